This is an optimization exercise on Yosys and OpenROAD, whose aim is small area and a short achievable clock period, not a production implementation. RTL that was checked went through simulation tests only; none was proved equivalent to the original. Order is by start time. A run may have started before the one above it ended, and the first run may already hold edits. Some runs may be left out. An edit can pass the tests and still lose a function that they never use. Only the layout flow was run in runs 3 to 13, 18 to 23, 28, 30, 35, 36 and 39; the RTL was not checked for function there. Power is estimated from default activity; no workload was simulated.

==> config.mk <==
export PLATFORM = sky130hd
export DESIGN_NAME = rs_alu
export DESIGN_NICKNAME = rs_alu
export VERILOG_FILES = /design/flow/design.v
export SDC_FILE = /design/flow/constraint.sdc
export NUM_CORES = 4
export LEC_CHECK = 0
export CAP_MARGIN = 20
export CORE_MARGIN = 2
export CORE_UTILIZATION = 40
export SLEW_MARGIN = 20
==> constraint.sdc <==
create_clock -name core_clock -period 7.5 [get_ports {clk}]
set_input_delay 1.5000 -clock core_clock [delete_from_list [all_inputs] [get_ports {clk}]]
set_output_delay 1.5000 -clock core_clock [all_outputs]
set_load 0.01 [all_outputs]
==> design.v <==
`timescale 1ns/1ps
package rs_pkg;
  localparam int N_ENT     = 8;
  localparam int ENT_SEL   = 3;
  localparam int TAG_W     = 6;    
  localparam int DATA_W    = 32;
  localparam int SPECTAG_W = 5;
  localparam int AGE_W     = 6;    
  localparam int DLY_W     = 3;    
  localparam int OP_W      = 4;
  typedef enum logic [OP_W-1:0] {
    ALU_ADD  = 4'd0,
    ALU_SUB  = 4'd1,
    ALU_AND  = 4'd2,
    ALU_OR   = 4'd3,
    ALU_XOR  = 4'd4,
    ALU_SLL  = 4'd5,
    ALU_SRL  = 4'd6,
    ALU_SRA  = 4'd7,
    ALU_SLT  = 4'd8,
    ALU_SLTU = 4'd9
  } alu_op_e;
  typedef struct packed {
    logic [TAG_W-1:0]     src_a;
    logic [TAG_W-1:0]     src_b;
    logic [DATA_W-1:0]    imm;
    logic [TAG_W-1:0]     dest;
    logic                 dest_valid;
    alu_op_e              alu_op;
    logic [SPECTAG_W-1:0] spectag;
    logic [AGE_W-1:0]     age;
    logic [DLY_W-1:0]     delay;     
  } rs_payload_t;
  localparam int PL_W = 2*TAG_W + DATA_W + TAG_W + 1 + OP_W + SPECTAG_W + AGE_W + DLY_W;   
endpackage
`timescale 1ns/1ps
import rs_pkg::*;
module rs_alloc (
  input  logic             disp_valid,
  input  logic [N_ENT-1:0] busy,          
  output logic [N_ENT-1:0] we,            
  output logic             full
);
  logic [ENT_SEL-1:0] free_idx;
  logic               found;
  always_comb
  begin
    found    = 1'b0;
    free_idx = '0;
    for (int i = N_ENT - 1; i >= 0; i--)
    begin
      if (!busy[i])
      begin
        found    = 1'b1;
        free_idx = ENT_SEL'(i);
      end
    end
  end
  always_comb
  begin
    we = '0;
    if (disp_valid && found)    
      we[free_idx] = 1'b1;
  end
  assign full = !found;
endmodule
`timescale 1ns/1ps
import rs_pkg::*;
module rs_entry (
  input  logic                 clk,
  input  logic                 rst,
  input  logic                 we,
  input  rs_pkg::rs_payload_t          wr_payload,
  input  logic                 wr_rdy_a,     
  input  logic                 wr_rdy_b,
  input  logic                 wr_specbit,
  input  logic                 grant,
  output logic                 ready,
  output logic                 busy,
  output rs_pkg::rs_payload_t          payload,
  output logic                 specbit_o,
  input  logic                 wk_valid,
  input  logic [TAG_W-1:0]     wk_tag,
  input  logic [DLY_W-1:0]     wk_delay,
  input  logic                 br_valid,
  input  logic                 br_success,
  input  logic [SPECTAG_W-1:0] br_tag
);
  rs_pkg::rs_payload_t      pl;
  logic             specbit;
  logic [1:0]       waiting;         
  logic [DLY_W-1:0] cnt [2];         
  logic [TAG_W-1:0] src_tag [2];
  logic [TAG_W-1:0] new_tag [2];
  logic [1:0]       new_rdy;
  logic [1:0]       hit;
  logic [1:0]       new_hit;
  logic [1:0]       src_rdy;
  logic [DLY_W-1:0] wk_load;
  logic             br_match;
  logic             kill;
  logic             disp_br_match;
  logic             disp_kill;
  assign wk_load = (wk_delay == '0) ? '0 : wk_delay - 1'b1;
  always_comb
  begin
    src_tag[0] = pl.src_a;
    src_tag[1] = pl.src_b;
    new_tag[0] = wr_payload.src_a;
    new_tag[1] = wr_payload.src_b;
    new_rdy    = {wr_rdy_b, wr_rdy_a};
    for (int s = 0; s < 2; s++)
    begin
      hit[s]     = wk_valid && (wk_tag == src_tag[s]);
      new_hit[s] = wk_valid && (wk_tag == new_tag[s]);
      src_rdy[s] = waiting[s] ? (hit[s] && wk_delay == '0) : (cnt[s] == '0);
    end
  end
  assign br_match      = br_valid && (br_tag == pl.spectag);
  assign kill          = br_match && !br_success && specbit;
  assign disp_br_match = br_valid && (br_tag == wr_payload.spectag);
  assign disp_kill     = disp_br_match && !br_success && wr_specbit;
  always_ff @(posedge clk)
  begin
    if (!rst)
    begin
      busy    <= 1'b0;
      specbit <= 1'b0;
      waiting <= '0;
      cnt[0]  <= '0;
      cnt[1]  <= '0;
    end
    else if (we)
    begin
      busy    <= !disp_kill;
      specbit <= wr_specbit && !disp_br_match;
      for (int s = 0; s < 2; s++)
      begin
        waiting[s] <= !new_rdy[s] && !new_hit[s];
        cnt[s]     <= (!new_rdy[s] && new_hit[s]) ? wk_load : '0;
      end
    end
    else
    begin
      if (grant || kill)
        busy <= 1'b0;
      if (br_match && br_success)
        specbit <= 1'b0;        
      for (int s = 0; s < 2; s++)
      begin
        if (waiting[s] && hit[s])
        begin
          waiting[s] <= 1'b0;
          cnt[s]     <= wk_load;
        end
        else if (cnt[s] != '0)
          cnt[s] <= cnt[s] - 1'b1;
      end
    end
  end
  always_ff @(posedge clk)
  begin
    if (we)
      pl <= wr_payload;
  end
  assign ready     = busy && src_rdy[0] && src_rdy[1];
  assign payload   = pl;
  assign specbit_o = specbit;
endmodule
`timescale 1ns/1ps
import rs_pkg::*;
module rs_issue_select (
  input  logic                        clk,
  input  logic                        rst,
  input  logic [N_ENT-1:0]            ready,
  input  logic [N_ENT*PL_W-1:0]       payloads,   
  input  logic [N_ENT-1:0]            specbits,
  output logic [N_ENT-1:0]            grant,      
  output logic                        issue_valid,
  output rs_pkg::rs_payload_t                 issue_op,
  output logic                        issue_specbit,
  output logic                        wk_valid,
  output logic [TAG_W-1:0]            wk_tag,
  output logic [DLY_W-1:0]            wk_delay
);
  logic               nd_v   [2*N_ENT-1];
  logic [AGE_W-1:0]   nd_age [2*N_ENT-1];
  logic [ENT_SEL-1:0] nd_idx [2*N_ENT-1];
  logic               pick_l;
  rs_pkg::rs_payload_t ent_pl;
  always_comb
  begin
    pick_l = 1'b0;
    ent_pl = '0;
    for (int i = 0; i < N_ENT; i++)
    begin
      nd_v[N_ENT-1+i]   = ready[i];
      ent_pl            = payloads[i*PL_W +: PL_W];
      nd_age[N_ENT-1+i] = ent_pl.age;
      nd_idx[N_ENT-1+i] = ENT_SEL'(i);
    end
    for (int n = N_ENT - 2; n >= 0; n--)
    begin
      pick_l    = nd_v[2*n+1] && (!nd_v[2*n+2] || nd_age[2*n+1] <= nd_age[2*n+2]);
      nd_v[n]   = nd_v[2*n+1] || nd_v[2*n+2];
      nd_age[n] = pick_l ? nd_age[2*n+1] : nd_age[2*n+2];
      nd_idx[n] = pick_l ? nd_idx[2*n+1] : nd_idx[2*n+2];
    end
  end
  always_comb
  begin
    grant = '0;
    if (nd_v[0])
      grant[nd_idx[0]] = 1'b1;
  end
  always_ff @(posedge clk)
  begin
    if (!rst)
      issue_valid <= 1'b0;
    else
      issue_valid <= nd_v[0];
  end
  always_ff @(posedge clk)
  begin
    if (nd_v[0])
    begin
      issue_op      <= payloads[nd_idx[0]*PL_W +: PL_W];
      issue_specbit <= specbits[nd_idx[0]];
    end
  end
  assign wk_valid = issue_valid && issue_op.dest_valid;
  assign wk_tag   = issue_op.dest;
  assign wk_delay = issue_op.delay;
endmodule
`timescale 1ns/1ps
import rs_pkg::*;
module rs_alu (
  input  logic                 clk,
  input  logic                 rst,
  input  logic                 disp_valid,
  input  logic [TAG_W-1:0]     disp_src_a,
  input  logic [TAG_W-1:0]     disp_src_b,
  input  logic [TAG_W-1:0]     disp_dest,
  input  logic                 disp_rdy_a,
  input  logic                 disp_rdy_b,
  input  logic [DATA_W-1:0]    disp_imm,
  input  logic                 disp_dest_valid,
  input  logic [OP_W-1:0]      disp_alu_op,
  input  logic [SPECTAG_W-1:0] disp_spectag,
  input  logic                 disp_specbit,
  input  logic [AGE_W-1:0]     disp_age,
  input  logic [DLY_W-1:0]     disp_delay,
  input  logic                 br_valid,
  input  logic                 br_success,
  input  logic [SPECTAG_W-1:0] br_tag,
  output logic                 full,
  output logic                 issue_valid,
  output logic [TAG_W-1:0]     issue_src_a,
  output logic [TAG_W-1:0]     issue_src_b,
  output logic [TAG_W-1:0]     issue_dest,
  output logic [DATA_W-1:0]    issue_imm,
  output logic                 issue_dest_valid,
  output logic [OP_W-1:0]      issue_alu_op,
  output logic [SPECTAG_W-1:0] issue_spectag,
  output logic                 issue_specbit
);
  rs_pkg::rs_payload_t               disp_payload;
  rs_pkg::rs_payload_t               issue_op;
  logic                      wk_valid;
  logic [TAG_W-1:0]          wk_tag;
  logic [DLY_W-1:0]          wk_delay;
  logic [N_ENT-1:0]          we;
  logic [N_ENT-1:0]          ready;
  logic [N_ENT-1:0]          busy;
  logic [N_ENT*PL_W-1:0]     payloads;
  logic [N_ENT-1:0]          specbits;
  logic [N_ENT-1:0]          grant;
  always_comb
  begin
    disp_payload.src_a      = disp_src_a;
    disp_payload.src_b      = disp_src_b;
    disp_payload.imm        = disp_imm;
    disp_payload.dest       = disp_dest;
    disp_payload.dest_valid = disp_dest_valid;
    disp_payload.alu_op     = rs_pkg::alu_op_e'(disp_alu_op);
    disp_payload.spectag    = disp_spectag;
    disp_payload.age        = disp_age;
    disp_payload.delay      = disp_delay;
  end
  rs_alloc u_alloc (
    .disp_valid (disp_valid),
    .busy       (busy),
    .we         (we),
    .full       (full)
  );
  genvar g;
  generate
    for (g = 0; g < N_ENT; g++)
    begin : g_ent
      rs_entry u_ent (
        .clk        (clk),
        .rst        (rst),
        .we         (we[g]),
        .wr_payload (disp_payload),
        .wr_rdy_a   (disp_rdy_a),
        .wr_rdy_b   (disp_rdy_b),
        .wr_specbit (disp_specbit),
        .grant      (grant[g]),
        .ready      (ready[g]),
        .busy       (busy[g]),
        .payload    (payloads[g*PL_W +: PL_W]),
        .specbit_o  (specbits[g]),
        .wk_valid   (wk_valid),
        .wk_tag     (wk_tag),
        .wk_delay   (wk_delay),
        .br_valid   (br_valid),
        .br_success (br_success),
        .br_tag     (br_tag)
      );
    end
  endgenerate
  rs_issue_select u_sel (
    .clk           (clk),
    .rst           (rst),
    .ready         (ready),
    .payloads      (payloads),
    .specbits      (specbits),
    .grant         (grant),
    .issue_valid   (issue_valid),
    .issue_op      (issue_op),
    .issue_specbit (issue_specbit),
    .wk_valid      (wk_valid),
    .wk_tag        (wk_tag),
    .wk_delay      (wk_delay)
  );
  assign issue_src_a      = issue_op.src_a;
  assign issue_src_b      = issue_op.src_b;
  assign issue_dest       = issue_op.dest;
  assign issue_imm        = issue_op.imm;
  assign issue_dest_valid = issue_op.dest_valid;
  assign issue_alu_op     = issue_op.alu_op;
  assign issue_spectag    = issue_op.spectag;
endmodule
==> run.sh <==
#!/bin/bash
# synth_recipe.tcl (not shown) runs the flow's synth.tcl, then flattens the netlist and writes it again
# the make line also repeats each setting of config.mk as NAME=value (left out here)
make -C /OpenROAD-flow-scripts/flow DESIGN_CONFIG=/design/flow/config.mk WORK_HOME=/design/flow/orfs CLKGATE_MAP_FILE= SYNTH_SCRIPT=/design/flow/synth_recipe.tcl finish
==> impl_metrics.prom, run 1 <==
# TYPE chip_impl_metric gauge
chip_impl_metric{name="clock_transition_at_the_registers_of_the_reported_paths",unit="ns"} 0.06
chip_impl_info{name="hp-class",value="flip-flop to flip-flop"} 1
chip_impl_metric{name="cp_max_fo",unit=""} 56
chip_impl_metric{name="worstMarginPinSlew",unit="ns"} 1.17
chip_impl_info{name="status",value="no timing/DRC/antenna violations"} 1
chip_impl_metric{name="die_h",unit="um"} 295
chip_impl_info{name="slowest_stage",value="sky130_fd_sc_hd__edfxtp_1"} 1
chip_impl_metric{name="final_layout_size_suffix_gt1_share",unit="%"} 11.8
chip_impl_metric{name="placement.setup.worst_slack",unit="ns"} -0.269
chip_impl_info{name="cts-root-buf",value="sky130_fd_sc_hd__clkbuf_16"} 1
chip_impl_metric{name="globalplace.congestion",unit=""} 0.951
chip_impl_metric{name="floorplan.die_area",unit="sq um"} 86900
chip_impl_metric{name="ios",unit=""} 145
chip_impl_metric{name="power.static_leakage",unit="nW"} 13.2
chip_impl_metric{name="cts_buffer_depth",unit=""} 3
chip_impl_metric{name="routed_via_density",unit=""} 6.02
chip_impl_metric{name="placement_rows",unit=""} 106
chip_impl_metric{name="number_of_cells_on_the_worst_reg_to_reg_path",unit=""} 29
chip_impl_metric{name="drt-total-wl",unit="um"} 107000
chip_impl_metric{name="core_region_area",unit="sq um"} 83700
chip_impl_metric{name="htree_num_levels",unit=""} 3
chip_impl_info{name="postSynth.topFlopCell",value="sky130_fd_sc_hd__edfxtp_1"} 1
chip_impl_metric{name="r2r_slack",unit="ns"} 0.37
chip_impl_metric{name="final_critical_path_setup_slack",unit="ns"} 0.367
chip_impl_metric{name="post-route-drc-count",unit=""} 0
chip_impl_metric{name="postRouteAntennaNets",unit=""} 0
chip_impl_metric{name="peakVddDrop",unit="mV"} 0.258
chip_impl_metric{name="dp_hpwl",unit="um"} 62600
chip_impl_metric{name="grt_pass1_wl",unit="um"} 157000
chip_impl_info{name="r2r_end",value="u_sel.issue_op[61]"} 1
chip_impl_metric{name="dr_total_vias",unit=""} 24200
chip_impl_metric{name="async_flop_share",unit="%"} 0
chip_impl_metric{name="layout_nets",unit=""} 2979
chip_impl_metric{name="critPathMaxStageDelay",unit="ns"} 0.51
chip_impl_metric{name="antenna_found_initial",unit=""} 12
chip_impl_metric{name="postSynthRegisterBits",unit=""} 697
chip_impl_metric{name="worst_hold_path.num_cells",unit=""} 2
chip_impl_metric{name="number_of_failing_setup_endpoints_in_the_final_timing_report",unit=""} 0
chip_impl_info{name="layout_commonest_cell",value="sky130_fd_sc_hd__edfxtp_1"} 1
chip_impl_metric{name="groute.usage.overall",unit="%"} 24.2
chip_impl_metric{name="synth-edff-count",unit=""} 616
chip_impl_info{name="mostFrequentLayoutCells",value="sky130_fd_sc_hd__edfxtp_1 (616), sky130_fd_sc_hd__a2111oi_0 (251), sky130_fd_sc_hd__inv_1 (211), sky130_fd_sc_hd__a211oi_1 (152), sky130_fd_sc_hd__nor3_1 (145)"} 1
chip_impl_metric{name="syn-cell-area",unit="sq um"} 33800
chip_impl_info{name="worst_hold_startpoint",value="g_ent[6].u_ent.cnt[0][2]"} 1
chip_impl_metric{name="io_buffer_count",unit=""} 144
chip_impl_metric{name="post_dp_cell_area",unit="sq um"} 36300
chip_impl_metric{name="initial_core_utilization",unit="%"} 40.4
chip_impl_metric{name="synth_fp_nets",unit=""} 2904
chip_impl_metric{name="drt_first_pass_iters",unit=""} 6
chip_impl_metric{name="cts_inserted_buffers",unit=""} 80
chip_impl_metric{name="wl_per_cell",unit="um"} 26.6
chip_impl_metric{name="cts_hold_repair.buffers",unit=""} 0
chip_impl_metric{name="final_core_util",unit="%"} 46.9
chip_impl_metric{name="skew",unit="ns"} 0.0263
chip_impl_metric{name="grt.overflow.total",unit=""} 0
chip_impl_metric{name="clock_sinks",unit=""} 697
chip_impl_metric{name="number_of_global_route_vias_before_repair",unit=""} 23900
chip_impl_metric{name="maxCapViolCount",unit=""} 0
chip_impl_metric{name="area_growth_syn_to_layout",unit="%"} 16.1
chip_impl_metric{name="yosysSeqAreaShare",unit="%"} 59.5
chip_impl_info{name="setup.worst_path.start_class",value="flip-flop"} 1
chip_impl_info{name="timing.critical_path.to_type",value="flip-flop"} 1
chip_impl_metric{name="slew_violations",unit=""} 0
chip_impl_metric{name="final_area",unit="sq um"} 39300
chip_impl_metric{name="yosys_warnings",unit=""} 10
chip_impl_metric{name="worstPathRequired",unit="ns"} 7.99
chip_impl_metric{name="synthesis.instances",unit=""} 2740
chip_impl_metric{name="dp_cell_count",unit=""} 3840
chip_impl_metric{name="synth_area_per_cell",unit="sq um"} 12.3
chip_impl_metric{name="detailedRoute.firstIterationViolations",unit=""} 2458
chip_impl_metric{name="finalHoldViolations",unit=""} 0
chip_impl_metric{name="time_the_worst_path_needs_with_i_o_delays_and_setup",unit="ns"} 7.13
chip_impl_metric{name="maxClockFrequency",unit="MHz"} 140
chip_impl_metric{name="clock_latency_on_the_worst_skew_pair",unit="ns"} 0.63
chip_impl_metric{name="arrival_time_of_the_worst_setup_path",unit="ns"} 7.62
chip_impl_info{name="r2r_start",value="u_sel.issue_op[1]"} 1
chip_impl_metric{name="pin_count_of_the_biggest_net_entering_global_routing",unit=""} 149
chip_impl_info{name="cts_tree",value="done"} 1
chip_impl_metric{name="fin_setup_tns",unit="ns"} 0
chip_impl_metric{name="power.density",unit="nW/um^2"} 289
chip_impl_info{name="worstSetupPathType",value="flip-flop to flip-flop"} 1
chip_impl_metric{name="timing.slew.headroom",unit="%"} 22.1
chip_impl_info{name="timing.hold.worst_endpoint",value="g_ent[6].u_ent.cnt[0][2]"} 1
chip_impl_metric{name="horizontal_die_dimension",unit="um"} 295
chip_impl_metric{name="post-route-period-util",unit="%"} 95.1
chip_impl_metric{name="synth.distinct_cells",unit=""} 86
chip_impl_metric{name="layoutNonFillerInstCount",unit=""} 4017
==> worst max path at each step <==
stage                                  start             endpoint
final                      u_sel.issue_op[1]   u_sel.issue_op[61]
after global placement    u_sel.issue_op[21]   u_sel.issue_op[65]
after CTS                  u_sel.issue_op[0]  g_ent[1].u_ent.busy
after detailed placement  u_sel.issue_op[21]    u_sel.issue_op[1]
after global routing      u_sel.issue_op[21]  g_ent[2].u_ent.busy
after floorplan           u_sel.issue_op[24]  g_ent[2].u_ent.busy
==> cell usage after synthesis, drive strengths merged (39+ instances only) <==
library cell	number	area [sq um]
edfxtp	616	18500
xnor2	64	561
o21ai	51	255
inv	220	826
a211oi	153	1150
ha	82	1030
mux2	74	833
buf	133	892
nor3	145	726
a21oi	62	314
nand3	39	200
xor2	105	920
clkbuf	133	499
nand2	92	345
dfxtp	81	1620
a2111oi	257	2250
nor2	111	417
==> layer usage <==
layer	track usage, %	wire, um	vias up
met5	0	82	-
met4	8.57	3470	12
met3	4.78	8640	235
met2	39.7	51100	1080
met1	31.8	43700	12200
li1	-	-	10700
==> cell families after synthesis <==
group / Yosys count / share of synthesized area, %
XOR/XNOR: 169 / 4.37
AND/OR/NAND/NOR: 551 / 8.38
buffers and inverters: 487 / 6.56
flip-flops: 697 / 59.5
adder cells (fa/ha/maj): 82 / 3.03
multiplexers: 95 / 3.10
AO/OA/AOI/OAI: 659 / 15.1
==> final cells by class <==
cell class              instances  area (sq um)
flip-flops and latches        697         20100
clock inverters                36           315
repair buffers                259          2600
fillers                      7389         44400
inverters                     221           853
multi-input cells            1556         11700
well taps                    1134          1420
clock buffers                 109          2270
diodes                          5          12.5
==> power breakdown <==
part	total, mW	internal, mW	switching [mW]
combinational	2.71	1.02	1.69
clock	3.86	2.29	1.57
sequential	4.77	4.61	0.162
==> metrics by stage <==
stage / hold WS [ns] / total power [mW]
3_3_place_gp: 0.456 / 7.30
6_report: 0.482 / 11.3
4_1_cts: 0.478 / 11.3
2_1_floorplan: 0.445 / 6.49
5_1_grt: 0.511 / 11.8
3_5_place_dp: 0.469 / 7.39
==> critical path: cells and delay by family, from the launching register on <==
family	cells	cell delay, ns
flops	1	0.51
mux	2	0.55
simple gates	7	0.92
buf+inv	5	1.19
compound gates	12	2.97
fa+ha+maj	3	0.84
==> state kept, by name, summed over array words and instances, names as in the netlist <==
| register | cells |
|---|---|
| u_sel.issue_op | 63 |
| g_ent.u_ent.cnt | 48 |
| u_sel.issue_valid | 1 |
| g_ent.u_ent.busy | 8 |
| g_ent.u_ent.specbit | 8 |
| g_ent.u_ent.pl | 552 |
| g_ent.u_ent.waiting | 16 |
| u_sel.issue_specbit | 1 |
==> timing repair <==
| action | 4_1_cts | 5_1_grt |
|---|---|---|
| resized for setup | 5 | 30 |
| setup buffers | 4 | 19 |
| endpoints found under the setup margin | 53 | 72 |
| gates cloned | 3 | 1 |
| pin swaps | 1 | 3 |
==> inputs of run 2 (changes only) <==
==> design.v (replaced) <==
`timescale 1ns/1ps
package rs_pkg;
  localparam int N_ENT     = 8;
  localparam int ENT_SEL   = 3;
  localparam int TAG_W     = 6;    
  localparam int DATA_W    = 32;
  localparam int SPECTAG_W = 5;
  localparam int AGE_W     = 6;    
  localparam int DLY_W     = 3;    
  localparam int OP_W      = 4;
  typedef enum logic [OP_W-1:0] {
    ALU_ADD  = 4'd0,
    ALU_SUB  = 4'd1,
    ALU_AND  = 4'd2,
    ALU_OR   = 4'd3,
    ALU_XOR  = 4'd4,
    ALU_SLL  = 4'd5,
    ALU_SRL  = 4'd6,
    ALU_SRA  = 4'd7,
    ALU_SLT  = 4'd8,
    ALU_SLTU = 4'd9
  } alu_op_e;
  typedef struct packed {
    logic [TAG_W-1:0]     src_a;
    logic [TAG_W-1:0]     src_b;
    logic [DATA_W-1:0]    imm;
    logic [TAG_W-1:0]     dest;
    logic                 dest_valid;
    alu_op_e              alu_op;
    logic [SPECTAG_W-1:0] spectag;
    logic [AGE_W-1:0]     age;
    logic [DLY_W-1:0]     delay;     
  } rs_payload_t;
  localparam int PL_W = 2*TAG_W + DATA_W + TAG_W + 1 + OP_W + SPECTAG_W + AGE_W + DLY_W;   
  localparam int OFS_DLY  = 0;
  localparam int OFS_AGE  = OFS_DLY + DLY_W;
  localparam int OFS_STAG = OFS_AGE + AGE_W;
  localparam int OFS_OP   = OFS_STAG + SPECTAG_W;
  localparam int OFS_DV   = OFS_OP + OP_W;
  localparam int OFS_DEST = OFS_DV + 1;
  localparam int OFS_IMM  = OFS_DEST + TAG_W;
  localparam int OFS_SRCB = OFS_IMM + DATA_W;
  localparam int OFS_SRCA = OFS_SRCB + TAG_W;
endpackage
`timescale 1ns/1ps
import rs_pkg::*;
module rs_alloc (
  input  logic             disp_valid,
  input  logic [N_ENT-1:0] busy,
  output logic [N_ENT-1:0] we,            
  output logic             full
);
  always_comb
  begin
    for (int i = 0; i < N_ENT; i++)
    begin
      we[i] = disp_valid && !busy[i];
      for (int k = 0; k < i; k++)
        we[i] = we[i] && busy[k];
    end
  end
  assign full = &busy;
endmodule
`timescale 1ns/1ps
import rs_pkg::*;
module rs_entry (
  input  logic                 clk,
  input  logic                 rst,
  input  logic                 we,
  input  rs_pkg::rs_payload_t  wr_payload,
  input  logic                 wr_rdy_a,
  input  logic                 wr_rdy_b,
  input  logic                 wr_specbit,
  input  logic                 grant,
  output logic                 ready,
  output logic                 busy,
  output rs_pkg::rs_payload_t  payload,
  output logic                 specbit_o,
  input  logic                 wk_valid,
  input  logic [TAG_W-1:0]     wk_tag,
  input  logic                 wk_d0,       
  input  logic [DLY_W-1:0]     wk_load,     
  input  logic                 br_valid,
  input  logic                 br_success,
  input  logic [SPECTAG_W-1:0] br_tag
);
  localparam logic [DLY_W-1:0] WAIT = '1;
  rs_pkg::rs_payload_t pl;
  logic             specbit;
  logic [DLY_W-1:0] cnt [2];
  logic [TAG_W-1:0] src_tag [2];
  logic [TAG_W-1:0] new_tag [2];
  logic [1:0]       new_rdy;
  logic [1:0]       hit;
  logic [1:0]       new_hit;
  logic [1:0]       src_rdy;
  logic             br_match;
  logic             kill;
  logic             disp_br_match;
  logic             disp_kill;
  always_comb
  begin
    src_tag[0] = pl.src_a;
    src_tag[1] = pl.src_b;
    new_tag[0] = wr_payload.src_a;
    new_tag[1] = wr_payload.src_b;
    new_rdy    = {wr_rdy_b, wr_rdy_a};
    for (int s = 0; s < 2; s++)
    begin
      hit[s]     = wk_valid && (wk_tag == src_tag[s]);
      new_hit[s] = wk_valid && (wk_tag == new_tag[s]);
      src_rdy[s] = (cnt[s] == WAIT) ? (hit[s] && wk_d0) : (cnt[s] == '0);
    end
  end
  assign br_match      = br_valid && (br_tag == pl.spectag);
  assign kill          = br_match && !br_success && specbit;
  assign disp_br_match = br_valid && (br_tag == wr_payload.spectag);
  assign disp_kill     = disp_br_match && !br_success && wr_specbit;
  always_ff @(posedge clk)
  begin
    if (!rst)
      busy <= 1'b0;
    else if (we)
      busy <= !disp_kill;
    else if (grant || kill)
      busy <= 1'b0;
  end
  always_ff @(posedge clk)
  begin
    if (we)
    begin
      specbit <= wr_specbit && !disp_br_match;
      for (int s = 0; s < 2; s++)
        cnt[s] <= new_rdy[s] ? '0 : new_hit[s] ? wk_load : WAIT;
    end
    else
    begin
      if (br_match && br_success)
        specbit <= 1'b0;
      for (int s = 0; s < 2; s++)
      begin
        if (cnt[s] == WAIT)
        begin
          if (hit[s])
            cnt[s] <= wk_load;
        end
        else if (cnt[s] != '0)
          cnt[s] <= cnt[s] - 1'b1;
      end
    end
  end
  always_ff @(posedge clk)
  begin
    if (we)
      pl <= wr_payload;
  end
  assign ready     = busy && src_rdy[0] && src_rdy[1];
  assign payload   = pl;
  assign specbit_o = specbit;
endmodule
`timescale 1ns/1ps
import rs_pkg::*;
module rs_issue_select (
  input  logic                  clk,
  input  logic [N_ENT-1:0]      we,
  input  logic [AGE_W-1:0]      wr_age,
  input  logic [N_ENT*AGE_W-1:0] ages,       
  input  logic [N_ENT-1:0]      ready,
  output logic [N_ENT-1:0]      grant,
  output logic                  any
);
  logic             older [N_ENT][N_ENT];
  logic [N_ENT-1:0] le;      
  logic [N_ENT-1:0] lt;      
  always_comb
  begin
    for (int k = 0; k < N_ENT; k++)
    begin
      le[k] = ages[k*AGE_W +: AGE_W] <= wr_age;
      lt[k] = ages[k*AGE_W +: AGE_W] <  wr_age;
    end
  end
  always_ff @(posedge clk)
  begin
    for (int i = 0; i < N_ENT; i++)
      for (int j = i + 1; j < N_ENT; j++)
        if (we[j])
          older[i][j] <= le[i];        
        else if (we[i])
          older[i][j] <= !lt[j];       
  end
  always_comb
  begin
    for (int j = 0; j < N_ENT; j++)
    begin
      grant[j] = ready[j];
      for (int i = 0; i < N_ENT; i++)
        if (i < j)
          grant[j] = grant[j] && !(ready[i] && older[i][j]);
        else if (i > j)
          grant[j] = grant[j] && !(ready[i] && !older[j][i]);
    end
  end
  assign any = |ready;
endmodule
`timescale 1ns/1ps
import rs_pkg::*;
module rs_alu (
  input  logic                 clk,
  input  logic                 rst,
  input  logic                 disp_valid,
  input  logic [TAG_W-1:0]     disp_src_a,
  input  logic [TAG_W-1:0]     disp_src_b,
  input  logic [TAG_W-1:0]     disp_dest,
  input  logic                 disp_rdy_a,
  input  logic                 disp_rdy_b,
  input  logic [DATA_W-1:0]    disp_imm,
  input  logic                 disp_dest_valid,
  input  logic [OP_W-1:0]      disp_alu_op,
  input  logic [SPECTAG_W-1:0] disp_spectag,
  input  logic                 disp_specbit,
  input  logic [AGE_W-1:0]     disp_age,
  input  logic [DLY_W-1:0]     disp_delay,
  input  logic                 br_valid,
  input  logic                 br_success,
  input  logic [SPECTAG_W-1:0] br_tag,
  output logic                 full,
  output logic                 issue_valid,
  output logic [TAG_W-1:0]     issue_src_a,
  output logic [TAG_W-1:0]     issue_src_b,
  output logic [TAG_W-1:0]     issue_dest,
  output logic [DATA_W-1:0]    issue_imm,
  output logic                 issue_dest_valid,
  output logic [OP_W-1:0]      issue_alu_op,
  output logic [SPECTAG_W-1:0] issue_spectag,
  output logic                 issue_specbit
);
  rs_pkg::rs_payload_t       disp_payload;
  logic [N_ENT*PL_W-1:0]     payloads;
  logic [N_ENT-1:0]          we;
  logic [N_ENT-1:0]          ready;
  logic [N_ENT-1:0]          busy;
  logic [N_ENT-1:0]          specbits;
  logic [N_ENT-1:0]          grant;
  logic                      any;
  logic [N_ENT*AGE_W-1:0]    ages;
  logic [N_ENT-1:0]          iss_sel;
  logic [TAG_W-1:0]          iss_dest;
  logic                      iss_dv;
  logic [DLY_W-1:0]          iss_dly;
  logic                      wk_valid;
  logic                      wk_d0;
  logic [DLY_W-1:0]          wk_load;
  always_comb
  begin
    disp_payload.src_a      = disp_src_a;
    disp_payload.src_b      = disp_src_b;
    disp_payload.imm        = disp_imm;
    disp_payload.dest       = disp_dest;
    disp_payload.dest_valid = disp_dest_valid;
    disp_payload.alu_op     = rs_pkg::alu_op_e'(disp_alu_op);
    disp_payload.spectag    = disp_spectag;
    disp_payload.age        = disp_age;
    disp_payload.delay      = disp_delay;
  end
  rs_alloc u_alloc (
    .disp_valid (disp_valid),
    .busy       (busy),
    .we         (we),
    .full       (full)
  );
  assign wk_valid = issue_valid && iss_dv;
  assign wk_d0    = (iss_dly == '0);
  assign wk_load  = wk_d0 ? '0 : iss_dly - 1'b1;
  genvar g;
  generate
    for (g = 0; g < N_ENT; g++)
    begin : g_ent
      rs_entry u_ent (
        .clk        (clk),
        .rst        (rst),
        .we         (we[g]),
        .wr_payload (disp_payload),
        .wr_rdy_a   (disp_rdy_a),
        .wr_rdy_b   (disp_rdy_b),
        .wr_specbit (disp_specbit),
        .grant      (grant[g]),
        .ready      (ready[g]),
        .busy       (busy[g]),
        .payload    (payloads[g*PL_W +: PL_W]),
        .specbit_o  (specbits[g]),
        .wk_valid   (wk_valid),
        .wk_tag     (iss_dest),
        .wk_d0      (wk_d0),
        .wk_load    (wk_load),
        .br_valid   (br_valid),
        .br_success (br_success),
        .br_tag     (br_tag)
      );
    end
  endgenerate
  always_comb
  begin
    for (int i = 0; i < N_ENT; i++)
    begin
      ages[i*AGE_W +: AGE_W] = payloads[i*PL_W+OFS_AGE +: AGE_W];
    end
  end
  rs_issue_select u_sel (
    .clk    (clk),
    .we     (we),
    .wr_age (disp_age),
    .ages   (ages),
    .ready  (ready),
    .grant  (grant),
    .any    (any)
  );
  always_ff @(posedge clk)
  begin
    if (!rst)
      issue_valid <= 1'b0;
    else
      issue_valid <= any;
  end
  always_ff @(posedge clk)
  begin
    logic [TAG_W-1:0]     d;
    logic                 dv;
    logic [DLY_W-1:0]     dl;
    logic                 sb;
    d  = '0;
    dv = 1'b0;
    dl = '0;
    sb = 1'b0;
    for (int i = 0; i < N_ENT; i++)
    begin
      d  = d  | ({TAG_W{grant[i]}} & payloads[i*PL_W+OFS_DEST +: TAG_W]);
      dv = dv | (grant[i] & payloads[i*PL_W+OFS_DV]);
      dl = dl | ({DLY_W{grant[i]}} & payloads[i*PL_W+OFS_DLY +: DLY_W]);
      sb = sb | (grant[i] & specbits[i]);
    end
    iss_sel       <= grant;
    iss_dest      <= d;
    iss_dv        <= dv;
    iss_dly       <= dl;
    issue_specbit <= sb;
  end
  always_comb
  begin
    issue_src_a   = '0;
    issue_src_b   = '0;
    issue_imm     = '0;
    issue_alu_op  = '0;
    issue_spectag = '0;
    for (int i = 0; i < N_ENT; i++)
    begin
      issue_src_a   = issue_src_a   | ({TAG_W{iss_sel[i]}}     & payloads[i*PL_W+OFS_SRCA +: TAG_W]);
      issue_src_b   = issue_src_b   | ({TAG_W{iss_sel[i]}}     & payloads[i*PL_W+OFS_SRCB +: TAG_W]);
      issue_imm     = issue_imm     | ({DATA_W{iss_sel[i]}}    & payloads[i*PL_W+OFS_IMM +: DATA_W]);
      issue_alu_op  = issue_alu_op  | ({OP_W{iss_sel[i]}}      & payloads[i*PL_W+OFS_OP +: OP_W]);
      issue_spectag = issue_spectag | ({SPECTAG_W{iss_sel[i]}} & payloads[i*PL_W+OFS_STAG +: SPECTAG_W]);
    end
  end
  assign issue_dest       = iss_dest;
  assign issue_dest_valid = iss_dv;
endmodule
==> run 2 against run 1 <==
Final area is 14% lower. Synthesized cell count fell by 24%. First-iteration DRC count decreased by 25%. Clock skew fell by 0.0035 ns. Clock power shrank 9.6%. Final cell count fell by 20%. Flip-flop and latch count is 33 lower. Area after synthesis fell by 14%. Via count shrank 23%. Utilization rose by 0.10 points. Sequential share of layout area grew 7.0 points.
==> impl_metrics.prom, run 2 <==
# TYPE chip_impl_metric gauge
chip_impl_metric{name="post-route-drc-count",unit=""} 0
chip_impl_info{name="worstSetupPathType",value="flip-flop to output pin"} 1
chip_impl_metric{name="globalplace.congestion",unit=""} 0.865
chip_impl_metric{name="fin_setup_tns",unit="ns"} 0
chip_impl_metric{name="postCtsResizedCells",unit=""} 0
chip_impl_metric{name="layout_nets",unit=""} 2381
chip_impl_metric{name="global_route.usage.met2",unit="%"} 35.3
chip_impl_metric{name="globalRouteMet3Util",unit="%"} 4.22
chip_impl_info{name="mostFrequentLayoutCells",value="sky130_fd_sc_hd__edfxtp_1 (636), sky130_fd_sc_hd__a22oi_1 (239), sky130_fd_sc_hd__clkdlybuf4s50_1 (144), sky130_fd_sc_hd__nand2_1 (141), sky130_fd_sc_hd__nand4_1 (115)"} 1
chip_impl_metric{name="post-cts-setup-buffer-count",unit=""} 0
chip_impl_metric{name="synth_area_per_cell",unit="sq um"} 14.1
chip_impl_info{name="rsz_0062_raised_after_global_routing",value="false"} 1
chip_impl_info{name="slowest_stage",value="sky130_fd_sc_hd__dfxtp_2"} 1
chip_impl_metric{name="groute.usage.overall",unit="%"} 21.7
chip_impl_info{name="critical_path.cell_chain",value="buf_4 > a22oi_1 > nand4_1 > clkdlybuf4s50_1"} 1
chip_impl_metric{name="dr_total_vias",unit=""} 18700
chip_impl_info{name="cell_family_with_the_largest_share_of_critical_path_delay",value="buffers and inverters"} 1
chip_impl_info{name="postSynth.topFlopCell",value="sky130_fd_sc_hd__edfxtp_1"} 1
chip_impl_metric{name="timing.slew.headroom",unit="%"} 21.4
chip_impl_metric{name="yosysTopAreaCellShare",unit="%"} 65.5
chip_impl_metric{name="syn-cell-area",unit="sq um"} 29100
chip_impl_metric{name="switching_power",unit="mW"} 2.07
chip_impl_metric{name="r2r_slack",unit="ns"} 3.46
chip_impl_metric{name="clock_sinks",unit=""} 664
chip_impl_metric{name="clock_power_share",unit="%"} 39.9
chip_impl_metric{name="htree_num_levels",unit=""} 3
chip_impl_metric{name="grt_pass1_wl",unit="um"} 121000
chip_impl_metric{name="pin_count_of_the_biggest_net_entering_global_routing",unit=""} 69
chip_impl_metric{name="ios",unit=""} 145
chip_impl_metric{name="horizontal_die_dimension",unit="um"} 274
chip_impl_metric{name="power.density",unit="nW/um^2"} 259
chip_impl_metric{name="cts_buffer_depth",unit=""} 3
chip_impl_metric{name="maxCapViolCount",unit=""} 0
chip_impl_metric{name="synth.distinct_cells",unit=""} 64
chip_impl_metric{name="power.static_leakage",unit="nW"} 11.4
chip_impl_metric{name="slew_violations",unit=""} 0
chip_impl_info{name="reg.largest.list",value="g_ent.u_ent.pl (552), g_ent.u_ent.cnt (48), u_sel.older (28)"} 1
chip_impl_metric{name="placement_rows",unit=""} 98
chip_impl_info{name="timing.hold.worst_endpoint",value="iss_dest[0]"} 1
chip_impl_metric{name="fillers",unit=""} 6324
chip_impl_metric{name="worstPathRequired",unit="ns"} 6.00
chip_impl_metric{name="clock_transition_at_the_registers_of_the_reported_paths",unit="ns"} 0.06
chip_impl_info{name="top_usage_layer",value="met2"} 1
chip_impl_metric{name="grt.overflow.total",unit=""} 0
chip_impl_metric{name="maxClockFrequency",unit="MHz"} 217
chip_impl_info{name="cts_tree",value="done"} 1
chip_impl_metric{name="finalHoldViolations",unit=""} 0
chip_impl_metric{name="yosysSeqAreaShare",unit="%"} 67.5
chip_impl_metric{name="cp_max_fo",unit=""} 27
chip_impl_metric{name="clock_latency_on_the_worst_skew_pair",unit="ns"} 0.61
chip_impl_metric{name="routed_via_density",unit=""} 5.82
chip_impl_metric{name="total_power",unit="mW"} 8.75
chip_impl_metric{name="synth-edff-count",unit=""} 636
chip_impl_metric{name="number_of_cells_on_the_worst_reg_to_reg_path",unit=""} 9
chip_impl_info{name="status",value="no timing/DRC/antenna violations"} 1
chip_impl_metric{name="number_of_failing_setup_endpoints_in_the_final_timing_report",unit=""} 0
chip_impl_metric{name="drt-total-wl",unit="um"} 81800
chip_impl_metric{name="post-route-period-util",unit="%"} 61.3
chip_impl_metric{name="drt_first_pass_iters",unit=""} 6
chip_impl_info{name="setup.worst_path.start_class",value="flip-flop"} 1
chip_impl_info{name="timing.critical_path.to_type",value="output pin"} 1
chip_impl_metric{name="cts_hold_repair.buffers",unit=""} 0
chip_impl_metric{name="async_flop_share",unit="%"} 0
chip_impl_metric{name="detailedRoute.firstIterationViolations",unit=""} 1838
chip_impl_metric{name="critPathMaxStageDelay",unit="ns"} 0.93
chip_impl_info{name="post-synth-top-area-cell",value="sky130_fd_sc_hd__edfxtp_1"} 1
chip_impl_info{name="netlist_top_cells_area",value="sky130_fd_sc_hd__edfxtp_1 (66%), sky130_fd_sc_hd__a22oi_1 (6.2%), sky130_fd_sc_hd__ha_1 (4.2%), sky130_fd_sc_hd__xnor2_1 (3.2%), sky130_fd_sc_hd__nand4_1 (2.5%)"} 1
chip_impl_metric{name="initial_core_utilization",unit="%"} 40.6
chip_impl_metric{name="time_the_worst_path_needs_with_i_o_delays_and_setup",unit="ns"} 4.60
chip_impl_metric{name="cts_inserted_buffers",unit=""} 70
chip_impl_metric{name="cellInternalPower",unit="mW"} 6.68
chip_impl_info{name="hp-class",value="flip-flop to flip-flop"} 1
chip_impl_info{name="layout_commonest_cell",value="sky130_fd_sc_hd__edfxtp_1"} 1
chip_impl_info{name="r2r_end",value="issue_specbit"} 1
chip_impl_metric{name="arrival_time_of_the_worst_setup_path",unit="ns"} 3.10
chip_impl_metric{name="synthesis.instances",unit=""} 2074
chip_impl_metric{name="worst_hold_path.num_cells",unit=""} 2
chip_impl_metric{name="floorplan.die_area",unit="sq um"} 75000
chip_impl_metric{name="synth_fp_nets",unit=""} 2253
chip_impl_metric{name="global_route.usage.met1",unit="%"} 29.3
chip_impl_metric{name="area_growth_syn_to_layout",unit="%"} 16.0
chip_impl_metric{name="share_comb_of_total_power",unit="%"} 9.9
chip_impl_metric{name="wl_per_cell",unit="um"} 25.5
chip_impl_metric{name="postRouteAntennaNets",unit=""} 0
chip_impl_metric{name="antenna_found_initial",unit=""} 8
chip_impl_metric{name="postSynthRegisterBits",unit=""} 664
chip_impl_metric{name="fraction_of_power_spent_switching_nets",unit="%"} 23.7
chip_impl_metric{name="skew",unit="ns"} 0.0229
chip_impl_metric{name="worst-path-buf-inv",unit=""} 2
chip_impl_info{name="post-synth-top-count-cell",value="sky130_fd_sc_hd__edfxtp_1"} 1
chip_impl_metric{name="worstMarginPinSlew",unit="ns"} 1.18
chip_impl_info{name="worst_hold_startpoint",value="g_ent[5].u_ent.pl[19]"} 1
chip_impl_info{name="r2r_start",value="iss_dly[0]"} 1
chip_impl_info{name="cts-root-buf",value="sky130_fd_sc_hd__clkbuf_16"} 1
chip_impl_metric{name="dp_hpwl",unit="um"} 50800
chip_impl_metric{name="number_of_global_route_vias_before_repair",unit=""} 18800
chip_impl_metric{name="peakVddDrop",unit="mV"} 0.204
chip_impl_metric{name="die_h",unit="um"} 274
chip_impl_metric{name="io_buffer_count",unit=""} 144
chip_impl_metric{name="largest_reg_flops",unit=""} 552
chip_impl_info{name="regMostFlops",value="g_ent.u_ent.pl"} 1
chip_impl_metric{name="seq_power_share",unit="%"} 50.1
chip_impl_info{name="synth.cells.most_frequent",value="sky130_fd_sc_hd__edfxtp_1 (636), sky130_fd_sc_hd__a22oi_1 (239), sky130_fd_sc_hd__nand2_1 (141)"} 1
chip_impl_metric{name="final_layout_size_suffix_gt1_share",unit="%"} 7.26
chip_impl_metric{name="yosys_warnings",unit=""} 8
chip_impl_metric{name="core_region_area",unit="sq um"} 71900
==> run 2: cell count changes in the layout (fill, tap and decap cells not counted), sizes merged, moves of 65 or more <==
cell,previous run,this run
nand4,20,115
a211oi,153,6
nor3,145,23
mux2,74,0
buf,113,25
nor2,111,46
inv,219,81
a2111oi,257,4
a22oi,0,239
==> run 2: how the worst max path moves through the flow <==
stage	depth (start not counted)	end	from
floorplan	8	g_ent[5].u_ent.cnt[0][0]	disp_valid
global placement	7	g_ent[7].u_ent.pl[4]	disp_valid
detailed placement	7	g_ent[7].u_ent.pl[5]	disp_valid
CTS	4	issue_spectag[2]	iss_sel[1]
global route	4	issue_spectag[2]	iss_sel[1]
finish	4	issue_spectag[2]	iss_sel[1]
==> run 2: layout make-up <==
cell class,count,area (sq um),area share (%)
sequential,664,19700,58.2
multi-input combinational,1221,8670,25.6
clock buffer,93,1960,5.80
timing repair buffer,169,1650,4.88
tap,950,1190,3.52
clock inverter,35,353,1.04
inverter,76,305,0.903
antenna,2,5.00,0.0148
==> run 2: routing by layer <==
layer	vias up	wire, um	part of all wire [%]
li1	8308	-	-
met1	9464	34400	42
met2	782	39000	48
met3	131	6540	8.0
met4	10	1870	2.3
met5	-	67	0.082
==> run 2: metrics by stage <==
stage	util, %	hold slack [ns]	setup slack, ns	area, sq um	std cells
after floorplan	-	0.453	2.37	29100	2074
after global placement	43.8	0.460	2.63	31500	3079
after detailed placement	43.8	0.468	2.64	31500	3079
after CTS	47.0	0.471	2.86	33800	3207
after global routing	47.0	0.505	2.74	33800	3210
final	47.0	0.480	2.90	33800	3210
==> run 2: logic make-up after synthesis <==
family / share of synthesized area [%]
compound gates: 11.3
fa+ha+maj: 4.16
flops: 67.5
buf+inv: 2.92
xor+xnor: 4.60
mux: 1.27
simple gates: 8.30
==> run 2: worst register-to-register path, stage by stage (launching register included) <==
cell,delay (ns)
sky130_fd_sc_hd__dfxtp_1,0.36
sky130_fd_sc_hd__nor2_1,0.19
sky130_fd_sc_hd__ha_1,0.24
sky130_fd_sc_hd__nand3_1,0.47
sky130_fd_sc_hd__o41ai_1,0.87
sky130_fd_sc_hd__and2_1,0.53
sky130_fd_sc_hd__o31a_1,0.67
sky130_fd_sc_hd__nand4_1,0.21
sky130_fd_sc_hd__o2111ai_1,0.17
sky130_fd_sc_hd__nand3b_1,0.23
==> run 2: power by group through the flow <==
stage | Sequential [mW] | Clock, mW | Combinational, mW
detailed placement | 4.46 | 0 | 0.859
global placement | 4.45 | 0 | 0.808
global route | 4.40 | 3.69 | 0.967
CTS | 4.39 | 3.54 | 0.863
floorplan | 4.43 | 0 | 0.569
finish | 4.39 | 3.49 | 0.869
==> inputs of run 3 (changes only) <==
--- a/design.v
+++ b/design.v
@@ -245,5 +245,4 @@
   logic                      any;
   logic [N_ENT*AGE_W-1:0]    ages;
-  logic [N_ENT-1:0]          iss_sel;
   logic [TAG_W-1:0]          iss_dest;
   logic                      iss_dv;
@@ -325,41 +324,23 @@
   always_ff @(posedge clk)
   begin
-    logic [TAG_W-1:0]     d;
-    logic                 dv;
-    logic [DLY_W-1:0]     dl;
-    logic                 sb;
-    d  = '0;
-    dv = 1'b0;
-    dl = '0;
+    logic [PL_W-1:0] p;
+    logic            sb;
+    p  = '0;
     sb = 1'b0;
     for (int i = 0; i < N_ENT; i++)
     begin
-      d  = d  | ({TAG_W{grant[i]}} & payloads[i*PL_W+OFS_DEST +: TAG_W]);
-      dv = dv | (grant[i] & payloads[i*PL_W+OFS_DV]);
-      dl = dl | ({DLY_W{grant[i]}} & payloads[i*PL_W+OFS_DLY +: DLY_W]);
+      p  = p  | ({PL_W{grant[i]}} & payloads[i*PL_W +: PL_W]);
       sb = sb | (grant[i] & specbits[i]);
     end
-    iss_sel       <= grant;
-    iss_dest      <= d;
-    iss_dv        <= dv;
-    iss_dly       <= dl;
+    issue_src_a   <= p[OFS_SRCA +: TAG_W];
+    issue_src_b   <= p[OFS_SRCB +: TAG_W];
+    issue_imm     <= p[OFS_IMM +: DATA_W];
+    issue_alu_op  <= p[OFS_OP +: OP_W];
+    issue_spectag <= p[OFS_STAG +: SPECTAG_W];
+    iss_dest      <= p[OFS_DEST +: TAG_W];
+    iss_dv        <= p[OFS_DV];
+    iss_dly       <= p[OFS_DLY +: DLY_W];
     issue_specbit <= sb;
   end
-  always_comb
-  begin
-    issue_src_a   = '0;
-    issue_src_b   = '0;
-    issue_imm     = '0;
-    issue_alu_op  = '0;
-    issue_spectag = '0;
-    for (int i = 0; i < N_ENT; i++)
-    begin
-      issue_src_a   = issue_src_a   | ({TAG_W{iss_sel[i]}}     & payloads[i*PL_W+OFS_SRCA +: TAG_W]);
-      issue_src_b   = issue_src_b   | ({TAG_W{iss_sel[i]}}     & payloads[i*PL_W+OFS_SRCB +: TAG_W]);
-      issue_imm     = issue_imm     | ({DATA_W{iss_sel[i]}}    & payloads[i*PL_W+OFS_IMM +: DATA_W]);
-      issue_alu_op  = issue_alu_op  | ({OP_W{iss_sel[i]}}      & payloads[i*PL_W+OFS_OP +: OP_W]);
-      issue_spectag = issue_spectag | ({SPECTAG_W{iss_sel[i]}} & payloads[i*PL_W+OFS_STAG +: SPECTAG_W]);
-    end
-  end
   assign issue_dest       = iss_dest;
   assign issue_dest_valid = iss_dv;
--- a/config.mk
+++ b/config.mk
@@ -6,6 +6,8 @@
 export NUM_CORES = 4
 export LEC_CHECK = 0
+export ABC_AREA = 1
 export CAP_MARGIN = 20
 export CORE_MARGIN = 2
 export CORE_UTILIZATION = 40
+export SETUP_SLACK_MARGIN = 4.8
 export SLEW_MARGIN = 20
==> run 3 against run 2 <==
Die area rose by 12%. Critical path depth rose by 1. Utilization rose by 7.5 points. Still clean. Via count rose by 47%. Non-clock buffer count rose by 293. Maximum frequency rose by 39%. Critical endpoint is now full.
==> impl_metrics.prom, run 3 <==
# TYPE chip_impl_metric gauge
chip_impl_metric{name="postRouteAntennaNets",unit=""} 0
chip_impl_metric{name="postSynthRegisterBits",unit=""} 709
chip_impl_info{name="post-synth-top-area-cell",value="sky130_fd_sc_hd__edfxtp_1"} 1
chip_impl_metric{name="cts_inserted_buffers",unit=""} 77
chip_impl_metric{name="fin_setup_tns",unit="ns"} 0
chip_impl_metric{name="globalplace.congestion",unit=""} 0.912
chip_impl_metric{name="horizontal_die_dimension",unit="um"} 290
chip_impl_metric{name="slew_violations",unit=""} 0
chip_impl_metric{name="worstPathRequired",unit="ns"} 6.00
chip_impl_metric{name="yosysTopAreaCellShare",unit="%"} 58.2
chip_impl_metric{name="clock_transition_at_the_registers_of_the_reported_paths",unit="ns"} 0.07
chip_impl_metric{name="syn-cell-area",unit="sq um"} 32800
chip_impl_metric{name="cts_buffer_depth",unit=""} 3
chip_impl_metric{name="fraction_of_power_spent_switching_nets",unit="%"} 26.9
chip_impl_metric{name="post-route-drc-count",unit=""} 0
chip_impl_info{name="hp-class",value="flip-flop to flip-flop"} 1
chip_impl_metric{name="core_region_area",unit="sq um"} 81700
chip_impl_metric{name="maxClockFrequency",unit="MHz"} 303
chip_impl_metric{name="synth_area_per_cell",unit="sq um"} 10.3
chip_impl_metric{name="time_the_worst_path_needs_with_i_o_delays_and_setup",unit="ns"} 3.30
chip_impl_metric{name="routed_via_density",unit=""} 5.83
chip_impl_metric{name="number_of_global_route_vias_before_repair",unit=""} 25400
chip_impl_metric{name="synth.distinct_cells",unit=""} 42
chip_impl_metric{name="cellInternalPower",unit="mW"} 7.35
chip_impl_info{name="timing.critical_path.to_type",value="output pin"} 1
chip_impl_metric{name="placement_rows",unit=""} 105
chip_impl_metric{name="power.static_leakage",unit="nW"} 17.7
chip_impl_metric{name="final_layout_size_suffix_gt1_share",unit="%"} 26.8
chip_impl_info{name="postSynth.topFlopCell",value="sky130_fd_sc_hd__edfxtp_1"} 1
chip_impl_info{name="critical_path.cell_chain",value="nand2_4 > nor3_4 > inv_2 > nor4_4 > buf_2"} 1
chip_impl_metric{name="post-route-period-util",unit="%"} 44.0
chip_impl_metric{name="synth-edff-count",unit=""} 636
chip_impl_metric{name="final_core_util",unit="%"} 54.5
chip_impl_metric{name="synth_fp_nets",unit=""} 3358
chip_impl_metric{name="groute.usage.overall",unit="%"} 27.7
chip_impl_metric{name="layout_nets",unit=""} 3746
chip_impl_info{name="regMostFlops",value="g_ent.u_ent.pl"} 1
chip_impl_metric{name="number_of_failing_setup_endpoints_in_the_final_timing_report",unit=""} 0
chip_impl_metric{name="share_comb_of_total_power",unit="%"} 15.5
chip_impl_metric{name="skew",unit="ns"} 0.0341
chip_impl_metric{name="switching_power",unit="mW"} 2.70
chip_impl_info{name="rsz_0062_raised_after_global_routing",value="true"} 1
chip_impl_metric{name="antenna_found_initial",unit=""} 6
chip_impl_metric{name="clock_latency_on_the_worst_skew_pair",unit="ns"} 0.65
chip_impl_info{name="worstSetupPathType",value="flip-flop to output pin"} 1
chip_impl_metric{name="pin_count_of_the_biggest_net_entering_global_routing",unit=""} 66
chip_impl_metric{name="multi_input_area",unit="sq um"} 12800
chip_impl_metric{name="timing.slew.headroom",unit="%"} 45.0
chip_impl_metric{name="peakVddDrop",unit="mV"} 0.165
chip_impl_info{name="setup.worst_path.start_class",value="flip-flop"} 1
chip_impl_metric{name="finalHoldViolations",unit=""} 0
chip_impl_metric{name="io_buffer_count",unit=""} 144
chip_impl_metric{name="largest_reg_flops",unit=""} 552
chip_impl_metric{name="area.sequential",unit="sq um"} 20600
chip_impl_info{name="cts_tree",value="done"} 1
chip_impl_metric{name="yosysSeqAreaShare",unit="%"} 62.6
chip_impl_info{name="netlist_top_cells_area",value="sky130_fd_sc_hd__edfxtp_1 (58%), sky130_fd_sc_hd__nand3_1 (8.4%), sky130_fd_sc_hd__nand2_1 (8.4%), sky130_fd_sc_hd__dfxtp_1 (4.5%), sky130_fd_sc_hd__ha_1 (3.7%)"} 1
chip_impl_metric{name="arrival_time_of_the_worst_setup_path",unit="ns"} 1.80
chip_impl_metric{name="power.density",unit="nW/um^2"} 226
chip_impl_metric{name="grt.overflow.total",unit=""} 0
chip_impl_metric{name="yosys_warnings",unit=""} 8
chip_impl_metric{name="maxCapViolCount",unit=""} 0
chip_impl_info{name="reg.largest.list",value="g_ent.u_ent.pl (552), g_ent.u_ent.cnt (48), issue_imm (32)"} 1
chip_impl_metric{name="synthesis.instances",unit=""} 3179
chip_impl_info{name="slowest_stage",value="sky130_fd_sc_hd__dfxtp_4"} 1
chip_impl_metric{name="wl_per_cell",unit="um"} 27.1
chip_impl_metric{name="clock_power_share",unit="%"} 37.2
chip_impl_metric{name="htree_num_levels",unit=""} 3
chip_impl_metric{name="dr_total_vias",unit=""} 27400
chip_impl_metric{name="cts_hold_repair.buffers",unit=""} 0
chip_impl_metric{name="grt_pass1_wl",unit="um"} 171000
chip_impl_info{name="post-synth-top-count-cell",value="sky130_fd_sc_hd__nand2_1"} 1
chip_impl_metric{name="die_h",unit="um"} 290
chip_impl_info{name="layout_commonest_cell",value="sky130_fd_sc_hd__edfxtp_1"} 1
chip_impl_info{name="mostFrequentLayoutCells",value="sky130_fd_sc_hd__edfxtp_1 (636), sky130_fd_sc_hd__nand2_1 (607), sky130_fd_sc_hd__nand3_1 (437), sky130_fd_sc_hd__inv_1 (181), sky130_fd_sc_hd__nor2_1 (176)"} 1
chip_impl_metric{name="worstMarginPinSlew",unit="ns"} 0.824
chip_impl_metric{name="dp_hpwl",unit="um"} 57400
chip_impl_metric{name="clock_sinks",unit=""} 709
chip_impl_metric{name="initial_core_utilization",unit="%"} 40.2
chip_impl_metric{name="detailedRoute.firstIterationViolations",unit=""} 3250
chip_impl_metric{name="fillers",unit=""} 6689
chip_impl_metric{name="drt-total-wl",unit="um"} 128000
chip_impl_metric{name="drt_first_pass_iters",unit=""} 6
chip_impl_metric{name="critPathMaxStageDelay",unit="ns"} 0.36
chip_impl_metric{name="cp_max_fo",unit=""} 2
chip_impl_info{name="status",value="no timing/DRC/antenna violations"} 1
chip_impl_metric{name="ios",unit=""} 145
chip_impl_metric{name="seq_power_share",unit="%"} 47.3
chip_impl_metric{name="area_growth_syn_to_layout",unit="%"} 35.7
chip_impl_info{name="cts-root-buf",value="sky130_fd_sc_hd__clkbuf_16"} 1
chip_impl_metric{name="async_flop_share",unit="%"} 0
chip_impl_metric{name="floorplan.die_area",unit="sq um"} 84400
chip_impl_info{name="synth.cells.most_frequent",value="sky130_fd_sc_hd__nand2_1 (733), sky130_fd_sc_hd__edfxtp_1 (636), sky130_fd_sc_hd__nand3_1 (552)"} 1
## run 3: path summary, 6_finish.rpt
check	start	to	slack (ns)	cells past startpoint
max	g_ent[0].u_ent.busy	full	4.20	5
min	g_ent[5].u_ent.busy	g_ent[5].u_ent.busy	0.53	2
max reg2reg	iss_dly[1]	issue_imm[12]	4.38	21
min reg2reg	g_ent[5].u_ent.busy	g_ent[5].u_ent.busy	0.53	2
## run 3: per-stage QoR
step	setup WS, ns	instances	instance area (sq um)	hold slack, ns	power (mW)
2_1_floorplan	1.87	3179	33300	0.513	5.72
3_3_place_gp	2.85	4268	35400	0.528	6.09
3_5_place_dp	2.82	4269	35400	0.530	6.12
4_1_cts	4.09	4605	41900	0.542	9.90
5_1_grt	4.16	4703	44500	0.547	10.4
6_report	4.20	4704	44500	0.529	10.1
## run 3: timing repair
action | CTS | global route
gates cloned | 60 | 20
endpoints found under the setup margin | 744 | 215
pin swaps | 82 | 258
gates resized for setup | 632 | 410
setup buffers | 132 | 77
## run 3: cells by family (layout without fill, tap and decap cells)
logic type      after synthesis  count (layout)  share of synthesized area [%]
other cells                   0               2                              0
flops                       709             709                           62.6
simple gates               1657            1666                           22.0
compound gates              291             291                           5.13
xor+xnor                     36              36                          0.960
fa+ha+maj                    97              97                           3.70
buf+inv                     389             833                           5.58
## run 3: critical path: cells and delay by family (launching register included)
| family | cells | cell delay [ns] |
|---|---|---|
| buf+inv | 2 | 0.29 |
| flops | 1 | 0.36 |
| simple gates | 3 | 0.53 |
## run 3: final cells by class
cell class,count,share of cell area (%)
Inverter,224,2.11
Sequential cell,709,46.3
Timing Repair Buffer,462,14.2
Timing Repair inverter,3,0.0449
Antenna cell,2,0.0112
Clock buffer,107,4.86
Multi-Input combinational cell,2090,28.8
Tap cell,1070,3.01
Clock inverter,37,0.629
## run 3: layer usage
layer  vias up  share of wire [%]  track usage [%]
li1      11900                  -                -
met1     13300                 36             35.3
met2      1753                 45             42.9
met3       476                 12             6.68
met4         8                7.3             16.8
met5         -              0.038                0
## run 3: power by group through the flow
stage / clock [mW] / sequential, mW / combinational [mW]
floorplan: 0 / 4.81 / 0.912
global route: 3.91 / 4.78 / 1.72
finish: 3.74 / 4.75 / 1.55
detailed placement: 0 / 4.84 / 1.28
global placement: 0 / 4.83 / 1.26
CTS: 3.74 / 4.75 / 1.40
==> inputs of run 4 (changes only) <==
--- a/config.mk
+++ b/config.mk
@@ -6,5 +6,4 @@
 export NUM_CORES = 4
 export LEC_CHECK = 0
-export ABC_AREA = 1
 export CAP_MARGIN = 20
 export CORE_MARGIN = 2
==> run 4 against run 3 <==
Maximum frequency down 3.7%. Wire length down 1.3%. Highest routed layer unchanged. Worst setup slack worse by 0.13 ns. Combinational power down 15%. Critical endpoint is now issue_src_b[1]. Critical path type is now flip-flop to flip-flop.
==> impl_metrics.prom, run 4 <==
# TYPE chip_impl_metric gauge
chip_impl_metric{name="globalplace.congestion",unit=""} 0.934
chip_impl_info{name="setup.worst_path.start_class",value="flip-flop"} 1
chip_impl_metric{name="synth_area_per_cell",unit="sq um"} 12.7
chip_impl_metric{name="largest_reg_flops",unit=""} 552
chip_impl_metric{name="time_the_worst_path_needs_with_i_o_delays_and_setup",unit="ns"} 3.43
chip_impl_metric{name="floorplan.die_area",unit="sq um"} 82700
chip_impl_metric{name="core_region_area",unit="sq um"} 79300
chip_impl_metric{name="worst-path-buf-inv",unit=""} 6
chip_impl_metric{name="peakVddDrop",unit="mV"} 0.190
chip_impl_metric{name="final_layout_size_suffix_gt1_share",unit="%"} 30.4
chip_impl_info{name="worstSetupPathType",value="flip-flop to flip-flop"} 1
chip_impl_metric{name="postSynthRegisterBits",unit=""} 709
chip_impl_info{name="critical_path.cell_chain",value="buf_12 > buf_12 > buf_4 > xnor2_1 > nand4_1 > buf_4 > o31a_1 > or3_1 > o2111a_2 > buf_6 > clkbuf_16 > and3_4 > a2111oi_4 > nand3_1"} 1
chip_impl_metric{name="area_growth_syn_to_layout",unit="%"} 35.1
chip_impl_metric{name="pin_count_of_the_biggest_net_entering_global_routing",unit=""} 76
chip_impl_info{name="synth.cells.most_frequent",value="sky130_fd_sc_hd__edfxtp_1 (636), sky130_fd_sc_hd__nand3_1 (232), sky130_fd_sc_hd__and3_1 (192)"} 1
chip_impl_metric{name="layout_nets",unit=""} 3074
chip_impl_info{name="cts_tree",value="done"} 1
chip_impl_info{name="cell_family_with_the_largest_share_of_critical_path_delay",value="compound AO/OA/AOI/OAI gates"} 1
chip_impl_metric{name="yosysSeqAreaShare",unit="%"} 63.9
chip_impl_info{name="regMostFlops",value="g_ent.u_ent.pl"} 1
chip_impl_metric{name="detailedRoute.firstIterationViolations",unit=""} 3450
chip_impl_info{name="hp-class",value="flip-flop to flip-flop"} 1
chip_impl_metric{name="arrival_time_of_the_worst_setup_path",unit="ns"} 3.95
chip_impl_metric{name="worstPathRequired",unit="ns"} 8.02
chip_impl_metric{name="layoutNonFillerInstCount",unit=""} 4016
chip_impl_metric{name="yosys_warnings",unit=""} 8
chip_impl_metric{name="seq_power_share",unit="%"} 46.4
chip_impl_metric{name="cts_buffer_depth",unit=""} 3
chip_impl_metric{name="synth-edff-count",unit=""} 636
chip_impl_info{name="rsz_0062_raised_after_global_routing",value="true"} 1
chip_impl_metric{name="grt.overflow.total",unit=""} 0
chip_impl_metric{name="drt_first_pass_iters",unit=""} 6
chip_impl_metric{name="power.static_leakage",unit="nW"} 16.2
chip_impl_metric{name="share_comb_of_total_power",unit="%"} 13.2
chip_impl_metric{name="timing.slew.headroom",unit="%"} 38.2
chip_impl_metric{name="yosysTopAreaCellShare",unit="%"} 59.4
chip_impl_metric{name="maxCapViolCount",unit=""} 0
chip_impl_metric{name="postRouteAntennaNets",unit=""} 0
chip_impl_info{name="slowest_stage",value="sky130_fd_sc_hd__dfxtp_4"} 1
chip_impl_metric{name="antenna_found_initial",unit=""} 16
chip_impl_metric{name="groute.usage.overall",unit="%"} 28.4
chip_impl_info{name="post-synth-top-count-cell",value="sky130_fd_sc_hd__edfxtp_1"} 1
chip_impl_metric{name="syn-cell-area",unit="sq um"} 32200
chip_impl_metric{name="dp_cell_count",unit=""} 3602
chip_impl_metric{name="wl_per_cell",unit="um"} 31.3
chip_impl_metric{name="clock_sinks",unit=""} 709
chip_impl_metric{name="slew_violations",unit=""} 0
chip_impl_metric{name="dr_total_vias",unit=""} 24600
chip_impl_metric{name="die_h",unit="um"} 288
chip_impl_metric{name="post-route-drc-count",unit=""} 0
chip_impl_metric{name="ios",unit=""} 145
chip_impl_metric{name="cellInternalPower",unit="mW"} 7.38
chip_impl_metric{name="number_of_failing_setup_endpoints_in_the_final_timing_report",unit=""} 0
chip_impl_metric{name="number_of_global_route_vias_before_repair",unit=""} 23900
chip_impl_metric{name="clock_transition_at_the_registers_of_the_reported_paths",unit="ns"} 0.06
chip_impl_metric{name="placement_rows",unit=""} 103
chip_impl_metric{name="grt_pass1_wl",unit="um"} 169000
chip_impl_info{name="status",value="no timing/DRC/antenna violations"} 1
chip_impl_metric{name="final.hold.worst_slack",unit="ns"} 0.472
chip_impl_metric{name="post-route-period-util",unit="%"} 45.7
chip_impl_metric{name="finalHoldViolations",unit=""} 0
chip_impl_metric{name="switching_power",unit="mW"} 2.62
chip_impl_metric{name="maxClockFrequency",unit="MHz"} 292
chip_impl_metric{name="routed_via_density",unit=""} 6.13
chip_impl_metric{name="fin_setup_tns",unit="ns"} 0
chip_impl_metric{name="htree_num_levels",unit=""} 3
chip_impl_info{name="postSynth.topFlopCell",value="sky130_fd_sc_hd__edfxtp_1"} 1
chip_impl_metric{name="synth.distinct_cells",unit=""} 64
chip_impl_info{name="layout_commonest_cell",value="sky130_fd_sc_hd__edfxtp_1"} 1
chip_impl_info{name="cts-root-buf",value="sky130_fd_sc_hd__clkbuf_16"} 1
chip_impl_metric{name="power.density",unit="nW/um^2"} 230
chip_impl_metric{name="synthesis.instances",unit=""} 2528
chip_impl_metric{name="cp_max_fo",unit=""} 7
chip_impl_metric{name="skew",unit="ns"} 0.0292
chip_impl_metric{name="dp_hpwl",unit="um"} 60500
chip_impl_info{name="mostFrequentLayoutCells",value="sky130_fd_sc_hd__edfxtp_1 (636), sky130_fd_sc_hd__nand3_1 (220), sky130_fd_sc_hd__buf_4 (157), sky130_fd_sc_hd__nor2_1 (148), sky130_fd_sc_hd__nand2_1 (136)"} 1
chip_impl_metric{name="clock_latency_on_the_worst_skew_pair",unit="ns"} 0.66
chip_impl_metric{name="worstMarginPinSlew",unit="ns"} 0.926
chip_impl_metric{name="initial_core_utilization",unit="%"} 40.6
chip_impl_metric{name="async_flop_share",unit="%"} 0
chip_impl_info{name="timing.critical_path.to_type",value="flip-flop"} 1
chip_impl_info{name="reg.largest.list",value="g_ent.u_ent.pl (552), g_ent.u_ent.cnt (48), issue_imm (32)"} 1
chip_impl_metric{name="drt-total-wl",unit="um"} 126000
chip_impl_metric{name="cts_inserted_buffers",unit=""} 79
chip_impl_info{name="post-synth-top-area-cell",value="sky130_fd_sc_hd__edfxtp_1"} 1
chip_impl_info{name="netlist_top_cells_area",value="sky130_fd_sc_hd__edfxtp_1 (59%), sky130_fd_sc_hd__dfxtp_1 (4.5%), sky130_fd_sc_hd__ha_1 (3.8%), sky130_fd_sc_hd__and3_1 (3.7%), sky130_fd_sc_hd__nand3_1 (3.6%)"} 1
chip_impl_metric{name="final_core_util",unit="%"} 54.8
chip_impl_metric{name="fraction_of_power_spent_switching_nets",unit="%"} 26.2
chip_impl_metric{name="horizontal_die_dimension",unit="um"} 288
chip_impl_metric{name="io_buffer_count",unit=""} 144
chip_impl_metric{name="synth_fp_nets",unit=""} 2707
chip_impl_metric{name="clock_power_share",unit="%"} 40.4
chip_impl_metric{name="critPathMaxStageDelay",unit="ns"} 0.39
==> run 4: cell types whose count changed after synthesis, moves of 85 or more <==
| cell | change |
|---|---|
| sky130_fd_sc_hd__nor2_1 | -109 |
| sky130_fd_sc_hd__xnor2_1 | +85 |
| sky130_fd_sc_hd__inv_1 | -138 |
| sky130_fd_sc_hd__and3_1 | +190 |
| sky130_fd_sc_hd__nand2_1 | -566 |
| sky130_fd_sc_hd__a22oi_1 | +125 |
| sky130_fd_sc_hd__nand3_1 | -320 |
==> run 4: layout make-up <==
cell class	count	area [sq um]
diodes	5	12.5
clock inverters	41	522
repair inverters	5	58.8
fillers	6380	35800
clock buffers	106	2180
repair buffers	433	5030
flip-flops and latches	709	20700
multi-input cells	1599	13300
well taps	1050	1310
inverters	68	402
==> run 4: repair_timing <==
| item | CTS | global route |
|---|---|---|
| endpoints found under the setup margin | 831 | 290 |
| pin swaps | 98 | 139 |
| hold buffers | 0 | 0 |
| setup buffers | 144 | 63 |
| gates resized for setup | 658 | 164 |
| cloned | 36 | 19 |
==> run 4: path summary, 6_finish.rpt <==
kind | from | endpoint | slack, ns | cells past startpoint
worst max-delay path | iss_dest[0] | issue_src_b[1] | 4.07 | 14
worst min register to register | g_ent[6].u_ent.pl[18] | iss_dv | 0.47 | 2
worst max register to register | iss_dest[0] | issue_src_b[1] | 4.07 | 14
worst min-delay path | g_ent[6].u_ent.pl[18] | iss_dv | 0.47 | 2
==> run 4: logic make-up after synthesis <==
logic type / share of synthesized area (%)
AO/OA/AOI/OAI: 9.52
XOR/XNOR: 4.17
adder cells (fa/ha/maj): 3.77
buffers and inverters: 3.08
flip-flops: 63.9
multiplexers: 1.24
AND/OR/NAND/NOR: 14.3
==> run 4: routing by layer <==
layer,GRT usage [%],part of all wire [%],up-vias
met1,37.0,38,12300
met5,0,0.065,-
met4,13.5,5.5,12
met2,43.9,45,1581
li1,-,-,10400
met3,7.87,12,388
==> run 4: worst reg2reg max path: stages, from the launching register on <==
cell and delay [ns]:
sky130_fd_sc_hd__dfxtp_4 0.39, sky130_fd_sc_hd__buf_12 0.16, sky130_fd_sc_hd__buf_12 0.13, sky130_fd_sc_hd__buf_4 0.13, sky130_fd_sc_hd__xnor2_1 0.17, sky130_fd_sc_hd__nand4_1 0.10
sky130_fd_sc_hd__buf_4 0.18, sky130_fd_sc_hd__o31a_1 0.35, sky130_fd_sc_hd__or3_1 0.36, sky130_fd_sc_hd__o2111a_2 0.30, sky130_fd_sc_hd__buf_6 0.19, sky130_fd_sc_hd__clkbuf_16 0.18
sky130_fd_sc_hd__and3_4 0.17, sky130_fd_sc_hd__a2111oi_4 0.38, sky130_fd_sc_hd__nand3_1 0.10
==> run 4: power groups by stage <==
stage | Sequential, mW | Combinational, mW | Clock (mW)
6_report | 4.64 | 1.32 | 4.04
5_1_grt | 4.66 | 1.41 | 4.21
4_1_cts | 4.63 | 1.25 | 4.07
3_5_place_dp | 4.73 | 1.06 | 0
3_3_place_gp | 4.72 | 1.02 | 0
2_1_floorplan | 4.69 | 0.708 | 0
==> run 4: per-stage QoR <==
stage	power, mW	area, sq um	setup WS [ns]
floorplan	5.40	34200	4.34
global placement	5.74	36000	2.80
detailed placement	5.79	36000	2.73
CTS	9.95	42000	4.17
global route	10.3	43400	4.06
finish	10.0	43500	4.07
==> inputs of run 5 (changes only) <==
--- a/config.mk
+++ b/config.mk
@@ -11,2 +11,3 @@
 export SETUP_SLACK_MARGIN = 4.8
 export SLEW_MARGIN = 20
+export TNS_END_PERCENT = 0
==> run 5 against run 4 <==
Still clean on timing, DRC and antenna. Final area decreased by 8.4%. Via count decreased by 6.1%. Non-clock buffer count decreased by 155. Utilization decreased by 4.6 points. Area after synthesis unchanged. Wire length decreased by 13%. Combinational power decreased by 7%. Final cell count decreased by 4.0%. Critical path depth decreased by 3. Flip-flop and latch count unchanged. Synthesized cell count unchanged. Die area unchanged. Highest routed layer unchanged.
==> impl_metrics.prom, run 5 <==
# TYPE chip_impl_metric gauge
chip_impl_metric{name="peakVddDrop",unit="mV"} 0.188
chip_impl_info{name="reg.largest.list",value="g_ent.u_ent.pl (552), g_ent.u_ent.cnt (48), issue_imm (32)"} 1
chip_impl_metric{name="drt-total-wl",unit="um"} 109000
chip_impl_metric{name="dp_hpwl",unit="um"} 60400
chip_impl_metric{name="met2WireLength",unit="um"} 50400
chip_impl_metric{name="final_layout_size_suffix_gt1_share",unit="%"} 15.1
chip_impl_metric{name="postRouteAntennaNets",unit=""} 0
chip_impl_metric{name="post-route-period-util",unit="%"} 46.2
chip_impl_metric{name="fin_setup_tns",unit="ns"} 0
chip_impl_metric{name="placement_rows",unit=""} 103
chip_impl_metric{name="detailedRoute.firstIterationViolations",unit=""} 2936
chip_impl_metric{name="maxCapViolCount",unit=""} 0
chip_impl_metric{name="core_region_area",unit="sq um"} 79300
chip_impl_metric{name="grt.overflow.total",unit=""} 0
chip_impl_metric{name="power.static_leakage",unit="nW"} 14.8
chip_impl_info{name="layout_commonest_cell",value="sky130_fd_sc_hd__edfxtp_1"} 1
chip_impl_metric{name="drt_first_pass_iters",unit=""} 6
chip_impl_metric{name="pin_count_of_the_biggest_net_entering_global_routing",unit=""} 76
chip_impl_info{name="netlist_top_cells_area",value="sky130_fd_sc_hd__edfxtp_1 (59%), sky130_fd_sc_hd__dfxtp_1 (4.5%), sky130_fd_sc_hd__ha_1 (3.8%), sky130_fd_sc_hd__and3_1 (3.7%), sky130_fd_sc_hd__nand3_1 (3.6%)"} 1
chip_impl_metric{name="placement.setup.worst_slack",unit="ns"} 2.45
chip_impl_metric{name="routed_length_on_met3",unit="um"} 10300
chip_impl_info{name="synth.cells.most_frequent",value="sky130_fd_sc_hd__edfxtp_1 (636), sky130_fd_sc_hd__nand3_1 (232), sky130_fd_sc_hd__and3_1 (192)"} 1
chip_impl_metric{name="area_growth_syn_to_layout",unit="%"} 23.8
chip_impl_info{name="timing.critical_path.to_type",value="flip-flop"} 1
chip_impl_info{name="timing.hold.worst_endpoint",value="iss_dest[4]"} 1
chip_impl_metric{name="dr_total_vias",unit=""} 23100
chip_impl_info{name="post-synth-top-count-cell",value="sky130_fd_sc_hd__edfxtp_1"} 1
chip_impl_metric{name="initial_core_utilization",unit="%"} 40.6
chip_impl_info{name="status",value="no timing/DRC/antenna violations"} 1
chip_impl_metric{name="finalHoldViolations",unit=""} 0
chip_impl_metric{name="grt_pass1_wl",unit="um"} 154000
chip_impl_metric{name="number_of_cells_on_the_worst_reg_to_reg_path",unit=""} 11
chip_impl_metric{name="number_of_failing_setup_endpoints_in_the_final_timing_report",unit=""} 0
chip_impl_metric{name="fillers",unit=""} 6726
chip_impl_metric{name="async_flop_share",unit="%"} 0
chip_impl_info{name="post-synth-top-area-cell",value="sky130_fd_sc_hd__edfxtp_1"} 1
chip_impl_metric{name="yosysTopAreaCellShare",unit="%"} 59.4
chip_impl_metric{name="synthesis.instances",unit=""} 2528
chip_impl_metric{name="met1Wirelength",unit="um"} 44100
chip_impl_metric{name="synth.distinct_cells",unit=""} 64
chip_impl_metric{name="synth-edff-count",unit=""} 636
chip_impl_metric{name="clock_sinks",unit=""} 709
chip_impl_metric{name="yosysSeqAreaShare",unit="%"} 63.9
chip_impl_info{name="worstSetupPathType",value="flip-flop to flip-flop"} 1
chip_impl_metric{name="number_of_global_route_vias_before_repair",unit=""} 23000
chip_impl_metric{name="layout_nets",unit=""} 2913
chip_impl_metric{name="worstPathRequired",unit="ns"} 7.95
chip_impl_info{name="regMostFlops",value="g_ent.u_ent.pl"} 1
chip_impl_metric{name="synth_fp_nets",unit=""} 2707
chip_impl_metric{name="synth_area_per_cell",unit="sq um"} 12.7
chip_impl_metric{name="slew_violations",unit=""} 0
chip_impl_info{name="r2r_start",value="issue_valid"} 1
chip_impl_info{name="postSynth.topFlopCell",value="sky130_fd_sc_hd__edfxtp_1"} 1
chip_impl_info{name="cts-root-buf",value="sky130_fd_sc_hd__clkbuf_16"} 1
chip_impl_metric{name="worstMarginPinSlew",unit="ns"} 1.02
chip_impl_metric{name="final_critical_path_setup_slack",unit="ns"} 4.04
chip_impl_metric{name="yosys_warnings",unit=""} 8
chip_impl_info{name="setup.worst_path.start_class",value="flip-flop"} 1
chip_impl_metric{name="antenna_found_initial",unit=""} 15
chip_impl_metric{name="ios",unit=""} 145
chip_impl_metric{name="syn-cell-area",unit="sq um"} 32200
chip_impl_metric{name="cts_buffer_depth",unit=""} 3
chip_impl_metric{name="timing.slew.headroom",unit="%"} 32.1
chip_impl_metric{name="horizontal_die_dimension",unit="um"} 288
chip_impl_info{name="top_layer_reached_by_signal_wires",value="met5"} 1
chip_impl_metric{name="worst_hold_path.num_cells",unit=""} 2
chip_impl_info{name="worst_hold_startpoint",value="g_ent[6].u_ent.pl[23]"} 1
chip_impl_info{name="hp-class",value="flip-flop to flip-flop"} 1
chip_impl_metric{name="io_buffer_count",unit=""} 144
chip_impl_metric{name="time_the_worst_path_needs_with_i_o_delays_and_setup",unit="ns"} 3.46
chip_impl_metric{name="die_h",unit="um"} 288
chip_impl_metric{name="skew",unit="ns"} 0.0332
chip_impl_metric{name="routed_via_density",unit=""} 6.00
chip_impl_metric{name="cp_max_fo",unit=""} 63
chip_impl_metric{name="floorplan.die_area",unit="sq um"} 82700
chip_impl_metric{name="wl_per_cell",unit="um"} 28.3
chip_impl_info{name="r2r_end",value="issue_imm[4]"} 1
chip_impl_info{name="rsz_0062_raised_after_global_routing",value="true"} 1
chip_impl_info{name="mostFrequentLayoutCells",value="sky130_fd_sc_hd__edfxtp_1 (636), sky130_fd_sc_hd__nand3_1 (229), sky130_fd_sc_hd__and3_1 (180), sky130_fd_sc_hd__nand2_1 (162), sky130_fd_sc_hd__nor2_1 (150)"} 1
chip_impl_metric{name="postSynthRegisterBits",unit=""} 709
chip_impl_metric{name="clock_transition_at_the_registers_of_the_reported_paths",unit="ns"} 0.06
chip_impl_metric{name="cts_inserted_buffers",unit=""} 79
chip_impl_metric{name="htree_num_levels",unit=""} 3
chip_impl_metric{name="largest_reg_flops",unit=""} 552
chip_impl_metric{name="r2r_slack",unit="ns"} 4.04
chip_impl_metric{name="clock_latency_on_the_worst_skew_pair",unit="ns"} 0.65
chip_impl_metric{name="power.density",unit="nW/um^2"} 247
chip_impl_metric{name="globalplace.congestion",unit=""} 0.943
chip_impl_info{name="cts_tree",value="done"} 1
chip_impl_metric{name="arrival_time_of_the_worst_setup_path",unit="ns"} 3.91
chip_impl_metric{name="groute.usage.overall",unit="%"} 25.3
chip_impl_metric{name="maxClockFrequency",unit="MHz"} 289
chip_impl_metric{name="post-route-drc-count",unit=""} 0
-- run 5: worst max-delay path: stages, from the launching register on --
cell and delay [ns]:
sky130_fd_sc_hd__dfxtp_1 0.63, sky130_fd_sc_hd__and3_4 0.41, sky130_fd_sc_hd__nand4_1 0.23, sky130_fd_sc_hd__o31ai_4 0.34, sky130_fd_sc_hd__buf_12 0.22, sky130_fd_sc_hd__and2_2 0.27
sky130_fd_sc_hd__a22oi_2 0.10, sky130_fd_sc_hd__buf_12 0.22, sky130_fd_sc_hd__and4b_2 0.30, sky130_fd_sc_hd__buf_4 0.15, sky130_fd_sc_hd__a22oi_1 0.14, sky130_fd_sc_hd__nand4b_1 0.24
-- run 5: worst max-delay path by stage --
stage | from | endpoint | slack [ns]
5_1_grt | iss_dest[0] | issue_alu_op[1] | 3.93
6_report | issue_valid | issue_imm[4] | 4.04
4_1_cts | iss_dly[0] | iss_dest[5] | 4.07
3_5_place_dp | disp_valid | g_ent[4].u_ent.cnt[1][2] | 2.45
3_3_place_gp | disp_valid | g_ent[4].u_ent.cnt[1][2] | 2.56
2_1_floorplan | disp_age[1] | u_sel.older[14] | 4.33
-- run 5: per-stage QoR --
step	power [mW]	std cells	utilization, %	area (sq um)	hold slack [ns]
global route	10.1	3852	50.2	39800	0.487
finish	9.83	3855	50.2	39800	0.453
global placement	5.70	3607	43.7	34600	0.441
floorplan	5.36	2528	-	32300	0.434
detailed placement	5.76	3607	43.7	34600	0.447
CTS	9.83	3817	49.2	39000	0.454
-- run 5: what timing repair did --
item / in CTS / in global routing
pin swaps: 38 / 41
setup buffers: 49 / 22
cloned: 14 / 11
endpoints found under the hold margin: 0 / 0
resized for setup: 227 / 75
setup endpoints to repair: 839 / 844
hold buffers: 0 / 0
-- run 5: layer usage --
layer  up-vias  global-route usage (%)
li1      10000                       -
met2      1199                    40.4
met4        20                    9.06
met5         -                       0
met3       258                    5.28
met1     11600                    34.1
-- run 5: kinds of logic (layout without fill, tap and decap cells) --
family	count (synthesis)	after routing	share of synthesized area, %
and+or+nand+nor	903	907	14.3
DFF	709	709	63.9
AOI/OAI and AO/OA	400	400	9.52
buffers and inverters	226	494	3.08
xor gates and xnor gates	153	153	4.17
adders and majority gates	97	97	3.77
muxes	40	40	1.24
other	0	5	0
-- run 5: final cells by class --
type                    instances  area (sq um)  share of cell area (%)
clock buffers                 110          2240                    5.62
flip-flops and latches        709         20600                    51.7
diodes                          5          12.5                  0.0314
repair buffers                278          3250                    8.16
well taps                    1050          1310                    3.30
clock inverters                37           429                    1.08
inverters                      68           372                   0.933
repair inverters                1          8.76                  0.0220
multi-input cells            1597         11600                    29.2
-- run 5: report_power, final --
part / switching, mW / internal [mW] / leakage [nW]
registers: 0.114 / 4.53 / 6.46
logic: 0.761 / 0.472 / 7.07
clock network: 1.64 / 2.31 / 1.31
==> inputs of run 6 (changes only) <==
--- a/config.mk
+++ b/config.mk
@@ -8,6 +8,6 @@
 export CAP_MARGIN = 20
 export CORE_MARGIN = 2
-export CORE_UTILIZATION = 40
-export SETUP_SLACK_MARGIN = 4.8
+export CORE_UTILIZATION = 60
+export SETUP_SLACK_MARGIN = 4.5
 export SLEW_MARGIN = 20
 export TNS_END_PERCENT = 0
==> run 6 against run 5 <==
Clock power fell by 6.3%. Combinational power about the same. Worst setup slack improved by 0.12 ns. Area after synthesis did not move. Critical path type unchanged. Still clean on timing, DRC and antenna. Wire length down 3.5%. Clock skew down 0.015 ns. Critical path depth grew 1. Global-route usage rose by 11 points. Non-clock buffer count rose by 17. Via count increased by 2.1%. Synthesized cell count unchanged.
==> impl_metrics.prom, run 6 <==
# TYPE chip_impl_metric gauge
chip_impl_info{name="hp-class",value="flip-flop to flip-flop"} 1
chip_impl_metric{name="post-route-period-util",unit="%"} 44.5
chip_impl_metric{name="clock_latency_on_the_worst_skew_pair",unit="ns"} 0.64
chip_impl_metric{name="slew_violations",unit=""} 0
chip_impl_info{name="status",value="no timing/DRC/antenna violations"} 1
chip_impl_metric{name="yosys_warnings",unit=""} 8
chip_impl_metric{name="cts_hold_repair.buffers",unit=""} 0
chip_impl_metric{name="pin_count_of_the_biggest_net_entering_global_routing",unit=""} 76
chip_impl_metric{name="synth-edff-count",unit=""} 636
chip_impl_metric{name="yosys-mux-area-fraction",unit="%"} 1.24
chip_impl_metric{name="fin_setup_tns",unit="ns"} 0
chip_impl_metric{name="ios",unit=""} 145
chip_impl_metric{name="post_dp_cell_area",unit="sq um"} 34100
chip_impl_info{name="cts_tree",value="done"} 1
chip_impl_metric{name="dr_total_vias",unit=""} 23600
chip_impl_metric{name="clock_sinks",unit=""} 709
chip_impl_metric{name="cp_max_fo",unit=""} 37
chip_impl_metric{name="largest_reg_flops",unit=""} 552
chip_impl_metric{name="layout_nets",unit=""} 2928
chip_impl_metric{name="arrival_time_of_the_worst_setup_path",unit="ns"} 3.80
chip_impl_info{name="slowest_stage",value="sky130_fd_sc_hd__dfxtp_4"} 1
chip_impl_info{name="rsz_0062_raised_after_global_routing",value="true"} 1
chip_impl_metric{name="io_buffer_count",unit=""} 144
chip_impl_info{name="mostFrequentLayoutCells",value="sky130_fd_sc_hd__edfxtp_1 (636), sky130_fd_sc_hd__nand3_1 (228), sky130_fd_sc_hd__and3_1 (178), sky130_fd_sc_hd__nand2_1 (162), sky130_fd_sc_hd__nor2_1 (151)"} 1
chip_impl_metric{name="grt.overflow.total",unit=""} 0
chip_impl_metric{name="synth_fp_nets",unit=""} 2707
chip_impl_metric{name="post-route-drc-count",unit=""} 0
chip_impl_metric{name="number_of_failing_setup_endpoints_in_the_final_timing_report",unit=""} 0
chip_impl_metric{name="r2r_slack",unit="ns"} 4.16
chip_impl_metric{name="worstMarginPinSlew",unit="ns"} 1.03
chip_impl_metric{name="synth_area_per_cell",unit="sq um"} 12.7
chip_impl_metric{name="synthXorXnorAreaFrac",unit="%"} 4.17
chip_impl_metric{name="initial_core_utilization",unit="%"} 61.0
chip_impl_metric{name="skew",unit="ns"} 0.0181
chip_impl_info{name="regMostFlops",value="g_ent.u_ent.pl"} 1
chip_impl_info{name="synth.cells.most_frequent",value="sky130_fd_sc_hd__edfxtp_1 (636), sky130_fd_sc_hd__nand3_1 (232), sky130_fd_sc_hd__and3_1 (192)"} 1
chip_impl_metric{name="core_region_area",unit="sq um"} 52800
chip_impl_metric{name="yosysSeqAreaShare",unit="%"} 63.9
chip_impl_metric{name="groute.usage.overall",unit="%"} 36.3
chip_impl_metric{name="peakVddDrop",unit="mV"} 0.280
chip_impl_metric{name="maxCapViolCount",unit=""} 0
chip_impl_info{name="postSynth.topFlopCell",value="sky130_fd_sc_hd__edfxtp_1"} 1
chip_impl_info{name="r2r_start",value="iss_dest[3]"} 1
chip_impl_metric{name="synth-adder-area-share",unit="%"} 3.77
chip_impl_metric{name="number_of_cells_on_the_worst_reg_to_reg_path",unit=""} 12
chip_impl_metric{name="postRouteAntennaNets",unit=""} 0
chip_impl_metric{name="grt_pass1_wl",unit="um"} 148000
chip_impl_metric{name="simple_gate_area_share_of_the_yosys_netlist",unit="%"} 14.3
chip_impl_metric{name="synth-compound-area-share",unit="%"} 9.52
chip_impl_info{name="layout_commonest_cell",value="sky130_fd_sc_hd__edfxtp_1"} 1
chip_impl_metric{name="timing.slew.headroom",unit="%"} 31.4
chip_impl_info{name="timing.critical_path.mode_cell",value="sky130_fd_sc_hd__buf_12"} 1
chip_impl_metric{name="number_of_global_route_vias_before_repair",unit=""} 22700
chip_impl_metric{name="maxClockFrequency",unit="MHz"} 300
chip_impl_info{name="timing.critical_path.to_type",value="flip-flop"} 1
chip_impl_info{name="critical_path.cell_chain",value="buf_12 > buf_12 > xnor2_1 > nand4_1 > o31ai_4 > nand2_4 > buf_4 > o22a_2 > and3_4 > buf_8 > a22oi_1 > nand3_1"} 1
chip_impl_metric{name="globalplace.congestion",unit=""} 0.964
chip_impl_metric{name="placement.setup.worst_slack",unit="ns"} 2.69
chip_impl_metric{name="async_flop_share",unit="%"} 0
chip_impl_metric{name="worstPathRequired",unit="ns"} 7.96
chip_impl_metric{name="synth.distinct_cells",unit=""} 64
chip_impl_info{name="timing.hold.worst_endpoint",value="issue_imm[8]"} 1
chip_impl_metric{name="clock_transition_at_the_registers_of_the_reported_paths",unit="ns"} 0.06
chip_impl_metric{name="die_h",unit="um"} 236
chip_impl_info{name="post-synth-top-area-cell",value="sky130_fd_sc_hd__edfxtp_1"} 1
chip_impl_metric{name="placement_rows",unit=""} 84
chip_impl_metric{name="synthesis.instances",unit=""} 2528
chip_impl_metric{name="floorplan.die_area",unit="sq um"} 55500
chip_impl_info{name="cell_family_with_the_largest_share_of_critical_path_delay",value="compound AO/OA/AOI/OAI gates"} 1
chip_impl_metric{name="dp_hpwl",unit="um"} 55000
chip_impl_metric{name="worst-path-buf-inv",unit=""} 4
chip_impl_metric{name="wl_per_cell",unit="um"} 30.1
chip_impl_metric{name="htree_num_levels",unit=""} 3
chip_impl_metric{name="power.density",unit="nW/um^2"} 243
chip_impl_metric{name="power.static_leakage",unit="nW"} 14.9
chip_impl_info{name="cts-root-buf",value="sky130_fd_sc_hd__clkbuf_16"} 1
chip_impl_metric{name="final_critical_path_setup_slack",unit="ns"} 4.16
chip_impl_info{name="worstSetupPathType",value="flip-flop to flip-flop"} 1
chip_impl_metric{name="final_layout_size_suffix_gt1_share",unit="%"} 15.9
chip_impl_info{name="r2r_end",value="iss_dly[2]"} 1
chip_impl_metric{name="area_growth_syn_to_layout",unit="%"} 22.5
chip_impl_metric{name="drt_first_pass_iters",unit=""} 6
chip_impl_info{name="worst_hold_startpoint",value="g_ent[6].u_ent.pl[33]"} 1
chip_impl_metric{name="cts_buffer_depth",unit=""} 3
chip_impl_metric{name="routed_via_density",unit=""} 6.75
chip_impl_metric{name="critPathMaxStageDelay",unit="ns"} 0.40
chip_impl_metric{name="antenna_found_initial",unit=""} 14
chip_impl_metric{name="horizontal_die_dimension",unit="um"} 236
chip_impl_metric{name="worst_hold_path.num_cells",unit=""} 2
chip_impl_metric{name="drt-total-wl",unit="um"} 105000
chip_impl_metric{name="final_area",unit="sq um"} 39400
chip_impl_metric{name="yosysTopAreaCellShare",unit="%"} 59.4
chip_impl_metric{name="detailedRoute.firstIterationViolations",unit=""} 3130
chip_impl_info{name="reg.largest.list",value="g_ent.u_ent.pl (552), g_ent.u_ent.cnt (48), issue_imm (32)"} 1
chip_impl_metric{name="cts_inserted_buffers",unit=""} 74
chip_impl_info{name="synth_comb_area_leader",value="simple AND/OR/NAND/NOR gates"} 1
chip_impl_metric{name="postSynthRegisterBits",unit=""} 709
chip_impl_info{name="setup.worst_path.start_class",value="flip-flop"} 1
chip_impl_info{name="netlist_top_cells_area",value="sky130_fd_sc_hd__edfxtp_1 (59%), sky130_fd_sc_hd__dfxtp_1 (4.5%), sky130_fd_sc_hd__ha_1 (3.8%), sky130_fd_sc_hd__and3_1 (3.7%), sky130_fd_sc_hd__nand3_1 (3.6%)"} 1
chip_impl_info{name="post-synth-top-count-cell",value="sky130_fd_sc_hd__edfxtp_1"} 1
chip_impl_metric{name="time_the_worst_path_needs_with_i_o_delays_and_setup",unit="ns"} 3.34
chip_impl_metric{name="syn-cell-area",unit="sq um"} 32200
chip_impl_metric{name="finalHoldViolations",unit=""} 0
-- run 6: cell types whose count changed in the layout (fill, tap and decap cells not counted), sizes merged --
cell	delta
buf	+23
clkbuf	-11
clkdlybuf4s50	-11
dlymetal6s2s	+9
bufbuf	-6
inv	+6
clkinv	-3
diode	-3
dlygate4sd2	+3
and3	+1
bufinv	-1
-- run 6: kinds of logic after synthesis --
| group | Yosys count |
|---|---|
| and+or+nand+nor | 903 |
| DFF | 709 |
| AOI/OAI and AO/OA | 400 |
| buffers and inverters | 226 |
| xor gates and xnor gates | 153 |
| adders and majority gates | 97 |
| muxes | 40 |
-- run 6: worst max-delay path by stage --
stage,start,endpoint,cells after the start
after CTS,iss_dly[0],issue_imm[4],12
after detailed placement,disp_valid,g_ent[6].u_ent.pl[18],7
after global routing,iss_dest[3],iss_dv,11
after global placement,disp_valid,g_ent[6].u_ent.pl[19],7
final,iss_dest[3],iss_dly[2],12
after floorplan,disp_valid,g_ent[7].u_ent.cnt[0][2],7
-- run 6: metrics by stage --
stage	hold WS (ns)	util [%]	std cells	total power, mW
after floorplan	0.434	-	2528	5.36
after detailed placement	0.460	64.6	3236	5.74
after CTS	0.472	72.5	3447	9.51
after global routing	0.495	74.7	3500	9.84
after global placement	0.445	64.6	3235	5.70
final	0.468	74.7	3500	9.56
-- run 6: timing repair --
item                                    4_1_cts  5_1_grt
pin swaps                                    61       73
gates resized for setup                     258      110
gates cloned                                 15        9
hold endpoints to repair                      0        0
endpoints found under the setup margin      761      631
setup buffers                                59       42
-- run 6: routing by layer --
layer / up-vias / wire [um] / part of all wire, % / GRT usage, %
met5: - / 103 / 0.098 / 0
met2: 1650 / 47500 / 45 / 56.0
li1: 10000 / - / - / -
met3: 347 / 12700 / 12 / 8.30
met4: 16 / 5730 / 5.4 / 17.7
met1: 11600 / 39300 / 37 / 48.9
-- run 6: area by class of cell --
cell class	instances	area (sq um)
sequential	709	20600
fill	3395	13400
multi-input combinational	1598	11800
timing repair buffer	295	3260
clock buffer	100	2030
tap	688	861
clock inverter	37	405
inverter	68	403
timing repair inverter	3	36.3
antenna	2	5.00
-- run 6: report_power, final --
part	leakage, nW	total (mW)	internal [mW]	switching (mW)
registers	6.46	4.64	4.53	0.116
logic	7.28	1.22	0.462	0.753
clock network	1.19	3.70	2.10	1.60
total	14.9	9.56	7.09	2.47
-- run 6: worst reg2reg max path, cell delays in order, from the launching register on --
cell and delay, ns:
sky130_fd_sc_hd__dfxtp_4 0.40, sky130_fd_sc_hd__buf_12 0.17, sky130_fd_sc_hd__buf_12 0.14, sky130_fd_sc_hd__xnor2_1 0.18
sky130_fd_sc_hd__nand4_1 0.29, sky130_fd_sc_hd__o31ai_4 0.40, sky130_fd_sc_hd__nand2_4 0.13, sky130_fd_sc_hd__buf_4 0.16
sky130_fd_sc_hd__o22a_2 0.30, sky130_fd_sc_hd__and3_4 0.25, sky130_fd_sc_hd__buf_8 0.21, sky130_fd_sc_hd__a22oi_1 0.32
sky130_fd_sc_hd__nand3_1 0.20
==> inputs of run 7 (changes only) <==
--- a/config.mk
+++ b/config.mk
@@ -9,5 +9,5 @@
 export CORE_MARGIN = 2
 export CORE_UTILIZATION = 60
-export SETUP_SLACK_MARGIN = 4.5
+export SETUP_SLACK_MARGIN = 5.0
 export SLEW_MARGIN = 20
 export TNS_END_PERCENT = 0
==> run 7 against run 6 <==
Flip-flop and latch count unchanged. Maximum frequency shrank 0.85%. Area after synthesis unchanged. Sequential power about the same. Power fell by 0.38%. Worst setup slack got worse by 0.029 ns. Global-route usage is 0.81 points higher. Via count decreased by 0.59%. Clock power is essentially flat. Synthesized cell count unchanged. Largest power group unchanged.
==> impl_metrics.prom, run 7 <==
# TYPE chip_impl_metric gauge
chip_impl_info{name="status",value="no timing/DRC/antenna violations"} 1
chip_impl_metric{name="synth-edff-count",unit=""} 636
chip_impl_metric{name="htree_num_levels",unit=""} 3
chip_impl_metric{name="cts_inserted_buffers",unit=""} 75
chip_impl_metric{name="final_area",unit="sq um"} 39000
chip_impl_metric{name="die_h",unit="um"} 236
chip_impl_metric{name="worstMarginPinSlew",unit="ns"} 0.990
chip_impl_metric{name="post-route-drc-count",unit=""} 0
chip_impl_metric{name="timing.slew.headroom",unit="%"} 33.8
chip_impl_info{name="cts_tree",value="done"} 1
chip_impl_metric{name="floorplan.die_area",unit="sq um"} 55500
chip_impl_metric{name="synth.distinct_cells",unit=""} 64
chip_impl_metric{name="worstPathRequired",unit="ns"} 7.93
chip_impl_metric{name="arrival_time_of_the_worst_setup_path",unit="ns"} 3.80
chip_impl_metric{name="ios",unit=""} 145
chip_impl_metric{name="clock_sinks",unit=""} 709
chip_impl_metric{name="io_buffer_count",unit=""} 144
chip_impl_metric{name="globalplace.congestion",unit=""} 1.00
chip_impl_metric{name="placement_rows",unit=""} 84
chip_impl_info{name="postSynth.topFlopCell",value="sky130_fd_sc_hd__edfxtp_1"} 1
chip_impl_metric{name="fillers",unit=""} 3409
chip_impl_info{name="timing.critical_path.to_type",value="flip-flop"} 1
chip_impl_metric{name="met1Wirelength",unit="um"} 38300
chip_impl_metric{name="wl_per_cell",unit="um"} 29.9
chip_impl_metric{name="post_dp_cell_area",unit="sq um"} 34200
chip_impl_metric{name="clock_transition_at_the_registers_of_the_reported_paths",unit="ns"} 0.06
chip_impl_metric{name="synth_fp_nets",unit=""} 2707
chip_impl_info{name="hp-class",value="flip-flop to flip-flop"} 1
chip_impl_metric{name="postRouteAntennaNets",unit=""} 0
chip_impl_metric{name="horizontal_die_dimension",unit="um"} 236
chip_impl_info{name="post-synth-top-area-cell",value="sky130_fd_sc_hd__edfxtp_1"} 1
chip_impl_metric{name="routed_via_density",unit=""} 6.72
chip_impl_metric{name="pin_count_of_the_biggest_net_entering_global_routing",unit=""} 76
chip_impl_metric{name="power.static_leakage",unit="nW"} 14.7
chip_impl_metric{name="largest_reg_flops",unit=""} 552
chip_impl_metric{name="number_of_failing_setup_endpoints_in_the_final_timing_report",unit=""} 0
chip_impl_info{name="top_layer_reached_by_signal_wires",value="met5"} 1
chip_impl_metric{name="layout_nets",unit=""} 2919
chip_impl_metric{name="synth_area_per_cell",unit="sq um"} 12.7
chip_impl_metric{name="grt_pass1_wl",unit="um"} 150000
chip_impl_metric{name="final.hold.worst_slack",unit="ns"} 0.469
chip_impl_info{name="cell_family_with_the_largest_share_of_critical_path_delay",value="simple AND/OR/NAND/NOR gates"} 1
chip_impl_info{name="cts-root-buf",value="sky130_fd_sc_hd__clkbuf_16"} 1
chip_impl_info{name="worstSetupPathType",value="flip-flop to flip-flop"} 1
chip_impl_metric{name="yosysSeqAreaShare",unit="%"} 63.9
chip_impl_metric{name="drt-total-wl",unit="um"} 104000
chip_impl_metric{name="async_flop_share",unit="%"} 0
chip_impl_metric{name="dp_hpwl",unit="um"} 57200
chip_impl_metric{name="finalHoldViolations",unit=""} 0
chip_impl_metric{name="yosysTopAreaCellShare",unit="%"} 59.4
chip_impl_metric{name="cts_buffer_depth",unit=""} 3
chip_impl_metric{name="maxCapViolCount",unit=""} 0
chip_impl_metric{name="grt.overflow.total",unit=""} 0
chip_impl_metric{name="number_of_global_route_vias_before_repair",unit=""} 22600
chip_impl_metric{name="yosys_warnings",unit=""} 8
chip_impl_metric{name="critPathMaxStageDelay",unit="ns"} 0.59
chip_impl_info{name="slowest_stage",value="sky130_fd_sc_hd__or4_4"} 1
chip_impl_metric{name="fin_setup_tns",unit="ns"} 0
chip_impl_metric{name="final_layout_size_suffix_gt1_share",unit="%"} 15.2
chip_impl_metric{name="time_the_worst_path_needs_with_i_o_delays_and_setup",unit="ns"} 3.37
chip_impl_metric{name="maxClockFrequency",unit="MHz"} 297
chip_impl_metric{name="postSynthRegisterBits",unit=""} 709
chip_impl_metric{name="detailedRoute.firstIterationViolations",unit=""} 3223
chip_impl_metric{name="skew",unit="ns"} 0.0157
chip_impl_metric{name="clock_latency_on_the_worst_skew_pair",unit="ns"} 0.63
chip_impl_metric{name="slew_violations",unit=""} 0
chip_impl_metric{name="dr_total_vias",unit=""} 23500
chip_impl_info{name="critical_path.cell_chain",value="ha_4 > nand3_1 > or4_4 > o21a_4 > or3_4 > o2111a_2 > buf_12 > buf_16 > and4b_2 > buf_4 > nand2_1 > nand4b_1"} 1
chip_impl_info{name="netlist_top_cells_area",value="sky130_fd_sc_hd__edfxtp_1 (59%), sky130_fd_sc_hd__dfxtp_1 (4.5%), sky130_fd_sc_hd__ha_1 (3.8%), sky130_fd_sc_hd__and3_1 (3.7%), sky130_fd_sc_hd__nand3_1 (3.6%)"} 1
chip_impl_info{name="regMostFlops",value="g_ent.u_ent.pl"} 1
chip_impl_info{name="layout_commonest_cell",value="sky130_fd_sc_hd__edfxtp_1"} 1
chip_impl_metric{name="initial_core_utilization",unit="%"} 61.0
chip_impl_metric{name="area_growth_syn_to_layout",unit="%"} 21.2
chip_impl_metric{name="peakVddDrop",unit="mV"} 0.203
chip_impl_metric{name="area.sequential",unit="sq um"} 20600
chip_impl_metric{name="multi_input_area",unit="sq um"} 11500
chip_impl_metric{name="power.density",unit="nW/um^2"} 244
chip_impl_metric{name="core_region_area",unit="sq um"} 52800
chip_impl_metric{name="routed_length_on_met3",unit="um"} 13300
chip_impl_info{name="rsz_0062_raised_after_global_routing",value="true"} 1
chip_impl_metric{name="worst-path-buf-inv",unit=""} 3
chip_impl_metric{name="synthesis.instances",unit=""} 2528
chip_impl_metric{name="met2WireLength",unit="um"} 46700
chip_impl_metric{name="syn-cell-area",unit="sq um"} 32200
chip_impl_metric{name="cp_max_fo",unit=""} 8
chip_impl_metric{name="groute.usage.overall",unit="%"} 37.1
chip_impl_info{name="setup.worst_path.start_class",value="flip-flop"} 1
chip_impl_metric{name="drt_first_pass_iters",unit=""} 8
chip_impl_info{name="post-synth-top-count-cell",value="sky130_fd_sc_hd__edfxtp_1"} 1
chip_impl_info{name="mostFrequentLayoutCells",value="sky130_fd_sc_hd__edfxtp_1 (636), sky130_fd_sc_hd__nand3_1 (227), sky130_fd_sc_hd__and3_1 (185), sky130_fd_sc_hd__nand2_1 (163), sky130_fd_sc_hd__nor2_1 (152)"} 1
chip_impl_metric{name="antenna_found_initial",unit=""} 7
chip_impl_info{name="reg.largest.list",value="g_ent.u_ent.pl (552), g_ent.u_ent.cnt (48), issue_imm (32)"} 1
chip_impl_metric{name="total_power",unit="mW"} 9.52
chip_impl_metric{name="post-route-period-util",unit="%"} 44.9
chip_impl_info{name="synth.cells.most_frequent",value="sky130_fd_sc_hd__edfxtp_1 (636), sky130_fd_sc_hd__nand3_1 (232), sky130_fd_sc_hd__and3_1 (192)"} 1
==> run 7: cell counts after synthesis <==
No cell type changed its count.
==> run 7: per-layer routing <==
layer,vias to the layer above,track usage (%)
met5,-,0
met2,1597,55.9
met1,11500,49.2
met3,351,10.9
li1,10000,-
met4,6,18.7
==> run 7: area by class of cell <==
class | instances | area share [%]
flip-flops and latches | 709 | 52.9
multi-input cells | 1598 | 29.5
repair buffers | 285 | 8.10
clock buffers | 120 | 5.80
well taps | 688 | 2.21
inverters | 68 | 0.918
clock inverters | 19 | 0.533
repair inverters | 3 | 0.0867
diodes | 2 | 0.0128
==> run 7: repair_timing <==
item                       in CTS  in global routing
setup endpoints to repair     832                846
hold endpoints to repair        0                  0
pin swaps                      62                 38
setup buffers                  41                 49
resized for setup             259                 52
hold buffers                    0                  0
gates cloned                   18                  3
==> run 7: logic make-up (layout without fill, tap and decap cells) <==
group                      Yosys count  in the layout  synth area share [%]
other                                0              2                     0
xor gates and xnor gates           153            153                  4.17
AOI/OAI and AO/OA                  400            400                  9.52
muxes                               40             40                  1.24
buffers and inverters              226            495                  3.08
DFF                                709            709                  63.9
adders and majority gates           97             97                  3.77
and+or+nand+nor                    903            908                  14.3
==> run 7: through the flow <==
stage                     cells  utilization (%)  setup slack [ns]
final                      3492             73.9              4.13
after global routing       3490             73.9              4.10
after floorplan            2528                -              4.33
after detailed placement   3240             64.7              2.65
after CTS                  3438             72.5              4.20
after global placement     3239             64.7              2.66
==> run 7: worst register-to-register path: cells and delay by family, from the launching register on <==
kind | cells | cell delay, ns
simple gates | 6 | 1.61
compound gates | 2 | 0.47
flops | 1 | 0.41
fa+ha+maj | 1 | 0.18
buf+inv | 3 | 0.48
==> run 7: worst paths after layout <==
check,start,end,slack (ns),cells past startpoint
worst max-delay path,g_ent[1].u_ent.cnt[1][0],iss_dest[4],4.13,12
worst max register to register,g_ent[1].u_ent.cnt[1][0],iss_dest[4],4.13,12
worst min-delay path,g_ent[1].u_ent.pl[32],issue_imm[7],0.47,2
worst min register to register,g_ent[1].u_ent.pl[32],issue_imm[7],0.47,2
==> run 7: where the power goes <==
group | switching (mW) | internal, mW
registers | 0.120 | 4.52
clock network | 1.54 | 2.18
logic | 0.736 | 0.431
total | 2.39 | 7.13
==> inputs of run 8 (changes only) <==
--- a/config.mk
+++ b/config.mk
@@ -6,8 +6,9 @@
 export NUM_CORES = 4
 export LEC_CHECK = 0
+export ABC_CLOCK_PERIOD_IN_PS = 2000
 export CAP_MARGIN = 20
 export CORE_MARGIN = 2
 export CORE_UTILIZATION = 60
-export SETUP_SLACK_MARGIN = 5.0
+export SETUP_SLACK_MARGIN = 4.5
 export SLEW_MARGIN = 20
 export TNS_END_PERCENT = 0
==> run 8 against run 7 <==
Final cell count rose by 0.23%. Die area stayed put. Clock-buffer cell count decreased by 20. First-iteration DRC count is 2.9% lower. Global-route usage decreased by 0.81 points. Flip-flop and latch count is the same. Utilization increased by 0.81 points. Synthesized cell count stayed put.
==> impl_metrics.prom, run 8 <==
# TYPE chip_impl_metric gauge
chip_impl_metric{name="arrival_time_of_the_worst_setup_path",unit="ns"} 3.80
chip_impl_info{name="layout_commonest_cell",value="sky130_fd_sc_hd__edfxtp_1"} 1
chip_impl_metric{name="synth_fp_nets",unit=""} 2707
chip_impl_metric{name="fillers",unit=""} 3395
chip_impl_metric{name="initial_core_utilization",unit="%"} 61.0
chip_impl_metric{name="power.static_leakage",unit="nW"} 14.9
chip_impl_metric{name="postSynthRegisterBits",unit=""} 709
chip_impl_metric{name="final_core_util",unit="%"} 74.7
chip_impl_metric{name="skew",unit="ns"} 0.0181
chip_impl_metric{name="drt-total-wl",unit="um"} 105000
chip_impl_metric{name="clock_sinks",unit=""} 709
chip_impl_metric{name="dr_total_vias",unit=""} 23600
chip_impl_metric{name="final_layout_size_suffix_gt1_share",unit="%"} 15.9
chip_impl_info{name="setup.worst_path.start_class",value="flip-flop"} 1
chip_impl_metric{name="htree_num_levels",unit=""} 3
chip_impl_metric{name="fraction_of_power_spent_switching_nets",unit="%"} 25.8
chip_impl_metric{name="synth_area_per_cell",unit="sq um"} 12.7
chip_impl_metric{name="seq_power_share",unit="%"} 48.5
chip_impl_metric{name="die_h",unit="um"} 236
chip_impl_metric{name="placement_rows",unit=""} 84
chip_impl_metric{name="cts_buffer_depth",unit=""} 3
chip_impl_metric{name="core_region_area",unit="sq um"} 52800
chip_impl_metric{name="finalHoldViolations",unit=""} 0
chip_impl_metric{name="power.density",unit="nW/um^2"} 243
chip_impl_metric{name="number_of_global_route_vias_before_repair",unit=""} 22700
chip_impl_info{name="post-synth-top-area-cell",value="sky130_fd_sc_hd__edfxtp_1"} 1
chip_impl_metric{name="post_dp_cell_area",unit="sq um"} 34100
chip_impl_metric{name="worstPathRequired",unit="ns"} 7.96
chip_impl_info{name="timing.critical_path.to_type",value="flip-flop"} 1
chip_impl_metric{name="number_of_failing_setup_endpoints_in_the_final_timing_report",unit=""} 0
chip_impl_metric{name="cp_max_fo",unit=""} 37
chip_impl_metric{name="groute.usage.overall",unit="%"} 36.3
chip_impl_metric{name="postRouteAntennaNets",unit=""} 0
chip_impl_info{name="cts_tree",value="done"} 1
chip_impl_metric{name="worstMarginPinSlew",unit="ns"} 1.03
chip_impl_info{name="postSynth.topFlopCell",value="sky130_fd_sc_hd__edfxtp_1"} 1
chip_impl_metric{name="clock_power_share",unit="%"} 38.7
chip_impl_metric{name="pin_count_of_the_biggest_net_entering_global_routing",unit=""} 76
chip_impl_metric{name="clock_transition_at_the_registers_of_the_reported_paths",unit="ns"} 0.06
chip_impl_metric{name="io_buffer_count",unit=""} 144
chip_impl_metric{name="cellInternalPower",unit="mW"} 7.09
chip_impl_metric{name="globalplace.congestion",unit=""} 0.964
chip_impl_info{name="hp-class",value="flip-flop to flip-flop"} 1
chip_impl_metric{name="final_area",unit="sq um"} 39400
chip_impl_info{name="mostFrequentLayoutCells",value="sky130_fd_sc_hd__edfxtp_1 (636), sky130_fd_sc_hd__nand3_1 (228), sky130_fd_sc_hd__and3_1 (178), sky130_fd_sc_hd__nand2_1 (162), sky130_fd_sc_hd__nor2_1 (151)"} 1
chip_impl_metric{name="wl_per_cell",unit="um"} 30.1
chip_impl_info{name="worstSetupPathType",value="flip-flop to flip-flop"} 1
chip_impl_metric{name="syn-cell-area",unit="sq um"} 32200
chip_impl_metric{name="yosysTopAreaCellShare",unit="%"} 59.4
chip_impl_info{name="regMostFlops",value="g_ent.u_ent.pl"} 1
chip_impl_metric{name="timing.slew.headroom",unit="%"} 31.4
chip_impl_metric{name="synth-edff-count",unit=""} 636
chip_impl_metric{name="yosysSeqAreaShare",unit="%"} 63.9
chip_impl_metric{name="layout_nets",unit=""} 2928
chip_impl_metric{name="time_the_worst_path_needs_with_i_o_delays_and_setup",unit="ns"} 3.34
chip_impl_metric{name="async_flop_share",unit="%"} 0
chip_impl_info{name="post-synth-top-count-cell",value="sky130_fd_sc_hd__edfxtp_1"} 1
chip_impl_metric{name="floorplan.die_area",unit="sq um"} 55500
chip_impl_metric{name="slew_violations",unit=""} 0
chip_impl_info{name="cts-root-buf",value="sky130_fd_sc_hd__clkbuf_16"} 1
chip_impl_metric{name="grt_pass1_wl",unit="um"} 148000
chip_impl_info{name="reg.largest.list",value="g_ent.u_ent.pl (552), g_ent.u_ent.cnt (48), issue_imm (32)"} 1
chip_impl_metric{name="area_growth_syn_to_layout",unit="%"} 22.5
chip_impl_metric{name="maxCapViolCount",unit=""} 0
chip_impl_info{name="status",value="no timing/DRC/antenna violations"} 1
chip_impl_metric{name="yosys_warnings",unit=""} 8
chip_impl_metric{name="synthesis.instances",unit=""} 2528
chip_impl_metric{name="post-route-drc-count",unit=""} 0
chip_impl_metric{name="detailedRoute.firstIterationViolations",unit=""} 3130
chip_impl_metric{name="cts_hold_repair.buffers",unit=""} 0
chip_impl_metric{name="fin_setup_tns",unit="ns"} 0
chip_impl_metric{name="post-route-period-util",unit="%"} 44.5
chip_impl_metric{name="total_power",unit="mW"} 9.56
chip_impl_info{name="rsz_0062_raised_after_global_routing",value="true"} 1
chip_impl_metric{name="cts_inserted_buffers",unit=""} 74
chip_impl_metric{name="synth.distinct_cells",unit=""} 64
chip_impl_metric{name="horizontal_die_dimension",unit="um"} 236
chip_impl_metric{name="largest_reg_flops",unit=""} 552
chip_impl_metric{name="routed_via_density",unit=""} 6.75
chip_impl_metric{name="switching_power",unit="mW"} 2.47
chip_impl_metric{name="peakVddDrop",unit="mV"} 0.280
chip_impl_metric{name="ios",unit=""} 145
chip_impl_metric{name="share_comb_of_total_power",unit="%"} 12.7
chip_impl_metric{name="dp_hpwl",unit="um"} 55000
chip_impl_metric{name="grt.overflow.total",unit=""} 0
chip_impl_metric{name="drt_first_pass_iters",unit=""} 6
chip_impl_metric{name="maxClockFrequency",unit="MHz"} 300
chip_impl_metric{name="antenna_found_initial",unit=""} 14
chip_impl_info{name="synth.cells.most_frequent",value="sky130_fd_sc_hd__edfxtp_1 (636), sky130_fd_sc_hd__nand3_1 (232), sky130_fd_sc_hd__and3_1 (192)"} 1
chip_impl_metric{name="clock_latency_on_the_worst_skew_pair",unit="ns"} 0.64
chip_impl_info{name="netlist_top_cells_area",value="sky130_fd_sc_hd__edfxtp_1 (59%), sky130_fd_sc_hd__dfxtp_1 (4.5%), sky130_fd_sc_hd__ha_1 (3.8%), sky130_fd_sc_hd__and3_1 (3.7%), sky130_fd_sc_hd__nand3_1 (3.6%)"} 1
run 8: cell count changes in the layout (fill, tap and decap cells not counted), sizes merged, moves of 3 or more:
cell,before,now
clkbuf,124,110
clkinv,20,32
dlymetal6s2s,0,10
buf,133,140
clkdlybuf4s50,129,123
inv,62,66
bufbuf,6,3
dlygate4sd2,11,8
run 8: routing by layer:
| metal | GRT usage [%] | wire length (um) | vias to the layer above |
|---|---|---|---|
| met4 | 17.7 | 5730 | 16 |
| met5 | 0 | 103 | - |
| met2 | 56.0 | 47500 | 1650 |
| met1 | 48.9 | 39300 | 11600 |
| met3 | 8.30 | 12700 | 347 |
| li1 | - | - | 10000 |
run 8: final timing paths:
path / endpoint / cells past startpoint / from / slack [ns]
setup / recovery: iss_dly[2] / 12 / iss_dest[3] / 4.16
hold / removal: issue_imm[8] / 2 / g_ent[6].u_ent.pl[33] / 0.47
setup reg to reg: iss_dly[2] / 12 / iss_dest[3] / 4.16
hold reg to reg: issue_imm[8] / 2 / g_ent[6].u_ent.pl[33] / 0.47
run 8: timing repair:
action / in CTS / in global routing
endpoints found under the hold margin: 0 / 0
pin swaps: 61 / 73
resized for setup: 258 / 110
endpoints found under the setup margin: 761 / 631
setup buffers: 59 / 42
cloned: 15 / 9
run 8: cell families (layout without fill, tap and decap cells):
logic type                 after synthesis  in the layout  synth area share [%]
muxes                                   40             40                  1.24
AOI/OAI and AO/OA                      400            400                  9.52
buffers and inverters                  226            503                  3.08
xor gates and xnor gates               153            153                  4.17
adders and majority gates               97             97                  3.77
DFF                                    709            709                  63.9
other                                    0              2                     0
and+or+nand+nor                        903            908                  14.3
run 8: critical path, stage by stage, from the launching register on:
cell	delay, ns
sky130_fd_sc_hd__dfxtp_4	0.40
sky130_fd_sc_hd__buf_12	0.17
sky130_fd_sc_hd__buf_12	0.13
sky130_fd_sc_hd__xnor2_1	0.18
sky130_fd_sc_hd__nand4_1	0.29
sky130_fd_sc_hd__o31ai_4	0.40
sky130_fd_sc_hd__nand2_4	0.13
sky130_fd_sc_hd__buf_4	0.16
sky130_fd_sc_hd__o22a_2	0.30
sky130_fd_sc_hd__and3_4	0.25
sky130_fd_sc_hd__buf_8	0.20
sky130_fd_sc_hd__a22oi_1	0.28
sky130_fd_sc_hd__nand3_1	0.20
run 8: layout make-up:
cell class / count / area (sq um) / share of cell area [%]
repair inverters: 3 / 36.3 / 0.0921
clock inverters: 37 / 405 / 1.03
multi-input cells: 1598 / 11800 / 30.0
inverters: 68 / 403 / 1.02
clock buffers: 100 / 2030 / 5.15
flip-flops and latches: 709 / 20600 / 52.2
well taps: 688 / 861 / 2.18
repair buffers: 295 / 3260 / 8.27
diodes: 2 / 5.00 / 0.0127
run 8: power by group through the flow:
stage               logic (mW)  registers, mW  clock network [mW]
finish                    1.22           4.64                3.70
global route              1.31           4.66                3.86
CTS                       1.16           4.63                3.71
detailed placement        1.03           4.72                   0
global placement         0.989           4.71                   0
floorplan                0.672           4.69                   0
run 8: stage by stage:
step | worst slack (ns) | hold slack [ns] | cells
after floorplan | 4.15 | 0.434 | 2528
after global placement | 2.76 | 0.445 | 3235
after detailed placement | 2.69 | 0.460 | 3236
after CTS | 4.19 | 0.472 | 3447
after global routing | 4.15 | 0.495 | 3500
final | 4.16 | 0.468 | 3500
==> inputs of run 9 (changes only) <==
--- a/config.mk
+++ b/config.mk
@@ -6,9 +6,8 @@
 export NUM_CORES = 4
 export LEC_CHECK = 0
-export ABC_CLOCK_PERIOD_IN_PS = 2000
 export CAP_MARGIN = 20
 export CORE_MARGIN = 2
 export CORE_UTILIZATION = 60
-export SETUP_SLACK_MARGIN = 4.5
+export SETUP_SLACK_MARGIN = 3.8
 export SLEW_MARGIN = 20
 export TNS_END_PERCENT = 0
==> run 9 against run 8 <==
Still clean on timing, DRC and antenna. Area after synthesis stayed put. Global-route usage is 1.7 points lower. Final area is 5.5% lower. Largest cell class unchanged.
==> impl_metrics.prom, run 9 <==
# TYPE chip_impl_metric gauge
chip_impl_info{name="layout_commonest_cell",value="sky130_fd_sc_hd__edfxtp_1"} 1
chip_impl_info{name="r2r_end",value="iss_dest[5]"} 1
chip_impl_metric{name="time_the_worst_path_needs_with_i_o_delays_and_setup",unit="ns"} 3.92
chip_impl_metric{name="area_growth_syn_to_layout",unit="%"} 15.8
chip_impl_metric{name="synthesis.instances",unit=""} 2528
chip_impl_metric{name="grt.overflow.total",unit=""} 0
chip_impl_metric{name="routed_via_density",unit=""} 6.67
chip_impl_metric{name="clock_sinks",unit=""} 709
chip_impl_metric{name="fin_setup_tns",unit="ns"} 0
chip_impl_metric{name="skew",unit="ns"} 0.0200
chip_impl_metric{name="synth-edff-count",unit=""} 636
chip_impl_info{name="timing.critical_path.to_type",value="flip-flop"} 1
chip_impl_metric{name="post-route-drc-count",unit=""} 0
chip_impl_info{name="post-synth-top-area-cell",value="sky130_fd_sc_hd__edfxtp_1"} 1
chip_impl_info{name="setup.worst_path.start_class",value="flip-flop"} 1
chip_impl_metric{name="layoutNonFillerInstCount",unit=""} 3405
chip_impl_metric{name="worst_hold_path.num_cells",unit=""} 2
chip_impl_metric{name="clock_latency_on_the_worst_skew_pair",unit="ns"} 0.64
chip_impl_metric{name="finalHoldViolations",unit=""} 0
chip_impl_metric{name="antenna_found_initial",unit=""} 7
chip_impl_metric{name="maxCapViolCount",unit=""} 0
chip_impl_metric{name="worstPathRequired",unit="ns"} 7.93
chip_impl_info{name="status",value="no timing/DRC/antenna violations"} 1
chip_impl_metric{name="arrival_time_of_the_worst_setup_path",unit="ns"} 4.35
chip_impl_metric{name="synth_fp_nets",unit=""} 2707
chip_impl_metric{name="htree_num_levels",unit=""} 3
chip_impl_metric{name="horizontal_die_dimension",unit="um"} 236
chip_impl_metric{name="synth_area_per_cell",unit="sq um"} 12.7
chip_impl_metric{name="number_of_global_route_vias_before_repair",unit=""} 22600
chip_impl_metric{name="yosysSeqAreaShare",unit="%"} 63.9
chip_impl_info{name="reg.largest.list",value="g_ent.u_ent.pl (552), g_ent.u_ent.cnt (48), issue_imm (32)"} 1
chip_impl_metric{name="maxClockFrequency",unit="MHz"} 255
chip_impl_info{name="destination_of_the_critical_timing_path",value="iss_dest[5]"} 1
chip_impl_metric{name="number_of_cells_on_the_worst_reg_to_reg_path",unit=""} 10
chip_impl_metric{name="largest_reg_flops",unit=""} 552
chip_impl_metric{name="post-route-period-util",unit="%"} 52.3
chip_impl_metric{name="initial_core_utilization",unit="%"} 61.0
chip_impl_metric{name="wl_per_cell",unit="um"} 28.5
chip_impl_info{name="timing.critical_path.from",value="iss_dest[1]"} 1
chip_impl_metric{name="synth.distinct_cells",unit=""} 64
chip_impl_metric{name="postSynthRegisterBits",unit=""} 709
chip_impl_metric{name="placement.setup.worst_slack",unit="ns"} 2.62
chip_impl_metric{name="placement_rows",unit=""} 84
chip_impl_metric{name="groute.usage.overall",unit="%"} 34.6
chip_impl_info{name="mostFrequentLayoutCells",value="sky130_fd_sc_hd__edfxtp_1 (636), sky130_fd_sc_hd__nand3_1 (232), sky130_fd_sc_hd__and3_1 (186), sky130_fd_sc_hd__nand2_1 (165), sky130_fd_sc_hd__nor2_1 (152)"} 1
chip_impl_info{name="rsz_0062_raised_after_global_routing",value="true"} 1
chip_impl_info{name="hp-class",value="flip-flop to flip-flop"} 1
chip_impl_info{name="synth.cells.most_frequent",value="sky130_fd_sc_hd__edfxtp_1 (636), sky130_fd_sc_hd__nand3_1 (232), sky130_fd_sc_hd__and3_1 (192)"} 1
chip_impl_metric{name="cp_max_fo",unit=""} 60
chip_impl_metric{name="yosys_warnings",unit=""} 8
chip_impl_metric{name="layout_nets",unit=""} 2829
chip_impl_metric{name="cts_buffer_depth",unit=""} 3
chip_impl_metric{name="postRouteAntennaNets",unit=""} 0
chip_impl_info{name="cts-root-buf",value="sky130_fd_sc_hd__clkbuf_16"} 1
chip_impl_metric{name="globalplace.congestion",unit=""} 1.04
chip_impl_metric{name="clock_transition_at_the_registers_of_the_reported_paths",unit="ns"} 0.06
chip_impl_info{name="postSynth.topFlopCell",value="sky130_fd_sc_hd__edfxtp_1"} 1
chip_impl_metric{name="power.density",unit="nW/um^2"} 260
chip_impl_metric{name="die_h",unit="um"} 236
chip_impl_info{name="r2r_start",value="iss_dest[1]"} 1
chip_impl_metric{name="drt_first_pass_iters",unit=""} 5
chip_impl_info{name="cts_tree",value="done"} 1
chip_impl_metric{name="dr_total_vias",unit=""} 22700
chip_impl_metric{name="r2r_slack",unit="ns"} 3.58
chip_impl_metric{name="power.static_leakage",unit="nW"} 13.9
chip_impl_metric{name="cts_inserted_buffers",unit=""} 75
chip_impl_metric{name="final_critical_path_setup_slack",unit="ns"} 3.58
chip_impl_metric{name="final_core_util",unit="%"} 70.6
chip_impl_info{name="netlist_top_cells_area",value="sky130_fd_sc_hd__edfxtp_1 (59%), sky130_fd_sc_hd__dfxtp_1 (4.5%), sky130_fd_sc_hd__ha_1 (3.8%), sky130_fd_sc_hd__and3_1 (3.7%), sky130_fd_sc_hd__nand3_1 (3.6%)"} 1
chip_impl_info{name="regMostFlops",value="g_ent.u_ent.pl"} 1
chip_impl_metric{name="timing.slew.headroom",unit="%"} 23.3
chip_impl_info{name="post-synth-top-count-cell",value="sky130_fd_sc_hd__edfxtp_1"} 1
chip_impl_metric{name="drt-total-wl",unit="um"} 97000
chip_impl_metric{name="syn-cell-area",unit="sq um"} 32200
chip_impl_metric{name="async_flop_share",unit="%"} 0
chip_impl_metric{name="peakVddDrop",unit="mV"} 0.223
chip_impl_metric{name="io_buffer_count",unit=""} 144
chip_impl_metric{name="core_region_area",unit="sq um"} 52800
chip_impl_metric{name="dp_cell_count",unit=""} 3242
chip_impl_metric{name="pin_count_of_the_biggest_net_entering_global_routing",unit=""} 64
chip_impl_metric{name="ios",unit=""} 145
chip_impl_metric{name="final_layout_size_suffix_gt1_share",unit="%"} 9.81
chip_impl_metric{name="number_of_failing_setup_endpoints_in_the_final_timing_report",unit=""} 0
chip_impl_metric{name="yosysTopAreaCellShare",unit="%"} 59.4
chip_impl_metric{name="slew_violations",unit=""} 0
chip_impl_info{name="worstSetupPathType",value="flip-flop to flip-flop"} 1
chip_impl_metric{name="floorplan.die_area",unit="sq um"} 55500
chip_impl_metric{name="worstMarginPinSlew",unit="ns"} 1.15
chip_impl_metric{name="dp_hpwl",unit="um"} 57700
chip_impl_metric{name="grt_pass1_wl",unit="um"} 143000
chip_impl_metric{name="detailedRoute.firstIterationViolations",unit=""} 2795
-- run 9: area by class of cell --
type / count / area [sq um]
Inverter: 68 / 305
Antenna cell: 5 / 12.5
Clock inverter: 39 / 552
Tap cell: 688 / 861
Sequential cell: 709 / 20600
Multi-Input combinational cell: 1596 / 10900
Timing Repair Buffer: 200 / 1980
Fill cell: 3674 / 15500
Clock buffer: 100 / 2070
-- run 9: stage by stage --
stage	power (mW)	instance area (sq um)	hold slack, ns
floorplan	5.36	32200	0.434
global placement	5.72	34100	0.462
detailed placement	5.77	34100	0.467
CTS	9.65	37000	0.478
global route	9.96	37200	0.493
finish	9.67	37300	0.472
-- run 9: logic make-up after synthesis --
logic type | share of synthesized area (%)
xor+xnor | 4.17
compound gates | 9.52
fa+ha+maj | 3.77
simple gates | 14.3
buf+inv | 3.08
flops | 63.9
mux | 1.24
-- run 9: power by group --
part           total [mW]  internal (mW)  leakage (nW)  switching [mW]
clock network        3.93           2.32          1.27            1.61
registers            4.64           4.53          6.46           0.118
logic                1.10          0.392          6.18           0.713
total                9.67           7.24          13.9            2.44
-- run 9: critical path, stage by stage, from the launching register on --
cell and delay, ns:
sky130_fd_sc_hd__dfxtp_1 0.30, sky130_fd_sc_hd__buf_4 0.26, sky130_fd_sc_hd__xnor2_1 0.52, sky130_fd_sc_hd__nand4_1 0.34
sky130_fd_sc_hd__o41ai_4 0.46, sky130_fd_sc_hd__nand2_2 0.20, sky130_fd_sc_hd__o22a_2 0.27, sky130_fd_sc_hd__buf_4 0.38
sky130_fd_sc_hd__and3_1 0.30, sky130_fd_sc_hd__a2111oi_0 0.40, sky130_fd_sc_hd__nand3_1 0.27
-- run 9: repair_timing --
action,4_1_cts,5_1_grt
setup endpoints to repair,280,312
gates cloned,2,1
pin swaps,4,7
gates resized for setup,49,48
setup buffers,4,12
hold buffers,0,0
-- run 9: worst min-delay path by stage --
stage | to | from | slack, ns
after global placement | issue_imm[3] | g_ent[1].u_ent.pl[28] | 0.46
after floorplan | iss_dest[4] | g_ent[6].u_ent.pl[23] | 0.43
after CTS | issue_imm[18] | g_ent[4].u_ent.pl[43] | 0.48
after detailed placement | iss_dest[2] | g_ent[6].u_ent.pl[21] | 0.47
after global routing | issue_imm[20] | g_ent[6].u_ent.pl[45] | 0.49
final | issue_imm[18] | g_ent[4].u_ent.pl[43] | 0.47
-- run 9: routing by layer --
metal | up-vias | share of wire (%) | global-route usage [%]
met1 | 11200 | 39 | 47.2
li1 | 9822 | - | -
met5 | - | 0.029 | 0
met3 | 276 | 10 | 7.26
met2 | 1411 | 47 | 53.4
met4 | 4 | 4.4 | 16.7
==> inputs of run 10 (changes only) <==
--- a/config.mk
+++ b/config.mk
@@ -9,5 +9,5 @@
 export CORE_MARGIN = 2
 export CORE_UTILIZATION = 60
-export SETUP_SLACK_MARGIN = 3.8
+export SETUP_SLACK_MARGIN = 4.2
 export SLEW_MARGIN = 20
 export TNS_END_PERCENT = 0
==> run 10 against run 9 <==
Via count increased by 1.2%. Sequential power is essentially flat. Die area did not move. Critical path type unchanged.
==> impl_metrics.prom, run 10 <==
# TYPE chip_impl_metric gauge
chip_impl_metric{name="final_layout_size_suffix_gt1_share",unit="%"} 13.0
chip_impl_metric{name="number_of_global_route_vias_before_repair",unit=""} 22900
chip_impl_metric{name="switching_power",unit="mW"} 2.42
chip_impl_metric{name="synth-adder-area-share",unit="%"} 3.77
chip_impl_info{name="postSynth.topFlopCell",value="sky130_fd_sc_hd__edfxtp_1"} 1
chip_impl_metric{name="yosys-mux-area-fraction",unit="%"} 1.24
chip_impl_metric{name="initial_core_utilization",unit="%"} 61.0
chip_impl_info{name="layout_commonest_cell",value="sky130_fd_sc_hd__edfxtp_1"} 1
chip_impl_metric{name="htree_num_levels",unit=""} 3
chip_impl_metric{name="fillers",unit=""} 3585
chip_impl_info{name="regMostFlops",value="g_ent.u_ent.pl"} 1
chip_impl_metric{name="time_the_worst_path_needs_with_i_o_delays_and_setup",unit="ns"} 3.50
chip_impl_metric{name="timing.slew.headroom",unit="%"} 21.7
chip_impl_metric{name="synth.distinct_cells",unit=""} 64
chip_impl_metric{name="wl_per_cell",unit="um"} 29.4
chip_impl_metric{name="worstPathRequired",unit="ns"} 7.93
chip_impl_info{name="timing.critical_path.to_type",value="flip-flop"} 1
chip_impl_metric{name="cts_inserted_buffers",unit=""} 74
chip_impl_info{name="setup.worst_path.start_class",value="flip-flop"} 1
chip_impl_metric{name="floorplan.die_area",unit="sq um"} 55500
chip_impl_metric{name="post-route-drc-count",unit=""} 0
chip_impl_metric{name="pin_count_of_the_biggest_net_entering_global_routing",unit=""} 71
chip_impl_metric{name="cellInternalPower",unit="mW"} 7.21
chip_impl_info{name="cts-root-buf",value="sky130_fd_sc_hd__clkbuf_16"} 1
chip_impl_metric{name="placement_rows",unit=""} 84
chip_impl_metric{name="clock_sinks",unit=""} 709
chip_impl_metric{name="synth_area_per_cell",unit="sq um"} 12.7
chip_impl_metric{name="postSynthRegisterBits",unit=""} 709
chip_impl_metric{name="dp_hpwl",unit="um"} 55900
chip_impl_metric{name="grt.overflow.total",unit=""} 0
chip_impl_metric{name="fin_setup_tns",unit="ns"} 0
chip_impl_metric{name="synthesis.instances",unit=""} 2528
chip_impl_metric{name="horizontal_die_dimension",unit="um"} 236
chip_impl_info{name="status",value="no timing/DRC/antenna violations"} 1
chip_impl_metric{name="routed_via_density",unit=""} 6.66
chip_impl_metric{name="synth_fp_nets",unit=""} 2707
chip_impl_info{name="worstSetupPathType",value="flip-flop to flip-flop"} 1
chip_impl_metric{name="area_growth_syn_to_layout",unit="%"} 19.1
chip_impl_metric{name="worst_hold_path.num_cells",unit=""} 2
chip_impl_metric{name="grt_pass1_wl",unit="um"} 145000
chip_impl_metric{name="clock_power_share",unit="%"} 39.1
chip_impl_metric{name="share_comb_of_total_power",unit="%"} 12.7
chip_impl_metric{name="area.sequential",unit="sq um"} 20600
chip_impl_metric{name="number_of_failing_setup_endpoints_in_the_final_timing_report",unit=""} 0
chip_impl_info{name="mostFrequentLayoutCells",value="sky130_fd_sc_hd__edfxtp_1 (636), sky130_fd_sc_hd__nand3_1 (232), sky130_fd_sc_hd__and3_1 (186), sky130_fd_sc_hd__nand2_1 (164), sky130_fd_sc_hd__nor2_1 (152)"} 1
chip_impl_metric{name="seq_power_share",unit="%"} 48.2
chip_impl_metric{name="cts_buffer_depth",unit=""} 3
chip_impl_metric{name="fraction_of_power_spent_switching_nets",unit="%"} 25.2
chip_impl_metric{name="largest_reg_flops",unit=""} 552
chip_impl_info{name="synth_comb_area_leader",value="simple AND/OR/NAND/NOR gates"} 1
chip_impl_info{name="netlist_top_cells_area",value="sky130_fd_sc_hd__edfxtp_1 (59%), sky130_fd_sc_hd__dfxtp_1 (4.5%), sky130_fd_sc_hd__ha_1 (3.8%), sky130_fd_sc_hd__and3_1 (3.7%), sky130_fd_sc_hd__nand3_1 (3.6%)"} 1
chip_impl_metric{name="final.hold.worst_slack",unit="ns"} 0.474
chip_impl_metric{name="power.static_leakage",unit="nW"} 14.4
chip_impl_metric{name="layout_nets",unit=""} 2881
chip_impl_metric{name="drt-total-wl",unit="um"} 101000
chip_impl_metric{name="async_flop_share",unit="%"} 0
chip_impl_metric{name="skew",unit="ns"} 0.0219
chip_impl_metric{name="ios",unit=""} 145
chip_impl_metric{name="synth-edff-count",unit=""} 636
chip_impl_metric{name="peakVddDrop",unit="mV"} 0.229
chip_impl_metric{name="cp_max_fo",unit=""} 30
chip_impl_metric{name="dp_cell_count",unit=""} 3240
chip_impl_metric{name="detailedRoute.firstIterationViolations",unit=""} 2731
chip_impl_metric{name="total_power",unit="mW"} 9.64
chip_impl_info{name="synth.cells.most_frequent",value="sky130_fd_sc_hd__edfxtp_1 (636), sky130_fd_sc_hd__nand3_1 (232), sky130_fd_sc_hd__and3_1 (192)"} 1
chip_impl_metric{name="core_region_area",unit="sq um"} 52800
chip_impl_info{name="rsz_0062_raised_after_global_routing",value="true"} 1
chip_impl_metric{name="worstMarginPinSlew",unit="ns"} 1.17
chip_impl_metric{name="post-route-period-util",unit="%"} 46.7
chip_impl_info{name="reg.largest.list",value="g_ent.u_ent.pl (552), g_ent.u_ent.cnt (48), issue_imm (32)"} 1
chip_impl_metric{name="postRouteAntennaNets",unit=""} 0
chip_impl_metric{name="clock_transition_at_the_registers_of_the_reported_paths",unit="ns"} 0.06
chip_impl_metric{name="maxClockFrequency",unit="MHz"} 286
chip_impl_metric{name="power.density",unit="nW/um^2"} 252
chip_impl_metric{name="multi_input_area",unit="sq um"} 11300
chip_impl_metric{name="drt_first_pass_iters",unit=""} 6
chip_impl_metric{name="finalHoldViolations",unit=""} 0
chip_impl_info{name="post-synth-top-area-cell",value="sky130_fd_sc_hd__edfxtp_1"} 1
chip_impl_metric{name="yosysSeqAreaShare",unit="%"} 63.9
chip_impl_metric{name="slew_violations",unit=""} 0
chip_impl_metric{name="clock_latency_on_the_worst_skew_pair",unit="ns"} 0.63
chip_impl_metric{name="number_of_cells_on_the_worst_reg_to_reg_path",unit=""} 10
chip_impl_metric{name="synth-compound-area-share",unit="%"} 9.52
chip_impl_metric{name="simple_gate_area_share_of_the_yosys_netlist",unit="%"} 14.3
chip_impl_metric{name="dr_total_vias",unit=""} 23000
chip_impl_metric{name="groute.usage.overall",unit="%"} 35.3
chip_impl_info{name="post-synth-top-count-cell",value="sky130_fd_sc_hd__edfxtp_1"} 1
chip_impl_metric{name="yosysTopAreaCellShare",unit="%"} 59.4
chip_impl_metric{name="synthXorXnorAreaFrac",unit="%"} 4.17
chip_impl_metric{name="syn-cell-area",unit="sq um"} 32200
chip_impl_info{name="cts_tree",value="done"} 1
chip_impl_metric{name="io_buffer_count",unit=""} 144
chip_impl_metric{name="globalplace.congestion",unit=""} 0.949
chip_impl_metric{name="antenna_found_initial",unit=""} 8
chip_impl_metric{name="arrival_time_of_the_worst_setup_path",unit="ns"} 3.93
chip_impl_metric{name="die_h",unit="um"} 236
chip_impl_metric{name="yosys_warnings",unit=""} 8
chip_impl_info{name="hp-class",value="flip-flop to flip-flop"} 1
chip_impl_metric{name="maxCapViolCount",unit=""} 0
chip_impl_metric{name="layoutNonFillerInstCount",unit=""} 3453
run 10: cell counts after synthesis:
No cell type changed its count.
run 10: path summary, 6_finish.rpt:
check | to | start | slack [ns]
hold reg to reg | issue_imm[22] | g_ent[6].u_ent.pl[47] | 0.47
setup reg to reg | iss_dest[5] | iss_dest[4] | 4.00
setup / recovery | iss_dest[5] | iss_dest[4] | 4.00
hold / removal | issue_imm[22] | g_ent[6].u_ent.pl[47] | 0.47
run 10: cell families (layout without fill, tap and decap cells):
family | after synthesis | in the layout
other | 0 | 3
muxes | 40 | 40
xor gates and xnor gates | 153 | 153
adders and majority gates | 97 | 97
and+or+nand+nor | 903 | 908
DFF | 709 | 709
buffers and inverters | 226 | 455
AOI/OAI and AO/OA | 400 | 400
run 10: final cells by class:
cell class                      instances  area share [%]
Sequential cell                       709            53.7
Multi-Input combinational cell       1598            29.5
Timing Repair Buffer                  250            7.06
Clock buffer                          105            5.56
Tap cell                              688            2.25
Inverter                               68           0.960
Clock inverter                         31           0.944
Timing Repair inverter                  1          0.0229
Antenna cell                            3          0.0196
run 10: metrics by stage:
| stage | area (sq um) | setup slack, ns | utilization (%) |
|---|---|---|---|
| floorplan | 32200 | 3.29 | - |
| global placement | 34100 | 2.58 | 64.6 |
| detailed placement | 34100 | 2.50 | 64.6 |
| CTS | 37600 | 4.03 | 71.3 |
| global route | 38300 | 3.95 | 72.6 |
| finish | 38300 | 4.00 | 72.6 |
run 10: power by group through the flow:
| stage | sequential [mW] | clock, mW | combinational [mW] |
|---|---|---|---|
| final | 4.64 | 3.77 | 1.23 |
| after global routing | 4.65 | 3.93 | 1.33 |
| after CTS | 4.64 | 3.78 | 1.18 |
| after detailed placement | 4.72 | 0 | 1.03 |
| after global placement | 4.71 | 0 | 0.988 |
| after floorplan | 4.69 | 0 | 0.672 |
run 10: repair_timing:
item / in CTS / in global routing
gates resized for setup: 159 / 82
pin swaps: 14 / 24
gates cloned: 8 / 8
setup endpoints to repair: 563 / 403
hold buffers: 0 / 0
setup buffers: 33 / 25
run 10: layer usage:
metal	track usage (%)	vias up	wire length, um
li1	-	9933	-
met1	46.7	11300	38000
met2	56.0	1438	47200
met3	8.97	294	11700
met4	14.6	12	4490
met5	0	-	82
run 10: critical path, cell delays in order (launching register included):
cell and delay (ns):
sky130_fd_sc_hd__dfxtp_1 0.34, sky130_fd_sc_hd__buf_8 0.28, sky130_fd_sc_hd__xnor2_4 0.17, sky130_fd_sc_hd__nand4_1 0.22
sky130_fd_sc_hd__o41a_1 0.63, sky130_fd_sc_hd__or3_1 0.42, sky130_fd_sc_hd__o2111a_2 0.22, sky130_fd_sc_hd__buf_12 0.21
sky130_fd_sc_hd__and3_1 0.19, sky130_fd_sc_hd__a2111oi_2 0.36, sky130_fd_sc_hd__nand3_1 0.24
==> inputs of run 11 (changes only) <==
==> flow/run.sh (new file) <==
#!/bin/bash
# Standard layout, with plain buffers on the ports and sizing not tied to cell footprints.
set -euo pipefail
bash standard.sh BUFFER_PORTS_ARGS="-buffer_cell sky130_fd_sc_hd__buf_2" MATCH_CELL_FOOTPRINT=0 finish > flow_make.log 2>&1
==> standard.sh (new file) <==
#!/bin/bash
# synth_recipe.tcl (not shown) runs the flow's synth.tcl, then flattens the netlist and writes it again
# the make line also repeats each setting of config.mk as NAME=value (left out here)
make -C /OpenROAD-flow-scripts/flow DESIGN_CONFIG=/design/flow/config.mk WORK_HOME=/design/flow/orfs CLKGATE_MAP_FILE= SYNTH_SCRIPT=/design/flow/synth_recipe.tcl "${@:-finish}"
--- a/config.mk
+++ b/config.mk
@@ -9,5 +9,5 @@
 export CORE_MARGIN = 2
 export CORE_UTILIZATION = 60
-export SETUP_SLACK_MARGIN = 4.2
+export SETUP_SLACK_MARGIN = 5.0
 export SLEW_MARGIN = 20
 export TNS_END_PERCENT = 0
removed: run.sh
==> run 11 against run 10 <==
Non-clock buffer count is 37 higher. Die area did not move. Flip-flop and latch count stayed put. Area after synthesis did not move. Clock power shrank 2%. Register-to-register slack gained 0.19 ns. Sequential power about the same. Global-route usage increased by 3.2 points. Via count is 3.6% higher. Critical endpoint is now iss_dly[1]. Highest routed layer unchanged.
==> impl_metrics.prom, run 11 <==
# TYPE chip_impl_metric gauge
chip_impl_metric{name="synth.distinct_cells",unit=""} 64
chip_impl_metric{name="power.static_leakage",unit="nW"} 14.8
chip_impl_info{name="mostFrequentLayoutCells",value="sky130_fd_sc_hd__edfxtp_1 (636), sky130_fd_sc_hd__nand3_1 (229), sky130_fd_sc_hd__and3_1 (176), sky130_fd_sc_hd__nand2_1 (162), sky130_fd_sc_hd__nor2_1 (152)"} 1
chip_impl_metric{name="antenna_found_initial",unit=""} 24
chip_impl_metric{name="horizontal_die_dimension",unit="um"} 236
chip_impl_metric{name="htree_num_levels",unit=""} 3
chip_impl_metric{name="syn-cell-area",unit="sq um"} 32200
chip_impl_metric{name="final_core_util",unit="%"} 72.5
chip_impl_metric{name="cts_inserted_buffers",unit=""} 74
chip_impl_info{name="postSynth.topFlopCell",value="sky130_fd_sc_hd__edfxtp_1"} 1
chip_impl_metric{name="time_the_worst_path_needs_with_i_o_delays_and_setup",unit="ns"} 3.31
chip_impl_metric{name="switching_power",unit="mW"} 2.50
chip_impl_metric{name="postSynthRegisterBits",unit=""} 709
chip_impl_metric{name="power.density",unit="nW/um^2"} 251
chip_impl_metric{name="maxClockFrequency",unit="MHz"} 302
chip_impl_metric{name="cellInternalPower",unit="mW"} 7.11
chip_impl_metric{name="global_route.usage.met1",unit="%"} 50.1
chip_impl_info{name="cts-root-buf",value="sky130_fd_sc_hd__clkbuf_16"} 1
chip_impl_metric{name="layoutNonFillerInstCount",unit=""} 3499
chip_impl_metric{name="wl_per_cell",unit="um"} 31.0
chip_impl_metric{name="grt_pass1_wl",unit="um"} 155000
chip_impl_metric{name="r2r_slack",unit="ns"} 4.19
chip_impl_metric{name="post_dp_cell_area",unit="sq um"} 33400
chip_impl_metric{name="number_of_failing_setup_endpoints_in_the_final_timing_report",unit=""} 0
chip_impl_metric{name="dp_cell_count",unit=""} 3238
chip_impl_info{name="r2r_start",value="iss_dest[3]"} 1
chip_impl_metric{name="dp_hpwl",unit="um"} 57300
chip_impl_metric{name="share_comb_of_total_power",unit="%"} 13.0
chip_impl_metric{name="final_area",unit="sq um"} 38200
chip_impl_info{name="reg.largest.list",value="g_ent.u_ent.pl (552), g_ent.u_ent.cnt (48), issue_imm (32)"} 1
chip_impl_metric{name="peakVddDrop",unit="mV"} 0.293
chip_impl_metric{name="globalRouteMet3Util",unit="%"} 11.8
chip_impl_metric{name="finalHoldViolations",unit=""} 0
chip_impl_metric{name="area_growth_syn_to_layout",unit="%"} 18.9
chip_impl_metric{name="die_h",unit="um"} 236
chip_impl_metric{name="fraction_of_power_spent_switching_nets",unit="%"} 26.0
chip_impl_metric{name="skew",unit="ns"} 0.0203
chip_impl_metric{name="maxCapViolCount",unit=""} 0
chip_impl_metric{name="async_flop_share",unit="%"} 0
chip_impl_metric{name="worstPathRequired",unit="ns"} 7.94
chip_impl_metric{name="globalplace.congestion",unit=""} 1.03
chip_impl_metric{name="critPathMaxStageDelay",unit="ns"} 0.51
chip_impl_info{name="critical_path.cell_chain",value="buf_4 > xnor2_1 > nand2_1 > o41a_1 > or3_1 > o2111a_2 > buf_12 > and3_1 > a2111oi_4 > nand3_2"} 1
chip_impl_metric{name="synth_fp_nets",unit=""} 2707
chip_impl_metric{name="clock_latency_on_the_worst_skew_pair",unit="ns"} 0.63
chip_impl_metric{name="pin_count_of_the_biggest_net_entering_global_routing",unit=""} 67
chip_impl_metric{name="global_route.usage.met2",unit="%"} 58.2
chip_impl_metric{name="final_layout_size_suffix_gt1_share",unit="%"} 20.6
chip_impl_metric{name="worst_hold_path.num_cells",unit=""} 2
chip_impl_info{name="worst_hold_startpoint",value="g_ent[4].u_ent.pl[48]"} 1
chip_impl_metric{name="seq_power_share",unit="%"} 48.3
chip_impl_metric{name="post-route-drc-count",unit=""} 0
chip_impl_metric{name="grt.overflow.total",unit=""} 0
chip_impl_metric{name="slew_violations",unit=""} 0
chip_impl_info{name="rsz_0062_raised_after_global_routing",value="true"} 1
chip_impl_info{name="post-synth-top-area-cell",value="sky130_fd_sc_hd__edfxtp_1"} 1
chip_impl_metric{name="post-route-period-util",unit="%"} 44.1
chip_impl_metric{name="clock_sinks",unit=""} 709
chip_impl_info{name="r2r_end",value="iss_dly[1]"} 1
chip_impl_metric{name="number_of_global_route_vias_before_repair",unit=""} 23100
chip_impl_info{name="hp-class",value="flip-flop to flip-flop"} 1
chip_impl_metric{name="layout_nets",unit=""} 2919
chip_impl_info{name="timing.critical_path.to_type",value="flip-flop"} 1
chip_impl_info{name="layout_commonest_cell",value="sky130_fd_sc_hd__edfxtp_1"} 1
chip_impl_metric{name="yosysTopAreaCellShare",unit="%"} 59.4
chip_impl_metric{name="core_region_area",unit="sq um"} 52800
chip_impl_info{name="worstSetupPathType",value="flip-flop to flip-flop"} 1
chip_impl_info{name="status",value="no timing/DRC/antenna violations"} 1
chip_impl_metric{name="cp_max_fo",unit=""} 63
chip_impl_metric{name="drt-total-wl",unit="um"} 109000
chip_impl_metric{name="largest_reg_flops",unit=""} 552
chip_impl_metric{name="floorplan.die_area",unit="sq um"} 55500
chip_impl_metric{name="clock_transition_at_the_registers_of_the_reported_paths",unit="ns"} 0.07
chip_impl_info{name="cts_tree",value="done"} 1
chip_impl_metric{name="synthesis.instances",unit=""} 2528
chip_impl_metric{name="yosysSeqAreaShare",unit="%"} 63.9
chip_impl_metric{name="initial_core_utilization",unit="%"} 61.0
chip_impl_info{name="regMostFlops",value="g_ent.u_ent.pl"} 1
chip_impl_info{name="top_usage_layer",value="met2"} 1
chip_impl_metric{name="placement_rows",unit=""} 84
chip_impl_info{name="post-synth-top-count-cell",value="sky130_fd_sc_hd__edfxtp_1"} 1
chip_impl_metric{name="arrival_time_of_the_worst_setup_path",unit="ns"} 3.75
chip_impl_metric{name="io_buffer_count",unit=""} 144
chip_impl_metric{name="dr_total_vias",unit=""} 23800
chip_impl_metric{name="clock_power_share",unit="%"} 38.6
chip_impl_metric{name="cts_buffer_depth",unit=""} 3
chip_impl_info{name="synth.cells.most_frequent",value="sky130_fd_sc_hd__edfxtp_1 (636), sky130_fd_sc_hd__nand3_1 (232), sky130_fd_sc_hd__and3_1 (192)"} 1
chip_impl_info{name="setup.worst_path.start_class",value="flip-flop"} 1
chip_impl_metric{name="ios",unit=""} 145
chip_impl_info{name="netlist_top_cells_area",value="sky130_fd_sc_hd__edfxtp_1 (59%), sky130_fd_sc_hd__dfxtp_1 (4.5%), sky130_fd_sc_hd__ha_1 (3.8%), sky130_fd_sc_hd__and3_1 (3.7%), sky130_fd_sc_hd__nand3_1 (3.6%)"} 1
chip_impl_metric{name="timing.slew.headroom",unit="%"} 32.3
chip_impl_metric{name="groute.usage.overall",unit="%"} 38.4
chip_impl_metric{name="worstMarginPinSlew",unit="ns"} 1.02
chip_impl_metric{name="synth_area_per_cell",unit="sq um"} 12.7
chip_impl_metric{name="fin_setup_tns",unit="ns"} 0
chip_impl_metric{name="total_power",unit="mW"} 9.61
chip_impl_metric{name="synth-edff-count",unit=""} 636
chip_impl_metric{name="detailedRoute.firstIterationViolations",unit=""} 3060
chip_impl_metric{name="drt_first_pass_iters",unit=""} 6
chip_impl_metric{name="yosys_warnings",unit=""} 8
chip_impl_metric{name="postRouteAntennaNets",unit=""} 0
chip_impl_info{name="slowest_stage",value="sky130_fd_sc_hd__o41a_1"} 1
chip_impl_metric{name="routed_via_density",unit=""} 6.81
chip_impl_info{name="timing.hold.worst_endpoint",value="issue_imm[23]"} 1
chip_impl_metric{name="number_of_cells_on_the_worst_reg_to_reg_path",unit=""} 10
run 11: how the worst max path moves through the flow:
stage | to | slack (ns) | start | cells past startpoint
after detailed placement | iss_dly[2] | 2.60 | iss_dest[0] | 10
after global routing | iss_dly[1] | 4.15 | iss_dly[1] | 14
after floorplan | g_ent[1].u_ent.cnt[0][1] | 4.16 | disp_valid | 6
final | iss_dly[1] | 4.19 | iss_dest[3] | 10
after CTS | iss_dest[5] | 4.26 | iss_dly[0] | 11
after global placement | iss_dly[2] | 2.70 | iss_dest[0] | 10
run 11: cell families after synthesis:
logic type / count (synthesis) / share of synthesized area, %
AND/OR/NAND/NOR: 903 / 14.3
flip-flops: 709 / 63.9
AO/OA/AOI/OAI: 400 / 9.52
buffers and inverters: 226 / 3.08
XOR/XNOR: 153 / 4.17
adder cells (fa/ha/maj): 97 / 3.77
multiplexers: 40 / 1.24
run 11: stage by stage:
step	setup slack, ns	hold WS, ns
after floorplan	4.16	0.434
after global routing	4.15	0.491
after global placement	2.70	0.445
after detailed placement	2.60	0.448
final	4.19	0.469
after CTS	4.26	0.469
run 11: layout make-up:
cell class | instances | area [sq um]
clock inverter | 32 | 350
antenna | 11 | 27.5
timing repair inverter | 2 | 17.5
inverter | 68 | 343
multi-input combinational | 1598 | 11700
fill | 3544 | 14500
sequential | 709 | 20600
clock buffer | 104 | 2110
tap | 688 | 861
timing repair buffer | 287 | 2280
run 11: power by group through the flow:
stage | Sequential, mW | Clock (mW) | Combinational [mW]
2_1_floorplan | 4.69 | 0 | 0.679
3_3_place_gp | 4.71 | 0 | 0.967
3_5_place_dp | 4.72 | 0 | 1.01
4_1_cts | 4.64 | 3.73 | 1.19
5_1_grt | 4.66 | 3.87 | 1.33
6_report | 4.65 | 3.71 | 1.25
run 11: layer usage:
metal / routed length [um] / up-vias
li1: - / 10000
met1: 39600 / 11700
met2: 49000 / 1691
met3: 13600 / 417
met4: 6190 / 28
met5: 171 / -
run 11: what timing repair did:
| item | 4_1_cts | 5_1_grt |
|---|---|---|
| pin swaps | 61 | 49 |
| resized for setup | 239 | 67 |
| hold buffers | 0 | 0 |
| gates cloned | 19 | 4 |
| setup buffers | 80 | 11 |
| endpoints found under the setup margin | 823 | 811 |
run 11: worst max-delay path, delay by kind of cell, from the launching register on:
family | cells | cell delay, ns
flip-flops | 1 | 0.39
XOR/XNOR | 1 | 0.21
AO/OA/AOI/OAI | 3 | 0.97
buffers and inverters | 2 | 0.35
AND/OR/NAND/NOR | 4 | 1.08
==> inputs of run 12 (changes only) <==
--- a/config.mk
+++ b/config.mk
@@ -9,5 +9,5 @@
 export CORE_MARGIN = 2
 export CORE_UTILIZATION = 60
-export SETUP_SLACK_MARGIN = 5.0
+export SETUP_SLACK_MARGIN = 4.5
 export SLEW_MARGIN = 20
 export TNS_END_PERCENT = 0
==> run 12 against run 11 <==
Still clean. Clock power barely moved. First-iteration DRC count is 4.0% lower. Sequential power about the same. Non-clock buffer count is 3 lower. Critical path depth up 1.
==> impl_metrics.prom, run 12 <==
# TYPE chip_impl_metric gauge
chip_impl_metric{name="placement.setup.worst_slack",unit="ns"} 2.60
chip_impl_metric{name="synth-adder-area-share",unit="%"} 3.77
chip_impl_metric{name="ios",unit=""} 145
chip_impl_metric{name="dp_hpwl",unit="um"} 57300
chip_impl_metric{name="dr_total_vias",unit=""} 23600
chip_impl_info{name="worstSetupPathType",value="flip-flop to flip-flop"} 1
chip_impl_info{name="cts-root-buf",value="sky130_fd_sc_hd__clkbuf_16"} 1
chip_impl_metric{name="syn-cell-area",unit="sq um"} 32200
chip_impl_metric{name="htree_num_levels",unit=""} 3
chip_impl_metric{name="number_of_cells_on_the_worst_reg_to_reg_path",unit=""} 11
chip_impl_metric{name="initial_core_utilization",unit="%"} 61.0
chip_impl_metric{name="synth-edff-count",unit=""} 636
chip_impl_metric{name="async_flop_share",unit="%"} 0
chip_impl_metric{name="arrival_time_of_the_worst_setup_path",unit="ns"} 3.79
chip_impl_info{name="hp-class",value="flip-flop to flip-flop"} 1
chip_impl_info{name="synth_comb_area_leader",value="simple AND/OR/NAND/NOR gates"} 1
chip_impl_metric{name="final_core_util",unit="%"} 71.9
chip_impl_info{name="netlist_top_cells_area",value="sky130_fd_sc_hd__edfxtp_1 (59%), sky130_fd_sc_hd__dfxtp_1 (4.5%), sky130_fd_sc_hd__ha_1 (3.8%), sky130_fd_sc_hd__and3_1 (3.7%), sky130_fd_sc_hd__nand3_1 (3.6%)"} 1
chip_impl_metric{name="placement_rows",unit=""} 84
chip_impl_info{name="critical_path.cell_chain",value="buf_4 > xnor2_1 > nand4_1 > o41ai_4 > buf_4 > nand2_2 > o22a_2 > buf_6 > and3_1 > a2111oi_4 > nand3_2"} 1
chip_impl_metric{name="post-route-period-util",unit="%"} 44.5
chip_impl_metric{name="clock_transition_at_the_registers_of_the_reported_paths",unit="ns"} 0.06
chip_impl_metric{name="fin_setup_tns",unit="ns"} 0
chip_impl_metric{name="synth.distinct_cells",unit=""} 64
chip_impl_metric{name="io_buffer_count",unit=""} 144
chip_impl_metric{name="worstPathRequired",unit="ns"} 7.95
chip_impl_metric{name="postSynthRegisterBits",unit=""} 709
chip_impl_metric{name="maxClockFrequency",unit="MHz"} 300
chip_impl_metric{name="drt_first_pass_iters",unit=""} 5
chip_impl_metric{name="detailedRoute.firstIterationViolations",unit=""} 2937
chip_impl_metric{name="fillers",unit=""} 3575
chip_impl_metric{name="multi_input_area",unit="sq um"} 11500
chip_impl_metric{name="grt.overflow.total",unit=""} 0
chip_impl_metric{name="cts_inserted_buffers",unit=""} 74
chip_impl_metric{name="area.sequential",unit="sq um"} 20600
chip_impl_metric{name="post_dp_cell_area",unit="sq um"} 33400
chip_impl_metric{name="post-route-drc-count",unit=""} 0
chip_impl_metric{name="final_critical_path_setup_slack",unit="ns"} 4.16
chip_impl_metric{name="groute.usage.overall",unit="%"} 37.6
chip_impl_metric{name="yosys_warnings",unit=""} 8
chip_impl_info{name="mostFrequentLayoutCells",value="sky130_fd_sc_hd__edfxtp_1 (636), sky130_fd_sc_hd__nand3_1 (229), sky130_fd_sc_hd__and3_1 (186), sky130_fd_sc_hd__nand2_1 (161), sky130_fd_sc_hd__nor2_1 (152)"} 1
chip_impl_metric{name="worst_hold_path.num_cells",unit=""} 2
chip_impl_metric{name="time_the_worst_path_needs_with_i_o_delays_and_setup",unit="ns"} 3.34
chip_impl_info{name="post-synth-top-area-cell",value="sky130_fd_sc_hd__edfxtp_1"} 1
chip_impl_metric{name="power.density",unit="nW/um^2"} 253
chip_impl_metric{name="horizontal_die_dimension",unit="um"} 236
chip_impl_info{name="setup.worst_path.start_class",value="flip-flop"} 1
chip_impl_metric{name="postRouteAntennaNets",unit=""} 0
chip_impl_info{name="synth.cells.most_frequent",value="sky130_fd_sc_hd__edfxtp_1 (636), sky130_fd_sc_hd__nand3_1 (232), sky130_fd_sc_hd__and3_1 (192)"} 1
chip_impl_metric{name="number_of_failing_setup_endpoints_in_the_final_timing_report",unit=""} 0
chip_impl_metric{name="synth-compound-area-share",unit="%"} 9.52
chip_impl_info{name="rsz_0062_raised_after_global_routing",value="true"} 1
chip_impl_metric{name="antenna_found_initial",unit=""} 13
chip_impl_metric{name="timing.slew.headroom",unit="%"} 27.5
chip_impl_info{name="regMostFlops",value="g_ent.u_ent.pl"} 1
chip_impl_metric{name="number_of_global_route_vias_before_repair",unit=""} 23000
chip_impl_metric{name="floorplan.die_area",unit="sq um"} 55500
chip_impl_info{name="timing.critical_path.to_type",value="flip-flop"} 1
chip_impl_metric{name="skew",unit="ns"} 0.0232
chip_impl_metric{name="clock_sinks",unit=""} 709
chip_impl_info{name="timing.critical_path.mode_cell",value="sky130_fd_sc_hd__buf_4"} 1
chip_impl_metric{name="cp_max_fo",unit=""} 60
chip_impl_metric{name="final_area",unit="sq um"} 37900
chip_impl_metric{name="layout_nets",unit=""} 2916
chip_impl_metric{name="peakVddDrop",unit="mV"} 0.292
chip_impl_metric{name="clock_latency_on_the_worst_skew_pair",unit="ns"} 0.63
chip_impl_metric{name="simple_gate_area_share_of_the_yosys_netlist",unit="%"} 14.3
chip_impl_metric{name="grt_pass1_wl",unit="um"} 153000
chip_impl_metric{name="routed_via_density",unit=""} 6.76
chip_impl_metric{name="synthXorXnorAreaFrac",unit="%"} 4.17
chip_impl_metric{name="area_growth_syn_to_layout",unit="%"} 17.9
chip_impl_metric{name="finalHoldViolations",unit=""} 0
chip_impl_metric{name="yosysSeqAreaShare",unit="%"} 63.9
chip_impl_metric{name="synth_fp_nets",unit=""} 2707
chip_impl_info{name="status",value="no timing/DRC/antenna violations"} 1
chip_impl_info{name="layout_commonest_cell",value="sky130_fd_sc_hd__edfxtp_1"} 1
chip_impl_metric{name="cts_buffer_depth",unit=""} 3
chip_impl_metric{name="synthesis.instances",unit=""} 2528
chip_impl_metric{name="maxCapViolCount",unit=""} 0
chip_impl_info{name="post-synth-top-count-cell",value="sky130_fd_sc_hd__edfxtp_1"} 1
chip_impl_metric{name="critPathMaxStageDelay",unit="ns"} 0.46
chip_impl_metric{name="power.static_leakage",unit="nW"} 14.7
chip_impl_metric{name="yosys-mux-area-fraction",unit="%"} 1.24
chip_impl_info{name="slowest_stage",value="sky130_fd_sc_hd__dfxtp_4"} 1
chip_impl_metric{name="pin_count_of_the_biggest_net_entering_global_routing",unit=""} 67
chip_impl_info{name="cts_tree",value="done"} 1
chip_impl_metric{name="synth_area_per_cell",unit="sq um"} 12.7
chip_impl_metric{name="yosysTopAreaCellShare",unit="%"} 59.4
chip_impl_metric{name="largest_reg_flops",unit=""} 552
chip_impl_metric{name="slew_violations",unit=""} 0
chip_impl_metric{name="final_layout_size_suffix_gt1_share",unit="%"} 19.8
chip_impl_info{name="postSynth.topFlopCell",value="sky130_fd_sc_hd__edfxtp_1"} 1
chip_impl_metric{name="drt-total-wl",unit="um"} 106000
chip_impl_metric{name="die_h",unit="um"} 236
chip_impl_metric{name="globalplace.congestion",unit=""} 1.03
chip_impl_info{name="reg.largest.list",value="g_ent.u_ent.pl (552), g_ent.u_ent.cnt (48), issue_imm (32)"} 1
chip_impl_metric{name="wl_per_cell",unit="um"} 30.3
chip_impl_metric{name="core_region_area",unit="sq um"} 52800
chip_impl_metric{name="worstMarginPinSlew",unit="ns"} 1.09
chip_impl_metric{name="cts_hold_repair.buffers",unit=""} 0
[run 12: cell counts after synthesis]
No cell type changed its count.
[run 12: layout make-up]
type | count | share of cell area [%]
Antenna cell | 15 | 0.0989
Tap cell | 688 | 2.27
Timing Repair Buffer | 284 | 5.54
Inverter | 68 | 0.904
Timing Repair inverter | 2 | 0.0462
Clock inverter | 32 | 0.923
Clock buffer | 104 | 5.55
Multi-Input combinational cell | 1598 | 30.4
Sequential cell | 709 | 54.3
[run 12: per-stage QoR]
step / instances / hold WS [ns] / power [mW]
after floorplan: 2528 / 0.434 / 5.37
after global placement: 3238 / 0.445 / 5.68
after detailed placement: 3238 / 0.448 / 5.73
after CTS: 3448 / 0.469 / 9.52
after global routing: 3489 / 0.491 / 9.85
final: 3500 / 0.470 / 9.59
[run 12: worst max-delay path, delay by kind of cell (launching register included)]
| family | cells | cell delay [ns] |
|---|---|---|
| simple gates | 4 | 0.91 |
| xor+xnor | 1 | 0.10 |
| buf+inv | 3 | 0.62 |
| flops | 1 | 0.46 |
| compound gates | 3 | 0.99 |
[run 12: metal layers]
layer | vias up | GRT usage (%) | part of all wire, %
li1 | 10000 | - | -
met1 | 11600 | 49.1 | 37
met2 | 1620 | 57.2 | 45
met3 | 375 | 11.6 | 13
met4 | 14 | 19.1 | 5.3
met5 | - | 0 | 0.095
[run 12: where the power goes]
part           internal [mW]  leakage, nW  total, mW  switching [mW]
Combinational          0.438         7.04       1.24           0.807
Clock                   2.15         1.20       3.70            1.55
Sequential              4.52         6.46       4.64           0.121
Total                   7.11         14.7       9.59            2.48
[run 12: final timing paths]
path | startpoint | end | slack (ns)
max | iss_dest[1] | iss_dly[0] | 4.16
min | g_ent[6].u_ent.pl[49] | issue_imm[24] | 0.47
max reg2reg | iss_dest[1] | iss_dly[0] | 4.16
min reg2reg | g_ent[6].u_ent.pl[49] | issue_imm[24] | 0.47
[run 12: kinds of logic (layout without fill, tap and decap cells)]
group,after synthesis,after routing
simple gates,903,908
flops,709,709
compound gates,400,400
buf+inv,226,490
xor+xnor,153,153
fa+ha+maj,97,97
mux,40,40
other cells,0,15
[run 12: repair_timing]
item,4_1_cts,5_1_grt
setup buffers,60,34
pin swaps,29,28
gates resized for setup,173,92
cloned,14,3
endpoints found under the setup margin,501,396
==> inputs of run 13 (changes only) <==
--- a/design.v
+++ b/design.v
@@ -48,6 +48,5 @@
   input  logic             disp_valid,
   input  logic [N_ENT-1:0] busy,
-  output logic [N_ENT-1:0] we,            
-  output logic             full
+  output logic [N_ENT-1:0] we             
 );
   always_comb
@@ -60,5 +59,4 @@
     end
   end
-  assign full = &busy;
 endmodule
 `timescale 1ns/1ps
@@ -75,9 +73,10 @@
   output logic                 ready,
   output logic                 busy,
+  output logic                 busy_nx,     
   output rs_pkg::rs_payload_t  payload,
   output logic                 specbit_o,
-  input  logic                 wk_valid,
+  input  logic                 wk_valid,    
+  input  logic                 wk_fast,     
   input  logic [TAG_W-1:0]     wk_tag,
-  input  logic                 wk_d0,       
   input  logic [DLY_W-1:0]     wk_load,     
   input  logic                 br_valid,
@@ -92,5 +91,5 @@
   logic [TAG_W-1:0] new_tag [2];
   logic [1:0]       new_rdy;
-  logic [1:0]       hit;
+  logic [1:0]       eq;
   logic [1:0]       new_hit;
   logic [1:0]       src_rdy;
@@ -108,7 +107,7 @@
     for (int s = 0; s < 2; s++)
     begin
-      hit[s]     = wk_valid && (wk_tag == src_tag[s]);
+      eq[s]      = (wk_tag == src_tag[s]);
       new_hit[s] = wk_valid && (wk_tag == new_tag[s]);
-      src_rdy[s] = (cnt[s] == WAIT) ? (hit[s] && wk_d0) : (cnt[s] == '0);
+      src_rdy[s] = (cnt[s] == WAIT) ? (wk_fast && eq[s]) : (cnt[s] == '0);
     end
   end
@@ -117,17 +116,17 @@
   assign disp_br_match = br_valid && (br_tag == wr_payload.spectag);
   assign disp_kill     = disp_br_match && !br_success && wr_specbit;
+  assign busy_nx = we ? !disp_kill : (busy && !kill);
   always_ff @(posedge clk)
   begin
     if (!rst)
       busy <= 1'b0;
-    else if (we)
-      busy <= !disp_kill;
-    else if (grant || kill)
-      busy <= 1'b0;
+    else
+      busy <= busy_nx && !grant;
   end
   always_ff @(posedge clk)
   begin
-    if (we)
+    if (!busy)
     begin
+      pl      <= wr_payload;
       specbit <= wr_specbit && !disp_br_match;
       for (int s = 0; s < 2; s++)
@@ -142,5 +141,5 @@
         if (cnt[s] == WAIT)
         begin
-          if (hit[s])
+          if (wk_valid && eq[s])
             cnt[s] <= wk_load;
         end
@@ -150,9 +149,4 @@
     end
   end
-  always_ff @(posedge clk)
-  begin
-    if (we)
-      pl <= wr_payload;
-  end
   assign ready     = busy && src_rdy[0] && src_rdy[1];
   assign payload   = pl;
@@ -163,5 +157,5 @@
 module rs_issue_select (
   input  logic                  clk,
-  input  logic [N_ENT-1:0]      we,
+  input  logic [N_ENT-1:0]      busy,
   input  logic [AGE_W-1:0]      wr_age,
   input  logic [N_ENT*AGE_W-1:0] ages,       
@@ -171,12 +165,24 @@
 );
   logic             older [N_ENT][N_ENT];
-  logic [N_ENT-1:0] le;      
-  logic [N_ENT-1:0] lt;      
+  logic [N_ENT-1:0] below;   
+  logic [AGE_W:0]   cmp_a, cmp_b;
+  logic             cmp_eq;
+  logic [N_ENT-1:0] c;       
   always_comb
   begin
     for (int k = 0; k < N_ENT; k++)
     begin
-      le[k] = ages[k*AGE_W +: AGE_W] <= wr_age;
-      lt[k] = ages[k*AGE_W +: AGE_W] <  wr_age;
+      below[k] = 1'b1;
+      for (int m = 0; m <= k; m++)
+        below[k] = below[k] && busy[m];
+      cmp_a  = {ages[k*AGE_W +: AGE_W], 1'b0};
+      cmp_b  = {wr_age, below[k]};
+      c[k]   = 1'b0;
+      cmp_eq = 1'b1;
+      for (int n = AGE_W; n >= 0; n--)
+      begin
+        c[k]   = c[k] || (cmp_eq && !cmp_a[n] && cmp_b[n]);
+        cmp_eq = cmp_eq && (cmp_a[n] == cmp_b[n]);
+      end
     end
   end
@@ -185,8 +191,8 @@
     for (int i = 0; i < N_ENT; i++)
       for (int j = i + 1; j < N_ENT; j++)
-        if (we[j])
-          older[i][j] <= le[i];        
-        else if (we[i])
-          older[i][j] <= !lt[j];       
+        if (!busy[j])
+          older[i][j] <= c[i];         
+        else if (!busy[i])
+          older[i][j] <= !c[j];        
   end
   always_comb
@@ -241,13 +247,13 @@
   logic [N_ENT-1:0]          ready;
   logic [N_ENT-1:0]          busy;
+  logic [N_ENT-1:0]          busy_nx;
   logic [N_ENT-1:0]          specbits;
   logic [N_ENT-1:0]          grant;
   logic                      any;
   logic [N_ENT*AGE_W-1:0]    ages;
-  logic [TAG_W-1:0]          iss_dest;
-  logic                      iss_dv;
-  logic [DLY_W-1:0]          iss_dly;
-  logic                      wk_valid;
-  logic                      wk_d0;
+  logic                      wk_valid;    
+  logic                      wk_fast;     
+  logic [TAG_W-1:0]          wk_tag;      
+  logic [DLY_W-1:0]          wk_dly;
   logic [DLY_W-1:0]          wk_load;
   always_comb
@@ -266,10 +272,7 @@
     .disp_valid (disp_valid),
     .busy       (busy),
-    .we         (we),
-    .full       (full)
+    .we         (we)
   );
-  assign wk_valid = issue_valid && iss_dv;
-  assign wk_d0    = (iss_dly == '0);
-  assign wk_load  = wk_d0 ? '0 : iss_dly - 1'b1;
+  assign wk_load = (wk_dly == '0) ? '0 : wk_dly - 1'b1;
   genvar g;
   generate
@@ -287,9 +290,10 @@
         .ready      (ready[g]),
         .busy       (busy[g]),
+        .busy_nx    (busy_nx[g]),
         .payload    (payloads[g*PL_W +: PL_W]),
         .specbit_o  (specbits[g]),
         .wk_valid   (wk_valid),
-        .wk_tag     (iss_dest),
-        .wk_d0      (wk_d0),
+        .wk_fast    (wk_fast),
+        .wk_tag     (wk_tag),
         .wk_load    (wk_load),
         .br_valid   (br_valid),
@@ -302,11 +306,9 @@
   begin
     for (int i = 0; i < N_ENT; i++)
-    begin
       ages[i*AGE_W +: AGE_W] = payloads[i*PL_W+OFS_AGE +: AGE_W];
-    end
   end
   rs_issue_select u_sel (
     .clk    (clk),
-    .we     (we),
+    .busy   (busy),
     .wr_age (disp_age),
     .ages   (ages),
@@ -318,30 +320,49 @@
   begin
     if (!rst)
+    begin
       issue_valid <= 1'b0;
+      full        <= 1'b0;
+    end
     else
+    begin
       issue_valid <= any;
+      full        <= !any && (&busy_nx);
+    end
   end
-  always_ff @(posedge clk)
+  logic [PL_W-1:0]  p;
+  logic [N_ENT-1:0] gd;
+  logic             sb;
+  logic             fast;
+  logic [TAG_W-1:0] t;
+  always_comb
   begin
-    logic [PL_W-1:0] p;
-    logic            sb;
-    p  = '0;
-    sb = 1'b0;
+    p    = '0;
+    sb   = 1'b0;
+    fast = 1'b0;
     for (int i = 0; i < N_ENT; i++)
     begin
-      p  = p  | ({PL_W{grant[i]}} & payloads[i*PL_W +: PL_W]);
-      sb = sb | (grant[i] & specbits[i]);
+      gd[i] = grant[i] && payloads[i*PL_W+OFS_DV];
+      p     = p    | ({PL_W{grant[i]}} & payloads[i*PL_W +: PL_W]);
+      sb    = sb   | (grant[i] && specbits[i]);
+      fast  = fast | (gd[i] && payloads[i*PL_W+OFS_DLY +: DLY_W] == '0);
     end
-    issue_src_a   <= p[OFS_SRCA +: TAG_W];
-    issue_src_b   <= p[OFS_SRCB +: TAG_W];
-    issue_imm     <= p[OFS_IMM +: DATA_W];
-    issue_alu_op  <= p[OFS_OP +: OP_W];
-    issue_spectag <= p[OFS_STAG +: SPECTAG_W];
-    iss_dest      <= p[OFS_DEST +: TAG_W];
-    iss_dv        <= p[OFS_DV];
-    iss_dly       <= p[OFS_DLY +: DLY_W];
-    issue_specbit <= sb;
+    t = '0;
+    for (int i = 0; i < N_ENT; i++)
+      t = t | ({TAG_W{gd[i]}} & payloads[i*PL_W+OFS_DEST +: TAG_W]);
+  end
+  always_ff @(posedge clk)
+  begin
+    issue_src_a      <= p[OFS_SRCA +: TAG_W];
+    issue_src_b      <= p[OFS_SRCB +: TAG_W];
+    issue_imm        <= p[OFS_IMM +: DATA_W];
+    issue_alu_op     <= p[OFS_OP +: OP_W];
+    issue_spectag    <= p[OFS_STAG +: SPECTAG_W];
+    issue_dest       <= p[OFS_DEST +: TAG_W];
+    issue_dest_valid <= p[OFS_DV];
+    issue_specbit    <= sb;
+    wk_dly           <= p[OFS_DLY +: DLY_W];
+    wk_valid         <= rst && (|gd);
+    wk_fast          <= rst && fast;
+    wk_tag           <= t;
   end
-  assign issue_dest       = iss_dest;
-  assign issue_dest_valid = iss_dv;
 endmodule
--- a/config.mk
+++ b/config.mk
@@ -9,5 +9,5 @@
 export CORE_MARGIN = 2
 export CORE_UTILIZATION = 60
-export SETUP_SLACK_MARGIN = 4.5
+export SETUP_SLACK_MARGIN = 5.0
 export SLEW_MARGIN = 20
 export TNS_END_PERCENT = 0
==> run 13 against run 12 <==
Critical path type unchanged. Non-clock buffer count grew 26. Die area shrank 2.7%. Sequential power grew 2%. Clock power grew 4%.
==> impl_metrics.prom, run 13 <==
# TYPE chip_impl_metric gauge
chip_impl_metric{name="wl_per_cell",unit="um"} 29.8
chip_impl_metric{name="clock_latency_on_the_worst_skew_pair",unit="ns"} 0.63
chip_impl_metric{name="final_core_util",unit="%"} 73.1
chip_impl_metric{name="routed_via_density",unit=""} 6.69
chip_impl_metric{name="postRouteAntennaNets",unit=""} 0
chip_impl_metric{name="yosysSeqAreaShare",unit="%"} 66.3
chip_impl_metric{name="final_layout_size_suffix_gt1_share",unit="%"} 22.1
chip_impl_metric{name="total_power",unit="mW"} 9.05
chip_impl_metric{name="clock_power_share",unit="%"} 42.4
chip_impl_metric{name="fin_setup_tns",unit="ns"} 0
chip_impl_metric{name="fraction_of_power_spent_switching_nets",unit="%"} 21.8
chip_impl_metric{name="synth-edff-count",unit=""} 636
chip_impl_metric{name="r2r_slack",unit="ns"} 4.33
chip_impl_metric{name="htree_num_levels",unit=""} 3
chip_impl_metric{name="cts_hold_repair.buffers",unit=""} 0
chip_impl_info{name="status",value="no timing/DRC/antenna violations"} 1
chip_impl_info{name="top_usage_layer",value="met2"} 1
chip_impl_metric{name="cts_buffer_depth",unit=""} 3
chip_impl_metric{name="dp_hpwl",unit="um"} 55600
chip_impl_metric{name="die_h",unit="um"} 232
chip_impl_metric{name="global_route.usage.met2",unit="%"} 57.8
chip_impl_metric{name="yosysTopAreaCellShare",unit="%"} 61.1
chip_impl_metric{name="arrival_time_of_the_worst_setup_path",unit="ns"} 3.71
chip_impl_metric{name="power.density",unit="nW/um^2"} 241
chip_impl_metric{name="finalHoldViolations",unit=""} 0
chip_impl_info{name="layout_commonest_cell",value="sky130_fd_sc_hd__edfxtp_1"} 1
chip_impl_metric{name="switching_power",unit="mW"} 1.98
chip_impl_info{name="cts-root-buf",value="sky130_fd_sc_hd__clkbuf_16"} 1
chip_impl_metric{name="placement_rows",unit=""} 83
chip_impl_metric{name="syn-cell-area",unit="sq um"} 31300
chip_impl_metric{name="post_dp_cell_area",unit="sq um"} 32600
chip_impl_metric{name="grt_pass1_wl",unit="um"} 142000
chip_impl_metric{name="share_comb_of_total_power",unit="%"} 5.1
chip_impl_info{name="rsz_0062_raised_after_global_routing",value="true"} 1
chip_impl_info{name="synth.cells.most_frequent",value="sky130_fd_sc_hd__edfxtp_1 (636), sky130_fd_sc_hd__nand3_1 (234), sky130_fd_sc_hd__nand2_1 (168)"} 1
chip_impl_metric{name="worstMarginPinSlew",unit="ns"} 1.19
chip_impl_metric{name="yosys_warnings",unit=""} 8
chip_impl_metric{name="antenna_cells",unit=""} 0
chip_impl_metric{name="ios",unit=""} 145
chip_impl_info{name="slowest_stage",value="sky130_fd_sc_hd__nor4_4"} 1
chip_impl_metric{name="core_region_area",unit="sq um"} 51400
chip_impl_metric{name="largest_reg_flops",unit=""} 552
chip_impl_metric{name="final.hold.worst_slack",unit="ns"} 0.466
chip_impl_info{name="critical_path.cell_chain",value="buf_4 > xor2_1 > nor4_4 > a41oi_4 > buf_4 > or2_1 > a2111oi_4 > buf_12 > and2_4 > buf_12 > a22oi_1 > nand3b_1"} 1
chip_impl_metric{name="postSynthRegisterBits",unit=""} 718
chip_impl_metric{name="worstPathRequired",unit="ns"} 8.04
chip_impl_info{name="timing.critical_path.to_type",value="flip-flop"} 1
chip_impl_metric{name="power.static_leakage",unit="nW"} 14.4
chip_impl_metric{name="global_route.usage.met1",unit="%"} 48.5
chip_impl_metric{name="fillers",unit=""} 3335
chip_impl_metric{name="post-route-period-util",unit="%"} 42.3
chip_impl_metric{name="final_area",unit="sq um"} 37600
chip_impl_metric{name="maxCapViolCount",unit=""} 0
chip_impl_metric{name="horizontal_die_dimension",unit="um"} 232
chip_impl_metric{name="slew_violations",unit=""} 0
chip_impl_metric{name="async_flop_share",unit="%"} 0
chip_impl_metric{name="pin_count_of_the_biggest_net_entering_global_routing",unit=""} 60
chip_impl_metric{name="peakVddDrop",unit="mV"} 0.223
chip_impl_metric{name="globalRouteMet3Util",unit="%"} 6.66
chip_impl_metric{name="timing.slew.headroom",unit="%"} 20.7
chip_impl_info{name="regMostFlops",value="g_ent.u_ent.pl"} 1
chip_impl_metric{name="seq_power_share",unit="%"} 52.5
chip_impl_metric{name="synth_fp_nets",unit=""} 2504
chip_impl_metric{name="antenna_found_initial",unit=""} 5
chip_impl_info{name="worstSetupPathType",value="flip-flop to flip-flop"} 1
chip_impl_info{name="setup.worst_path.start_class",value="flip-flop"} 1
chip_impl_metric{name="maxClockFrequency",unit="MHz"} 316
chip_impl_metric{name="drt-total-wl",unit="um"} 100000
chip_impl_metric{name="synth.distinct_cells",unit=""} 75
chip_impl_info{name="post-synth-top-area-cell",value="sky130_fd_sc_hd__edfxtp_1"} 1
chip_impl_metric{name="dp_cell_count",unit=""} 3091
chip_impl_metric{name="grt.overflow.total",unit=""} 0
chip_impl_metric{name="area_growth_syn_to_layout",unit="%"} 20.2
chip_impl_info{name="netlist_top_cells_area",value="sky130_fd_sc_hd__edfxtp_1 (61%), sky130_fd_sc_hd__dfxtp_1 (5.2%), sky130_fd_sc_hd__nand3_1 (3.7%), sky130_fd_sc_hd__a22oi_1 (2.7%), sky130_fd_sc_hd__xor2_1 (2.5%)"} 1
chip_impl_metric{name="clock_sinks",unit=""} 718
chip_impl_metric{name="number_of_failing_setup_endpoints_in_the_final_timing_report",unit=""} 0
chip_impl_metric{name="synth_area_per_cell",unit="sq um"} 13.2
chip_impl_metric{name="time_the_worst_path_needs_with_i_o_delays_and_setup",unit="ns"} 3.17
chip_impl_metric{name="detailedRoute.firstIterationViolations",unit=""} 2992
chip_impl_metric{name="dr_total_vias",unit=""} 22400
chip_impl_metric{name="placement.setup.worst_slack",unit="ns"} 2.63
chip_impl_info{name="reg.largest.list",value="g_ent.u_ent.pl (552), g_ent.u_ent.cnt (48), issue_imm (32)"} 1
chip_impl_metric{name="cts_inserted_buffers",unit=""} 74
chip_impl_info{name="cts_tree",value="done"} 1
chip_impl_metric{name="post-route-drc-count",unit=""} 0
chip_impl_metric{name="drt_first_pass_iters",unit=""} 5
chip_impl_metric{name="globalplace.congestion",unit=""} 0.938
chip_impl_metric{name="clock_transition_at_the_registers_of_the_reported_paths",unit="ns"} 0.06
chip_impl_info{name="postSynth.topFlopCell",value="sky130_fd_sc_hd__edfxtp_1"} 1
chip_impl_metric{name="floorplan.die_area",unit="sq um"} 54000
chip_impl_metric{name="cp_max_fo",unit=""} 10
chip_impl_metric{name="groute.usage.overall",unit="%"} 36.6
chip_impl_metric{name="cellInternalPower",unit="mW"} 7.07
chip_impl_metric{name="io_buffer_count",unit=""} 144
chip_impl_metric{name="initial_core_utilization",unit="%"} 60.8
chip_impl_metric{name="layoutNonFillerInstCount",unit=""} 3351
chip_impl_info{name="hp-class",value="flip-flop to flip-flop"} 1
chip_impl_metric{name="synthesis.instances",unit=""} 2364
chip_impl_metric{name="layout_nets",unit=""} 2752
chip_impl_metric{name="final_critical_path_setup_slack",unit="ns"} 4.33
chip_impl_metric{name="critPathMaxStageDelay",unit="ns"} 0.41
chip_impl_metric{name="skew",unit="ns"} 0.0292
chip_impl_metric{name="number_of_global_route_vias_before_repair",unit=""} 21700
chip_impl_info{name="mostFrequentLayoutCells",value="sky130_fd_sc_hd__edfxtp_1 (636), sky130_fd_sc_hd__nand3_1 (233), sky130_fd_sc_hd__nand2_1 (166), sky130_fd_sc_hd__buf_2 (139), sky130_fd_sc_hd__a22oi_1 (108)"} 1
chip_impl_info{name="post-synth-top-count-cell",value="sky130_fd_sc_hd__edfxtp_1"} 1
## run 13: changes by cell type after synthesis, sizes merged, moves of 20 or more
| cell | change |
|---|---|
| and3 | -126 |
| nor2 | -76 |
| xor2 | +47 |
| xnor2 | -46 |
| clkbuf | -44 |
| ha | -39 |
| nand4 | +34 |
| a2111oi | -31 |
| a21oi | -30 |
| buf | +29 |
| maj3 | +24 |
| o21ai | +23 |
| nand4b | +20 |
## run 13: cells by family after synthesis
kind of cell | count (synthesis) | share of synthesized area, %
xor+xnor | 154 | 4.36
mux | 31 | 1.00
buf+inv | 215 | 3.22
flops | 718 | 66.3
fa+ha+maj | 82 | 3.10
simple gates | 789 | 13.3
compound gates | 375 | 8.74
## run 13: critical path: cells and delay by family, from the launching register on
kind | cells | cell delay [ns]
AO/OA/AOI/OAI | 3 | 0.64
AND/OR/NAND/NOR | 4 | 1.09
XOR/XNOR | 1 | 0.20
buffers and inverters | 4 | 0.80
flip-flops | 1 | 0.37
## run 13: timing repair
action,in CTS,in global routing
setup endpoints to repair,441,281
pin swaps,45,29
setup buffers,84,21
gates resized for setup,223,46
gates cloned,14,6
## run 13: power by group through the flow
stage / registers [mW] / logic [mW] / clock network [mW]
floorplan: 4.77 / 0.255 / 0
global placement: 4.81 / 0.397 / 0
detailed placement: 4.82 / 0.411 / 0
CTS: 4.74 / 0.446 / 3.85
global route: 4.76 / 0.504 / 4.01
finish: 4.75 / 0.465 / 3.84
## run 13: per-layer routing
layer / vias up / part of all wire (%)
met3: 368 / 11
met2: 1513 / 46
met1: 11000 / 37
li1: 9519 / -
met4: 8 / 5.8
met5: - / 0.056
## run 13: final cells by class
type	count	area (sq um)	area share (%)
repair buffers	310	2690	7.16
repair inverters	1	7.51	0.0200
inverters	72	290	0.772
flip-flops and latches	718	20800	55.2
multi-input cells	1435	10500	27.8
clock inverters	37	493	1.31
clock buffers	98	2030	5.41
well taps	680	851	2.26
## run 13: final timing paths
| path | start | to | cells past startpoint |
|---|---|---|---|
| worst max-delay path | wk_tag[2] | issue_src_a[0] | 12 |
| worst min-delay path | g_ent[0].u_ent.pl[37] | issue_imm[12] | 2 |
| worst max register to register | wk_tag[2] | issue_src_a[0] | 12 |
| worst min register to register | g_ent[0].u_ent.pl[37] | issue_imm[12] | 2 |
==> inputs of run 14 (changes only) <==
--- a/design.v
+++ b/design.v
@@ -48,5 +48,6 @@
   input  logic             disp_valid,
   input  logic [N_ENT-1:0] busy,
-  output logic [N_ENT-1:0] we             
+  output logic [N_ENT-1:0] we,            
+  output logic             full
 );
   always_comb
@@ -59,4 +60,5 @@
     end
   end
+  assign full = &busy;
 endmodule
 `timescale 1ns/1ps
@@ -73,10 +75,9 @@
   output logic                 ready,
   output logic                 busy,
-  output logic                 busy_nx,     
   output rs_pkg::rs_payload_t  payload,
   output logic                 specbit_o,
-  input  logic                 wk_valid,    
-  input  logic                 wk_fast,     
+  input  logic                 wk_valid,
   input  logic [TAG_W-1:0]     wk_tag,
+  input  logic                 wk_d0,       
   input  logic [DLY_W-1:0]     wk_load,     
   input  logic                 br_valid,
@@ -91,5 +92,5 @@
   logic [TAG_W-1:0] new_tag [2];
   logic [1:0]       new_rdy;
-  logic [1:0]       eq;
+  logic [1:0]       hit;
   logic [1:0]       new_hit;
   logic [1:0]       src_rdy;
@@ -107,7 +108,7 @@
     for (int s = 0; s < 2; s++)
     begin
-      eq[s]      = (wk_tag == src_tag[s]);
+      hit[s]     = wk_valid && (wk_tag == src_tag[s]);
       new_hit[s] = wk_valid && (wk_tag == new_tag[s]);
-      src_rdy[s] = (cnt[s] == WAIT) ? (wk_fast && eq[s]) : (cnt[s] == '0);
+      src_rdy[s] = (cnt[s] == WAIT) ? (hit[s] && wk_d0) : (cnt[s] == '0);
     end
   end
@@ -116,17 +117,17 @@
   assign disp_br_match = br_valid && (br_tag == wr_payload.spectag);
   assign disp_kill     = disp_br_match && !br_success && wr_specbit;
-  assign busy_nx = we ? !disp_kill : (busy && !kill);
   always_ff @(posedge clk)
   begin
     if (!rst)
       busy <= 1'b0;
-    else
-      busy <= busy_nx && !grant;
+    else if (we)
+      busy <= !disp_kill;
+    else if (grant || kill)
+      busy <= 1'b0;
   end
   always_ff @(posedge clk)
   begin
-    if (!busy)
+    if (we)
     begin
-      pl      <= wr_payload;
       specbit <= wr_specbit && !disp_br_match;
       for (int s = 0; s < 2; s++)
@@ -141,5 +142,5 @@
         if (cnt[s] == WAIT)
         begin
-          if (wk_valid && eq[s])
+          if (hit[s])
             cnt[s] <= wk_load;
         end
@@ -149,4 +150,9 @@
     end
   end
+  always_ff @(posedge clk)
+  begin
+    if (we)
+      pl <= wr_payload;
+  end
   assign ready     = busy && src_rdy[0] && src_rdy[1];
   assign payload   = pl;
@@ -157,4 +163,5 @@
 module rs_issue_select (
   input  logic                  clk,
+  input  logic [N_ENT-1:0]      we,
   input  logic [N_ENT-1:0]      busy,
   input  logic [AGE_W-1:0]      wr_age,
@@ -191,7 +198,7 @@
     for (int i = 0; i < N_ENT; i++)
       for (int j = i + 1; j < N_ENT; j++)
-        if (!busy[j])
+        if (we[j])
           older[i][j] <= c[i];         
-        else if (!busy[i])
+        else if (we[i])
           older[i][j] <= !c[j];        
   end
@@ -247,13 +254,13 @@
   logic [N_ENT-1:0]          ready;
   logic [N_ENT-1:0]          busy;
-  logic [N_ENT-1:0]          busy_nx;
   logic [N_ENT-1:0]          specbits;
   logic [N_ENT-1:0]          grant;
   logic                      any;
   logic [N_ENT*AGE_W-1:0]    ages;
-  logic                      wk_valid;    
-  logic                      wk_fast;     
-  logic [TAG_W-1:0]          wk_tag;      
-  logic [DLY_W-1:0]          wk_dly;
+  logic [TAG_W-1:0]          iss_dest;
+  logic                      iss_dv;
+  logic [DLY_W-1:0]          iss_dly;
+  logic                      wk_valid;
+  logic                      wk_d0;
   logic [DLY_W-1:0]          wk_load;
   always_comb
@@ -272,7 +279,10 @@
     .disp_valid (disp_valid),
     .busy       (busy),
-    .we         (we)
+    .we         (we),
+    .full       (full)
   );
-  assign wk_load = (wk_dly == '0) ? '0 : wk_dly - 1'b1;
+  assign wk_valid = issue_valid && iss_dv;
+  assign wk_d0    = (iss_dly == '0);
+  assign wk_load  = wk_d0 ? '0 : iss_dly - 1'b1;
   genvar g;
   generate
@@ -290,10 +300,9 @@
         .ready      (ready[g]),
         .busy       (busy[g]),
-        .busy_nx    (busy_nx[g]),
         .payload    (payloads[g*PL_W +: PL_W]),
         .specbit_o  (specbits[g]),
         .wk_valid   (wk_valid),
-        .wk_fast    (wk_fast),
-        .wk_tag     (wk_tag),
+        .wk_tag     (iss_dest),
+        .wk_d0      (wk_d0),
         .wk_load    (wk_load),
         .br_valid   (br_valid),
@@ -306,8 +315,11 @@
   begin
     for (int i = 0; i < N_ENT; i++)
+    begin
       ages[i*AGE_W +: AGE_W] = payloads[i*PL_W+OFS_AGE +: AGE_W];
+    end
   end
   rs_issue_select u_sel (
     .clk    (clk),
+    .we     (we),
     .busy   (busy),
     .wr_age (disp_age),
@@ -320,49 +332,30 @@
   begin
     if (!rst)
-    begin
       issue_valid <= 1'b0;
-      full        <= 1'b0;
-    end
     else
-    begin
       issue_valid <= any;
-      full        <= !any && (&busy_nx);
-    end
   end
-  logic [PL_W-1:0]  p;
-  logic [N_ENT-1:0] gd;
-  logic             sb;
-  logic             fast;
-  logic [TAG_W-1:0] t;
-  always_comb
+  always_ff @(posedge clk)
   begin
-    p    = '0;
-    sb   = 1'b0;
-    fast = 1'b0;
+    logic [PL_W-1:0] p;
+    logic            sb;
+    p  = '0;
+    sb = 1'b0;
     for (int i = 0; i < N_ENT; i++)
     begin
-      gd[i] = grant[i] && payloads[i*PL_W+OFS_DV];
-      p     = p    | ({PL_W{grant[i]}} & payloads[i*PL_W +: PL_W]);
-      sb    = sb   | (grant[i] && specbits[i]);
-      fast  = fast | (gd[i] && payloads[i*PL_W+OFS_DLY +: DLY_W] == '0);
+      p  = p  | ({PL_W{grant[i]}} & payloads[i*PL_W +: PL_W]);
+      sb = sb | (grant[i] & specbits[i]);
     end
-    t = '0;
-    for (int i = 0; i < N_ENT; i++)
-      t = t | ({TAG_W{gd[i]}} & payloads[i*PL_W+OFS_DEST +: TAG_W]);
-  end
-  always_ff @(posedge clk)
-  begin
-    issue_src_a      <= p[OFS_SRCA +: TAG_W];
-    issue_src_b      <= p[OFS_SRCB +: TAG_W];
-    issue_imm        <= p[OFS_IMM +: DATA_W];
-    issue_alu_op     <= p[OFS_OP +: OP_W];
-    issue_spectag    <= p[OFS_STAG +: SPECTAG_W];
-    issue_dest       <= p[OFS_DEST +: TAG_W];
-    issue_dest_valid <= p[OFS_DV];
-    issue_specbit    <= sb;
-    wk_dly           <= p[OFS_DLY +: DLY_W];
-    wk_valid         <= rst && (|gd);
-    wk_fast          <= rst && fast;
-    wk_tag           <= t;
+    issue_src_a   <= p[OFS_SRCA +: TAG_W];
+    issue_src_b   <= p[OFS_SRCB +: TAG_W];
+    issue_imm     <= p[OFS_IMM +: DATA_W];
+    issue_alu_op  <= p[OFS_OP +: OP_W];
+    issue_spectag <= p[OFS_STAG +: SPECTAG_W];
+    iss_dest      <= p[OFS_DEST +: TAG_W];
+    iss_dv        <= p[OFS_DV];
+    iss_dly       <= p[OFS_DLY +: DLY_W];
+    issue_specbit <= sb;
   end
+  assign issue_dest       = iss_dest;
+  assign issue_dest_valid = iss_dv;
 endmodule
==> run 14 against run 13 <==
Still clean on timing, DRC and antenna. Wire length fell by 13%. Worst hold slack got worse by 0.025 ns. Clock skew fell by 0.0032 ns. Maximum frequency fell by 3.8%. Critical path depth fell by 1. First-iteration DRC count fell by 17%. Flip-flop and latch count fell by 9. Synthesized cell count fell by 12%. Sequential share of layout area rose by 4.2 points. Global-route usage fell by 2.6 points. Sequential power fell by 3%. Register-to-register slack got worse by 0.13 ns. Highest routed layer unchanged.
==> impl_metrics.prom, run 14 <==
# TYPE chip_impl_metric gauge
chip_impl_info{name="status",value="no timing/DRC/antenna violations"} 1
chip_impl_metric{name="cts_buffer_depth",unit=""} 3
chip_impl_metric{name="ios",unit=""} 145
chip_impl_info{name="r2r_end",value="g_ent[4].u_ent.busy"} 1
chip_impl_info{name="reg.largest.list",value="g_ent.u_ent.pl (552), g_ent.u_ent.cnt (48), issue_imm (32)"} 1
chip_impl_metric{name="grt_pass1_wl",unit="um"} 124000
chip_impl_metric{name="core_region_area",unit="sq um"} 48800
chip_impl_metric{name="placement.setup.worst_slack",unit="ns"} 2.86
chip_impl_metric{name="number_of_failing_setup_endpoints_in_the_final_timing_report",unit=""} 0
chip_impl_metric{name="postSynthRegisterBits",unit=""} 709
chip_impl_info{name="destination_of_the_critical_timing_path",value="g_ent[4].u_ent.busy"} 1
chip_impl_metric{name="synth-edff-count",unit=""} 636
chip_impl_metric{name="peakVddDrop",unit="mV"} 0.330
chip_impl_metric{name="post-route-period-util",unit="%"} 43.9
chip_impl_metric{name="synthesis.instances",unit=""} 2073
chip_impl_metric{name="total_power",unit="mW"} 9.04
chip_impl_metric{name="htree_num_levels",unit=""} 3
chip_impl_metric{name="drt_first_pass_iters",unit=""} 6
chip_impl_info{name="timing.critical_path.from",value="iss_dest[4]"} 1
chip_impl_metric{name="dp_hpwl",unit="um"} 49600
chip_impl_info{name="postSynth.topFlopCell",value="sky130_fd_sc_hd__edfxtp_1"} 1
chip_impl_metric{name="largest_reg_flops",unit=""} 552
chip_impl_metric{name="clock_latency_on_the_worst_skew_pair",unit="ns"} 0.63
chip_impl_metric{name="post_dp_cell_area",unit="sq um"} 30800
chip_impl_metric{name="worstMarginPinSlew",unit="ns"} 1.25
chip_impl_metric{name="drt-total-wl",unit="um"} 87400
chip_impl_metric{name="number_of_cells_on_the_worst_reg_to_reg_path",unit=""} 11
chip_impl_metric{name="clock_transition_at_the_registers_of_the_reported_paths",unit="ns"} 0.07
chip_impl_metric{name="initial_core_utilization",unit="%"} 60.6
chip_impl_metric{name="post-route-drc-count",unit=""} 0
chip_impl_metric{name="io_buffer_count",unit=""} 144
chip_impl_metric{name="cp_max_fo",unit=""} 11
chip_impl_info{name="r2r_start",value="iss_dest[4]"} 1
chip_impl_info{name="cts-root-buf",value="sky130_fd_sc_hd__clkbuf_16"} 1
chip_impl_metric{name="groute.usage.overall",unit="%"} 34.0
chip_impl_metric{name="slew_violations",unit=""} 0
chip_impl_metric{name="arrival_time_of_the_worst_setup_path",unit="ns"} 3.82
chip_impl_info{name="timing.critical_path.mode_cell",value="sky130_fd_sc_hd__buf_12"} 1
chip_impl_metric{name="dp_cell_count",unit=""} 2796
chip_impl_metric{name="timing.slew.headroom",unit="%"} 16.4
chip_impl_metric{name="synth.distinct_cells",unit=""} 81
chip_impl_metric{name="pin_count_of_the_biggest_net_entering_global_routing",unit=""} 66
chip_impl_metric{name="r2r_slack",unit="ns"} 4.20
chip_impl_info{name="setup.worst_path.start_class",value="flip-flop"} 1
chip_impl_info{name="hp-class",value="flip-flop to flip-flop"} 1
chip_impl_metric{name="area_growth_syn_to_layout",unit="%"} 17.0
chip_impl_metric{name="final.hold.worst_slack",unit="ns"} 0.442
chip_impl_metric{name="wl_per_cell",unit="um"} 29.1
chip_impl_metric{name="floorplan.die_area",unit="sq um"} 51100
chip_impl_metric{name="detailedRoute.firstIterationViolations",unit=""} 2473
chip_impl_metric{name="syn-cell-area",unit="sq um"} 29600
chip_impl_info{name="slowest_stage",value="sky130_fd_sc_hd__and4b_4"} 1
chip_impl_metric{name="antenna_found_initial",unit=""} 9
chip_impl_metric{name="final_critical_path_setup_slack",unit="ns"} 4.20
chip_impl_info{name="timing.critical_path.to_type",value="flip-flop"} 1
chip_impl_metric{name="yosys_warnings",unit=""} 8
chip_impl_metric{name="placement_rows",unit=""} 81
chip_impl_metric{name="horizontal_die_dimension",unit="um"} 226
chip_impl_info{name="regMostFlops",value="g_ent.u_ent.pl"} 1
chip_impl_info{name="layout_commonest_cell",value="sky130_fd_sc_hd__edfxtp_1"} 1
chip_impl_metric{name="cts_hold_repair.buffers",unit=""} 0
chip_impl_metric{name="number_of_global_route_vias_before_repair",unit=""} 18700
chip_impl_metric{name="routed_via_density",unit=""} 6.49
chip_impl_metric{name="critPathMaxStageDelay",unit="ns"} 0.57
chip_impl_metric{name="postRouteAntennaNets",unit=""} 0
chip_impl_metric{name="skew",unit="ns"} 0.0260
chip_impl_metric{name="die_h",unit="um"} 226
chip_impl_metric{name="maxClockFrequency",unit="MHz"} 303
chip_impl_metric{name="layout_nets",unit=""} 2423
chip_impl_metric{name="dr_total_vias",unit=""} 19500
chip_impl_metric{name="yosysSeqAreaShare",unit="%"} 69.4
chip_impl_metric{name="globalplace.congestion",unit=""} 0.946
chip_impl_info{name="synth.cells.most_frequent",value="sky130_fd_sc_hd__edfxtp_1 (636), sky130_fd_sc_hd__nand2_1 (205), sky130_fd_sc_hd__a22oi_1 (134)"} 1
chip_impl_info{name="worstSetupPathType",value="flip-flop to flip-flop"} 1
chip_impl_info{name="cell_family_with_the_largest_share_of_critical_path_delay",value="simple AND/OR/NAND/NOR gates"} 1
chip_impl_metric{name="power.static_leakage",unit="nW"} 12.2
chip_impl_info{name="critical_path.cell_chain",value="buf_12 > buf_12 > xor2_1 > nor4_2 > a32oi_1 > nor2_4 > a2bb2oi_1 > and4b_4 > buf_6 > o22ai_1 > and2_1"} 1
chip_impl_info{name="post-synth-top-area-cell",value="sky130_fd_sc_hd__edfxtp_1"} 1
chip_impl_metric{name="maxCapViolCount",unit=""} 0
chip_impl_metric{name="final_area",unit="sq um"} 34600
chip_impl_info{name="rsz_0062_raised_after_global_routing",value="true"} 1
chip_impl_metric{name="async_flop_share",unit="%"} 0
chip_impl_metric{name="finalHoldViolations",unit=""} 0
chip_impl_metric{name="synth_area_per_cell",unit="sq um"} 14.3
chip_impl_info{name="cts_tree",value="done"} 1
chip_impl_metric{name="worstPathRequired",unit="ns"} 8.03
chip_impl_metric{name="synth_fp_nets",unit=""} 2213
chip_impl_info{name="netlist_top_cells_area",value="sky130_fd_sc_hd__edfxtp_1 (64%), sky130_fd_sc_hd__dfxtp_1 (4.9%), sky130_fd_sc_hd__a22oi_1 (3.4%), sky130_fd_sc_hd__xnor2_1 (2.6%), sky130_fd_sc_hd__nand2_1 (2.6%)"} 1
chip_impl_metric{name="final_core_util",unit="%"} 70.9
chip_impl_metric{name="cts_inserted_buffers",unit=""} 72
chip_impl_info{name="post-synth-top-count-cell",value="sky130_fd_sc_hd__edfxtp_1"} 1
chip_impl_info{name="mostFrequentLayoutCells",value="sky130_fd_sc_hd__edfxtp_1 (636), sky130_fd_sc_hd__nand2_1 (200), sky130_fd_sc_hd__buf_2 (142), sky130_fd_sc_hd__a22oi_1 (117), sky130_fd_sc_hd__nand4_1 (90)"} 1
chip_impl_metric{name="cp.depth",unit=""} 11
chip_impl_metric{name="clock_sinks",unit=""} 709
chip_impl_metric{name="fin_setup_tns",unit="ns"} 0
chip_impl_metric{name="power.density",unit="nW/um^2"} 261
chip_impl_metric{name="grt.overflow.total",unit=""} 0
chip_impl_metric{name="layoutNonFillerInstCount",unit=""} 3005
chip_impl_metric{name="worst-path-buf-inv",unit=""} 3
chip_impl_metric{name="final_layout_size_suffix_gt1_share",unit="%"} 20.6
chip_impl_metric{name="yosysTopAreaCellShare",unit="%"} 64.5
chip_impl_metric{name="time_the_worst_path_needs_with_i_o_delays_and_setup",unit="ns"} 3.30
## run 14: worst min-delay path by stage
stage / cells past startpoint / startpoint / slack [ns] / end
2_1_floorplan: 2 / g_ent[3].u_ent.pl[19] / 0.43 / iss_dest[0]
3_3_place_gp: 2 / g_ent[3].u_ent.pl[49] / 0.44 / issue_imm[24]
3_5_place_dp: 2 / g_ent[3].u_ent.pl[50] / 0.44 / issue_imm[25]
4_1_cts: 2 / g_ent[3].u_ent.pl[47] / 0.44 / issue_imm[22]
5_1_grt: 2 / g_ent[3].u_ent.pl[55] / 0.47 / issue_imm[30]
6_report: 2 / g_ent[3].u_ent.pl[47] / 0.44 / issue_imm[22]
## run 14: report_power, final
group          switching [mW]  total, mW  internal (mW)
sequential              0.105       4.63           4.52
clock                    1.51       3.54           2.04
combinational           0.535      0.865          0.330
total                    2.15       9.04           6.89
## run 14: layout make-up
class,instances,area [sq um]
sequential,709,20600
fill,3354,14200
multi-input combinational,1180,8690
clock buffer,93,1960
timing repair buffer,238,1830
tap,664,831
clock inverter,35,349
inverter,78,344
timing repair inverter,4,20.0
antenna,4,10.0
## run 14: cell families after synthesis
group	share of synthesized area, %
flip-flops	69.4
AND/OR/NAND/NOR	8.49
AO/OA/AOI/OAI	9.92
buffers and inverters	3.12
XOR/XNOR	4.61
adder cells (fa/ha/maj)	3.34
multiplexers	1.08
## run 14: timing repair
action,CTS,global route
setup endpoints to repair,781,748
resized for setup,130,51
pin swaps,31,25
cloned,13,4
setup buffers,49,10
## run 14: routing by layer
layer / track usage [%] / vias up / share of wire, %
met4: 15.0 / 10 / 4.4
met2: 53.0 / 1051 / 47
met5: 0 / - / 0.065
met1: 46.6 / 9749 / 40
li1: - / 8463 / -
met3: 7.26 / 217 / 9.2
## run 14: tightest hold or removal path, cell delays in order (launching register included)
cell,delay [ns]
sky130_fd_sc_hd__edfxtp_1,0.32
sky130_fd_sc_hd__nand2_1,0.05
sky130_fd_sc_hd__nand4_1,0.07
==> inputs of run 15 (changes only) <==
--- a/config.mk
+++ b/config.mk
@@ -9,4 +9,7 @@
 export CORE_MARGIN = 2
 export CORE_UTILIZATION = 60
+export CTS_BUF_LIST = sky130_fd_sc_hd__clkbuf_8
+export CTS_CLUSTER_DIAMETER = 60
+export CTS_CLUSTER_SIZE = 14
 export SETUP_SLACK_MARGIN = 5.0
 export SLEW_MARGIN = 20
==> run 15 against run 14 <==
Critical path depth decreased by 4. Still clean. Non-clock buffer count down 7. Sequential share of layout area is 2.8 points higher. Critical path type is now input pin to flip-flop. Worst setup slack worse by 0.059 ns. Clock-buffer cell count down 34. Area after synthesis unchanged.
==> impl_metrics.prom, run 15 <==
# TYPE chip_impl_metric gauge
chip_impl_metric{name="floorplan.die_area",unit="sq um"} 51100
chip_impl_metric{name="grt.overflow.total",unit=""} 0
chip_impl_metric{name="maxClockFrequency",unit="MHz"} 298
chip_impl_info{name="postSynth.topFlopCell",value="sky130_fd_sc_hd__edfxtp_1"} 1
chip_impl_metric{name="groute.usage.overall",unit="%"} 32.6
chip_impl_metric{name="synthesis.instances",unit=""} 2073
chip_impl_metric{name="post-route-period-util",unit="%"} 44.7
chip_impl_metric{name="maxCapViolCount",unit=""} 0
chip_impl_metric{name="peakVddDrop",unit="mV"} 0.215
chip_impl_info{name="synth.cells.most_frequent",value="sky130_fd_sc_hd__edfxtp_1 (636), sky130_fd_sc_hd__nand2_1 (205), sky130_fd_sc_hd__a22oi_1 (134)"} 1
chip_impl_metric{name="cts_inserted_buffers",unit=""} 59
chip_impl_info{name="timing.critical_path.mode_cell",value="sky130_fd_sc_hd__a21oi_1"} 1
chip_impl_metric{name="placement.setup.worst_slack",unit="ns"} 2.86
chip_impl_metric{name="synth_area_per_cell",unit="sq um"} 14.3
chip_impl_metric{name="worst_hold_path.num_cells",unit=""} 2
chip_impl_metric{name="synth_fp_nets",unit=""} 2213
chip_impl_metric{name="largest_reg_flops",unit=""} 552
chip_impl_info{name="slowest_stage",value="sky130_fd_sc_hd__nor4_1"} 1
chip_impl_info{name="netlist_top_cells_area",value="sky130_fd_sc_hd__edfxtp_1 (64%), sky130_fd_sc_hd__dfxtp_1 (4.9%), sky130_fd_sc_hd__a22oi_1 (3.4%), sky130_fd_sc_hd__xnor2_1 (2.6%), sky130_fd_sc_hd__nand2_1 (2.6%)"} 1
chip_impl_metric{name="yosysTopAreaCellShare",unit="%"} 64.5
chip_impl_metric{name="power.density",unit="nW/um^2"} 228
chip_impl_info{name="r2r_end",value="iss_dly[0]"} 1
chip_impl_info{name="rsz_0062_raised_after_global_routing",value="true"} 1
chip_impl_info{name="post-synth-top-count-cell",value="sky130_fd_sc_hd__edfxtp_1"} 1
chip_impl_metric{name="postSynthRegisterBits",unit=""} 709
chip_impl_metric{name="horizontal_die_dimension",unit="um"} 226
chip_impl_metric{name="drt_first_pass_iters",unit=""} 6
chip_impl_info{name="timing.critical_path.to_type",value="flip-flop"} 1
chip_impl_metric{name="area_growth_syn_to_layout",unit="%"} 11.8
chip_impl_metric{name="clock_sinks",unit=""} 709
chip_impl_metric{name="dr_total_vias",unit=""} 19300
chip_impl_metric{name="drt-total-wl",unit="um"} 85000
chip_impl_metric{name="routed_length_on_met3",unit="um"} 7780
chip_impl_metric{name="synth-edff-count",unit=""} 636
chip_impl_metric{name="slew_violations",unit=""} 0
chip_impl_metric{name="timing.slew.headroom",unit="%"} 14.7
chip_impl_metric{name="yosys_warnings",unit=""} 8
chip_impl_metric{name="critPathMaxStageDelay",unit="ns"} 0.89
chip_impl_info{name="cts_tree",value="done"} 1
chip_impl_metric{name="clock_transition_at_the_registers_of_the_reported_paths",unit="ns"} 0.10
chip_impl_metric{name="dp_cell_count",unit=""} 2796
chip_impl_metric{name="post-route-drc-count",unit=""} 0
chip_impl_metric{name="worstPathRequired",unit="ns"} 7.94
chip_impl_metric{name="number_of_failing_setup_endpoints_in_the_final_timing_report",unit=""} 0
chip_impl_info{name="top_layer_reached_by_signal_wires",value="met5"} 1
chip_impl_info{name="timing.hold.worst_endpoint",value="issue_alu_op[0]"} 1
chip_impl_metric{name="detailedRoute.firstIterationViolations",unit=""} 2571
chip_impl_metric{name="final_layout_size_suffix_gt1_share",unit="%"} 17.8
chip_impl_metric{name="worstMarginPinSlew",unit="ns"} 1.27
chip_impl_metric{name="die_h",unit="um"} 226
chip_impl_metric{name="globalplace.congestion",unit=""} 0.946
chip_impl_metric{name="worst-path-buf-inv",unit=""} 1
chip_impl_metric{name="layoutNonFillerInstCount",unit=""} 2979
chip_impl_info{name="worst_hold_startpoint",value="g_ent[3].u_ent.pl[14]"} 1
chip_impl_metric{name="layout_nets",unit=""} 2401
chip_impl_info{name="reg.largest.list",value="g_ent.u_ent.pl (552), g_ent.u_ent.cnt (48), issue_imm (32)"} 1
chip_impl_info{name="worstSetupPathType",value="input pin to flip-flop"} 1
chip_impl_metric{name="ios",unit=""} 145
chip_impl_info{name="setup.worst_path.start_class",value="input pin"} 1
chip_impl_metric{name="initial_core_utilization",unit="%"} 60.6
chip_impl_metric{name="final.hold.worst_slack",unit="ns"} 0.451
chip_impl_metric{name="placement_rows",unit=""} 81
chip_impl_info{name="hp-class",value="flip-flop to flip-flop"} 1
chip_impl_info{name="cell_family_with_the_largest_share_of_critical_path_delay",value="simple AND/OR/NAND/NOR gates"} 1
chip_impl_metric{name="yosysSeqAreaShare",unit="%"} 69.4
chip_impl_metric{name="async_flop_share",unit="%"} 0
chip_impl_metric{name="grt_pass1_wl",unit="um"} 120000
chip_impl_info{name="regMostFlops",value="g_ent.u_ent.pl"} 1
chip_impl_info{name="status",value="no timing/DRC/antenna violations"} 1
chip_impl_metric{name="core_region_area",unit="sq um"} 48800
chip_impl_info{name="mostFrequentLayoutCells",value="sky130_fd_sc_hd__edfxtp_1 (636), sky130_fd_sc_hd__nand2_1 (200), sky130_fd_sc_hd__buf_2 (142), sky130_fd_sc_hd__a22oi_1 (131), sky130_fd_sc_hd__inv_1 (103)"} 1
chip_impl_metric{name="post_dp_cell_area",unit="sq um"} 30800
chip_impl_metric{name="clock_latency_on_the_worst_skew_pair",unit="ns"} 0.74
chip_impl_metric{name="wl_per_cell",unit="um"} 28.5
chip_impl_info{name="r2r_start",value="iss_dly[0]"} 1
chip_impl_metric{name="postRouteAntennaNets",unit=""} 0
chip_impl_metric{name="number_of_global_route_vias_before_repair",unit=""} 18200
chip_impl_metric{name="final_area",unit="sq um"} 33100
chip_impl_metric{name="cp_max_fo",unit=""} 9
chip_impl_metric{name="met2WireLength",unit="um"} 40100
chip_impl_metric{name="met1Wirelength",unit="um"} 33700
chip_impl_metric{name="r2r_slack",unit="ns"} 4.22
chip_impl_metric{name="cts_buffer_depth",unit=""} 3
chip_impl_metric{name="total_power",unit="mW"} 7.55
chip_impl_metric{name="pin_count_of_the_biggest_net_entering_global_routing",unit=""} 66
chip_impl_metric{name="final_core_util",unit="%"} 67.7
chip_impl_metric{name="number_of_cells_on_the_worst_reg_to_reg_path",unit=""} 10
chip_impl_metric{name="time_the_worst_path_needs_with_i_o_delays_and_setup",unit="ns"} 3.35
chip_impl_info{name="layout_commonest_cell",value="sky130_fd_sc_hd__edfxtp_1"} 1
chip_impl_metric{name="antenna_found_initial",unit=""} 8
chip_impl_metric{name="syn-cell-area",unit="sq um"} 29600
chip_impl_info{name="cts-root-buf",value="sky130_fd_sc_hd__clkbuf_8"} 1
chip_impl_metric{name="finalHoldViolations",unit=""} 0
chip_impl_metric{name="skew",unit="ns"} 0.0567
chip_impl_info{name="critical_path.cell_chain",value="buf_2 > xnor2_1 > nand4_1 > nor4_1 > a21oi_1 > nor2_1 > a21oi_1"} 1
chip_impl_metric{name="arrival_time_of_the_worst_setup_path",unit="ns"} 3.79
chip_impl_metric{name="synth.distinct_cells",unit=""} 81
chip_impl_metric{name="final_critical_path_setup_slack",unit="ns"} 4.15
chip_impl_metric{name="cp.depth",unit=""} 7
chip_impl_metric{name="routed_via_density",unit=""} 6.47
chip_impl_metric{name="io_buffer_count",unit=""} 144
chip_impl_metric{name="power.static_leakage",unit="nW"} 11.6
chip_impl_metric{name="dp_hpwl",unit="um"} 49600
chip_impl_info{name="post-synth-top-area-cell",value="sky130_fd_sc_hd__edfxtp_1"} 1
chip_impl_metric{name="fin_setup_tns",unit="ns"} 0
chip_impl_metric{name="htree_num_levels",unit=""} 2
## run 15: power breakdown
| group | leakage, nW | internal [mW] | switching [mW] |
|---|---|---|---|
| Combinational | 4.43 | 0.317 | 0.525 |
| Sequential | 6.47 | 4.52 | 0.103 |
| Clock | 0.691 | 0.788 | 1.30 |
| Total | 11.6 | 5.62 | 1.92 |
## run 15: metal layers
metal / track usage, % / vias to the layer above
li1: - / 8391
met4: 12.2 / 8
met1: 45.2 / 9630
met2: 52.0 / 1029
met5: 0 / -
met3: 5.74 / 206
## run 15: worst max path at each step
stage                             start                  endpoint  slack (ns)
floorplan                    disp_valid           u_sel.older[11]        3.99
CTS                 g_ent[0].u_ent.busy                      full        4.12
global route                 iss_dly[0]             issue_imm[21]        4.14
global placement            iss_dest[2]             issue_imm[17]        2.96
detailed placement          iss_dest[2]             issue_imm[12]        2.86
finish                    disp_src_a[2]  g_ent[4].u_ent.cnt[0][0]        4.15
## run 15: repair_timing
action / in CTS / in global routing
resized for setup: 90 / 53
pin swaps: 12 / 21
endpoints found under the setup margin: 777 / 762
gates cloned: 5 / 6
setup buffers: 22 / 35
hold buffers: 0 / 0
## run 15: cells by family after synthesis
| logic type | synth area share, % |
|---|---|
| multiplexers | 1.08 |
| AO/OA/AOI/OAI | 9.92 |
| adder cells (fa/ha/maj) | 3.34 |
| AND/OR/NAND/NOR | 8.49 |
| XOR/XNOR | 4.61 |
| flip-flops | 69.4 |
| buffers and inverters | 3.12 |
## run 15: worst register-to-register path: cells and delay by family (launching register included)
kind | cells | cell delay, ns
buffers and inverters | 1 | 0.23
AND/OR/NAND/NOR | 5 | 0.97
flip-flops | 1 | 0.38
AO/OA/AOI/OAI | 3 | 1.38
adder cells (fa/ha/maj) | 1 | 0.20
## run 15: area by class of cell
| type | count | area [sq um] |
|---|---|---|
| Multi-Input combinational cell | 1179 | 8540 |
| Clock buffer | 59 | 812 |
| Sequential cell | 709 | 20600 |
| Clock inverter | 51 | 273 |
| Inverter | 78 | 344 |
| Fill cell | 3537 | 15800 |
| Tap cell | 664 | 831 |
| Timing Repair Buffer | 231 | 1680 |
| Timing Repair inverter | 3 | 17.5 |
| Antenna cell | 5 | 12.5 |
==> inputs of run 16 (changes only) <==
--- a/config.mk
+++ b/config.mk
@@ -8,8 +8,9 @@
 export CAP_MARGIN = 20
 export CORE_MARGIN = 2
-export CORE_UTILIZATION = 60
+export CORE_UTILIZATION = 65
 export CTS_BUF_LIST = sky130_fd_sc_hd__clkbuf_8
 export CTS_CLUSTER_DIAMETER = 60
 export CTS_CLUSTER_SIZE = 14
+export PLACE_DENSITY = 0.75
 export SETUP_SLACK_MARGIN = 5.0
 export SLEW_MARGIN = 20
==> run 16 against run 15 <==
Maximum frequency down 0.36%. Wire length shrank 2.6%. Via count rose by 1.8%. Synthesized cell count did not move. Largest cell class unchanged. Non-clock buffer count up 3. Clock power increased by 2%. Largest power group unchanged. Global-route usage rose by 1.6 points. Clock-buffer cell count did not move. Critical path depth increased by 5. Final area is essentially flat. Utilization increased by 5.5 points.
==> impl_metrics.prom, run 16 <==
# TYPE chip_impl_metric gauge
chip_impl_metric{name="syn-cell-area",unit="sq um"} 29600
chip_impl_info{name="status",value="no timing/DRC/antenna violations"} 1
chip_impl_info{name="mostFrequentLayoutCells",value="sky130_fd_sc_hd__edfxtp_1 (636), sky130_fd_sc_hd__nand2_1 (199), sky130_fd_sc_hd__buf_2 (143), sky130_fd_sc_hd__a22oi_1 (133), sky130_fd_sc_hd__inv_1 (105)"} 1
chip_impl_metric{name="synthesis.instances",unit=""} 2073
chip_impl_metric{name="slew_violations",unit=""} 0
chip_impl_info{name="cts_tree",value="done"} 1
chip_impl_metric{name="grt.overflow.total",unit=""} 0
chip_impl_info{name="critical_path.cell_chain",value="buf_12 > xnor2_1 > nand4_1 > o41a_1 > or2_1 > nor4_2 > nor4b_4 > buf_4 > buf_4 > buf_6 > a22oi_1 > nand4_1"} 1
chip_impl_metric{name="clock_latency_on_the_worst_skew_pair",unit="ns"} 0.74
chip_impl_metric{name="fillers",unit=""} 2913
chip_impl_metric{name="synth_area_per_cell",unit="sq um"} 14.3
chip_impl_info{name="hp-class",value="flip-flop to flip-flop"} 1
chip_impl_metric{name="async_flop_share",unit="%"} 0
chip_impl_metric{name="groute.usage.overall",unit="%"} 34.2
chip_impl_metric{name="cts_buffer_depth",unit=""} 3
chip_impl_metric{name="area_growth_syn_to_layout",unit="%"} 11.7
chip_impl_metric{name="maxClockFrequency",unit="MHz"} 297
chip_impl_metric{name="detailedRoute.firstIterationViolations",unit=""} 2849
chip_impl_metric{name="io_buffer_count",unit=""} 144
chip_impl_metric{name="postSynthRegisterBits",unit=""} 709
chip_impl_metric{name="largest_reg_flops",unit=""} 552
chip_impl_metric{name="synth.distinct_cells",unit=""} 81
chip_impl_metric{name="synth-edff-count",unit=""} 636
chip_impl_metric{name="time_the_worst_path_needs_with_i_o_delays_and_setup",unit="ns"} 3.37
chip_impl_metric{name="final_critical_path_setup_slack",unit="ns"} 4.13
chip_impl_info{name="timing.critical_path.to_type",value="flip-flop"} 1
chip_impl_info{name="netlist_top_cells_area",value="sky130_fd_sc_hd__edfxtp_1 (64%), sky130_fd_sc_hd__dfxtp_1 (4.9%), sky130_fd_sc_hd__a22oi_1 (3.4%), sky130_fd_sc_hd__xnor2_1 (2.6%), sky130_fd_sc_hd__nand2_1 (2.6%)"} 1
chip_impl_metric{name="layoutNonFillerInstCount",unit=""} 2918
chip_impl_metric{name="power.density",unit="nW/um^2"} 230
chip_impl_info{name="regMostFlops",value="g_ent.u_ent.pl"} 1
chip_impl_metric{name="layout_nets",unit=""} 2406
chip_impl_metric{name="post-route-drc-count",unit=""} 0
chip_impl_info{name="rsz_0062_raised_after_global_routing",value="true"} 1
chip_impl_metric{name="routed_via_density",unit=""} 6.72
chip_impl_metric{name="timing.slew.headroom",unit="%"} 24.9
chip_impl_info{name="layout_commonest_cell",value="sky130_fd_sc_hd__edfxtp_1"} 1
chip_impl_metric{name="globalplace.congestion",unit=""} 0.979
chip_impl_metric{name="finalHoldViolations",unit=""} 0
chip_impl_metric{name="number_of_global_route_vias_before_repair",unit=""} 18900
chip_impl_metric{name="drt-total-wl",unit="um"} 82800
chip_impl_metric{name="wl_per_cell",unit="um"} 28.4
chip_impl_info{name="setup.worst_path.start_class",value="flip-flop"} 1
chip_impl_info{name="slowest_stage",value="sky130_fd_sc_hd__o41a_1"} 1
chip_impl_metric{name="power.static_leakage",unit="nW"} 11.7
chip_impl_metric{name="yosysTopAreaCellShare",unit="%"} 64.5
chip_impl_metric{name="post_dp_cell_area",unit="sq um"} 30800
chip_impl_metric{name="skew",unit="ns"} 0.0393
chip_impl_metric{name="final_layout_size_suffix_gt1_share",unit="%"} 18.1
chip_impl_metric{name="clock_sinks",unit=""} 709
chip_impl_metric{name="ios",unit=""} 145
chip_impl_metric{name="dr_total_vias",unit=""} 19600
chip_impl_metric{name="peakVddDrop",unit="mV"} 0.216
chip_impl_metric{name="core_region_area",unit="sq um"} 45200
chip_impl_metric{name="cp_max_fo",unit=""} 17
chip_impl_metric{name="cts_inserted_buffers",unit=""} 59
chip_impl_metric{name="final_area",unit="sq um"} 33100
chip_impl_metric{name="arrival_time_of_the_worst_setup_path",unit="ns"} 4.04
chip_impl_metric{name="yosys_warnings",unit=""} 8
chip_impl_metric{name="grt_pass1_wl",unit="um"} 118000
chip_impl_metric{name="critPathMaxStageDelay",unit="ns"} 0.54
chip_impl_metric{name="drt_first_pass_iters",unit=""} 7
chip_impl_metric{name="placement.setup.worst_slack",unit="ns"} 3.21
chip_impl_info{name="post-synth-top-count-cell",value="sky130_fd_sc_hd__edfxtp_1"} 1
chip_impl_info{name="post-synth-top-area-cell",value="sky130_fd_sc_hd__edfxtp_1"} 1
chip_impl_metric{name="yosysSeqAreaShare",unit="%"} 69.4
chip_impl_metric{name="clock_transition_at_the_registers_of_the_reported_paths",unit="ns"} 0.09
chip_impl_metric{name="dp_cell_count",unit=""} 2737
chip_impl_metric{name="placement_rows",unit=""} 78
chip_impl_metric{name="dp_hpwl",unit="um"} 47900
chip_impl_metric{name="worstPathRequired",unit="ns"} 8.17
chip_impl_info{name="reg.largest.list",value="g_ent.u_ent.pl (552), g_ent.u_ent.cnt (48), issue_imm (32)"} 1
chip_impl_metric{name="fin_setup_tns",unit="ns"} 0
chip_impl_metric{name="floorplan.die_area",unit="sq um"} 47300
chip_impl_metric{name="postRouteAntennaNets",unit=""} 0
chip_impl_metric{name="pin_count_of_the_biggest_net_entering_global_routing",unit=""} 53
chip_impl_info{name="worstSetupPathType",value="flip-flop to flip-flop"} 1
chip_impl_metric{name="r2r_slack",unit="ns"} 4.13
chip_impl_metric{name="maxCapViolCount",unit=""} 0
chip_impl_info{name="postSynth.topFlopCell",value="sky130_fd_sc_hd__edfxtp_1"} 1
chip_impl_metric{name="horizontal_die_dimension",unit="um"} 217
chip_impl_metric{name="initial_core_utilization",unit="%"} 65.5
chip_impl_metric{name="die_h",unit="um"} 217
chip_impl_metric{name="worstMarginPinSlew",unit="ns"} 1.12
chip_impl_info{name="cts-root-buf",value="sky130_fd_sc_hd__clkbuf_8"} 1
chip_impl_info{name="synth.cells.most_frequent",value="sky130_fd_sc_hd__edfxtp_1 (636), sky130_fd_sc_hd__nand2_1 (205), sky130_fd_sc_hd__a22oi_1 (134)"} 1
chip_impl_metric{name="htree_num_levels",unit=""} 2
chip_impl_metric{name="antenna_found_initial",unit=""} 11
chip_impl_metric{name="synth_fp_nets",unit=""} 2213
chip_impl_metric{name="post-route-period-util",unit="%"} 44.9
chip_impl_metric{name="number_of_failing_setup_endpoints_in_the_final_timing_report",unit=""} 0
chip_impl_metric{name="cts_hold_repair.buffers",unit=""} 0
chip_impl_metric{name="total_power",unit="mW"} 7.60
==> run 16: cell types whose count changed in the layout (fill, tap and decap cells not counted), sizes merged <==
cell / previous run / this run
and4b: 1 / 2
clkinvlp: 11 / 9
nand4b: 3 / 2
inv: 111 / 113
clkinv: 8 / 7
and4: 14 / 18
diode: 5 / 2
and2: 13 / 14
buf: 227 / 230
and3: 10 / 9
==> run 16: kinds of logic after synthesis <==
| kind of cell | after synthesis | synth area share, % |
|---|---|---|
| flip-flops | 709 | 69.4 |
| AND/OR/NAND/NOR | 505 | 8.49 |
| AO/OA/AOI/OAI | 398 | 9.92 |
| buffers and inverters | 190 | 3.12 |
| XOR/XNOR | 155 | 4.61 |
| adder cells (fa/ha/maj) | 84 | 3.34 |
| multiplexers | 32 | 1.08 |
==> run 16: what timing repair did <==
| item | in CTS | in global routing |
|---|---|---|
| gates cloned | 7 | 6 |
| setup buffers | 11 | 43 |
| setup endpoints to repair | 757 | 750 |
| pin swaps | 10 | 24 |
| resized for setup | 73 | 72 |
==> run 16: layout make-up <==
cell class	instances	area [sq um]	area share, %
Inverter	78	332	1.00
Timing Repair Buffer	234	1660	5.01
Clock buffer	59	812	2.45
Clock inverter	52	307	0.927
Timing Repair inverter	1	5.00	0.0151
Multi-Input combinational cell	1183	8630	26.1
Antenna cell	2	5.00	0.0151
Tap cell	600	751	2.27
Sequential cell	709	20600	62.2
==> run 16: worst max-delay path, delay by kind of cell (launching register included) <==
| kind | cells | cell delay, ns |
|---|---|---|
| buffers and inverters | 4 | 0.75 |
| AOI/OAI and AO/OA | 2 | 0.67 |
| xor gates and xnor gates | 1 | 0.14 |
| and+or+nand+nor | 5 | 1.36 |
| DFF | 1 | 0.38 |
==> run 16: layer usage <==
| layer | global-route usage, % | share of wire [%] | up-vias |
|---|---|---|---|
| met2 | 54.5 | 47 | 1267 |
| met5 | 0 | 0.13 | - |
| met3 | 6.64 | 11 | 308 |
| li1 | - | - | 8397 |
| met1 | 44.7 | 37 | 9632 |
| met4 | 18.6 | 5.5 | 16 |
==> run 16: through the flow <==
stage / utilization, % / hold slack, ns
global placement: 68.1 / 0.440
CTS: 71.5 / 0.466
floorplan: - / 0.435
detailed placement: 68.1 / 0.447
global route: 73.2 / 0.483
finish: 73.2 / 0.463
==> run 16: where the power goes <==
| group | total (mW) | internal (mW) | leakage (nW) | switching, mW |
|---|---|---|---|---|
| Clock | 2.12 | 0.825 | 0.710 | 1.30 |
| Combinational | 0.857 | 0.329 | 4.50 | 0.528 |
| Sequential | 4.62 | 4.52 | 6.46 | 0.102 |
==> run 16: path summary, 6_finish.rpt <==
path,depth (start not counted),start,endpoint
setup / recovery,12,iss_dest[3],issue_imm[9]
hold reg to reg,2,g_ent[3].u_ent.pl[54],issue_imm[29]
setup reg to reg,12,iss_dest[3],issue_imm[9]
hold / removal,2,g_ent[3].u_ent.pl[54],issue_imm[29]
==> inputs of run 17 (changes only) <==
--- a/config.mk
+++ b/config.mk
@@ -8,9 +8,8 @@
 export CAP_MARGIN = 20
 export CORE_MARGIN = 2
-export CORE_UTILIZATION = 65
-export CTS_BUF_LIST = sky130_fd_sc_hd__clkbuf_8
-export CTS_CLUSTER_DIAMETER = 60
-export CTS_CLUSTER_SIZE = 14
-export PLACE_DENSITY = 0.75
+export CORE_UTILIZATION = 60
+export CTS_BUF_LIST = sky130_fd_sc_hd__clkbuf_16
+export CTS_CLUSTER_DIAMETER = 100
+export CTS_CLUSTER_SIZE = 25
 export SETUP_SLACK_MARGIN = 5.0
 export SLEW_MARGIN = 20
==> run 17 against run 16 <==
Sequential share of layout area decreased by 0.91 points. Sequential power about the same. Final cell count increased by 1.6%. Final area increased by 1.5%. Worst hold slack got worse by 0.0085 ns. Maximum frequency increased by 3.6%.
==> impl_metrics.prom, run 17 <==
# TYPE chip_impl_metric gauge
chip_impl_metric{name="synth_fp_nets",unit=""} 2213
chip_impl_metric{name="initial_core_utilization",unit="%"} 60.6
chip_impl_metric{name="clock_transition_at_the_registers_of_the_reported_paths",unit="ns"} 0.09
chip_impl_info{name="worst_hold_startpoint",value="g_ent[3].u_ent.pl[27]"} 1
chip_impl_metric{name="final_core_util",unit="%"} 68.8
chip_impl_info{name="layout_commonest_cell",value="sky130_fd_sc_hd__edfxtp_1"} 1
chip_impl_metric{name="timing.slew.headroom",unit="%"} 19.5
chip_impl_metric{name="horizontal_die_dimension",unit="um"} 226
chip_impl_metric{name="number_of_global_route_vias_before_repair",unit=""} 18300
chip_impl_metric{name="htree_num_levels",unit=""} 2
chip_impl_metric{name="final_layout_size_suffix_gt1_share",unit="%"} 19.3
chip_impl_metric{name="yosysTopAreaCellShare",unit="%"} 64.5
chip_impl_metric{name="clock_latency_on_the_worst_skew_pair",unit="ns"} 0.60
chip_impl_metric{name="cts_buffer_depth",unit=""} 3
chip_impl_metric{name="synth.distinct_cells",unit=""} 81
chip_impl_metric{name="antenna_found_initial",unit=""} 11
chip_impl_metric{name="io_buffer_count",unit=""} 144
chip_impl_metric{name="fraction_of_power_spent_switching_nets",unit="%"} 24.7
chip_impl_metric{name="clock_sinks",unit=""} 709
chip_impl_metric{name="number_of_failing_setup_endpoints_in_the_final_timing_report",unit=""} 0
chip_impl_metric{name="multi_input_area",unit="sq um"} 8770
chip_impl_metric{name="core_region_area",unit="sq um"} 48800
chip_impl_metric{name="cts_inserted_buffers",unit=""} 34
chip_impl_metric{name="total_power",unit="mW"} 7.56
chip_impl_metric{name="area.sequential",unit="sq um"} 20600
chip_impl_metric{name="peakVddDrop",unit="mV"} 0.307
chip_impl_metric{name="maxClockFrequency",unit="MHz"} 308
chip_impl_info{name="regMostFlops",value="g_ent.u_ent.pl"} 1
chip_impl_metric{name="wl_per_cell",unit="um"} 29.7
chip_impl_metric{name="largest_reg_flops",unit=""} 552
chip_impl_info{name="post-synth-top-area-cell",value="sky130_fd_sc_hd__edfxtp_1"} 1
chip_impl_metric{name="power.density",unit="nW/um^2"} 225
chip_impl_metric{name="async_flop_share",unit="%"} 0
chip_impl_info{name="cts_tree",value="done"} 1
chip_impl_info{name="timing.critical_path.from",value="iss_dest[4]"} 1
chip_impl_metric{name="skew",unit="ns"} 0.0171
chip_impl_metric{name="dr_total_vias",unit=""} 19400
chip_impl_info{name="rsz_0062_raised_after_global_routing",value="true"} 1
chip_impl_metric{name="drt-total-wl",unit="um"} 88200
chip_impl_metric{name="layout_nets",unit=""} 2409
chip_impl_metric{name="cts_hold_repair.buffers",unit=""} 0
chip_impl_metric{name="cellInternalPower",unit="mW"} 5.70
chip_impl_metric{name="seq_power_share",unit="%"} 61.1
chip_impl_info{name="r2r_start",value="iss_dest[4]"} 1
chip_impl_metric{name="post-route-period-util",unit="%"} 43.3
chip_impl_metric{name="synth-edff-count",unit=""} 636
chip_impl_metric{name="worstMarginPinSlew",unit="ns"} 1.21
chip_impl_info{name="status",value="no timing/DRC/antenna violations"} 1
chip_impl_metric{name="power.static_leakage",unit="nW"} 11.7
chip_impl_metric{name="floorplan.die_area",unit="sq um"} 51100
chip_impl_metric{name="ios",unit=""} 145
chip_impl_info{name="mostFrequentLayoutCells",value="sky130_fd_sc_hd__edfxtp_1 (636), sky130_fd_sc_hd__nand2_1 (199), sky130_fd_sc_hd__buf_2 (142), sky130_fd_sc_hd__a22oi_1 (114), sky130_fd_sc_hd__nand4_1 (90)"} 1
chip_impl_metric{name="slew_violations",unit=""} 0
chip_impl_metric{name="post-route-drc-count",unit=""} 0
chip_impl_metric{name="switching_power",unit="mW"} 1.86
chip_impl_info{name="setup.worst_path.start_class",value="flip-flop"} 1
chip_impl_info{name="reg.largest.list",value="g_ent.u_ent.pl (552), g_ent.u_ent.cnt (48), issue_imm (32)"} 1
chip_impl_metric{name="postRouteAntennaNets",unit=""} 0
chip_impl_metric{name="area_growth_syn_to_layout",unit="%"} 13.5
chip_impl_metric{name="fillers",unit=""} 3458
chip_impl_metric{name="cp_max_fo",unit=""} 15
chip_impl_info{name="hp-class",value="flip-flop to flip-flop"} 1
chip_impl_info{name="post-synth-top-count-cell",value="sky130_fd_sc_hd__edfxtp_1"} 1
chip_impl_info{name="postSynth.topFlopCell",value="sky130_fd_sc_hd__edfxtp_1"} 1
chip_impl_metric{name="fin_setup_tns",unit="ns"} 0
chip_impl_metric{name="postSynthRegisterBits",unit=""} 709
chip_impl_metric{name="worstPathRequired",unit="ns"} 7.96
chip_impl_metric{name="synthesis.instances",unit=""} 2073
chip_impl_metric{name="grt_pass1_wl",unit="um"} 123000
chip_impl_metric{name="detailedRoute.firstIterationViolations",unit=""} 2546
chip_impl_metric{name="final_critical_path_setup_slack",unit="ns"} 4.25
chip_impl_metric{name="globalplace.congestion",unit=""} 0.946
chip_impl_metric{name="finalHoldViolations",unit=""} 0
chip_impl_metric{name="arrival_time_of_the_worst_setup_path",unit="ns"} 3.71
chip_impl_metric{name="groute.usage.overall",unit="%"} 33.7
chip_impl_metric{name="clock_power_share",unit="%"} 27.4
chip_impl_info{name="netlist_top_cells_area",value="sky130_fd_sc_hd__edfxtp_1 (64%), sky130_fd_sc_hd__dfxtp_1 (4.9%), sky130_fd_sc_hd__a22oi_1 (3.4%), sky130_fd_sc_hd__xnor2_1 (2.6%), sky130_fd_sc_hd__nand2_1 (2.6%)"} 1
chip_impl_info{name="synth.cells.most_frequent",value="sky130_fd_sc_hd__edfxtp_1 (636), sky130_fd_sc_hd__nand2_1 (205), sky130_fd_sc_hd__a22oi_1 (134)"} 1
chip_impl_metric{name="maxCapViolCount",unit=""} 0
chip_impl_metric{name="time_the_worst_path_needs_with_i_o_delays_and_setup",unit="ns"} 3.25
chip_impl_metric{name="die_h",unit="um"} 226
chip_impl_metric{name="placement_rows",unit=""} 81
chip_impl_info{name="timing.critical_path.to_type",value="flip-flop"} 1
chip_impl_metric{name="drt_first_pass_iters",unit=""} 8
chip_impl_info{name="worstSetupPathType",value="flip-flop to flip-flop"} 1
chip_impl_metric{name="routed_via_density",unit=""} 6.54
chip_impl_metric{name="yosysSeqAreaShare",unit="%"} 69.4
chip_impl_metric{name="dp_hpwl",unit="um"} 49600
chip_impl_metric{name="grt.overflow.total",unit=""} 0
chip_impl_metric{name="syn-cell-area",unit="sq um"} 29600
chip_impl_metric{name="synth_area_per_cell",unit="sq um"} 14.3
chip_impl_metric{name="yosys_warnings",unit=""} 8
chip_impl_info{name="cts-root-buf",value="sky130_fd_sc_hd__clkbuf_16"} 1
chip_impl_metric{name="pin_count_of_the_biggest_net_entering_global_routing",unit=""} 66
chip_impl_metric{name="placement.setup.worst_slack",unit="ns"} 2.86
chip_impl_metric{name="share_comb_of_total_power",unit="%"} 11.5
-- run 17: area by class of cell --
type                       count  share of cell area, %
tap                          664                   2.47
timing repair inverter         4                 0.0745
clock buffer                  34                   2.53
timing repair buffer         261                   6.03
multi-input combinational   1181                   26.1
inverter                      78                   1.02
sequential                   709                   61.3
clock inverter                26                  0.413
antenna                        7                 0.0521
-- run 17: worst max-delay path: stages, from the launching register on --
cell,delay [ns]
sky130_fd_sc_hd__dfxtp_2,0.35
sky130_fd_sc_hd__buf_12,0.16
sky130_fd_sc_hd__xnor2_1,0.19
sky130_fd_sc_hd__nand4_1,0.28
sky130_fd_sc_hd__o41a_1,0.46
sky130_fd_sc_hd__nor2_4,0.36
sky130_fd_sc_hd__nand2_4,0.20
sky130_fd_sc_hd__and4_4,0.29
sky130_fd_sc_hd__buf_4,0.16
sky130_fd_sc_hd__a222oi_1,0.48
sky130_fd_sc_hd__nand4_1,0.16
-- run 17: per-stage QoR --
step           hold slack [ns]  std cells  cell area [sq um]
2_1_floorplan            0.435       2073              29700
3_3_place_gp             0.439       2795              30800
3_5_place_dp             0.443       2796              30800
4_1_cts                  0.461       2925              33000
5_1_grt                  0.483       2957              33600
6_report                 0.454       2964              33600
-- run 17: repair_timing --
item	in CTS	in global routing
gates resized for setup	144	61
endpoints found under the setup margin	788	765
hold endpoints to repair	0	0
gates cloned	14	9
pin swaps	29	40
setup buffers	55	23
-- run 17: layer usage --
metal	share of wire, %	global-route usage, %	vias up
met5	0.068	0	-
met4	4.4	12.2	10
met1	39	46.6	9712
met3	9.4	6.52	215
li1	-	-	8387
met2	47	53.9	1061
-- run 17: final timing paths --
check	endpoint	slack [ns]	cells after the start
max	issue_src_b[3]	4.25	10
min reg2reg	issue_imm[2]	0.45	2
max reg2reg	issue_src_b[3]	4.25	10
min	issue_imm[2]	0.45	2
-- run 17: cells by family after synthesis --
group,share of synthesized area [%]
compound gates,9.92
xor+xnor,4.61
fa+ha+maj,3.34
buf+inv,3.12
flops,69.4
mux,1.08
simple gates,8.49
-- run 17: power by group through the flow --
stage	registers [mW]	clock network [mW]	logic [mW]
2_1_floorplan	4.68	0	0.551
6_report	4.62	2.07	0.872
4_1_cts	4.62	2.09	0.832
5_1_grt	4.64	2.22	0.964
3_3_place_gp	4.70	0	0.764
3_5_place_dp	4.71	0	0.797
==> inputs of run 18 (changes only) <==
--- a/design.v
+++ b/design.v
@@ -336,8 +336,9 @@
       issue_valid <= any;
   end
-  always_ff @(posedge clk)
+  logic [N_ENT-1:0] iss_sel;
+  logic [PL_W-1:0]  p;
+  logic             sb;
+  always_comb
   begin
-    logic [PL_W-1:0] p;
-    logic            sb;
     p  = '0;
     sb = 1'b0;
@@ -347,9 +348,8 @@
       sb = sb | (grant[i] & specbits[i]);
     end
-    issue_src_a   <= p[OFS_SRCA +: TAG_W];
-    issue_src_b   <= p[OFS_SRCB +: TAG_W];
-    issue_imm     <= p[OFS_IMM +: DATA_W];
-    issue_alu_op  <= p[OFS_OP +: OP_W];
-    issue_spectag <= p[OFS_STAG +: SPECTAG_W];
+  end
+  always_ff @(posedge clk)
+  begin
+    iss_sel       <= grant;
     iss_dest      <= p[OFS_DEST +: TAG_W];
     iss_dv        <= p[OFS_DV];
@@ -357,4 +357,20 @@
     issue_specbit <= sb;
   end
+  always_comb
+  begin
+    issue_src_a   = '0;
+    issue_src_b   = '0;
+    issue_imm     = '0;
+    issue_alu_op  = '0;
+    issue_spectag = '0;
+    for (int i = 0; i < N_ENT; i++)
+    begin
+      issue_src_a   = issue_src_a   | ({TAG_W{iss_sel[i]}}     & payloads[i*PL_W+OFS_SRCA +: TAG_W]);
+      issue_src_b   = issue_src_b   | ({TAG_W{iss_sel[i]}}     & payloads[i*PL_W+OFS_SRCB +: TAG_W]);
+      issue_imm     = issue_imm     | ({DATA_W{iss_sel[i]}}    & payloads[i*PL_W+OFS_IMM +: DATA_W]);
+      issue_alu_op  = issue_alu_op  | ({OP_W{iss_sel[i]}}      & payloads[i*PL_W+OFS_OP +: OP_W]);
+      issue_spectag = issue_spectag | ({SPECTAG_W{iss_sel[i]}} & payloads[i*PL_W+OFS_STAG +: SPECTAG_W]);
+    end
+  end
   assign issue_dest       = iss_dest;
   assign issue_dest_valid = iss_dv;
--- a/config.mk
+++ b/config.mk
@@ -11,5 +11,5 @@
 export CTS_BUF_LIST = sky130_fd_sc_hd__clkbuf_16
 export CTS_CLUSTER_DIAMETER = 100
-export CTS_CLUSTER_SIZE = 25
+export CTS_CLUSTER_SIZE = 20
 export SETUP_SLACK_MARGIN = 5.0
 export SLEW_MARGIN = 20
==> run 18 against run 17 <==
Critical path depth fell by 6. Clock power grew 4%. Combinational power is 6.7% lower. Wire length decreased by 2.2%.
==> impl_metrics.prom, run 18 <==
# TYPE chip_impl_metric gauge
chip_impl_info{name="status",value="no timing/DRC/antenna violations"} 1
chip_impl_metric{name="maxCapViolCount",unit=""} 0
chip_impl_info{name="cell_family_with_the_largest_share_of_critical_path_delay",value="buffers and inverters"} 1
chip_impl_metric{name="die_h",unit="um"} 223
chip_impl_info{name="timing.critical_path.to_type",value="output pin"} 1
chip_impl_metric{name="fin_setup_tns",unit="ns"} 0
chip_impl_metric{name="dr_total_vias",unit=""} 19000
chip_impl_info{name="layout_commonest_cell",value="sky130_fd_sc_hd__edfxtp_1"} 1
chip_impl_metric{name="time_the_worst_path_needs_with_i_o_delays_and_setup",unit="ns"} 3.37
chip_impl_metric{name="post-route-drc-count",unit=""} 0
chip_impl_metric{name="cts_inserted_buffers",unit=""} 39
chip_impl_metric{name="synth_fp_nets",unit=""} 2189
chip_impl_metric{name="worst-path-buf-inv",unit=""} 2
chip_impl_metric{name="async_flop_share",unit="%"} 0
chip_impl_metric{name="antenna_found_initial",unit=""} 7
chip_impl_metric{name="total_power",unit="mW"} 7.35
chip_impl_metric{name="synth_area_per_cell",unit="sq um"} 14.0
chip_impl_metric{name="power.density",unit="nW/um^2"} 226
chip_impl_metric{name="syn-cell-area",unit="sq um"} 28700
chip_impl_metric{name="layout_nets",unit=""} 2357
chip_impl_metric{name="cp_max_fo",unit=""} 14
chip_impl_metric{name="dp_hpwl",unit="um"} 46100
chip_impl_metric{name="wl_per_cell",unit="um"} 30.3
chip_impl_info{name="cts-root-buf",value="sky130_fd_sc_hd__clkbuf_16"} 1
chip_impl_metric{name="yosysTopAreaCellShare",unit="%"} 66.5
chip_impl_metric{name="htree_num_levels",unit=""} 2
chip_impl_metric{name="finalHoldViolations",unit=""} 0
chip_impl_metric{name="clock_sinks",unit=""} 664
chip_impl_info{name="cts_tree",value="done"} 1
chip_impl_metric{name="core_region_area",unit="sq um"} 47400
chip_impl_info{name="synth.cells.most_frequent",value="sky130_fd_sc_hd__edfxtp_1 (636), sky130_fd_sc_hd__a22oi_1 (221), sky130_fd_sc_hd__nand2_1 (132)"} 1
chip_impl_metric{name="postRouteAntennaNets",unit=""} 0
chip_impl_metric{name="globalplace.congestion",unit=""} 0.951
chip_impl_metric{name="groute.usage.overall",unit="%"} 34.3
chip_impl_metric{name="synth-edff-count",unit=""} 636
chip_impl_metric{name="cts_hold_repair.buffers",unit=""} 0
chip_impl_metric{name="pin_count_of_the_biggest_net_entering_global_routing",unit=""} 57
chip_impl_metric{name="area_growth_syn_to_layout",unit="%"} 13.5
chip_impl_metric{name="final_layout_size_suffix_gt1_share",unit="%"} 18.0
chip_impl_metric{name="number_of_global_route_vias_before_repair",unit=""} 18400
chip_impl_metric{name="routed_via_density",unit=""} 6.66
chip_impl_metric{name="worstPathRequired",unit="ns"} 6.00
chip_impl_metric{name="worstMarginPinSlew",unit="ns"} 1.08
chip_impl_info{name="worstSetupPathType",value="flip-flop to output pin"} 1
chip_impl_metric{name="number_of_failing_setup_endpoints_in_the_final_timing_report",unit=""} 0
chip_impl_metric{name="ios",unit=""} 145
chip_impl_info{name="netlist_top_cells_area",value="sky130_fd_sc_hd__edfxtp_1 (67%), sky130_fd_sc_hd__a22oi_1 (5.8%), sky130_fd_sc_hd__xnor2_1 (2.7%), sky130_fd_sc_hd__ha_1 (2.5%), sky130_fd_sc_hd__xor2_1 (2.1%)"} 1
chip_impl_info{name="postSynth.topFlopCell",value="sky130_fd_sc_hd__edfxtp_1"} 1
chip_impl_metric{name="power.static_leakage",unit="nW"} 11.2
chip_impl_metric{name="grt_pass1_wl",unit="um"} 123000
chip_impl_info{name="reg.largest.list",value="g_ent.u_ent.pl (552), g_ent.u_ent.cnt (48), u_sel.older (28)"} 1
chip_impl_info{name="post-synth-top-area-cell",value="sky130_fd_sc_hd__edfxtp_1"} 1
chip_impl_metric{name="drt-total-wl",unit="um"} 86200
chip_impl_metric{name="arrival_time_of_the_worst_setup_path",unit="ns"} 1.87
chip_impl_metric{name="horizontal_die_dimension",unit="um"} 223
chip_impl_metric{name="critPathMaxStageDelay",unit="ns"} 0.37
chip_impl_info{name="rsz_0062_raised_after_global_routing",value="true"} 1
chip_impl_metric{name="synth.distinct_cells",unit=""} 75
chip_impl_metric{name="initial_core_utilization",unit="%"} 60.5
chip_impl_metric{name="yosysSeqAreaShare",unit="%"} 68.5
chip_impl_metric{name="grt.overflow.total",unit=""} 0
chip_impl_metric{name="peakVddDrop",unit="mV"} 0.237
chip_impl_metric{name="synthesis.instances",unit=""} 2049
chip_impl_metric{name="timing.slew.headroom",unit="%"} 28.1
chip_impl_metric{name="postSynthRegisterBits",unit=""} 664
chip_impl_metric{name="detailedRoute.firstIterationViolations",unit=""} 2435
chip_impl_metric{name="slew_violations",unit=""} 0
chip_impl_metric{name="floorplan.die_area",unit="sq um"} 49600
chip_impl_metric{name="yosys_warnings",unit=""} 8
chip_impl_info{name="mostFrequentLayoutCells",value="sky130_fd_sc_hd__edfxtp_1 (636), sky130_fd_sc_hd__a22oi_1 (162), sky130_fd_sc_hd__buf_2 (142), sky130_fd_sc_hd__nand2_1 (131), sky130_fd_sc_hd__inv_1 (92)"} 1
chip_impl_info{name="setup.worst_path.start_class",value="flip-flop"} 1
chip_impl_metric{name="maxClockFrequency",unit="MHz"} 296
chip_impl_info{name="slowest_stage",value="sky130_fd_sc_hd__dfxtp_4"} 1
chip_impl_metric{name="clock_transition_at_the_registers_of_the_reported_paths",unit="ns"} 0.09
chip_impl_metric{name="skew",unit="ns"} 0.0195
chip_impl_metric{name="io_buffer_count",unit=""} 144
chip_impl_metric{name="post-route-period-util",unit="%"} 45.0
chip_impl_metric{name="cts_buffer_depth",unit=""} 3
chip_impl_metric{name="clock_latency_on_the_worst_skew_pair",unit="ns"} 0.60
chip_impl_info{name="regMostFlops",value="g_ent.u_ent.pl"} 1
chip_impl_metric{name="placement_rows",unit=""} 80
chip_impl_metric{name="final.hold.worst_slack",unit="ns"} 0.498
chip_impl_info{name="critical_path.cell_chain",value="buf_12 > a22oi_1 > nand4_1 > buf_2"} 1
chip_impl_metric{name="largest_reg_flops",unit=""} 552
chip_impl_info{name="hp-class",value="flip-flop to flip-flop"} 1
chip_impl_info{name="post-synth-top-count-cell",value="sky130_fd_sc_hd__edfxtp_1"} 1
chip_impl_metric{name="drt_first_pass_iters",unit=""} 6
[run 18: cell count changes after synthesis, sizes merged, moves of 14 or more]
| cell | delta |
|---|---|
| o211ai | -17 |
| clkbuf | +31 |
| a22oi | +87 |
| dfxtp | -45 |
| a222oi | -51 |
| nand2 | -73 |
| nand3 | +31 |
| inv | +14 |
| nor2 | +14 |
| nand4 | -18 |
| a21oi | +33 |
| buf | -36 |
[run 18: cells by family after synthesis]
logic type               synth area share [%]
AO/OA/AOI/OAI                            11.4
multiplexers                             1.05
buffers and inverters                    3.11
flip-flops                               68.5
AND/OR/NAND/NOR                          8.06
XOR/XNOR                                 4.73
adder cells (fa/ha/maj)                  3.21
[run 18: report_power, final]
part	internal, mW	leakage, nW	switching (mW)
Clock	0.972	0.577	1.19
Combinational	0.309	4.57	0.505
Sequential	4.27	6.10	0.109
Total	5.55	11.2	1.80
[run 18: path summary, 6_finish.rpt]
kind	start	end	slack (ns)	depth (start not counted)
worst min-delay path	g_ent[2].u_ent.pl[24]	iss_dest[5]	0.50	2
worst max-delay path	iss_sel[0]	issue_src_b[0]	4.13	4
worst min register to register	g_ent[2].u_ent.pl[24]	iss_dest[5]	0.50	2
worst max register to register	iss_dly[0]	iss_dest[5]	4.19	10
[run 18: timing repair]
action | in CTS | in global routing
cloned | 26 | 5
pin swaps | 15 | 15
setup endpoints to repair | 711 | 660
setup buffers | 26 | 3
endpoints found under the hold margin | 0 | 0
gates resized for setup | 102 | 47
[run 18: through the flow]
stage               setup slack [ns]  utilization, %  cells  area, sq um
floorplan                       3.81               -   2049        28800
global route                    4.11            68.7   2851        32600
finish                          4.13            68.7   2851        32600
detailed placement              3.17            63.1   2731        29900
CTS                             4.15            68.0   2839        32300
global placement                3.30            63.1   2731        29900
[run 18: worst min-delay path, stage by stage, from the launching register on]
cell                        delay (ns)
sky130_fd_sc_hd__edfxtp_1         0.33
sky130_fd_sc_hd__nand3_1          0.06
sky130_fd_sc_hd__nand4bb_1        0.09
[run 18: area by class of cell]
cell class	instances	area [sq um]
well taps	615	769
repair buffers	231	2010
clock inverters	16	90.1
inverters	96	408
flip-flops and latches	664	19700
diodes	4	10.0
fillers	3305	14900
multi-input cells	1183	8580
repair inverters	2	10.0
clock buffers	40	1000
[run 18: layer usage]
layer	routed length (um)	track usage [%]	vias up
met5	33	0	-
met3	8090	6.49	192
met2	40000	54.5	1039
li1	-	-	8225
met4	3540	12.0	6
met1	34500	47.8	9536
==> inputs of run 19 (changes only) <==
--- a/config.mk
+++ b/config.mk
@@ -11,5 +11,5 @@
 export CTS_BUF_LIST = sky130_fd_sc_hd__clkbuf_16
 export CTS_CLUSTER_DIAMETER = 100
-export CTS_CLUSTER_SIZE = 20
+export CTS_CLUSTER_SIZE = 25
 export SETUP_SLACK_MARGIN = 5.0
 export SLEW_MARGIN = 20
==> run 19 against run 18 <==
Wire length down 2.2%. Utilization down 0.85 points. Final area down 1.2%. Area after synthesis unchanged. Non-clock buffer count down 7. Flip-flop and latch count unchanged. Worst setup slack worse by 0.082 ns. Die area unchanged. Register-to-register slack worse by 0.07 ns. Power down 3.9%. Critical path depth unchanged. Critical path type unchanged. Highest routed layer unchanged.
==> impl_metrics.prom, run 19 <==
# TYPE chip_impl_metric gauge
chip_impl_info{name="status",value="no timing/DRC/antenna violations"} 1
chip_impl_metric{name="pin_count_of_the_biggest_net_entering_global_routing",unit=""} 57
chip_impl_metric{name="number_of_global_route_vias_before_repair",unit=""} 18100
chip_impl_metric{name="slew_violations",unit=""} 0
chip_impl_metric{name="post-route-period-util",unit="%"} 46.1
chip_impl_info{name="postSynth.topFlopCell",value="sky130_fd_sc_hd__edfxtp_1"} 1
chip_impl_metric{name="wl_per_cell",unit="um"} 29.7
chip_impl_metric{name="worstPathRequired",unit="ns"} 6.00
chip_impl_metric{name="cts_hold_repair.buffers",unit=""} 0
chip_impl_metric{name="placement_rows",unit=""} 80
chip_impl_metric{name="horizontal_die_dimension",unit="um"} 223
chip_impl_info{name="hp-class",value="flip-flop to flip-flop"} 1
chip_impl_metric{name="detailedRoute.firstIterationViolations",unit=""} 2521
chip_impl_metric{name="drt-total-wl",unit="um"} 84300
chip_impl_info{name="synth_comb_area_leader",value="compound AO/OA/AOI/OAI gates"} 1
chip_impl_metric{name="floorplan.die_area",unit="sq um"} 49600
chip_impl_metric{name="timing.slew.headroom",unit="%"} 25.9
chip_impl_info{name="r2r_end",value="iss_dly[2]"} 1
chip_impl_metric{name="post-route-drc-count",unit=""} 0
chip_impl_metric{name="initial_core_utilization",unit="%"} 60.5
chip_impl_metric{name="synth-compound-area-share",unit="%"} 11.4
chip_impl_metric{name="clock_latency_on_the_worst_skew_pair",unit="ns"} 0.63
chip_impl_metric{name="synthesis.instances",unit=""} 2049
chip_impl_info{name="cts-root-buf",value="sky130_fd_sc_hd__clkbuf_16"} 1
chip_impl_info{name="netlist_top_cells_area",value="sky130_fd_sc_hd__edfxtp_1 (67%), sky130_fd_sc_hd__a22oi_1 (5.8%), sky130_fd_sc_hd__xnor2_1 (2.7%), sky130_fd_sc_hd__ha_1 (2.5%), sky130_fd_sc_hd__xor2_1 (2.1%)"} 1
chip_impl_info{name="destination_of_the_critical_timing_path",value="issue_src_b[0]"} 1
chip_impl_metric{name="time_the_worst_path_needs_with_i_o_delays_and_setup",unit="ns"} 3.46
chip_impl_metric{name="grt.overflow.total",unit=""} 0
chip_impl_metric{name="synth_fp_nets",unit=""} 2189
chip_impl_metric{name="synth_area_per_cell",unit="sq um"} 14.0
chip_impl_metric{name="cts_inserted_buffers",unit=""} 30
chip_impl_metric{name="cts_buffer_depth",unit=""} 3
chip_impl_metric{name="arrival_time_of_the_worst_setup_path",unit="ns"} 1.96
chip_impl_metric{name="postSynthRegisterBits",unit=""} 664
chip_impl_info{name="timing.critical_path.to_type",value="output pin"} 1
chip_impl_metric{name="postRouteAntennaNets",unit=""} 0
chip_impl_metric{name="cp_max_fo",unit=""} 7
chip_impl_metric{name="number_of_cells_on_the_worst_reg_to_reg_path",unit=""} 8
chip_impl_metric{name="groute.usage.overall",unit="%"} 32.9
chip_impl_metric{name="clock_transition_at_the_registers_of_the_reported_paths",unit="ns"} 0.10
chip_impl_metric{name="fin_setup_tns",unit="ns"} 0
chip_impl_info{name="mostFrequentLayoutCells",value="sky130_fd_sc_hd__edfxtp_1 (636), sky130_fd_sc_hd__a22oi_1 (172), sky130_fd_sc_hd__buf_2 (144), sky130_fd_sc_hd__nand2_1 (131), sky130_fd_sc_hd__inv_1 (104)"} 1
chip_impl_metric{name="skew",unit="ns"} 0.0214
chip_impl_metric{name="maxClockFrequency",unit="MHz"} 289
chip_impl_metric{name="synthXorXnorAreaFrac",unit="%"} 4.73
chip_impl_metric{name="htree_num_levels",unit=""} 1
chip_impl_metric{name="dp_hpwl",unit="um"} 46100
chip_impl_metric{name="largest_reg_flops",unit=""} 552
chip_impl_metric{name="peakVddDrop",unit="mV"} 0.270
chip_impl_info{name="cts_tree",value="done"} 1
chip_impl_metric{name="area_growth_syn_to_layout",unit="%"} 12.1
chip_impl_metric{name="async_flop_share",unit="%"} 0
chip_impl_metric{name="drt_first_pass_iters",unit=""} 5
chip_impl_metric{name="globalplace.congestion",unit=""} 0.951
chip_impl_metric{name="finalHoldViolations",unit=""} 0
chip_impl_metric{name="r2r_slack",unit="ns"} 4.12
chip_impl_metric{name="dr_total_vias",unit=""} 18800
chip_impl_metric{name="synth-adder-area-share",unit="%"} 3.21
chip_impl_info{name="regMostFlops",value="g_ent.u_ent.pl"} 1
chip_impl_metric{name="yosysSeqAreaShare",unit="%"} 68.5
chip_impl_metric{name="placement.setup.worst_slack",unit="ns"} 3.17
chip_impl_metric{name="grt_pass1_wl",unit="um"} 120000
chip_impl_metric{name="io_buffer_count",unit=""} 144
chip_impl_metric{name="final_critical_path_setup_slack",unit="ns"} 4.04
chip_impl_metric{name="clock_sinks",unit=""} 664
chip_impl_metric{name="synth-edff-count",unit=""} 636
chip_impl_info{name="r2r_start",value="iss_dv"} 1
chip_impl_metric{name="synth.distinct_cells",unit=""} 75
chip_impl_metric{name="power.static_leakage",unit="nW"} 11.1
chip_impl_metric{name="routed_via_density",unit=""} 6.63
chip_impl_info{name="setup.worst_path.start_class",value="flip-flop"} 1
chip_impl_metric{name="core_region_area",unit="sq um"} 47400
chip_impl_info{name="post-synth-top-count-cell",value="sky130_fd_sc_hd__edfxtp_1"} 1
chip_impl_metric{name="yosysTopAreaCellShare",unit="%"} 66.5
chip_impl_metric{name="final_layout_size_suffix_gt1_share",unit="%"} 16.6
chip_impl_metric{name="layout_nets",unit=""} 2340
chip_impl_metric{name="ios",unit=""} 145
chip_impl_metric{name="antenna_found_initial",unit=""} 8
chip_impl_info{name="rsz_0062_raised_after_global_routing",value="true"} 1
chip_impl_metric{name="number_of_failing_setup_endpoints_in_the_final_timing_report",unit=""} 0
chip_impl_metric{name="simple_gate_area_share_of_the_yosys_netlist",unit="%"} 8.06
chip_impl_info{name="layout_commonest_cell",value="sky130_fd_sc_hd__edfxtp_1"} 1
chip_impl_metric{name="die_h",unit="um"} 223
chip_impl_metric{name="yosys-mux-area-fraction",unit="%"} 1.05
chip_impl_info{name="post-synth-top-area-cell",value="sky130_fd_sc_hd__edfxtp_1"} 1
chip_impl_metric{name="syn-cell-area",unit="sq um"} 28700
chip_impl_info{name="worstSetupPathType",value="flip-flop to output pin"} 1
chip_impl_metric{name="worstMarginPinSlew",unit="ns"} 1.11
chip_impl_metric{name="power.density",unit="nW/um^2"} 220
chip_impl_info{name="synth.cells.most_frequent",value="sky130_fd_sc_hd__edfxtp_1 (636), sky130_fd_sc_hd__a22oi_1 (221), sky130_fd_sc_hd__nand2_1 (132)"} 1
chip_impl_metric{name="yosys_warnings",unit=""} 8
chip_impl_info{name="reg.largest.list",value="g_ent.u_ent.pl (552), g_ent.u_ent.cnt (48), u_sel.older (28)"} 1
chip_impl_info{name="timing.critical_path.from",value="iss_sel[3]"} 1
chip_impl_metric{name="maxCapViolCount",unit=""} 0
## run 19: final cells by class
type | count | area [sq um]
Tap cell | 615 | 769
Multi-Input combinational cell | 1182 | 8490
Sequential cell | 664 | 19700
Clock inverter | 25 | 101
Inverter | 96 | 407
Antenna cell | 3 | 7.51
Timing Repair inverter | 2 | 10.0
Clock buffer | 31 | 776
Timing Repair Buffer | 224 | 1920
Fill cell | 3346 | 15300
## run 19: power by group
group          total (mW)  switching (mW)  internal, mW
Sequential           4.38           0.108          4.27
Clock                1.88            1.13         0.757
Combinational       0.808           0.501         0.307
## run 19: routing by layer
| layer | part of all wire, % | global-route usage [%] | vias to the layer above |
|---|---|---|---|
| met5 | 0.069 | 0 | - |
| met3 | 9.1 | 4.71 | 165 |
| met2 | 48 | 53.4 | 967 |
| met1 | 40 | 46.9 | 9500 |
| li1 | - | - | 8192 |
| met4 | 3.0 | 9.57 | 10 |
## run 19: metrics by stage
| step | instances | util [%] | hold slack [ns] | area [sq um] | total power, mW |
|---|---|---|---|---|---|
| 2_1_floorplan | 2049 | - | 0.466 | 28800 | 4.99 |
| 3_3_place_gp | 2731 | 63.1 | 0.471 | 29900 | 5.21 |
| 3_5_place_dp | 2731 | 63.1 | 0.489 | 29900 | 5.24 |
| 4_1_cts | 2817 | 66.8 | 0.515 | 31700 | 7.06 |
| 5_1_grt | 2842 | 67.8 | 0.529 | 32200 | 7.31 |
| 6_report | 2842 | 67.8 | 0.518 | 32200 | 7.07 |
## run 19: how the worst min path moves through the flow
stage / from / to / cells past startpoint / slack [ns]
floorplan: g_ent[2].u_ent.pl[19] / iss_dest[0] / 2 / 0.47
global placement: g_ent[2].u_ent.pl[18] / iss_dv / 2 / 0.47
detailed placement: g_ent[2].u_ent.pl[24] / iss_dest[5] / 2 / 0.49
CTS: g_ent[2].u_ent.pl[24] / iss_dest[5] / 2 / 0.51
global route: g_ent[2].u_ent.pl[21] / iss_dest[2] / 2 / 0.53
finish: g_ent[5].u_ent.pl[22] / iss_dest[3] / 2 / 0.52
## run 19: cell families after synthesis
kind of cell,after synthesis
flops,664
buf+inv,203
compound gates,472
fa+ha+maj,77
mux,30
xor+xnor,155
simple gates,448
## run 19: timing repair
item	4_1_cts	5_1_grt
pin swaps	9	7
cloned	16	7
gates resized for setup	81	46
setup buffers	14	14
endpoints found under the setup margin	691	710
hold endpoints to repair	0	0
## run 19: critical path, cell delays in order, from the launching register on
cell and delay [ns]:
sky130_fd_sc_hd__dfxtp_4 0.43, sky130_fd_sc_hd__buf_12 0.18, sky130_fd_sc_hd__a22oi_2 0.15, sky130_fd_sc_hd__nand4_1 0.30
sky130_fd_sc_hd__buf_2 0.26
==> inputs of run 20 (changes only) <==
--- a/design.v
+++ b/design.v
@@ -48,6 +48,5 @@
   input  logic             disp_valid,
   input  logic [N_ENT-1:0] busy,
-  output logic [N_ENT-1:0] we,            
-  output logic             full
+  output logic [N_ENT-1:0] we             
 );
   always_comb
@@ -60,5 +59,4 @@
     end
   end
-  assign full = &busy;
 endmodule
 `timescale 1ns/1ps
@@ -75,9 +73,10 @@
   output logic                 ready,
   output logic                 busy,
+  output logic                 busy_nx,     
   output rs_pkg::rs_payload_t  payload,
   output logic                 specbit_o,
-  input  logic                 wk_valid,
-  input  logic [TAG_W-1:0]     wk_tag,
+  input  logic                 wk_valid,    
   input  logic                 wk_d0,       
+  input  logic [TAG_W-1:0]     wk_tag,
   input  logic [DLY_W-1:0]     wk_load,     
   input  logic                 br_valid,
@@ -92,5 +91,5 @@
   logic [TAG_W-1:0] new_tag [2];
   logic [1:0]       new_rdy;
-  logic [1:0]       hit;
+  logic [1:0]       eq;
   logic [1:0]       new_hit;
   logic [1:0]       src_rdy;
@@ -108,7 +107,7 @@
     for (int s = 0; s < 2; s++)
     begin
-      hit[s]     = wk_valid && (wk_tag == src_tag[s]);
+      eq[s]      = (wk_tag == src_tag[s]);
       new_hit[s] = wk_valid && (wk_tag == new_tag[s]);
-      src_rdy[s] = (cnt[s] == WAIT) ? (hit[s] && wk_d0) : (cnt[s] == '0);
+      src_rdy[s] = (cnt[s] == WAIT) ? (wk_valid && wk_d0 && eq[s]) : (cnt[s] == '0);
     end
   end
@@ -117,17 +116,17 @@
   assign disp_br_match = br_valid && (br_tag == wr_payload.spectag);
   assign disp_kill     = disp_br_match && !br_success && wr_specbit;
+  assign busy_nx = we ? !disp_kill : (busy && !kill);
   always_ff @(posedge clk)
   begin
     if (!rst)
       busy <= 1'b0;
-    else if (we)
-      busy <= !disp_kill;
-    else if (grant || kill)
-      busy <= 1'b0;
+    else
+      busy <= busy_nx && !grant;
   end
   always_ff @(posedge clk)
   begin
-    if (we)
+    if (!busy)
     begin
+      pl      <= wr_payload;
       specbit <= wr_specbit && !disp_br_match;
       for (int s = 0; s < 2; s++)
@@ -142,5 +141,5 @@
         if (cnt[s] == WAIT)
         begin
-          if (hit[s])
+          if (wk_valid && eq[s])
             cnt[s] <= wk_load;
         end
@@ -150,9 +149,4 @@
     end
   end
-  always_ff @(posedge clk)
-  begin
-    if (we)
-      pl <= wr_payload;
-  end
   assign ready     = busy && src_rdy[0] && src_rdy[1];
   assign payload   = pl;
@@ -163,5 +157,4 @@
 module rs_issue_select (
   input  logic                  clk,
-  input  logic [N_ENT-1:0]      we,
   input  logic [N_ENT-1:0]      busy,
   input  logic [AGE_W-1:0]      wr_age,
@@ -198,7 +191,7 @@
     for (int i = 0; i < N_ENT; i++)
       for (int j = i + 1; j < N_ENT; j++)
-        if (we[j])
+        if (!busy[j])
           older[i][j] <= c[i];         
-        else if (we[i])
+        else if (!busy[i])
           older[i][j] <= !c[j];        
   end
@@ -254,4 +247,5 @@
   logic [N_ENT-1:0]          ready;
   logic [N_ENT-1:0]          busy;
+  logic [N_ENT-1:0]          busy_nx;
   logic [N_ENT-1:0]          specbits;
   logic [N_ENT-1:0]          grant;
@@ -279,6 +273,5 @@
     .disp_valid (disp_valid),
     .busy       (busy),
-    .we         (we),
-    .full       (full)
+    .we         (we)
   );
   assign wk_valid = issue_valid && iss_dv;
@@ -300,4 +293,5 @@
         .ready      (ready[g]),
         .busy       (busy[g]),
+        .busy_nx    (busy_nx[g]),
         .payload    (payloads[g*PL_W +: PL_W]),
         .specbit_o  (specbits[g]),
@@ -321,5 +315,4 @@
   rs_issue_select u_sel (
     .clk    (clk),
-    .we     (we),
     .busy   (busy),
     .wr_age (disp_age),
@@ -332,7 +325,13 @@
   begin
     if (!rst)
+    begin
       issue_valid <= 1'b0;
+      full        <= 1'b0;
+    end
     else
+    begin
       issue_valid <= any;
+      full        <= !any && (&busy_nx);
+    end
   end
   logic [N_ENT-1:0] iss_sel;
--- a/config.mk
+++ b/config.mk
@@ -11,5 +11,5 @@
 export CTS_BUF_LIST = sky130_fd_sc_hd__clkbuf_16
 export CTS_CLUSTER_DIAMETER = 100
-export CTS_CLUSTER_SIZE = 25
+export CTS_CLUSTER_SIZE = 20
 export SETUP_SLACK_MARGIN = 5.0
 export SLEW_MARGIN = 20
==> run 20 against run 19 <==
Via count increased by 1.6%. Final area increased by 1.6%. Clock-buffer cell count increased by 8. Wire length about the same. Global-route usage increased by 0.80 points. Largest cell class unchanged. Flip-flop and latch count increased by 1. Non-clock buffer count increased by 21. Clock power increased by 15%.
==> impl_metrics.prom, run 20 <==
# TYPE chip_impl_metric gauge
chip_impl_info{name="mostFrequentLayoutCells",value="sky130_fd_sc_hd__edfxtp_1 (636), sky130_fd_sc_hd__a22oi_1 (171), sky130_fd_sc_hd__nand2_1 (141), sky130_fd_sc_hd__buf_2 (141)"} 1
chip_impl_metric{name="number_of_global_route_vias_before_repair",unit=""} 18500
chip_impl_metric{name="skew",unit="ns"} 0.0230
chip_impl_metric{name="layout_nets",unit=""} 2381
chip_impl_info{name="layout_commonest_cell",value="sky130_fd_sc_hd__edfxtp_1"} 1
chip_impl_info{name="postSynth.topFlopCell",value="sky130_fd_sc_hd__edfxtp_1"} 1
chip_impl_metric{name="grt_pass1_wl",unit="um"} 122000
chip_impl_info{name="reg.largest.list",value="g_ent.u_ent.pl (552), g_ent.u_ent.cnt (48), u_sel.older (28)"} 1
chip_impl_info{name="timing.critical_path.to_type",value="output pin"} 1
chip_impl_metric{name="area_growth_syn_to_layout",unit="%"} 13.5
chip_impl_metric{name="clock_transition_at_the_registers_of_the_reported_paths",unit="ns"} 0.09
chip_impl_metric{name="syn-cell-area",unit="sq um"} 28800
chip_impl_metric{name="final.hold.worst_slack",unit="ns"} 0.467
chip_impl_metric{name="synth.distinct_cells",unit=""} 73
chip_impl_metric{name="drt_first_pass_iters",unit=""} 7
chip_impl_metric{name="dr_total_vias",unit=""} 19100
chip_impl_metric{name="clock_sinks",unit=""} 665
chip_impl_metric{name="maxClockFrequency",unit="MHz"} 295
chip_impl_metric{name="yosysSeqAreaShare",unit="%"} 68.3
chip_impl_metric{name="placement_rows",unit=""} 80
chip_impl_metric{name="routed_via_density",unit=""} 6.67
chip_impl_metric{name="ios",unit=""} 145
chip_impl_info{name="status",value="no timing/DRC/antenna violations"} 1
chip_impl_metric{name="synth-edff-count",unit=""} 636
chip_impl_metric{name="post-route-period-util",unit="%"} 45.1
chip_impl_metric{name="maxCapViolCount",unit=""} 0
chip_impl_info{name="slowest_stage",value="sky130_fd_sc_hd__dfxtp_4"} 1
chip_impl_info{name="hp-class",value="flip-flop to flip-flop"} 1
chip_impl_metric{name="peakVddDrop",unit="mV"} 0.264
chip_impl_metric{name="power.static_leakage",unit="nW"} 11.9
chip_impl_metric{name="dp_hpwl",unit="um"} 45300
chip_impl_info{name="setup.worst_path.start_class",value="flip-flop"} 1
chip_impl_metric{name="number_of_failing_setup_endpoints_in_the_final_timing_report",unit=""} 0
chip_impl_info{name="rsz_0062_raised_after_global_routing",value="true"} 1
chip_impl_metric{name="wl_per_cell",unit="um"} 29.4
chip_impl_metric{name="cts_buffer_depth",unit=""} 3
chip_impl_info{name="post-synth-top-area-cell",value="sky130_fd_sc_hd__edfxtp_1"} 1
chip_impl_metric{name="core_region_area",unit="sq um"} 47500
chip_impl_info{name="critical_path.cell_chain",value="buf_12 > a22oi_2 > nand4_1 > buf_2"} 1
chip_impl_metric{name="final_layout_size_suffix_gt1_share",unit="%"} 17.4
chip_impl_metric{name="cp_max_fo",unit=""} 11
chip_impl_metric{name="synth_fp_nets",unit=""} 2210
chip_impl_info{name="worstSetupPathType",value="flip-flop to output pin"} 1
chip_impl_metric{name="power.density",unit="nW/um^2"} 215
chip_impl_metric{name="grt.overflow.total",unit=""} 0
chip_impl_metric{name="clock_latency_on_the_worst_skew_pair",unit="ns"} 0.61
chip_impl_metric{name="yosys_warnings",unit=""} 8
chip_impl_metric{name="synthesis.instances",unit=""} 2070
chip_impl_metric{name="cts_hold_repair.buffers",unit=""} 0
chip_impl_metric{name="post-route-drc-count",unit=""} 0
chip_impl_info{name="cell_family_with_the_largest_share_of_critical_path_delay",value="buffers and inverters"} 1
chip_impl_metric{name="largest_reg_flops",unit=""} 552
chip_impl_info{name="cts_tree",value="done"} 1
chip_impl_metric{name="cts_inserted_buffers",unit=""} 39
chip_impl_metric{name="postSynthRegisterBits",unit=""} 665
chip_impl_metric{name="pin_count_of_the_biggest_net_entering_global_routing",unit=""} 61
chip_impl_metric{name="yosysTopAreaCellShare",unit="%"} 66.3
chip_impl_metric{name="io_buffer_count",unit=""} 144
chip_impl_info{name="netlist_top_cells_area",value="sky130_fd_sc_hd__edfxtp_1 (66%), sky130_fd_sc_hd__a22oi_1 (5.7%), sky130_fd_sc_hd__xnor2_1 (3.5%), sky130_fd_sc_hd__ha_1 (2.5%), sky130_fd_sc_hd__nand4_1 (2.5%)"} 1
chip_impl_metric{name="groute.usage.overall",unit="%"} 33.7
chip_impl_metric{name="time_the_worst_path_needs_with_i_o_delays_and_setup",unit="ns"} 3.39
chip_impl_metric{name="antenna_found_initial",unit=""} 7
chip_impl_metric{name="globalplace.congestion",unit=""} 0.928
chip_impl_metric{name="drt-total-wl",unit="um"} 84400
chip_impl_metric{name="async_flop_share",unit="%"} 0
chip_impl_metric{name="arrival_time_of_the_worst_setup_path",unit="ns"} 1.89
chip_impl_metric{name="timing.slew.headroom",unit="%"} 22.9
chip_impl_metric{name="fin_setup_tns",unit="ns"} 0
chip_impl_metric{name="worst-path-buf-inv",unit=""} 2
chip_impl_metric{name="critPathMaxStageDelay",unit="ns"} 0.37
chip_impl_metric{name="floorplan.die_area",unit="sq um"} 49800
chip_impl_info{name="cts-root-buf",value="sky130_fd_sc_hd__clkbuf_16"} 1
chip_impl_info{name="regMostFlops",value="g_ent.u_ent.pl"} 1
chip_impl_metric{name="final_core_util",unit="%"} 68.8
chip_impl_metric{name="slew_violations",unit=""} 0
chip_impl_metric{name="worstMarginPinSlew",unit="ns"} 1.16
chip_impl_metric{name="die_h",unit="um"} 223
chip_impl_metric{name="htree_num_levels",unit=""} 2
chip_impl_metric{name="total_power",unit="mW"} 7.02
chip_impl_metric{name="postRouteAntennaNets",unit=""} 0
chip_impl_info{name="synth.cells.most_frequent",value="sky130_fd_sc_hd__edfxtp_1 (636), sky130_fd_sc_hd__a22oi_1 (219), sky130_fd_sc_hd__nand2_1 (142)"} 1
chip_impl_metric{name="initial_core_utilization",unit="%"} 60.6
chip_impl_metric{name="synth_area_per_cell",unit="sq um"} 13.9
chip_impl_metric{name="detailedRoute.firstIterationViolations",unit=""} 2434
chip_impl_metric{name="worstPathRequired",unit="ns"} 6.00
chip_impl_metric{name="finalHoldViolations",unit=""} 0
chip_impl_metric{name="horizontal_die_dimension",unit="um"} 223
chip_impl_info{name="post-synth-top-count-cell",value="sky130_fd_sc_hd__edfxtp_1"} 1
[run 20: stage by stage]
stage | setup slack, ns | cell area, sq um | instances
after floorplan | 3.97 | 28800 | 2070
after global placement | 3.70 | 30100 | 2747
after detailed placement | 3.63 | 30100 | 2747
after CTS | 4.16 | 32400 | 2863
after global routing | 4.11 | 32700 | 2870
final | 4.11 | 32700 | 2872
[run 20: layout make-up]
cell class / instances / area, sq um
Antenna cell: 2 / 5.00
Clock buffer: 39 / 976
Timing Repair Buffer: 245 / 2130
Sequential cell: 665 / 19700
Fill cell: 3325 / 14900
Clock inverter: 16 / 110
Inverter: 82 / 334
Multi-Input combinational cell: 1207 / 8640
Tap cell: 615 / 769
Timing Repair inverter: 1 / 5.00
[run 20: logic make-up (layout without fill, tap and decap cells)]
| group | after synthesis | count (layout) | share of synthesized area (%) |
|---|---|---|---|
| AOI/OAI and AO/OA | 470 | 470 | 11.6 |
| xor gates and xnor gates | 156 | 156 | 4.77 |
| adders and majority gates | 82 | 82 | 3.36 |
| buffers and inverters | 198 | 383 | 2.99 |
| DFF | 665 | 665 | 68.3 |
| muxes | 23 | 23 | 0.799 |
| other | 0 | 2 | 0 |
| and+or+nand+nor | 476 | 476 | 8.20 |
[run 20: metal layers]
| layer | up-vias | part of all wire (%) | routed length (um) | global-route usage [%] |
|---|---|---|---|---|
| met5 | - | 0.075 | 63 | 0 |
| li1 | 8309 | - | - | - |
| met1 | 9621 | 40 | 33900 | 46.5 |
| met3 | 196 | 9.1 | 7670 | 6.44 |
| met4 | 10 | 3.9 | 3330 | 12.8 |
| met2 | 1008 | 47 | 39400 | 53.9 |
[run 20: worst reg2reg max path, cell delays in order, from the launching register on]
cell and delay, ns:
sky130_fd_sc_hd__dfxtp_1 0.41, sky130_fd_sc_hd__and2_1 0.36, sky130_fd_sc_hd__nand2_2 0.27, sky130_fd_sc_hd__o41a_1 0.57, sky130_fd_sc_hd__or2_1 0.37, sky130_fd_sc_hd__o32a_1 0.48, sky130_fd_sc_hd__nand4_1 0.21, sky130_fd_sc_hd__nand4_1 0.10
sky130_fd_sc_hd__a2111o_1 0.41
[run 20: final timing paths]
| kind | startpoint | depth (start not counted) | slack [ns] | end |
|---|---|---|---|---|
| hold / removal | g_ent[6].u_ent.pl[23] | 1 | 0.47 | iss_dest[4] |
| setup / recovery | iss_sel[0] | 4 | 4.11 | issue_src_a[1] |
| setup reg to reg | issue_valid | 8 | 4.19 | iss_dly[1] |
| hold reg to reg | g_ent[6].u_ent.pl[23] | 1 | 0.47 | iss_dest[4] |
[run 20: power breakdown]
group | switching, mW | internal (mW)
clock network | 1.20 | 0.959
registers | 0.130 | 4.31
logic | 0.263 | 0.156
total | 1.60 | 5.43
[run 20: repair_timing]
item	CTS	global route
setup buffers	34	6
pin swaps	4	7
cloned	27	1
gates resized for setup	73	43
endpoints found under the setup margin	168	171
==> inputs of run 21 (changes only) <==
--- a/config.mk
+++ b/config.mk
@@ -11,5 +11,5 @@
 export CTS_BUF_LIST = sky130_fd_sc_hd__clkbuf_16
 export CTS_CLUSTER_DIAMETER = 100
-export CTS_CLUSTER_SIZE = 20
+export CTS_CLUSTER_SIZE = 25
 export SETUP_SLACK_MARGIN = 5.0
 export SLEW_MARGIN = 20
==> run 21 against run 20 <==
Flip-flop and latch count unchanged. Synthesized cell count is the same. Global-route usage is 0.28 points lower. Maximum frequency decreased by 0.34%. Final area is 0.15% lower. Combinational power about the same. Largest power group unchanged.
==> impl_metrics.prom, run 21 <==
# TYPE chip_impl_metric gauge
chip_impl_info{name="timing.critical_path.mode_cell",value="sky130_fd_sc_hd__buf_4"} 1
chip_impl_metric{name="clock_transition_at_the_registers_of_the_reported_paths",unit="ns"} 0.09
chip_impl_info{name="post-synth-top-count-cell",value="sky130_fd_sc_hd__edfxtp_1"} 1
chip_impl_metric{name="area_growth_syn_to_layout",unit="%"} 13.3
chip_impl_metric{name="dr_total_vias",unit=""} 19100
chip_impl_metric{name="cts_inserted_buffers",unit=""} 30
chip_impl_metric{name="final_layout_size_suffix_gt1_share",unit="%"} 18.0
chip_impl_metric{name="skew",unit="ns"} 0.0221
chip_impl_metric{name="maxCapViolCount",unit=""} 0
chip_impl_info{name="cell_family_with_the_largest_share_of_critical_path_delay",value="buffers and inverters"} 1
chip_impl_info{name="worstSetupPathType",value="flip-flop to output pin"} 1
chip_impl_info{name="rsz_0062_raised_after_global_routing",value="true"} 1
chip_impl_metric{name="postRouteAntennaNets",unit=""} 0
chip_impl_metric{name="dp_hpwl",unit="um"} 45300
chip_impl_metric{name="wl_per_cell",unit="um"} 29.5
chip_impl_metric{name="core_region_area",unit="sq um"} 47500
chip_impl_metric{name="number_of_failing_setup_endpoints_in_the_final_timing_report",unit=""} 0
chip_impl_metric{name="floorplan.die_area",unit="sq um"} 49800
chip_impl_metric{name="post-route-period-util",unit="%"} 45.3
chip_impl_metric{name="die_h",unit="um"} 223
chip_impl_metric{name="largest_reg_flops",unit=""} 552
chip_impl_metric{name="clock_sinks",unit=""} 665
chip_impl_metric{name="syn-cell-area",unit="sq um"} 28800
chip_impl_info{name="cts-root-buf",value="sky130_fd_sc_hd__clkbuf_16"} 1
chip_impl_metric{name="placement.setup.worst_slack",unit="ns"} 3.63
chip_impl_metric{name="placement_rows",unit=""} 80
chip_impl_info{name="postSynth.topFlopCell",value="sky130_fd_sc_hd__edfxtp_1"} 1
chip_impl_metric{name="cp_max_fo",unit=""} 11
chip_impl_metric{name="power.density",unit="nW/um^2"} 206
chip_impl_metric{name="synth_fp_nets",unit=""} 2210
chip_impl_metric{name="met1Wirelength",unit="um"} 33800
chip_impl_metric{name="time_the_worst_path_needs_with_i_o_delays_and_setup",unit="ns"} 3.40
chip_impl_metric{name="postSynthRegisterBits",unit=""} 665
chip_impl_info{name="slowest_stage",value="sky130_fd_sc_hd__dfxtp_4"} 1
chip_impl_metric{name="routed_via_density",unit=""} 6.65
chip_impl_metric{name="peakVddDrop",unit="mV"} 0.241
chip_impl_info{name="regMostFlops",value="g_ent.u_ent.pl"} 1
chip_impl_metric{name="timing.slew.headroom",unit="%"} 22.8
chip_impl_metric{name="worstMarginPinSlew",unit="ns"} 1.16
chip_impl_metric{name="synthesis.instances",unit=""} 2070
chip_impl_metric{name="fin_setup_tns",unit="ns"} 0
chip_impl_metric{name="worst-path-buf-inv",unit=""} 3
chip_impl_metric{name="antenna_found_initial",unit=""} 6
chip_impl_metric{name="maxClockFrequency",unit="MHz"} 294
chip_impl_metric{name="initial_core_utilization",unit="%"} 60.6
chip_impl_metric{name="critPathMaxStageDelay",unit="ns"} 0.38
chip_impl_metric{name="cts_buffer_depth",unit=""} 3
chip_impl_metric{name="drt_first_pass_iters",unit=""} 5
chip_impl_metric{name="io_buffer_count",unit=""} 144
chip_impl_info{name="layout_commonest_cell",value="sky130_fd_sc_hd__edfxtp_1"} 1
chip_impl_metric{name="horizontal_die_dimension",unit="um"} 223
chip_impl_metric{name="slew_violations",unit=""} 0
chip_impl_metric{name="async_flop_share",unit="%"} 0
chip_impl_metric{name="groute.usage.overall",unit="%"} 33.5
chip_impl_metric{name="post-route-drc-count",unit=""} 0
chip_impl_info{name="reg.largest.list",value="g_ent.u_ent.pl (552), g_ent.u_ent.cnt (48), u_sel.older (28)"} 1
chip_impl_info{name="critical_path.cell_chain",value="buf_16 > buf_4 > a22oi_2 > nand4_1 > buf_4"} 1
chip_impl_metric{name="yosys_warnings",unit=""} 8
chip_impl_metric{name="drt-total-wl",unit="um"} 84800
chip_impl_metric{name="pin_count_of_the_biggest_net_entering_global_routing",unit=""} 61
chip_impl_info{name="hp-class",value="flip-flop to flip-flop"} 1
chip_impl_info{name="top_layer_reached_by_signal_wires",value="met5"} 1
chip_impl_metric{name="clock_latency_on_the_worst_skew_pair",unit="ns"} 0.63
chip_impl_info{name="synth.cells.most_frequent",value="sky130_fd_sc_hd__edfxtp_1 (636), sky130_fd_sc_hd__a22oi_1 (219), sky130_fd_sc_hd__nand2_1 (142)"} 1
chip_impl_metric{name="detailedRoute.firstIterationViolations",unit=""} 2369
chip_impl_info{name="post-synth-top-area-cell",value="sky130_fd_sc_hd__edfxtp_1"} 1
chip_impl_metric{name="final_critical_path_setup_slack",unit="ns"} 4.10
chip_impl_metric{name="area.sequential",unit="sq um"} 19700
chip_impl_info{name="timing.critical_path.to_type",value="output pin"} 1
chip_impl_metric{name="synth.distinct_cells",unit=""} 73
chip_impl_metric{name="power.static_leakage",unit="nW"} 11.9
chip_impl_metric{name="number_of_global_route_vias_before_repair",unit=""} 18300
chip_impl_metric{name="fillers",unit=""} 3325
chip_impl_info{name="status",value="no timing/DRC/antenna violations"} 1
chip_impl_metric{name="htree_num_levels",unit=""} 1
chip_impl_metric{name="worstPathRequired",unit="ns"} 6.00
chip_impl_metric{name="arrival_time_of_the_worst_setup_path",unit="ns"} 1.90
chip_impl_metric{name="routed_length_on_met3",unit="um"} 7910
chip_impl_metric{name="grt_pass1_wl",unit="um"} 121000
chip_impl_metric{name="yosysSeqAreaShare",unit="%"} 68.3
chip_impl_info{name="netlist_top_cells_area",value="sky130_fd_sc_hd__edfxtp_1 (66%), sky130_fd_sc_hd__a22oi_1 (5.7%), sky130_fd_sc_hd__xnor2_1 (3.5%), sky130_fd_sc_hd__ha_1 (2.5%), sky130_fd_sc_hd__nand4_1 (2.5%)"} 1
chip_impl_metric{name="multi_input_area",unit="sq um"} 8760
chip_impl_metric{name="layout_nets",unit=""} 2376
chip_impl_metric{name="met2WireLength",unit="um"} 39700
chip_impl_metric{name="synth_area_per_cell",unit="sq um"} 13.9
chip_impl_metric{name="grt.overflow.total",unit=""} 0
chip_impl_metric{name="synth-edff-count",unit=""} 636
chip_impl_info{name="cts_tree",value="done"} 1
chip_impl_metric{name="finalHoldViolations",unit=""} 0
chip_impl_info{name="setup.worst_path.start_class",value="flip-flop"} 1
chip_impl_info{name="mostFrequentLayoutCells",value="sky130_fd_sc_hd__edfxtp_1 (636), sky130_fd_sc_hd__a22oi_1 (146), sky130_fd_sc_hd__nand2_1 (141), sky130_fd_sc_hd__buf_2 (141)"} 1
chip_impl_metric{name="yosysTopAreaCellShare",unit="%"} 66.3
chip_impl_metric{name="globalplace.congestion",unit=""} 0.928
chip_impl_metric{name="ios",unit=""} 145
## run 21: cell counts after synthesis
No cell type changed its count.
## run 21: what timing repair did
action | 4_1_cts | 5_1_grt
gates cloned | 28 | 4
hold buffers | 0 | 0
pin swaps | 7 | 13
setup buffers | 33 | 7
gates resized for setup | 63 | 75
setup endpoints to repair | 168 | 177
## run 21: area by class of cell
cell class                 instances  area share [%]
inverter                          82            1.01
clock inverter                    23           0.280
timing repair inverter             1          0.0153
timing repair buffer             249            6.72
tap                              615            2.36
clock buffer                      31            2.38
multi-input combinational       1207            26.8
antenna                            1         0.00767
sequential                       665            60.4
## run 21: per-layer routing
metal | vias to the layer above | GRT usage (%)
met5 | - | 0
met4 | 10 | 11.7
met3 | 186 | 6.20
met2 | 1033 | 53.6
met1 | 9579 | 46.5
li1 | 8300 | -
## run 21: where the power goes
group	internal, mW	leakage (nW)	switching (mW)
sequential	4.31	6.93	0.131
combinational	0.157	4.48	0.263
clock	0.754	0.504	1.12
## run 21: per-stage QoR
stage | cell area (sq um) | std cells | total power, mW | util, % | hold slack (ns)
after floorplan | 28800 | 2070 | 4.73 | - | 0.436
after global placement | 30100 | 2747 | 4.90 | 63.4 | 0.444
after detailed placement | 30100 | 2747 | 4.92 | 63.4 | 0.446
after CTS | 32200 | 2862 | 6.73 | 67.7 | 0.471
after global routing | 32600 | 2873 | 6.93 | 68.6 | 0.495
final | 32600 | 2874 | 6.74 | 68.7 | 0.470
## run 21: cells by family after synthesis
group	after synthesis	synth area share, %
AO/OA/AOI/OAI	470	11.6
AND/OR/NAND/NOR	476	8.20
flip-flops	665	68.3
multiplexers	23	0.799
buffers and inverters	198	2.99
adder cells (fa/ha/maj)	82	3.36
XOR/XNOR	156	4.77
## run 21: path summary, 6_finish.rpt
| path | from | to | slack (ns) | depth (start not counted) |
|---|---|---|---|---|
| hold / removal | g_ent[6].u_ent.pl[0] | iss_dly[0] | 0.47 | 1 |
| setup / recovery | iss_sel[3] | issue_src_a[4] | 4.10 | 5 |
| setup reg to reg | issue_valid | issue_specbit | 4.15 | 8 |
| hold reg to reg | g_ent[6].u_ent.pl[0] | iss_dly[0] | 0.47 | 1 |
## run 21: worst register-to-register path, cell delays in order (launching register included)
cell	delay, ns
sky130_fd_sc_hd__dfxtp_1	0.42
sky130_fd_sc_hd__and2_1	0.38
sky130_fd_sc_hd__nand2_2	0.27
sky130_fd_sc_hd__o41a_1	0.57
sky130_fd_sc_hd__or2_1	0.38
sky130_fd_sc_hd__o32a_1	0.48
sky130_fd_sc_hd__nand4_1	0.21
sky130_fd_sc_hd__nand4_1	0.12
sky130_fd_sc_hd__a2111o_1	0.40
==> inputs of run 22 (changes only) <==
--- a/design.v
+++ b/design.v
@@ -77,5 +77,5 @@
   output logic                 specbit_o,
   input  logic                 wk_valid,    
-  input  logic                 wk_d0,       
+  input  logic                 wk_fast,     
   input  logic [TAG_W-1:0]     wk_tag,
   input  logic [DLY_W-1:0]     wk_load,     
@@ -109,5 +109,5 @@
       eq[s]      = (wk_tag == src_tag[s]);
       new_hit[s] = wk_valid && (wk_tag == new_tag[s]);
-      src_rdy[s] = (cnt[s] == WAIT) ? (wk_valid && wk_d0 && eq[s]) : (cnt[s] == '0);
+      src_rdy[s] = (cnt[s] == WAIT) ? (wk_fast && eq[s]) : (cnt[s] == '0);
     end
   end
@@ -255,6 +255,6 @@
   logic                      iss_dv;
   logic [DLY_W-1:0]          iss_dly;
-  logic                      wk_valid;
-  logic                      wk_d0;
+  logic                      wk_valid;    
+  logic                      wk_fast;     
   logic [DLY_W-1:0]          wk_load;
   always_comb
@@ -275,7 +275,5 @@
     .we         (we)
   );
-  assign wk_valid = issue_valid && iss_dv;
-  assign wk_d0    = (iss_dly == '0);
-  assign wk_load  = wk_d0 ? '0 : iss_dly - 1'b1;
+  assign wk_load  = (iss_dly == '0) ? '0 : iss_dly - 1'b1;
   genvar g;
   generate
@@ -298,5 +296,5 @@
         .wk_valid   (wk_valid),
         .wk_tag     (iss_dest),
-        .wk_d0      (wk_d0),
+        .wk_fast    (wk_fast),
         .wk_load    (wk_load),
         .br_valid   (br_valid),
@@ -338,12 +336,18 @@
   logic [PL_W-1:0]  p;
   logic             sb;
+  logic             gv;
+  logic             gf;
   always_comb
   begin
     p  = '0;
     sb = 1'b0;
+    gv = 1'b0;
+    gf = 1'b0;
     for (int i = 0; i < N_ENT; i++)
     begin
       p  = p  | ({PL_W{grant[i]}} & payloads[i*PL_W +: PL_W]);
       sb = sb | (grant[i] & specbits[i]);
+      gv = gv | (grant[i] & payloads[i*PL_W+OFS_DV]);
+      gf = gf | (grant[i] & payloads[i*PL_W+OFS_DV] & (payloads[i*PL_W+OFS_DLY +: DLY_W] == '0));
     end
   end
@@ -355,4 +359,6 @@
     iss_dly       <= p[OFS_DLY +: DLY_W];
     issue_specbit <= sb;
+    wk_valid      <= rst && gv;
+    wk_fast       <= rst && gf;
   end
   always_comb
--- a/config.mk
+++ b/config.mk
@@ -11,5 +11,5 @@
 export CTS_BUF_LIST = sky130_fd_sc_hd__clkbuf_16
 export CTS_CLUSTER_DIAMETER = 100
-export CTS_CLUSTER_SIZE = 25
+export CTS_CLUSTER_SIZE = 20
 export SETUP_SLACK_MARGIN = 5.0
 export SLEW_MARGIN = 20
==> run 22 against run 21 <==
Utilization fell by 1.2 points. Final cell count fell by 0.94%. Still clean. Sequential share of layout area rose by 0.99 points. Flip-flop and latch count rose by 2. Power rose by 4.4%. Synthesized cell count rose by 0.63%. Clock skew fell by 0.0025 ns. Wire length fell by 3.1%. Largest power group unchanged. Clock power rose by 15%. Worst setup slack improved by 0.034 ns.
==> impl_metrics.prom, run 22 <==
# TYPE chip_impl_metric gauge
chip_impl_info{name="status",value="no timing/DRC/antenna violations"} 1
chip_impl_metric{name="number_of_global_route_vias_before_repair",unit=""} 18100
chip_impl_info{name="cell_family_with_the_largest_share_of_critical_path_delay",value="flip-flops"} 1
chip_impl_metric{name="grt.overflow.total",unit=""} 0
chip_impl_metric{name="yosysSeqAreaShare",unit="%"} 67.8
chip_impl_metric{name="detailedRoute.firstIterationViolations",unit=""} 2209
chip_impl_metric{name="synthesis.instances",unit=""} 2083
chip_impl_metric{name="synth.distinct_cells",unit=""} 74
chip_impl_metric{name="io_buffer_count",unit=""} 144
chip_impl_metric{name="layout_nets",unit=""} 2354
chip_impl_metric{name="number_of_cells_on_the_worst_reg_to_reg_path",unit=""} 9
chip_impl_info{name="r2r_end",value="iss_dest[1]"} 1
chip_impl_metric{name="horizontal_die_dimension",unit="um"} 224
chip_impl_metric{name="synth-edff-count",unit=""} 636
chip_impl_metric{name="wl_per_cell",unit="um"} 28.9
chip_impl_metric{name="post-route-drc-count",unit=""} 0
chip_impl_metric{name="core_region_area",unit="sq um"} 47700
chip_impl_metric{name="groute.usage.overall",unit="%"} 32.7
chip_impl_metric{name="ios",unit=""} 145
chip_impl_metric{name="yosysTopAreaCellShare",unit="%"} 65.7
chip_impl_info{name="post-synth-top-count-cell",value="sky130_fd_sc_hd__edfxtp_1"} 1
chip_impl_metric{name="peakVddDrop",unit="mV"} 0.224
chip_impl_metric{name="cts_hold_repair.buffers",unit=""} 0
chip_impl_info{name="worstSetupPathType",value="flip-flop to output pin"} 1
chip_impl_metric{name="die_h",unit="um"} 224
chip_impl_metric{name="clock_sinks",unit=""} 667
chip_impl_info{name="slowest_stage",value="sky130_fd_sc_hd__dfxtp_4"} 1
chip_impl_metric{name="seq_power_share",unit="%"} 63.2
chip_impl_metric{name="clock_latency_on_the_worst_skew_pair",unit="ns"} 0.60
chip_impl_metric{name="yosys_warnings",unit=""} 8
chip_impl_metric{name="floorplan.die_area",unit="sq um"} 50200
chip_impl_metric{name="timing.slew.headroom",unit="%"} 28.3
chip_impl_metric{name="power.density",unit="nW/um^2"} 219
chip_impl_metric{name="drt-total-wl",unit="um"} 82200
chip_impl_info{name="netlist_top_cells_area",value="sky130_fd_sc_hd__edfxtp_1 (66%), sky130_fd_sc_hd__a22oi_1 (5.9%), sky130_fd_sc_hd__xor2_1 (2.9%), sky130_fd_sc_hd__ha_1 (2.5%), sky130_fd_sc_hd__dfxtp_1 (2.1%)"} 1
chip_impl_info{name="cts-root-buf",value="sky130_fd_sc_hd__clkbuf_16"} 1
chip_impl_metric{name="share_comb_of_total_power",unit="%"} 6.0
chip_impl_info{name="post-synth-top-area-cell",value="sky130_fd_sc_hd__edfxtp_1"} 1
chip_impl_info{name="regMostFlops",value="g_ent.u_ent.pl"} 1
chip_impl_metric{name="final_layout_size_suffix_gt1_share",unit="%"} 14.5
chip_impl_metric{name="largest_reg_flops",unit=""} 552
chip_impl_metric{name="routed_via_density",unit=""} 6.64
chip_impl_metric{name="final_core_util",unit="%"} 67.4
chip_impl_metric{name="fin_setup_tns",unit="ns"} 0
chip_impl_metric{name="area_growth_syn_to_layout",unit="%"} 10.7
chip_impl_info{name="hp-class",value="flip-flop to flip-flop"} 1
chip_impl_metric{name="final_critical_path_setup_slack",unit="ns"} 4.14
chip_impl_info{name="rsz_0062_raised_after_global_routing",value="true"} 1
chip_impl_metric{name="number_of_failing_setup_endpoints_in_the_final_timing_report",unit=""} 0
chip_impl_metric{name="final_area",unit="sq um"} 32200
chip_impl_info{name="cts_tree",value="done"} 1
chip_impl_metric{name="worstPathRequired",unit="ns"} 6.00
chip_impl_metric{name="drt_first_pass_iters",unit=""} 5
chip_impl_info{name="r2r_start",value="iss_dest[5]"} 1
chip_impl_metric{name="dp_cell_count",unit=""} 2767
chip_impl_metric{name="pin_count_of_the_biggest_net_entering_global_routing",unit=""} 61
chip_impl_metric{name="total_power",unit="mW"} 7.04
chip_impl_metric{name="critPathMaxStageDelay",unit="ns"} 0.43
chip_impl_info{name="timing.critical_path.to_type",value="output pin"} 1
chip_impl_info{name="worst_hold_startpoint",value="g_ent[7].u_ent.pl[20]"} 1
chip_impl_info{name="reg.largest.list",value="g_ent.u_ent.pl (552), g_ent.u_ent.cnt (48), u_sel.older (28)"} 1
chip_impl_metric{name="worst-path-buf-inv",unit=""} 2
chip_impl_metric{name="cts_inserted_buffers",unit=""} 39
chip_impl_metric{name="post_dp_cell_area",unit="sq um"} 30300
chip_impl_metric{name="grt_pass1_wl",unit="um"} 119000
chip_impl_metric{name="placement_rows",unit=""} 80
chip_impl_metric{name="fraction_of_power_spent_switching_nets",unit="%"} 22.4
chip_impl_info{name="mostFrequentLayoutCells",value="sky130_fd_sc_hd__edfxtp_1 (636), sky130_fd_sc_hd__a22oi_1 (222), sky130_fd_sc_hd__buf_2 (143), sky130_fd_sc_hd__nand2_1 (118), sky130_fd_sc_hd__xor2_1 (97)"} 1
chip_impl_metric{name="postRouteAntennaNets",unit=""} 0
chip_impl_metric{name="htree_num_levels",unit=""} 2
chip_impl_metric{name="arrival_time_of_the_worst_setup_path",unit="ns"} 1.86
chip_impl_metric{name="synth_area_per_cell",unit="sq um"} 14.0
chip_impl_metric{name="worst_hold_path.num_cells",unit=""} 1
chip_impl_metric{name="slew_violations",unit=""} 0
chip_impl_metric{name="clock_power_share",unit="%"} 30.8
chip_impl_metric{name="initial_core_utilization",unit="%"} 60.9
chip_impl_metric{name="multi_input_area",unit="sq um"} 8650
chip_impl_metric{name="power.static_leakage",unit="nW"} 12.1
chip_impl_metric{name="skew",unit="ns"} 0.0196
chip_impl_metric{name="async_flop_share",unit="%"} 0
chip_impl_metric{name="clock_transition_at_the_registers_of_the_reported_paths",unit="ns"} 0.08
chip_impl_info{name="synth.cells.most_frequent",value="sky130_fd_sc_hd__edfxtp_1 (636), sky130_fd_sc_hd__a22oi_1 (228), sky130_fd_sc_hd__nand2_1 (118)"} 1
chip_impl_metric{name="cp_max_fo",unit=""} 7
chip_impl_info{name="critical_path.cell_chain",value="buf_12 > a22oi_2 > nand4_1 > buf_2"} 1
chip_impl_metric{name="final.hold.worst_slack",unit="ns"} 0.484
chip_impl_metric{name="maxCapViolCount",unit=""} 0
chip_impl_metric{name="cts_buffer_depth",unit=""} 3
chip_impl_metric{name="post-route-period-util",unit="%"} 44.8
chip_impl_info{name="postSynth.topFlopCell",value="sky130_fd_sc_hd__edfxtp_1"} 1
chip_impl_metric{name="switching_power",unit="mW"} 1.58
chip_impl_metric{name="postSynthRegisterBits",unit=""} 667
chip_impl_metric{name="maxClockFrequency",unit="MHz"} 297
chip_impl_metric{name="synth_fp_nets",unit=""} 2223
chip_impl_info{name="timing.hold.worst_endpoint",value="iss_dest[1]"} 1
chip_impl_metric{name="finalHoldViolations",unit=""} 0
chip_impl_metric{name="area.sequential",unit="sq um"} 19800
chip_impl_metric{name="antenna_found_initial",unit=""} 11
chip_impl_info{name="setup.worst_path.start_class",value="flip-flop"} 1
chip_impl_metric{name="layoutNonFillerInstCount",unit=""} 2847
chip_impl_metric{name="syn-cell-area",unit="sq um"} 29100
chip_impl_metric{name="placement.setup.worst_slack",unit="ns"} 3.46
chip_impl_metric{name="dr_total_vias",unit=""} 18900
chip_impl_metric{name="fillers",unit=""} 3387
chip_impl_metric{name="r2r_slack",unit="ns"} 4.14
chip_impl_metric{name="dp_hpwl",unit="um"} 47700
chip_impl_metric{name="worstMarginPinSlew",unit="ns"} 1.08
chip_impl_info{name="layout_commonest_cell",value="sky130_fd_sc_hd__edfxtp_1"} 1
chip_impl_metric{name="time_the_worst_path_needs_with_i_o_delays_and_setup",unit="ns"} 3.36
chip_impl_metric{name="cellInternalPower",unit="mW"} 5.46
chip_impl_metric{name="globalplace.congestion",unit=""} 0.947
-- run 22: changes by cell type after synthesis, moves of 9 or more --
| cell | before | now |
|---|---|---|
| sky130_fd_sc_hd__clkbuf_1 | 87 | 78 |
| sky130_fd_sc_hd__a2111o_1 | 11 | 1 |
| sky130_fd_sc_hd__xor2_1 | 40 | 97 |
| sky130_fd_sc_hd__nor2b_1 | 10 | 20 |
| sky130_fd_sc_hd__and2_1 | 5 | 15 |
| sky130_fd_sc_hd__nand3_1 | 33 | 50 |
| sky130_fd_sc_hd__and3_1 | 4 | 33 |
| sky130_fd_sc_hd__nand4_1 | 115 | 78 |
| sky130_fd_sc_hd__nand2_1 | 142 | 118 |
| sky130_fd_sc_hd__mux2i_1 | 23 | 33 |
| sky130_fd_sc_hd__a21boi_0 | 17 | 4 |
| sky130_fd_sc_hd__a22oi_1 | 219 | 228 |
| sky130_fd_sc_hd__xnor2_1 | 115 | 55 |
-- run 22: logic make-up (layout without fill, tap and decap cells) --
group / Yosys count / in the layout / share of synthesized area, %
mux: 33 / 33 / 1.14
fa+ha+maj: 84 / 84 / 3.43
xor+xnor: 153 / 153 / 4.63
other cells: 0 / 4 / 0
buf+inv: 199 / 344 / 3.03
simple gates: 483 / 483 / 8.60
flops: 667 / 667 / 67.8
compound gates: 464 / 464 / 11.4
-- run 22: cell type report --
cell class / count / share of cell area (%)
repair inverters: 1 / 0.0156
flip-flops and latches: 667 / 61.4
multi-input cells: 1217 / 26.9
clock inverters: 16 / 0.428
diodes: 4 / 0.0311
repair buffers: 197 / 4.72
well taps: 615 / 2.39
clock buffers: 39 / 3.03
inverters: 91 / 1.13
-- run 22: power groups by stage --
stage / registers (mW) / logic [mW] / clock network, mW
global route: 4.47 / 0.464 / 2.31
global placement: 4.52 / 0.394 / 0
detailed placement: 4.53 / 0.407 / 0
floorplan: 4.48 / 0.255 / 0
CTS: 4.44 / 0.415 / 2.19
finish: 4.45 / 0.421 / 2.17
-- run 22: repair_timing --
item	4_1_cts	5_1_grt
endpoints found under the setup margin	207	181
resized for setup	72	9
pin swaps	3	3
cloned	14	2
endpoints found under the hold margin	0	0
setup buffers	3	2
-- run 22: how the worst max path moves through the flow --
stage	cells after the start	to	startpoint	slack [ns]
CTS	4	issue_src_a[5]	iss_sel[0]	4.19
global placement	9	u_sel.older[14]	disp_age[0]	3.51
detailed placement	9	u_sel.older[15]	disp_age[0]	3.46
floorplan	7	u_sel.older[28]	disp_age[0]	3.95
finish	4	issue_src_a[5]	iss_sel[0]	4.14
global route	4	issue_src_a[5]	iss_sel[0]	4.10
-- run 22: metal layers --
layer | routed length, um | part of all wire, % | global-route usage, %
met1 | 33200 | 40 | 46.1
met2 | 38900 | 47 | 52.3
met3 | 7630 | 9.3 | 5.93
met4 | 2360 | 2.9 | 10.2
met5 | 73 | 0.089 | 0
==> inputs of run 23 (changes only) <==
--- a/design.v
+++ b/design.v
@@ -333,5 +333,4 @@
     end
   end
-  logic [N_ENT-1:0] iss_sel;
   logic [PL_W-1:0]  p;
   logic             sb;
@@ -354,5 +353,9 @@
   always_ff @(posedge clk)
   begin
-    iss_sel       <= grant;
+    issue_src_a   <= p[OFS_SRCA +: TAG_W];
+    issue_src_b   <= p[OFS_SRCB +: TAG_W];
+    issue_imm     <= p[OFS_IMM +: DATA_W];
+    issue_alu_op  <= p[OFS_OP +: OP_W];
+    issue_spectag <= p[OFS_STAG +: SPECTAG_W];
     iss_dest      <= p[OFS_DEST +: TAG_W];
     iss_dv        <= p[OFS_DV];
@@ -362,20 +365,4 @@
     wk_fast       <= rst && gf;
   end
-  always_comb
-  begin
-    issue_src_a   = '0;
-    issue_src_b   = '0;
-    issue_imm     = '0;
-    issue_alu_op  = '0;
-    issue_spectag = '0;
-    for (int i = 0; i < N_ENT; i++)
-    begin
-      issue_src_a   = issue_src_a   | ({TAG_W{iss_sel[i]}}     & payloads[i*PL_W+OFS_SRCA +: TAG_W]);
-      issue_src_b   = issue_src_b   | ({TAG_W{iss_sel[i]}}     & payloads[i*PL_W+OFS_SRCB +: TAG_W]);
-      issue_imm     = issue_imm     | ({DATA_W{iss_sel[i]}}    & payloads[i*PL_W+OFS_IMM +: DATA_W]);
-      issue_alu_op  = issue_alu_op  | ({OP_W{iss_sel[i]}}      & payloads[i*PL_W+OFS_OP +: OP_W]);
-      issue_spectag = issue_spectag | ({SPECTAG_W{iss_sel[i]}} & payloads[i*PL_W+OFS_STAG +: SPECTAG_W]);
-    end
-  end
   assign issue_dest       = iss_dest;
   assign issue_dest_valid = iss_dv;
==> run 23 against run 22 <==
Still clean on timing, DRC and antenna. Final cell count is 11% higher. Flip-flop and latch count is 45 higher. Via count is 11% higher. Power is 5.2% higher. Global-route usage is 2.0 points higher. Critical path type is now flip-flop to flip-flop. Critical endpoint is now iss_dly[1]. Largest power group unchanged.
==> impl_metrics.prom, run 23 <==
# TYPE chip_impl_metric gauge
chip_impl_info{name="status",value="no timing/DRC/antenna violations"} 1
chip_impl_metric{name="detailedRoute.firstIterationViolations",unit=""} 2616
chip_impl_metric{name="htree_num_levels",unit=""} 2
chip_impl_metric{name="syn-cell-area",unit="sq um"} 30800
chip_impl_metric{name="maxClockFrequency",unit="MHz"} 299
chip_impl_metric{name="cts_inserted_buffers",unit=""} 41
chip_impl_metric{name="postSynthRegisterBits",unit=""} 712
chip_impl_metric{name="routed_via_density",unit=""} 6.63
chip_impl_metric{name="core_region_area",unit="sq um"} 51000
chip_impl_metric{name="postRouteAntennaNets",unit=""} 0
chip_impl_metric{name="placement.setup.worst_slack",unit="ns"} 2.54
chip_impl_metric{name="io_buffer_count",unit=""} 144
chip_impl_info{name="critical_path.cell_chain",value="xnor2_1 > nand4_1 > o21ai_4 > and2_1 > a2111oi_4 > bufbuf_16 > and2_1 > buf_12 > a22o_1 > or3_1"} 1
chip_impl_metric{name="slew_violations",unit=""} 0
chip_impl_metric{name="maxCapViolCount",unit=""} 0
chip_impl_info{name="cts_tree",value="done"} 1
chip_impl_metric{name="die_h",unit="um"} 230
chip_impl_metric{name="initial_core_utilization",unit="%"} 60.4
chip_impl_metric{name="clock_transition_at_the_registers_of_the_reported_paths",unit="ns"} 0.08
chip_impl_metric{name="antenna_found_initial",unit=""} 7
chip_impl_metric{name="synth-edff-count",unit=""} 636
chip_impl_info{name="mostFrequentLayoutCells",value="sky130_fd_sc_hd__edfxtp_1 (636), sky130_fd_sc_hd__nand3_1 (236), sky130_fd_sc_hd__buf_2 (143), sky130_fd_sc_hd__nand2_1 (131), sky130_fd_sc_hd__a22oi_1 (125)"} 1
chip_impl_info{name="worstSetupPathType",value="flip-flop to flip-flop"} 1
chip_impl_metric{name="seq_power_share",unit="%"} 63.4
chip_impl_info{name="timing.critical_path.mode_cell",value="sky130_fd_sc_hd__and2_1"} 1
chip_impl_info{name="cts-root-buf",value="sky130_fd_sc_hd__clkbuf_16"} 1
chip_impl_metric{name="async_flop_share",unit="%"} 0
chip_impl_info{name="slowest_stage",value="sky130_fd_sc_hd__xnor2_1"} 1
chip_impl_metric{name="cp_max_fo",unit=""} 29
chip_impl_metric{name="grt_pass1_wl",unit="um"} 135000
chip_impl_metric{name="clock_power_share",unit="%"} 30.5
chip_impl_metric{name="time_the_worst_path_needs_with_i_o_delays_and_setup",unit="ns"} 3.35
chip_impl_metric{name="final.hold.worst_slack",unit="ns"} 0.470
chip_impl_metric{name="fin_setup_tns",unit="ns"} 0
chip_impl_metric{name="post-route-drc-count",unit=""} 0
chip_impl_metric{name="critPathMaxStageDelay",unit="ns"} 0.52
chip_impl_metric{name="synth.distinct_cells",unit=""} 72
chip_impl_metric{name="post-route-period-util",unit="%"} 44.6
chip_impl_metric{name="switching_power",unit="mW"} 1.67
chip_impl_metric{name="ios",unit=""} 145
chip_impl_metric{name="largest_reg_flops",unit=""} 552
chip_impl_metric{name="worstPathRequired",unit="ns"} 7.99
chip_impl_metric{name="groute.usage.overall",unit="%"} 34.7
chip_impl_metric{name="finalHoldViolations",unit=""} 0
chip_impl_info{name="netlist_top_cells_area",value="sky130_fd_sc_hd__edfxtp_1 (62%), sky130_fd_sc_hd__dfxtp_1 (4.9%), sky130_fd_sc_hd__nand3_1 (3.9%), sky130_fd_sc_hd__a22oi_1 (3.0%), sky130_fd_sc_hd__ha_1 (2.4%)"} 1
chip_impl_info{name="postSynth.topFlopCell",value="sky130_fd_sc_hd__edfxtp_1"} 1
chip_impl_metric{name="placement_rows",unit=""} 83
chip_impl_metric{name="pin_count_of_the_biggest_net_entering_global_routing",unit=""} 66
chip_impl_metric{name="grt.overflow.total",unit=""} 0
chip_impl_metric{name="final_critical_path_setup_slack",unit="ns"} 4.15
chip_impl_metric{name="yosys_warnings",unit=""} 8
chip_impl_info{name="layout_commonest_cell",value="sky130_fd_sc_hd__edfxtp_1"} 1
chip_impl_metric{name="layout_nets",unit=""} 2588
chip_impl_metric{name="fraction_of_power_spent_switching_nets",unit="%"} 22.6
chip_impl_metric{name="dp_hpwl",unit="um"} 55200
chip_impl_info{name="post-synth-top-count-cell",value="sky130_fd_sc_hd__edfxtp_1"} 1
chip_impl_metric{name="final_area",unit="sq um"} 34500
chip_impl_metric{name="worstMarginPinSlew",unit="ns"} 1.08
chip_impl_info{name="regMostFlops",value="g_ent.u_ent.pl"} 1
chip_impl_metric{name="number_of_global_route_vias_before_repair",unit=""} 20200
chip_impl_metric{name="number_of_failing_setup_endpoints_in_the_final_timing_report",unit=""} 0
chip_impl_metric{name="horizontal_die_dimension",unit="um"} 230
chip_impl_metric{name="total_power",unit="mW"} 7.40
chip_impl_metric{name="floorplan.die_area",unit="sq um"} 53100
chip_impl_metric{name="peakVddDrop",unit="mV"} 0.220
chip_impl_info{name="rsz_0062_raised_after_global_routing",value="true"} 1
chip_impl_metric{name="yosysSeqAreaShare",unit="%"} 67.0
chip_impl_metric{name="arrival_time_of_the_worst_setup_path",unit="ns"} 3.83
chip_impl_metric{name="skew",unit="ns"} 0.0362
chip_impl_metric{name="power.static_leakage",unit="nW"} 13.1
chip_impl_metric{name="wl_per_cell",unit="um"} 30.0
chip_impl_metric{name="cellInternalPower",unit="mW"} 5.73
chip_impl_metric{name="dr_total_vias",unit=""} 20900
chip_impl_info{name="timing.critical_path.to_type",value="flip-flop"} 1
chip_impl_info{name="setup.worst_path.start_class",value="flip-flop"} 1
chip_impl_metric{name="drt-total-wl",unit="um"} 94700
chip_impl_info{name="hp-class",value="flip-flop to flip-flop"} 1
chip_impl_metric{name="clock_latency_on_the_worst_skew_pair",unit="ns"} 0.61
chip_impl_metric{name="area_growth_syn_to_layout",unit="%"} 12.1
chip_impl_metric{name="cts_buffer_depth",unit=""} 3
chip_impl_metric{name="synth_fp_nets",unit=""} 2424
chip_impl_metric{name="post_dp_cell_area",unit="sq um"} 32100
chip_impl_metric{name="timing.slew.headroom",unit="%"} 27.8
chip_impl_info{name="post-synth-top-area-cell",value="sky130_fd_sc_hd__edfxtp_1"} 1
chip_impl_metric{name="power.density",unit="nW/um^2"} 215
chip_impl_metric{name="drt_first_pass_iters",unit=""} 6
chip_impl_metric{name="cts_hold_repair.buffers",unit=""} 0
chip_impl_metric{name="clock_sinks",unit=""} 712
chip_impl_metric{name="share_comb_of_total_power",unit="%"} 6.1
chip_impl_metric{name="synth_area_per_cell",unit="sq um"} 13.5
chip_impl_metric{name="final_layout_size_suffix_gt1_share",unit="%"} 16.6
chip_impl_metric{name="synthesis.instances",unit=""} 2284
chip_impl_metric{name="globalplace.congestion",unit=""} 0.984
chip_impl_info{name="reg.largest.list",value="g_ent.u_ent.pl (552), g_ent.u_ent.cnt (48), issue_imm (32)"} 1
chip_impl_info{name="synth.cells.most_frequent",value="sky130_fd_sc_hd__edfxtp_1 (636), sky130_fd_sc_hd__nand3_1 (237), sky130_fd_sc_hd__nand2_1 (133)"} 1
chip_impl_metric{name="yosysTopAreaCellShare",unit="%"} 62.1
[run 23: repair_timing]
action                     4_1_cts  5_1_grt
setup buffers                   30       19
setup endpoints to repair      346      352
pin swaps                       15       22
resized for setup              122       54
cloned                           7        6
[run 23: worst paths after layout]
check | slack [ns] | to | from | cells past startpoint
setup / recovery | 4.15 | iss_dly[1] | g_ent[0].u_ent.pl[67] | 10
hold / removal | 0.47 | issue_imm[25] | g_ent[7].u_ent.pl[50] | 2
setup reg to reg | 4.15 | iss_dly[1] | g_ent[0].u_ent.pl[67] | 10
hold reg to reg | 0.47 | issue_imm[25] | g_ent[7].u_ent.pl[50] | 2
[run 23: area by class of cell]
cell class | count | area (sq um)
antenna | 4 | 10.0
fill | 3705 | 16500
multi-input combinational | 1368 | 9640
tap | 680 | 851
clock buffer | 41 | 1030
clock inverter | 29 | 124
timing repair buffer | 247 | 1880
inverter | 78 | 314
sequential | 712 | 20700
[run 23: cells by family (layout without fill, tap and decap cells)]
group | count (synthesis) | in the layout | synth area share, %
compound gates | 374 | 374 | 8.90
xor+xnor | 155 | 155 | 4.41
fa+ha+maj | 84 | 84 | 3.23
buf+inv | 210 | 395 | 3.27
flops | 712 | 712 | 67.0
mux | 28 | 28 | 0.911
other cells | 0 | 4 | 0
simple gates | 721 | 727 | 12.3
[run 23: power groups by stage]
stage / combinational [mW] / clock, mW / sequential [mW]
2_1_floorplan: 0.257 / 0 / 4.73
3_3_place_gp: 0.405 / 0 / 4.77
3_5_place_dp: 0.416 / 0 / 4.78
4_1_cts: 0.434 / 2.27 / 4.69
5_1_grt: 0.494 / 2.40 / 4.72
6_report: 0.453 / 2.26 / 4.69
[run 23: through the flow]
step                instances  utilization [%]
finish                   3159             67.7
CTS                      3130             66.7
global placement         3023             62.9
detailed placement       3023             62.9
global route             3158             67.6
floorplan                2284                -
[run 23: worst max-delay path, delay by kind of cell, from the launching register on]
family	cells	cell delay, ns
simple gates	4	1.08
buf+inv	2	0.53
flops	1	0.42
compound gates	3	0.65
xor+xnor	1	0.52
[run 23: routing by layer]
metal / share of wire (%) / up-vias / GRT usage, %
li1: - / 9005 / -
met1: 39 / 10400 / 47.8
met2: 46 / 1247 / 54.5
met3: 9.8 / 252 / 5.81
met4: 5.3 / 4 / 15.9
met5: 0.029 / - / 0
==> inputs of run 24 (changes only) <==
--- a/design.v
+++ b/design.v
@@ -84,12 +84,14 @@
   input  logic [SPECTAG_W-1:0] br_tag
 );
-  localparam logic [DLY_W-1:0] WAIT = '1;
   rs_pkg::rs_payload_t pl;
   logic             specbit;
-  logic [DLY_W-1:0] cnt [2];
+  logic [1:0]       wt;              
+  logic [DLY_W-1:0] ecnt;
+  logic [DLY_W-1:0] ecnt_dec;
   logic [TAG_W-1:0] src_tag [2];
   logic [TAG_W-1:0] new_tag [2];
   logic [1:0]       new_rdy;
   logic [1:0]       eq;
+  logic [1:0]       hit;
   logic [1:0]       new_hit;
   logic [1:0]       src_rdy;
@@ -108,8 +110,10 @@
     begin
       eq[s]      = (wk_tag == src_tag[s]);
+      hit[s]     = wt[s] && wk_valid && eq[s];
       new_hit[s] = wk_valid && (wk_tag == new_tag[s]);
-      src_rdy[s] = (cnt[s] == WAIT) ? (wk_fast && eq[s]) : (cnt[s] == '0);
+      src_rdy[s] = !wt[s] || (wk_fast && eq[s]);
     end
   end
+  assign ecnt_dec = (ecnt == '0) ? '0 : ecnt - 1'b1;
   assign br_match      = br_valid && (br_tag == pl.spectag);
   assign kill          = br_match && !br_success && specbit;
@@ -130,6 +134,6 @@
       pl      <= wr_payload;
       specbit <= wr_specbit && !disp_br_match;
-      for (int s = 0; s < 2; s++)
-        cnt[s] <= new_rdy[s] ? '0 : new_hit[s] ? wk_load : WAIT;
+      wt      <= ~new_rdy & ~new_hit;
+      ecnt    <= |(~new_rdy & new_hit) ? wk_load : '0;
     end
     else
@@ -137,17 +141,12 @@
       if (br_match && br_success)
         specbit <= 1'b0;
-      for (int s = 0; s < 2; s++)
-      begin
-        if (cnt[s] == WAIT)
-        begin
-          if (wk_valid && eq[s])
-            cnt[s] <= wk_load;
-        end
-        else if (cnt[s] != '0)
-          cnt[s] <= cnt[s] - 1'b1;
-      end
+      wt <= wt & ~hit;
+      if (|hit && wk_load > ecnt_dec)
+        ecnt <= wk_load;
+      else
+        ecnt <= ecnt_dec;
     end
   end
-  assign ready     = busy && src_rdy[0] && src_rdy[1];
+  assign ready     = busy && (ecnt == '0) && src_rdy[0] && src_rdy[1];
   assign payload   = pl;
   assign specbit_o = specbit;
@@ -333,4 +332,5 @@
     end
   end
+  logic [N_ENT-1:0] iss_sel;
   logic [PL_W-1:0]  p;
   logic             sb;
@@ -353,9 +353,5 @@
   always_ff @(posedge clk)
   begin
-    issue_src_a   <= p[OFS_SRCA +: TAG_W];
-    issue_src_b   <= p[OFS_SRCB +: TAG_W];
-    issue_imm     <= p[OFS_IMM +: DATA_W];
-    issue_alu_op  <= p[OFS_OP +: OP_W];
-    issue_spectag <= p[OFS_STAG +: SPECTAG_W];
+    iss_sel       <= grant;
     iss_dest      <= p[OFS_DEST +: TAG_W];
     iss_dv        <= p[OFS_DV];
@@ -365,4 +361,20 @@
     wk_fast       <= rst && gf;
   end
+  always_comb
+  begin
+    issue_src_a   = '0;
+    issue_src_b   = '0;
+    issue_imm     = '0;
+    issue_alu_op  = '0;
+    issue_spectag = '0;
+    for (int i = 0; i < N_ENT; i++)
+    begin
+      issue_src_a   = issue_src_a   | ({TAG_W{iss_sel[i]}}     & payloads[i*PL_W+OFS_SRCA +: TAG_W]);
+      issue_src_b   = issue_src_b   | ({TAG_W{iss_sel[i]}}     & payloads[i*PL_W+OFS_SRCB +: TAG_W]);
+      issue_imm     = issue_imm     | ({DATA_W{iss_sel[i]}}    & payloads[i*PL_W+OFS_IMM +: DATA_W]);
+      issue_alu_op  = issue_alu_op  | ({OP_W{iss_sel[i]}}      & payloads[i*PL_W+OFS_OP +: OP_W]);
+      issue_spectag = issue_spectag | ({SPECTAG_W{iss_sel[i]}} & payloads[i*PL_W+OFS_STAG +: SPECTAG_W]);
+    end
+  end
   assign issue_dest       = iss_dest;
   assign issue_dest_valid = iss_dv;
==> run 24 against run 23 <==
Area after synthesis decreased by 10%. Global-route usage decreased by 0.95 points. Maximum frequency increased by 0.75%. Clock power decreased by 8%. Worst hold slack improved by 0.040 ns. Largest cell class unchanged. Final cell count decreased by 14%. Non-clock buffer count decreased by 39. Utilization increased by 0.73 points. Still clean. Sequential power decreased by 7.0%. Wire length decreased by 16%. Final area decreased by 9.8%. Worst setup slack improved by 0.025 ns.
==> impl_metrics.prom, run 24 <==
# TYPE chip_impl_metric gauge
chip_impl_info{name="status",value="no timing/DRC/antenna violations"} 1
chip_impl_metric{name="floorplan.die_area",unit="sq um"} 47900
chip_impl_metric{name="post-route-drc-count",unit=""} 0
chip_impl_metric{name="area.sequential",unit="sq um"} 19100
chip_impl_metric{name="number_of_failing_setup_endpoints_in_the_final_timing_report",unit=""} 0
chip_impl_metric{name="synth-edff-count",unit=""} 588
chip_impl_metric{name="cts_inserted_buffers",unit=""} 38
chip_impl_metric{name="synth.distinct_cells",unit=""} 71
chip_impl_info{name="synth.cells.most_frequent",value="sky130_fd_sc_hd__edfxtp_1 (588), sky130_fd_sc_hd__a22oi_1 (258), sky130_fd_sc_hd__xor2_1 (125)"} 1
chip_impl_metric{name="fin_setup_tns",unit="ns"} 0
chip_impl_metric{name="ios",unit=""} 145
chip_impl_metric{name="wl_per_cell",unit="um"} 29.3
chip_impl_metric{name="yosysTopAreaCellShare",unit="%"} 63.8
chip_impl_metric{name="final_layout_size_suffix_gt1_share",unit="%"} 16.2
chip_impl_metric{name="skew",unit="ns"} 0.0236
chip_impl_metric{name="peakVddDrop",unit="mV"} 0.225
chip_impl_metric{name="postSynthRegisterBits",unit=""} 659
chip_impl_metric{name="synthesis.instances",unit=""} 1959
chip_impl_info{name="rsz_0062_raised_after_global_routing",value="true"} 1
chip_impl_metric{name="multi_input_area",unit="sq um"} 8140
chip_impl_metric{name="post-route-period-util",unit="%"} 44.3
chip_impl_metric{name="pin_count_of_the_biggest_net_entering_global_routing",unit=""} 61
chip_impl_info{name="layout_commonest_cell",value="sky130_fd_sc_hd__edfxtp_1"} 1
chip_impl_info{name="post-synth-top-count-cell",value="sky130_fd_sc_hd__edfxtp_1"} 1
chip_impl_metric{name="slew_violations",unit=""} 0
chip_impl_metric{name="async_flop_share",unit="%"} 0
chip_impl_metric{name="power.density",unit="nW/um^2"} 223
chip_impl_info{name="setup.worst_path.start_class",value="flip-flop"} 1
chip_impl_metric{name="dr_total_vias",unit=""} 18000
chip_impl_info{name="regMostFlops",value="g_ent.u_ent.pl"} 1
chip_impl_metric{name="maxCapViolCount",unit=""} 0
chip_impl_metric{name="final.hold.worst_slack",unit="ns"} 0.510
chip_impl_metric{name="number_of_global_route_vias_before_repair",unit=""} 17700
chip_impl_metric{name="worstMarginPinSlew",unit="ns"} 1.12
chip_impl_metric{name="yosys_warnings",unit=""} 7
chip_impl_metric{name="grt.overflow.total",unit=""} 0
chip_impl_metric{name="io_buffer_count",unit=""} 144
chip_impl_metric{name="grt_pass1_wl",unit="um"} 117000
chip_impl_metric{name="routed_via_density",unit=""} 6.64
chip_impl_info{name="cts-root-buf",value="sky130_fd_sc_hd__clkbuf_16"} 1
chip_impl_metric{name="drt_first_pass_iters",unit=""} 5
chip_impl_metric{name="area_growth_syn_to_layout",unit="%"} 12.4
chip_impl_metric{name="maxClockFrequency",unit="MHz"} 301
chip_impl_metric{name="worstPathRequired",unit="ns"} 6.00
chip_impl_metric{name="arrival_time_of_the_worst_setup_path",unit="ns"} 1.82
chip_impl_metric{name="finalHoldViolations",unit=""} 0
chip_impl_info{name="hp-class",value="flip-flop to flip-flop"} 1
chip_impl_metric{name="clock_sinks",unit=""} 659
chip_impl_info{name="post-synth-top-area-cell",value="sky130_fd_sc_hd__edfxtp_1"} 1
chip_impl_metric{name="die_h",unit="um"} 219
chip_impl_metric{name="time_the_worst_path_needs_with_i_o_delays_and_setup",unit="ns"} 3.32
chip_impl_metric{name="clock_transition_at_the_registers_of_the_reported_paths",unit="ns"} 0.09
chip_impl_metric{name="dp_hpwl",unit="um"} 44900
chip_impl_metric{name="clock_latency_on_the_worst_skew_pair",unit="ns"} 0.60
chip_impl_metric{name="total_power",unit="mW"} 6.94
chip_impl_metric{name="cts_hold_repair.buffers",unit=""} 0
chip_impl_metric{name="initial_core_utilization",unit="%"} 60.9
chip_impl_metric{name="layout_nets",unit=""} 2232
chip_impl_metric{name="cp_max_fo",unit=""} 7
chip_impl_info{name="reg.largest.list",value="g_ent.u_ent.pl (552), u_sel.older (28), g_ent.u_ent.ecnt (24)"} 1
chip_impl_metric{name="placement_rows",unit=""} 78
chip_impl_metric{name="synth_area_per_cell",unit="sq um"} 14.1
chip_impl_metric{name="horizontal_die_dimension",unit="um"} 219
chip_impl_metric{name="htree_num_levels",unit=""} 2
chip_impl_metric{name="power.static_leakage",unit="nW"} 11.5
chip_impl_metric{name="antenna_found_initial",unit=""} 5
chip_impl_metric{name="fillers",unit=""} 3231
chip_impl_info{name="timing.critical_path.to_type",value="output pin"} 1
chip_impl_metric{name="core_region_area",unit="sq um"} 45500
chip_impl_info{name="mostFrequentLayoutCells",value="sky130_fd_sc_hd__edfxtp_1 (588), sky130_fd_sc_hd__a22oi_1 (247), sky130_fd_sc_hd__buf_2 (143), sky130_fd_sc_hd__xor2_1 (125), sky130_fd_sc_hd__nand2_1 (93)"} 1
chip_impl_info{name="cts_tree",value="done"} 1
chip_impl_metric{name="detailedRoute.firstIterationViolations",unit=""} 2089
chip_impl_info{name="worstSetupPathType",value="flip-flop to output pin"} 1
chip_impl_metric{name="timing.slew.headroom",unit="%"} 25.1
chip_impl_info{name="postSynth.topFlopCell",value="sky130_fd_sc_hd__edfxtp_1"} 1
chip_impl_info{name="netlist_top_cells_area",value="sky130_fd_sc_hd__edfxtp_1 (64%), sky130_fd_sc_hd__a22oi_1 (7.0%), sky130_fd_sc_hd__dfxtp_1 (5.1%), sky130_fd_sc_hd__xor2_1 (4.0%), sky130_fd_sc_hd__ha_1 (2.2%)"} 1
chip_impl_metric{name="synth_fp_nets",unit=""} 2089
chip_impl_metric{name="globalplace.congestion",unit=""} 0.966
chip_impl_metric{name="largest_reg_flops",unit=""} 552
chip_impl_metric{name="yosysSeqAreaShare",unit="%"} 68.9
chip_impl_metric{name="syn-cell-area",unit="sq um"} 27700
chip_impl_metric{name="postRouteAntennaNets",unit=""} 0
chip_impl_metric{name="groute.usage.overall",unit="%"} 33.7
chip_impl_metric{name="cts_buffer_depth",unit=""} 3
chip_impl_metric{name="drt-total-wl",unit="um"} 79700
==> run 24: changes by cell type after synthesis, sizes merged, moves of 17 or more <==
cell     delta
o21ai      -38
xor2       +46
nand2      -38
a22oi     +133
nor4       +19
xnor2      -46
and3       -45
nand3     -200
a2111oi    -17
buf        -41
nand3b     -23
edfxtp     -48
==> run 24: final cells by class <==
cell class | instances | area share, %
Antenna cell | 1 | 0.00805
Clock buffer | 39 | 3.14
Clock inverter | 14 | 0.185
Inverter | 86 | 1.14
Multi-Input combinational cell | 1109 | 26.2
Sequential cell | 659 | 61.4
Tap cell | 600 | 2.41
Timing Repair Buffer | 208 | 5.50
==> run 24: layer usage <==
layer  part of all wire (%)  track usage [%]
met3                    8.0             5.11
met2                     48             55.2
met1                     40             46.3
met5                  0.064                0
met4                    3.7             12.2
==> run 24: logic make-up (layout without fill, tap and decap cells) <==
group / Yosys count / after routing / share of synthesized area [%]
AND/OR/NAND/NOR: 400 / 400 / 7.42
AO/OA/AOI/OAI: 466 / 466 / 12.2
buffers and inverters: 191 / 347 / 2.87
adder cells (fa/ha/maj): 75 / 75 / 3.17
other: 0 / 1 / 0
XOR/XNOR: 155 / 155 / 4.90
multiplexers: 13 / 13 / 0.470
flip-flops: 659 / 659 / 68.9
==> run 24: what timing repair did <==
action                     4_1_cts  5_1_grt
gates cloned                    19        0
hold endpoints to repair         0        0
pin swaps                       12        5
resized for setup               75       25
setup endpoints to repair      154      173
setup buffers                    6        2
==> run 24: worst max-delay path: stages (launching register included) <==
cell	delay (ns)
sky130_fd_sc_hd__dfxtp_4	0.41
sky130_fd_sc_hd__buf_16	0.17
sky130_fd_sc_hd__a22oi_2	0.16
sky130_fd_sc_hd__nand4_1	0.25
sky130_fd_sc_hd__buf_2	0.23
==> run 24: final timing paths <==
check / start / to / slack [ns] / depth (start not counted)
max reg2reg: iss_dest[5] / full / 4.27 / 9
max: iss_sel[5] / issue_src_b[2] / 4.18 / 4
min: g_ent[5].u_ent.wt[1] / g_ent[5].u_ent.wt[1] / 0.51 / 2
min reg2reg: g_ent[5].u_ent.wt[1] / g_ent[5].u_ent.wt[1] / 0.51 / 2
==> run 24: stage by stage <==
stage | setup WS, ns | util [%] | instance area (sq um) | std cells
floorplan | 4.01 | - | 27700 | 1959
global placement | 3.68 | 63.8 | 29000 | 2635
detailed placement | 3.62 | 63.8 | 29000 | 2635
CTS | 4.21 | 68.0 | 30900 | 2713
global route | 4.12 | 68.4 | 31100 | 2715
finish | 4.18 | 68.4 | 31100 | 2716
==> run 24: power breakdown <==
group          internal [mW]  switching (mW)  total [mW]
logic                  0.177           0.329       0.506
registers               4.24           0.121        4.36
clock network          0.939            1.14        2.07
total                   5.35            1.59        6.94
==> inputs of run 25 (changes only) <==
--- a/design.v
+++ b/design.v
@@ -166,5 +166,6 @@
   logic [N_ENT-1:0] below;   
   logic [AGE_W:0]   cmp_a, cmp_b;
-  logic             cmp_eq;
+  logic [AGE_W:0]   cmp_e;
+  logic             cmp_t;
   logic [N_ENT-1:0] c;       
   always_comb
@@ -175,12 +176,14 @@
       for (int m = 0; m <= k; m++)
         below[k] = below[k] && busy[m];
-      cmp_a  = {ages[k*AGE_W +: AGE_W], 1'b0};
-      cmp_b  = {wr_age, below[k]};
-      c[k]   = 1'b0;
-      cmp_eq = 1'b1;
-      for (int n = AGE_W; n >= 0; n--)
+      cmp_a = {ages[k*AGE_W +: AGE_W], 1'b0};
+      cmp_b = {wr_age, below[k]};
+      cmp_e = ~(cmp_a ^ cmp_b);
+      c[k]  = 1'b0;
+      for (int n = 0; n <= AGE_W; n++)
       begin
-        c[k]   = c[k] || (cmp_eq && !cmp_a[n] && cmp_b[n]);
-        cmp_eq = cmp_eq && (cmp_a[n] == cmp_b[n]);
+        cmp_t = !cmp_a[n] && cmp_b[n];
+        for (int m = n + 1; m <= AGE_W; m++)
+          cmp_t = cmp_t && cmp_e[m];
+        c[k] = c[k] || cmp_t;
       end
     end
@@ -332,5 +335,6 @@
     end
   end
-  logic [N_ENT-1:0] iss_sel;
+  logic [N_ENT-1:0] iss_sel;       
+  logic [N_ENT-1:0] iss_sel_imm;   
   logic [PL_W-1:0]  p;
   logic             sb;
@@ -354,4 +358,5 @@
   begin
     iss_sel       <= grant;
+    iss_sel_imm   <= rst ? grant : '0;
     iss_dest      <= p[OFS_DEST +: TAG_W];
     iss_dv        <= p[OFS_DV];
@@ -372,5 +377,5 @@
       issue_src_a   = issue_src_a   | ({TAG_W{iss_sel[i]}}     & payloads[i*PL_W+OFS_SRCA +: TAG_W]);
       issue_src_b   = issue_src_b   | ({TAG_W{iss_sel[i]}}     & payloads[i*PL_W+OFS_SRCB +: TAG_W]);
-      issue_imm     = issue_imm     | ({DATA_W{iss_sel[i]}}    & payloads[i*PL_W+OFS_IMM +: DATA_W]);
+      issue_imm     = issue_imm     | ({DATA_W{iss_sel_imm[i]}} & payloads[i*PL_W+OFS_IMM +: DATA_W]);
       issue_alu_op  = issue_alu_op  | ({OP_W{iss_sel[i]}}      & payloads[i*PL_W+OFS_OP +: OP_W]);
       issue_spectag = issue_spectag | ({SPECTAG_W{iss_sel[i]}} & payloads[i*PL_W+OFS_STAG +: SPECTAG_W]);
--- a/config.mk
+++ b/config.mk
@@ -12,5 +12,5 @@
 export CTS_CLUSTER_DIAMETER = 100
 export CTS_CLUSTER_SIZE = 20
-export SETUP_SLACK_MARGIN = 5.0
+export SETUP_SLACK_MARGIN = 4.4
 export SLEW_MARGIN = 20
 export TNS_END_PERCENT = 0
==> run 25 against run 24 <==
First-iteration DRC count shrank 2.9%. Power grew 1.4%. Global-route usage shrank 1.7 points. Non-clock buffer count shrank 18. Clock power grew 4%. Wire length shrank 1.5%. Via count grew 2.0%. Maximum frequency grew 2.6%. Worst hold slack lost 0.017 ns.
==> impl_metrics.prom, run 25 <==
# TYPE chip_impl_metric gauge
chip_impl_info{name="cell_family_with_the_largest_share_of_critical_path_delay",value="buffers and inverters"} 1
chip_impl_metric{name="placement_rows",unit=""} 79
chip_impl_info{name="setup.worst_path.start_class",value="flip-flop"} 1
chip_impl_metric{name="final_layout_size_suffix_gt1_share",unit="%"} 14.4
chip_impl_info{name="netlist_top_cells_area",value="sky130_fd_sc_hd__edfxtp_1 (62%), sky130_fd_sc_hd__a22oi_1 (6.5%), sky130_fd_sc_hd__dfxtp_1 (5.6%), sky130_fd_sc_hd__ha_1 (3.9%), sky130_fd_sc_hd__xor2_1 (2.5%)"} 1
chip_impl_metric{name="syn-cell-area",unit="sq um"} 28400
chip_impl_metric{name="pin_count_of_the_biggest_net_entering_global_routing",unit=""} 57
chip_impl_metric{name="final_area",unit="sq um"} 31400
chip_impl_info{name="r2r_end",value="wk_valid"} 1
chip_impl_metric{name="post-route-period-util",unit="%"} 43.2
chip_impl_metric{name="cts_inserted_buffers",unit=""} 39
chip_impl_info{name="regMostFlops",value="g_ent.u_ent.pl"} 1
chip_impl_metric{name="globalplace.congestion",unit=""} 0.998
chip_impl_metric{name="dr_total_vias",unit=""} 18400
chip_impl_metric{name="antenna_found_initial",unit=""} 3
chip_impl_metric{name="number_of_global_route_vias_before_repair",unit=""} 18300
chip_impl_metric{name="drt-total-wl",unit="um"} 78500
chip_impl_metric{name="horizontal_die_dimension",unit="um"} 222
chip_impl_metric{name="detailedRoute.firstIterationViolations",unit=""} 2029
chip_impl_metric{name="arrival_time_of_the_worst_setup_path",unit="ns"} 1.74
chip_impl_info{name="layout_commonest_cell",value="sky130_fd_sc_hd__edfxtp_1"} 1
chip_impl_metric{name="synth.distinct_cells",unit=""} 66
chip_impl_info{name="timing.critical_path.from",value="iss_sel[5]"} 1
chip_impl_metric{name="critPathMaxStageDelay",unit="ns"} 0.33
chip_impl_metric{name="maxCapViolCount",unit=""} 0
chip_impl_metric{name="yosysTopAreaCellShare",unit="%"} 62.1
chip_impl_metric{name="htree_num_levels",unit=""} 2
chip_impl_info{name="postSynth.topFlopCell",value="sky130_fd_sc_hd__edfxtp_1"} 1
chip_impl_metric{name="number_of_cells_on_the_worst_reg_to_reg_path",unit=""} 10
chip_impl_metric{name="floorplan.die_area",unit="sq um"} 49100
chip_impl_metric{name="clock_latency_on_the_worst_skew_pair",unit="ns"} 0.59
chip_impl_info{name="rsz_0062_raised_after_global_routing",value="true"} 1
chip_impl_metric{name="synthesis.instances",unit=""} 2042
chip_impl_metric{name="r2r_slack",unit="ns"} 4.37
chip_impl_info{name="mostFrequentLayoutCells",value="sky130_fd_sc_hd__edfxtp_1 (588), sky130_fd_sc_hd__a22oi_1 (233), sky130_fd_sc_hd__buf_2 (143), sky130_fd_sc_hd__inv_1 (137), sky130_fd_sc_hd__nand2_1 (99)"} 1
chip_impl_metric{name="timing.slew.headroom",unit="%"} 28.8
chip_impl_info{name="synth.cells.most_frequent",value="sky130_fd_sc_hd__edfxtp_1 (588), sky130_fd_sc_hd__a22oi_1 (246), sky130_fd_sc_hd__inv_1 (125)"} 1
chip_impl_metric{name="cp.depth",unit=""} 4
chip_impl_metric{name="layout_nets",unit=""} 2349
chip_impl_metric{name="power.static_leakage",unit="nW"} 11.9
chip_impl_info{name="worstSetupPathType",value="flip-flop to output pin"} 1
chip_impl_info{name="reg.largest.list",value="g_ent.u_ent.pl (552), u_sel.older (28), g_ent.u_ent.ecnt (24)"} 1
chip_impl_metric{name="worstPathRequired",unit="ns"} 6.00
chip_impl_metric{name="maxClockFrequency",unit="MHz"} 309
chip_impl_metric{name="clock_sinks",unit=""} 667
chip_impl_metric{name="postSynthRegisterBits",unit=""} 667
chip_impl_metric{name="peakVddDrop",unit="mV"} 0.237
chip_impl_metric{name="synth-edff-count",unit=""} 588
chip_impl_metric{name="slew_violations",unit=""} 0
chip_impl_info{name="cts_tree",value="done"} 1
chip_impl_info{name="post-synth-top-area-cell",value="sky130_fd_sc_hd__edfxtp_1"} 1
chip_impl_info{name="hp-class",value="flip-flop to flip-flop"} 1
chip_impl_metric{name="post_dp_cell_area",unit="sq um"} 29800
chip_impl_metric{name="power.density",unit="nW/um^2"} 224
chip_impl_metric{name="time_the_worst_path_needs_with_i_o_delays_and_setup",unit="ns"} 3.24
chip_impl_metric{name="core_region_area",unit="sq um"} 46700
chip_impl_metric{name="routed_via_density",unit=""} 6.54
chip_impl_metric{name="initial_core_utilization",unit="%"} 60.9
chip_impl_info{name="slowest_stage",value="sky130_fd_sc_hd__dfxtp_1"} 1
chip_impl_metric{name="post-route-drc-count",unit=""} 0
chip_impl_metric{name="groute.usage.overall",unit="%"} 32.0
chip_impl_info{name="critical_path.cell_chain",value="buf_8 > a22oi_1 > nand4_1 > buf_2"} 1
chip_impl_metric{name="finalHoldViolations",unit=""} 0
chip_impl_metric{name="fin_setup_tns",unit="ns"} 0
chip_impl_metric{name="grt.overflow.total",unit=""} 0
chip_impl_info{name="timing.critical_path.to_type",value="output pin"} 1
chip_impl_metric{name="cts_hold_repair.buffers",unit=""} 0
chip_impl_metric{name="postRouteAntennaNets",unit=""} 0
chip_impl_metric{name="synth_fp_nets",unit=""} 2212
chip_impl_metric{name="clock_transition_at_the_registers_of_the_reported_paths",unit="ns"} 0.09
chip_impl_metric{name="drt_first_pass_iters",unit=""} 17
chip_impl_metric{name="cts_buffer_depth",unit=""} 3
chip_impl_metric{name="async_flop_share",unit="%"} 0
chip_impl_metric{name="worst-path-buf-inv",unit=""} 2
chip_impl_metric{name="cp_max_fo",unit=""} 21
chip_impl_metric{name="largest_reg_flops",unit=""} 552
chip_impl_info{name="post-synth-top-count-cell",value="sky130_fd_sc_hd__edfxtp_1"} 1
chip_impl_metric{name="area_growth_syn_to_layout",unit="%"} 10.5
chip_impl_metric{name="die_h",unit="um"} 222
chip_impl_metric{name="skew",unit="ns"} 0.0258
chip_impl_metric{name="wl_per_cell",unit="um"} 27.9
chip_impl_info{name="cts-root-buf",value="sky130_fd_sc_hd__clkbuf_16"} 1
chip_impl_metric{name="grt_pass1_wl",unit="um"} 117000
chip_impl_metric{name="worstMarginPinSlew",unit="ns"} 1.07
chip_impl_metric{name="yosys_warnings",unit=""} 7
chip_impl_metric{name="ios",unit=""} 145
chip_impl_metric{name="synth_area_per_cell",unit="sq um"} 13.9
chip_impl_info{name="status",value="no timing/DRC/antenna violations"} 1
chip_impl_metric{name="dp_hpwl",unit="um"} 49400
chip_impl_metric{name="yosysSeqAreaShare",unit="%"} 67.7
chip_impl_metric{name="number_of_failing_setup_endpoints_in_the_final_timing_report",unit=""} 0
chip_impl_info{name="r2r_start",value="iss_dest[0]"} 1
chip_impl_metric{name="io_buffer_count",unit=""} 144
chip_impl_info{name="destination_of_the_critical_timing_path",value="issue_src_b[1]"} 1
## run 25: cell type report
type | count | area (sq um)
repair buffers | 190 | 1280
clock buffers | 40 | 1000
diodes | 2 | 5.00
clock inverters | 25 | 124
inverters | 126 | 493
fillers | 3290 | 15300
multi-input cells | 1155 | 8490
flip-flops and latches | 667 | 19300
well taps | 607 | 759
## run 25: cell families after synthesis
group                      count (synthesis)  synth area share [%]
DFF                                      667                  67.7
AOI/OAI and AO/OA                        478                  12.2
and+or+nand+nor                          422                  7.75
buffers and inverters                    220                  3.30
xor gates and xnor gates                 153                  4.71
adders and majority gates                 88                  3.87
muxes                                     14                 0.497
## run 25: worst min path at each step
stage | start | end | cells after the start
after global placement | g_ent[4].u_ent.pl[24] | iss_dest[5] | 2
after detailed placement | g_ent[4].u_ent.pl[22] | iss_dest[3] | 2
after CTS | g_ent[7].u_ent.pl[19] | iss_dest[0] | 2
after floorplan | g_ent[3].u_ent.pl[21] | iss_dest[2] | 2
after global routing | g_ent[4].u_ent.pl[22] | iss_dest[3] | 2
final | g_ent[7].u_ent.pl[19] | iss_dest[0] | 2
## run 25: power breakdown
group / switching, mW / internal [mW]
logic: 0.320 / 0.167
clock network: 1.17 / 0.977
registers: 0.124 / 4.27
## run 25: repair_timing
action	4_1_cts	5_1_grt
setup buffers	3	3
gates resized for setup	66	30
cloned	2	0
setup endpoints to repair	111	114
pin swaps	8	6
## run 25: stage by stage
step	hold WS (ns)	utilization (%)	worst slack (ns)	cells	total power, mW
2_1_floorplan	0.440	-	4.35	2042	4.71
3_3_place_gp	0.458	63.8	3.70	2737	4.93
3_5_place_dp	0.477	63.8	3.58	2737	4.95
4_1_cts	0.490	67.0	4.29	2807	7.04
5_1_grt	0.505	67.3	4.22	2811	7.26
6_report	0.493	67.3	4.26	2812	7.03
## run 25: metal layers
metal	global-route usage [%]	vias to the layer above	share of wire, %
met4	13.1	4	4.6
li1	-	8115	-
met1	43.0	9092	39
met3	4.82	203	7.9
met2	52.8	965	48
met5	0	-	0.031
## run 25: worst reg2reg max path: cells and delay by family, from the launching register on
family	cells	cell delay, ns
buffers and inverters	2	0.55
AOI/OAI and AO/OA	4	1.22
xor gates and xnor gates	1	0.18
DFF	1	0.31
and+or+nand+nor	3	0.75
==> inputs of run 26 (changes only) <==
--- a/config.mk
+++ b/config.mk
@@ -12,5 +12,5 @@
 export CTS_CLUSTER_DIAMETER = 100
 export CTS_CLUSTER_SIZE = 20
-export SETUP_SLACK_MARGIN = 4.4
+export SETUP_SLACK_MARGIN = 4.0
 export SLEW_MARGIN = 20
 export TNS_END_PERCENT = 0
==> run 26 against run 25 <==
Still clean on timing, DRC and antenna. Area after synthesis stayed put. Register-to-register slack got worse by 0.35 ns. Sequential share of layout area rose by 0.86 points. Clock power about the same. Critical endpoint unchanged.
==> impl_metrics.prom, run 26 <==
# TYPE chip_impl_metric gauge
chip_impl_metric{name="routed_length_on_met3",unit="um"} 6090
chip_impl_metric{name="maxClockFrequency",unit="MHz"} 285
chip_impl_metric{name="yosysSeqAreaShare",unit="%"} 67.7
chip_impl_info{name="regMostFlops",value="g_ent.u_ent.pl"} 1
chip_impl_metric{name="power.density",unit="nW/um^2"} 227
chip_impl_info{name="cts_tree",value="done"} 1
chip_impl_info{name="timing.critical_path.from",value="iss_sel[7]"} 1
chip_impl_metric{name="core_region_area",unit="sq um"} 46700
chip_impl_metric{name="fin_setup_tns",unit="ns"} 0
chip_impl_metric{name="peakVddDrop",unit="mV"} 0.238
chip_impl_metric{name="dr_total_vias",unit=""} 18400
chip_impl_metric{name="post-cts-setup-buffer-count",unit=""} 0
chip_impl_metric{name="area_growth_syn_to_layout",unit="%"} 8.86
chip_impl_metric{name="wl_per_cell",unit="um"} 27.3
chip_impl_info{name="timing.hold.worst_endpoint",value="iss_dest[5]"} 1
chip_impl_info{name="hp-class",value="flip-flop to flip-flop"} 1
chip_impl_metric{name="yosys_warnings",unit=""} 7
chip_impl_metric{name="postSynthRegisterBits",unit=""} 667
chip_impl_metric{name="met2WireLength",unit="um"} 36800
chip_impl_info{name="layout_commonest_cell",value="sky130_fd_sc_hd__edfxtp_1"} 1
chip_impl_info{name="rsz_0062_raised_after_global_routing",value="true"} 1
chip_impl_metric{name="antenna_found_initial",unit=""} 3
chip_impl_metric{name="detailedRoute.firstIterationViolations",unit=""} 2018
chip_impl_metric{name="synthesis.instances",unit=""} 2042
chip_impl_metric{name="largest_reg_flops",unit=""} 552
chip_impl_metric{name="cts_hold_repair.buffers",unit=""} 0
chip_impl_metric{name="cts_inserted_buffers",unit=""} 39
chip_impl_info{name="status",value="no timing/DRC/antenna violations"} 1
chip_impl_metric{name="multi_input_area",unit="sq um"} 8260
chip_impl_info{name="timing.critical_path.to_type",value="output pin"} 1
chip_impl_metric{name="synth_fp_nets",unit=""} 2212
chip_impl_metric{name="finalHoldViolations",unit=""} 0
chip_impl_metric{name="number_of_cells_on_the_worst_reg_to_reg_path",unit=""} 8
chip_impl_metric{name="synth_area_per_cell",unit="sq um"} 13.9
chip_impl_metric{name="horizontal_die_dimension",unit="um"} 222
chip_impl_metric{name="worstPathRequired",unit="ns"} 6.00
chip_impl_metric{name="worstMarginPinSlew",unit="ns"} 1.02
chip_impl_metric{name="arrival_time_of_the_worst_setup_path",unit="ns"} 2.01
chip_impl_metric{name="cts_buffer_depth",unit=""} 3
chip_impl_metric{name="power.static_leakage",unit="nW"} 11.8
chip_impl_metric{name="grt_pass1_wl",unit="um"} 115000
chip_impl_metric{name="skew",unit="ns"} 0.0337
chip_impl_info{name="postSynth.topFlopCell",value="sky130_fd_sc_hd__edfxtp_1"} 1
chip_impl_info{name="mostFrequentLayoutCells",value="sky130_fd_sc_hd__edfxtp_1 (588), sky130_fd_sc_hd__a22oi_1 (246), sky130_fd_sc_hd__inv_1 (146), sky130_fd_sc_hd__buf_2 (145), sky130_fd_sc_hd__nand2_1 (99)"} 1
chip_impl_metric{name="pin_count_of_the_biggest_net_entering_global_routing",unit=""} 56
chip_impl_metric{name="placement_rows",unit=""} 79
chip_impl_info{name="post-synth-top-count-cell",value="sky130_fd_sc_hd__edfxtp_1"} 1
chip_impl_metric{name="dp_cell_count",unit=""} 2742
chip_impl_metric{name="drt-total-wl",unit="um"} 76900
chip_impl_metric{name="die_h",unit="um"} 222
chip_impl_metric{name="worst_hold_path.num_cells",unit=""} 2
chip_impl_info{name="top_layer_reached_by_signal_wires",value="met5"} 1
chip_impl_metric{name="slew_violations",unit=""} 0
chip_impl_metric{name="synth.distinct_cells",unit=""} 66
chip_impl_metric{name="async_flop_share",unit="%"} 0
chip_impl_metric{name="grt.overflow.total",unit=""} 0
chip_impl_metric{name="io_buffer_count",unit=""} 144
chip_impl_metric{name="clock_sinks",unit=""} 667
chip_impl_metric{name="layout_nets",unit=""} 2346
chip_impl_metric{name="area.sequential",unit="sq um"} 19200
chip_impl_metric{name="groute.usage.overall",unit="%"} 31.4
chip_impl_metric{name="syn-cell-area",unit="sq um"} 28400
chip_impl_info{name="setup.worst_path.start_class",value="flip-flop"} 1
chip_impl_info{name="worstSetupPathType",value="flip-flop to output pin"} 1
chip_impl_info{name="cts-root-buf",value="sky130_fd_sc_hd__clkbuf_16"} 1
chip_impl_metric{name="routed_via_density",unit=""} 6.54
chip_impl_metric{name="fillers",unit=""} 3371
chip_impl_metric{name="final_core_util",unit="%"} 66.3
chip_impl_metric{name="final.hold.worst_slack",unit="ns"} 0.484
chip_impl_metric{name="dp_hpwl",unit="um"} 48400
chip_impl_metric{name="post-route-drc-count",unit=""} 0
chip_impl_metric{name="post-route-period-util",unit="%"} 46.8
chip_impl_metric{name="clock_transition_at_the_registers_of_the_reported_paths",unit="ns"} 0.09
chip_impl_info{name="reg.largest.list",value="g_ent.u_ent.pl (552), u_sel.older (28), g_ent.u_ent.ecnt (24)"} 1
chip_impl_info{name="r2r_end",value="wk_valid"} 1
chip_impl_metric{name="drt_first_pass_iters",unit=""} 17
chip_impl_metric{name="synth-edff-count",unit=""} 588
chip_impl_metric{name="globalplace.congestion",unit=""} 0.961
chip_impl_metric{name="floorplan.die_area",unit="sq um"} 49100
chip_impl_metric{name="cp_max_fo",unit=""} 15
chip_impl_info{name="post-synth-top-area-cell",value="sky130_fd_sc_hd__edfxtp_1"} 1
chip_impl_metric{name="r2r_slack",unit="ns"} 4.02
chip_impl_info{name="r2r_start",value="iss_dest[1]"} 1
chip_impl_metric{name="postCtsResizedCells",unit=""} 3
chip_impl_metric{name="htree_num_levels",unit=""} 2
chip_impl_metric{name="final_layout_size_suffix_gt1_share",unit="%"} 12.6
chip_impl_info{name="synth.cells.most_frequent",value="sky130_fd_sc_hd__edfxtp_1 (588), sky130_fd_sc_hd__a22oi_1 (246), sky130_fd_sc_hd__inv_1 (125)"} 1
chip_impl_metric{name="ios",unit=""} 145
chip_impl_metric{name="number_of_failing_setup_endpoints_in_the_final_timing_report",unit=""} 0
chip_impl_metric{name="final_critical_path_setup_slack",unit="ns"} 3.99
chip_impl_metric{name="timing.slew.headroom",unit="%"} 32.2
chip_impl_metric{name="maxCapViolCount",unit=""} 0
chip_impl_metric{name="clock_latency_on_the_worst_skew_pair",unit="ns"} 0.59
chip_impl_info{name="netlist_top_cells_area",value="sky130_fd_sc_hd__edfxtp_1 (62%), sky130_fd_sc_hd__a22oi_1 (6.5%), sky130_fd_sc_hd__dfxtp_1 (5.6%), sky130_fd_sc_hd__ha_1 (3.9%), sky130_fd_sc_hd__xor2_1 (2.5%)"} 1
chip_impl_metric{name="number_of_global_route_vias_before_repair",unit=""} 18300
chip_impl_metric{name="yosysTopAreaCellShare",unit="%"} 62.1
chip_impl_metric{name="layoutNonFillerInstCount",unit=""} 2816
chip_impl_metric{name="placement.setup.worst_slack",unit="ns"} 3.47
chip_impl_info{name="worst_hold_startpoint",value="g_ent[4].u_ent.pl[24]"} 1
chip_impl_metric{name="initial_core_utilization",unit="%"} 60.9
chip_impl_metric{name="met1Wirelength",unit="um"} 31200
chip_impl_metric{name="postRouteAntennaNets",unit=""} 0
chip_impl_metric{name="time_the_worst_path_needs_with_i_o_delays_and_setup",unit="ns"} 3.51
-- run 26: cell counts after synthesis --
No cell type changed its count.
-- run 26: kinds of logic (layout without fill, tap and decap cells) --
family / count (synthesis) / count (layout) / synth area share [%]
buffers and inverters: 220 / 385 / 3.30
AO/OA/AOI/OAI: 478 / 478 / 12.2
other: 0 / 2 / 0
XOR/XNOR: 153 / 153 / 4.71
adder cells (fa/ha/maj): 88 / 88 / 3.87
AND/OR/NAND/NOR: 422 / 422 / 7.75
flip-flops: 667 / 667 / 67.7
multiplexers: 14 / 14 / 0.497
-- run 26: stage by stage --
stage                     cell area (sq um)  power, mW
final                                 30900       7.03
after global routing                  30900       7.25
after CTS                             30900       7.05
after detailed placement              29800       4.94
after global placement                29800       4.93
after floorplan                       28400       4.71
-- run 26: final cells by class --
type                    count  share of cell area, %
flip-flops and latches    667                   62.2
multi-input cells        1155                   26.7
repair buffers            187                   3.36
clock buffers              40                   3.23
well taps                 607                   2.45
inverters                 126                   1.59
clock inverters            32                  0.485
diodes                      2                 0.0162
-- run 26: critical path: stages (launching register included) --
cell	delay (ns)
sky130_fd_sc_hd__dfxtp_1	0.60
sky130_fd_sc_hd__buf_4	0.38
sky130_fd_sc_hd__a22oi_1	0.11
sky130_fd_sc_hd__nand4_1	0.17
sky130_fd_sc_hd__buf_2	0.17
-- run 26: power breakdown --
group,switching [mW],internal (mW),total (mW)
clock,1.18,0.981,2.16
combinational,0.319,0.161,0.480
sequential,0.112,4.27,4.39
total,1.61,5.42,7.03
-- run 26: how the worst max path moves through the flow --
stage,slack (ns),endpoint
6_report,3.99,issue_src_b[1]
5_1_grt,3.88,wk_valid
4_1_cts,3.96,issue_src_a[1]
3_5_place_dp,3.47,wk_valid
3_3_place_gp,3.59,wk_valid
2_1_floorplan,4.18,u_sel.older[22]
-- run 26: per-layer routing --
metal,vias to the layer above,track usage (%)
met5,-,0
met4,2,11.8
met3,164,4.76
met2,898,51.7
met1,9234,42.9
li1,8109,-
==> inputs of run 27 (changes only) <==
--- a/config.mk
+++ b/config.mk
@@ -8,9 +8,10 @@
 export CAP_MARGIN = 20
 export CORE_MARGIN = 2
-export CORE_UTILIZATION = 60
+export CORE_UTILIZATION = 70
 export CTS_BUF_LIST = sky130_fd_sc_hd__clkbuf_16
 export CTS_CLUSTER_DIAMETER = 100
 export CTS_CLUSTER_SIZE = 20
-export SETUP_SLACK_MARGIN = 4.0
+export PLACE_DENSITY = 0.78
+export SETUP_SLACK_MARGIN = 5.0
 export SLEW_MARGIN = 20
 export TNS_END_PERCENT = 0
==> run 27 against run 26 <==
Still clean. Critical path depth grew 8. Clock power is essentially flat. Sequential power is essentially flat. Worst hold slack gained 0.0035 ns. Clock skew shrank 0.0032 ns. Highest routed layer unchanged.
==> impl_metrics.prom, run 27 <==
# TYPE chip_impl_metric gauge
chip_impl_info{name="status",value="no timing/DRC/antenna violations"} 1
chip_impl_metric{name="layout_nets",unit=""} 2347
chip_impl_metric{name="critPathMaxStageDelay",unit="ns"} 0.41
chip_impl_metric{name="core_region_area",unit="sq um"} 39900
chip_impl_metric{name="switching_power",unit="mW"} 1.62
chip_impl_info{name="post-synth-top-area-cell",value="sky130_fd_sc_hd__edfxtp_1"} 1
chip_impl_metric{name="clock_sinks",unit=""} 667
chip_impl_info{name="regMostFlops",value="g_ent.u_ent.pl"} 1
chip_impl_metric{name="total_power",unit="mW"} 7.02
chip_impl_info{name="setup.worst_path.start_class",value="flip-flop"} 1
chip_impl_metric{name="floorplan.die_area",unit="sq um"} 42200
chip_impl_metric{name="share_comb_of_total_power",unit="%"} 6.9
chip_impl_metric{name="worstPathRequired",unit="ns"} 7.94
chip_impl_metric{name="cts_hold_repair.buffers",unit=""} 0
chip_impl_metric{name="drt-total-wl",unit="um"} 76100
chip_impl_metric{name="number_of_global_route_vias_before_repair",unit=""} 18900
chip_impl_metric{name="layoutNonFillerInstCount",unit=""} 2728
chip_impl_info{name="postSynth.topFlopCell",value="sky130_fd_sc_hd__edfxtp_1"} 1
chip_impl_metric{name="power.density",unit="nW/um^2"} 225
chip_impl_metric{name="synthesis.instances",unit=""} 2042
chip_impl_metric{name="postRouteAntennaNets",unit=""} 0
chip_impl_info{name="timing.critical_path.mode_cell",value="sky130_fd_sc_hd__buf_4"} 1
chip_impl_metric{name="clock_latency_on_the_worst_skew_pair",unit="ns"} 0.59
chip_impl_metric{name="yosysTopAreaCellShare",unit="%"} 62.1
chip_impl_metric{name="synth-adder-area-share",unit="%"} 3.87
chip_impl_metric{name="cts_buffer_depth",unit=""} 3
chip_impl_metric{name="area_growth_syn_to_layout",unit="%"} 9.72
chip_impl_metric{name="routed_via_density",unit=""} 6.91
chip_impl_metric{name="final_layout_size_suffix_gt1_share",unit="%"} 14.3
chip_impl_metric{name="timing.slew.headroom",unit="%"} 27.3
chip_impl_metric{name="power.static_leakage",unit="nW"} 11.8
chip_impl_metric{name="drt_first_pass_iters",unit=""} 6
chip_impl_metric{name="grt.overflow.total",unit=""} 0
chip_impl_info{name="critical_path.cell_chain",value="buf_6 > xnor2_1 > nand4_1 > o31ai_1 > nand4_2 > buf_4 > buf_4 > o22ai_1 > nor3_2 > buf_4 > a2111oi_2 > nand3_1"} 1
chip_impl_metric{name="worstMarginPinSlew",unit="ns"} 1.09
chip_impl_metric{name="syn-cell-area",unit="sq um"} 28400
chip_impl_metric{name="simple_gate_area_share_of_the_yosys_netlist",unit="%"} 7.75
chip_impl_metric{name="pin_count_of_the_biggest_net_entering_global_routing",unit=""} 60
chip_impl_metric{name="cp_max_fo",unit=""} 19
chip_impl_metric{name="grt_pass1_wl",unit="um"} 114000
chip_impl_metric{name="horizontal_die_dimension",unit="um"} 206
chip_impl_metric{name="antenna_found_initial",unit=""} 3
chip_impl_metric{name="fraction_of_power_spent_switching_nets",unit="%"} 23.1
chip_impl_metric{name="post-route-drc-count",unit=""} 0
chip_impl_metric{name="dp_cell_count",unit=""} 2651
chip_impl_metric{name="synth-edff-count",unit=""} 588
chip_impl_metric{name="ios",unit=""} 145
chip_impl_metric{name="clock_power_share",unit="%"} 30.4
chip_impl_info{name="cts_tree",value="done"} 1
chip_impl_metric{name="dp_hpwl",unit="um"} 47100
chip_impl_info{name="rsz_0062_raised_after_global_routing",value="true"} 1
chip_impl_metric{name="time_the_worst_path_needs_with_i_o_delays_and_setup",unit="ns"} 3.28
chip_impl_metric{name="async_flop_share",unit="%"} 0
chip_impl_metric{name="yosys-mux-area-fraction",unit="%"} 0.497
chip_impl_info{name="worstSetupPathType",value="flip-flop to flip-flop"} 1
chip_impl_metric{name="finalHoldViolations",unit=""} 0
chip_impl_metric{name="clock_transition_at_the_registers_of_the_reported_paths",unit="ns"} 0.09
chip_impl_metric{name="maxCapViolCount",unit=""} 0
chip_impl_metric{name="synth-compound-area-share",unit="%"} 12.2
chip_impl_metric{name="yosys_warnings",unit=""} 7
chip_impl_metric{name="cellInternalPower",unit="mW"} 5.40
chip_impl_metric{name="seq_power_share",unit="%"} 62.7
chip_impl_info{name="mostFrequentLayoutCells",value="sky130_fd_sc_hd__edfxtp_1 (588), sky130_fd_sc_hd__a22oi_1 (239), sky130_fd_sc_hd__buf_2 (144), sky130_fd_sc_hd__inv_1 (137), sky130_fd_sc_hd__nand2_1 (99)"} 1
chip_impl_metric{name="synth_fp_nets",unit=""} 2212
chip_impl_metric{name="detailedRoute.firstIterationViolations",unit=""} 2463
chip_impl_metric{name="cts_inserted_buffers",unit=""} 39
chip_impl_metric{name="die_h",unit="um"} 206
chip_impl_metric{name="io_buffer_count",unit=""} 144
chip_impl_metric{name="maxClockFrequency",unit="MHz"} 305
chip_impl_metric{name="post-route-period-util",unit="%"} 43.7
chip_impl_info{name="reg.largest.list",value="g_ent.u_ent.pl (552), u_sel.older (28), g_ent.u_ent.ecnt (24)"} 1
chip_impl_info{name="timing.critical_path.to_type",value="flip-flop"} 1
chip_impl_metric{name="wl_per_cell",unit="um"} 27.9
chip_impl_metric{name="synth.distinct_cells",unit=""} 66
chip_impl_metric{name="placement_rows",unit=""} 73
chip_impl_metric{name="postSynthRegisterBits",unit=""} 667
chip_impl_info{name="netlist_top_cells_area",value="sky130_fd_sc_hd__edfxtp_1 (62%), sky130_fd_sc_hd__a22oi_1 (6.5%), sky130_fd_sc_hd__dfxtp_1 (5.6%), sky130_fd_sc_hd__ha_1 (3.9%), sky130_fd_sc_hd__xor2_1 (2.5%)"} 1
chip_impl_metric{name="synth_area_per_cell",unit="sq um"} 13.9
chip_impl_info{name="layout_commonest_cell",value="sky130_fd_sc_hd__edfxtp_1"} 1
chip_impl_metric{name="globalplace.congestion",unit=""} 0.963
chip_impl_info{name="slowest_stage",value="sky130_fd_sc_hd__o31ai_1"} 1
chip_impl_metric{name="fin_setup_tns",unit="ns"} 0
chip_impl_info{name="synth.cells.most_frequent",value="sky130_fd_sc_hd__edfxtp_1 (588), sky130_fd_sc_hd__a22oi_1 (246), sky130_fd_sc_hd__inv_1 (125)"} 1
chip_impl_metric{name="synthXorXnorAreaFrac",unit="%"} 4.71
chip_impl_info{name="cts-root-buf",value="sky130_fd_sc_hd__clkbuf_16"} 1
chip_impl_metric{name="groute.usage.overall",unit="%"} 36.7
chip_impl_info{name="post-synth-top-count-cell",value="sky130_fd_sc_hd__edfxtp_1"} 1
chip_impl_metric{name="slew_violations",unit=""} 0
chip_impl_metric{name="yosysSeqAreaShare",unit="%"} 67.7
chip_impl_metric{name="multi_input_area",unit="sq um"} 8510
chip_impl_metric{name="peakVddDrop",unit="mV"} 0.256
chip_impl_metric{name="number_of_failing_setup_endpoints_in_the_final_timing_report",unit=""} 0
chip_impl_metric{name="dr_total_vias",unit=""} 18900
chip_impl_metric{name="htree_num_levels",unit=""} 2
chip_impl_metric{name="fillers",unit=""} 2322
chip_impl_metric{name="skew",unit="ns"} 0.0305
chip_impl_metric{name="arrival_time_of_the_worst_setup_path",unit="ns"} 3.72
chip_impl_info{name="hp-class",value="flip-flop to flip-flop"} 1
chip_impl_metric{name="largest_reg_flops",unit=""} 552
chip_impl_metric{name="area.sequential",unit="sq um"} 19300
chip_impl_metric{name="initial_core_utilization",unit="%"} 71.2
chip_impl_info{name="synth_comb_area_leader",value="compound AO/OA/AOI/OAI gates"} 1
[run 27: changes by cell type in the layout (fill, tap and decap cells not counted), sizes merged]
cell and change:
buf +1, clkbuf -1, clkinv +5, inv -11
[run 27: stage by stage]
step                instance area (sq um)  utilization (%)  setup slack, ns  hold WS (ns)
floorplan                           28500                -             4.44         0.440
global placement                    29700             74.4             3.69         0.466
detailed placement                  29700             74.4             3.55         0.468
CTS                                 31000             77.7             4.28         0.489
global route                        31200             78.1             4.22         0.508
finish                              31200             78.1             4.22         0.487
[run 27: metal layers]
layer	up-vias	GRT usage, %	share of wire (%)
met5	-	0	0.033
li1	8097	-	-
met3	245	5.89	11
met1	9215	49.1	36
met2	1302	59.8	48
met4	4	16.9	4.8
[run 27: worst paths after layout]
kind	to	cells past startpoint	slack [ns]	from
worst min register to register	iss_dest[5]	2	0.49	g_ent[4].u_ent.pl[24]
worst min-delay path	iss_dest[5]	2	0.49	g_ent[4].u_ent.pl[24]
worst max register to register	iss_dest[1]	12	4.22	iss_dest[5]
worst max-delay path	iss_dest[1]	12	4.22	iss_dest[5]
[run 27: cell type report]
class	count	area share (%)
tap	525	2.11
sequential	667	61.8
clock buffer	39	3.13
clock inverter	26	0.401
antenna	2	0.0160
multi-input combinational	1155	27.3
inverter	126	1.56
timing repair buffer	188	3.73
[run 27: kinds of logic after synthesis]
kind of cell    after synthesis
xor+xnor                    153
flops                       667
buf+inv                     220
fa+ha+maj                    88
compound gates              478
mux                          14
simple gates                422
[run 27: worst max-delay path, delay by kind of cell, from the launching register on]
| family | cells | cell delay (ns) |
|---|---|---|
| buffers and inverters | 4 | 0.86 |
| AND/OR/NAND/NOR | 4 | 0.62 |
| AO/OA/AOI/OAI | 3 | 1.02 |
| XOR/XNOR | 1 | 0.21 |
| flip-flops | 1 | 0.38 |
[run 27: power groups by stage]
stage | clock, mW | combinational (mW) | sequential (mW)
2_1_floorplan | 0 | 0.281 | 4.43
3_3_place_gp | 0 | 0.448 | 4.47
3_5_place_dp | 0 | 0.462 | 4.48
4_1_cts | 2.14 | 0.469 | 4.40
5_1_grt | 2.26 | 0.524 | 4.42
6_report | 2.13 | 0.486 | 4.40
[run 27: what timing repair did]
item / 4_1_cts / 5_1_grt
resized for setup: 56 / 21
setup buffers: 4 / 6
hold endpoints to repair: 0 / 0
setup endpoints to repair: 168 / 202
pin swaps: 6 / 6
==> inputs of run 28 (changes only) <==
--- a/design.v
+++ b/design.v
@@ -335,6 +335,5 @@
     end
   end
-  logic [N_ENT-1:0] iss_sel;       
-  logic [N_ENT-1:0] iss_sel_imm;   
+  logic [N_ENT-1:0] iss_sel;
   logic [PL_W-1:0]  p;
   logic             sb;
@@ -358,5 +357,4 @@
   begin
     iss_sel       <= grant;
-    iss_sel_imm   <= rst ? grant : '0;
     iss_dest      <= p[OFS_DEST +: TAG_W];
     iss_dv        <= p[OFS_DV];
@@ -377,5 +375,5 @@
       issue_src_a   = issue_src_a   | ({TAG_W{iss_sel[i]}}     & payloads[i*PL_W+OFS_SRCA +: TAG_W]);
       issue_src_b   = issue_src_b   | ({TAG_W{iss_sel[i]}}     & payloads[i*PL_W+OFS_SRCB +: TAG_W]);
-      issue_imm     = issue_imm     | ({DATA_W{iss_sel_imm[i]}} & payloads[i*PL_W+OFS_IMM +: DATA_W]);
+      issue_imm     = issue_imm     | ({DATA_W{iss_sel[i]}}    & payloads[i*PL_W+OFS_IMM +: DATA_W]);
       issue_alu_op  = issue_alu_op  | ({OP_W{iss_sel[i]}}      & payloads[i*PL_W+OFS_OP +: OP_W]);
       issue_spectag = issue_spectag | ({SPECTAG_W{iss_sel[i]}} & payloads[i*PL_W+OFS_STAG +: SPECTAG_W]);
--- a/config.mk
+++ b/config.mk
@@ -8,9 +8,8 @@
 export CAP_MARGIN = 20
 export CORE_MARGIN = 2
-export CORE_UTILIZATION = 70
+export CORE_UTILIZATION = 60
 export CTS_BUF_LIST = sky130_fd_sc_hd__clkbuf_16
 export CTS_CLUSTER_DIAMETER = 100
 export CTS_CLUSTER_SIZE = 20
-export PLACE_DENSITY = 0.78
 export SETUP_SLACK_MARGIN = 5.0
 export SLEW_MARGIN = 20
==> run 28 against run 27 <==
Global-route usage down 4.6 points. Synthesized cell count down 0.69%. Power down 0.96%. Maximum frequency down 3.5%. Via count down 3.4%. Die area up 16%. Flip-flop and latch count down 8. Utilization down 11 points. Wire length up 3.8%. Final cell count up 2.2%.
==> impl_metrics.prom, run 28 <==
# TYPE chip_impl_metric gauge
chip_impl_metric{name="yosysTopAreaCellShare",unit="%"} 62.3
chip_impl_metric{name="detailedRoute.firstIterationViolations",unit=""} 2073
chip_impl_metric{name="post_dp_cell_area",unit="sq um"} 29600
chip_impl_metric{name="critPathMaxStageDelay",unit="ns"} 0.42
chip_impl_metric{name="synth_area_per_cell",unit="sq um"} 14.0
chip_impl_metric{name="area.sequential",unit="sq um"} 19100
chip_impl_metric{name="timing.slew.headroom",unit="%"} 25.6
chip_impl_metric{name="final_area",unit="sq um"} 31400
chip_impl_metric{name="yosysSeqAreaShare",unit="%"} 67.3
chip_impl_metric{name="final_layout_size_suffix_gt1_share",unit="%"} 14.5
chip_impl_metric{name="number_of_failing_setup_endpoints_in_the_final_timing_report",unit=""} 0
chip_impl_metric{name="arrival_time_of_the_worst_setup_path",unit="ns"} 1.90
chip_impl_metric{name="layout_nets",unit=""} 2334
chip_impl_info{name="netlist_top_cells_area",value="sky130_fd_sc_hd__edfxtp_1 (62%), sky130_fd_sc_hd__a22oi_1 (6.6%), sky130_fd_sc_hd__dfxtp_1 (5.0%), sky130_fd_sc_hd__ha_1 (3.9%), sky130_fd_sc_hd__xor2_1 (3.1%)"} 1
chip_impl_metric{name="worstPathRequired",unit="ns"} 6.00
chip_impl_metric{name="power.static_leakage",unit="nW"} 12.0
chip_impl_info{name="timing.critical_path.to_type",value="output pin"} 1
chip_impl_metric{name="dp_cell_count",unit=""} 2708
chip_impl_metric{name="maxCapViolCount",unit=""} 0
chip_impl_metric{name="routed_via_density",unit=""} 6.54
chip_impl_metric{name="postSynthRegisterBits",unit=""} 659
chip_impl_metric{name="area_growth_syn_to_layout",unit="%"} 10.7
chip_impl_info{name="status",value="no timing/DRC/antenna violations"} 1
chip_impl_metric{name="seq_power_share",unit="%"} 62.5
chip_impl_metric{name="cts_buffer_depth",unit=""} 3
chip_impl_info{name="reg.largest.list",value="g_ent.u_ent.pl (552), u_sel.older (28), g_ent.u_ent.ecnt (24)"} 1
chip_impl_info{name="postSynth.topFlopCell",value="sky130_fd_sc_hd__edfxtp_1"} 1
chip_impl_metric{name="cellInternalPower",unit="mW"} 5.35
chip_impl_metric{name="dr_total_vias",unit=""} 18200
chip_impl_metric{name="post-route-period-util",unit="%"} 45.3
chip_impl_metric{name="cts_inserted_buffers",unit=""} 38
chip_impl_metric{name="placement_rows",unit=""} 79
chip_impl_metric{name="synth_fp_nets",unit=""} 2198
chip_impl_metric{name="syn-cell-area",unit="sq um"} 28300
chip_impl_metric{name="share_comb_of_total_power",unit="%"} 7.3
chip_impl_metric{name="horizontal_die_dimension",unit="um"} 221
chip_impl_metric{name="clock_latency_on_the_worst_skew_pair",unit="ns"} 0.61
chip_impl_metric{name="cts_hold_repair.buffers",unit=""} 0
chip_impl_metric{name="global_route.usage.met2",unit="%"} 51.6
chip_impl_metric{name="finalHoldViolations",unit=""} 0
chip_impl_info{name="cts-root-buf",value="sky130_fd_sc_hd__clkbuf_16"} 1
chip_impl_info{name="hp-class",value="flip-flop to flip-flop"} 1
chip_impl_metric{name="fin_setup_tns",unit="ns"} 0
chip_impl_metric{name="async_flop_share",unit="%"} 0
chip_impl_metric{name="synth.distinct_cells",unit=""} 74
chip_impl_metric{name="postRouteAntennaNets",unit=""} 0
chip_impl_info{name="setup.worst_path.start_class",value="flip-flop"} 1
chip_impl_info{name="slowest_stage",value="sky130_fd_sc_hd__dfxtp_4"} 1
chip_impl_metric{name="htree_num_levels",unit=""} 2
chip_impl_info{name="regMostFlops",value="g_ent.u_ent.pl"} 1
chip_impl_metric{name="die_h",unit="um"} 221
chip_impl_info{name="timing.critical_path.from",value="iss_sel[3]"} 1
chip_impl_metric{name="skew",unit="ns"} 0.0337
chip_impl_metric{name="antenna_found_initial",unit=""} 8
chip_impl_metric{name="maxClockFrequency",unit="MHz"} 294
chip_impl_info{name="post-synth-top-count-cell",value="sky130_fd_sc_hd__edfxtp_1"} 1
chip_impl_metric{name="largest_reg_flops",unit=""} 552
chip_impl_metric{name="clock_sinks",unit=""} 659
chip_impl_metric{name="floorplan.die_area",unit="sq um"} 49000
chip_impl_metric{name="global_route.usage.met1",unit="%"} 42.0
chip_impl_info{name="critical_path.cell_chain",value="buf_16 > buf_12 > buf_4 > a22oi_2 > nand4_1 > buf_2"} 1
chip_impl_metric{name="drt-total-wl",unit="um"} 79100
chip_impl_metric{name="synth-edff-count",unit=""} 588
chip_impl_metric{name="switching_power",unit="mW"} 1.60
chip_impl_metric{name="multi_input_area",unit="sq um"} 8370
chip_impl_metric{name="layoutNonFillerInstCount",unit=""} 2788
chip_impl_metric{name="yosys_warnings",unit=""} 7
chip_impl_metric{name="drt_first_pass_iters",unit=""} 6
chip_impl_metric{name="globalRouteMet3Util",unit="%"} 7.86
chip_impl_metric{name="slew_violations",unit=""} 0
chip_impl_info{name="synth.cells.most_frequent",value="sky130_fd_sc_hd__edfxtp_1 (588), sky130_fd_sc_hd__a22oi_1 (249), sky130_fd_sc_hd__inv_1 (126)"} 1
chip_impl_metric{name="wl_per_cell",unit="um"} 28.4
chip_impl_metric{name="initial_core_utilization",unit="%"} 60.9
chip_impl_metric{name="number_of_global_route_vias_before_repair",unit=""} 18100
chip_impl_metric{name="ios",unit=""} 145
chip_impl_metric{name="clock_transition_at_the_registers_of_the_reported_paths",unit="ns"} 0.09
chip_impl_info{name="cts_tree",value="done"} 1
chip_impl_info{name="mostFrequentLayoutCells",value="sky130_fd_sc_hd__edfxtp_1 (588), sky130_fd_sc_hd__a22oi_1 (241), sky130_fd_sc_hd__buf_2 (144), sky130_fd_sc_hd__inv_1 (129), sky130_fd_sc_hd__xor2_1 (100)"} 1
chip_impl_metric{name="synthesis.instances",unit=""} 2028
chip_impl_metric{name="clock_power_share",unit="%"} 30.2
chip_impl_metric{name="core_region_area",unit="sq um"} 46600
chip_impl_info{name="r2r_start",value="iss_dest[4]"} 1
chip_impl_info{name="worst_hold_startpoint",value="g_ent[4].u_ent.pl[24]"} 1
chip_impl_info{name="top_usage_layer",value="met2"} 1
chip_impl_metric{name="power.density",unit="nW/um^2"} 222
chip_impl_metric{name="pin_count_of_the_biggest_net_entering_global_routing",unit=""} 60
chip_impl_metric{name="worstMarginPinSlew",unit="ns"} 1.12
chip_impl_metric{name="post-route-drc-count",unit=""} 0
chip_impl_info{name="layout_commonest_cell",value="sky130_fd_sc_hd__edfxtp_1"} 1
chip_impl_metric{name="peakVddDrop",unit="mV"} 0.232
chip_impl_metric{name="fillers",unit=""} 3318
chip_impl_info{name="rsz_0062_raised_after_global_routing",value="true"} 1
chip_impl_metric{name="io_buffer_count",unit=""} 144
chip_impl_metric{name="grt_pass1_wl",unit="um"} 116000
chip_impl_info{name="worstSetupPathType",value="flip-flop to output pin"} 1
chip_impl_metric{name="dp_hpwl",unit="um"} 44800
chip_impl_metric{name="cp_max_fo",unit=""} 5
chip_impl_metric{name="fraction_of_power_spent_switching_nets",unit="%"} 23.0
chip_impl_metric{name="grt.overflow.total",unit=""} 0
chip_impl_metric{name="globalplace.congestion",unit=""} 0.970
chip_impl_metric{name="time_the_worst_path_needs_with_i_o_delays_and_setup",unit="ns"} 3.40
chip_impl_metric{name="groute.usage.overall",unit="%"} 32.1
chip_impl_info{name="post-synth-top-area-cell",value="sky130_fd_sc_hd__edfxtp_1"} 1
-- run 28: cell count changes in the layout (fill, tap and decap cells not counted), sizes merged, moves of 4 or more --
cell	change
a21o	+7
and3	+8
clkbuf	+13
clkinv	-6
dfxtp	-8
inv	-5
nand2	-7
nand3	-19
nor3	-16
nor4b	+4
o2111ai	-4
xnor2	-18
xor2	+18
-- run 28: metal layers --
metal / vias up / share of wire [%] / routed length (um)
li1: 8057 / - / -
met4: 10 / 3.9 / 3080
met5: - / 0.086 / 68
met1: 9116 / 39 / 31100
met3: 197 / 9.3 / 7320
met2: 847 / 47 / 37500
-- run 28: cell type report --
class	count	area share, %
clock buffers	39	3.11
clock inverters	15	0.259
multi-input cells	1138	26.7
diodes	3	0.0239
flip-flops and latches	659	60.9
inverters	126	1.57
well taps	607	2.42
repair buffers	201	5.04
-- run 28: kinds of logic (layout without fill, tap and decap cells) --
family / count (synthesis) / in the layout / synth area share [%]
other: 0 / 3 / 0
buffers and inverters: 231 / 381 / 3.58
and+or+nand+nor: 399 / 399 / 7.58
muxes: 14 / 14 / 0.494
AOI/OAI and AO/OA: 484 / 484 / 12.4
adders and majority gates: 88 / 88 / 3.88
DFF: 659 / 659 / 67.3
xor gates and xnor gates: 153 / 153 / 4.73
-- run 28: power by group through the flow --
stage	sequential (mW)	combinational, mW	clock [mW]
4_1_cts	4.34	0.505	2.12
6_report	4.35	0.508	2.10
2_1_floorplan	4.39	0.297	0
3_5_place_dp	4.43	0.489	0
3_3_place_gp	4.42	0.480	0
5_1_grt	4.37	0.553	2.24
-- run 28: stage by stage --
| stage | hold WS, ns | setup slack, ns | power [mW] | utilization [%] |
|---|---|---|---|---|
| final | 0.494 | 4.10 | 6.95 | 67.4 |
| after global routing | 0.513 | 4.08 | 7.16 | 67.4 |
| after CTS | 0.495 | 4.17 | 6.97 | 67.2 |
| after detailed placement | 0.476 | 3.55 | 4.92 | 63.6 |
| after global placement | 0.463 | 3.48 | 4.90 | 63.6 |
| after floorplan | 0.438 | 4.39 | 4.68 | - |
-- run 28: worst max-delay path: cells and delay by family (launching register included) --
| family | cells | cell delay (ns) |
|---|---|---|
| AO/OA/AOI/OAI | 1 | 0.14 |
| buffers and inverters | 4 | 0.61 |
| AND/OR/NAND/NOR | 1 | 0.14 |
| flip-flops | 1 | 0.42 |
-- run 28: final timing paths --
path	slack, ns	depth (start not counted)	end
max	4.10	6	issue_imm[17]
max reg2reg	4.24	10	issue_specbit
min reg2reg	0.49	2	iss_dest[5]
min	0.49	2	iss_dest[5]
-- run 28: timing repair --
item,CTS,global route
resized for setup,56,3
setup endpoints to repair,154,163
pin swaps,4,2
gates cloned,14,0
setup buffers,4,4
==> inputs of run 29 (changes only) <==
--- a/design.v
+++ b/design.v
@@ -335,5 +335,6 @@
     end
   end
-  logic [N_ENT-1:0] iss_sel;
+  logic [N_ENT-1:0] iss_sel;       
+  logic [N_ENT-1:0] iss_sel_imm;   
   logic [PL_W-1:0]  p;
   logic             sb;
@@ -357,4 +358,5 @@
   begin
     iss_sel       <= grant;
+    iss_sel_imm   <= rst ? grant : '0;
     iss_dest      <= p[OFS_DEST +: TAG_W];
     iss_dv        <= p[OFS_DV];
@@ -375,5 +377,5 @@
       issue_src_a   = issue_src_a   | ({TAG_W{iss_sel[i]}}     & payloads[i*PL_W+OFS_SRCA +: TAG_W]);
       issue_src_b   = issue_src_b   | ({TAG_W{iss_sel[i]}}     & payloads[i*PL_W+OFS_SRCB +: TAG_W]);
-      issue_imm     = issue_imm     | ({DATA_W{iss_sel[i]}}    & payloads[i*PL_W+OFS_IMM +: DATA_W]);
+      issue_imm     = issue_imm     | ({DATA_W{iss_sel_imm[i]}} & payloads[i*PL_W+OFS_IMM +: DATA_W]);
       issue_alu_op  = issue_alu_op  | ({OP_W{iss_sel[i]}}      & payloads[i*PL_W+OFS_OP +: OP_W]);
       issue_spectag = issue_spectag | ({SPECTAG_W{iss_sel[i]}} & payloads[i*PL_W+OFS_STAG +: SPECTAG_W]);
==> run 29 against run 28 <==
Still clean. Clock power increased by 2%. Area after synthesis increased by 0.29%. Clock-buffer cell count unchanged. Worst hold slack got worse by 0.00098 ns. Highest routed layer unchanged.
==> impl_metrics.prom, run 29 <==
# TYPE chip_impl_metric gauge
chip_impl_metric{name="detailedRoute.firstIterationViolations",unit=""} 2018
chip_impl_metric{name="synth-edff-count",unit=""} 588
chip_impl_metric{name="power.static_leakage",unit="nW"} 11.9
chip_impl_metric{name="placement_rows",unit=""} 79
chip_impl_metric{name="cp_max_fo",unit=""} 6
chip_impl_metric{name="maxClockFrequency",unit="MHz"} 308
chip_impl_metric{name="post-route-period-util",unit="%"} 43.3
chip_impl_metric{name="peakVddDrop",unit="mV"} 0.198
chip_impl_metric{name="layoutNonFillerInstCount",unit=""} 2816
chip_impl_info{name="reg.largest.list",value="g_ent.u_ent.pl (552), u_sel.older (28), g_ent.u_ent.ecnt (24)"} 1
chip_impl_metric{name="async_flop_share",unit="%"} 0
chip_impl_metric{name="fraction_of_power_spent_switching_nets",unit="%"} 23.2
chip_impl_metric{name="layout_nets",unit=""} 2353
chip_impl_metric{name="timing.slew.headroom",unit="%"} 28.5
chip_impl_metric{name="skew",unit="ns"} 0.0392
chip_impl_metric{name="antenna_found_initial",unit=""} 5
chip_impl_metric{name="largest_reg_flops",unit=""} 552
chip_impl_metric{name="arrival_time_of_the_worst_setup_path",unit="ns"} 1.74
chip_impl_metric{name="seq_power_share",unit="%"} 62.5
chip_impl_metric{name="grt.overflow.total",unit=""} 0
chip_impl_metric{name="global_route.usage.met2",unit="%"} 52.8
chip_impl_metric{name="drt_first_pass_iters",unit=""} 17
chip_impl_metric{name="dr_total_vias",unit=""} 18300
chip_impl_info{name="synth.cells.most_frequent",value="sky130_fd_sc_hd__edfxtp_1 (588), sky130_fd_sc_hd__a22oi_1 (246), sky130_fd_sc_hd__inv_1 (125)"} 1
chip_impl_metric{name="pin_count_of_the_biggest_net_entering_global_routing",unit=""} 59
chip_impl_info{name="worstSetupPathType",value="flip-flop to output pin"} 1
chip_impl_metric{name="synth_fp_nets",unit=""} 2212
chip_impl_metric{name="clock_power_share",unit="%"} 30.4
chip_impl_metric{name="switching_power",unit="mW"} 1.63
chip_impl_metric{name="routed_via_density",unit=""} 6.48
chip_impl_info{name="regMostFlops",value="g_ent.u_ent.pl"} 1
chip_impl_metric{name="number_of_failing_setup_endpoints_in_the_final_timing_report",unit=""} 0
chip_impl_metric{name="fin_setup_tns",unit="ns"} 0
chip_impl_metric{name="maxCapViolCount",unit=""} 0
chip_impl_info{name="cts-root-buf",value="sky130_fd_sc_hd__clkbuf_16"} 1
chip_impl_info{name="rsz_0062_raised_after_global_routing",value="true"} 1
chip_impl_metric{name="time_the_worst_path_needs_with_i_o_delays_and_setup",unit="ns"} 3.24
chip_impl_metric{name="grt_pass1_wl",unit="um"} 116000
chip_impl_metric{name="number_of_global_route_vias_before_repair",unit=""} 18100
chip_impl_info{name="setup.worst_path.start_class",value="flip-flop"} 1
chip_impl_metric{name="yosysTopAreaCellShare",unit="%"} 62.1
chip_impl_metric{name="horizontal_die_dimension",unit="um"} 222
chip_impl_metric{name="synthesis.instances",unit=""} 2042
chip_impl_metric{name="worst_hold_path.num_cells",unit=""} 2
chip_impl_metric{name="groute.usage.overall",unit="%"} 31.8
chip_impl_metric{name="clock_latency_on_the_worst_skew_pair",unit="ns"} 0.59
chip_impl_metric{name="final.hold.worst_slack",unit="ns"} 0.493
chip_impl_metric{name="cts_buffer_depth",unit=""} 3
chip_impl_info{name="postSynth.topFlopCell",value="sky130_fd_sc_hd__edfxtp_1"} 1
chip_impl_metric{name="yosys_warnings",unit=""} 7
chip_impl_metric{name="number_of_cells_on_the_worst_reg_to_reg_path",unit=""} 10
chip_impl_metric{name="worstPathRequired",unit="ns"} 6.00
chip_impl_metric{name="global_route.usage.met1",unit="%"} 41.9
chip_impl_metric{name="dp_hpwl",unit="um"} 49200
chip_impl_info{name="post-synth-top-area-cell",value="sky130_fd_sc_hd__edfxtp_1"} 1
chip_impl_metric{name="core_region_area",unit="sq um"} 46700
chip_impl_metric{name="clock_transition_at_the_registers_of_the_reported_paths",unit="ns"} 0.09
chip_impl_metric{name="yosysSeqAreaShare",unit="%"} 67.7
chip_impl_metric{name="finalHoldViolations",unit=""} 0
chip_impl_metric{name="cts_hold_repair.buffers",unit=""} 0
chip_impl_metric{name="clock_sinks",unit=""} 667
chip_impl_metric{name="area_growth_syn_to_layout",unit="%"} 10.6
chip_impl_metric{name="synth.distinct_cells",unit=""} 66
chip_impl_metric{name="dp_cell_count",unit=""} 2740
chip_impl_metric{name="globalplace.congestion",unit=""} 0.974
chip_impl_metric{name="drt-total-wl",unit="um"} 78200
chip_impl_info{name="hp-class",value="flip-flop to flip-flop"} 1
chip_impl_metric{name="final_layout_size_suffix_gt1_share",unit="%"} 15.0
chip_impl_metric{name="fillers",unit=""} 3371
chip_impl_info{name="cts_tree",value="done"} 1
chip_impl_metric{name="htree_num_levels",unit=""} 2
chip_impl_metric{name="cts_inserted_buffers",unit=""} 39
chip_impl_metric{name="io_buffer_count",unit=""} 144
chip_impl_metric{name="wl_per_cell",unit="um"} 27.8
chip_impl_metric{name="worstMarginPinSlew",unit="ns"} 1.07
chip_impl_metric{name="synth_area_per_cell",unit="sq um"} 13.9
chip_impl_metric{name="ios",unit=""} 145
chip_impl_metric{name="power.density",unit="nW/um^2"} 224
chip_impl_info{name="layout_commonest_cell",value="sky130_fd_sc_hd__edfxtp_1"} 1
chip_impl_info{name="mostFrequentLayoutCells",value="sky130_fd_sc_hd__edfxtp_1 (588), sky130_fd_sc_hd__a22oi_1 (230), sky130_fd_sc_hd__buf_2 (143), sky130_fd_sc_hd__inv_1 (138), sky130_fd_sc_hd__nand2_1 (99)"} 1
chip_impl_metric{name="initial_core_utilization",unit="%"} 60.9
chip_impl_metric{name="cellInternalPower",unit="mW"} 5.40
chip_impl_metric{name="slew_violations",unit=""} 0
chip_impl_metric{name="postSynthRegisterBits",unit=""} 667
chip_impl_metric{name="postRouteAntennaNets",unit=""} 0
chip_impl_info{name="timing.critical_path.to_type",value="output pin"} 1
chip_impl_metric{name="die_h",unit="um"} 222
chip_impl_metric{name="floorplan.die_area",unit="sq um"} 49100
chip_impl_info{name="post-synth-top-count-cell",value="sky130_fd_sc_hd__edfxtp_1"} 1
chip_impl_info{name="status",value="no timing/DRC/antenna violations"} 1
chip_impl_metric{name="share_comb_of_total_power",unit="%"} 7.0
chip_impl_metric{name="syn-cell-area",unit="sq um"} 28400
chip_impl_info{name="top_usage_layer",value="met2"} 1
chip_impl_metric{name="globalRouteMet3Util",unit="%"} 5.19
chip_impl_metric{name="post-route-drc-count",unit=""} 0
chip_impl_info{name="netlist_top_cells_area",value="sky130_fd_sc_hd__edfxtp_1 (62%), sky130_fd_sc_hd__a22oi_1 (6.5%), sky130_fd_sc_hd__dfxtp_1 (5.6%), sky130_fd_sc_hd__ha_1 (3.9%), sky130_fd_sc_hd__xor2_1 (2.5%)"} 1
-- run 29: timing repair --
action | 4_1_cts | 5_1_grt
gates cloned | 2 | 0
pin swaps | 3 | 8
setup endpoints to repair | 155 | 189
setup buffers | 0 | 7
resized for setup | 48 | 42
-- run 29: cell families (layout without fill, tap and decap cells) --
kind of cell / after synthesis / after routing / share of synthesized area (%)
compound gates: 478 / 478 / 12.2
xor+xnor: 153 / 153 / 4.71
fa+ha+maj: 88 / 88 / 3.87
buf+inv: 220 / 386 / 3.30
flops: 667 / 667 / 67.7
mux: 14 / 14 / 0.497
other cells: 0 / 1 / 0
simple gates: 422 / 422 / 7.75
-- run 29: final cells by class --
type | instances | area, sq um | share of cell area [%]
Clock inverter | 27 | 129 | 0.410
Timing Repair Buffer | 194 | 1270 | 4.05
Clock buffer | 39 | 976 | 3.11
Multi-Input combinational cell | 1155 | 8550 | 27.2
Tap cell | 607 | 759 | 2.42
Sequential cell | 667 | 19300 | 61.3
Antenna cell | 1 | 2.50 | 0.00796
Inverter | 126 | 492 | 1.56
-- run 29: layer usage --
| layer | wire (um) | vias up | share of wire (%) |
|---|---|---|---|
| li1 | - | 8124 | - |
| met1 | 30600 | 9028 | 39 |
| met2 | 37800 | 909 | 48 |
| met3 | 6300 | 182 | 8.1 |
| met4 | 3440 | 8 | 4.4 |
| met5 | 53 | - | 0.068 |
-- run 29: power groups by stage --
stage | logic [mW] | registers (mW) | clock network, mW
2_1_floorplan | 0.281 | 4.43 | 0
3_3_place_gp | 0.466 | 4.47 | 0
3_5_place_dp | 0.474 | 4.47 | 0
4_1_cts | 0.483 | 4.39 | 2.17
5_1_grt | 0.535 | 4.42 | 2.30
6_report | 0.494 | 4.40 | 2.14
-- run 29: path summary, 6_finish.rpt --
check	start	to	slack [ns]
max	iss_sel[2]	issue_src_b[1]	4.26
min	g_ent[1].u_ent.pl[23]	iss_dest[4]	0.49
max reg2reg	iss_dest[2]	wk_valid	4.32
min reg2reg	g_ent[1].u_ent.pl[23]	iss_dest[4]	0.49
-- run 29: metrics by stage --
| stage | cell area (sq um) | setup slack (ns) | util, % | power [mW] |
|---|---|---|---|---|
| 2_1_floorplan | 28500 | 4.44 | - | 4.71 |
| 3_3_place_gp | 29800 | 3.59 | 64.0 | 4.93 |
| 3_5_place_dp | 29800 | 3.61 | 64.0 | 4.95 |
| 4_1_cts | 31200 | 4.24 | 66.9 | 7.04 |
| 5_1_grt | 31400 | 4.23 | 67.4 | 7.26 |
| 6_report | 31400 | 4.26 | 67.4 | 7.03 |
-- run 29: critical path, cell delays in order (launching register included) --
cell	delay, ns
sky130_fd_sc_hd__dfxtp_4	0.41
sky130_fd_sc_hd__buf_12	0.16
sky130_fd_sc_hd__a22oi_1	0.22
sky130_fd_sc_hd__nand4_1	0.18
sky130_fd_sc_hd__buf_2	0.18
==> inputs of run 30 (changes only) <==
--- a/design.v
+++ b/design.v
@@ -297,5 +297,5 @@
         .specbit_o  (specbits[g]),
         .wk_valid   (wk_valid),
-        .wk_tag     (iss_dest),
+        .wk_tag     (g < N_ENT/2 ? iss_dest : wk_tag),
         .wk_fast    (wk_fast),
         .wk_load    (wk_load),
@@ -336,4 +336,6 @@
   end
   logic [N_ENT-1:0] iss_sel;       
+  logic [TAG_W-1:0] wk_tag;        
+  logic [TAG_W-1:0] dvd;
   logic [N_ENT-1:0] iss_sel_imm;   
   logic [PL_W-1:0]  p;
@@ -347,4 +349,5 @@
     gv = 1'b0;
     gf = 1'b0;
+    dvd = '0;
     for (int i = 0; i < N_ENT; i++)
     begin
@@ -352,4 +355,5 @@
       sb = sb | (grant[i] & specbits[i]);
       gv = gv | (grant[i] & payloads[i*PL_W+OFS_DV]);
+      dvd = dvd | ({TAG_W{grant[i] & payloads[i*PL_W+OFS_DV]}} & payloads[i*PL_W+OFS_DEST +: TAG_W]);
       gf = gf | (grant[i] & payloads[i*PL_W+OFS_DV] & (payloads[i*PL_W+OFS_DLY +: DLY_W] == '0));
     end
@@ -358,4 +362,5 @@
   begin
     iss_sel       <= grant;
+    wk_tag        <= dvd;
     iss_sel_imm   <= rst ? grant : '0;
     iss_dest      <= p[OFS_DEST +: TAG_W];
==> run 30 against run 29 <==
Still clean on timing, DRC and antenna. Non-clock buffer count grew 17. Flip-flop and latch count rose by 6. Die area grew 1.2%. First-iteration DRC count up 17%. Critical endpoint is now issue_src_b[4].
==> impl_metrics.prom, run 30 <==
# TYPE chip_impl_metric gauge
chip_impl_metric{name="pin_count_of_the_biggest_net_entering_global_routing",unit=""} 52
chip_impl_metric{name="peakVddDrop",unit="mV"} 0.202
chip_impl_metric{name="horizontal_die_dimension",unit="um"} 223
chip_impl_metric{name="maxCapViolCount",unit=""} 0
chip_impl_metric{name="global_route.usage.met2",unit="%"} 51.8
chip_impl_info{name="setup.worst_path.start_class",value="flip-flop"} 1
chip_impl_metric{name="globalRouteMet3Util",unit="%"} 4.91
chip_impl_info{name="r2r_end",value="iss_dv"} 1
chip_impl_metric{name="clock_sinks",unit=""} 673
chip_impl_metric{name="yosysTopAreaCellShare",unit="%"} 61.4
chip_impl_metric{name="power.density",unit="nW/um^2"} 221
chip_impl_metric{name="seq_power_share",unit="%"} 62.7
chip_impl_metric{name="clock_latency_on_the_worst_skew_pair",unit="ns"} 0.61
chip_impl_info{name="cts-root-buf",value="sky130_fd_sc_hd__clkbuf_16"} 1
chip_impl_info{name="mostFrequentLayoutCells",value="sky130_fd_sc_hd__edfxtp_1 (588), sky130_fd_sc_hd__a22oi_1 (222), sky130_fd_sc_hd__buf_2 (144), sky130_fd_sc_hd__inv_1 (125), sky130_fd_sc_hd__nand2_1 (120)"} 1
chip_impl_metric{name="dp_hpwl",unit="um"} 49000
chip_impl_metric{name="postSynthRegisterBits",unit=""} 673
chip_impl_info{name="post-synth-top-area-cell",value="sky130_fd_sc_hd__edfxtp_1"} 1
chip_impl_metric{name="grt_pass1_wl",unit="um"} 118000
chip_impl_metric{name="number_of_global_route_vias_before_repair",unit=""} 18400
chip_impl_info{name="regMostFlops",value="g_ent.u_ent.pl"} 1
chip_impl_info{name="rsz_0062_raised_after_global_routing",value="true"} 1
chip_impl_info{name="synth.cells.most_frequent",value="sky130_fd_sc_hd__edfxtp_1 (588), sky130_fd_sc_hd__a22oi_1 (250), sky130_fd_sc_hd__nand2_1 (122)"} 1
chip_impl_metric{name="antenna_found_initial",unit=""} 6
chip_impl_metric{name="drt-total-wl",unit="um"} 79600
chip_impl_metric{name="synth.distinct_cells",unit=""} 69
chip_impl_info{name="layout_commonest_cell",value="sky130_fd_sc_hd__edfxtp_1"} 1
chip_impl_metric{name="clock_power_share",unit="%"} 30.8
chip_impl_metric{name="synth_fp_nets",unit=""} 2238
chip_impl_info{name="timing.hold.worst_endpoint",value="g_ent[1].u_ent.wt[0]"} 1
chip_impl_info{name="cts_tree",value="done"} 1
chip_impl_metric{name="ios",unit=""} 145
chip_impl_metric{name="final_layout_size_suffix_gt1_share",unit="%"} 17.4
chip_impl_metric{name="drt_first_pass_iters",unit=""} 8
chip_impl_metric{name="worstMarginPinSlew",unit="ns"} 0.996
chip_impl_metric{name="cp_max_fo",unit=""} 6
chip_impl_metric{name="share_comb_of_total_power",unit="%"} 6.5
chip_impl_metric{name="groute.usage.overall",unit="%"} 31.9
chip_impl_metric{name="fin_setup_tns",unit="ns"} 0
chip_impl_metric{name="async_flop_share",unit="%"} 0
chip_impl_metric{name="r2r_slack",unit="ns"} 4.32
chip_impl_metric{name="final_area",unit="sq um"} 32300
chip_impl_metric{name="arrival_time_of_the_worst_setup_path",unit="ns"} 1.77
chip_impl_metric{name="maxClockFrequency",unit="MHz"} 306
chip_impl_metric{name="floorplan.die_area",unit="sq um"} 49700
chip_impl_info{name="post-synth-top-count-cell",value="sky130_fd_sc_hd__edfxtp_1"} 1
chip_impl_metric{name="placement_rows",unit=""} 80
chip_impl_metric{name="number_of_failing_setup_endpoints_in_the_final_timing_report",unit=""} 0
chip_impl_info{name="worst_hold_startpoint",value="g_ent[1].u_ent.wt[0]"} 1
chip_impl_metric{name="htree_num_levels",unit=""} 2
chip_impl_metric{name="largest_reg_flops",unit=""} 552
chip_impl_metric{name="die_h",unit="um"} 223
chip_impl_metric{name="number_of_cells_on_the_worst_reg_to_reg_path",unit=""} 10
chip_impl_info{name="hp-class",value="flip-flop to flip-flop"} 1
chip_impl_info{name="timing.critical_path.to_type",value="output pin"} 1
chip_impl_metric{name="timing.slew.headroom",unit="%"} 33.6
chip_impl_metric{name="cellInternalPower",unit="mW"} 5.47
chip_impl_metric{name="yosysSeqAreaShare",unit="%"} 67.3
chip_impl_metric{name="worstPathRequired",unit="ns"} 6.00
chip_impl_info{name="postSynth.topFlopCell",value="sky130_fd_sc_hd__edfxtp_1"} 1
chip_impl_metric{name="post-route-drc-count",unit=""} 0
chip_impl_metric{name="post-route-period-util",unit="%"} 43.6
chip_impl_metric{name="core_region_area",unit="sq um"} 47500
chip_impl_metric{name="synth-edff-count",unit=""} 588
chip_impl_metric{name="time_the_worst_path_needs_with_i_o_delays_and_setup",unit="ns"} 3.27
chip_impl_metric{name="cts_buffer_depth",unit=""} 3
chip_impl_metric{name="power.static_leakage",unit="nW"} 12.1
chip_impl_metric{name="layout_nets",unit=""} 2383
chip_impl_info{name="reg.largest.list",value="g_ent.u_ent.pl (552), u_sel.older (28), g_ent.u_ent.ecnt (24)"} 1
chip_impl_metric{name="postRouteAntennaNets",unit=""} 0
chip_impl_metric{name="detailedRoute.firstIterationViolations",unit=""} 2370
chip_impl_info{name="netlist_top_cells_area",value="sky130_fd_sc_hd__edfxtp_1 (61%), sky130_fd_sc_hd__a22oi_1 (6.5%), sky130_fd_sc_hd__dfxtp_1 (5.9%), sky130_fd_sc_hd__ha_1 (3.8%), sky130_fd_sc_hd__xor2_1 (2.7%)"} 1
chip_impl_metric{name="global_route.usage.met1",unit="%"} 44.0
chip_impl_info{name="status",value="no timing/DRC/antenna violations"} 1
chip_impl_metric{name="syn-cell-area",unit="sq um"} 28800
chip_impl_info{name="top_usage_layer",value="met2"} 1
chip_impl_metric{name="skew",unit="ns"} 0.0234
chip_impl_metric{name="clock_transition_at_the_registers_of_the_reported_paths",unit="ns"} 0.09
chip_impl_metric{name="slew_violations",unit=""} 0
chip_impl_metric{name="synth_area_per_cell",unit="sq um"} 13.9
chip_impl_info{name="worstSetupPathType",value="flip-flop to output pin"} 1
chip_impl_metric{name="cts_inserted_buffers",unit=""} 39
chip_impl_metric{name="area_growth_syn_to_layout",unit="%"} 12.2
chip_impl_metric{name="switching_power",unit="mW"} 1.65
chip_impl_metric{name="dr_total_vias",unit=""} 18800
chip_impl_metric{name="synthesis.instances",unit=""} 2068
chip_impl_metric{name="wl_per_cell",unit="um"} 27.8
chip_impl_metric{name="globalplace.congestion",unit=""} 0.962
chip_impl_info{name="r2r_start",value="g_ent[7].u_ent.pl[57]"} 1
chip_impl_metric{name="finalHoldViolations",unit=""} 0
chip_impl_metric{name="initial_core_utilization",unit="%"} 60.5
chip_impl_metric{name="post_dp_cell_area",unit="sq um"} 30100
chip_impl_metric{name="io_buffer_count",unit=""} 144
chip_impl_metric{name="yosys_warnings",unit=""} 7
chip_impl_metric{name="grt.overflow.total",unit=""} 0
chip_impl_metric{name="final_core_util",unit="%"} 67.9
chip_impl_metric{name="worst_hold_path.num_cells",unit=""} 2
chip_impl_metric{name="routed_via_density",unit=""} 6.57
chip_impl_metric{name="final.hold.worst_slack",unit="ns"} 0.502
chip_impl_metric{name="cts_hold_repair.buffers",unit=""} 0
chip_impl_metric{name="fraction_of_power_spent_switching_nets",unit="%"} 23.1
[run 30: logic make-up (layout without fill, tap and decap cells)]
| logic type | Yosys count | count (layout) | share of synthesized area [%] |
|---|---|---|---|
| fa+ha+maj | 88 | 88 | 3.83 |
| buf+inv | 214 | 389 | 3.10 |
| mux | 8 | 8 | 0.300 |
| other cells | 0 | 3 | 0 |
| xor+xnor | 165 | 165 | 5.02 |
| simple gates | 396 | 396 | 7.21 |
| compound gates | 524 | 524 | 13.3 |
| flops | 673 | 673 | 67.3 |
[run 30: worst max path at each step]
stage / start / to / slack (ns) / cells after the start
after CTS: iss_sel[1] / issue_src_b[4] / 4.27 / 4
after global routing: g_ent[5].u_ent.ecnt[0] / iss_dv / 4.22 / 13
after floorplan: disp_age[0] / u_sel.older[14] / 4.43 / 10
after global placement: disp_age[0] / u_sel.older[19] / 3.77 / 11
final: iss_sel[0] / issue_src_b[4] / 4.23 / 4
after detailed placement: g_ent[5].u_ent.ecnt[0] / wk_tag[4] / 3.74 / 12
[run 30: critical path, cell delays in order, from the launching register on]
cell	delay, ns
sky130_fd_sc_hd__dfxtp_4	0.41
sky130_fd_sc_hd__buf_12	0.15
sky130_fd_sc_hd__a22oi_2	0.14
sky130_fd_sc_hd__nand4_1	0.23
sky130_fd_sc_hd__buf_2	0.23
[run 30: area by class of cell]
type | count | area, sq um
fillers | 3351 | 15300
inverters | 107 | 423
well taps | 615 | 769
multi-input cells | 1181 | 8950
repair buffers | 211 | 1550
flip-flops and latches | 673 | 19400
clock inverters | 32 | 168
clock buffers | 39 | 976
diodes | 3 | 7.51
[run 30: repair_timing]
action,4_1_cts,5_1_grt
gates cloned,7,1
pin swaps,19,17
setup buffers,15,5
setup endpoints to repair,171,179
endpoints found under the hold margin,0,0
resized for setup,123,49
[run 30: through the flow]
| step | power, mW | setup WS, ns | std cells |
|---|---|---|---|
| 6_report | 7.12 | 4.23 | 2861 |
| 3_3_place_gp | 4.96 | 3.77 | 2759 |
| 3_5_place_dp | 4.97 | 3.74 | 2759 |
| 4_1_cts | 7.13 | 4.27 | 2852 |
| 5_1_grt | 7.32 | 4.22 | 2859 |
| 2_1_floorplan | 4.74 | 4.43 | 2068 |
[run 30: per-layer routing]
layer  vias to the layer above  share of wire (%)
met4                         4                3.8
li1                       8278                  -
met1                      9420                 41
met3                       180                7.8
met5                         -              0.036
met2                       923                 47
[run 30: power groups by stage]
stage,clock [mW],sequential (mW),combinational (mW)
floorplan,0,4.47,0.268
global placement,0,4.54,0.427
detailed placement,0,4.54,0.434
CTS,2.22,4.46,0.455
global route,2.33,4.48,0.507
finish,2.19,4.46,0.466
==> inputs of run 31 (changes only) <==
--- a/design.v
+++ b/design.v
@@ -297,5 +297,5 @@
         .specbit_o  (specbits[g]),
         .wk_valid   (wk_valid),
-        .wk_tag     (g < N_ENT/2 ? iss_dest : wk_tag),
+        .wk_tag     (iss_dest),
         .wk_fast    (wk_fast),
         .wk_load    (wk_load),
@@ -336,6 +336,4 @@
   end
   logic [N_ENT-1:0] iss_sel;       
-  logic [TAG_W-1:0] wk_tag;        
-  logic [TAG_W-1:0] dvd;
   logic [N_ENT-1:0] iss_sel_imm;   
   logic [PL_W-1:0]  p;
@@ -349,5 +347,4 @@
     gv = 1'b0;
     gf = 1'b0;
-    dvd = '0;
     for (int i = 0; i < N_ENT; i++)
     begin
@@ -355,5 +352,4 @@
       sb = sb | (grant[i] & specbits[i]);
       gv = gv | (grant[i] & payloads[i*PL_W+OFS_DV]);
-      dvd = dvd | ({TAG_W{grant[i] & payloads[i*PL_W+OFS_DV]}} & payloads[i*PL_W+OFS_DEST +: TAG_W]);
       gf = gf | (grant[i] & payloads[i*PL_W+OFS_DV] & (payloads[i*PL_W+OFS_DLY +: DLY_W] == '0));
     end
@@ -362,5 +358,4 @@
   begin
     iss_sel       <= grant;
-    wk_tag        <= dvd;
     iss_sel_imm   <= rst ? grant : '0;
     iss_dest      <= p[OFS_DEST +: TAG_W];
--- a/config.mk
+++ b/config.mk
@@ -10,6 +10,6 @@
 export CORE_UTILIZATION = 60
 export CTS_BUF_LIST = sky130_fd_sc_hd__clkbuf_16
-export CTS_CLUSTER_DIAMETER = 100
-export CTS_CLUSTER_SIZE = 20
+export CTS_CLUSTER_DIAMETER = 120
+export CTS_CLUSTER_SIZE = 30
 export SETUP_SLACK_MARGIN = 5.0
 export SLEW_MARGIN = 20
==> run 31 against run 30 <==
Still clean on timing, DRC and antenna. Global-route usage shrank 0.76 points. Worst hold slack worse by 0.015 ns. Clock power down about 20%. Largest power group unchanged.
==> impl_metrics.prom, run 31 <==
# TYPE chip_impl_metric gauge
chip_impl_info{name="synth.cells.most_frequent",value="sky130_fd_sc_hd__edfxtp_1 (588), sky130_fd_sc_hd__a22oi_1 (246), sky130_fd_sc_hd__inv_1 (125)"} 1
chip_impl_metric{name="async_flop_share",unit="%"} 0
chip_impl_metric{name="seq_power_share",unit="%"} 66.2
chip_impl_metric{name="layout_nets",unit=""} 2335
chip_impl_metric{name="synth_fp_nets",unit=""} 2212
chip_impl_metric{name="groute.usage.overall",unit="%"} 31.2
chip_impl_metric{name="grt_pass1_wl",unit="um"} 115000
chip_impl_metric{name="fillers",unit=""} 3406
chip_impl_metric{name="final_layout_size_suffix_gt1_share",unit="%"} 14.1
chip_impl_metric{name="final_critical_path_setup_slack",unit="ns"} 4.23
chip_impl_metric{name="cts_buffer_depth",unit=""} 3
chip_impl_metric{name="post-route-drc-count",unit=""} 0
chip_impl_metric{name="worst-path-buf-inv",unit=""} 2
chip_impl_metric{name="yosysTopAreaCellShare",unit="%"} 62.1
chip_impl_metric{name="power.static_leakage",unit="nW"} 11.7
chip_impl_metric{name="dp_cell_count",unit=""} 2740
chip_impl_metric{name="fraction_of_power_spent_switching_nets",unit="%"} 23.3
chip_impl_metric{name="synth.distinct_cells",unit=""} 66
chip_impl_metric{name="grt.overflow.total",unit=""} 0
chip_impl_metric{name="slew_violations",unit=""} 0
chip_impl_metric{name="pin_count_of_the_biggest_net_entering_global_routing",unit=""} 59
chip_impl_metric{name="postSynthRegisterBits",unit=""} 667
chip_impl_metric{name="largest_reg_flops",unit=""} 552
chip_impl_metric{name="timing.slew.headroom",unit="%"} 28.1
chip_impl_metric{name="core_region_area",unit="sq um"} 46700
chip_impl_metric{name="number_of_failing_setup_endpoints_in_the_final_timing_report",unit=""} 0
chip_impl_info{name="slowest_stage",value="sky130_fd_sc_hd__dfxtp_2"} 1
chip_impl_metric{name="cp_max_fo",unit=""} 21
chip_impl_metric{name="post-route-period-util",unit="%"} 43.6
chip_impl_info{name="critical_path.cell_chain",value="buf_12 > a22oi_2 > nand4_1 > buf_2"} 1
chip_impl_info{name="rsz_0062_raised_after_global_routing",value="true"} 1
chip_impl_info{name="post-synth-top-area-cell",value="sky130_fd_sc_hd__edfxtp_1"} 1
chip_impl_info{name="cell_family_with_the_largest_share_of_critical_path_delay",value="buffers and inverters"} 1
chip_impl_metric{name="finalHoldViolations",unit=""} 0
chip_impl_info{name="cts-root-buf",value="sky130_fd_sc_hd__clkbuf_16"} 1
chip_impl_metric{name="horizontal_die_dimension",unit="um"} 222
chip_impl_metric{name="clock_sinks",unit=""} 667
chip_impl_info{name="hp-class",value="flip-flop to flip-flop"} 1
chip_impl_metric{name="antenna_found_initial",unit=""} 5
chip_impl_metric{name="synth_area_per_cell",unit="sq um"} 13.9
chip_impl_metric{name="yosys_warnings",unit=""} 7
chip_impl_metric{name="ios",unit=""} 145
chip_impl_info{name="cts_tree",value="done"} 1
chip_impl_metric{name="maxClockFrequency",unit="MHz"} 306
chip_impl_metric{name="syn-cell-area",unit="sq um"} 28400
chip_impl_metric{name="detailedRoute.firstIterationViolations",unit=""} 1898
chip_impl_metric{name="synthesis.instances",unit=""} 2042
chip_impl_info{name="postSynth.topFlopCell",value="sky130_fd_sc_hd__edfxtp_1"} 1
chip_impl_metric{name="multi_input_area",unit="sq um"} 8520
chip_impl_info{name="worstSetupPathType",value="flip-flop to output pin"} 1
chip_impl_metric{name="cts_inserted_buffers",unit=""} 26
chip_impl_metric{name="yosysSeqAreaShare",unit="%"} 67.7
chip_impl_metric{name="maxCapViolCount",unit=""} 0
chip_impl_metric{name="cellInternalPower",unit="mW"} 5.09
chip_impl_metric{name="htree_num_levels",unit=""} 1
chip_impl_metric{name="globalplace.congestion",unit=""} 0.974
chip_impl_metric{name="worstMarginPinSlew",unit="ns"} 1.08
chip_impl_metric{name="critPathMaxStageDelay",unit="ns"} 0.35
chip_impl_metric{name="synth-edff-count",unit=""} 588
chip_impl_metric{name="total_power",unit="mW"} 6.64
chip_impl_metric{name="wl_per_cell",unit="um"} 27.5
chip_impl_info{name="reg.largest.list",value="g_ent.u_ent.pl (552), u_sel.older (28), g_ent.u_ent.ecnt (24)"} 1
chip_impl_metric{name="time_the_worst_path_needs_with_i_o_delays_and_setup",unit="ns"} 3.27
chip_impl_metric{name="switching_power",unit="mW"} 1.55
chip_impl_metric{name="fin_setup_tns",unit="ns"} 0
chip_impl_metric{name="worstPathRequired",unit="ns"} 6.00
chip_impl_metric{name="clock_latency_on_the_worst_skew_pair",unit="ns"} 0.62
chip_impl_metric{name="power.density",unit="nW/um^2"} 214
chip_impl_metric{name="initial_core_utilization",unit="%"} 60.9
chip_impl_metric{name="dp_hpwl",unit="um"} 49200
chip_impl_metric{name="die_h",unit="um"} 222
chip_impl_metric{name="io_buffer_count",unit=""} 144
chip_impl_metric{name="number_of_global_route_vias_before_repair",unit=""} 17900
chip_impl_info{name="netlist_top_cells_area",value="sky130_fd_sc_hd__edfxtp_1 (62%), sky130_fd_sc_hd__a22oi_1 (6.5%), sky130_fd_sc_hd__dfxtp_1 (5.6%), sky130_fd_sc_hd__ha_1 (3.9%), sky130_fd_sc_hd__xor2_1 (2.5%)"} 1
chip_impl_metric{name="drt_first_pass_iters",unit=""} 17
chip_impl_info{name="regMostFlops",value="g_ent.u_ent.pl"} 1
chip_impl_metric{name="clock_power_share",unit="%"} 26.5
chip_impl_metric{name="clock_transition_at_the_registers_of_the_reported_paths",unit="ns"} 0.12
chip_impl_metric{name="drt-total-wl",unit="um"} 76800
chip_impl_metric{name="share_comb_of_total_power",unit="%"} 7.4
chip_impl_metric{name="peakVddDrop",unit="mV"} 0.184
chip_impl_metric{name="layoutNonFillerInstCount",unit=""} 2792
chip_impl_info{name="timing.critical_path.to_type",value="output pin"} 1
chip_impl_metric{name="dr_total_vias",unit=""} 18100
chip_impl_metric{name="routed_via_density",unit=""} 6.48
chip_impl_metric{name="postRouteAntennaNets",unit=""} 0
chip_impl_info{name="status",value="no timing/DRC/antenna violations"} 1
chip_impl_info{name="layout_commonest_cell",value="sky130_fd_sc_hd__edfxtp_1"} 1
chip_impl_info{name="post-synth-top-count-cell",value="sky130_fd_sc_hd__edfxtp_1"} 1
chip_impl_metric{name="area.sequential",unit="sq um"} 19300
chip_impl_info{name="setup.worst_path.start_class",value="flip-flop"} 1
chip_impl_metric{name="placement.setup.worst_slack",unit="ns"} 3.61
chip_impl_metric{name="area_growth_syn_to_layout",unit="%"} 9.03
chip_impl_info{name="mostFrequentLayoutCells",value="sky130_fd_sc_hd__edfxtp_1 (588), sky130_fd_sc_hd__a22oi_1 (232), sky130_fd_sc_hd__buf_2 (144), sky130_fd_sc_hd__inv_1 (134), sky130_fd_sc_hd__nand2_1 (99)"} 1
chip_impl_metric{name="arrival_time_of_the_worst_setup_path",unit="ns"} 1.77
chip_impl_metric{name="floorplan.die_area",unit="sq um"} 49100
chip_impl_metric{name="skew",unit="ns"} 0.0304
chip_impl_metric{name="placement_rows",unit=""} 79
[run 31: cell count changes after synthesis, sizes merged, moves of 11 or more]
| cell | change |
|---|---|
| a221oi | -11 |
| o21ai | -24 |
| nor3 | +30 |
| a21oi | +21 |
| a22o | -14 |
| o2111ai | +11 |
| a32oi | -15 |
| and2 | -13 |
| nor2 | +22 |
| inv | +18 |
| nand3 | +16 |
| nand2 | -23 |
[run 31: metrics by stage]
step                      util (%)  hold slack (ns)  instance area (sq um)
final                         66.4            0.487                  31000
after floorplan                  -            0.440                  28500
after global placement        64.0            0.459                  29800
after CTS                     66.0            0.485                  30800
after global routing          66.4            0.514                  31000
after detailed placement      64.0            0.459                  29800
[run 31: per-layer routing]
| layer | up-vias | GRT usage, % | wire (um) |
|---|---|---|---|
| met5 | - | 0 | 48 |
| met4 | 8 | 11.2 | 3390 |
| met3 | 171 | 4.45 | 5510 |
| met2 | 790 | 52.3 | 37400 |
| met1 | 9034 | 41.9 | 30500 |
| li1 | 8078 | - | - |
[run 31: final cells by class]
cell class              count  share of cell area, %
diodes                      1                0.00807
clock buffers              26                   2.10
clock inverters            21                  0.379
inverters                 126                   1.59
multi-input cells        1155                   27.5
flip-flops and latches    667                   62.1
well taps                 607                   2.45
repair buffers            189                   3.86
[run 31: worst paths after layout]
path	slack [ns]	cells past startpoint	from	endpoint
setup / recovery	4.23	4	iss_sel[2]	issue_src_b[5]
hold reg to reg	0.49	2	g_ent[4].u_ent.pl[22]	iss_dest[3]
hold / removal	0.49	2	g_ent[4].u_ent.pl[22]	iss_dest[3]
setup reg to reg	4.30	10	iss_dest[2]	wk_valid
[run 31: power by group through the flow]
stage          registers [mW]  clock network (mW)  logic (mW)
5_1_grt                  4.42                1.90       0.532
2_1_floorplan            4.43                   0       0.281
3_5_place_dp             4.47                   0       0.474
6_report                 4.40                1.76       0.491
4_1_cts                  4.39                1.79       0.482
3_3_place_gp             4.47                   0       0.466
[run 31: cells by family after synthesis]
family / Yosys count / synth area share, %
DFF: 667 / 67.7
AOI/OAI and AO/OA: 478 / 12.2
and+or+nand+nor: 422 / 7.75
buffers and inverters: 220 / 3.30
xor gates and xnor gates: 153 / 4.71
adders and majority gates: 88 / 3.87
muxes: 14 / 0.497
[run 31: repair_timing]
action | in CTS | in global routing
setup buffers | 0 | 4
setup endpoints to repair | 155 | 174
pin swaps | 1 | 5
hold buffers | 0 | 0
gates resized for setup | 48 | 36
gates cloned | 0 | 0
[run 31: worst reg2reg max path, delay by kind of cell, from the launching register on]
family	cells	cell delay, ns
compound gates	4	1.33
buf+inv	2	0.56
simple gates	3	0.68
xor+xnor	1	0.20
flops	1	0.33
==> inputs of run 32 (changes only) <==
--- a/config.mk
+++ b/config.mk
@@ -8,8 +8,8 @@
 export CAP_MARGIN = 20
 export CORE_MARGIN = 2
-export CORE_UTILIZATION = 60
+export CORE_UTILIZATION = 50
 export CTS_BUF_LIST = sky130_fd_sc_hd__clkbuf_16
-export CTS_CLUSTER_DIAMETER = 120
-export CTS_CLUSTER_SIZE = 30
+export CTS_CLUSTER_DIAMETER = 100
+export CTS_CLUSTER_SIZE = 20
 export SETUP_SLACK_MARGIN = 5.0
 export SLEW_MARGIN = 20
==> run 32 against run 31 <==
Largest power group unchanged. Clock-buffer cell count is 13 higher. Synthesized cell count stayed put. Area after synthesis stayed put. Via count is 0.86% higher. Global-route usage is 4.4 points lower. Clock skew is 0.0024 ns higher. Worst hold slack better by 0.00052 ns. Still clean. Power is 6.5% higher. Worst setup slack better by 0.0016 ns. Wire length is 3.9% higher. Combinational power hardly changed. Critical path depth stayed put.
==> impl_metrics.prom, run 32 <==
# TYPE chip_impl_metric gauge
chip_impl_info{name="status",value="no timing/DRC/antenna violations"} 1
chip_impl_metric{name="finalHoldViolations",unit=""} 0
chip_impl_metric{name="groute.usage.overall",unit="%"} 26.7
chip_impl_metric{name="final_layout_size_suffix_gt1_share",unit="%"} 14.5
chip_impl_metric{name="drt_first_pass_iters",unit=""} 7
chip_impl_info{name="critical_path.cell_chain",value="buf_12 > a22oi_2 > nand4_1 > buf_2"} 1
chip_impl_metric{name="die_h",unit="um"} 242
chip_impl_metric{name="synth.distinct_cells",unit=""} 66
chip_impl_info{name="layout_commonest_cell",value="sky130_fd_sc_hd__edfxtp_1"} 1
chip_impl_metric{name="wl_per_cell",unit="um"} 26.9
chip_impl_metric{name="synth-edff-count",unit=""} 588
chip_impl_metric{name="ios",unit=""} 145
chip_impl_metric{name="largest_reg_flops",unit=""} 552
chip_impl_info{name="hp-class",value="flip-flop to flip-flop"} 1
chip_impl_info{name="r2r_start",value="iss_dest[0]"} 1
chip_impl_metric{name="fin_setup_tns",unit="ns"} 0
chip_impl_info{name="cts_tree",value="done"} 1
chip_impl_info{name="timing.hold.worst_endpoint",value="iss_dest[4]"} 1
chip_impl_metric{name="total_power",unit="mW"} 7.08
chip_impl_metric{name="post_dp_cell_area",unit="sq um"} 30000
chip_impl_info{name="rsz_0062_raised_after_global_routing",value="true"} 1
chip_impl_metric{name="drt-total-wl",unit="um"} 79800
chip_impl_metric{name="postRouteAntennaNets",unit=""} 0
chip_impl_metric{name="async_flop_share",unit="%"} 0
chip_impl_info{name="setup.worst_path.start_class",value="flip-flop"} 1
chip_impl_info{name="netlist_top_cells_area",value="sky130_fd_sc_hd__edfxtp_1 (62%), sky130_fd_sc_hd__a22oi_1 (6.5%), sky130_fd_sc_hd__dfxtp_1 (5.6%), sky130_fd_sc_hd__ha_1 (3.9%), sky130_fd_sc_hd__xor2_1 (2.5%)"} 1
chip_impl_metric{name="synthesis.instances",unit=""} 2042
chip_impl_metric{name="arrival_time_of_the_worst_setup_path",unit="ns"} 1.77
chip_impl_metric{name="cts_buffer_depth",unit=""} 3
chip_impl_metric{name="dr_total_vias",unit=""} 18200
chip_impl_metric{name="maxClockFrequency",unit="MHz"} 306
chip_impl_metric{name="detailedRoute.firstIterationViolations",unit=""} 1933
chip_impl_metric{name="timing.slew.headroom",unit="%"} 36.4
chip_impl_metric{name="grt_pass1_wl",unit="um"} 118000
chip_impl_metric{name="dp_hpwl",unit="um"} 49900
chip_impl_metric{name="yosysSeqAreaShare",unit="%"} 67.7
chip_impl_info{name="timing.critical_path.from",value="iss_sel_imm[4]"} 1
chip_impl_metric{name="worstMarginPinSlew",unit="ns"} 0.954
chip_impl_info{name="post-synth-top-area-cell",value="sky130_fd_sc_hd__edfxtp_1"} 1
chip_impl_metric{name="area_growth_syn_to_layout",unit="%"} 11.3
chip_impl_metric{name="final_area",unit="sq um"} 31600
chip_impl_metric{name="floorplan.die_area",unit="sq um"} 58800
chip_impl_info{name="slowest_stage",value="sky130_fd_sc_hd__dfxtp_1"} 1
chip_impl_metric{name="r2r_slack",unit="ns"} 4.25
chip_impl_metric{name="post-route-period-util",unit="%"} 43.6
chip_impl_metric{name="io_buffer_count",unit=""} 144
chip_impl_metric{name="grt.overflow.total",unit=""} 0
chip_impl_metric{name="fillers",unit=""} 4586
chip_impl_metric{name="yosys_warnings",unit=""} 7
chip_impl_info{name="timing.critical_path.to_type",value="output pin"} 1
chip_impl_metric{name="cp_max_fo",unit=""} 32
chip_impl_metric{name="skew",unit="ns"} 0.0329
chip_impl_metric{name="clock_latency_on_the_worst_skew_pair",unit="ns"} 0.61
chip_impl_metric{name="synth_fp_nets",unit=""} 2212
chip_impl_metric{name="time_the_worst_path_needs_with_i_o_delays_and_setup",unit="ns"} 3.27
chip_impl_metric{name="horizontal_die_dimension",unit="um"} 242
chip_impl_metric{name="slew_violations",unit=""} 0
chip_impl_metric{name="worstPathRequired",unit="ns"} 6.00
chip_impl_metric{name="placement_rows",unit=""} 87
chip_impl_info{name="postSynth.topFlopCell",value="sky130_fd_sc_hd__edfxtp_1"} 1
chip_impl_metric{name="multi_input_area",unit="sq um"} 8500
chip_impl_metric{name="clock_transition_at_the_registers_of_the_reported_paths",unit="ns"} 0.09
chip_impl_metric{name="number_of_failing_setup_endpoints_in_the_final_timing_report",unit=""} 0
chip_impl_metric{name="core_region_area",unit="sq um"} 56300
chip_impl_metric{name="yosysTopAreaCellShare",unit="%"} 62.1
chip_impl_info{name="cts-root-buf",value="sky130_fd_sc_hd__clkbuf_16"} 1
chip_impl_metric{name="htree_num_levels",unit=""} 2
chip_impl_metric{name="initial_core_utilization",unit="%"} 50.5
chip_impl_metric{name="syn-cell-area",unit="sq um"} 28400
chip_impl_metric{name="power.density",unit="nW/um^2"} 224
chip_impl_metric{name="worst_hold_path.num_cells",unit=""} 2
chip_impl_metric{name="synth_area_per_cell",unit="sq um"} 13.9
chip_impl_metric{name="postSynthRegisterBits",unit=""} 667
chip_impl_metric{name="peakVddDrop",unit="mV"} 0.224
chip_impl_metric{name="clock_sinks",unit=""} 667
chip_impl_metric{name="number_of_global_route_vias_before_repair",unit=""} 18100
chip_impl_info{name="worstSetupPathType",value="flip-flop to output pin"} 1
chip_impl_metric{name="cts_inserted_buffers",unit=""} 39
chip_impl_info{name="worst_hold_startpoint",value="g_ent[3].u_ent.pl[23]"} 1
chip_impl_info{name="reg.largest.list",value="g_ent.u_ent.pl (552), u_sel.older (28), g_ent.u_ent.ecnt (24)"} 1
chip_impl_metric{name="pin_count_of_the_biggest_net_entering_global_routing",unit=""} 54
chip_impl_info{name="regMostFlops",value="g_ent.u_ent.pl"} 1
chip_impl_info{name="r2r_end",value="iss_dly[0]"} 1
chip_impl_metric{name="routed_via_density",unit=""} 6.14
chip_impl_metric{name="globalplace.congestion",unit=""} 0.920
chip_impl_metric{name="layout_nets",unit=""} 2351
chip_impl_info{name="synth.cells.most_frequent",value="sky130_fd_sc_hd__edfxtp_1 (588), sky130_fd_sc_hd__a22oi_1 (246), sky130_fd_sc_hd__inv_1 (125)"} 1
chip_impl_info{name="mostFrequentLayoutCells",value="sky130_fd_sc_hd__edfxtp_1 (588), sky130_fd_sc_hd__a22oi_1 (235), sky130_fd_sc_hd__buf_2 (143), sky130_fd_sc_hd__inv_1 (142), sky130_fd_sc_hd__nand2_1 (99)"} 1
chip_impl_metric{name="critPathMaxStageDelay",unit="ns"} 0.33
chip_impl_metric{name="power.static_leakage",unit="nW"} 11.9
chip_impl_metric{name="maxCapViolCount",unit=""} 0
chip_impl_metric{name="number_of_cells_on_the_worst_reg_to_reg_path",unit=""} 9
chip_impl_metric{name="post-route-drc-count",unit=""} 0
chip_impl_metric{name="antenna_found_initial",unit=""} 7
chip_impl_metric{name="area.sequential",unit="sq um"} 19300
chip_impl_info{name="post-synth-top-count-cell",value="sky130_fd_sc_hd__edfxtp_1"} 1
-- run 32: how the worst max path moves through the flow --
stage	to	slack [ns]	cells past startpoint
after floorplan	u_sel.older[1]	4.44	8
after global placement	iss_dest[1]	3.43	8
after detailed placement	wk_fast	3.44	8
after CTS	issue_src_a[4]	4.23	4
after global routing	issue_imm[2]	4.21	4
final	issue_imm[31]	4.23	4
-- run 32: metal layers --
metal  vias up  GRT usage [%]  share of wire [%]
li1       8126              -                  -
met1      9181           37.6                 42
met2       805           43.9                 48
met3       116           4.45                7.9
met4         8           5.97                2.0
met5         -              0              0.064
-- run 32: repair_timing --
item	4_1_cts	5_1_grt
hold buffers	0	0
setup buffers	8	2
pin swaps	7	5
resized for setup	59	24
setup endpoints to repair	155	156
cloned	0	1
hold endpoints to repair	0	0
-- run 32: through the flow --
step | util [%] | setup WS [ns] | std cells | hold WS, ns
floorplan | - | 4.44 | 2042 | 0.440
finish | 56.2 | 4.23 | 2969 | 0.488
global placement | 53.3 | 3.43 | 2885 | 0.462
CTS | 56.0 | 4.23 | 2964 | 0.488
detailed placement | 53.3 | 3.44 | 2885 | 0.457
global route | 56.2 | 4.21 | 2968 | 0.502
-- run 32: cell families after synthesis --
group / Yosys count / synth area share [%]
and+or+nand+nor: 422 / 7.75
DFF: 667 / 67.7
xor gates and xnor gates: 153 / 4.71
AOI/OAI and AO/OA: 478 / 12.2
buffers and inverters: 220 / 3.30
adders and majority gates: 88 / 3.87
muxes: 14 / 0.497
-- run 32: power by group --
| group | switching (mW) | total [mW] | internal (mW) |
|---|---|---|---|
| Sequential | 0.124 | 4.40 | 4.27 |
| Combinational | 0.324 | 0.493 | 0.169 |
| Clock | 1.22 | 2.19 | 0.969 |
-- run 32: area by class of cell --
| cell class | instances | share of cell area, % |
|---|---|---|
| tap | 756 | 2.99 |
| clock inverter | 32 | 0.526 |
| inverter | 126 | 1.56 |
| sequential | 667 | 60.9 |
| timing repair buffer | 192 | 4.07 |
| multi-input combinational | 1155 | 26.9 |
| clock buffer | 39 | 3.08 |
| antenna | 2 | 0.0158 |
-- run 32: worst max-delay path, delay by kind of cell (launching register included) --
| kind | cells | cell delay (ns) |
|---|---|---|
| simple gates | 1 | 0.21 |
| buf+inv | 2 | 0.38 |
| compound gates | 1 | 0.19 |
| flops | 1 | 0.33 |
==> inputs of run 33 (changes only) <==
--- a/config.mk
+++ b/config.mk
@@ -8,5 +8,5 @@
 export CAP_MARGIN = 20
 export CORE_MARGIN = 2
-export CORE_UTILIZATION = 50
+export CORE_UTILIZATION = 65
 export CTS_BUF_LIST = sky130_fd_sc_hd__clkbuf_16
 export CTS_CLUSTER_DIAMETER = 100
==> run 33 against run 32 <==
Die area decreased by 23%. Register-to-register slack gained 0.06 ns. Area after synthesis unchanged. Clock skew fell by 0.012 ns. Critical path depth stayed put. Clock-buffer cell count is 2 higher. Sequential power about the same. Critical endpoint is now issue_imm[21]. Largest power group unchanged.
==> impl_metrics.prom, run 33 <==
# TYPE chip_impl_metric gauge
chip_impl_info{name="r2r_start",value="iss_dest[5]"} 1
chip_impl_metric{name="number_of_global_route_vias_before_repair",unit=""} 18400
chip_impl_metric{name="fillers",unit=""} 2795
chip_impl_metric{name="slew_violations",unit=""} 0
chip_impl_metric{name="worstMarginPinSlew",unit="ns"} 1.10
chip_impl_metric{name="dp_hpwl",unit="um"} 48500
chip_impl_info{name="hp-class",value="flip-flop to flip-flop"} 1
chip_impl_metric{name="postRouteAntennaNets",unit=""} 0
chip_impl_metric{name="time_the_worst_path_needs_with_i_o_delays_and_setup",unit="ns"} 3.21
chip_impl_metric{name="yosysSeqAreaShare",unit="%"} 67.7
chip_impl_info{name="postSynth.topFlopCell",value="sky130_fd_sc_hd__edfxtp_1"} 1
chip_impl_metric{name="post-route-period-util",unit="%"} 42.8
chip_impl_metric{name="clock_latency_on_the_worst_skew_pair",unit="ns"} 0.58
chip_impl_metric{name="pin_count_of_the_biggest_net_entering_global_routing",unit=""} 51
chip_impl_metric{name="r2r_slack",unit="ns"} 4.31
chip_impl_metric{name="synth-edff-count",unit=""} 588
chip_impl_info{name="post-synth-top-count-cell",value="sky130_fd_sc_hd__edfxtp_1"} 1
chip_impl_info{name="netlist_top_cells_area",value="sky130_fd_sc_hd__edfxtp_1 (62%), sky130_fd_sc_hd__a22oi_1 (6.5%), sky130_fd_sc_hd__dfxtp_1 (5.6%), sky130_fd_sc_hd__ha_1 (3.9%), sky130_fd_sc_hd__xor2_1 (2.5%)"} 1
chip_impl_metric{name="drt-total-wl",unit="um"} 80100
chip_impl_info{name="regMostFlops",value="g_ent.u_ent.pl"} 1
chip_impl_metric{name="skew",unit="ns"} 0.0208
chip_impl_info{name="status",value="no timing/DRC/antenna violations"} 1
chip_impl_metric{name="globalRouteMet3Util",unit="%"} 5.34
chip_impl_metric{name="power.static_leakage",unit="nW"} 12.1
chip_impl_metric{name="number_of_cells_on_the_worst_reg_to_reg_path",unit=""} 10
chip_impl_metric{name="yosysTopAreaCellShare",unit="%"} 62.1
chip_impl_info{name="post-synth-top-area-cell",value="sky130_fd_sc_hd__edfxtp_1"} 1
chip_impl_metric{name="synth_area_per_cell",unit="sq um"} 13.9
chip_impl_metric{name="postSynthRegisterBits",unit=""} 667
chip_impl_metric{name="clock_sinks",unit=""} 667
chip_impl_metric{name="peakVddDrop",unit="mV"} 0.240
chip_impl_metric{name="routed_via_density",unit=""} 6.70
chip_impl_metric{name="yosys_warnings",unit=""} 7
chip_impl_metric{name="final_layout_size_suffix_gt1_share",unit="%"} 17.0
chip_impl_metric{name="worst_hold_path.num_cells",unit=""} 2
chip_impl_metric{name="power.density",unit="nW/um^2"} 221
chip_impl_metric{name="grt.overflow.total",unit=""} 0
chip_impl_metric{name="antenna_found_initial",unit=""} 4
chip_impl_metric{name="horizontal_die_dimension",unit="um"} 213
chip_impl_metric{name="final.hold.worst_slack",unit="ns"} 0.493
chip_impl_metric{name="initial_core_utilization",unit="%"} 66.0
chip_impl_metric{name="htree_num_levels",unit=""} 2
chip_impl_info{name="worst_hold_startpoint",value="g_ent[4].u_ent.pl[24]"} 1
chip_impl_metric{name="ios",unit=""} 145
chip_impl_info{name="cts-root-buf",value="sky130_fd_sc_hd__clkbuf_16"} 1
chip_impl_metric{name="number_of_failing_setup_endpoints_in_the_final_timing_report",unit=""} 0
chip_impl_info{name="mostFrequentLayoutCells",value="sky130_fd_sc_hd__edfxtp_1 (588), sky130_fd_sc_hd__a22oi_1 (215), sky130_fd_sc_hd__buf_2 (142), sky130_fd_sc_hd__inv_1 (136), sky130_fd_sc_hd__nand2_1 (99)"} 1
chip_impl_metric{name="synthesis.instances",unit=""} 2042
chip_impl_metric{name="layout_nets",unit=""} 2372
chip_impl_metric{name="globalplace.congestion",unit=""} 1.01
chip_impl_metric{name="cts_hold_repair.buffers",unit=""} 0
chip_impl_metric{name="global_route.usage.met1",unit="%"} 48.0
chip_impl_info{name="worstSetupPathType",value="flip-flop to output pin"} 1
chip_impl_metric{name="fin_setup_tns",unit="ns"} 0
chip_impl_info{name="setup.worst_path.start_class",value="flip-flop"} 1
chip_impl_metric{name="synth_fp_nets",unit=""} 2212
chip_impl_metric{name="maxCapViolCount",unit=""} 0
chip_impl_metric{name="die_h",unit="um"} 213
chip_impl_metric{name="wl_per_cell",unit="um"} 28.5
chip_impl_metric{name="area_growth_syn_to_layout",unit="%"} 12.4
chip_impl_metric{name="clock_transition_at_the_registers_of_the_reported_paths",unit="ns"} 0.09
chip_impl_metric{name="final_core_util",unit="%"} 74.2
chip_impl_metric{name="maxClockFrequency",unit="MHz"} 311
chip_impl_metric{name="io_buffer_count",unit=""} 144
chip_impl_metric{name="async_flop_share",unit="%"} 0
chip_impl_info{name="reg.largest.list",value="g_ent.u_ent.pl (552), u_sel.older (28), g_ent.u_ent.ecnt (24)"} 1
chip_impl_info{name="top_usage_layer",value="met2"} 1
chip_impl_metric{name="synth.distinct_cells",unit=""} 66
chip_impl_info{name="synth.cells.most_frequent",value="sky130_fd_sc_hd__edfxtp_1 (588), sky130_fd_sc_hd__a22oi_1 (246), sky130_fd_sc_hd__inv_1 (125)"} 1
chip_impl_metric{name="detailedRoute.firstIterationViolations",unit=""} 2221
chip_impl_metric{name="cts_inserted_buffers",unit=""} 39
chip_impl_metric{name="syn-cell-area",unit="sq um"} 28400
chip_impl_metric{name="floorplan.die_area",unit="sq um"} 45400
chip_impl_info{name="layout_commonest_cell",value="sky130_fd_sc_hd__edfxtp_1"} 1
chip_impl_metric{name="dr_total_vias",unit=""} 18800
chip_impl_info{name="timing.critical_path.to_type",value="output pin"} 1
chip_impl_info{name="timing.hold.worst_endpoint",value="iss_dest[5]"} 1
chip_impl_metric{name="placement_rows",unit=""} 76
chip_impl_metric{name="drt_first_pass_iters",unit=""} 6
chip_impl_metric{name="finalHoldViolations",unit=""} 0
chip_impl_info{name="rsz_0062_raised_after_global_routing",value="true"} 1
chip_impl_metric{name="total_power",unit="mW"} 7.06
chip_impl_info{name="cts_tree",value="done"} 1
chip_impl_metric{name="cp_max_fo",unit=""} 8
chip_impl_metric{name="groute.usage.overall",unit="%"} 35.5
chip_impl_metric{name="timing.slew.headroom",unit="%"} 25.7
chip_impl_metric{name="grt_pass1_wl",unit="um"} 117000
chip_impl_metric{name="arrival_time_of_the_worst_setup_path",unit="ns"} 1.71
chip_impl_info{name="r2r_end",value="wk_valid"} 1
chip_impl_metric{name="core_region_area",unit="sq um"} 43100
chip_impl_metric{name="cts_buffer_depth",unit=""} 3
chip_impl_metric{name="global_route.usage.met2",unit="%"} 57.5
chip_impl_metric{name="largest_reg_flops",unit=""} 552
chip_impl_metric{name="post-route-drc-count",unit=""} 0
chip_impl_metric{name="worstPathRequired",unit="ns"} 6.00
-- run 33: through the flow --
step / cells / worst slack (ns) / area, sq um
floorplan: 2042 / 4.44 / 28500
global placement: 2711 / 3.74 / 29800
detailed placement: 2711 / 3.73 / 29800
CTS: 2799 / 4.31 / 31600
global route: 2812 / 4.24 / 31900
finish: 2812 / 4.29 / 31900
-- run 33: critical path: stages (launching register included) --
cell,delay [ns]
sky130_fd_sc_hd__dfxtp_4,0.41
sky130_fd_sc_hd__buf_12,0.17
sky130_fd_sc_hd__a22oi_2,0.17
sky130_fd_sc_hd__nand4_1,0.17
sky130_fd_sc_hd__buf_4,0.20
-- run 33: area by class of cell --
type / instances / area [sq um] / share of cell area, %
Antenna cell: 2 / 5.00 / 0.0157
Clock buffer: 41 / 1030 / 3.21
Clock inverter: 23 / 98.8 / 0.309
Inverter: 126 / 490 / 1.54
Multi-Input combinational cell: 1155 / 8650 / 27.1
Sequential cell: 667 / 19300 / 60.4
Tap cell: 585 / 732 / 2.29
Timing Repair Buffer: 213 / 1640 / 5.14
-- run 33: worst max path at each step --
stage / endpoint / from / slack, ns
after floorplan: u_sel.older[1] / disp_age[0] / 4.44
after global placement: wk_valid / iss_dest[1] / 3.74
after detailed placement: wk_fast / iss_dest[2] / 3.73
after CTS: issue_src_a[1] / iss_sel[1] / 4.31
after global routing: issue_imm[6] / iss_sel_imm[2] / 4.24
final: issue_imm[21] / iss_sel_imm[4] / 4.29
-- run 33: power by group --
part / switching [mW] / total (mW) / leakage, nW / internal, mW
combinational: 0.325 / 0.500 / 4.60 / 0.175
clock: 1.17 / 2.16 / 0.629 / 0.992
sequential: 0.132 / 4.40 / 6.85 / 4.27
-- run 33: cells by family after synthesis --
logic type      after synthesis  share of synthesized area, %
simple gates                422                          7.75
compound gates              478                          12.2
buf+inv                     220                          3.30
flops                       667                          67.7
xor+xnor                    153                          4.71
mux                          14                         0.497
fa+ha+maj                    88                          3.87
-- run 33: timing repair --
item	4_1_cts	5_1_grt
hold endpoints to repair	0	0
gates cloned	8	3
resized for setup	94	35
endpoints found under the setup margin	195	211
setup buffers	16	8
pin swaps	10	18
-- run 33: routing by layer --
layer | share of wire (%) | routed length, um
met5 | 0.034 | 27
met1 | 38 | 30400
met4 | 5.1 | 4100
met3 | 9.3 | 7440
met2 | 48 | 38100
==> inputs of run 34 (changes only) <==
==> flow/run.sh (replaced) <==
#!/bin/bash
# Standard layout, with plain buffers on the ports and sizing not tied to cell footprints.
set -euo pipefail
bash standard.sh BUFFER_PORTS_ARGS="-buffer_cell sky130_fd_sc_hd__buf_1" MATCH_CELL_FOOTPRINT=0 finish > flow_make.log 2>&1
--- a/config.mk
+++ b/config.mk
@@ -8,5 +8,5 @@
 export CAP_MARGIN = 20
 export CORE_MARGIN = 2
-export CORE_UTILIZATION = 65
+export CORE_UTILIZATION = 60
 export CTS_BUF_LIST = sky130_fd_sc_hd__clkbuf_16
 export CTS_CLUSTER_DIAMETER = 100
==> run 34 against run 33 <==
Still clean on timing, DRC and antenna. Power down 1.2%. Die area grew 8.2%. Synthesized cell count is the same. Critical path type unchanged. Largest cell class unchanged. Largest power group unchanged.
==> impl_metrics.prom, run 34 <==
# TYPE chip_impl_metric gauge
chip_impl_metric{name="final_critical_path_setup_slack",unit="ns"} 4.27
chip_impl_info{name="r2r_end",value="wk_valid"} 1
chip_impl_metric{name="cp_max_fo",unit=""} 8
chip_impl_metric{name="total_power",unit="mW"} 6.98
chip_impl_info{name="layout_commonest_cell",value="sky130_fd_sc_hd__edfxtp_1"} 1
chip_impl_metric{name="drt_first_pass_iters",unit=""} 19
chip_impl_metric{name="fin_setup_tns",unit="ns"} 0
chip_impl_info{name="regMostFlops",value="g_ent.u_ent.pl"} 1
chip_impl_metric{name="drt-total-wl",unit="um"} 77400
chip_impl_metric{name="horizontal_die_dimension",unit="um"} 222
chip_impl_metric{name="placement.setup.worst_slack",unit="ns"} 3.20
chip_impl_metric{name="ios",unit=""} 145
chip_impl_metric{name="worstMarginPinSlew",unit="ns"} 0.935
chip_impl_metric{name="r2r_slack",unit="ns"} 4.31
chip_impl_metric{name="wl_per_cell",unit="um"} 27.5
chip_impl_metric{name="pin_count_of_the_biggest_net_entering_global_routing",unit=""} 53
chip_impl_info{name="mostFrequentLayoutCells",value="sky130_fd_sc_hd__edfxtp_1 (588), sky130_fd_sc_hd__a22oi_1 (237), sky130_fd_sc_hd__inv_1 (129), sky130_fd_sc_hd__buf_1 (129), sky130_fd_sc_hd__nand2_1 (99)"} 1
chip_impl_metric{name="power.static_leakage",unit="nW"} 11.4
chip_impl_metric{name="cts_inserted_buffers",unit=""} 39
chip_impl_metric{name="clock_sinks",unit=""} 667
chip_impl_info{name="hp-class",value="flip-flop to flip-flop"} 1
chip_impl_info{name="reg.largest.list",value="g_ent.u_ent.pl (552), u_sel.older (28), g_ent.u_ent.ecnt (24)"} 1
chip_impl_info{name="timing.hold.worst_endpoint",value="iss_dest[2]"} 1
chip_impl_metric{name="synth.distinct_cells",unit=""} 66
chip_impl_info{name="status",value="no timing/DRC/antenna violations"} 1
chip_impl_metric{name="synth_area_per_cell",unit="sq um"} 13.9
chip_impl_info{name="worstSetupPathType",value="flip-flop to output pin"} 1
chip_impl_metric{name="postSynthRegisterBits",unit=""} 667
chip_impl_metric{name="synth_fp_nets",unit=""} 2212
chip_impl_metric{name="slew_violations",unit=""} 0
chip_impl_metric{name="post-route-period-util",unit="%"} 43.1
chip_impl_metric{name="clock_transition_at_the_registers_of_the_reported_paths",unit="ns"} 0.09
chip_impl_info{name="worst_hold_startpoint",value="g_ent[3].u_ent.pl[21]"} 1
chip_impl_metric{name="final_layout_size_suffix_gt1_share",unit="%"} 9.35
chip_impl_metric{name="post-route-drc-count",unit=""} 0
chip_impl_metric{name="largest_reg_flops",unit=""} 552
chip_impl_metric{name="floorplan.die_area",unit="sq um"} 49100
chip_impl_metric{name="yosysTopAreaCellShare",unit="%"} 62.1
chip_impl_metric{name="syn-cell-area",unit="sq um"} 28400
chip_impl_info{name="postSynth.topFlopCell",value="sky130_fd_sc_hd__edfxtp_1"} 1
chip_impl_metric{name="dr_total_vias",unit=""} 18300
chip_impl_info{name="post-synth-top-count-cell",value="sky130_fd_sc_hd__edfxtp_1"} 1
chip_impl_metric{name="post_dp_cell_area",unit="sq um"} 29700
chip_impl_metric{name="synth-edff-count",unit=""} 588
chip_impl_info{name="timing.critical_path.to_type",value="output pin"} 1
chip_impl_metric{name="maxClockFrequency",unit="MHz"} 310
chip_impl_metric{name="area_growth_syn_to_layout",unit="%"} 10.4
chip_impl_metric{name="time_the_worst_path_needs_with_i_o_delays_and_setup",unit="ns"} 3.23
chip_impl_metric{name="placement_rows",unit=""} 79
chip_impl_metric{name="globalplace.congestion",unit=""} 0.909
chip_impl_metric{name="grt_pass1_wl",unit="um"} 115000
chip_impl_metric{name="antenna_found_initial",unit=""} 3
chip_impl_info{name="cts_tree",value="done"} 1
chip_impl_metric{name="layout_nets",unit=""} 2358
chip_impl_metric{name="yosysSeqAreaShare",unit="%"} 67.7
chip_impl_info{name="netlist_top_cells_area",value="sky130_fd_sc_hd__edfxtp_1 (62%), sky130_fd_sc_hd__a22oi_1 (6.5%), sky130_fd_sc_hd__dfxtp_1 (5.6%), sky130_fd_sc_hd__ha_1 (3.9%), sky130_fd_sc_hd__xor2_1 (2.5%)"} 1
chip_impl_metric{name="dp_cell_count",unit=""} 2739
chip_impl_info{name="post-synth-top-area-cell",value="sky130_fd_sc_hd__edfxtp_1"} 1
chip_impl_metric{name="timing.slew.headroom",unit="%"} 37.7
chip_impl_info{name="cts-root-buf",value="sky130_fd_sc_hd__clkbuf_16"} 1
chip_impl_metric{name="dp_hpwl",unit="um"} 47800
chip_impl_metric{name="core_region_area",unit="sq um"} 46700
chip_impl_metric{name="detailedRoute.firstIterationViolations",unit=""} 2106
chip_impl_metric{name="final_area",unit="sq um"} 31400
chip_impl_metric{name="finalHoldViolations",unit=""} 0
chip_impl_metric{name="peakVddDrop",unit="mV"} 0.219
chip_impl_info{name="setup.worst_path.start_class",value="flip-flop"} 1
chip_impl_metric{name="groute.usage.overall",unit="%"} 31.4
chip_impl_metric{name="cts_hold_repair.buffers",unit=""} 0
chip_impl_metric{name="layoutNonFillerInstCount",unit=""} 2812
chip_impl_metric{name="worstPathRequired",unit="ns"} 6.00
chip_impl_metric{name="initial_core_utilization",unit="%"} 60.9
chip_impl_metric{name="number_of_cells_on_the_worst_reg_to_reg_path",unit=""} 8
chip_impl_metric{name="power.density",unit="nW/um^2"} 222
chip_impl_metric{name="async_flop_share",unit="%"} 0
chip_impl_metric{name="worst_hold_path.num_cells",unit=""} 2
chip_impl_info{name="cell_family_with_the_largest_share_of_critical_path_delay",value="flip-flops"} 1
chip_impl_metric{name="postRouteAntennaNets",unit=""} 0
chip_impl_metric{name="htree_num_levels",unit=""} 2
chip_impl_info{name="r2r_start",value="wk_fast"} 1
chip_impl_info{name="rsz_0062_raised_after_global_routing",value="true"} 1
chip_impl_metric{name="fillers",unit=""} 3358
chip_impl_metric{name="die_h",unit="um"} 222
chip_impl_info{name="slowest_stage",value="sky130_fd_sc_hd__dfxtp_4"} 1
chip_impl_metric{name="worst-path-buf-inv",unit=""} 2
chip_impl_metric{name="critPathMaxStageDelay",unit="ns"} 0.41
chip_impl_metric{name="number_of_global_route_vias_before_repair",unit=""} 18400
chip_impl_metric{name="io_buffer_count",unit=""} 144
chip_impl_info{name="critical_path.cell_chain",value="buf_12 > a22oi_2 > nand4_1 > buf_2"} 1
chip_impl_metric{name="clock_latency_on_the_worst_skew_pair",unit="ns"} 0.60
chip_impl_info{name="synth.cells.most_frequent",value="sky130_fd_sc_hd__edfxtp_1 (588), sky130_fd_sc_hd__a22oi_1 (246), sky130_fd_sc_hd__inv_1 (125)"} 1
chip_impl_metric{name="number_of_failing_setup_endpoints_in_the_final_timing_report",unit=""} 0
chip_impl_metric{name="cts_buffer_depth",unit=""} 3
chip_impl_metric{name="maxCapViolCount",unit=""} 0
chip_impl_metric{name="arrival_time_of_the_worst_setup_path",unit="ns"} 1.73
chip_impl_metric{name="synthesis.instances",unit=""} 2042
chip_impl_metric{name="skew",unit="ns"} 0.0266
chip_impl_metric{name="grt.overflow.total",unit=""} 0
chip_impl_metric{name="yosys_warnings",unit=""} 7
chip_impl_metric{name="routed_via_density",unit=""} 6.50
-- run 34: cell count changes in the layout (fill, tap and decap cells not counted), sizes merged --
cell / before / now
diode: 2 / 1
clkinv: 4 / 2
inv: 145 / 142
buf: 201 / 182
clkbuf: 53 / 56
-- run 34: repair_timing --
item                                    4_1_cts  5_1_grt
setup buffers                                 1        9
gates resized for setup                      84       35
gates cloned                                  4        1
hold endpoints to repair                      0        0
endpoints found under the setup margin      176      178
pin swaps                                     4        7
-- run 34: layer usage --
layer  wire length, um  up-vias  GRT usage, %
met2             37900      914          52.6
met4              2820        4          11.9
met3              5860      170          4.41
li1                  -     8121             -
met1             30700     9082          42.1
met5                27        -             0
-- run 34: area by class of cell --
type | instances | area [sq um] | share of cell area, %
diodes | 1 | 2.50 | 0.00798
inverters | 126 | 493 | 1.57
clock buffers | 39 | 976 | 3.11
repair buffers | 199 | 1210 | 3.84
well taps | 607 | 759 | 2.42
multi-input cells | 1155 | 8570 | 27.3
clock inverters | 18 | 95.1 | 0.303
flip-flops and latches | 667 | 19300 | 61.4
-- run 34: tightest hold or removal path: stages (launching register included) --
cell and delay (ns):
sky130_fd_sc_hd__edfxtp_1 0.33, sky130_fd_sc_hd__nand2_1 0.05, sky130_fd_sc_hd__nand4_1 0.08
-- run 34: worst max path at each step --
stage                         from              to  slack, ns  cells past startpoint
finish              iss_sel_imm[0]   issue_imm[21]       4.27                      4
global route           iss_dest[2]     iss_dest[4]       4.18                     10
CTS                 iss_sel_imm[1]   issue_imm[21]       4.25                      4
detailed placement     iss_dest[3]        wk_valid       3.20                      8
global placement       iss_dest[5]        wk_valid       3.26                      8
floorplan              disp_age[0]  u_sel.older[1]       4.44                      8
-- run 34: cell families (layout without fill, tap and decap cells) --
group	Yosys count	in the layout	synth area share [%]
flops	667	667	67.7
mux	14	14	0.497
fa+ha+maj	88	88	3.87
other cells	0	1	0
xor+xnor	153	153	4.71
buf+inv	220	382	3.30
compound gates	478	478	12.2
simple gates	422	422	7.75
-- run 34: power breakdown --
group / switching, mW / total (mW) / internal [mW]
Clock: 1.15 / 2.10 / 0.950
Combinational: 0.316 / 0.479 / 0.162
Sequential: 0.122 / 4.40 / 4.27
Total: 1.59 / 6.98 / 5.39
-- run 34: through the flow --
step	hold slack [ns]	util, %
finish	0.468	67.2
global route	0.514	67.2
CTS	0.472	66.8
detailed placement	0.462	63.6
global placement	0.451	63.5
floorplan	0.440	-
==> inputs of run 35 (changes only) <==
--- a/design.v
+++ b/design.v
@@ -166,6 +166,5 @@
   logic [N_ENT-1:0] below;   
   logic [AGE_W:0]   cmp_a, cmp_b;
-  logic [AGE_W:0]   cmp_e;
-  logic             cmp_t;
+  logic             cmp_eq;
   logic [N_ENT-1:0] c;       
   always_comb
@@ -176,14 +175,12 @@
       for (int m = 0; m <= k; m++)
         below[k] = below[k] && busy[m];
-      cmp_a = {ages[k*AGE_W +: AGE_W], 1'b0};
-      cmp_b = {wr_age, below[k]};
-      cmp_e = ~(cmp_a ^ cmp_b);
-      c[k]  = 1'b0;
-      for (int n = 0; n <= AGE_W; n++)
+      cmp_a  = {ages[k*AGE_W +: AGE_W], 1'b0};
+      cmp_b  = {wr_age, below[k]};
+      c[k]   = 1'b0;
+      cmp_eq = 1'b1;
+      for (int n = AGE_W; n >= 0; n--)
       begin
-        cmp_t = !cmp_a[n] && cmp_b[n];
-        for (int m = n + 1; m <= AGE_W; m++)
-          cmp_t = cmp_t && cmp_e[m];
-        c[k] = c[k] || cmp_t;
+        c[k]   = c[k] || (cmp_eq && !cmp_a[n] && cmp_b[n]);
+        cmp_eq = cmp_eq && (cmp_a[n] == cmp_b[n]);
       end
     end
@@ -358,4 +355,6 @@
   begin
     iss_sel       <= grant;
+    issue_src_a   <= p[OFS_SRCA +: TAG_W];
+    issue_src_b   <= p[OFS_SRCB +: TAG_W];
     iss_sel_imm   <= rst ? grant : '0;
     iss_dest      <= p[OFS_DEST +: TAG_W];
@@ -368,6 +367,4 @@
   always_comb
   begin
-    issue_src_a   = '0;
-    issue_src_b   = '0;
     issue_imm     = '0;
     issue_alu_op  = '0;
@@ -375,6 +372,4 @@
     for (int i = 0; i < N_ENT; i++)
     begin
-      issue_src_a   = issue_src_a   | ({TAG_W{iss_sel[i]}}     & payloads[i*PL_W+OFS_SRCA +: TAG_W]);
-      issue_src_b   = issue_src_b   | ({TAG_W{iss_sel[i]}}     & payloads[i*PL_W+OFS_SRCB +: TAG_W]);
       issue_imm     = issue_imm     | ({DATA_W{iss_sel_imm[i]}} & payloads[i*PL_W+OFS_IMM +: DATA_W]);
       issue_alu_op  = issue_alu_op  | ({OP_W{iss_sel[i]}}      & payloads[i*PL_W+OFS_OP +: OP_W]);
==> flow/run.sh (replaced) <==
#!/bin/bash
# Standard layout, with plain buffers on the ports and sizing not tied to cell footprints.
set -euo pipefail
bash standard.sh BUFFER_PORTS_ARGS="-buffer_cell sky130_fd_sc_hd__buf_2" MATCH_CELL_FOOTPRINT=0 finish > flow_make.log 2>&1
==> run 35 against run 34 <==
Still clean on timing, DRC and antenna. Clock skew down 0.012 ns. Final area is 1.8% lower. Register-to-register slack lost 0.13 ns. Clock power up 3%. Critical path depth rose by 5. Die area down 1.6%. Synthesized cell count shrank 4.6%. Largest power group unchanged.
==> impl_metrics.prom, run 35 <==
# TYPE chip_impl_metric gauge
chip_impl_info{name="timing.hold.worst_endpoint",value="iss_dest[5]"} 1
chip_impl_metric{name="cts_inserted_buffers",unit=""} 39
chip_impl_metric{name="synth_fp_nets",unit=""} 2079
chip_impl_metric{name="skew",unit="ns"} 0.0151
chip_impl_metric{name="number_of_cells_on_the_worst_reg_to_reg_path",unit=""} 11
chip_impl_metric{name="finalHoldViolations",unit=""} 0
chip_impl_metric{name="yosys_warnings",unit=""} 7
chip_impl_metric{name="yosysSeqAreaShare",unit="%"} 69.6
chip_impl_metric{name="antenna_found_initial",unit=""} 9
chip_impl_metric{name="synth_area_per_cell",unit="sq um"} 14.4
chip_impl_metric{name="final.hold.worst_slack",unit="ns"} 0.468
chip_impl_info{name="cts_tree",value="done"} 1
chip_impl_metric{name="worst_hold_path.num_cells",unit=""} 2
chip_impl_metric{name="synth-edff-count",unit=""} 588
chip_impl_info{name="layout_commonest_cell",value="sky130_fd_sc_hd__edfxtp_1"} 1
chip_impl_info{name="mostFrequentLayoutCells",value="sky130_fd_sc_hd__edfxtp_1 (588), sky130_fd_sc_hd__a22oi_1 (211), sky130_fd_sc_hd__buf_2 (143), sky130_fd_sc_hd__nand2_1 (118), sky130_fd_sc_hd__xnor2_1 (115)"} 1
chip_impl_metric{name="yosysTopAreaCellShare",unit="%"} 63.1
chip_impl_metric{name="post-route-period-util",unit="%"} 44.7
chip_impl_metric{name="timing.slew.headroom",unit="%"} 30.2
chip_impl_metric{name="async_flop_share",unit="%"} 0
chip_impl_metric{name="initial_core_utilization",unit="%"} 60.5
chip_impl_metric{name="floorplan.die_area",unit="sq um"} 48400
chip_impl_metric{name="cellInternalPower",unit="mW"} 5.49
chip_impl_metric{name="placement_rows",unit=""} 79
chip_impl_info{name="postSynth.topFlopCell",value="sky130_fd_sc_hd__edfxtp_1"} 1
chip_impl_metric{name="switching_power",unit="mW"} 1.57
chip_impl_metric{name="cts_hold_repair.buffers",unit=""} 0
chip_impl_metric{name="cts_buffer_depth",unit=""} 3
chip_impl_metric{name="layout_nets",unit=""} 2217
chip_impl_metric{name="drt_first_pass_iters",unit=""} 6
chip_impl_metric{name="die_h",unit="um"} 220
chip_impl_info{name="timing.critical_path.to_type",value="flip-flop"} 1
chip_impl_info{name="synth.cells.most_frequent",value="sky130_fd_sc_hd__edfxtp_1 (588), sky130_fd_sc_hd__a22oi_1 (211), sky130_fd_sc_hd__nand2_1 (118)"} 1
chip_impl_info{name="r2r_start",value="iss_dest[1]"} 1
chip_impl_metric{name="share_comb_of_total_power",unit="%"} 6.1
chip_impl_metric{name="ios",unit=""} 145
chip_impl_info{name="hp-class",value="flip-flop to flip-flop"} 1
chip_impl_metric{name="core_region_area",unit="sq um"} 46300
chip_impl_metric{name="fraction_of_power_spent_switching_nets",unit="%"} 22.3
chip_impl_metric{name="seq_power_share",unit="%"} 63.2
chip_impl_metric{name="postSynthRegisterBits",unit=""} 679
chip_impl_metric{name="synthesis.instances",unit=""} 1949
chip_impl_info{name="worstSetupPathType",value="input pin to flip-flop"} 1
chip_impl_metric{name="power.static_leakage",unit="nW"} 11.1
chip_impl_metric{name="r2r_slack",unit="ns"} 4.18
chip_impl_metric{name="clock_latency_on_the_worst_skew_pair",unit="ns"} 0.58
chip_impl_metric{name="syn-cell-area",unit="sq um"} 28000
chip_impl_metric{name="area_growth_syn_to_layout",unit="%"} 10.2
chip_impl_metric{name="clock_power_share",unit="%"} 30.8
chip_impl_info{name="reg.largest.list",value="g_ent.u_ent.pl (552), u_sel.older (28), g_ent.u_ent.ecnt (24)"} 1
chip_impl_metric{name="maxCapViolCount",unit=""} 0
chip_impl_metric{name="wl_per_cell",unit="um"} 26.6
chip_impl_metric{name="power.density",unit="nW/um^2"} 229
chip_impl_metric{name="clock_transition_at_the_registers_of_the_reported_paths",unit="ns"} 0.08
chip_impl_metric{name="post-route-drc-count",unit=""} 0
chip_impl_metric{name="peakVddDrop",unit="mV"} 0.272
chip_impl_metric{name="dp_hpwl",unit="um"} 44200
chip_impl_metric{name="grt.overflow.total",unit=""} 0
chip_impl_metric{name="number_of_failing_setup_endpoints_in_the_final_timing_report",unit=""} 0
chip_impl_info{name="netlist_top_cells_area",value="sky130_fd_sc_hd__edfxtp_1 (63%), sky130_fd_sc_hd__dfxtp_1 (6.5%), sky130_fd_sc_hd__a22oi_1 (5.7%), sky130_fd_sc_hd__xnor2_1 (3.6%), sky130_fd_sc_hd__ha_1 (2.1%)"} 1
chip_impl_metric{name="cp_max_fo",unit=""} 8
chip_impl_metric{name="worstMarginPinSlew",unit="ns"} 1.05
chip_impl_metric{name="groute.usage.overall",unit="%"} 30.1
chip_impl_metric{name="htree_num_levels",unit=""} 2
chip_impl_metric{name="io_buffer_count",unit=""} 144
chip_impl_metric{name="pin_count_of_the_biggest_net_entering_global_routing",unit=""} 57
chip_impl_metric{name="final_layout_size_suffix_gt1_share",unit="%"} 14.1
chip_impl_metric{name="fillers",unit=""} 3377
chip_impl_info{name="cts-root-buf",value="sky130_fd_sc_hd__clkbuf_16"} 1
chip_impl_metric{name="worstPathRequired",unit="ns"} 7.81
chip_impl_metric{name="time_the_worst_path_needs_with_i_o_delays_and_setup",unit="ns"} 3.35
chip_impl_metric{name="fin_setup_tns",unit="ns"} 0
chip_impl_info{name="rsz_0062_raised_after_global_routing",value="true"} 1
chip_impl_metric{name="dr_total_vias",unit=""} 17600
chip_impl_metric{name="drt-total-wl",unit="um"} 72500
chip_impl_metric{name="grt_pass1_wl",unit="um"} 107000
chip_impl_info{name="post-synth-top-count-cell",value="sky130_fd_sc_hd__edfxtp_1"} 1
chip_impl_metric{name="globalplace.congestion",unit=""} 0.924
chip_impl_info{name="status",value="no timing/DRC/antenna violations"} 1
chip_impl_info{name="setup.worst_path.start_class",value="input pin"} 1
chip_impl_metric{name="arrival_time_of_the_worst_setup_path",unit="ns"} 3.67
chip_impl_info{name="r2r_end",value="wk_fast"} 1
chip_impl_metric{name="synth.distinct_cells",unit=""} 75
chip_impl_metric{name="maxClockFrequency",unit="MHz"} 298
chip_impl_metric{name="clock_sinks",unit=""} 679
chip_impl_metric{name="number_of_global_route_vias_before_repair",unit=""} 17200
chip_impl_metric{name="detailedRoute.firstIterationViolations",unit=""} 1903
chip_impl_metric{name="routed_via_density",unit=""} 6.44
chip_impl_info{name="worst_hold_startpoint",value="g_ent[3].u_ent.pl[24]"} 1
chip_impl_metric{name="slew_violations",unit=""} 0
chip_impl_metric{name="largest_reg_flops",unit=""} 552
chip_impl_metric{name="postRouteAntennaNets",unit=""} 0
chip_impl_metric{name="horizontal_die_dimension",unit="um"} 220
chip_impl_info{name="regMostFlops",value="g_ent.u_ent.pl"} 1
chip_impl_info{name="post-synth-top-area-cell",value="sky130_fd_sc_hd__edfxtp_1"} 1
-- run 35: metal layers --
metal	vias up	part of all wire (%)	global-route usage, %
li1	7855	-	-
met1	8749	41	41.6
met2	797	48	48.8
met3	145	7.8	5.24
met4	10	3.2	10.0
met5	-	0.097	0
-- run 35: logic make-up (layout without fill, tap and decap cells) --
logic type,count (synthesis),in the layout,synth area share (%)
AOI/OAI and AO/OA,467,467,12.2
xor gates and xnor gates,153,153,4.79
adders and majority gates,76,76,3.18
buffers and inverters,161,328,2.43
DFF,679,679,69.6
muxes,10,10,0.362
other,0,4,0
and+or+nand+nor,403,404,7.41
-- run 35: layout make-up --
type | instances | area, sq um | area share, %
Antenna cell | 4 | 10.0 | 0.0325
Clock buffer | 41 | 1030 | 3.33
Clock inverter | 30 | 113 | 0.365
Inverter | 63 | 262 | 0.849
Multi-Input combinational cell | 1110 | 7960 | 25.8
Sequential cell | 679 | 19500 | 63.3
Tap cell | 607 | 759 | 2.46
Timing Repair Buffer | 194 | 1190 | 3.85
-- run 35: timing repair --
item                                    CTS  global route
setup buffers                             1            10
pin swaps                                 7             6
cloned                                    0             1
endpoints found under the setup margin  178           182
gates resized for setup                  40            18
-- run 35: power groups by stage --
stage / Combinational (mW) / Sequential, mW / Clock, mW
CTS: 0.422 / 4.46 / 2.20
floorplan: 0.253 / 4.50 / 0
detailed placement: 0.417 / 4.55 / 0
finish: 0.429 / 4.46 / 2.17
global route: 0.466 / 4.48 / 2.33
global placement: 0.406 / 4.54 / 0
-- run 35: metrics by stage --
stage / area, sq um / power, mW / setup slack, ns / util (%) / std cells
final: 30800 / 7.06 / 4.15 / 66.6 / 2728
after detailed placement: 29400 / 4.96 / 3.39 / 63.5 / 2641
after floorplan: 28000 / 4.76 / 3.83 / - / 1949
after global routing: 30800 / 7.28 / 4.08 / 66.6 / 2727
after CTS: 30600 / 7.08 / 4.15 / 66.2 / 2713
after global placement: 29400 / 4.94 / 3.44 / 63.5 / 2641
-- run 35: critical path: stages --
cell	delay, ns
sky130_fd_sc_hd__buf_8	0.08
sky130_fd_sc_hd__clkinvlp_4	0.17
sky130_fd_sc_hd__maj3_2	0.34
sky130_fd_sc_hd__maj3_2	0.30
sky130_fd_sc_hd__maj3_2	0.31
sky130_fd_sc_hd__maj3_2	0.32
sky130_fd_sc_hd__maj3_2	0.35
sky130_fd_sc_hd__o21ai_4	0.21
sky130_fd_sc_hd__o21ai_1	0.09
-- run 35: worst max path at each step --
stage	cells after the start	slack, ns	startpoint	to
after floorplan	8	3.83	disp_age[0]	u_sel.older[38]
after global placement	10	3.44	disp_age[0]	u_sel.older[10]
after detailed placement	8	3.39	disp_age[0]	u_sel.older[47]
after CTS	9	4.15	disp_age[0]	u_sel.older[14]
after global routing	11	4.08	iss_dest[0]	wk_valid
final	9	4.15	disp_age[0]	u_sel.older[14]
==> inputs of run 36 (changes only) <==
--- a/design.v
+++ b/design.v
@@ -166,5 +166,6 @@
   logic [N_ENT-1:0] below;   
   logic [AGE_W:0]   cmp_a, cmp_b;
-  logic             cmp_eq;
+  logic [AGE_W:0]   cmp_e;
+  logic             cmp_t;
   logic [N_ENT-1:0] c;       
   always_comb
@@ -175,12 +176,14 @@
       for (int m = 0; m <= k; m++)
         below[k] = below[k] && busy[m];
-      cmp_a  = {ages[k*AGE_W +: AGE_W], 1'b0};
-      cmp_b  = {wr_age, below[k]};
-      c[k]   = 1'b0;
-      cmp_eq = 1'b1;
-      for (int n = AGE_W; n >= 0; n--)
+      cmp_a = {ages[k*AGE_W +: AGE_W], 1'b0};
+      cmp_b = {wr_age, below[k]};
+      cmp_e = ~(cmp_a ^ cmp_b);
+      c[k]  = 1'b0;
+      for (int n = 0; n <= AGE_W; n++)
       begin
-        c[k]   = c[k] || (cmp_eq && !cmp_a[n] && cmp_b[n]);
-        cmp_eq = cmp_eq && (cmp_a[n] == cmp_b[n]);
+        cmp_t = !cmp_a[n] && cmp_b[n];
+        for (int m = n + 1; m <= AGE_W; m++)
+          cmp_t = cmp_t && cmp_e[m];
+        c[k] = c[k] || cmp_t;
       end
     end
==> run 36 against run 35 <==
Still clean. Clock-buffer cell count stayed put. Register-to-register slack better by 0.07 ns. Global-route usage grew 3.1 points. Worst hold slack improved by 0.018 ns. Utilization is 2.4 points higher. Highest routed layer unchanged.
==> impl_metrics.prom, run 36 <==
# TYPE chip_impl_metric gauge
chip_impl_info{name="status",value="no timing/DRC/antenna violations"} 1
chip_impl_metric{name="dp_hpwl",unit="um"} 48700
chip_impl_info{name="rsz_0062_raised_after_global_routing",value="true"} 1
chip_impl_metric{name="dp_cell_count",unit=""} 2816
chip_impl_metric{name="wl_per_cell",unit="um"} 28.0
chip_impl_metric{name="die_h",unit="um"} 224
chip_impl_metric{name="synth-edff-count",unit=""} 588
chip_impl_metric{name="switching_power",unit="mW"} 1.62
chip_impl_metric{name="critPathMaxStageDelay",unit="ns"} 0.48
chip_impl_metric{name="peakVddDrop",unit="mV"} 0.317
chip_impl_metric{name="detailedRoute.firstIterationViolations",unit=""} 2245
chip_impl_metric{name="grt.overflow.total",unit=""} 0
chip_impl_metric{name="initial_core_utilization",unit="%"} 60.7
chip_impl_info{name="critical_path.cell_chain",value="buf_4 > xor2_1 > nor4_2 > a22o_1 > nand2_1 > o22ai_1 > nor4_4 > buf_4 > a2111oi_1 > nand3_1"} 1
chip_impl_metric{name="synth.distinct_cells",unit=""} 63
chip_impl_info{name="regMostFlops",value="g_ent.u_ent.pl"} 1
chip_impl_metric{name="pin_count_of_the_biggest_net_entering_global_routing",unit=""} 60
chip_impl_metric{name="clock_sinks",unit=""} 679
chip_impl_metric{name="clock_latency_on_the_worst_skew_pair",unit="ns"} 0.61
chip_impl_metric{name="fin_setup_tns",unit="ns"} 0
chip_impl_metric{name="post-route-period-util",unit="%"} 43.3
chip_impl_metric{name="share_comb_of_total_power",unit="%"} 5.7
chip_impl_metric{name="cellInternalPower",unit="mW"} 5.49
chip_impl_metric{name="cts_hold_repair.buffers",unit=""} 0
chip_impl_metric{name="cts_inserted_buffers",unit=""} 40
chip_impl_metric{name="groute.usage.overall",unit="%"} 33.2
chip_impl_metric{name="cts_buffer_depth",unit=""} 3
chip_impl_info{name="setup.worst_path.start_class",value="flip-flop"} 1
chip_impl_info{name="post-synth-top-area-cell",value="sky130_fd_sc_hd__edfxtp_1"} 1
chip_impl_metric{name="routed_via_density",unit=""} 6.51
chip_impl_metric{name="post-route-drc-count",unit=""} 0
chip_impl_metric{name="timing.slew.headroom",unit="%"} 21.9
chip_impl_metric{name="globalplace.congestion",unit=""} 0.951
chip_impl_metric{name="finalHoldViolations",unit=""} 0
chip_impl_metric{name="worstMarginPinSlew",unit="ns"} 1.17
chip_impl_metric{name="seq_power_share",unit="%"} 62.7
chip_impl_metric{name="syn-cell-area",unit="sq um"} 29000
chip_impl_metric{name="synth_area_per_cell",unit="sq um"} 13.7
chip_impl_metric{name="drt_first_pass_iters",unit=""} 7
chip_impl_metric{name="postRouteAntennaNets",unit=""} 0
chip_impl_metric{name="arrival_time_of_the_worst_setup_path",unit="ns"} 3.72
chip_impl_metric{name="cp_max_fo",unit=""} 27
chip_impl_metric{name="io_buffer_count",unit=""} 144
chip_impl_info{name="netlist_top_cells_area",value="sky130_fd_sc_hd__edfxtp_1 (61%), sky130_fd_sc_hd__dfxtp_1 (6.3%), sky130_fd_sc_hd__a22oi_1 (5.9%), sky130_fd_sc_hd__ha_1 (3.8%), sky130_fd_sc_hd__xor2_1 (2.4%)"} 1
chip_impl_metric{name="power.static_leakage",unit="nW"} 12.7
chip_impl_metric{name="number_of_failing_setup_endpoints_in_the_final_timing_report",unit=""} 0
chip_impl_metric{name="clock_power_share",unit="%"} 31.6
chip_impl_metric{name="dr_total_vias",unit=""} 19200
chip_impl_metric{name="floorplan.die_area",unit="sq um"} 50100
chip_impl_metric{name="synthesis.instances",unit=""} 2120
chip_impl_metric{name="skew",unit="ns"} 0.0290
chip_impl_metric{name="core_region_area",unit="sq um"} 47700
chip_impl_info{name="cts_tree",value="done"} 1
chip_impl_metric{name="async_flop_share",unit="%"} 0
chip_impl_info{name="mostFrequentLayoutCells",value="sky130_fd_sc_hd__edfxtp_1 (588), sky130_fd_sc_hd__a22oi_1 (178), sky130_fd_sc_hd__inv_1 (177), sky130_fd_sc_hd__buf_2 (142), sky130_fd_sc_hd__ha_1 (84)"} 1
chip_impl_info{name="hp-class",value="flip-flop to flip-flop"} 1
chip_impl_metric{name="number_of_global_route_vias_before_repair",unit=""} 19000
chip_impl_info{name="slowest_stage",value="sky130_fd_sc_hd__a2111oi_1"} 1
chip_impl_metric{name="maxClockFrequency",unit="MHz"} 308
chip_impl_metric{name="area_growth_syn_to_layout",unit="%"} 13.7
chip_impl_metric{name="ios",unit=""} 145
chip_impl_metric{name="worstPathRequired",unit="ns"} 7.97
chip_impl_metric{name="yosys_warnings",unit=""} 7
chip_impl_info{name="worstSetupPathType",value="flip-flop to flip-flop"} 1
chip_impl_metric{name="postSynthRegisterBits",unit=""} 679
chip_impl_metric{name="htree_num_levels",unit=""} 2
chip_impl_metric{name="horizontal_die_dimension",unit="um"} 224
chip_impl_metric{name="layoutNonFillerInstCount",unit=""} 2950
chip_impl_info{name="postSynth.topFlopCell",value="sky130_fd_sc_hd__edfxtp_1"} 1
chip_impl_info{name="synth.cells.most_frequent",value="sky130_fd_sc_hd__edfxtp_1 (588), sky130_fd_sc_hd__a22oi_1 (226), sky130_fd_sc_hd__inv_1 (157)"} 1
chip_impl_info{name="reg.largest.list",value="g_ent.u_ent.pl (552), u_sel.older (28), g_ent.u_ent.ecnt (24)"} 1
chip_impl_info{name="post-synth-top-count-cell",value="sky130_fd_sc_hd__edfxtp_1"} 1
chip_impl_info{name="timing.critical_path.mode_cell",value="sky130_fd_sc_hd__buf_4"} 1
chip_impl_metric{name="layout_nets",unit=""} 2472
chip_impl_metric{name="slew_violations",unit=""} 0
chip_impl_metric{name="power.density",unit="nW/um^2"} 216
chip_impl_metric{name="final_layout_size_suffix_gt1_share",unit="%"} 18.6
chip_impl_metric{name="largest_reg_flops",unit=""} 552
chip_impl_metric{name="yosysTopAreaCellShare",unit="%"} 60.9
chip_impl_metric{name="grt_pass1_wl",unit="um"} 121000
chip_impl_metric{name="fraction_of_power_spent_switching_nets",unit="%"} 22.8
chip_impl_metric{name="yosysSeqAreaShare",unit="%"} 67.2
chip_impl_metric{name="maxCapViolCount",unit=""} 0
chip_impl_metric{name="synth_fp_nets",unit=""} 2290
chip_impl_metric{name="drt-total-wl",unit="um"} 82600
chip_impl_metric{name="placement_rows",unit=""} 80
chip_impl_metric{name="clock_transition_at_the_registers_of_the_reported_paths",unit="ns"} 0.09
chip_impl_metric{name="time_the_worst_path_needs_with_i_o_delays_and_setup",unit="ns"} 3.25
chip_impl_metric{name="antenna_found_initial",unit=""} 6
chip_impl_info{name="cts-root-buf",value="sky130_fd_sc_hd__clkbuf_16"} 1
chip_impl_info{name="timing.critical_path.to_type",value="flip-flop"} 1
chip_impl_info{name="layout_commonest_cell",value="sky130_fd_sc_hd__edfxtp_1"} 1
[run 36: worst paths after layout]
check                                      startpoint           to  slack, ns  depth (start not counted)
worst max-delay path                      iss_dest[2]  iss_dest[5]       4.25                         10
worst max register to register            iss_dest[2]  iss_dest[5]       4.25                         10
worst min register to register  g_ent[4].u_ent.pl[19]  iss_dest[0]       0.49                          2
worst min-delay path            g_ent[4].u_ent.pl[19]  iss_dest[0]       0.49                          2
[run 36: timing repair]
| item | in CTS | in global routing |
|---|---|---|
| endpoints found under the hold margin | 0 | 0 |
| endpoints found under the setup margin | 171 | 175 |
| resized for setup | 115 | 46 |
| gates cloned | 15 | 0 |
| setup buffers | 32 | 12 |
| pin swaps | 23 | 8 |
[run 36: per-layer routing]
metal,up-vias,global-route usage (%),share of wire (%)
li1,8445,-,-
met1,9651,44.4,41
met2,865,55.0,48
met3,230,5.31,6.8
met4,8,12.8,4.1
met5,-,0,0.063
[run 36: final cells by class]
cell class	count	area [sq um]
Sequential cell	679	19500
Multi-Input combinational cell	1179	8950
Clock buffer	41	1030
Tap cell	615	769
Clock inverter	32	173
Fill cell	3302	14800
Antenna cell	2	5.00
Inverter	158	617
Timing Repair Buffer	244	1890
[run 36: cell families after synthesis]
| logic type | Yosys count | share of synthesized area [%] |
|---|---|---|
| XOR/XNOR | 153 | 4.62 |
| AO/OA/AOI/OAI | 489 | 12.4 |
| buffers and inverters | 262 | 3.77 |
| AND/OR/NAND/NOR | 440 | 7.92 |
| multiplexers | 9 | 0.315 |
| adder cells (fa/ha/maj) | 88 | 3.80 |
| flip-flops | 679 | 67.2 |
[run 36: through the flow]
stage | utilization [%] | setup slack, ns | hold WS [ns] | cell area (sq um) | total power, mW
after global placement | 63.6 | 3.42 | 0.465 | 30400 | 4.91
after global routing | 69.0 | 4.22 | 0.521 | 33000 | 7.31
after CTS | 68.3 | 4.32 | 0.484 | 32600 | 7.11
after floorplan | - | 4.39 | 0.442 | 29000 | 4.71
after detailed placement | 63.6 | 3.34 | 0.465 | 30400 | 4.92
final | 69.0 | 4.25 | 0.486 | 33000 | 7.11
[run 36: power groups by stage]
| stage | registers, mW | clock network [mW] | logic, mW |
|---|---|---|---|
| floorplan | 4.49 | 0 | 0.226 |
| global placement | 4.53 | 0 | 0.377 |
| detailed placement | 4.53 | 0 | 0.390 |
| CTS | 4.45 | 2.26 | 0.401 |
| global route | 4.47 | 2.39 | 0.446 |
| finish | 4.46 | 2.25 | 0.406 |
[run 36: worst max-delay path, delay by kind of cell (launching register included)]
| family | cells | cell delay, ns |
|---|---|---|
| AOI/OAI and AO/OA | 3 | 1.23 |
| and+or+nand+nor | 4 | 0.81 |
| buffers and inverters | 2 | 0.61 |
| DFF | 1 | 0.32 |
| xor gates and xnor gates | 1 | 0.14 |
==> inputs of run 37 (changes only) <==
--- a/design.v
+++ b/design.v
@@ -358,6 +358,4 @@
   begin
     iss_sel       <= grant;
-    issue_src_a   <= p[OFS_SRCA +: TAG_W];
-    issue_src_b   <= p[OFS_SRCB +: TAG_W];
     iss_sel_imm   <= rst ? grant : '0;
     iss_dest      <= p[OFS_DEST +: TAG_W];
@@ -370,4 +368,6 @@
   always_comb
   begin
+    issue_src_a   = '0;
+    issue_src_b   = '0;
     issue_imm     = '0;
     issue_alu_op  = '0;
@@ -375,4 +375,6 @@
     for (int i = 0; i < N_ENT; i++)
     begin
+      issue_src_a   = issue_src_a   | ({TAG_W{iss_sel[i]}}     & payloads[i*PL_W+OFS_SRCA +: TAG_W]);
+      issue_src_b   = issue_src_b   | ({TAG_W{iss_sel[i]}}     & payloads[i*PL_W+OFS_SRCB +: TAG_W]);
       issue_imm     = issue_imm     | ({DATA_W{iss_sel_imm[i]}} & payloads[i*PL_W+OFS_IMM +: DATA_W]);
       issue_alu_op  = issue_alu_op  | ({OP_W{iss_sel[i]}}      & payloads[i*PL_W+OFS_OP +: OP_W]);
--- a/config.mk
+++ b/config.mk
@@ -12,5 +12,5 @@
 export CTS_CLUSTER_DIAMETER = 100
 export CTS_CLUSTER_SIZE = 20
-export SETUP_SLACK_MARGIN = 5.0
+export SETUP_SLACK_MARGIN = 4.7
 export SLEW_MARGIN = 20
 export TNS_END_PERCENT = 0
==> run 37 against run 36 <==
Still clean. Flip-flop and latch count fell by 12. Worst setup slack improved by 0.0057 ns. Register-to-register slack improved by 0.07 ns. Clock power fell by 5%. Critical endpoint is now issue_src_b[1]. Highest routed layer unchanged.
==> impl_metrics.prom, run 37 <==
# TYPE chip_impl_metric gauge
chip_impl_metric{name="fillers",unit=""} 3371
chip_impl_metric{name="maxCapViolCount",unit=""} 0
chip_impl_metric{name="grt.overflow.total",unit=""} 0
chip_impl_metric{name="detailedRoute.firstIterationViolations",unit=""} 2018
chip_impl_metric{name="synth-edff-count",unit=""} 588
chip_impl_info{name="critical_path.cell_chain",value="buf_12 > a22oi_1 > nand4_1 > buf_2"} 1
chip_impl_metric{name="maxClockFrequency",unit="MHz"} 308
chip_impl_metric{name="clock_transition_at_the_registers_of_the_reported_paths",unit="ns"} 0.09
chip_impl_metric{name="worstMarginPinSlew",unit="ns"} 1.07
chip_impl_metric{name="pin_count_of_the_biggest_net_entering_global_routing",unit=""} 59
chip_impl_info{name="r2r_start",value="iss_dest[2]"} 1
chip_impl_metric{name="post-route-period-util",unit="%"} 43.3
chip_impl_info{name="layout_commonest_cell",value="sky130_fd_sc_hd__edfxtp_1"} 1
chip_impl_metric{name="postRouteAntennaNets",unit=""} 0
chip_impl_metric{name="timing.slew.headroom",unit="%"} 28.5
chip_impl_info{name="timing.hold.worst_endpoint",value="iss_dest[4]"} 1
chip_impl_metric{name="skew",unit="ns"} 0.0392
chip_impl_metric{name="largest_reg_flops",unit=""} 552
chip_impl_info{name="netlist_top_cells_area",value="sky130_fd_sc_hd__edfxtp_1 (62%), sky130_fd_sc_hd__a22oi_1 (6.5%), sky130_fd_sc_hd__dfxtp_1 (5.6%), sky130_fd_sc_hd__ha_1 (3.9%), sky130_fd_sc_hd__xor2_1 (2.5%)"} 1
chip_impl_metric{name="horizontal_die_dimension",unit="um"} 222
chip_impl_metric{name="placement_rows",unit=""} 79
chip_impl_metric{name="final_area",unit="sq um"} 31400
chip_impl_metric{name="synthesis.instances",unit=""} 2042
chip_impl_metric{name="postSynthRegisterBits",unit=""} 667
chip_impl_metric{name="peakVddDrop",unit="mV"} 0.198
chip_impl_metric{name="layout_nets",unit=""} 2353
chip_impl_info{name="status",value="no timing/DRC/antenna violations"} 1
chip_impl_info{name="synth.cells.most_frequent",value="sky130_fd_sc_hd__edfxtp_1 (588), sky130_fd_sc_hd__a22oi_1 (246), sky130_fd_sc_hd__inv_1 (125)"} 1
chip_impl_info{name="slowest_stage",value="sky130_fd_sc_hd__dfxtp_4"} 1
chip_impl_metric{name="antenna_found_initial",unit=""} 5
chip_impl_metric{name="post_dp_cell_area",unit="sq um"} 29800
chip_impl_info{name="r2r_end",value="wk_valid"} 1
chip_impl_info{name="setup.worst_path.start_class",value="flip-flop"} 1
chip_impl_info{name="post-synth-top-area-cell",value="sky130_fd_sc_hd__edfxtp_1"} 1
chip_impl_info{name="post-synth-top-count-cell",value="sky130_fd_sc_hd__edfxtp_1"} 1
chip_impl_metric{name="synth.distinct_cells",unit=""} 66
chip_impl_metric{name="critPathMaxStageDelay",unit="ns"} 0.41
chip_impl_metric{name="globalplace.congestion",unit=""} 0.974
chip_impl_metric{name="fin_setup_tns",unit="ns"} 0
chip_impl_metric{name="layoutNonFillerInstCount",unit=""} 2816
chip_impl_metric{name="worst_hold_path.num_cells",unit=""} 2
chip_impl_metric{name="power.static_leakage",unit="nW"} 11.9
chip_impl_metric{name="routed_via_density",unit=""} 6.48
chip_impl_metric{name="synth_fp_nets",unit=""} 2212
chip_impl_metric{name="number_of_failing_setup_endpoints_in_the_final_timing_report",unit=""} 0
chip_impl_metric{name="wl_per_cell",unit="um"} 27.8
chip_impl_metric{name="cp_max_fo",unit=""} 6
chip_impl_metric{name="drt_first_pass_iters",unit=""} 17
chip_impl_metric{name="grt_pass1_wl",unit="um"} 116000
chip_impl_info{name="worst_hold_startpoint",value="g_ent[1].u_ent.pl[23]"} 1
chip_impl_metric{name="syn-cell-area",unit="sq um"} 28400
chip_impl_metric{name="time_the_worst_path_needs_with_i_o_delays_and_setup",unit="ns"} 3.24
chip_impl_metric{name="number_of_cells_on_the_worst_reg_to_reg_path",unit=""} 10
chip_impl_info{name="rsz_0062_raised_after_global_routing",value="true"} 1
chip_impl_metric{name="async_flop_share",unit="%"} 0
chip_impl_metric{name="floorplan.die_area",unit="sq um"} 49100
chip_impl_metric{name="finalHoldViolations",unit=""} 0
chip_impl_metric{name="dp_cell_count",unit=""} 2740
chip_impl_metric{name="power.density",unit="nW/um^2"} 224
chip_impl_info{name="worstSetupPathType",value="flip-flop to output pin"} 1
chip_impl_info{name="regMostFlops",value="g_ent.u_ent.pl"} 1
chip_impl_metric{name="drt-total-wl",unit="um"} 78200
chip_impl_metric{name="final_layout_size_suffix_gt1_share",unit="%"} 15.0
chip_impl_metric{name="yosysSeqAreaShare",unit="%"} 67.7
chip_impl_metric{name="arrival_time_of_the_worst_setup_path",unit="ns"} 1.74
chip_impl_metric{name="post-route-drc-count",unit=""} 0
chip_impl_metric{name="cts_inserted_buffers",unit=""} 39
chip_impl_info{name="mostFrequentLayoutCells",value="sky130_fd_sc_hd__edfxtp_1 (588), sky130_fd_sc_hd__a22oi_1 (230), sky130_fd_sc_hd__buf_2 (143), sky130_fd_sc_hd__inv_1 (138), sky130_fd_sc_hd__nand2_1 (99)"} 1
chip_impl_metric{name="slew_violations",unit=""} 0
chip_impl_metric{name="worstPathRequired",unit="ns"} 6.00
chip_impl_metric{name="clock_sinks",unit=""} 667
chip_impl_metric{name="groute.usage.overall",unit="%"} 31.8
chip_impl_metric{name="final_critical_path_setup_slack",unit="ns"} 4.26
chip_impl_info{name="hp-class",value="flip-flop to flip-flop"} 1
chip_impl_metric{name="ios",unit=""} 145
chip_impl_info{name="cts-root-buf",value="sky130_fd_sc_hd__clkbuf_16"} 1
chip_impl_metric{name="total_power",unit="mW"} 7.03
chip_impl_metric{name="yosysTopAreaCellShare",unit="%"} 62.1
chip_impl_metric{name="initial_core_utilization",unit="%"} 60.9
chip_impl_metric{name="cts_hold_repair.buffers",unit=""} 0
chip_impl_metric{name="io_buffer_count",unit=""} 144
chip_impl_metric{name="placement.setup.worst_slack",unit="ns"} 3.61
chip_impl_info{name="reg.largest.list",value="g_ent.u_ent.pl (552), u_sel.older (28), g_ent.u_ent.ecnt (24)"} 1
chip_impl_metric{name="htree_num_levels",unit=""} 2
chip_impl_metric{name="clock_latency_on_the_worst_skew_pair",unit="ns"} 0.59
chip_impl_metric{name="number_of_global_route_vias_before_repair",unit=""} 18100
chip_impl_info{name="timing.critical_path.to_type",value="output pin"} 1
chip_impl_metric{name="r2r_slack",unit="ns"} 4.32
chip_impl_metric{name="synth_area_per_cell",unit="sq um"} 13.9
chip_impl_metric{name="core_region_area",unit="sq um"} 46700
chip_impl_metric{name="dp_hpwl",unit="um"} 49200
chip_impl_info{name="postSynth.topFlopCell",value="sky130_fd_sc_hd__edfxtp_1"} 1
chip_impl_metric{name="yosys_warnings",unit=""} 7
chip_impl_metric{name="area_growth_syn_to_layout",unit="%"} 10.6
chip_impl_metric{name="cts_buffer_depth",unit=""} 3
chip_impl_metric{name="die_h",unit="um"} 222
chip_impl_metric{name="dr_total_vias",unit=""} 18300
chip_impl_info{name="cts_tree",value="done"} 1
==> run 37: changes by cell type in the layout (fill, tap and decap cells not counted), sizes merged, moves of 17 or more <==
cell / previous run / this run
nor3: 63 / 46
a22oi: 226 / 246
nand2: 82 / 99
a21o: 13 / 31
o211ai: 28 / 4
nand3: 72 / 47
buf: 229 / 191
inv: 188 / 150
==> run 37: layout make-up <==
| class | count | area, sq um | share of cell area (%) |
|---|---|---|---|
| clock inverters | 27 | 129 | 0.410 |
| inverters | 126 | 492 | 1.56 |
| diodes | 1 | 2.50 | 0.00796 |
| multi-input cells | 1155 | 8550 | 27.2 |
| repair buffers | 194 | 1270 | 4.05 |
| clock buffers | 39 | 976 | 3.11 |
| well taps | 607 | 759 | 2.42 |
| flip-flops and latches | 667 | 19300 | 61.3 |
==> run 37: cell families (layout without fill, tap and decap cells) <==
logic type | count (synthesis) | in the layout | share of synthesized area [%]
compound gates | 478 | 478 | 12.2
mux | 14 | 14 | 0.497
buf+inv | 220 | 386 | 3.30
fa+ha+maj | 88 | 88 | 3.87
other cells | 0 | 1 | 0
xor+xnor | 153 | 153 | 4.71
simple gates | 422 | 422 | 7.75
flops | 667 | 667 | 67.7
==> run 37: what timing repair did <==
item	CTS	global route
hold endpoints to repair	0	0
pin swaps	3	8
gates cloned	2	0
endpoints found under the setup margin	149	145
setup buffers	0	7
resized for setup	48	42
==> run 37: how the worst max path moves through the flow <==
stage	startpoint	end	slack [ns]	depth (start not counted)
after detailed placement	disp_age[0]	u_sel.older[31]	3.61	9
after floorplan	disp_age[0]	u_sel.older[1]	4.44	8
after global routing	iss_sel_imm[7]	issue_imm[27]	4.23	4
final	iss_sel[2]	issue_src_b[1]	4.26	4
after global placement	iss_dest[5]	wk_valid	3.59	9
after CTS	iss_sel[2]	issue_src_b[5]	4.24	4
==> run 37: critical path: cells and delay by family (launching register included) <==
kind	cells	cell delay, ns
AOI/OAI and AO/OA	1	0.22
buffers and inverters	2	0.34
DFF	1	0.41
and+or+nand+nor	1	0.18
==> run 37: metal layers <==
metal	global-route usage [%]	part of all wire [%]	wire length, um	vias up
li1	-	-	-	8124
met1	41.9	39	30600	9028
met2	52.8	48	37800	909
met3	5.19	8.1	6300	182
met4	13.5	4.4	3440	8
met5	0	0.068	53	-
==> run 37: metrics by stage <==
stage / utilization (%) / hold WS [ns]
3_5_place_dp: 64.0 / 0.459
2_1_floorplan: - / 0.440
4_1_cts: 66.9 / 0.486
3_3_place_gp: 64.0 / 0.459
5_1_grt: 67.4 / 0.514
6_report: 67.4 / 0.493
==> run 37: report_power, final <==
part,leakage [nW],switching [mW],total (mW),internal [mW]
combinational,4.43,0.324,0.494,0.169
clock,0.624,1.18,2.14,0.957
sequential,6.84,0.122,4.40,4.27
total,11.9,1.63,7.03,5.40
==> inputs of run 38 (changes only) <==
--- a/config.mk
+++ b/config.mk
@@ -12,5 +12,5 @@
 export CTS_CLUSTER_DIAMETER = 100
 export CTS_CLUSTER_SIZE = 20
-export SETUP_SLACK_MARGIN = 4.7
+export SETUP_SLACK_MARGIN = 5.0
 export SLEW_MARGIN = 20
-export TNS_END_PERCENT = 0
+export TNS_END_PERCENT = 10
==> run 38 against run 37 <==
Still clean. Clock power hardly changed. Maximum frequency is 0.49% higher. Critical path depth stayed put. Worst hold slack worse by 0.022 ns. Sequential power hardly changed. Power is 1.1% higher. Clock-buffer cell count is 1 higher. Largest cell class unchanged. Largest power group unchanged. Highest routed layer unchanged.
==> impl_metrics.prom, run 38 <==
# TYPE chip_impl_metric gauge
chip_impl_info{name="critical_path.cell_chain",value="buf_6 > a22oi_2 > nand4_1 > buf_2"} 1
chip_impl_info{name="cell_family_with_the_largest_share_of_critical_path_delay",value="buffers and inverters"} 1
chip_impl_metric{name="cellInternalPower",unit="mW"} 5.47
chip_impl_metric{name="antenna_found_initial",unit=""} 2
chip_impl_info{name="timing.critical_path.to_type",value="output pin"} 1
chip_impl_metric{name="power.static_leakage",unit="nW"} 12.7
chip_impl_metric{name="final_critical_path_setup_slack",unit="ns"} 4.27
chip_impl_metric{name="clock_sinks",unit=""} 667
chip_impl_info{name="worstSetupPathType",value="flip-flop to output pin"} 1
chip_impl_metric{name="switching_power",unit="mW"} 1.64
chip_impl_metric{name="drt-total-wl",unit="um"} 79800
chip_impl_metric{name="final_area",unit="sq um"} 33400
chip_impl_metric{name="ios",unit=""} 145
chip_impl_info{name="post-synth-top-area-cell",value="sky130_fd_sc_hd__edfxtp_1"} 1
chip_impl_metric{name="final_layout_size_suffix_gt1_share",unit="%"} 22.8
chip_impl_metric{name="layout_nets",unit=""} 2457
chip_impl_info{name="cts_tree",value="done"} 1
chip_impl_metric{name="layoutNonFillerInstCount",unit=""} 2919
chip_impl_info{name="status",value="no timing/DRC/antenna violations"} 1
chip_impl_metric{name="area.sequential",unit="sq um"} 19300
chip_impl_metric{name="fin_setup_tns",unit="ns"} 0
chip_impl_metric{name="finalHoldViolations",unit=""} 0
chip_impl_info{name="slowest_stage",value="sky130_fd_sc_hd__dfxtp_1"} 1
chip_impl_info{name="hp-class",value="flip-flop to flip-flop"} 1
chip_impl_metric{name="clock_transition_at_the_registers_of_the_reported_paths",unit="ns"} 0.09
chip_impl_metric{name="groute.usage.overall",unit="%"} 32.2
chip_impl_metric{name="multi_input_area",unit="sq um"} 9370
chip_impl_metric{name="synthesis.instances",unit=""} 2042
chip_impl_metric{name="cts_inserted_buffers",unit=""} 39
chip_impl_metric{name="yosysSeqAreaShare",unit="%"} 67.7
chip_impl_metric{name="postRouteAntennaNets",unit=""} 0
chip_impl_metric{name="die_h",unit="um"} 222
chip_impl_metric{name="io_buffer_count",unit=""} 144
chip_impl_metric{name="post-route-period-util",unit="%"} 43.0
chip_impl_metric{name="clock_power_share",unit="%"} 30.1
chip_impl_metric{name="synth_fp_nets",unit=""} 2212
chip_impl_metric{name="grt.overflow.total",unit=""} 0
chip_impl_metric{name="number_of_failing_setup_endpoints_in_the_final_timing_report",unit=""} 0
chip_impl_metric{name="seq_power_share",unit="%"} 61.8
chip_impl_metric{name="timing.slew.headroom",unit="%"} 33.6
chip_impl_metric{name="share_comb_of_total_power",unit="%"} 8.1
chip_impl_metric{name="routed_via_density",unit=""} 6.47
chip_impl_metric{name="pin_count_of_the_biggest_net_entering_global_routing",unit=""} 57
chip_impl_info{name="post-synth-top-count-cell",value="sky130_fd_sc_hd__edfxtp_1"} 1
chip_impl_info{name="rsz_0062_raised_after_global_routing",value="true"} 1
chip_impl_info{name="mostFrequentLayoutCells",value="sky130_fd_sc_hd__edfxtp_1 (588), sky130_fd_sc_hd__a22oi_1 (226), sky130_fd_sc_hd__buf_2 (132), sky130_fd_sc_hd__inv_1 (131), sky130_fd_sc_hd__buf_4 (112)"} 1
chip_impl_metric{name="arrival_time_of_the_worst_setup_path",unit="ns"} 1.73
chip_impl_metric{name="worstMarginPinSlew",unit="ns"} 0.996
chip_impl_metric{name="clock_latency_on_the_worst_skew_pair",unit="ns"} 0.59
chip_impl_metric{name="synth.distinct_cells",unit=""} 66
chip_impl_metric{name="yosysTopAreaCellShare",unit="%"} 62.1
chip_impl_metric{name="synth_area_per_cell",unit="sq um"} 13.9
chip_impl_metric{name="slew_violations",unit=""} 0
chip_impl_metric{name="final_core_util",unit="%"} 71.5
chip_impl_metric{name="grt_pass1_wl",unit="um"} 118000
chip_impl_metric{name="dr_total_vias",unit=""} 18900
chip_impl_metric{name="fraction_of_power_spent_switching_nets",unit="%"} 23.1
chip_impl_metric{name="critPathMaxStageDelay",unit="ns"} 0.32
chip_impl_metric{name="cp_max_fo",unit=""} 21
chip_impl_metric{name="dp_cell_count",unit=""} 2741
chip_impl_metric{name="drt_first_pass_iters",unit=""} 19
chip_impl_metric{name="floorplan.die_area",unit="sq um"} 49100
chip_impl_metric{name="number_of_global_route_vias_before_repair",unit=""} 18900
chip_impl_metric{name="worst-path-buf-inv",unit=""} 2
chip_impl_metric{name="post_dp_cell_area",unit="sq um"} 29900
chip_impl_metric{name="core_region_area",unit="sq um"} 46700
chip_impl_metric{name="globalplace.congestion",unit=""} 0.911
chip_impl_metric{name="horizontal_die_dimension",unit="um"} 222
chip_impl_metric{name="time_the_worst_path_needs_with_i_o_delays_and_setup",unit="ns"} 3.23
chip_impl_metric{name="postSynthRegisterBits",unit=""} 667
chip_impl_metric{name="power.density",unit="nW/um^2"} 213
chip_impl_metric{name="placement.setup.worst_slack",unit="ns"} 3.43
chip_impl_metric{name="yosys_warnings",unit=""} 7
chip_impl_metric{name="htree_num_levels",unit=""} 2
chip_impl_metric{name="worstPathRequired",unit="ns"} 6.00
chip_impl_metric{name="initial_core_utilization",unit="%"} 60.9
chip_impl_info{name="synth.cells.most_frequent",value="sky130_fd_sc_hd__edfxtp_1 (588), sky130_fd_sc_hd__a22oi_1 (246), sky130_fd_sc_hd__inv_1 (125)"} 1
chip_impl_metric{name="synth-edff-count",unit=""} 588
chip_impl_metric{name="post-route-drc-count",unit=""} 0
chip_impl_metric{name="syn-cell-area",unit="sq um"} 28400
chip_impl_metric{name="detailedRoute.firstIterationViolations",unit=""} 2114
chip_impl_metric{name="cp.depth",unit=""} 4
chip_impl_metric{name="peakVddDrop",unit="mV"} 0.239
chip_impl_metric{name="async_flop_share",unit="%"} 0
chip_impl_metric{name="fillers",unit=""} 3118
chip_impl_info{name="layout_commonest_cell",value="sky130_fd_sc_hd__edfxtp_1"} 1
chip_impl_metric{name="number_of_cells_on_the_worst_reg_to_reg_path",unit=""} 9
chip_impl_info{name="postSynth.topFlopCell",value="sky130_fd_sc_hd__edfxtp_1"} 1
chip_impl_info{name="reg.largest.list",value="g_ent.u_ent.pl (552), u_sel.older (28), g_ent.u_ent.ecnt (24)"} 1
chip_impl_metric{name="wl_per_cell",unit="um"} 27.4
chip_impl_info{name="setup.worst_path.start_class",value="flip-flop"} 1
chip_impl_metric{name="skew",unit="ns"} 0.0260
chip_impl_metric{name="worst_hold_path.num_cells",unit=""} 2
chip_impl_info{name="regMostFlops",value="g_ent.u_ent.pl"} 1
chip_impl_info{name="netlist_top_cells_area",value="sky130_fd_sc_hd__edfxtp_1 (62%), sky130_fd_sc_hd__a22oi_1 (6.5%), sky130_fd_sc_hd__dfxtp_1 (5.6%), sky130_fd_sc_hd__ha_1 (3.9%), sky130_fd_sc_hd__xor2_1 (2.5%)"} 1
chip_impl_metric{name="cts_hold_repair.buffers",unit=""} 0
chip_impl_metric{name="maxCapViolCount",unit=""} 0
chip_impl_metric{name="cts_buffer_depth",unit=""} 3
chip_impl_metric{name="maxClockFrequency",unit="MHz"} 310
chip_impl_info{name="cts-root-buf",value="sky130_fd_sc_hd__clkbuf_16"} 1
chip_impl_metric{name="dp_hpwl",unit="um"} 48000
chip_impl_metric{name="placement_rows",unit=""} 79
chip_impl_metric{name="area_growth_syn_to_layout",unit="%"} 17.4
chip_impl_metric{name="largest_reg_flops",unit=""} 552
==> run 38: cell count changes in the layout (fill, tap and decap cells not counted), moves of 9 or more <==
cell / previous run / this run
sky130_fd_sc_hd__nor2_1: 69 / 58
sky130_fd_sc_hd__buf_12: 6 / 20
sky130_fd_sc_hd__buf_2: 143 / 132
sky130_fd_sc_hd__nor2_4: 2 / 11
sky130_fd_sc_hd__xnor2_1: 69 / 60
sky130_fd_sc_hd__buf_4: 30 / 112
sky130_fd_sc_hd__buf_6: 7 / 23
==> run 38: repair_timing <==
item                       in CTS  in global routing
cloned                          5                  0
pin swaps                      51                 19
setup endpoints to repair     162                154
setup buffers                  83                 24
resized for setup             236                 76
==> run 38: path summary, 6_finish.rpt <==
check                         from        endpoint  slack [ns]
max reg2reg    g_ent[1].u_ent.busy  u_sel.older[5]        4.48
min reg2reg  g_ent[0].u_ent.pl[19]     iss_dest[0]        0.47
min          g_ent[0].u_ent.pl[19]     iss_dest[0]        0.47
max                     iss_sel[2]  issue_src_a[3]        4.27
==> run 38: per-stage QoR <==
stage | hold slack, ns | power, mW
after floorplan | 0.440 | 4.71
after global placement | 0.455 | 4.93
after detailed placement | 0.455 | 4.94
after CTS | 0.470 | 7.10
after global routing | 0.515 | 7.32
final | 0.472 | 7.11
==> run 38: worst register-to-register path: stages, from the launching register on <==
cell and delay [ns]:
sky130_fd_sc_hd__dfxtp_1 0.63, sky130_fd_sc_hd__buf_4 0.38, sky130_fd_sc_hd__and4_1 0.49, sky130_fd_sc_hd__a41o_1 0.25, sky130_fd_sc_hd__a21oi_1 0.06, sky130_fd_sc_hd__o21ai_0 0.36
sky130_fd_sc_hd__nand3_1 0.13, sky130_fd_sc_hd__nand2_1 0.10, sky130_fd_sc_hd__nand2_1 0.14, sky130_fd_sc_hd__a21boi_0 0.19
==> run 38: layer usage <==
layer,vias up,track usage [%],part of all wire (%)
li1,8334,-,-
met1,9412,42.0,39
met2,926,53.9,49
met3,216,5.50,7.9
met4,4,13.2,4.1
met5,-,0,0.018
==> run 38: logic make-up (layout without fill, tap and decap cells) <==
group / count (synthesis) / after routing / synth area share (%)
AO/OA/AOI/OAI: 478 / 478 / 12.2
XOR/XNOR: 153 / 153 / 4.71
adder cells (fa/ha/maj): 88 / 88 / 3.87
buffers and inverters: 220 / 488 / 3.30
flip-flops: 667 / 667 / 67.7
multiplexers: 14 / 14 / 0.497
other: 0 / 1 / 0
AND/OR/NAND/NOR: 422 / 423 / 7.75
==> run 38: area by class of cell <==
cell class	instances	area share, %
clock inverters	25	0.371
flip-flops and latches	667	57.7
diodes	1	0.00750
well taps	607	2.28
repair buffers	297	7.02
multi-input cells	1156	28.1
clock buffers	40	3.00
inverters	126	1.51
==> run 38: power by group through the flow <==
| stage | Clock (mW) | Sequential, mW | Combinational, mW |
|---|---|---|---|
| final | 2.14 | 4.39 | 0.574 |
| after global routing | 2.29 | 4.42 | 0.616 |
| after CTS | 2.17 | 4.39 | 0.544 |
| after detailed placement | 0 | 4.47 | 0.474 |
| after global placement | 0 | 4.46 | 0.467 |
| after floorplan | 0 | 4.43 | 0.282 |
==> inputs of run 39 (changes only) <==
--- a/design.v
+++ b/design.v
@@ -335,6 +335,4 @@
     end
   end
-  logic [N_ENT-1:0] iss_sel;       
-  logic [N_ENT-1:0] iss_sel_imm;   
   logic [PL_W-1:0]  p;
   logic             sb;
@@ -357,6 +355,9 @@
   always_ff @(posedge clk)
   begin
-    iss_sel       <= grant;
-    iss_sel_imm   <= rst ? grant : '0;
+    issue_src_a   <= p[OFS_SRCA +: TAG_W];
+    issue_src_b   <= p[OFS_SRCB +: TAG_W];
+    issue_imm     <= p[OFS_IMM +: DATA_W];
+    issue_alu_op  <= p[OFS_OP +: OP_W];
+    issue_spectag <= p[OFS_STAG +: SPECTAG_W];
     iss_dest      <= p[OFS_DEST +: TAG_W];
     iss_dv        <= p[OFS_DV];
@@ -366,20 +367,4 @@
     wk_fast       <= rst && gf;
   end
-  always_comb
-  begin
-    issue_src_a   = '0;
-    issue_src_b   = '0;
-    issue_imm     = '0;
-    issue_alu_op  = '0;
-    issue_spectag = '0;
-    for (int i = 0; i < N_ENT; i++)
-    begin
-      issue_src_a   = issue_src_a   | ({TAG_W{iss_sel[i]}}     & payloads[i*PL_W+OFS_SRCA +: TAG_W]);
-      issue_src_b   = issue_src_b   | ({TAG_W{iss_sel[i]}}     & payloads[i*PL_W+OFS_SRCB +: TAG_W]);
-      issue_imm     = issue_imm     | ({DATA_W{iss_sel_imm[i]}} & payloads[i*PL_W+OFS_IMM +: DATA_W]);
-      issue_alu_op  = issue_alu_op  | ({OP_W{iss_sel[i]}}      & payloads[i*PL_W+OFS_OP +: OP_W]);
-      issue_spectag = issue_spectag | ({SPECTAG_W{iss_sel[i]}} & payloads[i*PL_W+OFS_STAG +: SPECTAG_W]);
-    end
-  end
   assign issue_dest       = iss_dest;
   assign issue_dest_valid = iss_dv;
--- a/config.mk
+++ b/config.mk
@@ -14,3 +14,3 @@
 export SETUP_SLACK_MARGIN = 5.0
 export SLEW_MARGIN = 20
-export TNS_END_PERCENT = 10
+export TNS_END_PERCENT = 0
==> run 39 against run 38 <==
Still clean. Sequential share of layout area fell by 1.3 points. Non-clock buffer count fell by 4. Utilization fell by 0.54 points. Largest cell class unchanged. Largest power group unchanged. Highest routed layer unchanged.
==> impl_metrics.prom, run 39 <==
# TYPE chip_impl_metric gauge
chip_impl_metric{name="power.density",unit="nW/um^2"} 213
chip_impl_metric{name="routed_via_density",unit=""} 6.34
chip_impl_metric{name="arrival_time_of_the_worst_setup_path",unit="ns"} 3.51
chip_impl_metric{name="async_flop_share",unit="%"} 0
chip_impl_info{name="status",value="no timing/DRC/antenna violations"} 1
chip_impl_metric{name="seq_power_share",unit="%"} 61.2
chip_impl_metric{name="drt-total-wl",unit="um"} 87800
chip_impl_metric{name="largest_reg_flops",unit=""} 552
chip_impl_metric{name="floorplan.die_area",unit="sq um"} 52000
chip_impl_info{name="mostFrequentLayoutCells",value="sky130_fd_sc_hd__edfxtp_1 (588), sky130_fd_sc_hd__inv_1 (240), sky130_fd_sc_hd__a22oi_1 (181), sky130_fd_sc_hd__buf_2 (143), sky130_fd_sc_hd__nor3_1 (120)"} 1
chip_impl_info{name="timing.critical_path.to_type",value="flip-flop"} 1
chip_impl_metric{name="worstPathRequired",unit="ns"} 7.95
chip_impl_metric{name="fillers",unit=""} 3475
chip_impl_metric{name="clock_transition_at_the_registers_of_the_reported_paths",unit="ns"} 0.08
chip_impl_metric{name="synth-edff-count",unit=""} 588
chip_impl_info{name="cts_tree",value="done"} 1
chip_impl_info{name="worstSetupPathType",value="flip-flop to flip-flop"} 1
chip_impl_metric{name="detailedRoute.firstIterationViolations",unit=""} 2333
chip_impl_metric{name="worstMarginPinSlew",unit="ns"} 0.989
chip_impl_metric{name="horizontal_die_dimension",unit="um"} 228
chip_impl_metric{name="clock_power_share",unit="%"} 30.5
chip_impl_info{name="setup.worst_path.start_class",value="flip-flop"} 1
chip_impl_info{name="post-synth-top-count-cell",value="sky130_fd_sc_hd__edfxtp_1"} 1
## run 39: critical path, cell delays in order (launching register included)
cell and delay, ns:
sky130_fd_sc_hd__dfxtp_4 0.39, sky130_fd_sc_hd__buf_12 0.16, sky130_fd_sc_hd__xor2_1 0.18, sky130_fd_sc_hd__nor4_2 0.50, sky130_fd_sc_hd__a31o_2 0.35, sky130_fd_sc_hd__nand3_1 0.16
sky130_fd_sc_hd__o2111ai_4 0.14, sky130_fd_sc_hd__buf_12 0.17, sky130_fd_sc_hd__buf_12 0.15, sky130_fd_sc_hd__nor3_1 0.07, sky130_fd_sc_hd__a2111oi_1 0.47, sky130_fd_sc_hd__nand3_1 0.17
## run 39: power groups by stage
| stage | Clock [mW] | Combinational [mW] | Sequential [mW] |
|---|---|---|---|
| floorplan | 0 | 0.306 | 4.67 |
| global placement | 0 | 0.510 | 4.70 |
| detailed placement | 0 | 0.523 | 4.70 |
| CTS | 2.32 | 0.593 | 4.62 |
| global route | 2.46 | 0.676 | 4.65 |
| finish | 2.30 | 0.629 | 4.63 |
## run 39: path summary, 6_finish.rpt
path / from / end / depth (start not counted)
setup / recovery: iss_dest[0] / issue_spectag[4] / 11
hold reg to reg: g_ent[0].u_ent.pl[43] / issue_imm[18] / 2
hold / removal: g_ent[0].u_ent.pl[43] / issue_imm[18] / 2
setup reg to reg: iss_dest[0] / issue_spectag[4] / 11
## run 39: cell type report
| cell class | count | area (sq um) | share of cell area [%] |
|---|---|---|---|
| diodes | 2 | 5.00 | 0.0141 |
| repair inverters | 1 | 5.00 | 0.0141 |
| clock buffers | 43 | 1080 | 3.04 |
| clock inverters | 31 | 134 | 0.378 |
| well taps | 672 | 841 | 2.37 |
| multi-input cells | 1209 | 9790 | 27.7 |
| inverters | 227 | 873 | 2.47 |
| repair buffers | 293 | 2680 | 7.57 |
| flip-flops and latches | 704 | 20000 | 56.5 |
## run 39: kinds of logic (layout without fill, tap and decap cells)
group,Yosys count,count (layout),synth area share (%)
compound gates,454,454,12.0
xor+xnor,153,153,4.45
fa+ha+maj,88,88,3.66
buf+inv,332,595,4.70
flops,704,704,66.4
mux,13,13,0.432
other cells,0,2,0
simple gates,498,501,8.39
## run 39: repair_timing
item / 4_1_cts / 5_1_grt
hold buffers: 0 / 0
gates cloned: 16 / 3
setup buffers: 58 / 37
pin swaps: 42 / 43
setup endpoints to repair: 311 / 385
gates resized for setup: 189 / 68
## run 39: layer usage
metal | share of wire [%] | GRT usage [%] | up-vias
met1 | 40 | 45.9 | 10100
met5 | 0.071 | 0 | -
met2 | 47 | 51.9 | 1023
met3 | 9.6 | 7.16 | 185
li1 | - | - | 8856
met4 | 3.4 | 12.3 | 10
## run 39: per-stage QoR
step	setup WS [ns]	std cells	util (%)
finish	4.44	3182	71.0
global route	4.28	3181	71.0
CTS	4.54	3140	69.4
detailed placement	2.82	2992	63.2
global placement	2.93	2991	63.2
floorplan	4.39	2242	-

==> what the ideal ports hide <==
Ports are ideal in the flow. The routed layouts listed here were re-timed in OpenROAD.
Step 1 sets driving cells, clkbuf_16 on the clock port and buf_2 on the other inputs (assumed; they add their load-dependent delay and slew).
Step 2 moves the port delays by t, midway between the first and last clock arrival at a register: inputs arrive t later, outputs are due t later. That takes back most of the time a late clock gives input paths.
Slacks: ideal / step 1 / step 2; pairs: ideal / step 1.
run	shift t [ns]	slack for setup (ns)	worst setup path after step 2	latest minus earliest clock arrival (ns)	slew at the worst register clock pin (ns)
run 1	0.693	0.367 / 0.367 / 0.367	register to register	0.028 / 0.028	0.07 / 0.07
run 2	0.661	2.899 / 2.838 / 2.547	input to register	0.029 / 0.029	0.07 / 0.07
run 3	0.692	4.199 / 4.135 / 4.101	input to register	0.034 / 0.034	0.07 / 0.07
run 4	0.713	4.072 / 4.072 / 3.969	input to register	0.030 / 0.030	0.07 / 0.07
run 5	0.700	4.037 / 4.037 / 3.457	input to register	0.033 / 0.033	0.07 / 0.07
run 6	0.695	4.161 / 4.161 / 3.502	input to register	0.020 / 0.020	0.07 / 0.07
run 7	0.690	4.133 / 4.133 / 3.495	input to register	0.015 / 0.016	0.06 / 0.06
run 8	0.695	4.161 / 4.161 / 3.502	input to register	0.020 / 0.020	0.07 / 0.07
run 9	0.689	3.577 / 3.577 / 3.049	input to register	0.021 / 0.020	0.07 / 0.07
run 10	0.678	4.000 / 3.977 / 3.353	input to register	0.023 / 0.023	0.06 / 0.06
run 11	0.682	4.192 / 4.192 / 3.643	input to register	0.021 / 0.021	0.07 / 0.07
run 12	0.685	4.163 / 4.163 / 3.614	input to register	0.025 / 0.025	0.07 / 0.07
run 13	0.676	4.331 / 4.331 / 3.703	input to register	0.031 / 0.031	0.06 / 0.06
run 14	0.683	4.204 / 4.204 / 3.609	input to register	0.026 / 0.026	0.07 / 0.07
run 15	0.769	4.146 / 4.138 / 3.412	input to register	0.057 / 0.058	0.10 / 0.10
run 16	0.780	4.134 / 4.118 / 3.440	input to register	0.042 / 0.042	0.10 / 0.10
run 17	0.649	4.249 / 4.249 / 3.678	input to register	0.019 / 0.019	0.12 / 0.12
run 18	0.651	4.126 / 4.064 / 3.596	input to register	0.023 / 0.023	0.10 / 0.10
run 19	0.679	4.045 / 3.985 / 3.541	input to register	0.027 / 0.027	0.11 / 0.11
run 20	0.655	4.115 / 4.059 / 3.663	input to register	0.026 / 0.027	0.09 / 0.09
run 21	0.680	4.103 / 4.046 / 3.640	input to register	0.026 / 0.026	0.11 / 0.11
run 22	0.656	4.137 / 4.072 / 3.603	input to register	0.020 / 0.020	0.10 / 0.10
run 23	0.651	4.153 / 4.153 / 3.578	input to register	0.036 / 0.036	0.10 / 0.10
run 24	0.641	4.178 / 4.121 / 3.656	input to register	0.027 / 0.027	0.10 / 0.10
run 25	0.635	4.263 / 4.202 / 3.774	input to register	0.026 / 0.026	0.09 / 0.09
run 26	0.637	3.993 / 3.931 / 3.571	input to register	0.037 / 0.037	0.09 / 0.09
run 27	0.635	4.221 / 4.197 / 3.752	input to register	0.039 / 0.039	0.09 / 0.09
run 28	0.650	4.103 / 4.044 / 3.725	input to register	0.034 / 0.034	0.10 / 0.10
run 29	0.633	4.256 / 4.197 / 3.823	input to register	0.041 / 0.042	0.09 / 0.09
run 30	0.659	4.234 / 4.170 / 3.710	input to register	0.026 / 0.026	0.09 / 0.09
run 31	0.665	4.229 / 4.169 / 3.743	input to register	0.035 / 0.034	0.12 / 0.12
run 32	0.663	4.231 / 4.162 / 3.751	input to register	0.035 / 0.035	0.09 / 0.09
run 33	0.631	4.287 / 4.228 / 3.804	input to register	0.024 / 0.025	0.09 / 0.09
run 34	0.641	4.270 / 4.211 / 3.769	input to register	0.033 / 0.033	0.09 / 0.09
run 35	0.637	4.147 / 4.119 / 3.520	input to register	0.015 / 0.016	0.09 / 0.09
run 36	0.659	4.250 / 4.209 / 3.848	input to register	0.033 / 0.032	0.09 / 0.09
run 37	0.633	4.256 / 4.197 / 3.823	input to register	0.041 / 0.042	0.09 / 0.09
run 38	0.633	4.272 / 4.211 / 3.811	input to register	0.028 / 0.028	0.09 / 0.09
run 39	0.655	4.444 / 4.444 / 3.922	input to register	0.018 / 0.018	0.09 / 0.09
After both steps every run listed still meets setup and hold. The setup slack of run 15, which loses most, moves by -0.008 ns with the drivers and by -0.734 ns with both steps.
